Background: an optimization exercise with open tools, aiming at small area, a short achievable clock period and few clock cycles per item. Do not read the settings as production practice. Where RTL was checked, it was by simulation tests only, not by an equivalence proof against the original. Runs are listed by start time; runs that overlapped did not see each other's results, and the first one shown may already differ from the original design. The series may have gaps, and a smaller design here may also do less where the tests do not look. The RTL of runs 2, 4, 5, 7, 8, 13 and 15 was laid out without a check of its function. No activity file was given, so power comes from the tool's default toggle rates.

$ cat flow/design.v
package layer_pkg;
   typedef logic signed [16-1:0] data_t;
   typedef logic [$clog2(8)-1:0] vec_addr_t;
   typedef logic [$clog2(8 * (16 / 4))-1:0] weight_addr_t;
   typedef logic [$clog2((16 / 4))-1:0] row_t;           
   typedef logic [$clog2(16)-1:0] out_idx_t;    
   typedef enum logic [1:0] {
      SEQ_IDLE,       
      SEQ_LOAD,       
      SEQ_COMPUTE,    
      SEQ_STREAM      
   } seq_state_t;
endpackage
package layer_coef_pkg;
   localparam int WEIGHT_ENTRIES = 4 * 8 * (16 / 4);
   localparam int BIAS_ENTRIES   = 4 * (16 / 4);
   localparam logic [WEIGHT_ENTRIES*16-1:0] weight_table = {
      {
         -16'sd38,  16'sd33,  16'sd109, 16'sd24,  -16'sd3,   -16'sd45,  -16'sd19,  16'sd48,
         16'sd103,  16'sd18,  16'sd82,  -16'sd28, 16'sd101,  -16'sd64,  -16'sd108, 16'sd3,
         -16'sd18,  16'sd107, 16'sd2,   -16'sd45, -16'sd85,  16'sd22,   16'sd86,   16'sd32,
         -16'sd1,   -16'sd105, 16'sd81, 16'sd42,  16'sd45,   16'sd39,   -16'sd54,  16'sd63
      },
      {
         16'sd29,   -16'sd75, -16'sd24, 16'sd89,  -16'sd12,  -16'sd72,  16'sd114,  -16'sd15,
         -16'sd11,  -16'sd4,  -16'sd36, 16'sd105, 16'sd53,   -16'sd50,  -16'sd37,  16'sd72,
         -16'sd110, -16'sd77, 16'sd9,   16'sd71,  16'sd1,    16'sd100,  16'sd15,   -16'sd72,
         16'sd90,   16'sd84,  16'sd7,   -16'sd36, 16'sd56,   -16'sd106, 16'sd20,   16'sd22
      },
      {
         -16'sd109, -16'sd24, 16'sd30,  16'sd68,  -16'sd123, -16'sd41,  16'sd119,  16'sd31,
         16'sd54,   16'sd121, 16'sd12,  16'sd60,  -16'sd48,  16'sd3,    -16'sd37,  16'sd78,
         16'sd93,   -16'sd101, 16'sd116, -16'sd83, 16'sd31,  -16'sd49,  16'sd124,  16'sd29,
         -16'sd78,  16'sd8,   16'sd67,  16'sd81,  16'sd87,   16'sd63,   -16'sd18,  -16'sd105
      },
      {
         -16'sd2,   -16'sd5,  16'sd22,  -16'sd23, 16'sd96,   -16'sd58,  16'sd36,   -16'sd70,
         16'sd126,  16'sd113, -16'sd73, 16'sd94,  -16'sd73,  16'sd92,   -16'sd104, -16'sd98,
         -16'sd64,  -16'sd77, -16'sd4,  -16'sd9,  -16'sd113, 16'sd20,   16'sd21,   -16'sd3,
         16'sd115,  16'sd106, 16'sd14,  -16'sd126, -16'sd1,  -16'sd93,  16'sd0,    16'sd126
      }
   };
   localparam logic [BIAS_ENTRIES*16-1:0] bias_table = {
      {-16'sd70, 16'sd120, 16'sd71,  -16'sd60},
      {-16'sd47, 16'sd115, -16'sd83, 16'sd67},
      {16'sd41,  16'sd38,  -16'sd81, -16'sd106},
      {16'sd103, 16'sd83,  16'sd0,   -16'sd10}
   };
endpackage
module layer_sequencer (
   input  logic                    clk,
   input  logic                    reset,
   input  logic                    s_valid,
   input  logic                    stream_done,
   output logic                    s_ready,
   output logic                    vec_wr_en,
   output logic                    acc_clear,
   output logic                    acc_en,
   output logic                    row_done,
   output logic                    results_ready,
   output layer_pkg::vec_addr_t    vec_addr,
   output layer_pkg::weight_addr_t weight_addr,
   output layer_pkg::row_t         bias_addr,
   output layer_pkg::row_t         row_idx
);
   layer_pkg::seq_state_t state;
   layer_pkg::seq_state_t next_state;
   layer_pkg::vec_addr_t  load_cnt;       
   layer_pkg::vec_addr_t  col;
   layer_pkg::row_t       row;
   layer_pkg::row_t       row_d1;
   logic       col_active;     
   logic       drain;          
   logic       load_last;
   logic       issue_clear;
   logic       issue_acc;
   logic       issue_last;
   logic       acc_last;
   logic       compute_last;
   assign s_ready      = (state == layer_pkg::SEQ_LOAD);
   assign vec_wr_en    = s_ready & s_valid;
   assign load_last    = vec_wr_en && (load_cnt == layer_pkg::vec_addr_t'(8 - 1));
   assign issue_clear  = (state == layer_pkg::SEQ_COMPUTE) && !drain && !col_active;
   assign issue_acc    = (state == layer_pkg::SEQ_COMPUTE) && !drain && col_active;
   assign issue_last   = issue_acc && (col == layer_pkg::vec_addr_t'(8 - 1));
   assign compute_last = row_done && (row_idx == layer_pkg::row_t'((16 / 4) - 1));
   assign vec_addr    = (state == layer_pkg::SEQ_LOAD) ? load_cnt : col;
   assign weight_addr = {row, col};    
   assign bias_addr   = row;
   always_comb begin
      next_state = state;
      case (state)
         layer_pkg::SEQ_IDLE:    if (s_valid) next_state = layer_pkg::SEQ_LOAD;
         layer_pkg::SEQ_LOAD:    if (load_last) next_state = layer_pkg::SEQ_COMPUTE;
         layer_pkg::SEQ_COMPUTE: if (compute_last) next_state = layer_pkg::SEQ_STREAM;
         layer_pkg::SEQ_STREAM:  if (stream_done) next_state = layer_pkg::SEQ_IDLE;
         default:     next_state = layer_pkg::SEQ_IDLE;
      endcase
   end
   always_ff @(posedge clk) begin
      if (reset || state == layer_pkg::SEQ_IDLE) begin
         load_cnt   <= '0;
         col        <= '0;
         row        <= '0;
         col_active <= 1'b0;
         drain      <= 1'b0;
      end else begin
         if (vec_wr_en)
            load_cnt <= load_cnt + 1'b1;
         if (issue_clear)
            col_active <= 1'b1;
         if (issue_acc)
            col <= col + 1'b1;
         if (issue_last) begin
            col        <= '0;
            col_active <= 1'b0;
            row        <= row + 1'b1;
            if (row == layer_pkg::row_t'((16 / 4) - 1))
               drain <= 1'b1;    
         end
      end
   end
   always_ff @(posedge clk) begin
      if (reset)
         state <= layer_pkg::SEQ_IDLE;
      else
         state <= next_state;
   end
   always_ff @(posedge clk) begin
      if (reset) begin
         acc_clear     <= 1'b0;
         acc_en        <= 1'b0;
         acc_last      <= 1'b0;
         row_done      <= 1'b0;
         results_ready <= 1'b0;
      end else begin
         acc_clear     <= issue_clear;
         acc_en        <= issue_acc;
         acc_last      <= issue_last;
         row_done      <= acc_last;        
         results_ready <= compute_last;
      end
   end
   always_ff @(posedge clk) begin
      row_d1  <= row;
      row_idx <= row_d1;
   end
endmodule
module mac_lane #(
   parameter int LANE = 0
) (
   input  logic                    clk,
   input  logic                    reset,
   input  logic                    acc_clear,
   input  logic                    acc_en,
   input  layer_pkg::data_t        x_word,
   input  layer_pkg::weight_addr_t weight_addr,
   input  layer_pkg::row_t         bias_addr,
   output layer_pkg::data_t        acc
);
   layer_pkg::data_t                           weight_q;
   layer_pkg::data_t                           bias_q;
   logic signed [2*16-1:0] full_product;
   layer_pkg::data_t                           product;
   always_ff @(posedge clk) begin
      weight_q <= layer_coef_pkg::weight_table[(layer_coef_pkg::WEIGHT_ENTRIES - 1 - (LANE * 8 * (16 / 4)
                               + int'(weight_addr))) * 16 +: 16];
      bias_q   <= layer_coef_pkg::bias_table[(layer_coef_pkg::BIAS_ENTRIES - 1 - (LANE * (16 / 4) + int'(bias_addr)))
                             * 16 +: 16];
   end
   assign full_product = weight_q * x_word;
   assign product      = full_product[16-1:0];    
   always_ff @(posedge clk) begin
      if (reset)
         acc <= '0;
      else if (acc_clear)
         acc <= bias_q;              
      else if (acc_en)
         acc <= acc + product;       
   end
endmodule
module mac_array (
   input  logic                    clk,
   input  logic                    reset,
   input  logic                    vec_wr_en,
   input  logic                    acc_clear,
   input  logic                    acc_en,
   input  layer_pkg::data_t        data_in,
   input  layer_pkg::vec_addr_t    vec_addr,
   input  layer_pkg::weight_addr_t weight_addr,
   input  layer_pkg::row_t         bias_addr,
   output logic [4*16-1:0] lane_result    
);
   layer_pkg::data_t vec_mem [0:8-1];
   layer_pkg::data_t x_word;    
   always_ff @(posedge clk) begin
      if (vec_wr_en)
         vec_mem[vec_addr] <= data_in;
      x_word <= vec_mem[vec_addr];    
   end
   genvar lane;
   generate
      for (lane = 0; lane < 4; lane++) begin : g_lane
         mac_lane #(
            .LANE(lane)
         ) u_mac_lane (
            .clk         (clk),
            .reset       (reset),
            .acc_clear   (acc_clear),
            .acc_en      (acc_en),
            .x_word      (x_word),
            .weight_addr (weight_addr),
            .bias_addr   (bias_addr),
            .acc         (lane_result[lane*16 +: 16])
         );
      end
   endgenerate
endmodule
module result_buffer (
   input  logic             clk,
   input  logic             reset,
   input  logic             row_done,
   input  logic             results_ready,
   input  logic             m_ready,
   input  layer_pkg::row_t  row_idx,
   input  logic [4*16-1:0] lane_result,    
   output logic             m_valid,
   output logic             stream_done,
   output layer_pkg::data_t data_out
);
   layer_pkg::data_t    results [0:16-1];
   layer_pkg::out_idx_t rd_ptr;       
   logic     out_fire;
   logic     last_word;
   always_ff @(posedge clk) begin
      if (row_done) begin
         for (int l = 0; l < 4; l++) begin
            if (lane_result[l*16 + 16-1])
               results[layer_pkg::out_idx_t'(int'(row_idx) * 4 + l)] <= '0;
            else
               results[layer_pkg::out_idx_t'(int'(row_idx) * 4 + l)] <= lane_result[l*16 +: 16];
         end
      end
   end
   assign out_fire    = m_valid & m_ready;
   assign last_word   = (rd_ptr == layer_pkg::out_idx_t'(16 - 1));
   assign stream_done = out_fire & last_word;
   assign data_out    = results[rd_ptr];    
   always_ff @(posedge clk) begin
      if (reset) begin
         m_valid <= 1'b0;
         rd_ptr  <= '0;
      end else if (results_ready) begin
         m_valid <= 1'b1;
         rd_ptr  <= '0;
      end else if (out_fire) begin
         if (last_word)
            m_valid <= 1'b0;              
         else
            rd_ptr <= rd_ptr + 1'b1;
      end
   end
endmodule
module layer_top (
   input  logic             clk,
   input  logic             reset,
   input  logic             s_valid,
   input  logic             m_ready,
   input  layer_pkg::data_t data_in,
   output logic             s_ready,
   output logic             m_valid,
   output layer_pkg::data_t data_out
);
   logic         vec_wr_en;
   logic         acc_clear;
   logic         acc_en;
   logic         row_done;
   logic         results_ready;
   logic         stream_done;
   layer_pkg::vec_addr_t    vec_addr;
   layer_pkg::weight_addr_t weight_addr;
   layer_pkg::row_t         bias_addr;
   layer_pkg::row_t         row_idx;
   logic [4*16-1:0] lane_result;    
   layer_sequencer u_sequencer (
      .clk           (clk),
      .reset         (reset),
      .s_valid       (s_valid),
      .stream_done   (stream_done),
      .s_ready       (s_ready),
      .vec_wr_en     (vec_wr_en),
      .acc_clear     (acc_clear),
      .acc_en        (acc_en),
      .row_done      (row_done),
      .results_ready (results_ready),
      .vec_addr      (vec_addr),
      .weight_addr   (weight_addr),
      .bias_addr     (bias_addr),
      .row_idx       (row_idx)
   );
   mac_array u_mac_array (
      .clk         (clk),
      .reset       (reset),
      .vec_wr_en   (vec_wr_en),
      .acc_clear   (acc_clear),
      .acc_en      (acc_en),
      .data_in     (data_in),
      .vec_addr    (vec_addr),
      .weight_addr (weight_addr),
      .bias_addr   (bias_addr),
      .lane_result (lane_result)
   );
   result_buffer u_result_buffer (
      .clk           (clk),
      .reset         (reset),
      .row_done      (row_done),
      .results_ready (results_ready),
      .m_ready       (m_ready),
      .row_idx       (row_idx),
      .lane_result   (lane_result),
      .m_valid       (m_valid),
      .stream_done   (stream_done),
      .data_out      (data_out)
   );
endmodule
$ cat flow/run.sh
#!/bin/bash
# synth_recipe.tcl (not shown) runs the flow's synth.tcl, then flattens the netlist and writes it again
# the make line also repeats each setting of config.mk as NAME=value (left out here)
make -C /OpenROAD-flow-scripts/flow DESIGN_CONFIG=/design/flow/config.mk WORK_HOME=/design/flow/orfs CLKGATE_MAP_FILE= SYNTH_SCRIPT=/design/flow/synth_recipe.tcl finish
$ cat flow/config.mk
export PLATFORM = sky130hd
export DESIGN_NAME = layer_top
export DESIGN_NICKNAME = layer_top
export VERILOG_FILES = /design/flow/design.v
export SDC_FILE = /design/flow/constraint.sdc
export NUM_CORES = 4
export LEC_CHECK = 0
export CAP_MARGIN = 20
export CORE_MARGIN = 2
export CORE_UTILIZATION = 40
export SLEW_MARGIN = 20
$ cat flow/constraint.sdc
create_clock -name core_clock -period 7.0 [get_ports {clk}]
set_input_delay 1.4000 -clock core_clock [delete_from_list [all_inputs] [get_ports {clk}]]
set_output_delay 1.4000 -clock core_clock [all_outputs]
set_load 0.01 [all_outputs]
==> flow_summary.toml, run 1 <==
[sta]
period_minus_slack_ns = 6.17
finalHoldViolCount = 0
maxSlewViolCount = 0
fin_crit_sh_pct = 88.2
fin_setup_tns_ns = 0
max_freq_mhz = 162
grt_setup_unrepaired = "no"
worstMarginPinSlew_ns = 1.14
relSlewSlack_pct = 24.1
finalClockSkew_ns = 0.0454
setup_viol = 0

[global_route]
grt_overflow = 0
grt_max_degree = 79
grt_pass1_vias = 25100
grt_usage_pct = 20.1
antenna_found_initial = 1
grt_pass1_wl_mm = 150

[flow_run]
drv_cap = 0

[place]
portBuffers = 36
place_congestion = 0.910
dp_hpwl_mm = 69.3
placed_cell_area_sq_um = 39400

[floorplanning]
die_area_sq_um = 96700
coreArea_sq_um = 93300
row_count = 112
die_w_um = 311
die-height_um = 311
ios = 38
start_util_pct = 40.4

[logic_synthesis]
yosysWarnings = 7
synth_cell_types = 65
async_reset_ff_share_pct = 0
synth_edf_count = 368
synth_seq_area_share_pct = 37.4
ys_ff_latch = 519
syn-instance-count = 3488
netlist_area_sq_um = 37700
ys.flop_type = "edfxtp_1"
avgSynthCellArea_sq_um = 10.8

[critical_path]
path_max_fanout = 22
worstPathRequired_ns = 7.48
cp-end-kind = "register"
crit_path_frequent_cell = "fa_1"
critPathKind = "register to register"
slowest_delay_ns = 0.78
crit_arrival_ns = 6.66
worstPathCellList = "buf_4, nand2_1, fa_1, fa_1, fa_1, fa_1, inv_1, fa_1, inv_1, fa_1, inv_1, ha_1, a21o_1, a21oi_1, nor2_1, a211oi_1, o31ai_1, xnor2_1, o22ai_1"
crit_slowest_cell = "fa_1"
cp-start-kind = "register"

[layout]
final_cell_mix = "639 x inv_1, 395 x nand2_1, 368 x edfxtp_1"
syn2layout_area_growth_pct = 9.50
n_antenna_cell = 0
design_area_sq_um = 41300
layout.nets = 4118
final_layout_size_suffix_gt1_share_pct = 7.15
final_common_cell = "inv_1"

[cts]
cts.htree.levels = 2
cts_buffers = 57
clock_sinks = 519
clk_pin_slew_ns = 0.07
cts_tree = "built"
cts-resized-gates = 0
clk_latency_ns = 0.65
clock_path_buffers = 3
postCtsHoldBufs = 0
post-cts-setup-buffers = 0
cts-root-buf = "clkbuf_16"

[drt]
routedWlPerCell_um = 20.1
vias = 24300
drc = 0
ant_nets = 0
wl_mm = 95.7
drt_iter0_drc = 2128
vias_per_cell = 5.09
dr.pass1.iters = 6

[run_status]
status = "timing/DRC/antenna clean"

[worst_hold_path]
min_path_type = "register to register"
## worst max-delay path: cells and delay by family, from the launching register on
kind | cells | cell delay (ns)
DFF | 1 | 0.68
AOI/OAI and AO/OA | 5 | 0.80
and+or+nand+nor | 2 | 0.27
adders and majority gates | 7 | 3.63
buffers and inverters | 4 | 0.49
xor gates and xnor gates | 1 | 0.15
## cells in the mapped netlist, types with 40 or more instances
library cell / number / area (sq um)
inv_1: 639 / 2400
nand2_1: 395 / 1480
edfxtp_1: 368 / 11100
fa_1: 352 / 7050
ha_1: 284 / 3550
and2_1: 276 / 1730
a21oi_1: 178 / 891
dfxtp_1: 151 / 3020
clkbuf_1: 134 / 503
xnor2_1: 114 / 998
nor2_1: 83 / 312
mux4_2: 77 / 1730
o21ai_0: 73 / 365
nor3_1: 40 / 200
## state kept, by name, indices dropped and copies added (netlist names), 2 cells and up, named ones only
register / cells
u_mac_array.g_lane.u_mac_lane.acc: 64
u_mac_array.g_lane.u_mac_lane.bias_q: 11
u_mac_array.g_lane.u_mac_lane.weight_q: 32
u_mac_array.vec_mem: 128
u_mac_array.x_word: 16
u_result_buffer.rd_ptr: 4
u_result_buffer.results: 240
u_sequencer.col: 3
u_sequencer.load_cnt: 3
u_sequencer.row: 2
u_sequencer.row_idx: 2
u_sequencer.state: 2
## final cells by class
cell class | count | area (sq um)
clock buffers | 71 | 1490
clock inverters | 37 | 398
fillers | 8840 | 52100
inverters | 641 | 2410
multi-input cells | 2153 | 20500
flip-flops and latches | 519 | 14100
well taps | 1254 | 1570
repair buffers | 90 | 761
## per-stage QoR
step	hold slack, ns	std cells	utilization (%)	setup WS, ns
after floorplan	0.351	3488	-	1.52
after global placement	0.455	4657	42.2	1.00
after detailed placement	0.468	4657	42.2	0.875
after CTS	0.443	4765	44.2	0.839
after global routing	0.443	4765	44.2	0.496
final	0.451	4765	44.2	0.825
## metal layers
metal	up-vias	routed length (um)	global-route usage [%]
met5	-	13	0
met4	2	1810	4.19
li1	11200	-	-
met3	113	4850	2.39
met2	667	45900	33.9
met1	12200	43100	27.9
## kinds of logic (layout without fill, tap and decap cells)
logic type | Yosys count | after routing | synth area share, %
AND/OR/NAND/NOR | 881 | 881 | 11.3
buffers and inverters | 816 | 839 | 8.29
adder cells (fa/ha/maj) | 636 | 636 | 28.1
flip-flops | 519 | 519 | 37.4
AO/OA/AOI/OAI | 385 | 385 | 6.05
XOR/XNOR | 144 | 144 | 3.42
multiplexers | 106 | 106 | 5.39
other | 1 | 1 | 0.00995
## path summary, 6_finish.rpt
path	cells past startpoint	slack, ns	from	to
max	19	0.83	u_mac_array.x_word[1]	u_mac_array.g_lane[3].u_mac_lane.acc[15]
min	0	0.45	u_mac_array.g_lane[1].u_mac_lane.bias_q[1]	u_sequencer.row_idx[0]
max reg2reg	19	0.83	u_mac_array.x_word[1]	u_mac_array.g_lane[3].u_mac_lane.acc[15]
min reg2reg	0	0.45	u_mac_array.g_lane[1].u_mac_lane.bias_q[1]	u_sequencer.row_idx[0]
Testbench counts, summed over its fixed seeds: cycles 24,576, items 384.
Power of run 1 is not shown: the default activity estimate is doubtful for this run.
--- run 2: outline of the changes from run 1 ---
flow/design.v: 325 -> 1705 lines; modules unchanged: 0
  layer_top: edited, 62 -> 1637 lines, shown in part
  csa_fa: new, 10 lines
  csa_ha: new, 9 lines
  removed: layer_sequencer, mac_lane, mac_array, result_buffer
==> module layer_top, changes in run 2, first 58 of 1681 lines <==
@@ -9,54 +9,1629 @@
    output layer_pkg::data_t data_out
 );
-   logic         vec_wr_en;
-   logic         acc_clear;
-   logic         acc_en;
-   logic         row_done;
-   logic         results_ready;
-   logic         stream_done;
-   layer_pkg::vec_addr_t    vec_addr;
-   layer_pkg::weight_addr_t weight_addr;
-   layer_pkg::row_t         bias_addr;
-   layer_pkg::row_t         row_idx;
-   logic [4*16-1:0] lane_result;    
-   layer_sequencer u_sequencer (
-      .clk           (clk),
-      .reset         (reset),
-      .s_valid       (s_valid),
-      .stream_done   (stream_done),
-      .s_ready       (s_ready),
-      .vec_wr_en     (vec_wr_en),
-      .acc_clear     (acc_clear),
-      .acc_en        (acc_en),
-      .row_done      (row_done),
-      .results_ready (results_ready),
-      .vec_addr      (vec_addr),
-      .weight_addr   (weight_addr),
-      .bias_addr     (bias_addr),
-      .row_idx       (row_idx)
-   );
-   mac_array u_mac_array (
-      .clk         (clk),
-      .reset       (reset),
-      .vec_wr_en   (vec_wr_en),
-      .acc_clear   (acc_clear),
-      .acc_en      (acc_en),
-      .data_in     (data_in),
-      .vec_addr    (vec_addr),
-      .weight_addr (weight_addr),
-      .bias_addr   (bias_addr),
-      .lane_result (lane_result)
-   );
-   result_buffer u_result_buffer (
-      .clk           (clk),
-      .reset         (reset),
-      .row_done      (row_done),
-      .results_ready (results_ready),
-      .m_ready       (m_ready),
-      .row_idx       (row_idx),
-      .lane_result   (lane_result),
-      .m_valid       (m_valid),
-      .stream_done   (stream_done),
-      .data_out      (data_out)
-   );
+   logic [127:0] ldb;
+   logic [3:0]   ld_cnt;
+   logic [127:0] xb;
+   logic         xv;
==> module csa_fa as of run 2 <==
module csa_fa (
   input  logic a,
   input  logic b,
   input  logic c,
   output logic s,
   output logic co
);
   assign s  = a ^ b ^ c;
   assign co = (a & b) | (a & c) | (b & c);
endmodule
==> module csa_ha as of run 2 <==
module csa_ha (
   input  logic a,
   input  logic b,
   output logic s,
   output logic co
);
   assign s  = a ^ b;
   assign co = a & b;
endmodule
--- a/flow/config.mk
+++ b/flow/config.mk
@@ -9,3 +9,6 @@
 export CORE_MARGIN = 2
 export CORE_UTILIZATION = 40
+export SETUP_SLACK_MARGIN = 4.2
 export SLEW_MARGIN = 20
+export SYNTH_HIERARCHICAL = 1
+export SYNTH_MINIMUM_KEEP_SIZE = 0
==> flow_summary.toml, run 2 <==
[run_status]
status = "timing/DRC/antenna clean"

[logic_synthesis]
avgSynthCellArea_sq_um = 13.9
yosysMostFrequentCell = "edfxtp_1"
yosysWarnings = 7
synth_commonest_cells = "434 x edfxtp_1, 376 x fa_1, 121 x xnor2_1, 121 x xor2_1, 106 x a222oi_1"
yosysTopAreaCell = "edfxtp_1"
async_reset_ff_share_pct = 0
synth_edf_count = 434
syn-instance-count = 2150
ys.flop_type = "edfxtp_1"
synth_cell_types = 63
netlist_area_sq_um = 30000
synth.top_cells.by_area = "edfxtp_1 43%, fa_1 25%, a222oi_1 3.5%"
synth_top_area_share_pct = 43.5
ys_ff_latch = 446
synth_seq_area_share_pct = 44.3

[drt]
routedWlPerCell_um = 32.1
wl_mm = 106
vias_per_cell = 6.22
dr.pass1.iters = 10
ant_nets = 0
vias = 20500
drt_iter0_drc = 3295
drc = 0

[layout]
postLayoutCoreUtil_pct = 49.8
final_layout_size_suffix_gt1_share_pct = 31.2
syn2layout_area_growth_pct = 23.5
final_common_cell = "edfxtp_1"
final_cell_mix = "434 x edfxtp_1, 199 x fa_2, 177 x fa_1"
layout.nets = 2730
fillers = 6350

[sta]
max_freq_mhz = 254
maxSlewViolCount = 0
fin_setup_tns_ns = 0
hold_slack_ns = 0.412
period_minus_slack_ns = 3.93
grt_setup_unrepaired = "yes"
fin_crit_sh_pct = 56.1
fin_ws_ns = 3.07
finalHoldViolCount = 0
relSlewSlack_pct = 36.2
setup_viol = 0
worstMarginPinSlew_ns = 0.953
finalClockSkew_ns = 0.0389

[cts]
cts_tree = "built"
cts-root-buf = "clkbuf_16"
cts_buffers = 51
cts.htree.levels = 2
clk_latency_ns = 0.65
postCtsHoldBufs = 0
clock_path_buffers = 3
clock_sinks = 446
clk_pin_slew_ns = 0.06

[power]
pwr_density_cell_nw_per_um2 = 188
finalPower_mw = 6.96
p_leak_nw = 13.1
peakVddDrop_v = 0.000228

[floorplanning]
row_count = 100
start_util_pct = 40.3
ios = 38
die_area_sq_um = 77200
die-height_um = 278
coreArea_sq_um = 74300
die_w_um = 278

[place]
pre_cts_slack_ns = 1.96
place_congestion = 0.966
dp_hpwl_mm = 74.6
portBuffers = 36

[critical_path]
crit_path_frequent_cell = "fa_2"
crit_slowest_cell = "fa_2"
cp-end-kind = "register"
cp-start-kind = "register"
r2r_end = "r3_6_1"
worst_r2r_path_depth = 11
worstPathCellList = "buf_12, ha_4, ha_4, nor2b_4, nand2b_4, buf_12, a222oi_1, xor2_1, fa_2, fa_2, fa_2"
slowest_delay_ns = 0.61
crit_family = "adder cells"
critPathBufInv = 2
reg2reg_slack_ns = 3.07
r2r-start = "k[1]"
crit_arrival_ns = 4.28
critPathKind = "register to register"
worstPathRequired_ns = 7.35
path_max_fanout = 6

[global_route]
grt_pass1_wl_mm = 151
antenna_found_initial = 0
grt_max_degree = 79
grt_overflow = 0
grt_usage_pct = 27.2
grt_pass1_vias = 21200

[flow_run]
drv_cap = 0

[worst_hold_path]
hp-start = "ldb[12]"
min_path_type = "register to register"
min_to = "xb[12]"
holdPathStages = 0
-- run 2: changes by cell type after synthesis, moves of 94 or more --
cell and delta:
nand2_1 -293, and2_1 -262, dfxtp_1 -139, a222oi_1 +106, ha_1 -230, xor2_1 +94, a21oi_1 -132, inv_1 -609
-- run 2: cells by family after synthesis --
kind of cell / count (synthesis) / synth area share [%]
adder cells (fa/ha/maj): 430 / 27.4
AO/OA/AOI/OAI: 547 / 13.9
other: 1 / 0.0125
AND/OR/NAND/NOR: 257 / 3.83
multiplexers: 3 / 0.100
buffers and inverters: 224 / 3.48
XOR/XNOR: 242 / 7.07
flip-flops: 446 / 44.3
-- run 2: repair_timing --
action / in CTS / in global routing
setup buffers: 140 / 41
pin swaps: 153 / 157
resized for setup: 290 / 98
endpoints found under the setup margin: 561 / 257
cloned: 10 / 4
-- run 2: where the power goes --
part | total (mW) | switching, mW | internal [mW]
logic | 1.03 | 0.527 | 0.504
registers | 3.18 | 0.0662 | 3.12
clock network | 2.74 | 1.16 | 1.58
total | 6.96 | 1.76 | 5.20
-- run 2: per-layer routing --
metal / wire length, um / track usage [%] / vias to the layer above
met1: 39300 / 34.5 / 10500
met2: 47900 / 42.7 / 1410
met3: 9850 / 5.69 / 327
li1: - / - / 8224
met4: 8520 / 17.0 / 2
met5: 33 / 0.313 / -
-- run 2: layout make-up --
| cell class | instances | area, sq um | area share, % |
|---|---|---|---|
| timing repair inverter | 1 | 7.51 | 0.0203 |
| multi-input combinational | 1494 | 17700 | 47.9 |
| antenna | 1 | 2.50 | 0.00676 |
| inverter | 34 | 174 | 0.470 |
| timing repair buffer | 252 | 2870 | 7.75 |
| tap | 969 | 1210 | 3.27 |
| sequential | 446 | 13300 | 35.9 |
| clock buffer | 58 | 1300 | 3.52 |
| clock inverter | 36 | 424 | 1.15 |
-- run 2: worst max-delay path by stage --
stage                         end  cells after the start    start
after CTS                  r3_7_0                     11     k[1]
after global routing       r3_7_0                     11     k[1]
after detailed placement   r3_7_0                      7     k[2]
final                      r3_6_1                     11     k[1]
after floorplan              k[3]                      7  m_ready
after global placement    r3_11_1                      9     k[2]
-- run 2: stage by stage --
| stage | cells | instance area (sq um) |
|---|---|---|
| after global routing | 3290 | 37000 |
| after detailed placement | 3001 | 31700 |
| after global placement | 3001 | 31700 |
| after CTS | 3245 | 36200 |
| after floorplan | 2156 | 30800 |
| final | 3291 | 37000 |
-- run 2: Yosys stat by module, one instance, submodules excluded --
module	times used	cells	area, sq um	flops+latches
layer_top	1	1752	22200	446
csa_ha	23	1	12.5	0
csa_fa	375	1	20.0	0
==> run 3, diff against run 2 <==
--- a/flow/design.v
+++ b/flow/design.v
@@ -106,5 +106,12 @@
    wire [15:0] xw7 = xb[127:112];
    localparam logic [1727:0] TAB = 1728'h007040c001a480330450c934d1100ec9aa55040aab481a1a00850c011e1ac42199128c2a02aa38c8a009c20a498289650465434d200100fb0928d2146532650914b200400c119306150813ea9911632e490101aa0402640014650234b3908012710115419567c85004932548020290ca046652b4262aa90284800c724c16204870428590882ccc013b220163511454516900204c901dc01a62140285c0a5445448e1015baa4821492800714ac032048015610b08358e0540840c20991100a80c3095420446511a14a224900861405535482525099260248a;
-   assign {biasp, ctl} = TAB[k * 108 +: 108];
+   logic [3:0] k1;
+   assign k1 = k + 1'b1;
+   always_ff @(posedge clk) begin
+      if (reset)
+         {biasp, ctl} <= TAB[107:0];
+      else if (issue)
+         {biasp, ctl} <= TAB[k1 * 108 +: 108];
+   end
    wire pp0_0 = (ctl[0] & ~xw0[0]);
    wire pp0_1 = (ctl[0] & ~xw0[1]);
==> flow_summary.toml, run 3 <==
[run_status]
status = "timing/DRC/antenna clean"

[power]
pwr_density_cell_nw_per_um2 = 197
peakVddDrop_v = 0.000248
p_leak_nw = 13.6

[critical_path]
crit_path_frequent_cell = "fa_2"
critPathKind = "register to register"
cp-end-kind = "register"
slowest_delay_ns = 0.63
worstPathRequired_ns = 7.35
crit_slowest_cell = "a222oi_1"
crit_family = "adder cells"
cp-start-kind = "register"
path_max_fanout = 3
worstPathCellList = "buf_6, a222oi_1, inv_1, fa_1, fa_2, fa_2"
crit_arrival_ns = 3.55
critPathBufInv = 2

[cts]
clock_sinks = 546
cts_buffers = 58
postCtsHoldBufs = 0
cts.htree.levels = 2
clk_pin_slew_ns = 0.06
clock_path_buffers = 3
cts_tree = "built"
cts-root-buf = "clkbuf_16"
clk_latency_ns = 0.66

[drt]
drt_iter0_drc = 3578
wl_mm = 109
routedWlPerCell_um = 28.9
vias = 23300
drc = 0
dr.pass1.iters = 9
vias_per_cell = 6.20
ant_nets = 0

[sta]
period_minus_slack_ns = 3.20
fin_setup_tns_ns = 0
worstMarginPinSlew_ns = 0.921
setup_viol = 0
relSlewSlack_pct = 38.6
maxSlewViolCount = 0
max_freq_mhz = 312
fin_crit_sh_pct = 45.7
finalHoldViolCount = 0
grt_setup_unrepaired = "yes"
finalClockSkew_ns = 0.0529

[layout]
layout.nets = 3091
final_cell_mix = "434 x edfxtp_1, 243 x fa_1, 234 x xnor2_1"
design_area_sq_um = 39000
final_layout_size_suffix_gt1_share_pct = 21.5
fillers = 7171
n_antenna_cell = 0
postLayoutCoreUtil_pct = 47.3
syn2layout_area_growth_pct = 16.8
final_common_cell = "edfxtp_1"

[logic_synthesis]
netlist_area_sq_um = 33400
syn-instance-count = 2569
synth_seq_area_share_pct = 45.8
yosysTopAreaCell = "edfxtp_1"
avgSynthCellArea_sq_um = 13.0
synth_edf_count = 434
ys_ff_latch = 546
synth_top_area_share_pct = 39.0
yosysMostFrequentCell = "edfxtp_1"
synth.top_cells.by_area = "edfxtp_1 39%, fa_1 23%, dfxtp_1 6.7%"
synth_cell_types = 63
ys.flop_type = "edfxtp_1"
yosysWarnings = 7
synth_commonest_cells = "434 x edfxtp_1, 376 x fa_1, 240 x xnor2_1, 205 x clkbuf_1, 158 x nand2_1"
async_reset_ff_share_pct = 0

[place]
placed_cell_area_sq_um = 34300
dp_hpwl_mm = 76.6
portBuffers = 36
place_congestion = 0.963

[global_route]
grt_pass1_wl_mm = 158
grt_pass1_vias = 24100
grt_overflow = 0
grt_usage_pct = 25.0
antenna_found_initial = 1
grt_max_degree = 160

[floorplanning]
ios = 38
die_w_um = 293
die_area_sq_um = 85800
die-height_um = 293
row_count = 105
start_util_pct = 40.5
coreArea_sq_um = 82400

[flow_run]
drv_cap = 0

[worst_hold_path]
min_path_type = "register to register"
-- run 3: changes by cell type after synthesis, sizes merged, moves of 49 or more --
cell,delta
o21ai,-55
xor2,-116
clkbuf,+112
dfxtp,+100
xnor2,+120
a21oi,+49
o22ai,+61
nand2,+52
o21bai,+55
o22a,-53
-- run 3: final cells by class --
| type | count | area [sq um] | area share (%) |
|---|---|---|---|
| clock inverter | 36 | 395 | 1.01 |
| multi-input combinational | 1723 | 17500 | 44.8 |
| clock buffer | 72 | 1510 | 3.88 |
| inverter | 49 | 254 | 0.651 |
| timing repair buffer | 262 | 2610 | 6.69 |
| tap | 1070 | 1340 | 3.43 |
| sequential | 546 | 15400 | 39.5 |
-- run 3: cell families (layout without fill, tap and decap cells) --
logic type	after synthesis	after routing	synth area share [%]
compound gates	650	650	14.3
flops	546	546	45.8
fa+ha+maj	431	431	24.6
simple gates	384	386	4.96
buf+inv	308	419	3.67
xor+xnor	246	246	6.48
mux	3	3	0.165
other cells	1	7	0.0112
-- run 3: power breakdown --
group,total [mW],switching [mW],internal [mW]
clock,3.08,1.31,1.76
combinational,0.852,0.463,0.389
sequential,3.74,0.0595,3.68
total,7.67,1.84,5.83
-- run 3: what timing repair did --
| action | 4_1_cts | 5_1_grt |
|---|---|---|
| gates cloned | 2 | 2 |
| endpoints found under the setup margin | 516 | 306 |
| resized for setup | 257 | 92 |
| hold endpoints to repair | 0 | 0 |
| setup buffers | 163 | 37 |
| pin swaps | 180 | 118 |
-- run 3: worst paths after layout --
path	cells past startpoint	slack (ns)	startpoint	to
setup / recovery	6	3.80	xb[118]	r3_11_1
hold / removal	0	0.41	ldb[12]	xb[12]
setup reg to reg	6	3.80	xb[118]	r3_11_1
hold reg to reg	0	0.41	ldb[12]	xb[12]
-- run 3: layer usage --
| layer | share of wire [%] | track usage [%] | up-vias |
|---|---|---|---|
| met3 | 12 | 7.82 | 429 |
| li1 | - | - | 9526 |
| met1 | 38 | 31.7 | 11700 |
| met5 | 0.022 | 0 | - |
| met4 | 5.3 | 12.6 | 2 |
| met2 | 45 | 38.7 | 1620 |
-- run 3: per-module statistics from Yosys (local to each module, per instance) --
module | times used | flops+latches | cells | area [sq um]
csa_fa | 375 | 0 | 1 | 20.0
csa_ha | 23 | 0 | 1 | 12.5
layer_top | 1 | 546 | 2171 | 25600
-- run 3: through the flow --
stage | power, mW | hold WS [ns] | cells | setup slack, ns
after floorplan | 4.37 | 0.400 | 2575 | 1.93
after global placement | 4.60 | 0.404 | 3445 | 2.95
after detailed placement | 4.63 | 0.405 | 3446 | 2.85
after CTS | 7.74 | 0.414 | 3719 | 3.92
after global routing | 7.99 | 0.420 | 3758 | 3.77
final | 7.67 | 0.412 | 3758 | 3.80
Testbench counts for the RTL of run 3, summed over its fixed seeds: cycles 6,240, items 384.
==> run 4, diff against run 3 <==
--- a/flow/design.v
+++ b/flow/design.v
@@ -106,11 +106,24 @@
    wire [15:0] xw7 = xb[127:112];
    localparam logic [1727:0] TAB = 1728'h007040c001a480330450c934d1100ec9aa55040aab481a1a00850c011e1ac42199128c2a02aa38c8a009c20a498289650465434d200100fb0928d2146532650914b200400c119306150813ea9911632e490101aa0402640014650234b3908012710115419567c85004932548020290ca046652b4262aa90284800c724c16204870428590882ccc013b220163511454516900204c901dc01a62140285c0a5445448e1015baa4821492800714ac032048015610b08358e0540840c20991100a80c3095420446511a14a224900861405535482525099260248a;
-   logic [3:0] k1;
-   assign k1 = k + 1'b1;
-   always_ff @(posedge clk) begin
-      if (reset)
-         {biasp, ctl} <= TAB[107:0];
-      else if (issue)
-         {biasp, ctl} <= TAB[k1 * 108 +: 108];
+   always_comb begin
+      case (k)
+         4'd0: {biasp, ctl} = 108'h861405535482525099260248a;
+         4'd1: {biasp, ctl} = 108'ha80c3095420446511a14a2249;
+         4'd2: {biasp, ctl} = 108'h15610b08358e0540840c209911;
+         4'd3: {biasp, ctl} = 108'h15baa4821492800714ac032048;
+         4'd4: {biasp, ctl} = 108'h1dc01a62140285c0a5445448e1;
+         4'd5: {biasp, ctl} = 108'h13b220163511454516900204c9;
+         4'd6: {biasp, ctl} = 108'hc724c16204870428590882ccc;
+         4'd7: {biasp, ctl} = 108'h20290ca046652b4262aa902848;
+         4'd8: {biasp, ctl} = 108'h12710115419567c85004932548;
+         4'd9: {biasp, ctl} = 108'h101aa0402640014650234b3908;
+         4'd10: {biasp, ctl} = 108'hc119306150813ea9911632e49;
+         4'd11: {biasp, ctl} = 108'hfb0928d2146532650914b2004;
+         4'd12: {biasp, ctl} = 108'h9c20a498289650465434d2001;
+         4'd13: {biasp, ctl} = 108'h11e1ac42199128c2a02aa38c8a;
+         4'd14: {biasp, ctl} = 108'hec9aa55040aab481a1a00850c;
+         4'd15: {biasp, ctl} = 108'h7040c001a480330450c934d11;
+         default: {biasp, ctl} = 'x;
+      endcase
    end
    wire pp0_0 = (ctl[0] & ~xw0[0]);
--- a/flow/config.mk
+++ b/flow/config.mk
@@ -8,5 +8,5 @@
 export CAP_MARGIN = 20
 export CORE_MARGIN = 2
-export CORE_UTILIZATION = 40
+export CORE_UTILIZATION = 30
 export SETUP_SLACK_MARGIN = 4.2
 export SLEW_MARGIN = 20
==> flow_summary.toml, run 4 <==
[layout]
final_layout_size_suffix_gt1_share_pct = 24.7
final_cell_mix = "434 x edfxtp_1, 231 x xnor2_1, 222 x fa_1"
ff_latch_area_sq_um = 15400
final_common_cell = "edfxtp_1"
syn2layout_area_growth_pct = 20.1
multi_input_area_sq_um = 16500
n_antenna_cell = 0
layout.nets = 2883
fillers = 9930

[logic_synthesis]
netlist_area_sq_um = 32000
avgSynthCellArea_sq_um = 13.8
synth_comb_area_leader = "adder cells"
synth_top_area_share_pct = 40.7
yosysTopAreaCell = "edfxtp_1"
synth-compound-area-share_pct = 12.8
syn-instance-count = 2328
synth-simple-area-share_pct = 3.82
ys.flop_type = "edfxtp_1"
synth_commonest_cells = "434 x edfxtp_1, 376 x fa_1, 235 x xnor2_1, 173 x clkbuf_1, 122 x nand2_1"
synth_cell_types = 56
ys_ff_latch = 546
async_reset_ff_share_pct = 0
yosysWarnings = 7
synth-xor-area-share_pct = 6.64
yosysMostFrequentCell = "edfxtp_1"
synth_adder_area_share_pct = 25.6
synth_edf_count = 434
synth.top_cells.by_area = "edfxtp_1 41%, fa_1 24%, dfxtp_1 7.0%"
synthMuxAreaShare_pct = 0.0625
synth_seq_area_share_pct = 47.7

[cts]
cts_buffers = 56
clk_pin_slew_ns = 0.07
cts.htree.levels = 2
cts_tree = "built"
cts-root-buf = "clkbuf_16"
clock_sinks = 546
postCtsHoldBufs = 0
clock_path_buffers = 3
clk_latency_ns = 0.67

[floorplanning]
die_area_sq_um = 109000
ios = 38
start_util_pct = 30.3
die_w_um = 331
die-height_um = 331
row_count = 119
coreArea_sq_um = 106000

[power]
pwr_density_cell_nw_per_um2 = 200
p_leak_nw = 13.7
peakVddDrop_v = 0.000203

[place]
pre_cts_slack_ns = 1.55
dp_hpwl_mm = 70.6
portBuffers = 36
place_congestion = 0.956

[drt]
drc = 0
vias = 21100
routedWlPerCell_um = 26.0
vias_per_cell = 5.45
drt_iter0_drc = 3278
dr.pass1.iters = 12
wl_mm = 101
ant_nets = 0

[sta]
fin_ws_ns = 3.85
maxSlewViolCount = 0
period_minus_slack_ns = 3.15
fin_setup_tns_ns = 0
finalClockSkew_ns = 0.0651
max_freq_mhz = 317
fin_crit_sh_pct = 45.0
relSlewSlack_pct = 43.4
worstMarginPinSlew_ns = 0.849
finalHoldViolCount = 0
grt_setup_unrepaired = "yes"
setup_viol = 0

[global_route]
grt_pass1_vias = 21100
antenna_found_initial = 0
grt_usage_pct = 18.2
grt_overflow = 0
grt_max_degree = 132
grt_pass1_wl_mm = 146

[critical_path]
worst_r2r_path_depth = 5
cp-start-kind = "register"
worstPathRequired_ns = 7.37
r2r_end = "r3_14_0"
critPathKind = "register to register"
cp-end-kind = "register"
reg2reg_slack_ns = 3.85
path_max_fanout = 7
crit_arrival_ns = 3.52
r2r-start = "xb[55]"

[worst_hold_path]
holdPathStages = 0
min_path_type = "register to register"
hp-start = "ldb[2]"
min_to = "xb[2]"

[flow_run]
drv_cap = 0

[run_status]
status = "timing/DRC/antenna clean"
run 4: cell types whose count changed after synthesis, moves of 7 or more:
cell and delta:
o211ai_1 -10, a221o_1 -7, clkbuf_1 -32, a211oi_1 -13
nor2_1 -44, nand3_1 -10, nor3_1 -9, clkbuf_2 -7
a211o_1 -8, nand2_1 -36, a21oi_1 -48, a311oi_1 -16
run 4: cell type report:
cell class	count	share of cell area, %
well taps	1391	4.52
flip-flops and latches	546	39.9
clock inverters	36	1.34
repair inverters	4	0.0781
clock buffers	69	3.85
repair buffers	255	6.45
multi-input cells	1513	43.0
inverters	58	0.807
run 4: per-module statistics from Yosys (local to each module, per instance):
module     area, sq um  flip-flops and latches  times used  cells inside
csa_fa            20.0                       0         375             1
layer_top        24200                     546           1          1930
csa_ha            12.5                       0          23             1
run 4: cell families after synthesis:
family	Yosys count
simple gates	280
flops	546
buf+inv	276
other cells	1
fa+ha+maj	429
mux	2
compound gates	552
xor+xnor	242
run 4: repair_timing:
action | 4_1_cts | 5_1_grt
setup buffers | 171 | 31
setup endpoints to repair | 517 | 184
gates cloned | 9 | 1
resized for setup | 319 | 89
pin swaps | 217 | 162
run 4: critical path: stages (launching register included):
cell	delay, ns
edfxtp_1	0.55
a222oi_1	0.52
xnor2_1	0.22
fa_2	0.49
fa_2	0.63
fa_2	0.45
run 4: layer usage:
metal	part of all wire (%)	up-vias	GRT usage [%]	routed length, um
li1	-	8665	-	-
met4	6.4	0	10.2	6440
met2	43	1462	26.9	43800
met3	11	248	4.37	10700
met5	0	-	0	0
met1	39	10700	24.5	39800
run 4: worst max path at each step:
stage / startpoint / end / slack (ns)
final: xb[55] / r3_14_0 / 3.85
after floorplan: m_ready / ld_cnt[0] / 1.93
after global routing: xb[8] / r3_11_0 / 3.82
after global placement: m_ready / ctl[57] / 1.68
after detailed placement: m_ready / ctl[57] / 1.55
after CTS: xb[9] / r3_10_0 / 3.91
run 4: power breakdown:
group | internal, mW | switching, mW
Clock | 1.87 | 1.34
Sequential | 3.67 | 0.0606
Combinational | 0.347 | 0.406
run 4: through the flow:
step	hold slack [ns]	power [mW]	cells	cell area (sq um)	utilization, %
detailed placement	0.405	4.46	3555	33500	31.7
global route	0.404	7.99	3872	38500	36.4
global placement	0.400	4.45	3555	33500	31.7
CTS	0.408	7.76	3840	37900	35.9
floorplan	0.400	4.18	2334	32100	-
finish	0.406	7.69	3872	38500	36.4
==> run 5, diff against run 4 <==
--- a/flow/design.v
+++ b/flow/design.v
@@ -94,7 +94,8 @@
       if (accept)
          ldb <= {data_in, ldb[127:16]};
+   end
+   always_ff @(posedge clk)
       if (transfer)
          xb <= ldb;
-   end
    wire [15:0] xw0 = xb[15:0];
    wire [15:0] xw1 = xb[31:16];
@@ -106,25 +107,129 @@
    wire [15:0] xw7 = xb[127:112];
    localparam logic [1727:0] TAB = 1728'h007040c001a480330450c934d1100ec9aa55040aab481a1a00850c011e1ac42199128c2a02aa38c8a009c20a498289650465434d200100fb0928d2146532650914b200400c119306150813ea9911632e490101aa0402640014650234b3908012710115419567c85004932548020290ca046652b4262aa90284800c724c16204870428590882ccc013b220163511454516900204c901dc01a62140285c0a5445448e1015baa4821492800714ac032048015610b08358e0540840c20991100a80c3095420446511a14a224900861405535482525099260248a;
+   logic [3:0]  k_next;
+   logic [15:0] kd;
+   logic [107:0] tabw;
+   always_comb begin
+      if (reset)
+         k_next = 4'd0;
+      else if (issue)
+         k_next = k + 1'b1;
+      else
+         k_next = k;
+   end
    always_comb begin
-      case (k)
-         4'd0: {biasp, ctl} = 108'h861405535482525099260248a;
-         4'd1: {biasp, ctl} = 108'ha80c3095420446511a14a2249;
-         4'd2: {biasp, ctl} = 108'h15610b08358e0540840c209911;
-         4'd3: {biasp, ctl} = 108'h15baa4821492800714ac032048;
-         4'd4: {biasp, ctl} = 108'h1dc01a62140285c0a5445448e1;
-         4'd5: {biasp, ctl} = 108'h13b220163511454516900204c9;
-         4'd6: {biasp, ctl} = 108'hc724c16204870428590882ccc;
-         4'd7: {biasp, ctl} = 108'h20290ca046652b4262aa902848;
-         4'd8: {biasp, ctl} = 108'h12710115419567c85004932548;
-         4'd9: {biasp, ctl} = 108'h101aa0402640014650234b3908;
-         4'd10: {biasp, ctl} = 108'hc119306150813ea9911632e49;
-         4'd11: {biasp, ctl} = 108'hfb0928d2146532650914b2004;
-         4'd12: {biasp, ctl} = 108'h9c20a498289650465434d2001;
-         4'd13: {biasp, ctl} = 108'h11e1ac42199128c2a02aa38c8a;
-         4'd14: {biasp, ctl} = 108'hec9aa55040aab481a1a00850c;
-         4'd15: {biasp, ctl} = 108'h7040c001a480330450c934d11;
-         default: {biasp, ctl} = 'x;
-      endcase
+      for (int i = 0; i < 16; i++)
+         kd[i] = (k_next == i);
    end
+   assign tabw[0] = kd[1] | kd[2] | kd[4] | kd[5] | kd[10] | kd[12] | kd[15];
+   assign tabw[1] = kd[0] | kd[13];
+   assign tabw[2] = kd[6] | kd[11] | kd[14];
+   assign tabw[3] = kd[0] | kd[1] | kd[3] | kd[5] | kd[6] | kd[7] | kd[8] | kd[9] | kd[10] | kd[13] | kd[14];
+   assign tabw[4] = kd[2] | kd[15];
+   assign tabw[5] = kd[4];
+   assign tabw[6] = kd[1] | kd[3] | kd[4] | kd[5] | kd[6] | kd[7] | kd[8] | kd[10];
+   assign tabw[7] = kd[0] | kd[4] | kd[5] | kd[6] | kd[13];
+   assign tabw[8] = kd[2] | kd[8] | kd[9] | kd[14] | kd[15];
+   assign tabw[9] = kd[1] | kd[10];
+   assign tabw[10] = kd[0] | kd[5] | kd[6] | kd[8] | kd[10] | kd[13] | kd[14] | kd[15];
+   assign tabw[11] = kd[2] | kd[4] | kd[6] | kd[7] | kd[9] | kd[10] | kd[13] | kd[15];
+   assign tabw[12] = kd[2] | kd[9];
+   assign tabw[13] = kd[0] | kd[1] | kd[3] | kd[6] | kd[7] | kd[8] | kd[9] | kd[10] | kd[11] | kd[12];
+   assign tabw[14] = kd[4] | kd[15];
+   assign tabw[15] = kd[2] | kd[13] | kd[14];
+   assign tabw[16] = kd[3] | kd[8] | kd[9] | kd[10] | kd[11] | kd[12] | kd[13] | kd[15];
+   assign tabw[17] = kd[1] | kd[3] | kd[5] | kd[8] | kd[9] | kd[10] | kd[11] | kd[13] | kd[15];
+   assign tabw[18] = kd[4] | kd[12];
+   assign tabw[19] = kd[1] | kd[6] | kd[9] | kd[11] | kd[12];
+   assign tabw[20] = kd[4] | kd[7] | kd[8] | kd[15];
+   assign tabw[21] = kd[0] | kd[2] | kd[10] | kd[13];
+   assign tabw[22] = kd[0] | kd[1] | kd[4] | kd[9] | kd[10] | kd[11] | kd[12];
+   assign tabw[23] = kd[6] | kd[7] | kd[8] | kd[13] | kd[15];
+   assign tabw[24] = kd[1] | kd[9] | kd[10] | kd[11] | kd[12];
+   assign tabw[25] = kd[0] | kd[7] | kd[9] | kd[12] | kd[13] | kd[14];
+   assign tabw[26] = kd[2] | kd[3] | kd[4] | kd[8] | kd[15];
+   assign tabw[27] = kd[2] | kd[3] | kd[7] | kd[13] | kd[14] | kd[15];
+   assign tabw[28] = kd[0] | kd[5] | kd[6] | kd[10] | kd[11] | kd[14];
+   assign tabw[29] = kd[1] | kd[3] | kd[7] | kd[9] | kd[13];
+   assign tabw[30] = kd[4] | kd[12];
+   assign tabw[31] = kd[0] | kd[1] | kd[3] | kd[5] | kd[6] | kd[7] | kd[11];
+   assign tabw[32] = kd[0] | kd[1] | kd[4] | kd[6] | kd[10] | kd[12] | kd[15];
+   assign tabw[33] = kd[5] | kd[7] | kd[14];
+   assign tabw[34] = kd[2] | kd[3] | kd[4] | kd[5] | kd[6] | kd[12] | kd[15];
+   assign tabw[35] = kd[0] | kd[10] | kd[14];
+   assign tabw[36] = kd[1] | kd[3] | kd[5] | kd[8] | kd[9] | kd[10] | kd[11] | kd[14];
+   assign tabw[37] = kd[4] | kd[7] | kd[12] | kd[13];
+   assign tabw[38] = kd[7] | kd[8] | kd[9] | kd[11] | kd[12] | kd[15];
+   assign tabw[39] = kd[2] | kd[4] | kd[6] | kd[10] | kd[13];
+   assign tabw[40] = kd[0] | kd[1] | kd[3] | kd[5];
+   assign tabw[41] = kd[3] | kd[6] | kd[7] | kd[9] | kd[10] | kd[11] | kd[13];
+   assign tabw[42] = kd[0] | kd[1] | kd[3] | kd[5] | kd[9] | kd[11] | kd[12];
+   assign tabw[43] = kd[8] | kd[10] | kd[14];
+   assign tabw[44] = kd[15];
+   assign tabw[45] = kd[0] | kd[1] | kd[10] | kd[11] | kd[15];
+   assign tabw[46] = kd[1] | kd[2] | kd[4] | kd[5] | kd[6] | kd[7] | kd[8] | kd[9] | kd[10] | kd[13] | kd[14];
+   assign tabw[47] = kd[4] | kd[8] | kd[10] | kd[13];
+   assign tabw[48] = kd[0] | kd[2] | kd[4] | kd[5] | kd[7] | kd[8] | kd[9] | kd[10] | kd[11] | kd[12] | kd[14] | kd[15];
+   assign tabw[49] = kd[7] | kd[8] | kd[10] | kd[11] | kd[14] | kd[15];
+   assign tabw[50] = kd[0] | kd[1] | kd[2] | kd[4] | kd[5] | kd[8] | kd[12];
+   assign tabw[51] = kd[7] | kd[13] | kd[14];
+   assign tabw[52] = kd[6] | kd[10] | kd[11];
+   assign tabw[53] = kd[0] | kd[6] | kd[7] | kd[8] | kd[12] | kd[13] | kd[14];
+   assign tabw[54] = kd[1] | kd[5] | kd[6] | kd[8] | kd[11] | kd[12];
+   assign tabw[55] = kd[3] | kd[4] | kd[14];
+   assign tabw[56] = kd[5] | kd[7] | kd[8] | kd[12] | kd[13];
+   assign tabw[57] = kd[2] | kd[3] | kd[4] | kd[11] | kd[14];
+   assign tabw[58] = kd[2] | kd[7] | kd[8] | kd[11];
+   assign tabw[59] = kd[0] | kd[2] | kd[6] | kd[10] | kd[12] | kd[14] | kd[15];
+   assign tabw[60] = kd[3] | kd[5] | kd[8] | kd[13];
+   assign tabw[61] = kd[1] | kd[7];
+   assign tabw[62] = kd[0] | kd[6] | kd[7] | kd[9] | kd[11] | kd[15];
+   assign tabw[63] = kd[2] | kd[3] | kd[8] | kd[12] | kd[13];
+   assign tabw[64] = kd[0] | kd[2] | kd[5] | kd[8] | kd[10] | kd[11] | kd[13];
+   assign tabw[65] = kd[7] | kd[9] | kd[12] | kd[15];
+   assign tabw[66] = kd[0] | kd[1] | kd[2] | kd[3] | kd[4] | kd[5] | kd[7] | kd[9] | kd[10] | kd[14];
+   assign tabw[67] = kd[13] | kd[15];
+   assign tabw[68] = kd[0] | kd[1] | kd[2] | kd[3] | kd[4] | kd[5] | kd[10] | kd[13] | kd[15];
+   assign tabw[69] = kd[0] | kd[2] | kd[5] | kd[6] | kd[9] | kd[11];
+   assign tabw[70] = kd[1] | kd[7] | kd[8];
+   assign tabw[71] = kd[12];
+   assign tabw[72] = kd[0] | kd[1] | kd[8] | kd[11] | kd[12] | kd[14];
+   assign tabw[73] = kd[3] | kd[4] | kd[5] | kd[6] | kd[10] | kd[13];
+   assign tabw[74] = kd[0] | kd[5] | kd[6] | kd[8] | kd[10] | kd[11] | kd[14];
+   assign tabw[75] = kd[1] | kd[2] | kd[11] | kd[12];
+   assign tabw[76] = kd[0] | kd[5] | kd[6] | kd[8] | kd[14];
+   assign tabw[77] = kd[4] | kd[7];
+   assign tabw[78] = kd[0] | kd[4] | kd[9] | kd[12] | kd[13] | kd[14];
+   assign tabw[79] = kd[3] | kd[7] | kd[11];
+   assign tabw[80] = kd[1] | kd[2] | kd[8] | kd[10];
+   assign tabw[81] = kd[1] | kd[2] | kd[4] | kd[10] | kd[11] | kd[12] | kd[14];
+   assign tabw[82] = kd[3] | kd[6] | kd[7] | kd[13] | kd[15];
+   assign tabw[83] = kd[2] | kd[4] | kd[6] | kd[7] | kd[12] | kd[13] | kd[14] | kd[15];
+   assign tabw[84] = kd[4] | kd[10] | kd[11];
+   assign tabw[85] = kd[3] | kd[5] | kd[9] | kd[13] | kd[14];
+   assign tabw[86] = kd[0] | kd[1] | kd[6];
+   assign tabw[87] = kd[1] | kd[3] | kd[9] | kd[10] | kd[11] | kd[13] | kd[14];
+   assign tabw[88] = kd[0] | kd[2] | kd[7] | kd[8] | kd[10] | kd[13] | kd[14];
+   assign tabw[89] = kd[3] | kd[5] | kd[6] | kd[9] | kd[12];
+   assign tabw[90] = kd[15];
+   assign tabw[91] = kd[3] | kd[7] | kd[9] | kd[14];
+   assign tabw[92] = kd[3] | kd[5] | kd[6] | kd[8] | kd[9] | kd[10] | kd[11];
+   assign tabw[93] = kd[0] | kd[2] | kd[3] | kd[5] | kd[6] | kd[7] | kd[8] | kd[11] | kd[13];
+   assign tabw[94] = kd[0] | kd[2] | kd[4] | kd[6] | kd[8] | kd[12] | kd[13] | kd[14];
+   assign tabw[95] = kd[1] | kd[3] | kd[4] | kd[5] | kd[11] | kd[12] | kd[13] | kd[14];
+   assign tabw[96] = kd[2] | kd[3] | kd[4] | kd[5] | kd[11] | kd[12] | kd[13] | kd[15];
+   assign tabw[97] = kd[1] | kd[5] | kd[8] | kd[11] | kd[14] | kd[15];
+   assign tabw[98] = kd[2] | kd[3] | kd[4] | kd[6] | kd[10] | kd[11] | kd[14] | kd[15];
+   assign tabw[99] = kd[0] | kd[1] | kd[4] | kd[6] | kd[10] | kd[11] | kd[12] | kd[14];
+   assign tabw[100] = kd[2] | kd[3] | kd[4] | kd[5] | kd[8] | kd[9] | kd[13];
+   assign tabw[101] = kd[7];
+   assign tabw[102] = 1'b0;
+   assign tabw[103] = 1'b0;
+   assign tabw[104] = 1'b0;
+   assign tabw[105] = 1'b0;
+   assign tabw[106] = 1'b0;
+   assign tabw[107] = 1'b0;
+   always_ff @(posedge clk)
+      {biasp, ctl} <= tabw;
    wire pp0_0 = (ctl[0] & ~xw0[0]);
    wire pp0_1 = (ctl[0] & ~xw0[1]);
@@ -1025,209 +1130,209 @@
    csa_fa u_s473 (.a(c264), .b(c266), .c(c268), .s(s473), .co(c474));
    wire s475, c476;
-   csa_fa u_s475 (.a(c6), .b(s295), .c(s297), .s(s475), .co(c476));
+   csa_fa u_s475 (.a(r2_1_0), .b(r2_1_1), .c(r2_1_2), .s(s475), .co(c476));
    wire s477, c478;
-   csa_fa u_s477 (.a(c14), .b(s299), .c(s301), .s(s477), .co(c478));
+   csa_fa u_s477 (.a(r2_2_0), .b(r2_2_1), .c(r2_2_2), .s(s477), .co(c478));
    wire s479, c480;
-   csa_fa u_s479 (.a(s303), .b(c296), .c(c298), .s(s479), .co(c480));
+   csa_fa u_s479 (.a(r2_2_3), .b(r2_2_4), .c(r2_2_5), .s(s479), .co(c480));
    wire s481, c482;
-   csa_fa u_s481 (.a(c26), .b(s305), .c(s307), .s(s481), .co(c482));
+   csa_fa u_s481 (.a(r2_3_0), .b(r2_3_1), .c(r2_3_2), .s(s481), .co(c482));
    wire s483, c484;
-   csa_fa u_s483 (.a(s309), .b(s311), .c(c300), .s(s483), .co(c484));
+   csa_fa u_s483 (.a(r2_3_3), .b(r2_3_4), .c(r2_3_5), .s(s483), .co(c484));
    wire s485, c486;
-   csa_ha u_s485 (.a(c302), .b(c304), .s(s485), .co(c486));
+   csa_ha u_s485 (.a(r2_3_6), .b(r2_3_7), .s(s485), .co(c486));
    wire s487, c488;
-   csa_fa u_s487 (.a(c40), .b(s313), .c(s315), .s(s487), .co(c488));
+   csa_fa u_s487 (.a(r2_4_0), .b(r2_4_1), .c(r2_4_2), .s(s487), .co(c488));
    wire s489, c490;
-   csa_fa u_s489 (.a(s317), .b(s319), .c(s321), .s(s489), .co(c490));
+   csa_fa u_s489 (.a(r2_4_3), .b(r2_4_4), .c(r2_4_5), .s(s489), .co(c490));
    wire s491, c492;
-   csa_fa u_s491 (.a(c306), .b(c308), .c(c310), .s(s491), .co(c492));
+   csa_fa u_s491 (.a(r2_4_6), .b(r2_4_7), .c(r2_4_8), .s(s491), .co(c492));
    wire s493, c494;
-   csa_fa u_s493 (.a(s323), .b(s325), .c(s327), .s(s493), .co(c494));
+   csa_fa u_s493 (.a(r2_5_0), .b(r2_5_1), .c(r2_5_2), .s(s493), .co(c494));
    wire s495, c496;
-   csa_fa u_s495 (.a(s329), .b(s331), .c(s333), .s(s495), .co(c496));
+   csa_fa u_s495 (.a(r2_5_3), .b(r2_5_4), .c(r2_5_5), .s(s495), .co(c496));
    wire s497, c498;
-   csa_fa u_s497 (.a(c314), .b(c316), .c(c318), .s(s497), .co(c498));
+   csa_fa u_s497 (.a(r2_5_6), .b(r2_5_7), .c(r2_5_8), .s(s497), .co(c498));
    wire s499, c500;
-   csa_ha u_s499 (.a(c320), .b(c322), .s(s499), .co(c500));
+   csa_ha u_s499 (.a(r2_5_9), .b(r2_5_10), .s(s499), .co(c500));
    wire s501, c502;
-   csa_fa u_s501 (.a(s335), .b(s337), .c(s339), .s(s501), .co(c502));
+   csa_fa u_s501 (.a(r2_6_0), .b(r2_6_1), .c(r2_6_2), .s(s501), .co(c502));
    wire s503, c504;
-   csa_fa u_s503 (.a(s341), .b(s343), .c(s345), .s(s503), .co(c504));
+   csa_fa u_s503 (.a(r2_6_3), .b(r2_6_4), .c(r2_6_5), .s(s503), .co(c504));
    wire s505, c506;
-   csa_fa u_s505 (.a(s347), .b(c324), .c(c326), .s(s505), .co(c506));
+   csa_fa u_s505 (.a(r2_6_6), .b(r2_6_7), .c(r2_6_8), .s(s505), .co(c506));
    wire s507, c508;
-   csa_fa u_s507 (.a(c328), .b(c330), .c(c332), .s(s507), .co(c508));
+   csa_fa u_s507 (.a(r2_6_9), .b(r2_6_10), .c(r2_6_11), .s(s507), .co(c508));
    wire s509, c510;
-   csa_fa u_s509 (.a(s349), .b(s351), .c(s353), .s(s509), .co(c510));
+   csa_fa u_s509 (.a(r2_7_0), .b(r2_7_1), .c(r2_7_2), .s(s509), .co(c510));
    wire s511, c512;
-   csa_fa u_s511 (.a(s355), .b(s357), .c(s359), .s(s511), .co(c512));
+   csa_fa u_s511 (.a(r2_7_3), .b(r2_7_4), .c(r2_7_5), .s(s511), .co(c512));
    wire s513, c514;
-   csa_fa u_s513 (.a(s361), .b(c336), .c(c338), .s(s513), .co(c514));
+   csa_fa u_s513 (.a(r2_7_6), .b(r2_7_7), .c(r2_7_8), .s(s513), .co(c514));
    wire s515, c516;
-   csa_fa u_s515 (.a(c340), .b(c342), .c(c344), .s(s515), .co(c516));
+   csa_fa u_s515 (.a(r2_7_9), .b(r2_7_10), .c(r2_7_11), .s(s515), .co(c516));
    wire s517, c518;
-   csa_ha u_s517 (.a(c346), .b(c348), .s(s517), .co(c518));
+   csa_ha u_s517 (.a(r2_7_12), .b(r2_7_13), .s(s517), .co(c518));
    wire s519, c520;
-   csa_fa u_s519 (.a(c116), .b(s363), .c(s365), .s(s519), .co(c520));
+   csa_fa u_s519 (.a(r2_8_0), .b(r2_8_1), .c(r2_8_2), .s(s519), .co(c520));
    wire s521, c522;
-   csa_fa u_s521 (.a(s367), .b(s369), .c(s371), .s(s521), .co(c522));
+   csa_fa u_s521 (.a(r2_8_3), .b(r2_8_4), .c(r2_8_5), .s(s521), .co(c522));
    wire s523, c524;
-   csa_fa u_s523 (.a(s373), .b(s375), .c(c350), .s(s523), .co(c524));
+   csa_fa u_s523 (.a(r2_8_6), .b(r2_8_7), .c(r2_8_8), .s(s523), .co(c524));
    wire s525, c526;
-   csa_fa u_s525 (.a(c352), .b(c354), .c(c356), .s(s525), .co(c526));
+   csa_fa u_s525 (.a(r2_8_9), .b(r2_8_10), .c(r2_8_11), .s(s525), .co(c526));
    wire s527, c528;
-   csa_fa u_s527 (.a(c358), .b(c360), .c(c362), .s(s527), .co(c528));
+   csa_fa u_s527 (.a(r2_8_12), .b(r2_8_13), .c(r2_8_14), .s(s527), .co(c528));
    wire s529, c530;
-   csa_fa u_s529 (.a(c138), .b(s377), .c(s379), .s(s529), .co(c530));
+   csa_fa u_s529 (.a(r2_9_0), .b(r2_9_1), .c(r2_9_2), .s(s529), .co(c530));
    wire s531, c532;
-   csa_fa u_s531 (.a(s381), .b(s383), .c(s385), .s(s531), .co(c532));
+   csa_fa u_s531 (.a(r2_9_3), .b(r2_9_4), .c(r2_9_5), .s(s531), .co(c532));
    wire s533, c534;
-   csa_fa u_s533 (.a(s387), .b(s389), .c(c364), .s(s533), .co(c534));
+   csa_fa u_s533 (.a(r2_9_6), .b(r2_9_7), .c(r2_9_8), .s(s533), .co(c534));
    wire s535, c536;
-   csa_fa u_s535 (.a(c366), .b(c368), .c(c370), .s(s535), .co(c536));
+   csa_fa u_s535 (.a(r2_9_9), .b(r2_9_10), .c(r2_9_11), .s(s535), .co(c536));
    wire s537, c538;
-   csa_fa u_s537 (.a(c372), .b(c374), .c(c376), .s(s537), .co(c538));
+   csa_fa u_s537 (.a(r2_9_12), .b(r2_9_13), .c(r2_9_14), .s(s537), .co(c538));
    wire s539, c540;
-   csa_fa u_s539 (.a(c160), .b(s391), .c(s393), .s(s539), .co(c540));
+   csa_fa u_s539 (.a(r2_10_0), .b(r2_10_1), .c(r2_10_2), .s(s539), .co(c540));
    wire s541, c542;
-   csa_fa u_s541 (.a(s395), .b(s397), .c(s399), .s(s541), .co(c542));
+   csa_fa u_s541 (.a(r2_10_3), .b(r2_10_4), .c(r2_10_5), .s(s541), .co(c542));
    wire s543, c544;
-   csa_fa u_s543 (.a(s401), .b(s403), .c(c378), .s(s543), .co(c544));
+   csa_fa u_s543 (.a(r2_10_6), .b(r2_10_7), .c(r2_10_8), .s(s543), .co(c544));
    wire s545, c546;
-   csa_fa u_s545 (.a(c380), .b(c382), .c(c384), .s(s545), .co(c546));
+   csa_fa u_s545 (.a(r2_10_9), .b(r2_10_10), .c(r2_10_11), .s(s545), .co(c546));
    wire s547, c548;
-   csa_fa u_s547 (.a(c386), .b(c388), .c(c390), .s(s547), .co(c548));
+   csa_fa u_s547 (.a(r2_10_12), .b(r2_10_13), .c(r2_10_14), .s(s547), .co(c548));
    wire s549, c550;
-   csa_fa u_s549 (.a(c182), .b(s405), .c(s407), .s(s549), .co(c550));
+   csa_fa u_s549 (.a(r2_11_0), .b(r2_11_1), .c(r2_11_2), .s(s549), .co(c550));
    wire s551, c552;
-   csa_fa u_s551 (.a(s409), .b(s411), .c(s413), .s(s551), .co(c552));
+   csa_fa u_s551 (.a(r2_11_3), .b(r2_11_4), .c(r2_11_5), .s(s551), .co(c552));
    wire s553, c554;
-   csa_fa u_s553 (.a(s415), .b(s417), .c(c392), .s(s553), .co(c554));
+   csa_fa u_s553 (.a(r2_11_6), .b(r2_11_7), .c(r2_11_8), .s(s553), .co(c554));
    wire s555, c556;
-   csa_fa u_s555 (.a(c394), .b(c396), .c(c398), .s(s555), .co(c556));
+   csa_fa u_s555 (.a(r2_11_9), .b(r2_11_10), .c(r2_11_11), .s(s555), .co(c556));
    wire s557, c558;
-   csa_fa u_s557 (.a(c400), .b(c402), .c(c404), .s(s557), .co(c558));
+   csa_fa u_s557 (.a(r2_11_12), .b(r2_11_13), .c(r2_11_14), .s(s557), .co(c558));
    wire s559, c560;
-   csa_fa u_s559 (.a(c204), .b(s419), .c(s421), .s(s559), .co(c560));
+   csa_fa u_s559 (.a(r2_12_0), .b(r2_12_1), .c(r2_12_2), .s(s559), .co(c560));
    wire s561, c562;
-   csa_fa u_s561 (.a(s423), .b(s425), .c(s427), .s(s561), .co(c562));
+   csa_fa u_s561 (.a(r2_12_3), .b(r2_12_4), .c(r2_12_5), .s(s561), .co(c562));
    wire s563, c564;
-   csa_fa u_s563 (.a(s429), .b(s431), .c(c406), .s(s563), .co(c564));
+   csa_fa u_s563 (.a(r2_12_6), .b(r2_12_7), .c(r2_12_8), .s(s563), .co(c564));
    wire s565, c566;
-   csa_fa u_s565 (.a(c408), .b(c410), .c(c412), .s(s565), .co(c566));
+   csa_fa u_s565 (.a(r2_12_9), .b(r2_12_10), .c(r2_12_11), .s(s565), .co(c566));
    wire s567, c568;
-   csa_fa u_s567 (.a(c414), .b(c416), .c(c418), .s(s567), .co(c568));
+   csa_fa u_s567 (.a(r2_12_12), .b(r2_12_13), .c(r2_12_14), .s(s567), .co(c568));
    wire s569, c570;
-   csa_fa u_s569 (.a(c226), .b(s433), .c(s435), .s(s569), .co(c570));
+   csa_fa u_s569 (.a(r2_13_0), .b(r2_13_1), .c(r2_13_2), .s(s569), .co(c570));
    wire s571, c572;
-   csa_fa u_s571 (.a(s437), .b(s439), .c(s441), .s(s571), .co(c572));
+   csa_fa u_s571 (.a(r2_13_3), .b(r2_13_4), .c(r2_13_5), .s(s571), .co(c572));
    wire s573, c574;
-   csa_fa u_s573 (.a(s443), .b(s445), .c(c420), .s(s573), .co(c574));
+   csa_fa u_s573 (.a(r2_13_6), .b(r2_13_7), .c(r2_13_8), .s(s573), .co(c574));
    wire s575, c576;
-   csa_fa u_s575 (.a(c422), .b(c424), .c(c426), .s(s575), .co(c576));
+   csa_fa u_s575 (.a(r2_13_9), .b(r2_13_10), .c(r2_13_11), .s(s575), .co(c576));
    wire s577, c578;
-   csa_fa u_s577 (.a(c428), .b(c430), .c(c432), .s(s577), .co(c578));
+   csa_fa u_s577 (.a(r2_13_12), .b(r2_13_13), .c(r2_13_14), .s(s577), .co(c578));
    wire s579, c580;
-   csa_fa u_s579 (.a(c248), .b(s447), .c(s449), .s(s579), .co(c580));
+   csa_fa u_s579 (.a(r2_14_0), .b(r2_14_1), .c(r2_14_2), .s(s579), .co(c580));
    wire s581, c582;
-   csa_fa u_s581 (.a(s451), .b(s453), .c(s455), .s(s581), .co(c582));
+   csa_fa u_s581 (.a(r2_14_3), .b(r2_14_4), .c(r2_14_5), .s(s581), .co(c582));
    wire s583, c584;
-   csa_fa u_s583 (.a(s457), .b(s459), .c(c434), .s(s583), .co(c584));
+   csa_fa u_s583 (.a(r2_14_6), .b(r2_14_7), .c(r2_14_8), .s(s583), .co(c584));
    wire s585, c586;
-   csa_fa u_s585 (.a(c436), .b(c438), .c(c440), .s(s585), .co(c586));
+   csa_fa u_s585 (.a(r2_14_9), .b(r2_14_10), .c(r2_14_11), .s(s585), .co(c586));
    wire s587, c588;
-   csa_fa u_s587 (.a(c442), .b(c444), .c(c446), .s(s587), .co(c588));
+   csa_fa u_s587 (.a(r2_14_12), .b(r2_14_13), .c(r2_14_14), .s(s587), .co(c588));
    wire s589, c590;
-   csa_fa u_s589 (.a(c270), .b(s461), .c(s463), .s(s589), .co(c590));
+   csa_fa u_s589 (.a(r2_15_0), .b(r2_15_1), .c(r2_15_2), .s(s589), .co(c590));
    wire s591, c592;
-   csa_fa u_s591 (.a(s465), .b(s467), .c(s469), .s(s591), .co(c592));
+   csa_fa u_s591 (.a(r2_15_3), .b(r2_15_4), .c(r2_15_5), .s(s591), .co(c592));
    wire s593, c594;
-   csa_fa u_s593 (.a(s471), .b(s473), .c(c448), .s(s593), .co(c594));
+   csa_fa u_s593 (.a(r2_15_6), .b(r2_15_7), .c(r2_15_8), .s(s593), .co(c594));
    wire s595, c596;
-   csa_fa u_s595 (.a(c450), .b(c452), .c(c454), .s(s595), .co(c596));
+   csa_fa u_s595 (.a(r2_15_9), .b(r2_15_10), .c(r2_15_11), .s(s595), .co(c596));
    wire s597, c598;
-   csa_fa u_s597 (.a(c456), .b(c458), .c(c460), .s(s597), .co(c598));
+   csa_fa u_s597 (.a(r2_15_12), .b(r2_15_13), .c(r2_15_14), .s(s597), .co(c598));
    wire s599, c600;
-   csa_ha u_s599 (.a(r3_2_0), .b(r3_2_1), .s(s599), .co(c600));
+   csa_ha u_s599 (.a(s477), .b(s479), .s(s599), .co(c600));
    wire s601, c602;
-   csa_fa u_s601 (.a(r3_3_0), .b(r3_3_1), .c(r3_3_2), .s(s601), .co(c602));
+   csa_fa u_s601 (.a(s481), .b(s483), .c(s485), .s(s601), .co(c602));
    wire s603, c604;
-   csa_ha u_s603 (.a(r3_3_3), .b(r3_3_4), .s(s603), .co(c604));
+   csa_ha u_s603 (.a(c478), .b(c480), .s(s603), .co(c604));
    wire s605, c606;
-   csa_fa u_s605 (.a(r3_4_0), .b(r3_4_1), .c(r3_4_2), .s(s605), .co(c606));
+   csa_fa u_s605 (.a(r2_4_9), .b(s487), .c(s489), .s(s605), .co(c606));
    wire s607, c608;
-   csa_fa u_s607 (.a(r3_4_3), .b(r3_4_4), .c(r3_4_5), .s(s607), .co(c608));
+   csa_fa u_s607 (.a(s491), .b(c482), .c(c484), .s(s607), .co(c608));
    wire s609, c610;
-   csa_fa u_s609 (.a(r3_5_0), .b(r3_5_1), .c(r3_5_2), .s(s609), .co(c610));
+   csa_fa u_s609 (.a(s493), .b(s495), .c(s497), .s(s609), .co(c610));
    wire s611, c612;
-   csa_fa u_s611 (.a(r3_5_3), .b(r3_5_4), .c(r3_5_5), .s(s611), .co(c612));
+   csa_fa u_s611 (.a(s499), .b(c488), .c(c490), .s(s611), .co(c612));
    wire s613, c614;
-   csa_fa u_s613 (.a(r3_6_0), .b(r3_6_1), .c(r3_6_2), .s(s613), .co(c614));
+   csa_fa u_s613 (.a(r2_6_12), .b(s501), .c(s503), .s(s613), .co(c614));
    wire s615, c616;
-   csa_fa u_s615 (.a(r3_6_3), .b(r3_6_4), .c(r3_6_5), .s(s615), .co(c616));
+   csa_fa u_s615 (.a(s505), .b(s507), .c(c494), .s(s615), .co(c616));
    wire s617, c618;
-   csa_fa u_s617 (.a(r3_6_6), .b(r3_6_7), .c(r3_6_8), .s(s617), .co(c618));
+   csa_fa u_s617 (.a(c496), .b(c498), .c(c500), .s(s617), .co(c618));
    wire s619, c620;
-   csa_fa u_s619 (.a(r3_7_0), .b(r3_7_1), .c(r3_7_2), .s(s619), .co(c620));
+   csa_fa u_s619 (.a(s509), .b(s511), .c(s513), .s(s619), .co(c620));
    wire s621, c622;
-   csa_fa u_s621 (.a(r3_7_3), .b(r3_7_4), .c(r3_7_5), .s(s621), .co(c622));
+   csa_fa u_s621 (.a(s515), .b(s517), .c(c502), .s(s621), .co(c622));
    wire s623, c624;
-   csa_fa u_s623 (.a(r3_7_6), .b(r3_7_7), .c(r3_7_8), .s(s623), .co(c624));
+   csa_fa u_s623 (.a(c504), .b(c506), .c(c508), .s(s623), .co(c624));
    wire s625, c626;
-   csa_fa u_s625 (.a(r3_8_0), .b(r3_8_1), .c(r3_8_2), .s(s625), .co(c626));
+   csa_fa u_s625 (.a(s519), .b(s521), .c(s523), .s(s625), .co(c626));
    wire s627, c628;
-   csa_fa u_s627 (.a(r3_8_3), .b(r3_8_4), .c(r3_8_5), .s(s627), .co(c628));
+   csa_fa u_s627 (.a(s525), .b(s527), .c(c510), .s(s627), .co(c628));
    wire s629, c630;
-   csa_fa u_s629 (.a(r3_8_6), .b(r3_8_7), .c(r3_8_8), .s(s629), .co(c630));
+   csa_fa u_s629 (.a(c512), .b(c514), .c(c516), .s(s629), .co(c630));
    wire s631, c632;
-   csa_fa u_s631 (.a(r3_9_0), .b(r3_9_1), .c(r3_9_2), .s(s631), .co(c632));
+   csa_fa u_s631 (.a(s529), .b(s531), .c(s533), .s(s631), .co(c632));
    wire s633, c634;
-   csa_fa u_s633 (.a(r3_9_3), .b(r3_9_4), .c(r3_9_5), .s(s633), .co(c634));
+   csa_fa u_s633 (.a(s535), .b(s537), .c(c520), .s(s633), .co(c634));
    wire s635, c636;
-   csa_fa u_s635 (.a(r3_9_6), .b(r3_9_7), .c(r3_9_8), .s(s635), .co(c636));
+   csa_fa u_s635 (.a(c522), .b(c524), .c(c526), .s(s635), .co(c636));
    wire s637, c638;
-   csa_fa u_s637 (.a(r3_10_0), .b(r3_10_1), .c(r3_10_2), .s(s637), .co(c638));
+   csa_fa u_s637 (.a(s539), .b(s541), .c(s543), .s(s637), .co(c638));
    wire s639, c640;
-   csa_fa u_s639 (.a(r3_10_3), .b(r3_10_4), .c(r3_10_5), .s(s639), .co(c640));
+   csa_fa u_s639 (.a(s545), .b(s547), .c(c530), .s(s639), .co(c640));
    wire s641, c642;
-   csa_fa u_s641 (.a(r3_10_6), .b(r3_10_7), .c(r3_10_8), .s(s641), .co(c642));
+   csa_fa u_s641 (.a(c532), .b(c534), .c(c536), .s(s641), .co(c642));
    wire s643, c644;
-   csa_fa u_s643 (.a(r3_11_0), .b(r3_11_1), .c(r3_11_2), .s(s643), .co(c644));
+   csa_fa u_s643 (.a(s549), .b(s551), .c(s553), .s(s643), .co(c644));
    wire s645, c646;
-   csa_fa u_s645 (.a(r3_11_3), .b(r3_11_4), .c(r3_11_5), .s(s645), .co(c646));
+   csa_fa u_s645 (.a(s555), .b(s557), .c(c540), .s(s645), .co(c646));
    wire s647, c648;
-   csa_fa u_s647 (.a(r3_11_6), .b(r3_11_7), .c(r3_11_8), .s(s647), .co(c648));
+   csa_fa u_s647 (.a(c542), .b(c544), .c(c546), .s(s647), .co(c648));
    wire s649, c650;
-   csa_fa u_s649 (.a(r3_12_0), .b(r3_12_1), .c(r3_12_2), .s(s649), .co(c650));
+   csa_fa u_s649 (.a(s559), .b(s561), .c(s563), .s(s649), .co(c650));
    wire s651, c652;
-   csa_fa u_s651 (.a(r3_12_3), .b(r3_12_4), .c(r3_12_5), .s(s651), .co(c652));
+   csa_fa u_s651 (.a(s565), .b(s567), .c(c550), .s(s651), .co(c652));
    wire s653, c654;
-   csa_fa u_s653 (.a(r3_12_6), .b(r3_12_7), .c(r3_12_8), .s(s653), .co(c654));
+   csa_fa u_s653 (.a(c552), .b(c554), .c(c556), .s(s653), .co(c654));
    wire s655, c656;
-   csa_fa u_s655 (.a(r3_13_0), .b(r3_13_1), .c(r3_13_2), .s(s655), .co(c656));
+   csa_fa u_s655 (.a(s569), .b(s571), .c(s573), .s(s655), .co(c656));
    wire s657, c658;
-   csa_fa u_s657 (.a(r3_13_3), .b(r3_13_4), .c(r3_13_5), .s(s657), .co(c658));
+   csa_fa u_s657 (.a(s575), .b(s577), .c(c560), .s(s657), .co(c658));
    wire s659, c660;
-   csa_fa u_s659 (.a(r3_13_6), .b(r3_13_7), .c(r3_13_8), .s(s659), .co(c660));
+   csa_fa u_s659 (.a(c562), .b(c564), .c(c566), .s(s659), .co(c660));
    wire s661, c662;
-   csa_fa u_s661 (.a(r3_14_0), .b(r3_14_1), .c(r3_14_2), .s(s661), .co(c662));
+   csa_fa u_s661 (.a(s579), .b(s581), .c(s583), .s(s661), .co(c662));
    wire s663, c664;
-   csa_fa u_s663 (.a(r3_14_3), .b(r3_14_4), .c(r3_14_5), .s(s663), .co(c664));
+   csa_fa u_s663 (.a(s585), .b(s587), .c(c570), .s(s663), .co(c664));
    wire s665, c666;
-   csa_fa u_s665 (.a(r3_14_6), .b(r3_14_7), .c(r3_14_8), .s(s665), .co(c666));
+   csa_fa u_s665 (.a(c572), .b(c574), .c(c576), .s(s665), .co(c666));
    wire s667, c668;
-   csa_fa u_s667 (.a(r3_15_0), .b(r3_15_1), .c(r3_15_2), .s(s667), .co(c668));
+   csa_fa u_s667 (.a(s589), .b(s591), .c(s593), .s(s667), .co(c668));
    wire s669, c670;
-   csa_fa u_s669 (.a(r3_15_3), .b(r3_15_4), .c(r3_15_5), .s(s669), .co(c670));
+   csa_fa u_s669 (.a(s595), .b(s597), .c(c580), .s(s669), .co(c670));
    wire s671, c672;
-   csa_fa u_s671 (.a(r3_15_6), .b(r3_15_7), .c(r3_15_8), .s(s671), .co(c672));
+   csa_fa u_s671 (.a(c582), .b(c584), .c(c586), .s(s671), .co(c672));
    wire s673, c674;
    csa_ha u_s673 (.a(s601), .b(s603), .s(s673), .co(c674));
    wire s675, c676;
-   csa_fa u_s675 (.a(r3_4_6), .b(s605), .c(s607), .s(s675), .co(c676));
+   csa_fa u_s675 (.a(c486), .b(s605), .c(s607), .s(s675), .co(c676));
    wire s677, c678;
    csa_ha u_s677 (.a(c602), .b(c604), .s(s677), .co(c678));
    wire s679, c680;
-   csa_fa u_s679 (.a(r3_5_6), .b(s609), .c(s611), .s(s679), .co(c680));
+   csa_fa u_s679 (.a(c492), .b(s609), .c(s611), .s(s679), .co(c680));
    wire s681, c682;
    csa_ha u_s681 (.a(c606), .b(c608), .s(s681), .co(c682));
@@ -1241,33 +1346,33 @@
    csa_fa u_s689 (.a(c614), .b(c616), .c(c618), .s(s689), .co(c690));
    wire s691, c692;
-   csa_fa u_s691 (.a(r3_8_9), .b(s625), .c(s627), .s(s691), .co(c692));
+   csa_fa u_s691 (.a(c518), .b(s625), .c(s627), .s(s691), .co(c692));
    wire s693, c694;
    csa_fa u_s693 (.a(s629), .b(c620), .c(c622), .s(s693), .co(c694));
    wire s695, c696;
-   csa_fa u_s695 (.a(r3_9_9), .b(s631), .c(s633), .s(s695), .co(c696));
+   csa_fa u_s695 (.a(c528), .b(s631), .c(s633), .s(s695), .co(c696));
    wire s697, c698;
    csa_fa u_s697 (.a(s635), .b(c626), .c(c628), .s(s697), .co(c698));
    wire s699, c700;
-   csa_fa u_s699 (.a(r3_10_9), .b(s637), .c(s639), .s(s699), .co(c700));
+   csa_fa u_s699 (.a(c538), .b(s637), .c(s639), .s(s699), .co(c700));
    wire s701, c702;
    csa_fa u_s701 (.a(s641), .b(c632), .c(c634), .s(s701), .co(c702));
    wire s703, c704;
-   csa_fa u_s703 (.a(r3_11_9), .b(s643), .c(s645), .s(s703), .co(c704));
+   csa_fa u_s703 (.a(c548), .b(s643), .c(s645), .s(s703), .co(c704));
    wire s705, c706;
    csa_fa u_s705 (.a(s647), .b(c638), .c(c640), .s(s705), .co(c706));
    wire s707, c708;
-   csa_fa u_s707 (.a(r3_12_9), .b(s649), .c(s651), .s(s707), .co(c708));
+   csa_fa u_s707 (.a(c558), .b(s649), .c(s651), .s(s707), .co(c708));
    wire s709, c710;
    csa_fa u_s709 (.a(s653), .b(c644), .c(c646), .s(s709), .co(c710));
    wire s711, c712;
-   csa_fa u_s711 (.a(r3_13_9), .b(s655), .c(s657), .s(s711), .co(c712));
+   csa_fa u_s711 (.a(c568), .b(s655), .c(s657), .s(s711), .co(c712));
    wire s713, c714;
    csa_fa u_s713 (.a(s659), .b(c650), .c(c652), .s(s713), .co(c714));
    wire s715, c716;
-   csa_fa u_s715 (.a(r3_14_9), .b(s661), .c(s663), .s(s715), .co(c716));
+   csa_fa u_s715 (.a(c578), .b(s661), .c(s663), .s(s715), .co(c716));
    wire s717, c718;
    csa_fa u_s717 (.a(s665), .b(c656), .c(c658), .s(s717), .co(c718));
    wire s719, c720;
-   csa_fa u_s719 (.a(r3_15_9), .b(s667), .c(s669), .s(s719), .co(c720));
+   csa_fa u_s719 (.a(c588), .b(s667), .c(s669), .s(s719), .co(c720));
    wire s721, c722;
    csa_fa u_s721 (.a(s671), .b(c662), .c(c664), .s(s721), .co(c722));
@@ -1312,290 +1417,418 @@
    wire s761 = c716 ^ c718;
    wire s762, c763;
-   csa_ha u_s762 (.a(c678), .b(s725), .s(s762), .co(c763));
+   csa_ha u_s762 (.a(r6_5_0), .b(r6_5_1), .s(s762), .co(c763));
    wire s764, c765;
-   csa_fa u_s764 (.a(c682), .b(s727), .c(c726), .s(s764), .co(c765));
+   csa_fa u_s764 (.a(r6_6_0), .b(r6_6_1), .c(r6_6_2), .s(s764), .co(c765));
    wire s766, c767;
-   csa_fa u_s766 (.a(c686), .b(s729), .c(c728), .s(s766), .co(c767));
+   csa_fa u_s766 (.a(r6_7_0), .b(r6_7_1), .c(r6_7_2), .s(s766), .co(c767));
    wire s768, c769;
-   csa_fa u_s768 (.a(s731), .b(s733), .c(c730), .s(s768), .co(c769));
+   csa_fa u_s768 (.a(r6_8_0), .b(r6_8_1), .c(r6_8_2), .s(s768), .co(c769));
    wire s770, c771;
-   csa_fa u_s770 (.a(s735), .b(s737), .c(c732), .s(s770), .co(c771));
+   csa_fa u_s770 (.a(r6_9_0), .b(r6_9_1), .c(r6_9_2), .s(s770), .co(c771));
    wire s772, c773;
-   csa_fa u_s772 (.a(s739), .b(s741), .c(c736), .s(s772), .co(c773));
+   csa_fa u_s772 (.a(r6_10_0), .b(r6_10_1), .c(r6_10_2), .s(s772), .co(c773));
    wire s774, c775;
-   csa_fa u_s774 (.a(s743), .b(s745), .c(c740), .s(s774), .co(c775));
+   csa_fa u_s774 (.a(r6_11_0), .b(r6_11_1), .c(r6_11_2), .s(s774), .co(c775));
    wire s776, c777;
-   csa_fa u_s776 (.a(s747), .b(s749), .c(c744), .s(s776), .co(c777));
+   csa_fa u_s776 (.a(r6_12_0), .b(r6_12_1), .c(r6_12_2), .s(s776), .co(c777));
    wire s778, c779;
-   csa_fa u_s778 (.a(s751), .b(s753), .c(c748), .s(s778), .co(c779));
+   csa_fa u_s778 (.a(r6_13_0), .b(r6_13_1), .c(r6_13_2), .s(s778), .co(c779));
    wire s780, c781;
-   csa_fa u_s780 (.a(s755), .b(s757), .c(c752), .s(s780), .co(c781));
+   csa_fa u_s780 (.a(r6_14_0), .b(r6_14_1), .c(r6_14_2), .s(s780), .co(c781));
    wire s782, c783;
-   csa_fa u_s782 (.a(s759), .b(s761), .c(c756), .s(s782), .co(c783));
+   csa_fa u_s782 (.a(r6_15_0), .b(r6_15_1), .c(r6_15_2), .s(s782), .co(c783));
    wire s784, c785;
-   csa_ha u_s784 (.a(r7_9_0), .b(r7_9_1), .s(s784), .co(c785));
+   csa_ha u_s784 (.a(r6_9_3), .b(s770), .s(s784), .co(c785));
    wire s786, c787;
-   csa_fa u_s786 (.a(r7_10_0), .b(r7_10_1), .c(r7_10_2), .s(s786), .co(c787));
+   csa_fa u_s786 (.a(r6_10_3), .b(s772), .c(c771), .s(s786), .co(c787));
    wire s788, c789;
-   csa_fa u_s788 (.a(r7_11_0), .b(r7_11_1), .c(r7_11_2), .s(s788), .co(c789));
+   csa_fa u_s788 (.a(r6_11_3), .b(s774), .c(c773), .s(s788), .co(c789));
    wire s790, c791;
-   csa_fa u_s790 (.a(r7_12_0), .b(r7_12_1), .c(r7_12_2), .s(s790), .co(c791));
+   csa_fa u_s790 (.a(r6_12_3), .b(s776), .c(c775), .s(s790), .co(c791));
    wire s792, c793;
-   csa_fa u_s792 (.a(r7_13_0), .b(r7_13_1), .c(r7_13_2), .s(s792), .co(c793));
+   csa_fa u_s792 (.a(r6_13_3), .b(s778), .c(c777), .s(s792), .co(c793));
    wire s794, c795;
-   csa_fa u_s794 (.a(r7_14_0), .b(r7_14_1), .c(r7_14_2), .s(s794), .co(c795));
+   csa_fa u_s794 (.a(r6_14_3), .b(s780), .c(c779), .s(s794), .co(c795));
    wire s796, c797;
-   csa_fa u_s796 (.a(r7_15_0), .b(r7_15_1), .c(r7_15_2), .s(s796), .co(c797));
+   csa_fa u_s796 (.a(r6_15_3), .b(s782), .c(c781), .s(s796), .co(c797));
    logic v1;
-   logic r3_0_0;
-   logic r3_0_1;
-   logic r3_1_0;
-   logic r3_1_1;
-   logic r3_2_0;
-   logic r3_2_1;
-   logic r3_2_2;
-   logic r3_3_0;
-   logic r3_3_1;
-   logic r3_3_2;
-   logic r3_3_3;
-   logic r3_3_4;
-   logic r3_4_0;
-   logic r3_4_1;
-   logic r3_4_2;
-   logic r3_4_3;
-   logic r3_4_4;
-   logic r3_4_5;
-   logic r3_4_6;
-   logic r3_5_0;
-   logic r3_5_1;
-   logic r3_5_2;
-   logic r3_5_3;
-   logic r3_5_4;
-   logic r3_5_5;
-   logic r3_5_6;
-   logic r3_6_0;
-   logic r3_6_1;
-   logic r3_6_2;
-   logic r3_6_3;
-   logic r3_6_4;
-   logic r3_6_5;
-   logic r3_6_6;
-   logic r3_6_7;
-   logic r3_6_8;
-   logic r3_7_0;
-   logic r3_7_1;
-   logic r3_7_2;
-   logic r3_7_3;
-   logic r3_7_4;
-   logic r3_7_5;
-   logic r3_7_6;
-   logic r3_7_7;
-   logic r3_7_8;
-   logic r3_8_0;
-   logic r3_8_1;
-   logic r3_8_2;
-   logic r3_8_3;
-   logic r3_8_4;
-   logic r3_8_5;
-   logic r3_8_6;
-   logic r3_8_7;
-   logic r3_8_8;
-   logic r3_8_9;
-   logic r3_9_0;
-   logic r3_9_1;
-   logic r3_9_2;
-   logic r3_9_3;
-   logic r3_9_4;
-   logic r3_9_5;
-   logic r3_9_6;
-   logic r3_9_7;
-   logic r3_9_8;
-   logic r3_9_9;
-   logic r3_10_0;
-   logic r3_10_1;
-   logic r3_10_2;
-   logic r3_10_3;
-   logic r3_10_4;
-   logic r3_10_5;
-   logic r3_10_6;
-   logic r3_10_7;
-   logic r3_10_8;
-   logic r3_10_9;
-   logic r3_11_0;
-   logic r3_11_1;
-   logic r3_11_2;
-   logic r3_11_3;
-   logic r3_11_4;
-   logic r3_11_5;
-   logic r3_11_6;
-   logic r3_11_7;
-   logic r3_11_8;
-   logic r3_11_9;
-   logic r3_12_0;
-   logic r3_12_1;
-   logic r3_12_2;
-   logic r3_12_3;
-   logic r3_12_4;
-   logic r3_12_5;
-   logic r3_12_6;
-   logic r3_12_7;
-   logic r3_12_8;
-   logic r3_12_9;
-   logic r3_13_0;
-   logic r3_13_1;
-   logic r3_13_2;
-   logic r3_13_3;
-   logic r3_13_4;
-   logic r3_13_5;
-   logic r3_13_6;
-   logic r3_13_7;
-   logic r3_13_8;
-   logic r3_13_9;
-   logic r3_14_0;
-   logic r3_14_1;
-   logic r3_14_2;
-   logic r3_14_3;
-   logic r3_14_4;
-   logic r3_14_5;
-   logic r3_14_6;
-   logic r3_14_7;
-   logic r3_14_8;
-   logic r3_14_9;
-   logic r3_15_0;
-   logic r3_15_1;
-   logic r3_15_2;
-   logic r3_15_3;
-   logic r3_15_4;
-   logic r3_15_5;
-   logic r3_15_6;
-   logic r3_15_7;
-   logic r3_15_8;
-   logic r3_15_9;
+   logic r2_0_0;
+   logic r2_0_1;
+   logic r2_1_0;
+   logic r2_1_1;
+   logic r2_1_2;
+   logic r2_1_3;
+   logic r2_2_0;
+   logic r2_2_1;
+   logic r2_2_2;
+   logic r2_2_3;
+   logic r2_2_4;
+   logic r2_2_5;
+   logic r2_3_0;
+   logic r2_3_1;
+   logic r2_3_2;
+   logic r2_3_3;
+   logic r2_3_4;
+   logic r2_3_5;
+   logic r2_3_6;
+   logic r2_3_7;
+   logic r2_4_0;
+   logic r2_4_1;
+   logic r2_4_2;
+   logic r2_4_3;
+   logic r2_4_4;
+   logic r2_4_5;
+   logic r2_4_6;
+   logic r2_4_7;
+   logic r2_4_8;
+   logic r2_4_9;
+   logic r2_5_0;
+   logic r2_5_1;
+   logic r2_5_2;
+   logic r2_5_3;
+   logic r2_5_4;
+   logic r2_5_5;
+   logic r2_5_6;
+   logic r2_5_7;
+   logic r2_5_8;
+   logic r2_5_9;
+   logic r2_5_10;
+   logic r2_6_0;
+   logic r2_6_1;
+   logic r2_6_2;
+   logic r2_6_3;
+   logic r2_6_4;
+   logic r2_6_5;
+   logic r2_6_6;
+   logic r2_6_7;
+   logic r2_6_8;
+   logic r2_6_9;
+   logic r2_6_10;
+   logic r2_6_11;
+   logic r2_6_12;
+   logic r2_7_0;
+   logic r2_7_1;
+   logic r2_7_2;
+   logic r2_7_3;
+   logic r2_7_4;
+   logic r2_7_5;
+   logic r2_7_6;
+   logic r2_7_7;
+   logic r2_7_8;
+   logic r2_7_9;
+   logic r2_7_10;
+   logic r2_7_11;
+   logic r2_7_12;
+   logic r2_7_13;
+   logic r2_8_0;
+   logic r2_8_1;
+   logic r2_8_2;
+   logic r2_8_3;
+   logic r2_8_4;
+   logic r2_8_5;
+   logic r2_8_6;
+   logic r2_8_7;
+   logic r2_8_8;
+   logic r2_8_9;
+   logic r2_8_10;
+   logic r2_8_11;
+   logic r2_8_12;
+   logic r2_8_13;
+   logic r2_8_14;
+   logic r2_9_0;
+   logic r2_9_1;
+   logic r2_9_2;
+   logic r2_9_3;
+   logic r2_9_4;
+   logic r2_9_5;
+   logic r2_9_6;
+   logic r2_9_7;
+   logic r2_9_8;
+   logic r2_9_9;
+   logic r2_9_10;
+   logic r2_9_11;
+   logic r2_9_12;
+   logic r2_9_13;
+   logic r2_9_14;
+   logic r2_10_0;
+   logic r2_10_1;
+   logic r2_10_2;
+   logic r2_10_3;
+   logic r2_10_4;
+   logic r2_10_5;
+   logic r2_10_6;
+   logic r2_10_7;
+   logic r2_10_8;
+   logic r2_10_9;
+   logic r2_10_10;
+   logic r2_10_11;
+   logic r2_10_12;
+   logic r2_10_13;
+   logic r2_10_14;
+   logic r2_11_0;
+   logic r2_11_1;
+   logic r2_11_2;
+   logic r2_11_3;
+   logic r2_11_4;
+   logic r2_11_5;
+   logic r2_11_6;
+   logic r2_11_7;
+   logic r2_11_8;
+   logic r2_11_9;
+   logic r2_11_10;
+   logic r2_11_11;
+   logic r2_11_12;
+   logic r2_11_13;
+   logic r2_11_14;
+   logic r2_12_0;
+   logic r2_12_1;
+   logic r2_12_2;
+   logic r2_12_3;
+   logic r2_12_4;
+   logic r2_12_5;
+   logic r2_12_6;
+   logic r2_12_7;
+   logic r2_12_8;
+   logic r2_12_9;
+   logic r2_12_10;
+   logic r2_12_11;
+   logic r2_12_12;
+   logic r2_12_13;
+   logic r2_12_14;
+   logic r2_13_0;
+   logic r2_13_1;
+   logic r2_13_2;
+   logic r2_13_3;
+   logic r2_13_4;
+   logic r2_13_5;
+   logic r2_13_6;
+   logic r2_13_7;
+   logic r2_13_8;
+   logic r2_13_9;
+   logic r2_13_10;
+   logic r2_13_11;
+   logic r2_13_12;
+   logic r2_13_13;
+   logic r2_13_14;
+   logic r2_14_0;
+   logic r2_14_1;
+   logic r2_14_2;
+   logic r2_14_3;
+   logic r2_14_4;
+   logic r2_14_5;
+   logic r2_14_6;
+   logic r2_14_7;
+   logic r2_14_8;
+   logic r2_14_9;
+   logic r2_14_10;
+   logic r2_14_11;
+   logic r2_14_12;
+   logic r2_14_13;
+   logic r2_14_14;
+   logic r2_15_0;
+   logic r2_15_1;
+   logic r2_15_2;
+   logic r2_15_3;
+   logic r2_15_4;
+   logic r2_15_5;
+   logic r2_15_6;
+   logic r2_15_7;
+   logic r2_15_8;
+   logic r2_15_9;
+   logic r2_15_10;
+   logic r2_15_11;
+   logic r2_15_12;
+   logic r2_15_13;
+   logic r2_15_14;
    always_ff @(posedge clk) begin
       if (adv) begin
-         r3_0_0 <= s5;
-         r3_0_1 <= s293;
-         r3_1_0 <= c294;
-         r3_1_1 <= s475;
-         r3_2_0 <= s477;
-         r3_2_1 <= s479;
-         r3_2_2 <= c476;
-         r3_3_0 <= s481;
-         r3_3_1 <= s483;
-         r3_3_2 <= s485;
-         r3_3_3 <= c478;
-         r3_3_4 <= c480;
-         r3_4_0 <= c312;
-         r3_4_1 <= s487;
-         r3_4_2 <= s489;
-         r3_4_3 <= s491;
-         r3_4_4 <= c482;
-         r3_4_5 <= c484;
-         r3_4_6 <= c486;
-         r3_5_0 <= s493;
-         r3_5_1 <= s495;
-         r3_5_2 <= s497;
-         r3_5_3 <= s499;
-         r3_5_4 <= c488;
-         r3_5_5 <= c490;
-         r3_5_6 <= c492;
-         r3_6_0 <= c334;
-         r3_6_1 <= s501;
-         r3_6_2 <= s503;
-         r3_6_3 <= s505;
-         r3_6_4 <= s507;
-         r3_6_5 <= c494;
-         r3_6_6 <= c496;
-         r3_6_7 <= c498;
-         r3_6_8 <= c500;
-         r3_7_0 <= s509;
-         r3_7_1 <= s511;
-         r3_7_2 <= s513;
-         r3_7_3 <= s515;
-         r3_7_4 <= s517;
-         r3_7_5 <= c502;
-         r3_7_6 <= c504;
-         r3_7_7 <= c506;
-         r3_7_8 <= c508;
-         r3_8_0 <= s519;
-         r3_8_1 <= s521;
-         r3_8_2 <= s523;
-         r3_8_3 <= s525;
-         r3_8_4 <= s527;
-         r3_8_5 <= c510;
-         r3_8_6 <= c512;
-         r3_8_7 <= c514;
-         r3_8_8 <= c516;
-         r3_8_9 <= c518;
-         r3_9_0 <= s529;
-         r3_9_1 <= s531;
-         r3_9_2 <= s533;
-         r3_9_3 <= s535;
-         r3_9_4 <= s537;
-         r3_9_5 <= c520;
-         r3_9_6 <= c522;
-         r3_9_7 <= c524;
-         r3_9_8 <= c526;
-         r3_9_9 <= c528;
-         r3_10_0 <= s539;
-         r3_10_1 <= s541;
-         r3_10_2 <= s543;
-         r3_10_3 <= s545;
-         r3_10_4 <= s547;
-         r3_10_5 <= c530;
-         r3_10_6 <= c532;
-         r3_10_7 <= c534;
-         r3_10_8 <= c536;
-         r3_10_9 <= c538;
-         r3_11_0 <= s549;
-         r3_11_1 <= s551;
-         r3_11_2 <= s553;
-         r3_11_3 <= s555;
-         r3_11_4 <= s557;
-         r3_11_5 <= c540;
-         r3_11_6 <= c542;
-         r3_11_7 <= c544;
-         r3_11_8 <= c546;
-         r3_11_9 <= c548;
-         r3_12_0 <= s559;
-         r3_12_1 <= s561;
-         r3_12_2 <= s563;
-         r3_12_3 <= s565;
-         r3_12_4 <= s567;
-         r3_12_5 <= c550;
-         r3_12_6 <= c552;
-         r3_12_7 <= c554;
-         r3_12_8 <= c556;
-         r3_12_9 <= c558;
-         r3_13_0 <= s569;
-         r3_13_1 <= s571;
-         r3_13_2 <= s573;
-         r3_13_3 <= s575;
-         r3_13_4 <= s577;
-         r3_13_5 <= c560;
-         r3_13_6 <= c562;
-         r3_13_7 <= c564;
-         r3_13_8 <= c566;
-         r3_13_9 <= c568;
-         r3_14_0 <= s579;
-         r3_14_1 <= s581;
-         r3_14_2 <= s583;
-         r3_14_3 <= s585;
-         r3_14_4 <= s587;
-         r3_14_5 <= c570;
-         r3_14_6 <= c572;
-         r3_14_7 <= c574;
-         r3_14_8 <= c576;
-         r3_14_9 <= c578;
-         r3_15_0 <= s589;
-         r3_15_1 <= s591;
-         r3_15_2 <= s593;
-         r3_15_3 <= s595;
-         r3_15_4 <= s597;
-         r3_15_5 <= c580;
-         r3_15_6 <= c582;
-         r3_15_7 <= c584;
-         r3_15_8 <= c586;
-         r3_15_9 <= c588;
+         r2_0_0 <= s5;
+         r2_0_1 <= s293;
+         r2_1_0 <= c6;
+         r2_1_1 <= s295;
+         r2_1_2 <= s297;
+         r2_1_3 <= c294;
+         r2_2_0 <= c14;
+         r2_2_1 <= s299;
+         r2_2_2 <= s301;
+         r2_2_3 <= s303;
+         r2_2_4 <= c296;
+         r2_2_5 <= c298;
+         r2_3_0 <= c26;
+         r2_3_1 <= s305;
+         r2_3_2 <= s307;
+         r2_3_3 <= s309;
+         r2_3_4 <= s311;
+         r2_3_5 <= c300;
+         r2_3_6 <= c302;
+         r2_3_7 <= c304;
+         r2_4_0 <= c40;
+         r2_4_1 <= s313;
+         r2_4_2 <= s315;
+         r2_4_3 <= s317;
+         r2_4_4 <= s319;
+         r2_4_5 <= s321;
+         r2_4_6 <= c306;
+         r2_4_7 <= c308;
+         r2_4_8 <= c310;
+         r2_4_9 <= c312;
+         r2_5_0 <= s323;
+         r2_5_1 <= s325;
+         r2_5_2 <= s327;
+         r2_5_3 <= s329;
+         r2_5_4 <= s331;
+         r2_5_5 <= s333;
+         r2_5_6 <= c314;
+         r2_5_7 <= c316;
+         r2_5_8 <= c318;
+         r2_5_9 <= c320;
+         r2_5_10 <= c322;
+         r2_6_0 <= s335;
+         r2_6_1 <= s337;
+         r2_6_2 <= s339;
+         r2_6_3 <= s341;
+         r2_6_4 <= s343;
+         r2_6_5 <= s345;
+         r2_6_6 <= s347;
+         r2_6_7 <= c324;
+         r2_6_8 <= c326;
+         r2_6_9 <= c328;
+         r2_6_10 <= c330;
+         r2_6_11 <= c332;
+         r2_6_12 <= c334;
+         r2_7_0 <= s349;
+         r2_7_1 <= s351;
+         r2_7_2 <= s353;
+         r2_7_3 <= s355;
+         r2_7_4 <= s357;
+         r2_7_5 <= s359;
+         r2_7_6 <= s361;
+         r2_7_7 <= c336;
+         r2_7_8 <= c338;
+         r2_7_9 <= c340;
+         r2_7_10 <= c342;
+         r2_7_11 <= c344;
+         r2_7_12 <= c346;
+         r2_7_13 <= c348;
+         r2_8_0 <= c116;
+         r2_8_1 <= s363;
+         r2_8_2 <= s365;
+         r2_8_3 <= s367;
+         r2_8_4 <= s369;
+         r2_8_5 <= s371;
+         r2_8_6 <= s373;
+         r2_8_7 <= s375;
+         r2_8_8 <= c350;
+         r2_8_9 <= c352;
+         r2_8_10 <= c354;
+         r2_8_11 <= c356;
+         r2_8_12 <= c358;
+         r2_8_13 <= c360;
+         r2_8_14 <= c362;
+         r2_9_0 <= c138;
+         r2_9_1 <= s377;
+         r2_9_2 <= s379;
+         r2_9_3 <= s381;
+         r2_9_4 <= s383;
+         r2_9_5 <= s385;
+         r2_9_6 <= s387;
+         r2_9_7 <= s389;
+         r2_9_8 <= c364;
+         r2_9_9 <= c366;
+         r2_9_10 <= c368;
+         r2_9_11 <= c370;
+         r2_9_12 <= c372;
+         r2_9_13 <= c374;
+         r2_9_14 <= c376;
+         r2_10_0 <= c160;
+         r2_10_1 <= s391;
+         r2_10_2 <= s393;
+         r2_10_3 <= s395;
+         r2_10_4 <= s397;
+         r2_10_5 <= s399;
+         r2_10_6 <= s401;
+         r2_10_7 <= s403;
+         r2_10_8 <= c378;
+         r2_10_9 <= c380;
+         r2_10_10 <= c382;
+         r2_10_11 <= c384;
+         r2_10_12 <= c386;
+         r2_10_13 <= c388;
+         r2_10_14 <= c390;
+         r2_11_0 <= c182;
+         r2_11_1 <= s405;
+         r2_11_2 <= s407;
+         r2_11_3 <= s409;
+         r2_11_4 <= s411;
+         r2_11_5 <= s413;
+         r2_11_6 <= s415;
+         r2_11_7 <= s417;
+         r2_11_8 <= c392;
+         r2_11_9 <= c394;
+         r2_11_10 <= c396;
+         r2_11_11 <= c398;
+         r2_11_12 <= c400;
+         r2_11_13 <= c402;
+         r2_11_14 <= c404;
+         r2_12_0 <= c204;
+         r2_12_1 <= s419;
+         r2_12_2 <= s421;
+         r2_12_3 <= s423;
+         r2_12_4 <= s425;
+         r2_12_5 <= s427;
+         r2_12_6 <= s429;
+         r2_12_7 <= s431;
+         r2_12_8 <= c406;
+         r2_12_9 <= c408;
+         r2_12_10 <= c410;
+         r2_12_11 <= c412;
+         r2_12_12 <= c414;
+         r2_12_13 <= c416;
+         r2_12_14 <= c418;
+         r2_13_0 <= c226;
+         r2_13_1 <= s433;
+         r2_13_2 <= s435;
+         r2_13_3 <= s437;
+         r2_13_4 <= s439;
+         r2_13_5 <= s441;
+         r2_13_6 <= s443;
+         r2_13_7 <= s445;
+         r2_13_8 <= c420;
+         r2_13_9 <= c422;
+         r2_13_10 <= c424;
+         r2_13_11 <= c426;
+         r2_13_12 <= c428;
+         r2_13_13 <= c430;
+         r2_13_14 <= c432;
+         r2_14_0 <= c248;
+         r2_14_1 <= s447;
+         r2_14_2 <= s449;
+         r2_14_3 <= s451;
+         r2_14_4 <= s453;
+         r2_14_5 <= s455;
+         r2_14_6 <= s457;
+         r2_14_7 <= s459;
+         r2_14_8 <= c434;
+         r2_14_9 <= c436;
+         r2_14_10 <= c438;
+         r2_14_11 <= c440;
+         r2_14_12 <= c442;
+         r2_14_13 <= c444;
+         r2_14_14 <= c446;
+         r2_15_0 <= c270;
+         r2_15_1 <= s461;
+         r2_15_2 <= s463;
+         r2_15_3 <= s465;
+         r2_15_4 <= s467;
+         r2_15_5 <= s469;
+         r2_15_6 <= s471;
+         r2_15_7 <= s473;
+         r2_15_8 <= c448;
+         r2_15_9 <= c450;
+         r2_15_10 <= c452;
+         r2_15_11 <= c454;
+         r2_15_12 <= c456;
+         r2_15_13 <= c458;
+         r2_15_14 <= c460;
       end
    end
@@ -1605,84 +1838,106 @@
    end
    logic v2;
-   logic r7_0_0;
-   logic r7_0_1;
-   logic r7_1_0;
-   logic r7_1_1;
-   logic r7_2_0;
-   logic r7_2_1;
-   logic r7_3_0;
-   logic r7_3_1;
-   logic r7_4_0;
-   logic r7_4_1;
-   logic r7_5_0;
-   logic r7_5_1;
-   logic r7_6_0;
-   logic r7_6_1;
-   logic r7_7_0;
-   logic r7_7_1;
-   logic r7_8_0;
-   logic r7_8_1;
-   logic r7_9_0;
-   logic r7_9_1;
-   logic r7_9_2;
-   logic r7_10_0;
-   logic r7_10_1;
-   logic r7_10_2;
-   logic r7_11_0;
-   logic r7_11_1;
-   logic r7_11_2;
-   logic r7_12_0;
-   logic r7_12_1;
-   logic r7_12_2;
-   logic r7_13_0;
-   logic r7_13_1;
-   logic r7_13_2;
-   logic r7_14_0;
-   logic r7_14_1;
-   logic r7_14_2;
-   logic r7_15_0;
-   logic r7_15_1;
-   logic r7_15_2;
+   logic r6_0_0;
+   logic r6_0_1;
+   logic r6_1_0;
+   logic r6_1_1;
+   logic r6_2_0;
+   logic r6_2_1;
+   logic r6_3_0;
+   logic r6_3_1;
+   logic r6_4_0;
+   logic r6_4_1;
+   logic r6_5_0;
+   logic r6_5_1;
+   logic r6_5_2;
+   logic r6_6_0;
+   logic r6_6_1;
+   logic r6_6_2;
+   logic r6_7_0;
+   logic r6_7_1;
+   logic r6_7_2;
+   logic r6_8_0;
+   logic r6_8_1;
+   logic r6_8_2;
+   logic r6_9_0;
+   logic r6_9_1;
+   logic r6_9_2;
+   logic r6_9_3;
+   logic r6_10_0;
+   logic r6_10_1;
+   logic r6_10_2;
+   logic r6_10_3;
+   logic r6_11_0;
+   logic r6_11_1;
+   logic r6_11_2;
+   logic r6_11_3;
+   logic r6_12_0;
+   logic r6_12_1;
+   logic r6_12_2;
+   logic r6_12_3;
+   logic r6_13_0;
+   logic r6_13_1;
+   logic r6_13_2;
+   logic r6_13_3;
+   logic r6_14_0;
+   logic r6_14_1;
+   logic r6_14_2;
+   logic r6_14_3;
+   logic r6_15_0;
+   logic r6_15_1;
+   logic r6_15_2;
+   logic r6_15_3;
    always_ff @(posedge clk) begin
       if (adv) begin
-         r7_0_0 <= r3_0_0;
-         r7_0_1 <= r3_0_1;
-         r7_1_0 <= r3_1_0;
-         r7_1_1 <= r3_1_1;
-         r7_2_0 <= r3_2_2;
-         r7_2_1 <= s599;
-         r7_3_0 <= c600;
-         r7_3_1 <= s673;
-         r7_4_0 <= c674;
-         r7_4_1 <= s723;
-         r7_5_0 <= c724;
-         r7_5_1 <= s762;
-         r7_6_0 <= s764;
-         r7_6_1 <= c763;
-         r7_7_0 <= s766;
-         r7_7_1 <= c765;
-         r7_8_0 <= s768;
-         r7_8_1 <= c767;
-         r7_9_0 <= c734;
-         r7_9_1 <= s770;
-         r7_9_2 <= c769;
-         r7_10_0 <= c738;
-         r7_10_1 <= s772;
-         r7_10_2 <= c771;
-         r7_11_0 <= c742;
-         r7_11_1 <= s774;
-         r7_11_2 <= c773;
-         r7_12_0 <= c746;
-         r7_12_1 <= s776;
-         r7_12_2 <= c775;
-         r7_13_0 <= c750;
-         r7_13_1 <= s778;
-         r7_13_2 <= c777;
-         r7_14_0 <= c754;
-         r7_14_1 <= s780;
-         r7_14_2 <= c779;
-         r7_15_0 <= c758;
-         r7_15_1 <= s782;
-         r7_15_2 <= c781;
+         r6_0_0 <= r2_0_0;
+         r6_0_1 <= r2_0_1;
+         r6_1_0 <= r2_1_3;
+         r6_1_1 <= s475;
+         r6_2_0 <= c476;
+         r6_2_1 <= s599;
+         r6_3_0 <= c600;
+         r6_3_1 <= s673;
+         r6_4_0 <= c674;
+         r6_4_1 <= s723;
+         r6_5_0 <= c678;
+         r6_5_1 <= s725;
+         r6_5_2 <= c724;
+         r6_6_0 <= c682;
+         r6_6_1 <= s727;
+         r6_6_2 <= c726;
+         r6_7_0 <= c686;
+         r6_7_1 <= s729;
+         r6_7_2 <= c728;
+         r6_8_0 <= s731;
+         r6_8_1 <= s733;
+         r6_8_2 <= c730;
+         r6_9_0 <= s735;
+         r6_9_1 <= s737;
+         r6_9_2 <= c732;
+         r6_9_3 <= c734;
+         r6_10_0 <= s739;
+         r6_10_1 <= s741;
+         r6_10_2 <= c736;
+         r6_10_3 <= c738;
+         r6_11_0 <= s743;
+         r6_11_1 <= s745;
+         r6_11_2 <= c740;
+         r6_11_3 <= c742;
+         r6_12_0 <= s747;
+         r6_12_1 <= s749;
+         r6_12_2 <= c744;
+         r6_12_3 <= c746;
+         r6_13_0 <= s751;
+         r6_13_1 <= s753;
+         r6_13_2 <= c748;
+         r6_13_3 <= c750;
+         r6_14_0 <= s755;
+         r6_14_1 <= s757;
+         r6_14_2 <= c752;
+         r6_14_3 <= c754;
+         r6_15_0 <= s759;
+         r6_15_1 <= s761;
+         r6_15_2 <= c756;
+         r6_15_3 <= c758;
       end
    end
@@ -1691,6 +1946,6 @@
       else if (adv) v2 <= v1;
    end
-   wire [15:0] opa = {s796, s794, s792, s790, s788, s786, r7_9_2, r7_8_0, r7_7_0, r7_6_0, r7_5_0, r7_4_0, r7_3_0, r7_2_0, r7_1_0, r7_0_0};
-   wire [15:0] opb = {c795, c793, c791, c789, c787, c785, s784, r7_8_1, r7_7_1, r7_6_1, r7_5_1, r7_4_1, r7_3_1, r7_2_1, r7_1_1, r7_0_1};
+   wire [15:0] opa = {s796, s794, s792, s790, s788, s786, c769, s768, s766, s764, r6_5_2, r6_4_0, r6_3_0, r6_2_0, r6_1_0, r6_0_0};
+   wire [15:0] opb = {c795, c793, c791, c789, c787, c785, s784, c767, c765, c763, s762, r6_4_1, r6_3_1, r6_2_1, r6_1_1, r6_0_1};
    wire [15:0] acc = opa + opb;
    always_ff @(posedge clk) begin
--- a/flow/config.mk
+++ b/flow/config.mk
@@ -9,5 +9,5 @@
 export CORE_MARGIN = 2
 export CORE_UTILIZATION = 30
-export SETUP_SLACK_MARGIN = 4.2
+export SETUP_SLACK_MARGIN = 4.3
 export SLEW_MARGIN = 20
 export SYNTH_HIERARCHICAL = 1
==> flow_summary.toml, run 5 <==
[cts]
clock_path_buffers = 3
cts.htree.levels = 3
cts_tree = "built"
cts_buffers = 66
clk_latency_ns = 0.65
clk_pin_slew_ns = 0.06
cts-root-buf = "clkbuf_16"
clock_sinks = 621

[worst_hold_path]
min_to = "r6_1_0"
holdPathStages = 0
hp-start = "r2_1_3"
min_path_type = "register to register"

[logic_synthesis]
syn-instance-count = 2365
netlist_area_sq_um = 34100
synth_seq_area_share_pct = 51.4
yosysWarnings = 7
synth_edf_count = 509
synth_cell_types = 69
yosysMostFrequentCell = "edfxtp_1"
synth.top_cells.by_area = "edfxtp_1 45%, fa_1 22%, dfxtp_1 6.6%"
ys.flop_type = "edfxtp_1"
avgSynthCellArea_sq_um = 14.4
ys_ff_latch = 621
synth_top_area_share_pct = 44.8
yosysTopAreaCell = "edfxtp_1"
synth_commonest_cells = "509 x edfxtp_1, 376 x fa_1, 230 x xnor2_1, 172 x clkbuf_1, 112 x dfxtp_1"
async_reset_ff_share_pct = 0

[place]
dp.cells = 3704
place_congestion = 0.905
portBuffers = 36
placed_cell_area_sq_um = 35700
dp_hpwl_mm = 73.2
pre_cts_slack_ns = 1.89

[critical_path]
slowest_delay_ns = 0.63
crit_arrival_ns = 3.66
critPathKind = "register to register"
cp-start-kind = "register"
r2r-start = "r6_12_0"
critPathBufInv = 2
path_max_fanout = 7
worstPathRequired_ns = 7.38
crit_slowest_cell = "fa_2"
cp-end-kind = "register"
worst_r2r_path_depth = 10
crit_family = "adder cells"
reg2reg_slack_ns = 3.72
worstPathCellList = "fa_2, fa_1, ha_4, a21o_1, a211o_1, o32a_1, xnor2_4, buf_12, buf_16, nor2_2"
r2r_end = "data_out[3]"

[layout]
syn2layout_area_growth_pct = 15.5
n_antenna_cell = 0
postLayoutCoreUtil_pct = 35.0
finalNonFillerCells = 3917
layout.nets = 2800
final_layout_size_suffix_gt1_share_pct = 13.9
final_common_cell = "edfxtp_1"
fillers = 10800
design_area_sq_um = 39400
final_cell_mix = "509 x edfxtp_1, 364 x fa_1, 230 x xnor2_1"

[sta]
finalClockSkew_ns = 0.0519
worstMarginPinSlew_ns = 1.08
period_minus_slack_ns = 3.28
grt_setup_unrepaired = "yes"
setup_viol = 0
relSlewSlack_pct = 28.2
fin_ws_ns = 3.72
fin_setup_tns_ns = 0
max_freq_mhz = 305
fin_crit_sh_pct = 46.9
maxSlewViolCount = 0
hold_slack_ns = 0.417
finalHoldViolCount = 0

[floorplanning]
die-height_um = 341
die_w_um = 341
ios = 38
die_area_sq_um = 116000
row_count = 123
coreArea_sq_um = 113000
start_util_pct = 30.3

[power]
p_leak_nw = 13.9
pwr_density_cell_nw_per_um2 = 225
peakVddDrop_v = 0.000182
finalPower_mw = 8.88

[drt]
ant_nets = 0
drc = 0
dr.pass1.iters = 13
vias = 20800
vias_per_cell = 5.31
wl_mm = 103
routedWlPerCell_um = 26.2
drt_iter0_drc = 3299

[global_route]
grt_overflow = 0
grt_max_degree = 132
grt_pass1_vias = 21200
grt_usage_pct = 17.5
grt_pass1_wl_mm = 149
antenna_found_initial = 0

[flow_run]
drv_cap = 0

[run_status]
status = "timing/DRC/antenna clean"
==> run 5: cell types whose count changed after synthesis, moves of 5 or more <==
cell      change
and2_1        -6
edfxtp_1     +75
a31oi_1       +7
a21oi_1       +9
ha_1         -13
a21o_1        +5
nand2_1      -12
o21ai_0      -11
nor2_1        -7
xnor2_1       -5
o31ai_1       -5
==> run 5: per-layer routing <==
metal,vias up,track usage (%),part of all wire [%],routed length (um)
li1,8675,-,-,-
met3,214,4.60,10,10200
met2,1275,26.3,44,45500
met1,10600,23.1,40,41100
met4,0,9.33,5.7,5880
met5,-,0,0,0
==> run 5: timing repair <==
item,in CTS,in global routing
endpoints found under the setup margin,501,292
pin swaps,72,47
hold buffers,0,0
setup buffers,59,26
resized for setup,133,92
cloned,7,0
==> run 5: power breakdown <==
part / switching (mW) / leakage, nW / internal (mW)
sequential: 0.0581 / 6.09 / 4.14
clock: 1.56 / 1.07 / 2.06
combinational: 0.498 / 6.79 / 0.553
==> run 5: cells by family after synthesis <==
family | share of synthesized area, %
AOI/OAI and AO/OA | 12.4
other | 0.0110
muxes | 0.0624
adders and majority gates | 23.5
DFF | 51.4
xor gates and xnor gates | 6.23
buffers and inverters | 3.09
and+or+nand+nor | 3.29
==> run 5: cell type report <==
type / instances / area, sq um / area share [%]
well taps: 1500 / 1880 / 4.76
clock buffers: 81 / 1740 / 4.41
repair inverters: 4 / 60.1 / 0.152
clock inverters: 40 / 484 / 1.23
flip-flops and latches: 621 / 17600 / 44.6
multi-input cells: 1483 / 16000 / 40.7
repair buffers: 132 / 1330 / 3.37
inverters: 56 / 302 / 0.765
==> run 5: worst max-delay path by stage <==
| stage | startpoint | end | cells past startpoint |
|---|---|---|---|
| 6_report | r6_12_0 | data_out[3] | 10 |
| 5_1_grt | r6_12_0 | data_out[8] | 10 |
| 3_5_place_dp | m_ready | ctl[10] | 9 |
| 2_1_floorplan | m_ready | ld_cnt[0] | 8 |
| 3_3_place_gp | m_ready | ctl[19] | 9 |
| 4_1_cts | r6_12_2 | data_out[13] | 10 |
==> run 5: per-module statistics from Yosys (local to each module, per instance) <==
module	times used	cell area [sq um]
csa_ha	23	12.5
layer_top	1	26300
csa_fa	375	20.0
==> run 5: worst register-to-register path, cell delays in order, from the launching register on <==
cell	delay (ns)
edfxtp_1	0.40
fa_2	0.63
fa_1	0.47
ha_4	0.24
a21o_1	0.16
a211o_1	0.25
o32a_1	0.40
xnor2_4	0.21
buf_12	0.15
buf_16	0.12
nor2_2	0.04
==> run 6, diff against run 5 <==
--- a/flow/design.v
+++ b/flow/design.v
@@ -94,8 +94,7 @@
       if (accept)
          ldb <= {data_in, ldb[127:16]};
-   end
-   always_ff @(posedge clk)
       if (transfer)
          xb <= ldb;
+   end
    wire [15:0] xw0 = xb[15:0];
    wire [15:0] xw1 = xb[31:16];
@@ -1378,78 +1377,78 @@
    csa_fa u_s721 (.a(s671), .b(c662), .c(c664), .s(s721), .co(c722));
    wire s723, c724;
-   csa_ha u_s723 (.a(s675), .b(s677), .s(s723), .co(c724));
+   csa_ha u_s723 (.a(r5_4_0), .b(r5_4_1), .s(s723), .co(c724));
    wire s725, c726;
-   csa_fa u_s725 (.a(s679), .b(s681), .c(c676), .s(s725), .co(c726));
+   csa_fa u_s725 (.a(r5_5_0), .b(r5_5_1), .c(r5_5_2), .s(s725), .co(c726));
    wire s727, c728;
-   csa_fa u_s727 (.a(s683), .b(s685), .c(c680), .s(s727), .co(c728));
+   csa_fa u_s727 (.a(r5_6_0), .b(r5_6_1), .c(r5_6_2), .s(s727), .co(c728));
    wire s729, c730;
-   csa_fa u_s729 (.a(s687), .b(s689), .c(c684), .s(s729), .co(c730));
+   csa_fa u_s729 (.a(r5_7_0), .b(r5_7_1), .c(r5_7_2), .s(s729), .co(c730));
    wire s731, c732;
-   csa_fa u_s731 (.a(c624), .b(s691), .c(s693), .s(s731), .co(c732));
+   csa_fa u_s731 (.a(r5_8_0), .b(r5_8_1), .c(r5_8_2), .s(s731), .co(c732));
    wire s733, c734;
-   csa_ha u_s733 (.a(c688), .b(c690), .s(s733), .co(c734));
+   csa_ha u_s733 (.a(r5_8_3), .b(r5_8_4), .s(s733), .co(c734));
    wire s735, c736;
-   csa_fa u_s735 (.a(c630), .b(s695), .c(s697), .s(s735), .co(c736));
+   csa_fa u_s735 (.a(r5_9_0), .b(r5_9_1), .c(r5_9_2), .s(s735), .co(c736));
    wire s737, c738;
-   csa_ha u_s737 (.a(c692), .b(c694), .s(s737), .co(c738));
+   csa_ha u_s737 (.a(r5_9_3), .b(r5_9_4), .s(s737), .co(c738));
    wire s739, c740;
-   csa_fa u_s739 (.a(c636), .b(s699), .c(s701), .s(s739), .co(c740));
+   csa_fa u_s739 (.a(r5_10_0), .b(r5_10_1), .c(r5_10_2), .s(s739), .co(c740));
    wire s741, c742;
-   csa_ha u_s741 (.a(c696), .b(c698), .s(s741), .co(c742));
+   csa_ha u_s741 (.a(r5_10_3), .b(r5_10_4), .s(s741), .co(c742));
    wire s743, c744;
-   csa_fa u_s743 (.a(c642), .b(s703), .c(s705), .s(s743), .co(c744));
+   csa_fa u_s743 (.a(r5_11_0), .b(r5_11_1), .c(r5_11_2), .s(s743), .co(c744));
    wire s745, c746;
-   csa_ha u_s745 (.a(c700), .b(c702), .s(s745), .co(c746));
+   csa_ha u_s745 (.a(r5_11_3), .b(r5_11_4), .s(s745), .co(c746));
    wire s747, c748;
-   csa_fa u_s747 (.a(c648), .b(s707), .c(s709), .s(s747), .co(c748));
+   csa_fa u_s747 (.a(r5_12_0), .b(r5_12_1), .c(r5_12_2), .s(s747), .co(c748));
    wire s749, c750;
-   csa_ha u_s749 (.a(c704), .b(c706), .s(s749), .co(c750));
+   csa_ha u_s749 (.a(r5_12_3), .b(r5_12_4), .s(s749), .co(c750));
    wire s751, c752;
-   csa_fa u_s751 (.a(c654), .b(s711), .c(s713), .s(s751), .co(c752));
+   csa_fa u_s751 (.a(r5_13_0), .b(r5_13_1), .c(r5_13_2), .s(s751), .co(c752));
    wire s753, c754;
-   csa_ha u_s753 (.a(c708), .b(c710), .s(s753), .co(c754));
+   csa_ha u_s753 (.a(r5_13_3), .b(r5_13_4), .s(s753), .co(c754));
    wire s755, c756;
-   csa_fa u_s755 (.a(c660), .b(s715), .c(s717), .s(s755), .co(c756));
+   csa_fa u_s755 (.a(r5_14_0), .b(r5_14_1), .c(r5_14_2), .s(s755), .co(c756));
    wire s757, c758;
-   csa_ha u_s757 (.a(c712), .b(c714), .s(s757), .co(c758));
+   csa_ha u_s757 (.a(r5_14_3), .b(r5_14_4), .s(s757), .co(c758));
    wire s759, c760;
-   csa_fa u_s759 (.a(c666), .b(s719), .c(s721), .s(s759), .co(c760));
-   wire s761 = c716 ^ c718;
+   csa_fa u_s759 (.a(r5_15_0), .b(r5_15_1), .c(r5_15_2), .s(s759), .co(c760));
+   wire s761 = r5_15_3 ^ r5_15_4;
    wire s762, c763;
-   csa_ha u_s762 (.a(r6_5_0), .b(r6_5_1), .s(s762), .co(c763));
+   csa_ha u_s762 (.a(r5_5_3), .b(s725), .s(s762), .co(c763));
    wire s764, c765;
-   csa_fa u_s764 (.a(r6_6_0), .b(r6_6_1), .c(r6_6_2), .s(s764), .co(c765));
+   csa_fa u_s764 (.a(r5_6_3), .b(s727), .c(c726), .s(s764), .co(c765));
    wire s766, c767;
-   csa_fa u_s766 (.a(r6_7_0), .b(r6_7_1), .c(r6_7_2), .s(s766), .co(c767));
+   csa_fa u_s766 (.a(r5_7_3), .b(s729), .c(c728), .s(s766), .co(c767));
    wire s768, c769;
-   csa_fa u_s768 (.a(r6_8_0), .b(r6_8_1), .c(r6_8_2), .s(s768), .co(c769));
+   csa_fa u_s768 (.a(s731), .b(s733), .c(c730), .s(s768), .co(c769));
    wire s770, c771;
-   csa_fa u_s770 (.a(r6_9_0), .b(r6_9_1), .c(r6_9_2), .s(s770), .co(c771));
+   csa_fa u_s770 (.a(s735), .b(s737), .c(c732), .s(s770), .co(c771));
    wire s772, c773;
-   csa_fa u_s772 (.a(r6_10_0), .b(r6_10_1), .c(r6_10_2), .s(s772), .co(c773));
+   csa_fa u_s772 (.a(s739), .b(s741), .c(c736), .s(s772), .co(c773));
    wire s774, c775;
-   csa_fa u_s774 (.a(r6_11_0), .b(r6_11_1), .c(r6_11_2), .s(s774), .co(c775));
+   csa_fa u_s774 (.a(s743), .b(s745), .c(c740), .s(s774), .co(c775));
    wire s776, c777;
-   csa_fa u_s776 (.a(r6_12_0), .b(r6_12_1), .c(r6_12_2), .s(s776), .co(c777));
+   csa_fa u_s776 (.a(s747), .b(s749), .c(c744), .s(s776), .co(c777));
    wire s778, c779;
-   csa_fa u_s778 (.a(r6_13_0), .b(r6_13_1), .c(r6_13_2), .s(s778), .co(c779));
+   csa_fa u_s778 (.a(s751), .b(s753), .c(c748), .s(s778), .co(c779));
    wire s780, c781;
-   csa_fa u_s780 (.a(r6_14_0), .b(r6_14_1), .c(r6_14_2), .s(s780), .co(c781));
+   csa_fa u_s780 (.a(s755), .b(s757), .c(c752), .s(s780), .co(c781));
    wire s782, c783;
-   csa_fa u_s782 (.a(r6_15_0), .b(r6_15_1), .c(r6_15_2), .s(s782), .co(c783));
+   csa_fa u_s782 (.a(s759), .b(s761), .c(c756), .s(s782), .co(c783));
    wire s784, c785;
-   csa_ha u_s784 (.a(r6_9_3), .b(s770), .s(s784), .co(c785));
+   csa_ha u_s784 (.a(c734), .b(s770), .s(s784), .co(c785));
    wire s786, c787;
-   csa_fa u_s786 (.a(r6_10_3), .b(s772), .c(c771), .s(s786), .co(c787));
+   csa_fa u_s786 (.a(c738), .b(s772), .c(c771), .s(s786), .co(c787));
    wire s788, c789;
-   csa_fa u_s788 (.a(r6_11_3), .b(s774), .c(c773), .s(s788), .co(c789));
+   csa_fa u_s788 (.a(c742), .b(s774), .c(c773), .s(s788), .co(c789));
    wire s790, c791;
-   csa_fa u_s790 (.a(r6_12_3), .b(s776), .c(c775), .s(s790), .co(c791));
+   csa_fa u_s790 (.a(c746), .b(s776), .c(c775), .s(s790), .co(c791));
    wire s792, c793;
-   csa_fa u_s792 (.a(r6_13_3), .b(s778), .c(c777), .s(s792), .co(c793));
+   csa_fa u_s792 (.a(c750), .b(s778), .c(c777), .s(s792), .co(c793));
    wire s794, c795;
-   csa_fa u_s794 (.a(r6_14_3), .b(s780), .c(c779), .s(s794), .co(c795));
+   csa_fa u_s794 (.a(c754), .b(s780), .c(c779), .s(s794), .co(c795));
    wire s796, c797;
-   csa_fa u_s796 (.a(r6_15_3), .b(s782), .c(c781), .s(s796), .co(c797));
+   csa_fa u_s796 (.a(c758), .b(s782), .c(c781), .s(s796), .co(c797));
    logic v1;
    logic r2_0_0;
@@ -1838,106 +1837,132 @@
    end
    logic v2;
-   logic r6_0_0;
-   logic r6_0_1;
-   logic r6_1_0;
-   logic r6_1_1;
-   logic r6_2_0;
-   logic r6_2_1;
-   logic r6_3_0;
-   logic r6_3_1;
-   logic r6_4_0;
-   logic r6_4_1;
-   logic r6_5_0;
-   logic r6_5_1;
-   logic r6_5_2;
-   logic r6_6_0;
-   logic r6_6_1;
-   logic r6_6_2;
-   logic r6_7_0;
-   logic r6_7_1;
-   logic r6_7_2;
-   logic r6_8_0;
-   logic r6_8_1;
-   logic r6_8_2;
-   logic r6_9_0;
-   logic r6_9_1;
-   logic r6_9_2;
-   logic r6_9_3;
-   logic r6_10_0;
-   logic r6_10_1;
-   logic r6_10_2;
-   logic r6_10_3;
-   logic r6_11_0;
-   logic r6_11_1;
-   logic r6_11_2;
-   logic r6_11_3;
-   logic r6_12_0;
-   logic r6_12_1;
-   logic r6_12_2;
-   logic r6_12_3;
-   logic r6_13_0;
-   logic r6_13_1;
-   logic r6_13_2;
-   logic r6_13_3;
-   logic r6_14_0;
-   logic r6_14_1;
-   logic r6_14_2;
-   logic r6_14_3;
-   logic r6_15_0;
-   logic r6_15_1;
-   logic r6_15_2;
-   logic r6_15_3;
+   logic r5_0_0;
+   logic r5_0_1;
+   logic r5_1_0;
+   logic r5_1_1;
+   logic r5_2_0;
+   logic r5_2_1;
+   logic r5_3_0;
+   logic r5_3_1;
+   logic r5_4_0;
+   logic r5_4_1;
+   logic r5_4_2;
+   logic r5_5_0;
+   logic r5_5_1;
+   logic r5_5_2;
+   logic r5_5_3;
+   logic r5_6_0;
+   logic r5_6_1;
+   logic r5_6_2;
+   logic r5_6_3;
+   logic r5_7_0;
+   logic r5_7_1;
+   logic r5_7_2;
+   logic r5_7_3;
+   logic r5_8_0;
+   logic r5_8_1;
+   logic r5_8_2;
+   logic r5_8_3;
+   logic r5_8_4;
+   logic r5_9_0;
+   logic r5_9_1;
+   logic r5_9_2;
+   logic r5_9_3;
+   logic r5_9_4;
+   logic r5_10_0;
+   logic r5_10_1;
+   logic r5_10_2;
+   logic r5_10_3;
+   logic r5_10_4;
+   logic r5_11_0;
+   logic r5_11_1;
+   logic r5_11_2;
+   logic r5_11_3;
+   logic r5_11_4;
+   logic r5_12_0;
+   logic r5_12_1;
+   logic r5_12_2;
+   logic r5_12_3;
+   logic r5_12_4;
+   logic r5_13_0;
+   logic r5_13_1;
+   logic r5_13_2;
+   logic r5_13_3;
+   logic r5_13_4;
+   logic r5_14_0;
+   logic r5_14_1;
+   logic r5_14_2;
+   logic r5_14_3;
+   logic r5_14_4;
+   logic r5_15_0;
+   logic r5_15_1;
+   logic r5_15_2;
+   logic r5_15_3;
+   logic r5_15_4;
    always_ff @(posedge clk) begin
       if (adv) begin
-         r6_0_0 <= r2_0_0;
-         r6_0_1 <= r2_0_1;
-         r6_1_0 <= r2_1_3;
-         r6_1_1 <= s475;
-         r6_2_0 <= c476;
-         r6_2_1 <= s599;
-         r6_3_0 <= c600;
-         r6_3_1 <= s673;
-         r6_4_0 <= c674;
-         r6_4_1 <= s723;
-         r6_5_0 <= c678;
-         r6_5_1 <= s725;
-         r6_5_2 <= c724;
-         r6_6_0 <= c682;
-         r6_6_1 <= s727;
-         r6_6_2 <= c726;
-         r6_7_0 <= c686;
-         r6_7_1 <= s729;
-         r6_7_2 <= c728;
-         r6_8_0 <= s731;
-         r6_8_1 <= s733;
-         r6_8_2 <= c730;
-         r6_9_0 <= s735;
-         r6_9_1 <= s737;
-         r6_9_2 <= c732;
-         r6_9_3 <= c734;
-         r6_10_0 <= s739;
-         r6_10_1 <= s741;
-         r6_10_2 <= c736;
-         r6_10_3 <= c738;
-         r6_11_0 <= s743;
-         r6_11_1 <= s745;
-         r6_11_2 <= c740;
-         r6_11_3 <= c742;
-         r6_12_0 <= s747;
-         r6_12_1 <= s749;
-         r6_12_2 <= c744;
-         r6_12_3 <= c746;
-         r6_13_0 <= s751;
-         r6_13_1 <= s753;
-         r6_13_2 <= c748;
-         r6_13_3 <= c750;
-         r6_14_0 <= s755;
-         r6_14_1 <= s757;
-         r6_14_2 <= c752;
-         r6_14_3 <= c754;
-         r6_15_0 <= s759;
-         r6_15_1 <= s761;
-         r6_15_2 <= c756;
-         r6_15_3 <= c758;
+         r5_0_0 <= r2_0_0;
+         r5_0_1 <= r2_0_1;
+         r5_1_0 <= r2_1_3;
+         r5_1_1 <= s475;
+         r5_2_0 <= c476;
+         r5_2_1 <= s599;
+         r5_3_0 <= c600;
+         r5_3_1 <= s673;
+         r5_4_0 <= s675;
+         r5_4_1 <= s677;
+         r5_4_2 <= c674;
+         r5_5_0 <= s679;
+         r5_5_1 <= s681;
+         r5_5_2 <= c676;
+         r5_5_3 <= c678;
+         r5_6_0 <= s683;
+         r5_6_1 <= s685;
+         r5_6_2 <= c680;
+         r5_6_3 <= c682;
+         r5_7_0 <= s687;
+         r5_7_1 <= s689;
+         r5_7_2 <= c684;
+         r5_7_3 <= c686;
+         r5_8_0 <= c624;
+         r5_8_1 <= s691;
+         r5_8_2 <= s693;
+         r5_8_3 <= c688;
+         r5_8_4 <= c690;
+         r5_9_0 <= c630;
+         r5_9_1 <= s695;
+         r5_9_2 <= s697;
+         r5_9_3 <= c692;
+         r5_9_4 <= c694;
+         r5_10_0 <= c636;
+         r5_10_1 <= s699;
+         r5_10_2 <= s701;
+         r5_10_3 <= c696;
+         r5_10_4 <= c698;
+         r5_11_0 <= c642;
+         r5_11_1 <= s703;
+         r5_11_2 <= s705;
+         r5_11_3 <= c700;
+         r5_11_4 <= c702;
+         r5_12_0 <= c648;
+         r5_12_1 <= s707;
+         r5_12_2 <= s709;
+         r5_12_3 <= c704;
+         r5_12_4 <= c706;
+         r5_13_0 <= c654;
+         r5_13_1 <= s711;
+         r5_13_2 <= s713;
+         r5_13_3 <= c708;
+         r5_13_4 <= c710;
+         r5_14_0 <= c660;
+         r5_14_1 <= s715;
+         r5_14_2 <= s717;
+         r5_14_3 <= c712;
+         r5_14_4 <= c714;
+         r5_15_0 <= c666;
+         r5_15_1 <= s719;
+         r5_15_2 <= s721;
+         r5_15_3 <= c716;
+         r5_15_4 <= c718;
       end
    end
@@ -1946,6 +1971,79 @@
       else if (adv) v2 <= v1;
    end
-   wire [15:0] opa = {s796, s794, s792, s790, s788, s786, c769, s768, s766, s764, r6_5_2, r6_4_0, r6_3_0, r6_2_0, r6_1_0, r6_0_0};
-   wire [15:0] opb = {c795, c793, c791, c789, c787, c785, s784, c767, c765, c763, s762, r6_4_1, r6_3_1, r6_2_1, r6_1_1, r6_0_1};
+   logic v3;
+   logic r8_0_0;
+   logic r8_0_1;
+   logic r8_1_0;
+   logic r8_1_1;
+   logic r8_2_0;
+   logic r8_2_1;
+   logic r8_3_0;
+   logic r8_3_1;
+   logic r8_4_0;
+   logic r8_4_1;
+   logic r8_5_0;
+   logic r8_5_1;
+   logic r8_6_0;
+   logic r8_6_1;
+   logic r8_7_0;
+   logic r8_7_1;
+   logic r8_8_0;
+   logic r8_8_1;
+   logic r8_9_0;
+   logic r8_9_1;
+   logic r8_10_0;
+   logic r8_10_1;
+   logic r8_11_0;
+   logic r8_11_1;
+   logic r8_12_0;
+   logic r8_12_1;
+   logic r8_13_0;
+   logic r8_13_1;
+   logic r8_14_0;
+   logic r8_14_1;
+   logic r8_15_0;
+   logic r8_15_1;
+   always_ff @(posedge clk) begin
+      if (adv) begin
+         r8_0_0 <= r5_0_0;
+         r8_0_1 <= r5_0_1;
+         r8_1_0 <= r5_1_0;
+         r8_1_1 <= r5_1_1;
+         r8_2_0 <= r5_2_0;
+         r8_2_1 <= r5_2_1;
+         r8_3_0 <= r5_3_0;
+         r8_3_1 <= r5_3_1;
+         r8_4_0 <= r5_4_2;
+         r8_4_1 <= s723;
+         r8_5_0 <= c724;
+         r8_5_1 <= s762;
+         r8_6_0 <= s764;
+         r8_6_1 <= c763;
+         r8_7_0 <= s766;
+         r8_7_1 <= c765;
+         r8_8_0 <= s768;
+         r8_8_1 <= c767;
+         r8_9_0 <= c769;
+         r8_9_1 <= s784;
+         r8_10_0 <= s786;
+         r8_10_1 <= c785;
+         r8_11_0 <= s788;
+         r8_11_1 <= c787;
+         r8_12_0 <= s790;
+         r8_12_1 <= c789;
+         r8_13_0 <= s792;
+         r8_13_1 <= c791;
+         r8_14_0 <= s794;
+         r8_14_1 <= c793;
+         r8_15_0 <= s796;
+         r8_15_1 <= c795;
+      end
+   end
+   always_ff @(posedge clk) begin
+      if (reset) v3 <= 1'b0;
+      else if (adv) v3 <= v2;
+   end
+   wire [15:0] opa = {r8_15_0, r8_14_0, r8_13_0, r8_12_0, r8_11_0, r8_10_0, r8_9_0, r8_8_0, r8_7_0, r8_6_0, r8_5_0, r8_4_0, r8_3_0, r8_2_0, r8_1_0, r8_0_0};
+   wire [15:0] opb = {r8_15_1, r8_14_1, r8_13_1, r8_12_1, r8_11_1, r8_10_1, r8_9_1, r8_8_1, r8_7_1, r8_6_1, r8_5_1, r8_4_1, r8_3_1, r8_2_1, r8_1_1, r8_0_1};
    wire [15:0] acc = opa + opb;
    always_ff @(posedge clk) begin
@@ -1953,5 +2051,5 @@
          m_valid <= 1'b0;
       else if (adv)
-         m_valid <= v2;
+         m_valid <= v3;
    end
    always_ff @(posedge clk) begin
==> flow_summary.toml, run 6 <==
[layout]
final_layout_size_suffix_gt1_share_pct = 11.3
fillers = 11300
final_cell_mix = "554 x edfxtp_1, 376 x fa_1, 238 x xnor2_1"
syn2layout_area_growth_pct = 14.1
final_common_cell = "edfxtp_1"
layout.nets = 2827

[logic_synthesis]
synth_seq_area_share_pct = 53.3
synth_edf_count = 554
yosysMostFrequentCell = "edfxtp_1"
syn-instance-count = 2409
ys.flop_type = "edfxtp_1"
yosysTopAreaCell = "edfxtp_1"
synth_cell_types = 65
netlist_area_sq_um = 35400
synth_top_area_share_pct = 46.9
synth_commonest_cells = "554 x edfxtp_1, 376 x fa_1, 238 x xnor2_1, 172 x clkbuf_1, 113 x dfxtp_1"
yosysWarnings = 7
ys_ff_latch = 667
async_reset_ff_share_pct = 0
avgSynthCellArea_sq_um = 14.7
synth.top_cells.by_area = "edfxtp_1 47%, fa_1 21%, dfxtp_1 6.4%"

[power]
pwr-share-seq_pct = 49.7
clkPwrFrac_pct = 44.1
peakVddDrop_v = 0.000158
pwr_density_cell_nw_per_um2 = 226
p_leak_nw = 14.3
p_switching_mw = 2.06
swShare_pct = 22.5
internal_power_mw = 7.09
pwr-share-comb_pct = 6.2

[critical_path]
path_max_fanout = 8
crit_family = "simple AND/OR/NAND/NOR gates"
crit_slowest_cell = "or4_4"
cp-start-kind = "input pin"
cp-end-kind = "register"
slowest_delay_ns = 0.52
worstPathRequired_ns = 7.53
critPathKind = "input pin to register"
crit_arrival_ns = 3.23
critPathBufInv = 4
worstPathCellList = "buf_6, nor2b_4, buf_4, buf_4, or4_4, a21o_4, inv_12, nor2_4, nor2_4, o221ai_1"

[sta]
finalClockSkew_ns = 0.0485
worstMarginPinSlew_ns = 1.03
fin_setup_tns_ns = 0
max_freq_mhz = 371
setup_viol = 0
fin_crit_sh_pct = 38.5
relSlewSlack_pct = 31.1
fin_ws_ns = 4.30
grt_setup_unrepaired = "yes"
finalHoldViolCount = 0
maxSlewViolCount = 0
period_minus_slack_ns = 2.70

[cts]
cts.htree.levels = 3
cts-root-buf = "clkbuf_16"
clk_pin_slew_ns = 0.06
cts_buffers = 74
postCtsHoldBufs = 0
clk_latency_ns = 0.67
clock_sinks = 667
clock_path_buffers = 3
cts_tree = "built"

[global_route]
grt_usage_pct = 17.2
grt_pass1_vias = 21300
grt_pass1_wl_mm = 152
grt_max_degree = 87
grt_overflow = 0
antenna_found_initial = 3

[drt]
wl_mm = 105
ant_nets = 0
drc = 0
vias_per_cell = 5.33
dr.pass1.iters = 10
routedWlPerCell_um = 26.3
drt_iter0_drc = 3658
vias = 21300

[worst_hold_path]
min_path_type = "register to register"

[floorplanning]
ios = 38
die_area_sq_um = 121000
die-height_um = 348
row_count = 126
die_w_um = 348
start_util_pct = 30.1
coreArea_sq_um = 118000

[place]
dp_hpwl_mm = 75.2
portBuffers = 36
pre_cts_slack_ns = 1.87
place_congestion = 0.949

[run_status]
status = "timing/DRC/antenna clean"

[flow_run]
drv_cap = 0
[run 6: cell count changes after synthesis, moves of 4 or more]
cell,change
a31oi_1,-11
xnor2_1,+8
buf_2,-4
a21o_1,-8
xor2_1,-5
edfxtp_1,+45
o21ai_0,+7
nor2_1,-4
nor3_1,+6
o21ai_1,+5
[run 6: area by class of cell]
| type | count | area [sq um] | share of cell area (%) |
|---|---|---|---|
| Clock inverter | 51 | 558 | 1.38 |
| Clock buffer | 86 | 1990 | 4.92 |
| Antenna cell | 1 | 2.50 | 0.00619 |
| Tap cell | 1536 | 1920 | 4.75 |
| Multi-Input combinational cell | 1484 | 15700 | 38.9 |
| Inverter | 56 | 289 | 0.715 |
| Timing Repair inverter | 4 | 35.0 | 0.0866 |
| Sequential cell | 667 | 18900 | 46.8 |
| Timing Repair Buffer | 104 | 1000 | 2.47 |
[run 6: path summary, 6_finish.rpt]
check | from | to | slack [ns] | cells past startpoint
setup / recovery | m_ready | ctl[75] | 4.30 | 10
hold reg to reg | ldb[13] | xb[13] | 0.40 | 0
hold / removal | ldb[13] | xb[13] | 0.40 | 0
setup reg to reg | ctl[10] | r2_10_1 | 4.31 | 3
[run 6: kinds of logic (layout without fill, tap and decap cells)]
family,Yosys count,in the layout,share of synthesized area [%]
xor+xnor,242,242,5.98
compound gates,557,559,11.7
mux,2,2,0.0671
simple gates,256,258,3.31
buf+inv,268,301,3.00
flops,667,667,53.3
fa+ha+maj,416,416,22.6
other cells,1,8,0.0106
[run 6: layer usage]
metal	vias up	routed length [um]	track usage, %
li1	8830	-	-
met1	10900	41700	22.9
met2	1312	45800	25.6
met3	252	10600	4.43
met4	2	6570	9.66
met5	-	13	0
[run 6: per-stage QoR]
stage,std cells,hold slack [ns],area [sq um],power (mW),utilization (%)
after floorplan,2415,0.400,35600,4.97,-
after global placement,3786,0.401,37100,5.22,31.5
after detailed placement,3786,0.405,37100,5.24,31.5
after CTS,3960,0.408,40100,9.26,34.1
after global routing,3988,0.419,40400,9.48,34.4
final,3989,0.402,40400,9.15,34.4
[run 6: power by group through the flow]
stage / clock [mW] / combinational (mW) / sequential, mW
floorplan: 0 / 0.354 / 4.62
global placement: 0 / 0.590 / 4.63
detailed placement: 0 / 0.604 / 4.63
CTS: 4.12 / 0.589 / 4.55
global route: 4.27 / 0.654 / 4.56
finish: 4.04 / 0.567 / 4.54
[run 6: modules after synthesis (local to each module, per instance)]
module     cells inside  flops+latches
layer_top          2011            667
csa_ha                1              0
csa_fa                1              0
[run 6: timing repair]
action / in CTS / in global routing
resized for setup: 103 / 31
endpoints found under the setup margin: 607 / 112
setup buffers: 28 / 27
pin swaps: 10 / 9
cloned: 9 / 0
Testbench counts for the RTL of run 6, summed over its fixed seeds: cycles 6,248, items 384.
==> run 7, diff against run 6 <==
--- a/flow/design.v
+++ b/flow/design.v
@@ -94,7 +94,8 @@
       if (accept)
          ldb <= {data_in, ldb[127:16]};
+   end
+   always_ff @(posedge clk)
       if (transfer)
          xb <= ldb;
-   end
    wire [15:0] xw0 = xb[15:0];
    wire [15:0] xw1 = xb[31:16];
--- a/flow/config.mk
+++ b/flow/config.mk
@@ -9,5 +9,5 @@
 export CORE_MARGIN = 2
 export CORE_UTILIZATION = 30
-export SETUP_SLACK_MARGIN = 4.3
+export SETUP_SLACK_MARGIN = 4.5
 export SLEW_MARGIN = 20
 export SYNTH_HIERARCHICAL = 1
==> flow_summary.toml, run 7 <==
[place]
dp_hpwl_mm = 75.2
place_congestion = 0.949
portBuffers = 36

[drt]
vias_per_cell = 5.36
wl_mm = 109
routedWlPerCell_um = 26.3
ant_nets = 0
drc = 0
dr.pass1.iters = 10
drt_iter0_drc = 3611
vias = 22200

[logic_synthesis]
netlist_area_sq_um = 35400
ys_ff_latch = 667
yosysMostFrequentCell = "edfxtp_1"
synth.top_cells.by_area = "edfxtp_1 47%, fa_1 21%, dfxtp_1 6.4%"
synth_cell_types = 65
yosysTopAreaCell = "edfxtp_1"
syn-instance-count = 2409
synth_top_area_share_pct = 46.9
synth_commonest_cells = "554 x edfxtp_1, 376 x fa_1, 238 x xnor2_1, 172 x clkbuf_1, 113 x dfxtp_1"
synth_edf_count = 554
ys.flop_type = "edfxtp_1"
synth_seq_area_share_pct = 53.3
async_reset_ff_share_pct = 0
yosysWarnings = 7
avgSynthCellArea_sq_um = 14.7

[worst_hold_path]
holdPathStages = 0
min_to = "xb[13]"
min_path_type = "register to register"
hp-start = "ldb[13]"

[critical_path]
cp-end-kind = "register"
r2r_end = "r2_8_1"
crit_arrival_ns = 3.18
worst_r2r_path_depth = 5
critPathKind = "input pin to register"
path_max_fanout = 8
worstPathCellList = "buf_6, nor2b_4, buf_6, buf_6, or4_4, a21o_4, inv_12, buf_12, nand2_2, a21oi_2, a21oi_1"
slowest_delay_ns = 0.52
worstPathRequired_ns = 7.52
crit_path_frequent_cell = "buf_6"
crit_slowest_cell = "or4_4"
cp-start-kind = "input pin"
reg2reg_slack_ns = 4.43
r2r-start = "xb[7]"

[floorplanning]
die_area_sq_um = 121000
start_util_pct = 30.1
row_count = 126
die_w_um = 348
coreArea_sq_um = 118000
die-height_um = 348
ios = 38

[global_route]
grt_overflow = 0
antenna_found_initial = 2
grt_pass1_vias = 21900
grt_pass1_wl_mm = 155
grt_max_degree = 87
grt_usage_pct = 17.5

[cts]
cts.htree.levels = 3
clock_path_buffers = 3
clk_pin_slew_ns = 0.06
postCtsHoldBufs = 0
clock_sinks = 667
clk_latency_ns = 0.67
cts-root-buf = "clkbuf_16"
cts_tree = "built"
cts_buffers = 74

[sta]
relSlewSlack_pct = 41.3
finalHoldViolCount = 0
setup_viol = 0
maxSlewViolCount = 0
grt_setup_unrepaired = "yes"
worstMarginPinSlew_ns = 0.879
fin_setup_tns_ns = 0
finalClockSkew_ns = 0.0475
fin_crit_sh_pct = 37.9
period_minus_slack_ns = 2.66
max_freq_mhz = 376

[power]
pwr_density_cell_nw_per_um2 = 215
peakVddDrop_v = 0.000161
p_leak_nw = 15.2

[flow_run]
drv_cap = 0

[layout]
postLayoutCoreUtil_pct = 36.2
syn2layout_area_growth_pct = 19.9
final_cell_mix = "554 x edfxtp_1, 338 x fa_1, 237 x xnor2_1"
layout.nets = 2974
final_layout_size_suffix_gt1_share_pct = 22.6
final_common_cell = "edfxtp_1"

[run_status]
status = "timing/DRC/antenna clean"
==> run 7: cell counts after synthesis <==
No cell type changed its count.
==> run 7: how the worst max path moves through the flow <==
stage | start | slack (ns) | endpoint | cells after the start
2_1_floorplan | m_ready | 1.67 | ld_cnt[3] | 7
4_1_cts | m_ready | 4.38 | ctl[26] | 10
5_1_grt | m_ready | 4.34 | ctl[11] | 10
3_3_place_gp | m_ready | 1.86 | ctl[11] | 9
6_report | m_ready | 4.34 | biasp[4] | 11
3_5_place_dp | m_ready | 1.87 | ctl[75] | 9
==> run 7: metrics by stage <==
step	power, mW	worst slack (ns)	cell area (sq um)	std cells	hold WS, ns
2_1_floorplan	4.97	1.67	35600	2415	0.400
3_3_place_gp	5.22	1.86	37100	3786	0.401
3_5_place_dp	5.24	1.87	37100	3786	0.405
4_1_cts	9.24	4.38	41100	4037	0.408
5_1_grt	9.49	4.34	42500	4135	0.418
6_report	9.16	4.34	42500	4136	0.403
==> run 7: logic make-up after synthesis <==
logic type | Yosys count | synth area share, %
mux | 2 | 0.0671
fa+ha+maj | 416 | 22.6
xor+xnor | 242 | 5.98
flops | 667 | 53.3
compound gates | 557 | 11.7
other cells | 1 | 0.0106
buf+inv | 268 | 3.00
simple gates | 256 | 3.31
==> run 7: area by class of cell <==
type | instances | area, sq um
diodes | 1 | 2.50
flip-flops and latches | 667 | 19000
well taps | 1536 | 1920
clock inverters | 51 | 558
inverters | 56 | 349
clock buffers | 86 | 1990
repair inverters | 7 | 68.8
fillers | 11100 | 75100
repair buffers | 248 | 2360
multi-input cells | 1484 | 16300
==> run 7: repair_timing <==
item,in CTS,in global routing
setup endpoints to repair,689,359
gates resized for setup,265,132
cloned,11,4
pin swaps,48,108
setup buffers,103,94
==> run 7: power breakdown <==
group	total, mW	switching, mW	internal (mW)
sequential	4.54	0.0695	4.47
clock	4.04	1.68	2.36
combinational	0.575	0.328	0.246
total	9.16	2.08	7.08
==> run 7: worst max-delay path, delay by kind of cell <==
kind            cells  cell delay (ns)
buf+inv             5             0.53
compound gates      3             0.56
simple gates        3             0.68
==> run 7: layer usage <==
layer	share of wire, %	wire [um]	GRT usage, %	up-vias
li1	-	-	-	9128
met4	6.5	7040	9.45	0
met2	44	48000	26.3	1438
met1	39	42100	23.1	11300
met3	11	11600	4.55	292
met5	0	0	0	-
==> run 7: modules after synthesis (local to each module, per instance) <==
module,flops+latches,times used
csa_fa,0,375
csa_ha,0,23
layer_top,667,1
==> run 8, diff against run 7 <==
--- a/flow/design.v
+++ b/flow/design.v
@@ -93,5 +93,5 @@
    always_ff @(posedge clk) begin
       if (accept)
-         ldb <= {data_in, ldb[127:16]};
+         ldb <= {{data_in, ldb[127:16]}};
    end
    always_ff @(posedge clk)
@@ -111,7 +111,5 @@
    logic [107:0] tabw;
    always_comb begin
-      if (reset)
-         k_next = 4'd0;
-      else if (issue)
+      if (issue)
          k_next = k + 1'b1;
       else
--- a/flow/config.mk
+++ b/flow/config.mk
@@ -9,5 +9,5 @@
 export CORE_MARGIN = 2
 export CORE_UTILIZATION = 30
-export SETUP_SLACK_MARGIN = 4.5
+export SETUP_SLACK_MARGIN = 4.4
 export SLEW_MARGIN = 20
 export SYNTH_HIERARCHICAL = 1
==> flow_summary.toml, run 8 <==
[critical_path]
cp-start-kind = "input pin"
worstPathRequired_ns = 7.49
critPathKind = "input pin to register"
cp-end-kind = "register"
crit_arrival_ns = 3.24
path_max_fanout = 8

[logic_synthesis]
synth_cell_types = 83
yosysWarnings = 7
synth.top_cells.by_area = "edfxtp_1 45%, fa_1 20%, dfxtp_1 6.1%"
synthMuxAreaShare_pct = 0.0541
yosysMostFrequentCell = "edfxtp_1"
yosysTopAreaCell = "edfxtp_1"
synth_commonest_cells = "554 x edfxtp_1, 376 x fa_1, 240 x xnor2_1, 182 x clkbuf_1, 131 x nand2_1"
synth-simple-area-share_pct = 4.12
synth-xor-area-share_pct = 5.89
avgSynthCellArea_sq_um = 13.9
synth_seq_area_share_pct = 51.1
synth_comb_area_leader = "adder cells"
netlist_area_sq_um = 37000
synth_top_area_share_pct = 45.0
ys.flop_type = "edfxtp_1"
async_reset_ff_share_pct = 0
ys_ff_latch = 667
synth_adder_area_share_pct = 21.7
syn-instance-count = 2668
synth-compound-area-share_pct = 13.7
synth_edf_count = 554

[cts]
cts_buffers = 73
clk_pin_slew_ns = 0.07
postCtsHoldBufs = 0
clock_sinks = 667
clock_path_buffers = 3
cts_tree = "built"
clk_latency_ns = 0.65
cts.htree.levels = 3
cts-root-buf = "clkbuf_16"

[sta]
grt_setup_unrepaired = "yes"
maxSlewViolCount = 0
setup_viol = 0
period_minus_slack_ns = 2.75
worstMarginPinSlew_ns = 1.18
fin_setup_tns_ns = 0
finalClockSkew_ns = 0.0227
max_freq_mhz = 364
fin_crit_sh_pct = 39.3
relSlewSlack_pct = 21.3
finalHoldViolCount = 0

[drt]
vias = 24300
wl_mm = 117
routedWlPerCell_um = 26.6
vias_per_cell = 5.54
drc = 0
dr.pass1.iters = 10
drt_iter0_drc = 4158
ant_nets = 0

[power]
peakVddDrop_v = 0.000159
pwr_density_cell_nw_per_um2 = 214
p_leak_nw = 15.5

[layout]
final_layout_size_suffix_gt1_share_pct = 16.1
design_area_sq_um = 43600
final_common_cell = "edfxtp_1"
syn2layout_area_growth_pct = 17.9
layout.nets = 3137
fillers = 11700
final_cell_mix = "554 x edfxtp_1, 368 x fa_1, 238 x xnor2_1"
finalNonFillerCells = 4389

[global_route]
antenna_found_initial = 2
grt_usage_pct = 18.2
grt_overflow = 0
grt_pass1_wl_mm = 168
grt_pass1_vias = 23500
grt_max_degree = 132

[floorplanning]
die_area_sq_um = 126000
die_w_um = 355
ios = 38
coreArea_sq_um = 122000
start_util_pct = 30.3
row_count = 128
die-height_um = 355

[run_status]
status = "timing/DRC/antenna clean"

[worst_hold_path]
min_path_type = "register to register"

[place]
place_congestion = 0.916
portBuffers = 36
dp_hpwl_mm = 79.6
dp.cells = 4105
placed_cell_area_sq_um = 38700

[flow_run]
drv_cap = 0
run 8: cell count changes after synthesis, moves of 7 or more:
cell and change:
a211oi_1 +7, nand2_1 +22, o21ai_0 +25, nor2_1 +37, a21oi_1 +25, clkbuf_1 +10, buf_2 +20, a22oi_1 +8
a31oi_1 +8, nand2b_1 +12
run 8: power breakdown:
group / switching (mW) / internal (mW)
registers: 0.0724 / 4.49
clock network: 1.70 / 2.41
logic: 0.362 / 0.301
total: 2.14 / 7.19
run 8: through the flow:
stage               hold WS [ns]  power, mW  utilization [%]  setup WS (ns)
floorplan                  0.400       5.04                -           2.36
global placement           0.401       5.28             31.7           2.37
detailed placement         0.405       5.30             31.7           2.31
CTS                        0.417       9.42             35.2           4.39
global route               0.421       9.66             35.7           4.32
finish                     0.413       9.33             35.7           4.25
run 8: cell type report:
type / count / area [sq um] / share of cell area (%)
repair buffers: 197 / 2390 / 5.49
diodes: 2 / 5.00 / 0.0115
clock inverters: 49 / 576 / 1.32
multi-input cells: 1700 / 17400 / 39.8
well taps: 1625 / 2030 / 4.67
clock buffers: 87 / 1960 / 4.50
inverters: 58 / 270 / 0.620
flip-flops and latches: 667 / 18900 / 43.5
repair inverters: 4 / 35.0 / 0.0804
run 8: logic make-up (layout without fill, tap and decap cells):
logic type | count (synthesis) | after routing
flip-flops | 667 | 667
AND/OR/NAND/NOR | 338 | 341
multiplexers | 2 | 2
XOR/XNOR | 248 | 248
other | 1 | 9
adder cells (fa/ha/maj) | 417 | 417
AO/OA/AOI/OAI | 685 | 685
buffers and inverters | 310 | 395
run 8: timing repair:
action                                 4_1_cts  5_1_grt
setup buffers                               74       43
endpoints found under the hold margin        0        0
setup endpoints to repair                  567      162
pin swaps                                   22       23
gates cloned                                27        2
gates resized for setup                    183       59
run 8: per-module statistics from Yosys, one instance, submodules excluded:
module     copies in the design  cells inside  flip-flops and latches
layer_top                     1          2270                     667
csa_fa                      375             1                       0
csa_ha                       23             1                       0
run 8: per-layer routing:
metal,wire (um),global-route usage [%]
met1,45600,24.4
met2,51600,27.4
met3,13200,4.73
met4,6390,8.63
met5,45,0
run 8: path summary, 6_finish.rpt:
check           from  slack [ns]  cells past startpoint      to
min           r5_1_0        0.41                      0  r8_1_0
min reg2reg   r5_1_0        0.41                      0  r8_1_0
max          m_ready        4.25                     10  ctl[8]
max reg2reg     k[0]        4.29                      9  ctl[8]
run 8: critical path, stage by stage:
cell and delay [ns]:
buf_6 0.07, nor2b_4 0.03, buf_12 0.12, buf_12 0.15, buf_12 0.15, nor2_4 0.11
buf_12 0.14, nor2_1 0.07, a222oi_1 0.76, o22ai_2 0.20
==> run 9, diff against run 8 <==
--- a/flow/design.v
+++ b/flow/design.v
@@ -66,5 +66,8 @@
    logic [15:0]  biasp;     
    logic adv, issue, last_k, ld_full, transfer, accept;
-   assign adv      = ~m_valid | m_ready;    
+   logic [2:0] cnt;         
+   logic       pop;
+   assign pop      = m_valid & m_ready;
+   assign adv      = (cnt != 3'd5);
    assign issue    = xv & adv;
    assign last_k   = (k == 4'd15);
@@ -1640,5 +1643,5 @@
    logic r2_15_14;
    always_ff @(posedge clk) begin
-      if (adv) begin
+      if (1'b1) begin
          r2_0_0 <= s5;
          r2_0_1 <= s293;
@@ -1833,5 +1836,5 @@
    always_ff @(posedge clk) begin
       if (reset) v1 <= 1'b0;
-      else if (adv) v1 <= issue;
+      else if (1'b1) v1 <= issue;
    end
    logic v2;
@@ -1900,5 +1903,5 @@
    logic r5_15_4;
    always_ff @(posedge clk) begin
-      if (adv) begin
+      if (1'b1) begin
          r5_0_0 <= r2_0_0;
          r5_0_1 <= r2_0_1;
@@ -1968,5 +1971,5 @@
    always_ff @(posedge clk) begin
       if (reset) v2 <= 1'b0;
-      else if (adv) v2 <= v1;
+      else if (1'b1) v2 <= v1;
    end
    logic v3;
@@ -2004,5 +2007,5 @@
    logic r8_15_1;
    always_ff @(posedge clk) begin
-      if (adv) begin
+      if (1'b1) begin
          r8_0_0 <= r5_0_0;
          r8_0_1 <= r5_0_1;
@@ -2041,18 +2044,48 @@
    always_ff @(posedge clk) begin
       if (reset) v3 <= 1'b0;
-      else if (adv) v3 <= v2;
+      else if (1'b1) v3 <= v2;
    end
    wire [15:0] opa = {r8_15_0, r8_14_0, r8_13_0, r8_12_0, r8_11_0, r8_10_0, r8_9_0, r8_8_0, r8_7_0, r8_6_0, r8_5_0, r8_4_0, r8_3_0, r8_2_0, r8_1_0, r8_0_0};
    wire [15:0] opb = {r8_15_1, r8_14_1, r8_13_1, r8_12_1, r8_11_1, r8_10_1, r8_9_1, r8_8_1, r8_7_1, r8_6_1, r8_5_1, r8_4_1, r8_3_1, r8_2_1, r8_1_1, r8_0_1};
    wire [15:0] acc = opa + opb;
+   logic        wr;
+   logic [15:0] res;
+   logic [2:0]  fc;         
+   assign wr  = v3;
+   assign res = acc[15] ? 16'd0 : acc;
+   logic [15:0] q1;
+   logic [15:0] q2;
+   logic [15:0] q3;
+   logic [15:0] q4;
    always_ff @(posedge clk) begin
-      if (reset)
+      if (reset) begin
+         cnt     <= '0;
+         fc      <= '0;
          m_valid <= 1'b0;
-      else if (adv)
-         m_valid <= v3;
+      end else begin
+         cnt     <= cnt + issue - pop;
+         fc      <= fc + wr - pop;
+         m_valid <= (fc + wr - pop) != 3'd0;
+      end
    end
    always_ff @(posedge clk) begin
-      if (adv)
-         data_out <= acc[15] ? 16'd0 : acc;
+      if (pop & (fc > 3'd1))
+         data_out <= q1;
+      else if (wr & (pop ? (fc == 3'd1) : (fc == 3'd0)))
+         data_out <= res;
+      if (pop & (fc > 3'd2))
+         q1 <= q2;
+      else if (wr & (pop ? (fc == 3'd2) : (fc == 3'd1)))
+         q1 <= res;
+      if (pop & (fc > 3'd3))
+         q2 <= q3;
+      else if (wr & (pop ? (fc == 3'd3) : (fc == 3'd2)))
+         q2 <= res;
+      if (pop & (fc > 3'd4))
+         q3 <= q4;
+      else if (wr & (pop ? (fc == 3'd4) : (fc == 3'd3)))
+         q3 <= res;
+      if (wr & (pop ? (fc == 3'd5) : (fc == 3'd4)))
+         q4 <= res;
    end
 endmodule
--- a/flow/config.mk
+++ b/flow/config.mk
@@ -9,4 +9,5 @@
 export CORE_MARGIN = 2
 export CORE_UTILIZATION = 30
+export CTS_BUF_LIST = sky130_fd_sc_hd__clkbuf_4 sky130_fd_sc_hd__clkbuf_8
 export SETUP_SLACK_MARGIN = 4.4
 export SLEW_MARGIN = 20
==> flow_summary.toml, run 9 <==
[sta]
setup_viol = 0
hold_slack_ns = 0.308
max_freq_mhz = 371
grt_setup_unrepaired = "yes"
fin_crit_sh_pct = 38.5
finalHoldViolCount = 0
relSlewSlack_pct = 27.0
period_minus_slack_ns = 2.70
worstMarginPinSlew_ns = 1.09
finalClockSkew_ns = 0.0887
fin_setup_tns_ns = 0
maxSlewViolCount = 0

[layout]
postLayoutCoreUtil_pct = 34.5
finalNonFillerCells = 4478
final_layout_size_suffix_gt1_share_pct = 13.8
final_cell_mix = "377 x dfxtp_1, 375 x fa_1, 331 x edfxtp_1"
final_common_cell = "dfxtp_1"
syn2layout_area_growth_pct = 13.8
fillers = 11700
layout.nets = 3213

[place]
place_congestion = 0.939
dp_hpwl_mm = 77.8
portBuffers = 36
dp.cells = 4218

[critical_path]
worstPathCellList = "buf_2"
crit_family = "flip-flops"
cp-end-kind = "primary output"
crit_slowest_cell = "edfxtp_1"
worstPathRequired_ns = 5.60
path_max_fanout = 1
critPathKind = "register to primary output"
cp-start-kind = "register"
crit_arrival_ns = 1.30
critPathBufInv = 1
slowest_delay_ns = 0.39

[cts]
clock_sinks = 733
clock_path_buffers = 3
clk_latency_ns = 0.80
clk_pin_slew_ns = 0.06
cts.htree.levels = 3
cts_buffers = 114
cts_tree = "built"
cts-root-buf = "clkbuf_8"

[floorplanning]
die_area_sq_um = 124000
ios = 38
start_util_pct = 30.3
die-height_um = 352
die_w_um = 352
row_count = 127
coreArea_sq_um = 120000

[global_route]
global_route.usage.met1_pct = 21.7
grt_usage_pct = 16.7
grt_overflow = 0
grt_pass1_wl_mm = 156
grtUsageMet3_pct = 3.86
grt.busiest_layer = "met2"
antenna_found_initial = 2
grtUsageMet2_pct = 25.8
grt_max_degree = 129
grt_pass1_vias = 23300

[drt]
vias = 23300
vias_per_cell = 5.20
drt_iter0_drc = 3414
drc = 0
routedWlPerCell_um = 23.8
wl_mm = 106
dr.pass1.iters = 9
ant_nets = 0

[logic_synthesis]
yosysWarnings = 7
synth_seq_area_share_pct = 49.4
ys_ff_latch = 733
synth_edf_count = 331
synth.top_cells.by_area = "edfxtp_1 27%, dfxtp_1 22%, fa_1 21%"
yosysTopAreaCell = "edfxtp_1"
synth_top_area_share_pct = 27.3
syn-instance-count = 2794
synth_cell_types = 75
synth_commonest_cells = "402 x dfxtp_1, 378 x fa_1, 331 x edfxtp_1, 245 x xnor2_1"
ys.flop_type = "dfxtp_1"
netlist_area_sq_um = 36400
avgSynthCellArea_sq_um = 13.0
yosysMostFrequentCell = "dfxtp_1"
async_reset_ff_share_pct = 0

[power]
peakVddDrop_v = 0.000225
p_leak_nw = 14.8
finalPower_mw = 10.5
pwr_density_cell_nw_per_um2 = 252

[run_status]
status = "timing/DRC/antenna clean"

[flow_run]
drv_cap = 0

[worst_hold_path]
min_path_type = "register to register"
[run 9: cell types whose count changed after synthesis, moves of 8 or more]
cell | previous run | this run
clkbuf_1 | 182 | 194
o31ai_1 | 3 | 34
ha_1 | 40 | 48
nand2b_1 | 13 | 2
nand2_1 | 131 | 194
buf_2 | 32 | 24
mux2_2 | 0 | 10
a21oi_1 | 81 | 65
edfxtp_1 | 554 | 331
nor2_1 | 107 | 96
dfxtp_1 | 113 | 402
[run 9: final timing paths]
| kind | start | end | slack [ns] | cells after the start |
|---|---|---|---|---|
| setup reg to reg | xb[7] | r2_11_1 | 4.42 | 4 |
| hold / removal | r2_0_0 | r5_0_0 | 0.31 | 0 |
| hold reg to reg | r2_0_0 | r5_0_0 | 0.31 | 0 |
| setup / recovery | data_out[11] | data_out[11] | 4.30 | 1 |
[run 9: kinds of logic (layout without fill, tap and decap cells)]
kind of cell	count (synthesis)	in the layout	share of synthesized area, %
mux	15	15	0.481
flops	733	733	49.4
simple gates	381	384	4.56
other cells	1	9	0.0103
compound gates	676	676	13.6
xor+xnor	256	257	6.18
buf+inv	306	366	3.36
fa+ha+maj	426	426	22.4
[run 9: layout make-up]
type / count / area [sq um] / share of cell area, %
flip-flops and latches: 733 / 18000 / 43.5
multi-input cells: 1765 / 17800 / 42.9
well taps: 1612 / 2020 / 4.86
clock buffers: 159 / 1990 / 4.81
repair buffers: 93 / 823 / 1.99
clock inverters: 54 / 572 / 1.38
inverters: 60 / 251 / 0.606
diodes: 2 / 5.00 / 0.0121
[run 9: timing repair]
item                       CTS  global route
setup buffers               14            26
setup endpoints to repair  366           260
hold buffers                 0             0
gates resized for setup    135            51
pin swaps                    5            10
cloned                       3             2
[run 9: power breakdown]
| part | total, mW | internal, mW | switching (mW) |
|---|---|---|---|
| registers | 4.90 | 4.80 | 0.106 |
| logic | 1.56 | 0.666 | 0.895 |
| clock network | 3.99 | 2.23 | 1.77 |
| total | 10.5 | 7.69 | 2.77 |
[run 9: per-module statistics from Yosys, one instance, submodules excluded]
| module | area (sq um) | cells inside | flops+latches |
|---|---|---|---|
| csa_fa | 20.0 | 1 | 0 |
| layer_top | 28600 | 2396 | 733 |
| csa_ha | 12.5 | 1 | 0 |
[run 9: per-stage QoR]
step	setup WS, ns	cell area (sq um)
2_1_floorplan	3.10	36700
3_3_place_gp	3.19	38200
3_5_place_dp	3.11	38200
4_1_cts	4.19	41000
5_1_grt	4.23	41500
6_report	4.30	41500
[run 9: layer usage]
metal | wire [um] | vias to the layer above
met4 | 6200 | 0
li1 | - | 9959
met1 | 42700 | 11700
met5 | 0 | -
met3 | 9650 | 290
met2 | 47900 | 1355
Testbench counts for the RTL of run 9, summed over its fixed seeds: cycles 6,248, items 384.
==> run 10, diff against run 9 <==
--- a/flow/config.mk
+++ b/flow/config.mk
@@ -9,5 +9,4 @@
 export CORE_MARGIN = 2
 export CORE_UTILIZATION = 30
-export CTS_BUF_LIST = sky130_fd_sc_hd__clkbuf_4 sky130_fd_sc_hd__clkbuf_8
 export SETUP_SLACK_MARGIN = 4.4
 export SLEW_MARGIN = 20
==> flow_summary.toml, run 10 <==
[run_status]
status = "timing/DRC/antenna clean"

[layout]
fillers = 11700
layout.nets = 3161
syn2layout_area_growth_pct = 13.7
final_common_cell = "dfxtp_1"
postLayoutCoreUtil_pct = 34.5
final_cell_mix = "378 x dfxtp_1, 375 x fa_1, 331 x edfxtp_1"
finalNonFillerCells = 4389
final_layout_size_suffix_gt1_share_pct = 11.2

[place]
dp_hpwl_mm = 77.8
dp.cells = 4218
portBuffers = 36
place_congestion = 0.939

[critical_path]
critPathBufInv = 1
critPathKind = "register to register"
crit_arrival_ns = 3.11
crit_slowest_cell = "fa_1"
path_max_fanout = 11
cp-start-kind = "register"
cp-end-kind = "register"
reg2reg_slack_ns = 4.41
crit_path_frequent_cell = "fa_1"
worstPathRequired_ns = 7.53
crit_family = "adder cells"
worstPathCellList = "inv_1, o22ai_1, fa_1, fa_1"
slowest_delay_ns = 0.71

[sta]
fin_crit_sh_pct = 36.9
period_minus_slack_ns = 2.59
relSlewSlack_pct = 28.1
maxSlewViolCount = 0
worstMarginPinSlew_ns = 1.08
max_freq_mhz = 387
finalClockSkew_ns = 0.0341
fin_setup_tns_ns = 0
setup_viol = 0
grt_setup_unrepaired = "yes"
finalHoldViolCount = 0

[power]
pwr_density_cell_nw_per_um2 = 255
p_leak_nw = 14.7
finalPower_mw = 10.6
peakVddDrop_v = 0.000235

[cts]
cts-root-buf = "clkbuf_16"
clk_latency_ns = 0.64
clock_sinks = 733
cts_buffers = 74
cts_tree = "built"
clk_pin_slew_ns = 0.06
cts.htree.levels = 3
postCtsHoldBufs = 0
clock_path_buffers = 3

[logic_synthesis]
avgSynthCellArea_sq_um = 13.0
yosysWarnings = 7
synth_edf_count = 331
syn-instance-count = 2794
ys.flop_type = "dfxtp_1"
synth_commonest_cells = "402 x dfxtp_1, 378 x fa_1, 331 x edfxtp_1, 245 x xnor2_1"
ys_ff_latch = 733
yosysTopAreaCell = "edfxtp_1"
synth_cell_types = 75
synth.top_cells.by_area = "edfxtp_1 27%, dfxtp_1 22%, fa_1 21%"
async_reset_ff_share_pct = 0
synth_seq_area_share_pct = 49.4
synth_top_area_share_pct = 27.3
yosysMostFrequentCell = "dfxtp_1"
netlist_area_sq_um = 36400

[global_route]
grt_pass1_vias = 22900
grt_overflow = 0
grt_max_degree = 129
grt_usage_pct = 16.5
grt_pass1_wl_mm = 155
antenna_found_initial = 2

[floorplanning]
die_area_sq_um = 124000
start_util_pct = 30.3
coreArea_sq_um = 120000
die-height_um = 352
ios = 38
row_count = 127
die_w_um = 352

[drt]
dr.pass1.iters = 12
vias = 23000
drt_iter0_drc = 3528
ant_nets = 0
routedWlPerCell_um = 24.1
drc = 0
wl_mm = 106
vias_per_cell = 5.24

[worst_hold_path]
min_path_type = "register to register"

[flow_run]
drv_cap = 0
-- run 10: cell counts after synthesis --
Identical to the previous run, type by type.
-- run 10: area by class of cell --
type                    instances  area, sq um  share of cell area [%]
well taps                    1612         2020                    4.87
clock buffers                 105         2220                    5.36
flip-flops and latches        733        18000                    43.5
multi-input cells            1764        17800                    43.0
clock inverters                31          328                   0.792
diodes                          2         5.00                  0.0121
inverters                      60          244                   0.589
repair buffers                 82          747                    1.80
-- run 10: final timing paths --
path | from | to | cells after the start
max | ctl[30] | r2_12_1 | 4
min | r2_0_1 | r5_0_1 | 0
max reg2reg | ctl[30] | r2_12_1 | 4
min reg2reg | r2_0_1 | r5_0_1 | 0
-- run 10: where the power goes --
part	switching (mW)	internal (mW)	leakage, nW
Sequential	0.108	4.80	6.43
Combinational	0.889	0.682	7.01
Clock	1.71	2.38	1.25
-- run 10: repair_timing --
action | in CTS | in global routing
resized for setup | 129 | 63
pin swaps | 7 | 14
gates cloned | 3 | 2
setup buffers | 12 | 16
setup endpoints to repair | 411 | 359
-- run 10: logic make-up after synthesis --
family                     synth area share [%]
adders and majority gates                  22.4
AOI/OAI and AO/OA                          13.6
other                                    0.0103
buffers and inverters                      3.36
DFF                                        49.4
muxes                                     0.481
and+or+nand+nor                            4.56
xor gates and xnor gates                   6.18
-- run 10: per-module statistics from Yosys (local to each module, per instance) --
| module | copies in the design | cells inside |
|---|---|---|
| csa_fa | 375 | 1 |
| layer_top | 1 | 2396 |
| csa_ha | 23 | 1 |
-- run 10: stage by stage --
step / cell area, sq um / hold slack [ns] / setup WS, ns
5_1_grt: 41400 / 0.331 / 4.33
4_1_cts: 41000 / 0.327 / 4.29
6_report: 41400 / 0.325 / 4.41
3_5_place_dp: 38200 / 0.313 / 3.11
3_3_place_gp: 38200 / 0.312 / 3.19
2_1_floorplan: 36700 / 0.310 / 3.10
-- run 10: layer usage --
metal	part of all wire [%]	wire length, um	global-route usage (%)	vias to the layer above
li1	-	-	-	9823
met1	40	42400	21.8	11600
met2	45	47800	25.8	1335
met3	9.0	9510	3.46	273
met4	5.6	5890	8.30	2
met5	0.011	12	0	-
-- run 10: worst register-to-register path: cells and delay by family (launching register included) --
family | cells | cell delay, ns
fa+ha+maj | 2 | 1.20
flops | 1 | 0.62
buf+inv | 1 | 0.38
compound gates | 1 | 0.29
==> run 11, diff against run 10 <==
--- a/flow/config.mk
+++ b/flow/config.mk
@@ -9,5 +9,5 @@
 export CORE_MARGIN = 2
 export CORE_UTILIZATION = 30
-export SETUP_SLACK_MARGIN = 4.4
+export SETUP_SLACK_MARGIN = 4.55
 export SLEW_MARGIN = 20
 export SYNTH_HIERARCHICAL = 1
==> flow_summary.toml, run 11 <==
[critical_path]
crit_family = "flip-flops"
crit_slowest_cell = "edfxtp_1"
worst-path-stages = 1
crit_arrival_ns = 1.17
worst_r2r_path_depth = 9
cp-start-kind = "register"
path_max_fanout = 1
critPathKind = "register to primary output"
worstPathCellList = "buf_2"
cp-end-kind = "primary output"
critPathBufInv = 1
slowest_delay_ns = 0.39
worstPathRequired_ns = 5.60

[place]
dp_hpwl_mm = 78.1
pre_cts_slack_ns = 3.26
portBuffers = 36
place_congestion = 0.931

[layout]
final_layout_size_suffix_gt1_share_pct = 17.0
final_common_cell = "fa_1"
layout.nets = 3274
postLayoutCoreUtil_pct = 35.7
syn2layout_area_growth_pct = 17.6
final_cell_mix = "365 x fa_1, 357 x dfxtp_1, 331 x edfxtp_1"

[logic_synthesis]
ys.flop_type = "dfxtp_1"
yosysMostFrequentCell = "dfxtp_1"
yosysWarnings = 7
avgSynthCellArea_sq_um = 13.0
synthMuxAreaShare_pct = 0.481
yosysTopAreaCell = "edfxtp_1"
synth_edf_count = 331
synth_top_area_share_pct = 27.3
synth.top_cells.by_area = "edfxtp_1 27%, dfxtp_1 22%, fa_1 21%"
synth_seq_area_share_pct = 49.4
synth_comb_area_leader = "adder cells"
synth_commonest_cells = "402 x dfxtp_1, 378 x fa_1, 331 x edfxtp_1, 245 x xnor2_1"
netlist_area_sq_um = 36400
synth-compound-area-share_pct = 13.6
ys_ff_latch = 733
async_reset_ff_share_pct = 0
synth-xor-area-share_pct = 6.18
syn-instance-count = 2794
synth-simple-area-share_pct = 4.55
synth_adder_area_share_pct = 22.4
synth_cell_types = 75

[global_route]
grt_usage_pct = 17.1
grt_overflow = 0
antenna_found_initial = 1
grt_max_degree = 65
grt_pass1_wl_mm = 159
grt_pass1_vias = 23700

[cts]
cts_tree = "built"
clock_path_buffers = 3
postCtsHoldBufs = 0
clk_latency_ns = 0.66
cts-root-buf = "clkbuf_16"
clk_pin_slew_ns = 0.06
cts_buffers = 76
clock_sinks = 733
cts.htree.levels = 3

[power]
clkPwrFrac_pct = 37.6
pwr-share-seq_pct = 44.4
pwr-share-comb_pct = 18.0
p_leak_nw = 15.4
internal_power_mw = 8.12
swShare_pct = 26.5
pwr_density_cell_nw_per_um2 = 258
peakVddDrop_v = 0.000182
p_switching_mw = 2.93
finalPower_mw = 11.0

[flow_run]
drv_cap = 0

[floorplanning]
start_util_pct = 30.3
die_area_sq_um = 124000
coreArea_sq_um = 120000
die_w_um = 352
ios = 38
row_count = 127
die-height_um = 352

[sta]
maxSlewViolCount = 0
fin_setup_tns_ns = 0
period_minus_slack_ns = 2.57
finalClockSkew_ns = 0.0484
relSlewSlack_pct = 29.8
finalHoldViolCount = 0
fin_ws_ns = 4.43
max_freq_mhz = 389
fin_crit_sh_pct = 36.8
setup_viol = 0
worstMarginPinSlew_ns = 1.05
grt_setup_unrepaired = "yes"

[drt]
vias = 23700
dr.pass1.iters = 14
drc = 0
routedWlPerCell_um = 24.3
wl_mm = 109
drt_iter0_drc = 3253
ant_nets = 0
vias_per_cell = 5.26

[run_status]
status = "timing/DRC/antenna clean"

[worst_hold_path]
min_path_type = "register to register"
holdPathStages = 0
==> run 11: cell counts after synthesis <==
Identical to the previous run, type by type.
==> run 11: logic make-up after synthesis <==
kind of cell | after synthesis
multiplexers | 15
XOR/XNOR | 256
adder cells (fa/ha/maj) | 426
buffers and inverters | 306
AND/OR/NAND/NOR | 381
AO/OA/AOI/OAI | 676
other | 1
flip-flops | 733
==> run 11: what timing repair did <==
action | 4_1_cts | 5_1_grt
resized for setup | 196 | 88
setup buffers | 61 | 72
endpoints found under the setup margin | 615 | 297
pin swaps | 24 | 45
cloned | 6 | 6
==> run 11: metal layers <==
| layer | global-route usage [%] | vias to the layer above | share of wire, % |
|---|---|---|---|
| li1 | - | 10100 | - |
| met1 | 21.8 | 11900 | 39 |
| met5 | 0.154 | - | 0 |
| met3 | 4.20 | 274 | 9.6 |
| met2 | 27.1 | 1431 | 46 |
| met4 | 8.44 | 0 | 5.5 |
==> run 11: power by group through the flow <==
stage	clock (mW)	sequential, mW	combinational, mW
final	4.15	4.91	1.99
after global routing	4.41	4.92	2.18
after CTS	4.25	4.90	1.64
after detailed placement	0	4.99	1.35
after global placement	0	4.99	1.31
after floorplan	0	4.95	1.07
==> run 11: layout make-up <==
cell class	count	area [sq um]
Clock buffer	105	2240
Multi-Input combinational cell	1765	18100
Tap cell	1612	2020
Inverter	60	267
Clock inverter	35	339
Timing Repair Buffer	192	1780
Sequential cell	733	18100
Fill cell	11600	77300
Antenna cell	1	2.50
==> run 11: modules after synthesis (local to each module, per instance) <==
| module | times used | flip-flops and latches | area [sq um] |
|---|---|---|---|
| csa_ha | 23 | 0 | 12.5 |
| csa_fa | 375 | 0 | 20.0 |
| layer_top | 1 | 733 | 28600 |
==> run 11: path summary, 6_finish.rpt <==
path | from | endpoint | slack, ns
worst min register to register | r2_1_3 | r5_1_0 | 0.32
worst max register to register | r8_0_0 | q2[12] | 4.54
worst max-delay path | data_out[11] | data_out[11] | 4.43
worst min-delay path | r2_1_3 | r5_1_0 | 0.32
==> run 11: metrics by stage <==
step / hold WS [ns] / area, sq um / instances
2_1_floorplan: 0.310 / 36700 / 2800
3_3_place_gp: 0.313 / 38200 / 4217
3_5_place_dp: 0.312 / 38200 / 4217
4_1_cts: 0.324 / 41800 / 4424
5_1_grt: 0.328 / 42800 / 4502
6_report: 0.321 / 42800 / 4503
==> run 12, diff against run 11 <==
--- a/flow/config.mk
+++ b/flow/config.mk
@@ -8,6 +8,6 @@
 export CAP_MARGIN = 20
 export CORE_MARGIN = 2
-export CORE_UTILIZATION = 30
-export SETUP_SLACK_MARGIN = 4.55
+export CORE_UTILIZATION = 40
+export SETUP_SLACK_MARGIN = 4.4
 export SLEW_MARGIN = 20
 export SYNTH_HIERARCHICAL = 1
==> flow_summary.toml, run 12 <==
[worst_hold_path]
min_to = "r8_0_0"
hp-start = "r5_0_0"
min_path_type = "register to register"
holdPathStages = 0

[critical_path]
cp-start-kind = "register"
reg2reg_slack_ns = 4.35
cp-end-kind = "register"
worst_r2r_path_depth = 5
r2r_end = "r2_10_3"
crit_path_frequent_cell = "fa_1"
worstPathCellList = "clkinv_1, o22ai_1, o21bai_1, fa_1, fa_1"
critPathBufInv = 1
slowest_delay_ns = 0.52
path_max_fanout = 10
critPathKind = "register to register"
worstPathRequired_ns = 7.48
r2r-start = "ctl[71]"
crit_slowest_cell = "clkinv_1"
worst-path-stages = 5
crit_family = "adder cells"
crit_arrival_ns = 3.13

[logic_synthesis]
synth-compound-area-share_pct = 13.6
avgSynthCellArea_sq_um = 13.0
synth-xor-area-share_pct = 6.18
ys_ff_latch = 733
synthMuxAreaShare_pct = 0.481
synth_adder_area_share_pct = 22.4
async_reset_ff_share_pct = 0
syn-instance-count = 2794
synth_seq_area_share_pct = 49.4
yosysTopAreaCell = "edfxtp_1"
ys.flop_type = "dfxtp_1"
synth-simple-area-share_pct = 4.55
synth_edf_count = 331
yosysWarnings = 7
synth_comb_area_leader = "adder cells"
synth_commonest_cells = "402 x dfxtp_1, 378 x fa_1, 331 x edfxtp_1, 245 x xnor2_1"
synth_cell_types = 75
netlist_area_sq_um = 36400
yosysMostFrequentCell = "dfxtp_1"
synth_top_area_share_pct = 27.3
synth.top_cells.by_area = "edfxtp_1 27%, dfxtp_1 22%, fa_1 21%"

[sta]
fin_setup_tns_ns = 0
setup_viol = 0
finalHoldViolCount = 0
fin_crit_sh_pct = 37.8
grt_setup_unrepaired = "yes"
max_freq_mhz = 378
maxSlewViolCount = 0
relSlewSlack_pct = 29.1
worstMarginPinSlew_ns = 1.06
fin_ws_ns = 4.35
period_minus_slack_ns = 2.65
hold_slack_ns = 0.318
finalClockSkew_ns = 0.0269

[cts]
clock_path_buffers = 3
clk_latency_ns = 0.65
clock_sinks = 733
clk_pin_slew_ns = 0.06
cts.htree.levels = 3
cts_buffers = 79
cts_tree = "built"
cts-root-buf = "clkbuf_16"

[layout]
fillers = 7913
syn2layout_area_growth_pct = 12.7
final_cell_mix = "374 x dfxtp_1, 372 x fa_1, 331 x edfxtp_1"
final_common_cell = "dfxtp_1"
ff_latch_area_sq_um = 18000
final_layout_size_suffix_gt1_share_pct = 12.2
layout.nets = 3179
design_area_sq_um = 41000
multi_input_area_sq_um = 17800

[place]
pre_cts_slack_ns = 3.24
portBuffers = 36
place_congestion = 0.949
placed_cell_area_sq_um = 37600
dp_hpwl_mm = 82.2

[power]
p_leak_nw = 14.8
pwr_density_cell_nw_per_um2 = 264
peakVddDrop_v = 0.000187
finalPower_mw = 10.8

[global_route]
grt_overflow = 0
grt_usage_pct = 23.7
antenna_found_initial = 3
grt_pass1_vias = 24000
grt_max_degree = 132
grt_pass1_wl_mm = 163

[floorplanning]
coreArea_sq_um = 90100
row_count = 110
start_util_pct = 40.4
die-height_um = 306
ios = 38
die_area_sq_um = 93500
die_w_um = 306

[flow_run]
drv_cap = 0

[drt]
routedWlPerCell_um = 28.0
vias_per_cell = 5.94
ant_nets = 0
dr.pass1.iters = 12
wl_mm = 111
vias = 23600
drt_iter0_drc = 3201
drc = 0

[run_status]
status = "timing/DRC/antenna clean"
[run 12: changes by cell type in the layout (fill, tap and decap cells not counted), sizes merged]
cell           change
clkbuf             -6
dlymetal6s2s       -1
bufinv             +2
clkinv             +6
clkdlybuf4s50      +1
clkinvlp           -5
buf               -91
diode              +1
bufbuf             -1
[run 12: power breakdown]
group          internal, mW  switching, mW  total, mW
combinational         0.739           1.03       1.77
sequential             4.80          0.105       4.90
clock                  2.42           1.75       4.17
total                  7.95           2.89       10.8
[run 12: area by class of cell]
| cell class | count | share of cell area, % |
|---|---|---|
| multi-input combinational | 1765 | 43.4 |
| clock buffer | 105 | 5.35 |
| inverter | 60 | 0.598 |
| antenna | 2 | 0.0122 |
| tap | 1176 | 3.59 |
| clock inverter | 38 | 0.973 |
| sequential | 733 | 43.9 |
| timing repair buffer | 94 | 2.10 |
[run 12: how the worst max path moves through the flow]
stage	slack, ns	startpoint	to
2_1_floorplan	3.10	s_valid	ld_cnt[2]
3_3_place_gp	3.36	cnt[1]	xb[114]
3_5_place_dp	3.24	cnt[1]	xb[114]
4_1_cts	4.37	data_out[10]	data_out[10]
5_1_grt	4.31	r8_0_0	q3[14]
6_report	4.35	ctl[71]	r2_10_3
[run 12: per-layer routing]
layer	part of all wire [%]	GRT usage, %
met3	10	5.71
met1	37	29.8
met5	0.025	0
met2	47	38.2
met4	5.7	11.8
[run 12: worst register-to-register path, delay by kind of cell, from the launching register on]
kind,cells,cell delay [ns]
AOI/OAI and AO/OA,2,0.67
adders and majority gates,2,0.98
buffers and inverters,1,0.52
DFF,1,0.32
[run 12: logic make-up after synthesis]
kind of cell / count (synthesis)
xor gates and xnor gates: 256
AOI/OAI and AO/OA: 676
adders and majority gates: 426
and+or+nand+nor: 381
muxes: 15
buffers and inverters: 306
DFF: 733
other: 1
[run 12: modules after synthesis, one instance, submodules excluded]
module / flip-flops and latches / copies in the design
layer_top: 733 / 1
csa_fa: 0 / 375
csa_ha: 0 / 23
[run 12: timing repair]
item                       in CTS  in global routing
hold buffers                    0                  0
pin swaps                      13                 14
gates resized for setup       137                 58
setup buffers                  18                 23
hold endpoints to repair        0                  0
setup endpoints to repair     435                264
cloned                          5                  1
[run 12: per-stage QoR]
step	instances	utilization, %
finish	3973	45.5
global route	3971	45.5
CTS	3947	45.1
detailed placement	3781	41.7
global placement	3781	41.7
floorplan	2800	-
==> run 13, diff against run 12 <==
--- a/flow/design.v
+++ b/flow/design.v
@@ -58,5 +58,5 @@
    output layer_pkg::data_t data_out
 );
-   logic [127:0] ldb;
+   logic [111:0] ldb;
    logic [3:0]   ld_cnt;
    logic [127:0] xb;
@@ -72,33 +72,38 @@
    assign issue    = xv & adv;
    assign last_k   = (k == 4'd15);
-   assign ld_full  = ld_cnt[3];
-   assign transfer = ld_full & (~xv | (issue & last_k));
-   assign s_ready  = ~ld_full;
-   assign accept   = s_valid & ~ld_full;
-   always_ff @(posedge clk) begin
+   logic       xfree;
+   logic [3:0] ld_cnt_n, k_n;
+   logic [2:0] cnt_n;
+   logic       xv_n, issue_n;
+   assign xfree    = ~xv | (issue & last_k);
+   assign ld_full  = (ld_cnt == 4'd7);
+   assign accept   = s_valid & s_ready;
+   assign transfer = accept & ld_full;
+   always_comb begin
+      ld_cnt_n = transfer ? 4'd0 : accept ? ld_cnt + 1'b1 : ld_cnt;
+      xv_n     = transfer | (xv & ~(issue & last_k));
+      k_n      = issue ? k + 1'b1 : k;
+      cnt_n    = cnt + issue - pop;
       if (reset) begin
-         ld_cnt <= '0;
-         xv     <= 1'b0;
-         k      <= '0;
-      end else begin
-         if (transfer)
-            ld_cnt <= '0;
-         else if (accept)
-            ld_cnt <= ld_cnt + 1'b1;
-         if (issue)
-            k <= k + 1'b1;
-         if (transfer)
-            xv <= 1'b1;
-         else if (issue & last_k)
-            xv <= 1'b0;
+         ld_cnt_n = 4'd0;
+         xv_n     = 1'b0;
+         k_n      = 4'd0;
+         cnt_n    = 3'd0;
       end
+      issue_n  = xv_n & (cnt_n != 3'd5);
    end
    always_ff @(posedge clk) begin
-      if (accept)
-         ldb <= {{data_in, ldb[127:16]}};
+      ld_cnt  <= ld_cnt_n;
+      xv      <= xv_n;
+      k       <= k_n;
+      s_ready <= (ld_cnt_n != 4'd7) | ~xv_n | (issue_n & (k_n == 4'd15));
+   end
+   always_ff @(posedge clk) begin
+      if (accept & ~ld_full)
+         ldb[111:0] <= {data_in, ldb[111:16]};
    end
    always_ff @(posedge clk)
       if (transfer)
-         xb <= ldb;
+         xb <= {data_in, ldb[111:0]};
    wire [15:0] xw0 = xb[15:0];
    wire [15:0] xw1 = xb[31:16];
@@ -2058,11 +2063,11 @@
    logic [15:0] q3;
    logic [15:0] q4;
+   always_ff @(posedge clk)
+      cnt <= cnt_n;
    always_ff @(posedge clk) begin
       if (reset) begin
-         cnt     <= '0;
          fc      <= '0;
          m_valid <= 1'b0;
       end else begin
-         cnt     <= cnt + issue - pop;
          fc      <= fc + wr - pop;
          m_valid <= (fc + wr - pop) != 3'd0;
--- a/flow/config.mk
+++ b/flow/config.mk
@@ -8,5 +8,5 @@
 export CAP_MARGIN = 20
 export CORE_MARGIN = 2
-export CORE_UTILIZATION = 40
+export CORE_UTILIZATION = 30
 export SETUP_SLACK_MARGIN = 4.4
 export SLEW_MARGIN = 20
==> flow_summary.toml, run 13 <==
[sta]
maxSlewViolCount = 0
finalHoldViolCount = 0
hold_slack_ns = 0.323
max_freq_mhz = 362
grt_setup_unrepaired = "yes"
finalClockSkew_ns = 0.0248
fin_setup_tns_ns = 0
period_minus_slack_ns = 2.77
fin_crit_sh_pct = 39.5
worstMarginPinSlew_ns = 1.03
setup_viol = 0
relSlewSlack_pct = 31.2

[logic_synthesis]
ys.flop_type = "dfxtp_1"
synth_commonest_cells = "403 x dfxtp_1, 378 x fa_1, 315 x edfxtp_1, 252 x xnor2_1, 218 x clkbuf_1"
netlist_area_sq_um = 37400
yosysWarnings = 7
yosysMostFrequentCell = "dfxtp_1"
syn-instance-count = 2986
synth_edf_count = 315
yosysTopAreaCell = "edfxtp_1"
synth.top_cells.by_area = "edfxtp_1 25%, dfxtp_1 22%, fa_1 20%"
synth_top_area_share_pct = 25.3
async_reset_ff_share_pct = 0
synth_seq_area_share_pct = 46.9
synth_cell_types = 83
avgSynthCellArea_sq_um = 12.5
ys_ff_latch = 718

[floorplanning]
ios = 38
die_area_sq_um = 127000
coreArea_sq_um = 124000
start_util_pct = 30.2
die_w_um = 357
row_count = 129
die-height_um = 357

[place]
place_congestion = 0.944
dp_hpwl_mm = 86.5
placed_cell_area_sq_um = 39200
dp.cells = 4417
portBuffers = 36

[drt]
ant_nets = 0
vias = 25500
wl_mm = 122
routedWlPerCell_um = 26.4
drc = 0
vias_per_cell = 5.54
dr.pass1.iters = 14
drt_iter0_drc = 3798

[worst_hold_path]
hp-start = "r5_4_2"
min_path_type = "register to register"
holdPathStages = 0
min_to = "r8_4_0"

[critical_path]
worstPathCellList = "buf_8, nand2_8, inv_8, ha_4, inv_4, ha_4, fa_2, xnor2_2, nor3b_2, nor4_2, or4_1"
cp-end-kind = "register"
worstPathRequired_ns = 7.51
crit_slowest_cell = "or4_1"
crit_family = "simple AND/OR/NAND/NOR gates"
crit_path_frequent_cell = "ha_4"
path_max_fanout = 2
worst_r2r_path_depth = 10
r2r_end = "s_ready"
critPathBufInv = 3
critPathKind = "input pin to register"
r2r-start = "cnt[1]"
slowest_delay_ns = 0.41
cp-start-kind = "input pin"
crit_arrival_ns = 3.28
reg2reg_slack_ns = 4.32

[layout]
final_cell_mix = "375 x fa_1, 373 x dfxtp_1, 315 x edfxtp_1"
final_common_cell = "fa_1"
fillers = 12100
multi_input_area_sq_um = 19100
layout.nets = 3354
finalNonFillerCells = 4608
largest_reg_flops = 128
ff_latch_area_sq_um = 17600
design_area_sq_um = 42800
top_register = "xb"
final_layout_size_suffix_gt1_share_pct = 13.3
syn2layout_area_growth_pct = 14.4

[global_route]
grt_max_degree = 65
grt_pass1_wl_mm = 176
antenna_found_initial = 7
grt_overflow = 0
grt_pass1_vias = 25500
grt_usage_pct = 18.7

[cts]
clk_latency_ns = 0.64
cts_tree = "built"
clock_path_buffers = 3
clk_pin_slew_ns = 0.06
postCtsHoldBufs = 0
cts_buffers = 75
cts.htree.levels = 3
cts-root-buf = "clkbuf_16"
clock_sinks = 718

[power]
pwr_density_cell_nw_per_um2 = 241
p_leak_nw = 15.1
finalPower_mw = 10.3
peakVddDrop_v = 0.000161

[flow_run]
drv_cap = 0

[run_status]
status = "timing/DRC/antenna clean"
==> run 13: how the worst max path moves through the flow <==
stage / cells past startpoint / from / endpoint
global placement: 11 / m_ready / s_ready
CTS: 11 / m_ready / s_ready
global route: 11 / m_ready / s_ready
detailed placement: 11 / m_ready / s_ready
floorplan: 5 / s_valid / s_ready
finish: 11 / m_ready / s_ready
==> run 13: kinds of logic (layout without fill, tap and decap cells) <==
family | count (synthesis) | in the layout | share of synthesized area [%]
xor gates and xnor gates | 262 | 262 | 6.14
muxes | 46 | 46 | 1.35
DFF | 718 | 718 | 46.9
and+or+nand+nor | 418 | 420 | 5.04
other | 1 | 9 | 0.0100
adders and majority gates | 426 | 426 | 21.8
AOI/OAI and AO/OA | 770 | 771 | 15.1
buffers and inverters | 345 | 319 | 3.64
==> run 13: metal layers <==
metal	share of wire [%]	global-route usage (%)	up-vias
met4	5.6	9.38	6
met3	12	5.45	367
met5	0.033	0	-
met2	44	28.5	1690
li1	-	-	10600
met1	38	24.2	12800
==> run 13: area by class of cell <==
class | count | share of cell area (%)
Tap cell | 1637 | 4.79
Inverter | 65 | 0.690
Sequential cell | 718 | 41.1
Clock inverter | 29 | 0.676
Antenna cell | 2 | 0.0117
Multi-Input combinational cell | 1932 | 44.7
Timing Repair Buffer | 116 | 2.68
Clock buffer | 109 | 5.36
==> run 13: per-module statistics from Yosys (local to each module, per instance) <==
module	times used	cells	area, sq um	flip-flops and latches
csa_ha	23	1	12.5	0
csa_fa	375	1	20.0	0
layer_top	1	2588	29600	718
==> run 13: power by group <==
part | internal, mW | switching (mW) | total [mW] | leakage (nW)
Clock | 2.41 | 1.72 | 4.13 | 1.27
Combinational | 0.642 | 0.783 | 1.42 | 7.58
Sequential | 4.66 | 0.0771 | 4.74 | 6.28
==> run 13: timing repair <==
item                                    4_1_cts  5_1_grt
pin swaps                                    13       15
resized for setup                           167       62
endpoints found under the setup margin      485      306
gates cloned                                  3        7
setup buffers                                23       18
hold endpoints to repair                      0        0
==> run 13: per-stage QoR <==
stage	setup slack, ns	utilization, %
final	4.23	34.6
after global routing	4.15	34.6
after global placement	2.93	31.7
after floorplan	2.85	-
after detailed placement	2.88	31.7
after CTS	4.10	34.2
==> run 14, diff against run 13 <==
--- a/flow/design.v
+++ b/flow/design.v
@@ -58,5 +58,5 @@
    output layer_pkg::data_t data_out
 );
-   logic [111:0] ldb;
+   logic [127:0] ldb;
    logic [3:0]   ld_cnt;
    logic [127:0] xb;
@@ -72,38 +72,33 @@
    assign issue    = xv & adv;
    assign last_k   = (k == 4'd15);
-   logic       xfree;
-   logic [3:0] ld_cnt_n, k_n;
-   logic [2:0] cnt_n;
-   logic       xv_n, issue_n;
-   assign xfree    = ~xv | (issue & last_k);
-   assign ld_full  = (ld_cnt == 4'd7);
-   assign accept   = s_valid & s_ready;
-   assign transfer = accept & ld_full;
-   always_comb begin
-      ld_cnt_n = transfer ? 4'd0 : accept ? ld_cnt + 1'b1 : ld_cnt;
-      xv_n     = transfer | (xv & ~(issue & last_k));
-      k_n      = issue ? k + 1'b1 : k;
-      cnt_n    = cnt + issue - pop;
+   assign ld_full  = ld_cnt[3];
+   assign transfer = ld_full & (~xv | (issue & last_k));
+   assign s_ready  = ~ld_full;
+   assign accept   = s_valid & ~ld_full;
+   always_ff @(posedge clk) begin
       if (reset) begin
-         ld_cnt_n = 4'd0;
-         xv_n     = 1'b0;
-         k_n      = 4'd0;
-         cnt_n    = 3'd0;
+         ld_cnt <= '0;
+         xv     <= 1'b0;
+         k      <= '0;
+      end else begin
+         if (transfer)
+            ld_cnt <= '0;
+         else if (accept)
+            ld_cnt <= ld_cnt + 1'b1;
+         if (issue)
+            k <= k + 1'b1;
+         if (transfer)
+            xv <= 1'b1;
+         else if (issue & last_k)
+            xv <= 1'b0;
       end
-      issue_n  = xv_n & (cnt_n != 3'd5);
    end
    always_ff @(posedge clk) begin
-      ld_cnt  <= ld_cnt_n;
-      xv      <= xv_n;
-      k       <= k_n;
-      s_ready <= (ld_cnt_n != 4'd7) | ~xv_n | (issue_n & (k_n == 4'd15));
-   end
-   always_ff @(posedge clk) begin
-      if (accept & ~ld_full)
-         ldb[111:0] <= {data_in, ldb[111:16]};
+      if (accept)
+         ldb <= {{data_in, ldb[127:16]}};
    end
    always_ff @(posedge clk)
       if (transfer)
-         xb <= {data_in, ldb[111:0]};
+         xb <= ldb;
    wire [15:0] xw0 = xb[15:0];
    wire [15:0] xw1 = xb[31:16];
@@ -2063,11 +2058,11 @@
    logic [15:0] q3;
    logic [15:0] q4;
-   always_ff @(posedge clk)
-      cnt <= cnt_n;
    always_ff @(posedge clk) begin
       if (reset) begin
+         cnt     <= '0;
          fc      <= '0;
          m_valid <= 1'b0;
       end else begin
+         cnt     <= cnt + issue - pop;
          fc      <= fc + wr - pop;
          m_valid <= (fc + wr - pop) != 3'd0;
--- a/flow/config.mk
+++ b/flow/config.mk
@@ -6,4 +6,5 @@
 export NUM_CORES = 4
 export LEC_CHECK = 0
+export ABC_CLOCK_PERIOD_IN_PS = 2600
 export CAP_MARGIN = 20
 export CORE_MARGIN = 2
==> flow_summary.toml, run 14 <==
[critical_path]
cp-end-kind = "register"
worst_r2r_path_depth = 4
r2r_end = "r2_12_1"
worstPathRequired_ns = 7.53
path_max_fanout = 11
r2r-start = "ctl[30]"
cp-start-kind = "register"
crit_start = "ctl[30]"
reg2reg_slack_ns = 4.41
endpoint = "r2_12_1"
crit_arrival_ns = 3.11
critPathKind = "register to register"

[floorplanning]
start_util_pct = 30.3
coreArea_sq_um = 120000
ios = 38
die_w_um = 352
die_area_sq_um = 124000
die-height_um = 352
row_count = 127

[cts]
cts_buffers = 74
cts.htree.levels = 3
cts_tree = "built"
clock_path_buffers = 3
clock_sinks = 733
cts-root-buf = "clkbuf_16"
postCtsHoldBufs = 0
clk_latency_ns = 0.64
clk_pin_slew_ns = 0.06

[power]
swShare_pct = 25.6
pwr-share-seq_pct = 46.4
p_leak_nw = 14.7
internal_power_mw = 7.86
p_switching_mw = 2.70
pwr_density_cell_nw_per_um2 = 255
pwr-share-comb_pct = 14.9
clkPwrFrac_pct = 38.7
peakVddDrop_v = 0.000235

[place]
placed_cell_area_sq_um = 38200
dp.cells = 4218
place_congestion = 0.939
dp_hpwl_mm = 77.8
portBuffers = 36
pre_cts_slack_ns = 3.11

[sta]
fin_crit_sh_pct = 36.9
maxSlewViolCount = 0
fin_ws_ns = 4.41
setup_viol = 0
finalHoldViolCount = 0
worstMarginPinSlew_ns = 1.08
relSlewSlack_pct = 28.1
max_freq_mhz = 387
period_minus_slack_ns = 2.59
grt_setup_unrepaired = "yes"
fin_setup_tns_ns = 0
finalClockSkew_ns = 0.0341

[logic_synthesis]
async_reset_ff_share_pct = 0
synth_edf_count = 331
synth_seq_area_share_pct = 49.4
netlist_area_sq_um = 36400
yosysWarnings = 7
syn-instance-count = 2794
ys_ff_latch = 733
synth_top_area_share_pct = 27.3
synth.top_cells.by_area = "edfxtp_1 27%, dfxtp_1 22%, fa_1 21%"
synth_commonest_cells = "402 x dfxtp_1, 378 x fa_1, 331 x edfxtp_1, 245 x xnor2_1"
yosysTopAreaCell = "edfxtp_1"
avgSynthCellArea_sq_um = 13.0
ys.flop_type = "dfxtp_1"
synth_cell_types = 75
yosysMostFrequentCell = "dfxtp_1"

[run_status]
status = "timing/DRC/antenna clean"

[drt]
wl_mm = 106
routedWlPerCell_um = 24.1
dr.pass1.iters = 12
drt_iter0_drc = 3528
vias_per_cell = 5.24
drc = 0
vias = 23000
ant_nets = 0

[global_route]
antenna_found_initial = 2
grt_max_degree = 129
grt_pass1_vias = 22900
grt_pass1_wl_mm = 155
grt_overflow = 0
grt_usage_pct = 16.5

[layout]
layout.nets = 3161
final_layout_size_suffix_gt1_share_pct = 11.2
final_cell_mix = "378 x dfxtp_1, 375 x fa_1, 331 x edfxtp_1"
finalNonFillerCells = 4389
postLayoutCoreUtil_pct = 34.5
syn2layout_area_growth_pct = 13.7
final_common_cell = "dfxtp_1"
design_area_sq_um = 41400

[worst_hold_path]
min_path_type = "register to register"
hp-start = "r2_0_1"

[flow_run]
drv_cap = 0
run 14: cell count changes in the layout (fill, tap and decap cells not counted), moves of 7 or more:
cell	delta
xnor2_1	-8
o21ai_1	+8
nor3_1	-12
nand3_1	-16
edfxtp_1	+16
o221ai_1	-7
nand2_1	+30
o21ai_0	-24
mux2_2	-18
a221oi_1	-11
mux2_4	-8
nor2_1	-27
a21oi_1	-18
buf_4	-23
run 14: modules after synthesis, one instance, submodules excluded:
module,cells inside,area (sq um)
layer_top,2396,28600
csa_fa,1,20.0
csa_ha,1,12.5
run 14: worst max-delay path, stage by stage (launching register included):
cell and delay [ns]:
dfxtp_1 0.62, inv_1 0.37, o22ai_1 0.28, fa_1 0.49
fa_1 0.71
run 14: per-layer routing:
metal / vias up / wire length [um] / global-route usage (%)
met5: - / 12 / 0
met4: 2 / 5890 / 8.30
met3: 273 / 9510 / 3.46
met2: 1335 / 47800 / 25.8
met1: 11600 / 42400 / 21.8
li1: 9823 / - / -
run 14: how the worst min path moves through the flow:
stage | endpoint | slack (ns) | cells past startpoint
finish | r5_0_1 | 0.33 | 0
global route | r8_3_0 | 0.33 | 0
CTS | r8_3_0 | 0.33 | 0
detailed placement | r8_3_0 | 0.31 | 0
global placement | r5_1_0 | 0.31 | 0
floorplan | r5_0_0 | 0.31 | 0
run 14: timing repair:
item	CTS	global route
setup buffers	12	16
gates resized for setup	129	63
endpoints found under the setup margin	411	359
pin swaps	7	14
cloned	3	2
run 14: layout make-up:
type | count | area, sq um
inverter | 60 | 244
multi-input combinational | 1764 | 17800
tap | 1612 | 2020
sequential | 733 | 18000
antenna | 2 | 5.00
clock buffer | 105 | 2220
timing repair buffer | 82 | 747
clock inverter | 31 | 328
fill | 11700 | 78700
run 14: cells by family (layout without fill, tap and decap cells):
logic type / Yosys count / in the layout / share of synthesized area [%]
xor+xnor: 256 / 257 / 6.18
fa+ha+maj: 426 / 426 / 22.4
simple gates: 381 / 383 / 4.56
mux: 15 / 15 / 0.481
compound gates: 676 / 676 / 13.6
buf+inv: 306 / 278 / 3.36
other cells: 1 / 9 / 0.0103
flops: 733 / 733 / 49.4
run 14: stage by stage:
step / hold slack, ns / power [mW]
4_1_cts: 0.327 / 10.5
3_5_place_dp: 0.313 / 6.33
2_1_floorplan: 0.310 / 6.01
3_3_place_gp: 0.312 / 6.30
6_report: 0.325 / 10.6
5_1_grt: 0.331 / 11.0
run 14: power by group through the flow:
stage          logic [mW]  clock network [mW]  registers (mW)
3_3_place_gp         1.31                   0            4.99
3_5_place_dp         1.34                   0            4.99
4_1_cts              1.42                4.18            4.90
5_1_grt              1.75                4.35            4.92
2_1_floorplan        1.06                   0            4.95
6_report             1.57                4.09            4.90
Testbench counts for the RTL of run 14, summed over its fixed seeds: cycles 6,248, items 384.
==> run 15, diff against run 14 <==
--- a/flow/design.v
+++ b/flow/design.v
@@ -837,5 +837,5 @@
    csa_fa u_s179 (.a(pp27_10), .b(pp28_10), .c(pp29_10), .s(s179), .co(c180));
    wire s181, c182;
-   csa_fa u_s181 (.a(pp30_10), .b(pp31_10), .c(biasp[10]), .s(s181), .co(c182));
+   csa_ha u_s181 (.a(pp30_10), .b(pp31_10), .s(s181), .co(c182));
    wire s183, c184;
    csa_fa u_s183 (.a(pp0_11), .b(pp1_11), .c(pp2_11), .s(s183), .co(c184));
@@ -859,5 +859,5 @@
    csa_fa u_s201 (.a(pp27_11), .b(pp28_11), .c(pp29_11), .s(s201), .co(c202));
    wire s203, c204;
-   csa_fa u_s203 (.a(pp30_11), .b(pp31_11), .c(biasp[11]), .s(s203), .co(c204));
+   csa_ha u_s203 (.a(pp30_11), .b(pp31_11), .s(s203), .co(c204));
    wire s205, c206;
    csa_fa u_s205 (.a(pp0_12), .b(pp1_12), .c(pp2_12), .s(s205), .co(c206));
@@ -881,5 +881,5 @@
    csa_fa u_s223 (.a(pp27_12), .b(pp28_12), .c(pp29_12), .s(s223), .co(c224));
    wire s225, c226;
-   csa_fa u_s225 (.a(pp30_12), .b(pp31_12), .c(biasp[12]), .s(s225), .co(c226));
+   csa_ha u_s225 (.a(pp30_12), .b(pp31_12), .s(s225), .co(c226));
    wire s227, c228;
    csa_fa u_s227 (.a(pp0_13), .b(pp1_13), .c(pp2_13), .s(s227), .co(c228));
@@ -903,5 +903,5 @@
    csa_fa u_s245 (.a(pp27_13), .b(pp28_13), .c(pp29_13), .s(s245), .co(c246));
    wire s247, c248;
-   csa_fa u_s247 (.a(pp30_13), .b(pp31_13), .c(biasp[13]), .s(s247), .co(c248));
+   csa_ha u_s247 (.a(pp30_13), .b(pp31_13), .s(s247), .co(c248));
    wire s249, c250;
    csa_fa u_s249 (.a(pp0_14), .b(pp1_14), .c(pp2_14), .s(s249), .co(c250));
@@ -925,5 +925,5 @@
    csa_fa u_s267 (.a(pp27_14), .b(pp28_14), .c(pp29_14), .s(s267), .co(c268));
    wire s269, c270;
-   csa_fa u_s269 (.a(pp30_14), .b(pp31_14), .c(biasp[14]), .s(s269), .co(c270));
+   csa_ha u_s269 (.a(pp30_14), .b(pp31_14), .s(s269), .co(c270));
    wire s271, c272;
    csa_fa u_s271 (.a(pp0_15), .b(pp1_15), .c(pp2_15), .s(s271), .co(c272));
@@ -946,511 +946,510 @@
    wire s289, c290;
    csa_fa u_s289 (.a(pp27_15), .b(pp28_15), .c(pp29_15), .s(s289), .co(c290));
-   wire s291, c292;
-   csa_fa u_s291 (.a(pp30_15), .b(pp31_15), .c(biasp[15]), .s(s291), .co(c292));
-   wire s293, c294;
-   csa_ha u_s293 (.a(s1), .b(s3), .s(s293), .co(c294));
-   wire s295, c296;
-   csa_fa u_s295 (.a(s7), .b(s9), .c(s11), .s(s295), .co(c296));
-   wire s297, c298;
-   csa_fa u_s297 (.a(s13), .b(c2), .c(c4), .s(s297), .co(c298));
-   wire s299, c300;
-   csa_fa u_s299 (.a(s15), .b(s17), .c(s19), .s(s299), .co(c300));
-   wire s301, c302;
-   csa_fa u_s301 (.a(s21), .b(s23), .c(s25), .s(s301), .co(c302));
-   wire s303, c304;
-   csa_fa u_s303 (.a(c8), .b(c10), .c(c12), .s(s303), .co(c304));
-   wire s305, c306;
-   csa_fa u_s305 (.a(s27), .b(s29), .c(s31), .s(s305), .co(c306));
-   wire s307, c308;
-   csa_fa u_s307 (.a(s33), .b(s35), .c(s37), .s(s307), .co(c308));
-   wire s309, c310;
-   csa_fa u_s309 (.a(s39), .b(c16), .c(c18), .s(s309), .co(c310));
-   wire s311, c312;
-   csa_fa u_s311 (.a(c20), .b(c22), .c(c24), .s(s311), .co(c312));
-   wire s313, c314;
-   csa_fa u_s313 (.a(biasp[4]), .b(s41), .c(s43), .s(s313), .co(c314));
-   wire s315, c316;
-   csa_fa u_s315 (.a(s45), .b(s47), .c(s49), .s(s315), .co(c316));
-   wire s317, c318;
-   csa_fa u_s317 (.a(s51), .b(s53), .c(s55), .s(s317), .co(c318));
-   wire s319, c320;
-   csa_fa u_s319 (.a(c28), .b(c30), .c(c32), .s(s319), .co(c320));
-   wire s321, c322;
-   csa_fa u_s321 (.a(c34), .b(c36), .c(c38), .s(s321), .co(c322));
-   wire s323, c324;
-   csa_fa u_s323 (.a(s57), .b(s59), .c(s61), .s(s323), .co(c324));
-   wire s325, c326;
-   csa_fa u_s325 (.a(s63), .b(s65), .c(s67), .s(s325), .co(c326));
-   wire s327, c328;
-   csa_fa u_s327 (.a(s69), .b(s71), .c(s73), .s(s327), .co(c328));
-   wire s329, c330;
-   csa_fa u_s329 (.a(c42), .b(c44), .c(c46), .s(s329), .co(c330));
-   wire s331, c332;
-   csa_fa u_s331 (.a(c48), .b(c50), .c(c52), .s(s331), .co(c332));
-   wire s333, c334;
-   csa_ha u_s333 (.a(c54), .b(c56), .s(s333), .co(c334));
-   wire s335, c336;
-   csa_fa u_s335 (.a(biasp[6]), .b(s75), .c(s77), .s(s335), .co(c336));
-   wire s337, c338;
-   csa_fa u_s337 (.a(s79), .b(s81), .c(s83), .s(s337), .co(c338));
-   wire s339, c340;
-   csa_fa u_s339 (.a(s85), .b(s87), .c(s89), .s(s339), .co(c340));
-   wire s341, c342;
-   csa_fa u_s341 (.a(s91), .b(s93), .c(c58), .s(s341), .co(c342));
-   wire s343, c344;
-   csa_fa u_s343 (.a(c60), .b(c62), .c(c64), .s(s343), .co(c344));
-   wire s345, c346;
-   csa_fa u_s345 (.a(c66), .b(c68), .c(c70), .s(s345), .co(c346));
-   wire s347, c348;
-   csa_ha u_s347 (.a(c72), .b(c74), .s(s347), .co(c348));
-   wire s349, c350;
-   csa_fa u_s349 (.a(s95), .b(s97), .c(s99), .s(s349), .co(c350));
-   wire s351, c352;
-   csa_fa u_s351 (.a(s101), .b(s103), .c(s105), .s(s351), .co(c352));
-   wire s353, c354;
-   csa_fa u_s353 (.a(s107), .b(s109), .c(s111), .s(s353), .co(c354));
-   wire s355, c356;
-   csa_fa u_s355 (.a(s113), .b(s115), .c(c76), .s(s355), .co(c356));
-   wire s357, c358;
-   csa_fa u_s357 (.a(c78), .b(c80), .c(c82), .s(s357), .co(c358));
-   wire s359, c360;
-   csa_fa u_s359 (.a(c84), .b(c86), .c(c88), .s(s359), .co(c360));
-   wire s361, c362;
-   csa_fa u_s361 (.a(c90), .b(c92), .c(c94), .s(s361), .co(c362));
-   wire s363, c364;
-   csa_fa u_s363 (.a(s117), .b(s119), .c(s121), .s(s363), .co(c364));
-   wire s365, c366;
-   csa_fa u_s365 (.a(s123), .b(s125), .c(s127), .s(s365), .co(c366));
-   wire s367, c368;
-   csa_fa u_s367 (.a(s129), .b(s131), .c(s133), .s(s367), .co(c368));
-   wire s369, c370;
-   csa_fa u_s369 (.a(s135), .b(s137), .c(c96), .s(s369), .co(c370));
-   wire s371, c372;
-   csa_fa u_s371 (.a(c98), .b(c100), .c(c102), .s(s371), .co(c372));
-   wire s373, c374;
-   csa_fa u_s373 (.a(c104), .b(c106), .c(c108), .s(s373), .co(c374));
-   wire s375, c376;
-   csa_fa u_s375 (.a(c110), .b(c112), .c(c114), .s(s375), .co(c376));
-   wire s377, c378;
-   csa_fa u_s377 (.a(s139), .b(s141), .c(s143), .s(s377), .co(c378));
-   wire s379, c380;
-   csa_fa u_s379 (.a(s145), .b(s147), .c(s149), .s(s379), .co(c380));
-   wire s381, c382;
-   csa_fa u_s381 (.a(s151), .b(s153), .c(s155), .s(s381), .co(c382));
-   wire s383, c384;
-   csa_fa u_s383 (.a(s157), .b(s159), .c(c118), .s(s383), .co(c384));
-   wire s385, c386;
-   csa_fa u_s385 (.a(c120), .b(c122), .c(c124), .s(s385), .co(c386));
-   wire s387, c388;
-   csa_fa u_s387 (.a(c126), .b(c128), .c(c130), .s(s387), .co(c388));
-   wire s389, c390;
-   csa_fa u_s389 (.a(c132), .b(c134), .c(c136), .s(s389), .co(c390));
-   wire s391, c392;
-   csa_fa u_s391 (.a(s161), .b(s163), .c(s165), .s(s391), .co(c392));
-   wire s393, c394;
-   csa_fa u_s393 (.a(s167), .b(s169), .c(s171), .s(s393), .co(c394));
-   wire s395, c396;
-   csa_fa u_s395 (.a(s173), .b(s175), .c(s177), .s(s395), .co(c396));
-   wire s397, c398;
-   csa_fa u_s397 (.a(s179), .b(s181), .c(c140), .s(s397), .co(c398));
-   wire s399, c400;
-   csa_fa u_s399 (.a(c142), .b(c144), .c(c146), .s(s399), .co(c400));
-   wire s401, c402;
-   csa_fa u_s401 (.a(c148), .b(c150), .c(c152), .s(s401), .co(c402));
-   wire s403, c404;
-   csa_fa u_s403 (.a(c154), .b(c156), .c(c158), .s(s403), .co(c404));
-   wire s405, c406;
-   csa_fa u_s405 (.a(s183), .b(s185), .c(s187), .s(s405), .co(c406));
-   wire s407, c408;
-   csa_fa u_s407 (.a(s189), .b(s191), .c(s193), .s(s407), .co(c408));
-   wire s409, c410;
-   csa_fa u_s409 (.a(s195), .b(s197), .c(s199), .s(s409), .co(c410));
-   wire s411, c412;
-   csa_fa u_s411 (.a(s201), .b(s203), .c(c162), .s(s411), .co(c412));
-   wire s413, c414;
-   csa_fa u_s413 (.a(c164), .b(c166), .c(c168), .s(s413), .co(c414));
-   wire s415, c416;
-   csa_fa u_s415 (.a(c170), .b(c172), .c(c174), .s(s415), .co(c416));
-   wire s417, c418;
-   csa_fa u_s417 (.a(c176), .b(c178), .c(c180), .s(s417), .co(c418));
-   wire s419, c420;
-   csa_fa u_s419 (.a(s205), .b(s207), .c(s209), .s(s419), .co(c420));
-   wire s421, c422;
-   csa_fa u_s421 (.a(s211), .b(s213), .c(s215), .s(s421), .co(c422));
-   wire s423, c424;
-   csa_fa u_s423 (.a(s217), .b(s219), .c(s221), .s(s423), .co(c424));
-   wire s425, c426;
-   csa_fa u_s425 (.a(s223), .b(s225), .c(c184), .s(s425), .co(c426));
-   wire s427, c428;
-   csa_fa u_s427 (.a(c186), .b(c188), .c(c190), .s(s427), .co(c428));
-   wire s429, c430;
-   csa_fa u_s429 (.a(c192), .b(c194), .c(c196), .s(s429), .co(c430));
-   wire s431, c432;
-   csa_fa u_s431 (.a(c198), .b(c200), .c(c202), .s(s431), .co(c432));
-   wire s433, c434;
-   csa_fa u_s433 (.a(s227), .b(s229), .c(s231), .s(s433), .co(c434));
-   wire s435, c436;
-   csa_fa u_s435 (.a(s233), .b(s235), .c(s237), .s(s435), .co(c436));
-   wire s437, c438;
-   csa_fa u_s437 (.a(s239), .b(s241), .c(s243), .s(s437), .co(c438));
-   wire s439, c440;
-   csa_fa u_s439 (.a(s245), .b(s247), .c(c206), .s(s439), .co(c440));
-   wire s441, c442;
-   csa_fa u_s441 (.a(c208), .b(c210), .c(c212), .s(s441), .co(c442));
-   wire s443, c444;
-   csa_fa u_s443 (.a(c214), .b(c216), .c(c218), .s(s443), .co(c444));
-   wire s445, c446;
-   csa_fa u_s445 (.a(c220), .b(c222), .c(c224), .s(s445), .co(c446));
-   wire s447, c448;
-   csa_fa u_s447 (.a(s249), .b(s251), .c(s253), .s(s447), .co(c448));
-   wire s449, c450;
-   csa_fa u_s449 (.a(s255), .b(s257), .c(s259), .s(s449), .co(c450));
-   wire s451, c452;
-   csa_fa u_s451 (.a(s261), .b(s263), .c(s265), .s(s451), .co(c452));
-   wire s453, c454;
-   csa_fa u_s453 (.a(s267), .b(s269), .c(c228), .s(s453), .co(c454));
-   wire s455, c456;
-   csa_fa u_s455 (.a(c230), .b(c232), .c(c234), .s(s455), .co(c456));
-   wire s457, c458;
-   csa_fa u_s457 (.a(c236), .b(c238), .c(c240), .s(s457), .co(c458));
-   wire s459, c460;
-   csa_fa u_s459 (.a(c242), .b(c244), .c(c246), .s(s459), .co(c460));
-   wire s461, c462;
-   csa_fa u_s461 (.a(s271), .b(s273), .c(s275), .s(s461), .co(c462));
-   wire s463, c464;
-   csa_fa u_s463 (.a(s277), .b(s279), .c(s281), .s(s463), .co(c464));
-   wire s465, c466;
-   csa_fa u_s465 (.a(s283), .b(s285), .c(s287), .s(s465), .co(c466));
-   wire s467, c468;
-   csa_fa u_s467 (.a(s289), .b(s291), .c(c250), .s(s467), .co(c468));
-   wire s469, c470;
-   csa_fa u_s469 (.a(c252), .b(c254), .c(c256), .s(s469), .co(c470));
-   wire s471, c472;
-   csa_fa u_s471 (.a(c258), .b(c260), .c(c262), .s(s471), .co(c472));
-   wire s473, c474;
-   csa_fa u_s473 (.a(c264), .b(c266), .c(c268), .s(s473), .co(c474));
-   wire s475, c476;
-   csa_fa u_s475 (.a(r2_1_0), .b(r2_1_1), .c(r2_1_2), .s(s475), .co(c476));
-   wire s477, c478;
-   csa_fa u_s477 (.a(r2_2_0), .b(r2_2_1), .c(r2_2_2), .s(s477), .co(c478));
-   wire s479, c480;
-   csa_fa u_s479 (.a(r2_2_3), .b(r2_2_4), .c(r2_2_5), .s(s479), .co(c480));
-   wire s481, c482;
-   csa_fa u_s481 (.a(r2_3_0), .b(r2_3_1), .c(r2_3_2), .s(s481), .co(c482));
-   wire s483, c484;
-   csa_fa u_s483 (.a(r2_3_3), .b(r2_3_4), .c(r2_3_5), .s(s483), .co(c484));
-   wire s485, c486;
-   csa_ha u_s485 (.a(r2_3_6), .b(r2_3_7), .s(s485), .co(c486));
-   wire s487, c488;
-   csa_fa u_s487 (.a(r2_4_0), .b(r2_4_1), .c(r2_4_2), .s(s487), .co(c488));
-   wire s489, c490;
-   csa_fa u_s489 (.a(r2_4_3), .b(r2_4_4), .c(r2_4_5), .s(s489), .co(c490));
-   wire s491, c492;
-   csa_fa u_s491 (.a(r2_4_6), .b(r2_4_7), .c(r2_4_8), .s(s491), .co(c492));
-   wire s493, c494;
-   csa_fa u_s493 (.a(r2_5_0), .b(r2_5_1), .c(r2_5_2), .s(s493), .co(c494));
-   wire s495, c496;
-   csa_fa u_s495 (.a(r2_5_3), .b(r2_5_4), .c(r2_5_5), .s(s495), .co(c496));
-   wire s497, c498;
-   csa_fa u_s497 (.a(r2_5_6), .b(r2_5_7), .c(r2_5_8), .s(s497), .co(c498));
-   wire s499, c500;
-   csa_ha u_s499 (.a(r2_5_9), .b(r2_5_10), .s(s499), .co(c500));
-   wire s501, c502;
-   csa_fa u_s501 (.a(r2_6_0), .b(r2_6_1), .c(r2_6_2), .s(s501), .co(c502));
-   wire s503, c504;
-   csa_fa u_s503 (.a(r2_6_3), .b(r2_6_4), .c(r2_6_5), .s(s503), .co(c504));
-   wire s505, c506;
-   csa_fa u_s505 (.a(r2_6_6), .b(r2_6_7), .c(r2_6_8), .s(s505), .co(c506));
-   wire s507, c508;
-   csa_fa u_s507 (.a(r2_6_9), .b(r2_6_10), .c(r2_6_11), .s(s507), .co(c508));
-   wire s509, c510;
-   csa_fa u_s509 (.a(r2_7_0), .b(r2_7_1), .c(r2_7_2), .s(s509), .co(c510));
-   wire s511, c512;
-   csa_fa u_s511 (.a(r2_7_3), .b(r2_7_4), .c(r2_7_5), .s(s511), .co(c512));
-   wire s513, c514;
-   csa_fa u_s513 (.a(r2_7_6), .b(r2_7_7), .c(r2_7_8), .s(s513), .co(c514));
-   wire s515, c516;
-   csa_fa u_s515 (.a(r2_7_9), .b(r2_7_10), .c(r2_7_11), .s(s515), .co(c516));
-   wire s517, c518;
-   csa_ha u_s517 (.a(r2_7_12), .b(r2_7_13), .s(s517), .co(c518));
-   wire s519, c520;
-   csa_fa u_s519 (.a(r2_8_0), .b(r2_8_1), .c(r2_8_2), .s(s519), .co(c520));
-   wire s521, c522;
-   csa_fa u_s521 (.a(r2_8_3), .b(r2_8_4), .c(r2_8_5), .s(s521), .co(c522));
-   wire s523, c524;
-   csa_fa u_s523 (.a(r2_8_6), .b(r2_8_7), .c(r2_8_8), .s(s523), .co(c524));
-   wire s525, c526;
-   csa_fa u_s525 (.a(r2_8_9), .b(r2_8_10), .c(r2_8_11), .s(s525), .co(c526));
-   wire s527, c528;
-   csa_fa u_s527 (.a(r2_8_12), .b(r2_8_13), .c(r2_8_14), .s(s527), .co(c528));
-   wire s529, c530;
-   csa_fa u_s529 (.a(r2_9_0), .b(r2_9_1), .c(r2_9_2), .s(s529), .co(c530));
-   wire s531, c532;
-   csa_fa u_s531 (.a(r2_9_3), .b(r2_9_4), .c(r2_9_5), .s(s531), .co(c532));
-   wire s533, c534;
-   csa_fa u_s533 (.a(r2_9_6), .b(r2_9_7), .c(r2_9_8), .s(s533), .co(c534));
-   wire s535, c536;
-   csa_fa u_s535 (.a(r2_9_9), .b(r2_9_10), .c(r2_9_11), .s(s535), .co(c536));
-   wire s537, c538;
-   csa_fa u_s537 (.a(r2_9_12), .b(r2_9_13), .c(r2_9_14), .s(s537), .co(c538));
-   wire s539, c540;
-   csa_fa u_s539 (.a(r2_10_0), .b(r2_10_1), .c(r2_10_2), .s(s539), .co(c540));
-   wire s541, c542;
-   csa_fa u_s541 (.a(r2_10_3), .b(r2_10_4), .c(r2_10_5), .s(s541), .co(c542));
-   wire s543, c544;
-   csa_fa u_s543 (.a(r2_10_6), .b(r2_10_7), .c(r2_10_8), .s(s543), .co(c544));
-   wire s545, c546;
-   csa_fa u_s545 (.a(r2_10_9), .b(r2_10_10), .c(r2_10_11), .s(s545), .co(c546));
-   wire s547, c548;
-   csa_fa u_s547 (.a(r2_10_12), .b(r2_10_13), .c(r2_10_14), .s(s547), .co(c548));
-   wire s549, c550;
-   csa_fa u_s549 (.a(r2_11_0), .b(r2_11_1), .c(r2_11_2), .s(s549), .co(c550));
-   wire s551, c552;
-   csa_fa u_s551 (.a(r2_11_3), .b(r2_11_4), .c(r2_11_5), .s(s551), .co(c552));
-   wire s553, c554;
-   csa_fa u_s553 (.a(r2_11_6), .b(r2_11_7), .c(r2_11_8), .s(s553), .co(c554));
-   wire s555, c556;
-   csa_fa u_s555 (.a(r2_11_9), .b(r2_11_10), .c(r2_11_11), .s(s555), .co(c556));
-   wire s557, c558;
-   csa_fa u_s557 (.a(r2_11_12), .b(r2_11_13), .c(r2_11_14), .s(s557), .co(c558));
-   wire s559, c560;
-   csa_fa u_s559 (.a(r2_12_0), .b(r2_12_1), .c(r2_12_2), .s(s559), .co(c560));
-   wire s561, c562;
-   csa_fa u_s561 (.a(r2_12_3), .b(r2_12_4), .c(r2_12_5), .s(s561), .co(c562));
-   wire s563, c564;
-   csa_fa u_s563 (.a(r2_12_6), .b(r2_12_7), .c(r2_12_8), .s(s563), .co(c564));
-   wire s565, c566;
-   csa_fa u_s565 (.a(r2_12_9), .b(r2_12_10), .c(r2_12_11), .s(s565), .co(c566));
-   wire s567, c568;
-   csa_fa u_s567 (.a(r2_12_12), .b(r2_12_13), .c(r2_12_14), .s(s567), .co(c568));
-   wire s569, c570;
-   csa_fa u_s569 (.a(r2_13_0), .b(r2_13_1), .c(r2_13_2), .s(s569), .co(c570));
-   wire s571, c572;
-   csa_fa u_s571 (.a(r2_13_3), .b(r2_13_4), .c(r2_13_5), .s(s571), .co(c572));
-   wire s573, c574;
-   csa_fa u_s573 (.a(r2_13_6), .b(r2_13_7), .c(r2_13_8), .s(s573), .co(c574));
-   wire s575, c576;
-   csa_fa u_s575 (.a(r2_13_9), .b(r2_13_10), .c(r2_13_11), .s(s575), .co(c576));
-   wire s577, c578;
-   csa_fa u_s577 (.a(r2_13_12), .b(r2_13_13), .c(r2_13_14), .s(s577), .co(c578));
-   wire s579, c580;
-   csa_fa u_s579 (.a(r2_14_0), .b(r2_14_1), .c(r2_14_2), .s(s579), .co(c580));
-   wire s581, c582;
-   csa_fa u_s581 (.a(r2_14_3), .b(r2_14_4), .c(r2_14_5), .s(s581), .co(c582));
-   wire s583, c584;
-   csa_fa u_s583 (.a(r2_14_6), .b(r2_14_7), .c(r2_14_8), .s(s583), .co(c584));
-   wire s585, c586;
-   csa_fa u_s585 (.a(r2_14_9), .b(r2_14_10), .c(r2_14_11), .s(s585), .co(c586));
-   wire s587, c588;
-   csa_fa u_s587 (.a(r2_14_12), .b(r2_14_13), .c(r2_14_14), .s(s587), .co(c588));
-   wire s589, c590;
-   csa_fa u_s589 (.a(r2_15_0), .b(r2_15_1), .c(r2_15_2), .s(s589), .co(c590));
-   wire s591, c592;
-   csa_fa u_s591 (.a(r2_15_3), .b(r2_15_4), .c(r2_15_5), .s(s591), .co(c592));
-   wire s593, c594;
-   csa_fa u_s593 (.a(r2_15_6), .b(r2_15_7), .c(r2_15_8), .s(s593), .co(c594));
-   wire s595, c596;
-   csa_fa u_s595 (.a(r2_15_9), .b(r2_15_10), .c(r2_15_11), .s(s595), .co(c596));
-   wire s597, c598;
-   csa_fa u_s597 (.a(r2_15_12), .b(r2_15_13), .c(r2_15_14), .s(s597), .co(c598));
-   wire s599, c600;
-   csa_ha u_s599 (.a(s477), .b(s479), .s(s599), .co(c600));
-   wire s601, c602;
-   csa_fa u_s601 (.a(s481), .b(s483), .c(s485), .s(s601), .co(c602));
-   wire s603, c604;
-   csa_ha u_s603 (.a(c478), .b(c480), .s(s603), .co(c604));
-   wire s605, c606;
-   csa_fa u_s605 (.a(r2_4_9), .b(s487), .c(s489), .s(s605), .co(c606));
-   wire s607, c608;
-   csa_fa u_s607 (.a(s491), .b(c482), .c(c484), .s(s607), .co(c608));
-   wire s609, c610;
-   csa_fa u_s609 (.a(s493), .b(s495), .c(s497), .s(s609), .co(c610));
-   wire s611, c612;
-   csa_fa u_s611 (.a(s499), .b(c488), .c(c490), .s(s611), .co(c612));
-   wire s613, c614;
-   csa_fa u_s613 (.a(r2_6_12), .b(s501), .c(s503), .s(s613), .co(c614));
-   wire s615, c616;
-   csa_fa u_s615 (.a(s505), .b(s507), .c(c494), .s(s615), .co(c616));
-   wire s617, c618;
-   csa_fa u_s617 (.a(c496), .b(c498), .c(c500), .s(s617), .co(c618));
-   wire s619, c620;
-   csa_fa u_s619 (.a(s509), .b(s511), .c(s513), .s(s619), .co(c620));
-   wire s621, c622;
-   csa_fa u_s621 (.a(s515), .b(s517), .c(c502), .s(s621), .co(c622));
-   wire s623, c624;
-   csa_fa u_s623 (.a(c504), .b(c506), .c(c508), .s(s623), .co(c624));
-   wire s625, c626;
-   csa_fa u_s625 (.a(s519), .b(s521), .c(s523), .s(s625), .co(c626));
-   wire s627, c628;
-   csa_fa u_s627 (.a(s525), .b(s527), .c(c510), .s(s627), .co(c628));
-   wire s629, c630;
-   csa_fa u_s629 (.a(c512), .b(c514), .c(c516), .s(s629), .co(c630));
-   wire s631, c632;
-   csa_fa u_s631 (.a(s529), .b(s531), .c(s533), .s(s631), .co(c632));
-   wire s633, c634;
-   csa_fa u_s633 (.a(s535), .b(s537), .c(c520), .s(s633), .co(c634));
-   wire s635, c636;
-   csa_fa u_s635 (.a(c522), .b(c524), .c(c526), .s(s635), .co(c636));
-   wire s637, c638;
-   csa_fa u_s637 (.a(s539), .b(s541), .c(s543), .s(s637), .co(c638));
-   wire s639, c640;
-   csa_fa u_s639 (.a(s545), .b(s547), .c(c530), .s(s639), .co(c640));
-   wire s641, c642;
-   csa_fa u_s641 (.a(c532), .b(c534), .c(c536), .s(s641), .co(c642));
-   wire s643, c644;
-   csa_fa u_s643 (.a(s549), .b(s551), .c(s553), .s(s643), .co(c644));
-   wire s645, c646;
-   csa_fa u_s645 (.a(s555), .b(s557), .c(c540), .s(s645), .co(c646));
-   wire s647, c648;
-   csa_fa u_s647 (.a(c542), .b(c544), .c(c546), .s(s647), .co(c648));
-   wire s649, c650;
-   csa_fa u_s649 (.a(s559), .b(s561), .c(s563), .s(s649), .co(c650));
-   wire s651, c652;
-   csa_fa u_s651 (.a(s565), .b(s567), .c(c550), .s(s651), .co(c652));
-   wire s653, c654;
-   csa_fa u_s653 (.a(c552), .b(c554), .c(c556), .s(s653), .co(c654));
-   wire s655, c656;
-   csa_fa u_s655 (.a(s569), .b(s571), .c(s573), .s(s655), .co(c656));
-   wire s657, c658;
-   csa_fa u_s657 (.a(s575), .b(s577), .c(c560), .s(s657), .co(c658));
-   wire s659, c660;
-   csa_fa u_s659 (.a(c562), .b(c564), .c(c566), .s(s659), .co(c660));
-   wire s661, c662;
-   csa_fa u_s661 (.a(s579), .b(s581), .c(s583), .s(s661), .co(c662));
-   wire s663, c664;
-   csa_fa u_s663 (.a(s585), .b(s587), .c(c570), .s(s663), .co(c664));
-   wire s665, c666;
-   csa_fa u_s665 (.a(c572), .b(c574), .c(c576), .s(s665), .co(c666));
-   wire s667, c668;
-   csa_fa u_s667 (.a(s589), .b(s591), .c(s593), .s(s667), .co(c668));
-   wire s669, c670;
-   csa_fa u_s669 (.a(s595), .b(s597), .c(c580), .s(s669), .co(c670));
-   wire s671, c672;
-   csa_fa u_s671 (.a(c582), .b(c584), .c(c586), .s(s671), .co(c672));
-   wire s673, c674;
-   csa_ha u_s673 (.a(s601), .b(s603), .s(s673), .co(c674));
-   wire s675, c676;
-   csa_fa u_s675 (.a(c486), .b(s605), .c(s607), .s(s675), .co(c676));
-   wire s677, c678;
-   csa_ha u_s677 (.a(c602), .b(c604), .s(s677), .co(c678));
-   wire s679, c680;
-   csa_fa u_s679 (.a(c492), .b(s609), .c(s611), .s(s679), .co(c680));
-   wire s681, c682;
-   csa_ha u_s681 (.a(c606), .b(c608), .s(s681), .co(c682));
-   wire s683, c684;
-   csa_fa u_s683 (.a(s613), .b(s615), .c(s617), .s(s683), .co(c684));
-   wire s685, c686;
-   csa_ha u_s685 (.a(c610), .b(c612), .s(s685), .co(c686));
-   wire s687, c688;
-   csa_fa u_s687 (.a(s619), .b(s621), .c(s623), .s(s687), .co(c688));
-   wire s689, c690;
-   csa_fa u_s689 (.a(c614), .b(c616), .c(c618), .s(s689), .co(c690));
-   wire s691, c692;
-   csa_fa u_s691 (.a(c518), .b(s625), .c(s627), .s(s691), .co(c692));
-   wire s693, c694;
-   csa_fa u_s693 (.a(s629), .b(c620), .c(c622), .s(s693), .co(c694));
-   wire s695, c696;
-   csa_fa u_s695 (.a(c528), .b(s631), .c(s633), .s(s695), .co(c696));
-   wire s697, c698;
-   csa_fa u_s697 (.a(s635), .b(c626), .c(c628), .s(s697), .co(c698));
-   wire s699, c700;
-   csa_fa u_s699 (.a(c538), .b(s637), .c(s639), .s(s699), .co(c700));
-   wire s701, c702;
-   csa_fa u_s701 (.a(s641), .b(c632), .c(c634), .s(s701), .co(c702));
-   wire s703, c704;
-   csa_fa u_s703 (.a(c548), .b(s643), .c(s645), .s(s703), .co(c704));
-   wire s705, c706;
-   csa_fa u_s705 (.a(s647), .b(c638), .c(c640), .s(s705), .co(c706));
-   wire s707, c708;
-   csa_fa u_s707 (.a(c558), .b(s649), .c(s651), .s(s707), .co(c708));
-   wire s709, c710;
-   csa_fa u_s709 (.a(s653), .b(c644), .c(c646), .s(s709), .co(c710));
-   wire s711, c712;
-   csa_fa u_s711 (.a(c568), .b(s655), .c(s657), .s(s711), .co(c712));
-   wire s713, c714;
-   csa_fa u_s713 (.a(s659), .b(c650), .c(c652), .s(s713), .co(c714));
-   wire s715, c716;
-   csa_fa u_s715 (.a(c578), .b(s661), .c(s663), .s(s715), .co(c716));
-   wire s717, c718;
-   csa_fa u_s717 (.a(s665), .b(c656), .c(c658), .s(s717), .co(c718));
-   wire s719, c720;
-   csa_fa u_s719 (.a(c588), .b(s667), .c(s669), .s(s719), .co(c720));
-   wire s721, c722;
-   csa_fa u_s721 (.a(s671), .b(c662), .c(c664), .s(s721), .co(c722));
-   wire s723, c724;
-   csa_ha u_s723 (.a(r5_4_0), .b(r5_4_1), .s(s723), .co(c724));
-   wire s725, c726;
-   csa_fa u_s725 (.a(r5_5_0), .b(r5_5_1), .c(r5_5_2), .s(s725), .co(c726));
-   wire s727, c728;
-   csa_fa u_s727 (.a(r5_6_0), .b(r5_6_1), .c(r5_6_2), .s(s727), .co(c728));
-   wire s729, c730;
-   csa_fa u_s729 (.a(r5_7_0), .b(r5_7_1), .c(r5_7_2), .s(s729), .co(c730));
-   wire s731, c732;
-   csa_fa u_s731 (.a(r5_8_0), .b(r5_8_1), .c(r5_8_2), .s(s731), .co(c732));
-   wire s733, c734;
-   csa_ha u_s733 (.a(r5_8_3), .b(r5_8_4), .s(s733), .co(c734));
-   wire s735, c736;
-   csa_fa u_s735 (.a(r5_9_0), .b(r5_9_1), .c(r5_9_2), .s(s735), .co(c736));
-   wire s737, c738;
-   csa_ha u_s737 (.a(r5_9_3), .b(r5_9_4), .s(s737), .co(c738));
-   wire s739, c740;
-   csa_fa u_s739 (.a(r5_10_0), .b(r5_10_1), .c(r5_10_2), .s(s739), .co(c740));
-   wire s741, c742;
-   csa_ha u_s741 (.a(r5_10_3), .b(r5_10_4), .s(s741), .co(c742));
-   wire s743, c744;
-   csa_fa u_s743 (.a(r5_11_0), .b(r5_11_1), .c(r5_11_2), .s(s743), .co(c744));
-   wire s745, c746;
-   csa_ha u_s745 (.a(r5_11_3), .b(r5_11_4), .s(s745), .co(c746));
-   wire s747, c748;
-   csa_fa u_s747 (.a(r5_12_0), .b(r5_12_1), .c(r5_12_2), .s(s747), .co(c748));
-   wire s749, c750;
-   csa_ha u_s749 (.a(r5_12_3), .b(r5_12_4), .s(s749), .co(c750));
-   wire s751, c752;
-   csa_fa u_s751 (.a(r5_13_0), .b(r5_13_1), .c(r5_13_2), .s(s751), .co(c752));
-   wire s753, c754;
-   csa_ha u_s753 (.a(r5_13_3), .b(r5_13_4), .s(s753), .co(c754));
-   wire s755, c756;
-   csa_fa u_s755 (.a(r5_14_0), .b(r5_14_1), .c(r5_14_2), .s(s755), .co(c756));
-   wire s757, c758;
-   csa_ha u_s757 (.a(r5_14_3), .b(r5_14_4), .s(s757), .co(c758));
-   wire s759, c760;
-   csa_fa u_s759 (.a(r5_15_0), .b(r5_15_1), .c(r5_15_2), .s(s759), .co(c760));
-   wire s761 = r5_15_3 ^ r5_15_4;
-   wire s762, c763;
-   csa_ha u_s762 (.a(r5_5_3), .b(s725), .s(s762), .co(c763));
-   wire s764, c765;
-   csa_fa u_s764 (.a(r5_6_3), .b(s727), .c(c726), .s(s764), .co(c765));
-   wire s766, c767;
-   csa_fa u_s766 (.a(r5_7_3), .b(s729), .c(c728), .s(s766), .co(c767));
-   wire s768, c769;
-   csa_fa u_s768 (.a(s731), .b(s733), .c(c730), .s(s768), .co(c769));
-   wire s770, c771;
-   csa_fa u_s770 (.a(s735), .b(s737), .c(c732), .s(s770), .co(c771));
-   wire s772, c773;
-   csa_fa u_s772 (.a(s739), .b(s741), .c(c736), .s(s772), .co(c773));
-   wire s774, c775;
-   csa_fa u_s774 (.a(s743), .b(s745), .c(c740), .s(s774), .co(c775));
-   wire s776, c777;
-   csa_fa u_s776 (.a(s747), .b(s749), .c(c744), .s(s776), .co(c777));
-   wire s778, c779;
-   csa_fa u_s778 (.a(s751), .b(s753), .c(c748), .s(s778), .co(c779));
-   wire s780, c781;
-   csa_fa u_s780 (.a(s755), .b(s757), .c(c752), .s(s780), .co(c781));
-   wire s782, c783;
-   csa_fa u_s782 (.a(s759), .b(s761), .c(c756), .s(s782), .co(c783));
-   wire s784, c785;
-   csa_ha u_s784 (.a(c734), .b(s770), .s(s784), .co(c785));
-   wire s786, c787;
-   csa_fa u_s786 (.a(c738), .b(s772), .c(c771), .s(s786), .co(c787));
-   wire s788, c789;
-   csa_fa u_s788 (.a(c742), .b(s774), .c(c773), .s(s788), .co(c789));
-   wire s790, c791;
-   csa_fa u_s790 (.a(c746), .b(s776), .c(c775), .s(s790), .co(c791));
-   wire s792, c793;
-   csa_fa u_s792 (.a(c750), .b(s778), .c(c777), .s(s792), .co(c793));
-   wire s794, c795;
-   csa_fa u_s794 (.a(c754), .b(s780), .c(c779), .s(s794), .co(c795));
-   wire s796, c797;
-   csa_fa u_s796 (.a(c758), .b(s782), .c(c781), .s(s796), .co(c797));
+   wire s291 = pp30_15 ^ pp31_15;
+   wire s292, c293;
+   csa_ha u_s292 (.a(s1), .b(s3), .s(s292), .co(c293));
+   wire s294, c295;
+   csa_fa u_s294 (.a(s7), .b(s9), .c(s11), .s(s294), .co(c295));
+   wire s296, c297;
+   csa_fa u_s296 (.a(s13), .b(c2), .c(c4), .s(s296), .co(c297));
+   wire s298, c299;
+   csa_fa u_s298 (.a(s15), .b(s17), .c(s19), .s(s298), .co(c299));
+   wire s300, c301;
+   csa_fa u_s300 (.a(s21), .b(s23), .c(s25), .s(s300), .co(c301));
+   wire s302, c303;
+   csa_fa u_s302 (.a(c8), .b(c10), .c(c12), .s(s302), .co(c303));
+   wire s304, c305;
+   csa_fa u_s304 (.a(s27), .b(s29), .c(s31), .s(s304), .co(c305));
+   wire s306, c307;
+   csa_fa u_s306 (.a(s33), .b(s35), .c(s37), .s(s306), .co(c307));
+   wire s308, c309;
+   csa_fa u_s308 (.a(s39), .b(c16), .c(c18), .s(s308), .co(c309));
+   wire s310, c311;
+   csa_fa u_s310 (.a(c20), .b(c22), .c(c24), .s(s310), .co(c311));
+   wire s312, c313;
+   csa_fa u_s312 (.a(biasp[4]), .b(s41), .c(s43), .s(s312), .co(c313));
+   wire s314, c315;
+   csa_fa u_s314 (.a(s45), .b(s47), .c(s49), .s(s314), .co(c315));
+   wire s316, c317;
+   csa_fa u_s316 (.a(s51), .b(s53), .c(s55), .s(s316), .co(c317));
+   wire s318, c319;
+   csa_fa u_s318 (.a(c28), .b(c30), .c(c32), .s(s318), .co(c319));
+   wire s320, c321;
+   csa_fa u_s320 (.a(c34), .b(c36), .c(c38), .s(s320), .co(c321));
+   wire s322, c323;
+   csa_fa u_s322 (.a(s57), .b(s59), .c(s61), .s(s322), .co(c323));
+   wire s324, c325;
+   csa_fa u_s324 (.a(s63), .b(s65), .c(s67), .s(s324), .co(c325));
+   wire s326, c327;
+   csa_fa u_s326 (.a(s69), .b(s71), .c(s73), .s(s326), .co(c327));
+   wire s328, c329;
+   csa_fa u_s328 (.a(c42), .b(c44), .c(c46), .s(s328), .co(c329));
+   wire s330, c331;
+   csa_fa u_s330 (.a(c48), .b(c50), .c(c52), .s(s330), .co(c331));
+   wire s332, c333;
+   csa_ha u_s332 (.a(c54), .b(c56), .s(s332), .co(c333));
+   wire s334, c335;
+   csa_fa u_s334 (.a(biasp[6]), .b(s75), .c(s77), .s(s334), .co(c335));
+   wire s336, c337;
+   csa_fa u_s336 (.a(s79), .b(s81), .c(s83), .s(s336), .co(c337));
+   wire s338, c339;
+   csa_fa u_s338 (.a(s85), .b(s87), .c(s89), .s(s338), .co(c339));
+   wire s340, c341;
+   csa_fa u_s340 (.a(s91), .b(s93), .c(c58), .s(s340), .co(c341));
+   wire s342, c343;
+   csa_fa u_s342 (.a(c60), .b(c62), .c(c64), .s(s342), .co(c343));
+   wire s344, c345;
+   csa_fa u_s344 (.a(c66), .b(c68), .c(c70), .s(s344), .co(c345));
+   wire s346, c347;
+   csa_ha u_s346 (.a(c72), .b(c74), .s(s346), .co(c347));
+   wire s348, c349;
+   csa_fa u_s348 (.a(s95), .b(s97), .c(s99), .s(s348), .co(c349));
+   wire s350, c351;
+   csa_fa u_s350 (.a(s101), .b(s103), .c(s105), .s(s350), .co(c351));
+   wire s352, c353;
+   csa_fa u_s352 (.a(s107), .b(s109), .c(s111), .s(s352), .co(c353));
+   wire s354, c355;
+   csa_fa u_s354 (.a(s113), .b(s115), .c(c76), .s(s354), .co(c355));
+   wire s356, c357;
+   csa_fa u_s356 (.a(c78), .b(c80), .c(c82), .s(s356), .co(c357));
+   wire s358, c359;
+   csa_fa u_s358 (.a(c84), .b(c86), .c(c88), .s(s358), .co(c359));
+   wire s360, c361;
+   csa_fa u_s360 (.a(c90), .b(c92), .c(c94), .s(s360), .co(c361));
+   wire s362, c363;
+   csa_fa u_s362 (.a(s117), .b(s119), .c(s121), .s(s362), .co(c363));
+   wire s364, c365;
+   csa_fa u_s364 (.a(s123), .b(s125), .c(s127), .s(s364), .co(c365));
+   wire s366, c367;
+   csa_fa u_s366 (.a(s129), .b(s131), .c(s133), .s(s366), .co(c367));
+   wire s368, c369;
+   csa_fa u_s368 (.a(s135), .b(s137), .c(c96), .s(s368), .co(c369));
+   wire s370, c371;
+   csa_fa u_s370 (.a(c98), .b(c100), .c(c102), .s(s370), .co(c371));
+   wire s372, c373;
+   csa_fa u_s372 (.a(c104), .b(c106), .c(c108), .s(s372), .co(c373));
+   wire s374, c375;
+   csa_fa u_s374 (.a(c110), .b(c112), .c(c114), .s(s374), .co(c375));
+   wire s376, c377;
+   csa_fa u_s376 (.a(s139), .b(s141), .c(s143), .s(s376), .co(c377));
+   wire s378, c379;
+   csa_fa u_s378 (.a(s145), .b(s147), .c(s149), .s(s378), .co(c379));
+   wire s380, c381;
+   csa_fa u_s380 (.a(s151), .b(s153), .c(s155), .s(s380), .co(c381));
+   wire s382, c383;
+   csa_fa u_s382 (.a(s157), .b(s159), .c(c118), .s(s382), .co(c383));
+   wire s384, c385;
+   csa_fa u_s384 (.a(c120), .b(c122), .c(c124), .s(s384), .co(c385));
+   wire s386, c387;
+   csa_fa u_s386 (.a(c126), .b(c128), .c(c130), .s(s386), .co(c387));
+   wire s388, c389;
+   csa_fa u_s388 (.a(c132), .b(c134), .c(c136), .s(s388), .co(c389));
+   wire s390, c391;
+   csa_fa u_s390 (.a(s161), .b(s163), .c(s165), .s(s390), .co(c391));
+   wire s392, c393;
+   csa_fa u_s392 (.a(s167), .b(s169), .c(s171), .s(s392), .co(c393));
+   wire s394, c395;
+   csa_fa u_s394 (.a(s173), .b(s175), .c(s177), .s(s394), .co(c395));
+   wire s396, c397;
+   csa_fa u_s396 (.a(s179), .b(s181), .c(c140), .s(s396), .co(c397));
+   wire s398, c399;
+   csa_fa u_s398 (.a(c142), .b(c144), .c(c146), .s(s398), .co(c399));
+   wire s400, c401;
+   csa_fa u_s400 (.a(c148), .b(c150), .c(c152), .s(s400), .co(c401));
+   wire s402, c403;
+   csa_fa u_s402 (.a(c154), .b(c156), .c(c158), .s(s402), .co(c403));
+   wire s404, c405;
+   csa_fa u_s404 (.a(s183), .b(s185), .c(s187), .s(s404), .co(c405));
+   wire s406, c407;
+   csa_fa u_s406 (.a(s189), .b(s191), .c(s193), .s(s406), .co(c407));
+   wire s408, c409;
+   csa_fa u_s408 (.a(s195), .b(s197), .c(s199), .s(s408), .co(c409));
+   wire s410, c411;
+   csa_fa u_s410 (.a(s201), .b(s203), .c(c162), .s(s410), .co(c411));
+   wire s412, c413;
+   csa_fa u_s412 (.a(c164), .b(c166), .c(c168), .s(s412), .co(c413));
+   wire s414, c415;
+   csa_fa u_s414 (.a(c170), .b(c172), .c(c174), .s(s414), .co(c415));
+   wire s416, c417;
+   csa_fa u_s416 (.a(c176), .b(c178), .c(c180), .s(s416), .co(c417));
+   wire s418, c419;
+   csa_fa u_s418 (.a(s205), .b(s207), .c(s209), .s(s418), .co(c419));
+   wire s420, c421;
+   csa_fa u_s420 (.a(s211), .b(s213), .c(s215), .s(s420), .co(c421));
+   wire s422, c423;
+   csa_fa u_s422 (.a(s217), .b(s219), .c(s221), .s(s422), .co(c423));
+   wire s424, c425;
+   csa_fa u_s424 (.a(s223), .b(s225), .c(c184), .s(s424), .co(c425));
+   wire s426, c427;
+   csa_fa u_s426 (.a(c186), .b(c188), .c(c190), .s(s426), .co(c427));
+   wire s428, c429;
+   csa_fa u_s428 (.a(c192), .b(c194), .c(c196), .s(s428), .co(c429));
+   wire s430, c431;
+   csa_fa u_s430 (.a(c198), .b(c200), .c(c202), .s(s430), .co(c431));
+   wire s432, c433;
+   csa_fa u_s432 (.a(s227), .b(s229), .c(s231), .s(s432), .co(c433));
+   wire s434, c435;
+   csa_fa u_s434 (.a(s233), .b(s235), .c(s237), .s(s434), .co(c435));
+   wire s436, c437;
+   csa_fa u_s436 (.a(s239), .b(s241), .c(s243), .s(s436), .co(c437));
+   wire s438, c439;
+   csa_fa u_s438 (.a(s245), .b(s247), .c(c206), .s(s438), .co(c439));
+   wire s440, c441;
+   csa_fa u_s440 (.a(c208), .b(c210), .c(c212), .s(s440), .co(c441));
+   wire s442, c443;
+   csa_fa u_s442 (.a(c214), .b(c216), .c(c218), .s(s442), .co(c443));
+   wire s444, c445;
+   csa_fa u_s444 (.a(c220), .b(c222), .c(c224), .s(s444), .co(c445));
+   wire s446, c447;
+   csa_fa u_s446 (.a(s249), .b(s251), .c(s253), .s(s446), .co(c447));
+   wire s448, c449;
+   csa_fa u_s448 (.a(s255), .b(s257), .c(s259), .s(s448), .co(c449));
+   wire s450, c451;
+   csa_fa u_s450 (.a(s261), .b(s263), .c(s265), .s(s450), .co(c451));
+   wire s452, c453;
+   csa_fa u_s452 (.a(s267), .b(s269), .c(c228), .s(s452), .co(c453));
+   wire s454, c455;
+   csa_fa u_s454 (.a(c230), .b(c232), .c(c234), .s(s454), .co(c455));
+   wire s456, c457;
+   csa_fa u_s456 (.a(c236), .b(c238), .c(c240), .s(s456), .co(c457));
+   wire s458, c459;
+   csa_fa u_s458 (.a(c242), .b(c244), .c(c246), .s(s458), .co(c459));
+   wire s460, c461;
+   csa_fa u_s460 (.a(s271), .b(s273), .c(s275), .s(s460), .co(c461));
+   wire s462, c463;
+   csa_fa u_s462 (.a(s277), .b(s279), .c(s281), .s(s462), .co(c463));
+   wire s464, c465;
+   csa_fa u_s464 (.a(s283), .b(s285), .c(s287), .s(s464), .co(c465));
+   wire s466, c467;
+   csa_fa u_s466 (.a(s289), .b(s291), .c(c250), .s(s466), .co(c467));
+   wire s468, c469;
+   csa_fa u_s468 (.a(c252), .b(c254), .c(c256), .s(s468), .co(c469));
+   wire s470, c471;
+   csa_fa u_s470 (.a(c258), .b(c260), .c(c262), .s(s470), .co(c471));
+   wire s472, c473;
+   csa_fa u_s472 (.a(c264), .b(c266), .c(c268), .s(s472), .co(c473));
+   wire s474, c475;
+   csa_fa u_s474 (.a(r2_1_0), .b(r2_1_1), .c(r2_1_2), .s(s474), .co(c475));
+   wire s476, c477;
+   csa_fa u_s476 (.a(r2_2_0), .b(r2_2_1), .c(r2_2_2), .s(s476), .co(c477));
+   wire s478, c479;
+   csa_fa u_s478 (.a(r2_2_3), .b(r2_2_4), .c(r2_2_5), .s(s478), .co(c479));
+   wire s480, c481;
+   csa_fa u_s480 (.a(r2_3_0), .b(r2_3_1), .c(r2_3_2), .s(s480), .co(c481));
+   wire s482, c483;
+   csa_fa u_s482 (.a(r2_3_3), .b(r2_3_4), .c(r2_3_5), .s(s482), .co(c483));
+   wire s484, c485;
+   csa_ha u_s484 (.a(r2_3_6), .b(r2_3_7), .s(s484), .co(c485));
+   wire s486, c487;
+   csa_fa u_s486 (.a(r2_4_0), .b(r2_4_1), .c(r2_4_2), .s(s486), .co(c487));
+   wire s488, c489;
+   csa_fa u_s488 (.a(r2_4_3), .b(r2_4_4), .c(r2_4_5), .s(s488), .co(c489));
+   wire s490, c491;
+   csa_fa u_s490 (.a(r2_4_6), .b(r2_4_7), .c(r2_4_8), .s(s490), .co(c491));
+   wire s492, c493;
+   csa_fa u_s492 (.a(r2_5_0), .b(r2_5_1), .c(r2_5_2), .s(s492), .co(c493));
+   wire s494, c495;
+   csa_fa u_s494 (.a(r2_5_3), .b(r2_5_4), .c(r2_5_5), .s(s494), .co(c495));
+   wire s496, c497;
+   csa_fa u_s496 (.a(r2_5_6), .b(r2_5_7), .c(r2_5_8), .s(s496), .co(c497));
+   wire s498, c499;
+   csa_ha u_s498 (.a(r2_5_9), .b(r2_5_10), .s(s498), .co(c499));
+   wire s500, c501;
+   csa_fa u_s500 (.a(r2_6_0), .b(r2_6_1), .c(r2_6_2), .s(s500), .co(c501));
+   wire s502, c503;
+   csa_fa u_s502 (.a(r2_6_3), .b(r2_6_4), .c(r2_6_5), .s(s502), .co(c503));
+   wire s504, c505;
+   csa_fa u_s504 (.a(r2_6_6), .b(r2_6_7), .c(r2_6_8), .s(s504), .co(c505));
+   wire s506, c507;
+   csa_fa u_s506 (.a(r2_6_9), .b(r2_6_10), .c(r2_6_11), .s(s506), .co(c507));
+   wire s508, c509;
+   csa_fa u_s508 (.a(r2_7_0), .b(r2_7_1), .c(r2_7_2), .s(s508), .co(c509));
+   wire s510, c511;
+   csa_fa u_s510 (.a(r2_7_3), .b(r2_7_4), .c(r2_7_5), .s(s510), .co(c511));
+   wire s512, c513;
+   csa_fa u_s512 (.a(r2_7_6), .b(r2_7_7), .c(r2_7_8), .s(s512), .co(c513));
+   wire s514, c515;
+   csa_fa u_s514 (.a(r2_7_9), .b(r2_7_10), .c(r2_7_11), .s(s514), .co(c515));
+   wire s516, c517;
+   csa_ha u_s516 (.a(r2_7_12), .b(r2_7_13), .s(s516), .co(c517));
+   wire s518, c519;
+   csa_fa u_s518 (.a(r2_8_0), .b(r2_8_1), .c(r2_8_2), .s(s518), .co(c519));
+   wire s520, c521;
+   csa_fa u_s520 (.a(r2_8_3), .b(r2_8_4), .c(r2_8_5), .s(s520), .co(c521));
+   wire s522, c523;
+   csa_fa u_s522 (.a(r2_8_6), .b(r2_8_7), .c(r2_8_8), .s(s522), .co(c523));
+   wire s524, c525;
+   csa_fa u_s524 (.a(r2_8_9), .b(r2_8_10), .c(r2_8_11), .s(s524), .co(c525));
+   wire s526, c527;
+   csa_fa u_s526 (.a(r2_8_12), .b(r2_8_13), .c(r2_8_14), .s(s526), .co(c527));
+   wire s528, c529;
+   csa_fa u_s528 (.a(r2_9_0), .b(r2_9_1), .c(r2_9_2), .s(s528), .co(c529));
+   wire s530, c531;
+   csa_fa u_s530 (.a(r2_9_3), .b(r2_9_4), .c(r2_9_5), .s(s530), .co(c531));
+   wire s532, c533;
+   csa_fa u_s532 (.a(r2_9_6), .b(r2_9_7), .c(r2_9_8), .s(s532), .co(c533));
+   wire s534, c535;
+   csa_fa u_s534 (.a(r2_9_9), .b(r2_9_10), .c(r2_9_11), .s(s534), .co(c535));
+   wire s536, c537;
+   csa_fa u_s536 (.a(r2_9_12), .b(r2_9_13), .c(r2_9_14), .s(s536), .co(c537));
+   wire s538, c539;
+   csa_fa u_s538 (.a(r2_10_0), .b(r2_10_1), .c(r2_10_2), .s(s538), .co(c539));
+   wire s540, c541;
+   csa_fa u_s540 (.a(r2_10_3), .b(r2_10_4), .c(r2_10_5), .s(s540), .co(c541));
+   wire s542, c543;
+   csa_fa u_s542 (.a(r2_10_6), .b(r2_10_7), .c(r2_10_8), .s(s542), .co(c543));
+   wire s544, c545;
+   csa_fa u_s544 (.a(r2_10_9), .b(r2_10_10), .c(r2_10_11), .s(s544), .co(c545));
+   wire s546, c547;
+   csa_fa u_s546 (.a(r2_10_12), .b(r2_10_13), .c(r2_10_14), .s(s546), .co(c547));
+   wire s548, c549;
+   csa_fa u_s548 (.a(r2_11_0), .b(r2_11_1), .c(r2_11_2), .s(s548), .co(c549));
+   wire s550, c551;
+   csa_fa u_s550 (.a(r2_11_3), .b(r2_11_4), .c(r2_11_5), .s(s550), .co(c551));
+   wire s552, c553;
+   csa_fa u_s552 (.a(r2_11_6), .b(r2_11_7), .c(r2_11_8), .s(s552), .co(c553));
+   wire s554, c555;
+   csa_fa u_s554 (.a(r2_11_9), .b(r2_11_10), .c(r2_11_11), .s(s554), .co(c555));
+   wire s556, c557;
+   csa_fa u_s556 (.a(r2_11_12), .b(r2_11_13), .c(r2_11_14), .s(s556), .co(c557));
+   wire s558, c559;
+   csa_fa u_s558 (.a(r2_12_0), .b(r2_12_1), .c(r2_12_2), .s(s558), .co(c559));
+   wire s560, c561;
+   csa_fa u_s560 (.a(r2_12_3), .b(r2_12_4), .c(r2_12_5), .s(s560), .co(c561));
+   wire s562, c563;
+   csa_fa u_s562 (.a(r2_12_6), .b(r2_12_7), .c(r2_12_8), .s(s562), .co(c563));
+   wire s564, c565;
+   csa_fa u_s564 (.a(r2_12_9), .b(r2_12_10), .c(r2_12_11), .s(s564), .co(c565));
+   wire s566, c567;
+   csa_fa u_s566 (.a(r2_12_12), .b(r2_12_13), .c(r2_12_14), .s(s566), .co(c567));
+   wire s568, c569;
+   csa_fa u_s568 (.a(r2_13_0), .b(r2_13_1), .c(r2_13_2), .s(s568), .co(c569));
+   wire s570, c571;
+   csa_fa u_s570 (.a(r2_13_3), .b(r2_13_4), .c(r2_13_5), .s(s570), .co(c571));
+   wire s572, c573;
+   csa_fa u_s572 (.a(r2_13_6), .b(r2_13_7), .c(r2_13_8), .s(s572), .co(c573));
+   wire s574, c575;
+   csa_fa u_s574 (.a(r2_13_9), .b(r2_13_10), .c(r2_13_11), .s(s574), .co(c575));
+   wire s576, c577;
+   csa_fa u_s576 (.a(r2_13_12), .b(r2_13_13), .c(r2_13_14), .s(s576), .co(c577));
+   wire s578, c579;
+   csa_fa u_s578 (.a(r2_14_0), .b(r2_14_1), .c(r2_14_2), .s(s578), .co(c579));
+   wire s580, c581;
+   csa_fa u_s580 (.a(r2_14_3), .b(r2_14_4), .c(r2_14_5), .s(s580), .co(c581));
+   wire s582, c583;
+   csa_fa u_s582 (.a(r2_14_6), .b(r2_14_7), .c(r2_14_8), .s(s582), .co(c583));
+   wire s584, c585;
+   csa_fa u_s584 (.a(r2_14_9), .b(r2_14_10), .c(r2_14_11), .s(s584), .co(c585));
+   wire s586, c587;
+   csa_fa u_s586 (.a(r2_14_12), .b(r2_14_13), .c(r2_14_14), .s(s586), .co(c587));
+   wire s588, c589;
+   csa_fa u_s588 (.a(r2_15_0), .b(r2_15_1), .c(r2_15_2), .s(s588), .co(c589));
+   wire s590, c591;
+   csa_fa u_s590 (.a(r2_15_3), .b(r2_15_4), .c(r2_15_5), .s(s590), .co(c591));
+   wire s592, c593;
+   csa_fa u_s592 (.a(r2_15_6), .b(r2_15_7), .c(r2_15_8), .s(s592), .co(c593));
+   wire s594, c595;
+   csa_fa u_s594 (.a(r2_15_9), .b(r2_15_10), .c(r2_15_11), .s(s594), .co(c595));
+   wire s596, c597;
+   csa_fa u_s596 (.a(r2_15_12), .b(r2_15_13), .c(r2_15_14), .s(s596), .co(c597));
+   wire s598, c599;
+   csa_ha u_s598 (.a(s476), .b(s478), .s(s598), .co(c599));
+   wire s600, c601;
+   csa_fa u_s600 (.a(s480), .b(s482), .c(s484), .s(s600), .co(c601));
+   wire s602, c603;
+   csa_ha u_s602 (.a(c477), .b(c479), .s(s602), .co(c603));
+   wire s604, c605;
+   csa_fa u_s604 (.a(r2_4_9), .b(s486), .c(s488), .s(s604), .co(c605));
+   wire s606, c607;
+   csa_fa u_s606 (.a(s490), .b(c481), .c(c483), .s(s606), .co(c607));
+   wire s608, c609;
+   csa_fa u_s608 (.a(s492), .b(s494), .c(s496), .s(s608), .co(c609));
+   wire s610, c611;
+   csa_fa u_s610 (.a(s498), .b(c487), .c(c489), .s(s610), .co(c611));
+   wire s612, c613;
+   csa_fa u_s612 (.a(r2_6_12), .b(s500), .c(s502), .s(s612), .co(c613));
+   wire s614, c615;
+   csa_fa u_s614 (.a(s504), .b(s506), .c(c493), .s(s614), .co(c615));
+   wire s616, c617;
+   csa_fa u_s616 (.a(c495), .b(c497), .c(c499), .s(s616), .co(c617));
+   wire s618, c619;
+   csa_fa u_s618 (.a(s508), .b(s510), .c(s512), .s(s618), .co(c619));
+   wire s620, c621;
+   csa_fa u_s620 (.a(s514), .b(s516), .c(c501), .s(s620), .co(c621));
+   wire s622, c623;
+   csa_fa u_s622 (.a(c503), .b(c505), .c(c507), .s(s622), .co(c623));
+   wire s624, c625;
+   csa_fa u_s624 (.a(s518), .b(s520), .c(s522), .s(s624), .co(c625));
+   wire s626, c627;
+   csa_fa u_s626 (.a(s524), .b(s526), .c(c509), .s(s626), .co(c627));
+   wire s628, c629;
+   csa_fa u_s628 (.a(c511), .b(c513), .c(c515), .s(s628), .co(c629));
+   wire s630, c631;
+   csa_fa u_s630 (.a(s528), .b(s530), .c(s532), .s(s630), .co(c631));
+   wire s632, c633;
+   csa_fa u_s632 (.a(s534), .b(s536), .c(c519), .s(s632), .co(c633));
+   wire s634, c635;
+   csa_fa u_s634 (.a(c521), .b(c523), .c(c525), .s(s634), .co(c635));
+   wire s636, c637;
+   csa_fa u_s636 (.a(s538), .b(s540), .c(s542), .s(s636), .co(c637));
+   wire s638, c639;
+   csa_fa u_s638 (.a(s544), .b(s546), .c(c529), .s(s638), .co(c639));
+   wire s640, c641;
+   csa_fa u_s640 (.a(c531), .b(c533), .c(c535), .s(s640), .co(c641));
+   wire s642, c643;
+   csa_fa u_s642 (.a(s548), .b(s550), .c(s552), .s(s642), .co(c643));
+   wire s644, c645;
+   csa_fa u_s644 (.a(s554), .b(s556), .c(c539), .s(s644), .co(c645));
+   wire s646, c647;
+   csa_fa u_s646 (.a(c541), .b(c543), .c(c545), .s(s646), .co(c647));
+   wire s648, c649;
+   csa_fa u_s648 (.a(s558), .b(s560), .c(s562), .s(s648), .co(c649));
+   wire s650, c651;
+   csa_fa u_s650 (.a(s564), .b(s566), .c(c549), .s(s650), .co(c651));
+   wire s652, c653;
+   csa_fa u_s652 (.a(c551), .b(c553), .c(c555), .s(s652), .co(c653));
+   wire s654, c655;
+   csa_fa u_s654 (.a(s568), .b(s570), .c(s572), .s(s654), .co(c655));
+   wire s656, c657;
+   csa_fa u_s656 (.a(s574), .b(s576), .c(c559), .s(s656), .co(c657));
+   wire s658, c659;
+   csa_fa u_s658 (.a(c561), .b(c563), .c(c565), .s(s658), .co(c659));
+   wire s660, c661;
+   csa_fa u_s660 (.a(s578), .b(s580), .c(s582), .s(s660), .co(c661));
+   wire s662, c663;
+   csa_fa u_s662 (.a(s584), .b(s586), .c(c569), .s(s662), .co(c663));
+   wire s664, c665;
+   csa_fa u_s664 (.a(c571), .b(c573), .c(c575), .s(s664), .co(c665));
+   wire s666, c667;
+   csa_fa u_s666 (.a(s588), .b(s590), .c(s592), .s(s666), .co(c667));
+   wire s668, c669;
+   csa_fa u_s668 (.a(s594), .b(s596), .c(c579), .s(s668), .co(c669));
+   wire s670, c671;
+   csa_fa u_s670 (.a(c581), .b(c583), .c(c585), .s(s670), .co(c671));
+   wire s672, c673;
+   csa_ha u_s672 (.a(s600), .b(s602), .s(s672), .co(c673));
+   wire s674, c675;
+   csa_fa u_s674 (.a(c485), .b(s604), .c(s606), .s(s674), .co(c675));
+   wire s676, c677;
+   csa_ha u_s676 (.a(c601), .b(c603), .s(s676), .co(c677));
+   wire s678, c679;
+   csa_fa u_s678 (.a(c491), .b(s608), .c(s610), .s(s678), .co(c679));
+   wire s680, c681;
+   csa_ha u_s680 (.a(c605), .b(c607), .s(s680), .co(c681));
+   wire s682, c683;
+   csa_fa u_s682 (.a(s612), .b(s614), .c(s616), .s(s682), .co(c683));
+   wire s684, c685;
+   csa_ha u_s684 (.a(c609), .b(c611), .s(s684), .co(c685));
+   wire s686, c687;
+   csa_fa u_s686 (.a(s618), .b(s620), .c(s622), .s(s686), .co(c687));
+   wire s688, c689;
+   csa_fa u_s688 (.a(c613), .b(c615), .c(c617), .s(s688), .co(c689));
+   wire s690, c691;
+   csa_fa u_s690 (.a(c517), .b(s624), .c(s626), .s(s690), .co(c691));
+   wire s692, c693;
+   csa_fa u_s692 (.a(s628), .b(c619), .c(c621), .s(s692), .co(c693));
+   wire s694, c695;
+   csa_fa u_s694 (.a(c527), .b(s630), .c(s632), .s(s694), .co(c695));
+   wire s696, c697;
+   csa_fa u_s696 (.a(s634), .b(c625), .c(c627), .s(s696), .co(c697));
+   wire s698, c699;
+   csa_fa u_s698 (.a(c537), .b(s636), .c(s638), .s(s698), .co(c699));
+   wire s700, c701;
+   csa_fa u_s700 (.a(s640), .b(c631), .c(c633), .s(s700), .co(c701));
+   wire s702, c703;
+   csa_fa u_s702 (.a(c547), .b(s642), .c(s644), .s(s702), .co(c703));
+   wire s704, c705;
+   csa_fa u_s704 (.a(s646), .b(c637), .c(c639), .s(s704), .co(c705));
+   wire s706, c707;
+   csa_fa u_s706 (.a(c557), .b(s648), .c(s650), .s(s706), .co(c707));
+   wire s708, c709;
+   csa_fa u_s708 (.a(s652), .b(c643), .c(c645), .s(s708), .co(c709));
+   wire s710, c711;
+   csa_fa u_s710 (.a(c567), .b(s654), .c(s656), .s(s710), .co(c711));
+   wire s712, c713;
+   csa_fa u_s712 (.a(s658), .b(c649), .c(c651), .s(s712), .co(c713));
+   wire s714, c715;
+   csa_fa u_s714 (.a(c577), .b(s660), .c(s662), .s(s714), .co(c715));
+   wire s716, c717;
+   csa_fa u_s716 (.a(s664), .b(c655), .c(c657), .s(s716), .co(c717));
+   wire s718, c719;
+   csa_fa u_s718 (.a(c587), .b(s666), .c(s668), .s(s718), .co(c719));
+   wire s720, c721;
+   csa_fa u_s720 (.a(s670), .b(c661), .c(c663), .s(s720), .co(c721));
+   wire s722, c723;
+   csa_ha u_s722 (.a(r5_4_0), .b(r5_4_1), .s(s722), .co(c723));
+   wire s724, c725;
+   csa_fa u_s724 (.a(r5_5_0), .b(r5_5_1), .c(r5_5_2), .s(s724), .co(c725));
+   wire s726, c727;
+   csa_fa u_s726 (.a(r5_6_0), .b(r5_6_1), .c(r5_6_2), .s(s726), .co(c727));
+   wire s728, c729;
+   csa_fa u_s728 (.a(r5_7_0), .b(r5_7_1), .c(r5_7_2), .s(s728), .co(c729));
+   wire s730, c731;
+   csa_fa u_s730 (.a(r5_8_0), .b(r5_8_1), .c(r5_8_2), .s(s730), .co(c731));
+   wire s732, c733;
+   csa_ha u_s732 (.a(r5_8_3), .b(r5_8_4), .s(s732), .co(c733));
+   wire s734, c735;
+   csa_fa u_s734 (.a(r5_9_0), .b(r5_9_1), .c(r5_9_2), .s(s734), .co(c735));
+   wire s736, c737;
+   csa_ha u_s736 (.a(r5_9_3), .b(r5_9_4), .s(s736), .co(c737));
+   wire s738, c739;
+   csa_fa u_s738 (.a(r5_10_0), .b(r5_10_1), .c(r5_10_2), .s(s738), .co(c739));
+   wire s740, c741;
+   csa_ha u_s740 (.a(r5_10_3), .b(r5_10_4), .s(s740), .co(c741));
+   wire s742, c743;
+   csa_fa u_s742 (.a(r5_11_0), .b(r5_11_1), .c(r5_11_2), .s(s742), .co(c743));
+   wire s744, c745;
+   csa_ha u_s744 (.a(r5_11_3), .b(r5_11_4), .s(s744), .co(c745));
+   wire s746, c747;
+   csa_fa u_s746 (.a(r5_12_0), .b(r5_12_1), .c(r5_12_2), .s(s746), .co(c747));
+   wire s748, c749;
+   csa_ha u_s748 (.a(r5_12_3), .b(r5_12_4), .s(s748), .co(c749));
+   wire s750, c751;
+   csa_fa u_s750 (.a(r5_13_0), .b(r5_13_1), .c(r5_13_2), .s(s750), .co(c751));
+   wire s752, c753;
+   csa_ha u_s752 (.a(r5_13_3), .b(r5_13_4), .s(s752), .co(c753));
+   wire s754, c755;
+   csa_fa u_s754 (.a(r5_14_0), .b(r5_14_1), .c(r5_14_2), .s(s754), .co(c755));
+   wire s756, c757;
+   csa_ha u_s756 (.a(r5_14_3), .b(r5_14_4), .s(s756), .co(c757));
+   wire s758, c759;
+   csa_fa u_s758 (.a(r5_15_0), .b(r5_15_1), .c(r5_15_2), .s(s758), .co(c759));
+   wire s760 = r5_15_3 ^ r5_15_4;
+   wire s761, c762;
+   csa_ha u_s761 (.a(r5_5_3), .b(s724), .s(s761), .co(c762));
+   wire s763, c764;
+   csa_fa u_s763 (.a(r5_6_3), .b(s726), .c(c725), .s(s763), .co(c764));
+   wire s765, c766;
+   csa_fa u_s765 (.a(r5_7_3), .b(s728), .c(c727), .s(s765), .co(c766));
+   wire s767, c768;
+   csa_fa u_s767 (.a(s730), .b(s732), .c(c729), .s(s767), .co(c768));
+   wire s769, c770;
+   csa_fa u_s769 (.a(s734), .b(s736), .c(c731), .s(s769), .co(c770));
+   wire s771, c772;
+   csa_fa u_s771 (.a(s738), .b(s740), .c(c735), .s(s771), .co(c772));
+   wire s773, c774;
+   csa_fa u_s773 (.a(s742), .b(s744), .c(c739), .s(s773), .co(c774));
+   wire s775, c776;
+   csa_fa u_s775 (.a(s746), .b(s748), .c(c743), .s(s775), .co(c776));
+   wire s777, c778;
+   csa_fa u_s777 (.a(s750), .b(s752), .c(c747), .s(s777), .co(c778));
+   wire s779, c780;
+   csa_fa u_s779 (.a(s754), .b(s756), .c(c751), .s(s779), .co(c780));
+   wire s781, c782;
+   csa_fa u_s781 (.a(s758), .b(s760), .c(c755), .s(s781), .co(c782));
+   wire s783, c784;
+   csa_ha u_s783 (.a(c733), .b(s769), .s(s783), .co(c784));
+   wire s785, c786;
+   csa_fa u_s785 (.a(c737), .b(s771), .c(c770), .s(s785), .co(c786));
+   wire s787, c788;
+   csa_fa u_s787 (.a(c741), .b(s773), .c(c772), .s(s787), .co(c788));
+   wire s789, c790;
+   csa_fa u_s789 (.a(c745), .b(s775), .c(c774), .s(s789), .co(c790));
+   wire s791, c792;
+   csa_fa u_s791 (.a(c749), .b(s777), .c(c776), .s(s791), .co(c792));
+   wire s793, c794;
+   csa_fa u_s793 (.a(c753), .b(s779), .c(c778), .s(s793), .co(c794));
+   wire s795, c796;
+   csa_fa u_s795 (.a(c757), .b(s781), .c(c780), .s(s795), .co(c796));
    logic v1;
    logic r2_0_0;
@@ -1645,191 +1644,191 @@
       if (1'b1) begin
          r2_0_0 <= s5;
-         r2_0_1 <= s293;
+         r2_0_1 <= s292;
          r2_1_0 <= c6;
-         r2_1_1 <= s295;
-         r2_1_2 <= s297;
-         r2_1_3 <= c294;
+         r2_1_1 <= s294;
+         r2_1_2 <= s296;
+         r2_1_3 <= c293;
          r2_2_0 <= c14;
-         r2_2_1 <= s299;
-         r2_2_2 <= s301;
-         r2_2_3 <= s303;
-         r2_2_4 <= c296;
-         r2_2_5 <= c298;
+         r2_2_1 <= s298;
+         r2_2_2 <= s300;
+         r2_2_3 <= s302;
+         r2_2_4 <= c295;
+         r2_2_5 <= c297;
          r2_3_0 <= c26;
-         r2_3_1 <= s305;
-         r2_3_2 <= s307;
-         r2_3_3 <= s309;
-         r2_3_4 <= s311;
-         r2_3_5 <= c300;
-         r2_3_6 <= c302;
-         r2_3_7 <= c304;
+         r2_3_1 <= s304;
+         r2_3_2 <= s306;
+         r2_3_3 <= s308;
+         r2_3_4 <= s310;
+         r2_3_5 <= c299;
+         r2_3_6 <= c301;
+         r2_3_7 <= c303;
          r2_4_0 <= c40;
-         r2_4_1 <= s313;
-         r2_4_2 <= s315;
-         r2_4_3 <= s317;
-         r2_4_4 <= s319;
-         r2_4_5 <= s321;
-         r2_4_6 <= c306;
-         r2_4_7 <= c308;
-         r2_4_8 <= c310;
-         r2_4_9 <= c312;
-         r2_5_0 <= s323;
-         r2_5_1 <= s325;
-         r2_5_2 <= s327;
-         r2_5_3 <= s329;
-         r2_5_4 <= s331;
-         r2_5_5 <= s333;
-         r2_5_6 <= c314;
-         r2_5_7 <= c316;
-         r2_5_8 <= c318;
-         r2_5_9 <= c320;
-         r2_5_10 <= c322;
-         r2_6_0 <= s335;
-         r2_6_1 <= s337;
-         r2_6_2 <= s339;
-         r2_6_3 <= s341;
-         r2_6_4 <= s343;
-         r2_6_5 <= s345;
-         r2_6_6 <= s347;
-         r2_6_7 <= c324;
-         r2_6_8 <= c326;
-         r2_6_9 <= c328;
-         r2_6_10 <= c330;
-         r2_6_11 <= c332;
-         r2_6_12 <= c334;
-         r2_7_0 <= s349;
-         r2_7_1 <= s351;
-         r2_7_2 <= s353;
-         r2_7_3 <= s355;
-         r2_7_4 <= s357;
-         r2_7_5 <= s359;
-         r2_7_6 <= s361;
-         r2_7_7 <= c336;
-         r2_7_8 <= c338;
-         r2_7_9 <= c340;
-         r2_7_10 <= c342;
-         r2_7_11 <= c344;
-         r2_7_12 <= c346;
-         r2_7_13 <= c348;
+         r2_4_1 <= s312;
+         r2_4_2 <= s314;
+         r2_4_3 <= s316;
+         r2_4_4 <= s318;
+         r2_4_5 <= s320;
+         r2_4_6 <= c305;
+         r2_4_7 <= c307;
+         r2_4_8 <= c309;
+         r2_4_9 <= c311;
+         r2_5_0 <= s322;
+         r2_5_1 <= s324;
+         r2_5_2 <= s326;
+         r2_5_3 <= s328;
+         r2_5_4 <= s330;
+         r2_5_5 <= s332;
+         r2_5_6 <= c313;
+         r2_5_7 <= c315;
+         r2_5_8 <= c317;
+         r2_5_9 <= c319;
+         r2_5_10 <= c321;
+         r2_6_0 <= s334;
+         r2_6_1 <= s336;
+         r2_6_2 <= s338;
+         r2_6_3 <= s340;
+         r2_6_4 <= s342;
+         r2_6_5 <= s344;
+         r2_6_6 <= s346;
+         r2_6_7 <= c323;
+         r2_6_8 <= c325;
+         r2_6_9 <= c327;
+         r2_6_10 <= c329;
+         r2_6_11 <= c331;
+         r2_6_12 <= c333;
+         r2_7_0 <= s348;
+         r2_7_1 <= s350;
+         r2_7_2 <= s352;
+         r2_7_3 <= s354;
+         r2_7_4 <= s356;
+         r2_7_5 <= s358;
+         r2_7_6 <= s360;
+         r2_7_7 <= c335;
+         r2_7_8 <= c337;
+         r2_7_9 <= c339;
+         r2_7_10 <= c341;
+         r2_7_11 <= c343;
+         r2_7_12 <= c345;
+         r2_7_13 <= c347;
          r2_8_0 <= c116;
-         r2_8_1 <= s363;
-         r2_8_2 <= s365;
-         r2_8_3 <= s367;
-         r2_8_4 <= s369;
-         r2_8_5 <= s371;
-         r2_8_6 <= s373;
-         r2_8_7 <= s375;
-         r2_8_8 <= c350;
-         r2_8_9 <= c352;
-         r2_8_10 <= c354;
-         r2_8_11 <= c356;
-         r2_8_12 <= c358;
-         r2_8_13 <= c360;
-         r2_8_14 <= c362;
+         r2_8_1 <= s362;
+         r2_8_2 <= s364;
+         r2_8_3 <= s366;
+         r2_8_4 <= s368;
+         r2_8_5 <= s370;
+         r2_8_6 <= s372;
+         r2_8_7 <= s374;
+         r2_8_8 <= c349;
+         r2_8_9 <= c351;
+         r2_8_10 <= c353;
+         r2_8_11 <= c355;
+         r2_8_12 <= c357;
+         r2_8_13 <= c359;
+         r2_8_14 <= c361;
          r2_9_0 <= c138;
-         r2_9_1 <= s377;
-         r2_9_2 <= s379;
-         r2_9_3 <= s381;
-         r2_9_4 <= s383;
-         r2_9_5 <= s385;
-         r2_9_6 <= s387;
-         r2_9_7 <= s389;
-         r2_9_8 <= c364;
-         r2_9_9 <= c366;
-         r2_9_10 <= c368;
-         r2_9_11 <= c370;
-         r2_9_12 <= c372;
-         r2_9_13 <= c374;
-         r2_9_14 <= c376;
+         r2_9_1 <= s376;
+         r2_9_2 <= s378;
+         r2_9_3 <= s380;
+         r2_9_4 <= s382;
+         r2_9_5 <= s384;
+         r2_9_6 <= s386;
+         r2_9_7 <= s388;
+         r2_9_8 <= c363;
+         r2_9_9 <= c365;
+         r2_9_10 <= c367;
+         r2_9_11 <= c369;
+         r2_9_12 <= c371;
+         r2_9_13 <= c373;
+         r2_9_14 <= c375;
          r2_10_0 <= c160;
-         r2_10_1 <= s391;
-         r2_10_2 <= s393;
-         r2_10_3 <= s395;
-         r2_10_4 <= s397;
-         r2_10_5 <= s399;
-         r2_10_6 <= s401;
-         r2_10_7 <= s403;
-         r2_10_8 <= c378;
-         r2_10_9 <= c380;
-         r2_10_10 <= c382;
-         r2_10_11 <= c384;
-         r2_10_12 <= c386;
-         r2_10_13 <= c388;
-         r2_10_14 <= c390;
+         r2_10_1 <= s390;
+         r2_10_2 <= s392;
+         r2_10_3 <= s394;
+         r2_10_4 <= s396;
+         r2_10_5 <= s398;
+         r2_10_6 <= s400;
+         r2_10_7 <= s402;
+         r2_10_8 <= c377;
+         r2_10_9 <= c379;
+         r2_10_10 <= c381;
+         r2_10_11 <= c383;
+         r2_10_12 <= c385;
+         r2_10_13 <= c387;
+         r2_10_14 <= c389;
          r2_11_0 <= c182;
-         r2_11_1 <= s405;
-         r2_11_2 <= s407;
-         r2_11_3 <= s409;
-         r2_11_4 <= s411;
-         r2_11_5 <= s413;
-         r2_11_6 <= s415;
-         r2_11_7 <= s417;
-         r2_11_8 <= c392;
-         r2_11_9 <= c394;
-         r2_11_10 <= c396;
-         r2_11_11 <= c398;
-         r2_11_12 <= c400;
-         r2_11_13 <= c402;
-         r2_11_14 <= c404;
+         r2_11_1 <= s404;
+         r2_11_2 <= s406;
+         r2_11_3 <= s408;
+         r2_11_4 <= s410;
+         r2_11_5 <= s412;
+         r2_11_6 <= s414;
+         r2_11_7 <= s416;
+         r2_11_8 <= c391;
+         r2_11_9 <= c393;
+         r2_11_10 <= c395;
+         r2_11_11 <= c397;
+         r2_11_12 <= c399;
+         r2_11_13 <= c401;
+         r2_11_14 <= c403;
          r2_12_0 <= c204;
-         r2_12_1 <= s419;
-         r2_12_2 <= s421;
-         r2_12_3 <= s423;
-         r2_12_4 <= s425;
-         r2_12_5 <= s427;
-         r2_12_6 <= s429;
-         r2_12_7 <= s431;
-         r2_12_8 <= c406;
-         r2_12_9 <= c408;
-         r2_12_10 <= c410;
-         r2_12_11 <= c412;
-         r2_12_12 <= c414;
-         r2_12_13 <= c416;
-         r2_12_14 <= c418;
+         r2_12_1 <= s418;
+         r2_12_2 <= s420;
+         r2_12_3 <= s422;
+         r2_12_4 <= s424;
+         r2_12_5 <= s426;
+         r2_12_6 <= s428;
+         r2_12_7 <= s430;
+         r2_12_8 <= c405;
+         r2_12_9 <= c407;
+         r2_12_10 <= c409;
+         r2_12_11 <= c411;
+         r2_12_12 <= c413;
+         r2_12_13 <= c415;
+         r2_12_14 <= c417;
          r2_13_0 <= c226;
-         r2_13_1 <= s433;
-         r2_13_2 <= s435;
-         r2_13_3 <= s437;
-         r2_13_4 <= s439;
-         r2_13_5 <= s441;
-         r2_13_6 <= s443;
-         r2_13_7 <= s445;
-         r2_13_8 <= c420;
-         r2_13_9 <= c422;
-         r2_13_10 <= c424;
-         r2_13_11 <= c426;
-         r2_13_12 <= c428;
-         r2_13_13 <= c430;
-         r2_13_14 <= c432;
+         r2_13_1 <= s432;
+         r2_13_2 <= s434;
+         r2_13_3 <= s436;
+         r2_13_4 <= s438;
+         r2_13_5 <= s440;
+         r2_13_6 <= s442;
+         r2_13_7 <= s444;
+         r2_13_8 <= c419;
+         r2_13_9 <= c421;
+         r2_13_10 <= c423;
+         r2_13_11 <= c425;
+         r2_13_12 <= c427;
+         r2_13_13 <= c429;
+         r2_13_14 <= c431;
          r2_14_0 <= c248;
-         r2_14_1 <= s447;
-         r2_14_2 <= s449;
-         r2_14_3 <= s451;
-         r2_14_4 <= s453;
-         r2_14_5 <= s455;
-         r2_14_6 <= s457;
-         r2_14_7 <= s459;
-         r2_14_8 <= c434;
-         r2_14_9 <= c436;
-         r2_14_10 <= c438;
-         r2_14_11 <= c440;
-         r2_14_12 <= c442;
-         r2_14_13 <= c444;
-         r2_14_14 <= c446;
+         r2_14_1 <= s446;
+         r2_14_2 <= s448;
+         r2_14_3 <= s450;
+         r2_14_4 <= s452;
+         r2_14_5 <= s454;
+         r2_14_6 <= s456;
+         r2_14_7 <= s458;
+         r2_14_8 <= c433;
+         r2_14_9 <= c435;
+         r2_14_10 <= c437;
+         r2_14_11 <= c439;
+         r2_14_12 <= c441;
+         r2_14_13 <= c443;
+         r2_14_14 <= c445;
          r2_15_0 <= c270;
-         r2_15_1 <= s461;
-         r2_15_2 <= s463;
-         r2_15_3 <= s465;
-         r2_15_4 <= s467;
-         r2_15_5 <= s469;
-         r2_15_6 <= s471;
-         r2_15_7 <= s473;
-         r2_15_8 <= c448;
-         r2_15_9 <= c450;
-         r2_15_10 <= c452;
-         r2_15_11 <= c454;
-         r2_15_12 <= c456;
-         r2_15_13 <= c458;
-         r2_15_14 <= c460;
+         r2_15_1 <= s460;
+         r2_15_2 <= s462;
+         r2_15_3 <= s464;
+         r2_15_4 <= s466;
+         r2_15_5 <= s468;
+         r2_15_6 <= s470;
+         r2_15_7 <= s472;
+         r2_15_8 <= c447;
+         r2_15_9 <= c449;
+         r2_15_10 <= c451;
+         r2_15_11 <= c453;
+         r2_15_12 <= c455;
+         r2_15_13 <= c457;
+         r2_15_14 <= c459;
       end
    end
@@ -1907,64 +1906,64 @@
          r5_0_1 <= r2_0_1;
          r5_1_0 <= r2_1_3;
-         r5_1_1 <= s475;
-         r5_2_0 <= c476;
-         r5_2_1 <= s599;
-         r5_3_0 <= c600;
-         r5_3_1 <= s673;
-         r5_4_0 <= s675;
-         r5_4_1 <= s677;
-         r5_4_2 <= c674;
-         r5_5_0 <= s679;
-         r5_5_1 <= s681;
-         r5_5_2 <= c676;
-         r5_5_3 <= c678;
-         r5_6_0 <= s683;
-         r5_6_1 <= s685;
-         r5_6_2 <= c680;
-         r5_6_3 <= c682;
-         r5_7_0 <= s687;
-         r5_7_1 <= s689;
-         r5_7_2 <= c684;
-         r5_7_3 <= c686;
-         r5_8_0 <= c624;
-         r5_8_1 <= s691;
-         r5_8_2 <= s693;
-         r5_8_3 <= c688;
-         r5_8_4 <= c690;
-         r5_9_0 <= c630;
-         r5_9_1 <= s695;
-         r5_9_2 <= s697;
-         r5_9_3 <= c692;
-         r5_9_4 <= c694;
-         r5_10_0 <= c636;
-         r5_10_1 <= s699;
-         r5_10_2 <= s701;
-         r5_10_3 <= c696;
-         r5_10_4 <= c698;
-         r5_11_0 <= c642;
-         r5_11_1 <= s703;
-         r5_11_2 <= s705;
-         r5_11_3 <= c700;
-         r5_11_4 <= c702;
-         r5_12_0 <= c648;
-         r5_12_1 <= s707;
-         r5_12_2 <= s709;
-         r5_12_3 <= c704;
-         r5_12_4 <= c706;
-         r5_13_0 <= c654;
-         r5_13_1 <= s711;
-         r5_13_2 <= s713;
-         r5_13_3 <= c708;
-         r5_13_4 <= c710;
-         r5_14_0 <= c660;
-         r5_14_1 <= s715;
-         r5_14_2 <= s717;
-         r5_14_3 <= c712;
-         r5_14_4 <= c714;
-         r5_15_0 <= c666;
-         r5_15_1 <= s719;
-         r5_15_2 <= s721;
-         r5_15_3 <= c716;
-         r5_15_4 <= c718;
+         r5_1_1 <= s474;
+         r5_2_0 <= c475;
+         r5_2_1 <= s598;
+         r5_3_0 <= c599;
+         r5_3_1 <= s672;
+         r5_4_0 <= s674;
+         r5_4_1 <= s676;
+         r5_4_2 <= c673;
+         r5_5_0 <= s678;
+         r5_5_1 <= s680;
+         r5_5_2 <= c675;
+         r5_5_3 <= c677;
+         r5_6_0 <= s682;
+         r5_6_1 <= s684;
+         r5_6_2 <= c679;
+         r5_6_3 <= c681;
+         r5_7_0 <= s686;
+         r5_7_1 <= s688;
+         r5_7_2 <= c683;
+         r5_7_3 <= c685;
+         r5_8_0 <= c623;
+         r5_8_1 <= s690;
+         r5_8_2 <= s692;
+         r5_8_3 <= c687;
+         r5_8_4 <= c689;
+         r5_9_0 <= c629;
+         r5_9_1 <= s694;
+         r5_9_2 <= s696;
+         r5_9_3 <= c691;
+         r5_9_4 <= c693;
+         r5_10_0 <= c635;
+         r5_10_1 <= s698;
+         r5_10_2 <= s700;
+         r5_10_3 <= c695;
+         r5_10_4 <= c697;
+         r5_11_0 <= c641;
+         r5_11_1 <= s702;
+         r5_11_2 <= s704;
+         r5_11_3 <= c699;
+         r5_11_4 <= c701;
+         r5_12_0 <= c647;
+         r5_12_1 <= s706;
+         r5_12_2 <= s708;
+         r5_12_3 <= c703;
+         r5_12_4 <= c705;
+         r5_13_0 <= c653;
+         r5_13_1 <= s710;
+         r5_13_2 <= s712;
+         r5_13_3 <= c707;
+         r5_13_4 <= c709;
+         r5_14_0 <= c659;
+         r5_14_1 <= s714;
+         r5_14_2 <= s716;
+         r5_14_3 <= c711;
+         r5_14_4 <= c713;
+         r5_15_0 <= c665;
+         r5_15_1 <= s718;
+         r5_15_2 <= s720;
+         r5_15_3 <= c715;
+         r5_15_4 <= c717;
       end
    end
@@ -2017,27 +2016,27 @@
          r8_3_1 <= r5_3_1;
          r8_4_0 <= r5_4_2;
-         r8_4_1 <= s723;
-         r8_5_0 <= c724;
-         r8_5_1 <= s762;
-         r8_6_0 <= s764;
-         r8_6_1 <= c763;
-         r8_7_0 <= s766;
-         r8_7_1 <= c765;
-         r8_8_0 <= s768;
-         r8_8_1 <= c767;
-         r8_9_0 <= c769;
-         r8_9_1 <= s784;
-         r8_10_0 <= s786;
-         r8_10_1 <= c785;
-         r8_11_0 <= s788;
-         r8_11_1 <= c787;
-         r8_12_0 <= s790;
-         r8_12_1 <= c789;
-         r8_13_0 <= s792;
-         r8_13_1 <= c791;
-         r8_14_0 <= s794;
-         r8_14_1 <= c793;
-         r8_15_0 <= s796;
-         r8_15_1 <= c795;
+         r8_4_1 <= s722;
+         r8_5_0 <= c723;
+         r8_5_1 <= s761;
+         r8_6_0 <= s763;
+         r8_6_1 <= c762;
+         r8_7_0 <= s765;
+         r8_7_1 <= c764;
+         r8_8_0 <= s767;
+         r8_8_1 <= c766;
+         r8_9_0 <= c768;
+         r8_9_1 <= s783;
+         r8_10_0 <= s785;
+         r8_10_1 <= c784;
+         r8_11_0 <= s787;
+         r8_11_1 <= c786;
+         r8_12_0 <= s789;
+         r8_12_1 <= c788;
+         r8_13_0 <= s791;
+         r8_13_1 <= c790;
+         r8_14_0 <= s793;
+         r8_14_1 <= c792;
+         r8_15_0 <= s795;
+         r8_15_1 <= c794;
       end
    end
--- a/flow/config.mk
+++ b/flow/config.mk
@@ -6,5 +6,4 @@
 export NUM_CORES = 4
 export LEC_CHECK = 0
-export ABC_CLOCK_PERIOD_IN_PS = 2600
 export CAP_MARGIN = 20
 export CORE_MARGIN = 2
==> flow_summary.toml, run 15 <==
[logic_synthesis]
avgSynthCellArea_sq_um = 12.7
ys.flop_type = "dfxtp_1"
syn-instance-count = 2942
yosysTopAreaCell = "edfxtp_1"
yosysMostFrequentCell = "dfxtp_1"
synth.top_cells.by_area = "edfxtp_1 27%, dfxtp_1 22%, fa_1 20%"
yosysWarnings = 7
synth_edf_count = 331
ys_ff_latch = 733
async_reset_ff_share_pct = 0
synth_commonest_cells = "402 x dfxtp_1, 372 x fa_1, 331 x edfxtp_1, 255 x xnor2_1, 205 x clkbuf_1"
synth_cell_types = 83
netlist_area_sq_um = 37200
synth_seq_area_share_pct = 48.3
synth_top_area_share_pct = 26.7

[worst_hold_path]
hp-start = "r2_0_1"
holdPathStages = 0
min_to = "r5_0_1"
min_path_type = "register to register"

[sta]
grt_setup_unrepaired = "yes"
finalHoldViolCount = 0
setup_viol = 0
fin_setup_tns_ns = 0
relSlewSlack_pct = 20.7
finalClockSkew_ns = 0.0494
period_minus_slack_ns = 2.61
worstMarginPinSlew_ns = 1.19
hold_slack_ns = 0.316
fin_crit_sh_pct = 37.3
maxSlewViolCount = 0
max_freq_mhz = 383

[power]
peakVddDrop_v = 0.000518
p_leak_nw = 15.0
pwr_density_cell_nw_per_um2 = 251

[critical_path]
reg2reg_slack_ns = 4.41
cp-start-kind = "input pin"
cp-end-kind = "register"
worstPathRequired_ns = 7.49
crit_slowest_cell = "clkdlybuf4s50_1"
r2r_end = "ctl[52]"
crit_family = "buffers and inverters"
worst_r2r_path_depth = 7
worstPathCellList = "clkdlybuf4s50_1, nor2_2"
r2r-start = "k[2]"
critPathBufInv = 1
path_max_fanout = 16
slowest_delay_ns = 1.04
crit_start = "reset"
critPathKind = "input pin to register"
crit_arrival_ns = 3.10

[global_route]
grt_usage_pct = 17.6
grt_overflow = 0
grt_pass1_wl_mm = 166
grt_max_degree = 132
antenna_found_initial = 4
grt_pass1_vias = 24700

[floorplanning]
ios = 38
start_util_pct = 30.2
coreArea_sq_um = 123000
die_w_um = 356
die-height_um = 356
die_area_sq_um = 127000
row_count = 129

[cts]
clock_sinks = 733
postCtsHoldBufs = 0
cts.htree.levels = 3
clk_latency_ns = 0.66
cts_buffers = 77
clk_pin_slew_ns = 0.06
cts_tree = "built"
clock_path_buffers = 3
cts-root-buf = "clkbuf_16"

[drt]
routedWlPerCell_um = 24.7
ant_nets = 0
wl_mm = 113
drt_iter0_drc = 3935
drc = 0
vias_per_cell = 5.36
dr.pass1.iters = 13
vias = 24500

[layout]
final_common_cell = "dfxtp_1"
final_cell_mix = "372 x dfxtp_1, 368 x fa_1, 331 x edfxtp_1"
finalNonFillerCells = 4571
postLayoutCoreUtil_pct = 34.4
final_layout_size_suffix_gt1_share_pct = 11.9
syn2layout_area_growth_pct = 14.0
layout.nets = 3313
fillers = 12100

[place]
dp_hpwl_mm = 81.4
dp.cells = 4370
portBuffers = 36
place_congestion = 0.933

[flow_run]
drv_cap = 0

[run_status]
status = "timing/DRC/antenna clean"
[run 15: power by group]
group          internal, mW  switching, mW  leakage [nW]
clock                  2.50           1.80          1.33
sequential             4.80          0.101          6.43
combinational         0.609          0.863          7.26
[run 15: metrics by stage]
step | area [sq um] | total power [mW] | setup WS (ns)
after floorplan | 37300 | 6.03 | 3.10
after global placement | 38800 | 6.33 | 2.81
after detailed placement | 38800 | 6.37 | 2.72
after CTS | 42000 | 10.7 | 4.40
after global routing | 42400 | 11.1 | 4.31
final | 42400 | 10.7 | 4.39
[run 15: final cells by class]
cell class              count  area (sq um)  area share, %
clock inverters            40           450           1.06
flip-flops and latches    733         18000           42.5
well taps                1637          2050           4.83
repair inverters            1          5.00         0.0118
clock buffers             104          2240           5.27
inverters                  61           293          0.690
repair buffers            113          1040           2.45
diodes                      1          2.50        0.00590
multi-input cells        1881         18300           43.2
[run 15: how the worst max path moves through the flow]
stage | endpoint | slack [ns] | cells past startpoint
floorplan | ld_cnt[2] | 3.10 | 4
global placement | xb[56] | 2.81 | 7
detailed placement | xb[0] | 2.72 | 7
CTS | data_out[10] | 4.40 | 1
global route | cnt[2] | 4.31 | 11
finish | v1 | 4.39 | 2
[run 15: per-layer routing]
layer	GRT usage, %	routed length, um
met5	0	56
met3	4.00	10800
met4	10.6	7490
met1	22.7	44600
met2	26.8	49900
[run 15: logic make-up (layout without fill, tap and decap cells)]
logic type | Yosys count | after routing | synth area share [%]
compound gates | 760 | 761 | 14.8
flops | 733 | 733 | 48.3
fa+ha+maj | 425 | 425 | 21.8
simple gates | 410 | 413 | 4.75
buf+inv | 332 | 319 | 3.62
xor+xnor | 268 | 268 | 6.37
mux | 13 | 13 | 0.383
other cells | 1 | 2 | 0.0101
[run 15: per-module statistics from Yosys (local to each module, per instance)]
module	cells	area (sq um)	flip-flops and latches
layer_top	2545	29500	733
csa_ha	1	12.5	0
csa_fa	1	20.0	0
[run 15: timing repair]
| item | 4_1_cts | 5_1_grt |
|---|---|---|
| setup endpoints to repair | 411 | 263 |
| gates cloned | 5 | 3 |
| gates resized for setup | 154 | 55 |
| pin swaps | 13 | 14 |
| setup buffers | 25 | 23 |

-- re-timing with driven ports --
Ports are ideal in the flow. The routed layouts listed here were re-timed in OpenROAD. Step 1: set_driving_cell puts a clkbuf_16 on clk and a buf_2 on each other input, an assumption about the parent block. Step 2 times the ports against the registers' clock, not the clock port: input delays grow and output delays shrink by t, the midpoint of the rising clock arrivals with the driver on. a / b / c = no drivers / after step 1 / after step 2; a / b = the first two.
run | t (ns) | setup slack, ns | latest minus earliest clock arrival (ns)
run 1 | 0.690 | 0.825 / 0.825 / 0.825 | 0.048 / 0.048
run 2 | 0.693 | 3.070 / 3.070 / 3.070 | 0.039 / 0.039
run 3 | 0.699 | 3.798 / 3.798 / 3.589 | 0.054 / 0.054
run 4 | 0.700 | 3.847 / 3.847 / 3.582 | 0.065 / 0.065
run 5 | 0.697 | 3.718 / 3.718 / 3.594 | 0.052 / 0.052
run 6 | 0.714 | 4.304 / 4.288 / 3.625 | 0.050 / 0.050
run 7 | 0.715 | 4.344 / 4.369 / 3.664 | 0.049 / 0.050
run 8 | 0.702 | 4.250 / 4.279 / 3.576 | 0.025 / 0.025
run 9 | 0.812 | 4.303 / 4.240 / 3.687 | 0.092 / 0.091
run 10 | 0.691 | 4.415 / 4.379 / 3.847 | 0.038 / 0.038
run 11 | 0.702 | 4.426 / 4.358 / 3.946 | 0.052 / 0.052
run 12 | 0.698 | 4.355 / 4.355 / 3.848 | 0.032 / 0.031
run 13 | 0.703 | 4.234 / 4.258 / 3.555 | 0.031 / 0.030
run 14 | 0.691 | 4.415 / 4.379 / 3.847 | 0.038 / 0.038
run 15 | 0.705 | 4.391 / 4.373 / 3.720 | 0.050 / 0.050
After both steps every run listed still meets setup and hold. The setup slack of run 7, which loses most, moves by +0.025 ns with the drivers and by -0.680 ns with both steps.
